Context: an optimization exercise on an open-source flow, tuned for small area, a short achievable clock period and few clock cycles per item. The choices shown serve that exercise and are no tape-out recipe. Where RTL was checked, it was by simulation tests only, not by an equivalence proof against the original. Runs are listed by start time; runs that overlapped did not see each other's results, and the first one shown may already differ from the original design. The series may have gaps, and a smaller design here may also do less where the tests do not look. Function not checked in runs 2 to 10, 12, 14, 19, 20 and 28: the RTL went through the layout flow alone. No activity file was given, so power comes from the tool's default toggle rates.

<file path="flow/run.sh">
#!/bin/bash
# synth_recipe.tcl (not shown) runs the flow's synth.tcl, then flattens the netlist and writes it again
# the make line also repeats each setting of config.mk as NAME=value (left out here)
make -C /OpenROAD-flow-scripts/flow DESIGN_CONFIG=/design/flow/config.mk WORK_HOME=/design/flow/orfs CLKGATE_MAP_FILE= SYNTH_SCRIPT=/design/flow/synth_recipe.tcl finish
</file>
<file path="flow/config.mk">
export PLATFORM = sky130hd
export DESIGN_NAME = file_transfer_sector_splitter
export DESIGN_NICKNAME = file_transfer_sector_splitter
export VERILOG_FILES = /design/flow/design.v
export SDC_FILE = /design/flow/constraint.sdc
export NUM_CORES = 4
export LEC_CHECK = 0
export CAP_MARGIN = 20
export CORE_MARGIN = 2
export CORE_UTILIZATION = 40
export SLEW_MARGIN = 20
</file>
<file path="flow/constraint.sdc">
create_clock -name core_clock -period 5.5 [get_ports {aclk}]
set_input_delay 1.1000 -clock core_clock [delete_from_list [all_inputs] [get_ports {aclk}]]
set_output_delay 1.1000 -clock core_clock [all_outputs]
set_load 0.01 [all_outputs]
</file>
<file path="flow/design.v">
package ftss_pkg;
    localparam int FTSS_SECTOR_BYTES      = 512;
    localparam int FTSS_FILE_SECTOR_LIMIT = 32;
    localparam int FTSS_QUEUE_DEPTH       = 2;
    localparam int STATUS_W = 3;
    localparam int FILE_W   = 16;
    localparam int OFFSET_W = 9;
    localparam int COUNT_W  = 10;
    localparam int ADDR_W   = 4;
    typedef enum logic [STATUS_W-1:0] {
        ST_CHUNK   = 3'd0,
        ST_EMPTY   = 3'd1,
        ST_NOSPACE = 3'd2,
        ST_BADPOS  = 3'd3,
        ST_ERASED  = 3'd4
    } status_t;
    typedef enum logic [1:0] {
        REG_ERASED = 2'd0,
        REG_SPF    = 2'd1,
        REG_MAIN   = 2'd2,
        REG_BACKUP = 2'd3
    } reg_index_t;
endpackage
import ftss_pkg::*;
module ftss_queue
#(
    parameter int WIDTH = 8,
    parameter int DEPTH = FTSS_QUEUE_DEPTH
) (
    input  logic             aclk,
    input  logic             aresetn,
    input  logic             push,
    input  logic [WIDTH-1:0] push_data,
    output logic             full,
    input  logic             pop,
    output logic             pop_valid,
    output logic [WIDTH-1:0] pop_data
);
    localparam int PTR_W = (DEPTH > 1) ? $clog2(DEPTH) : 1;
    localparam int CNT_W = $clog2(DEPTH + 1);
    logic [WIDTH-1:0] mem_reg [DEPTH];
    logic [PTR_W-1:0] wr_ptr_reg, wr_ptr_next;
    logic [PTR_W-1:0] rd_ptr_reg, rd_ptr_next;
    logic [CNT_W-1:0] count_reg, count_next;
    logic             do_push, do_pop;
    assign full      = (count_reg == CNT_W'(DEPTH));
    assign pop_valid = (count_reg != '0);
    assign pop_data  = mem_reg[rd_ptr_reg];
    assign do_push   = push && !full;
    assign do_pop    = pop && pop_valid;
    always_comb begin
        wr_ptr_next = wr_ptr_reg;
        rd_ptr_next = rd_ptr_reg;
        count_next  = count_reg;
        if (do_push) begin
            wr_ptr_next = (wr_ptr_reg == PTR_W'(DEPTH - 1)) ? '0 : wr_ptr_reg + 1'b1;
        end
        if (do_pop) begin
            rd_ptr_next = (rd_ptr_reg == PTR_W'(DEPTH - 1)) ? '0 : rd_ptr_reg + 1'b1;
        end
        if (do_push && !do_pop) begin
            count_next = count_reg + 1'b1;
        end else if (do_pop && !do_push) begin
            count_next = count_reg - 1'b1;
        end
    end
    always_ff @(posedge aclk) begin
        if (!aresetn) begin
            wr_ptr_reg <= '0;
            rd_ptr_reg <= '0;
            count_reg  <= '0;
        end else begin
            wr_ptr_reg <= wr_ptr_next;
            rd_ptr_reg <= rd_ptr_next;
            count_reg  <= count_next;
        end
    end
    always_ff @(posedge aclk) begin
        if (do_push) begin
            mem_reg[wr_ptr_reg] <= push_data;
        end
    end
endmodule
import ftss_pkg::*;
module ftss_front
#(
    parameter int SECTOR_BYTES      = FTSS_SECTOR_BYTES,
    parameter int FILE_SECTOR_LIMIT = FTSS_FILE_SECTOR_LIMIT,
    parameter int ENTRY_W           = 8
) (
    input  logic               s_valid,
    output logic               s_ready,
    input  logic               s_req_type,
    input  logic [FILE_W-1:0]  s_file_index,
    input  logic signed [31:0] s_position,
    input  logic [31:0]        s_transfer_length,
    input  logic               erased,
    input  logic [5:0]         sectors_per_file,
    input  logic               q_full,
    output logic               q_push,
    output logic [ENTRY_W-1:0] q_entry
);
    localparam int SB_W  = $clog2(SECTOR_BYTES);
    localparam int SPF_W = $clog2(FILE_SECTOR_LIMIT + 1);
    localparam int FS_W  = SB_W + SPF_W;
    logic [SPF_W-1:0] spf_eff;
    logic [31:0]      fsize, pos_u, remain, len_eff;
    logic [STATUS_W-1:0] status;
    always_comb begin
        spf_eff = (32'(sectors_per_file) > 32'(FILE_SECTOR_LIMIT))
                ? SPF_W'(FILE_SECTOR_LIMIT) : SPF_W'(sectors_per_file);
        fsize   = 32'(spf_eff) << SB_W;
        pos_u   = {1'b0, s_position[30:0]};
        remain  = fsize - pos_u;
        len_eff = (s_transfer_length < remain) ? s_transfer_length : remain;
        if (erased) begin
            status = ST_ERASED;
        end else if (s_position[31]) begin
            status = ST_BADPOS;
        end else if (pos_u >= fsize) begin
            status = s_req_type ? ST_NOSPACE : ST_EMPTY;
        end else if (len_eff == '0) begin
            status = ST_EMPTY;
        end else begin
            status = ST_CHUNK;
        end
    end
    assign s_ready = !q_full;
    assign q_push  = s_valid && !q_full;
    assign q_entry = {status, s_file_index, spf_eff, FS_W'(pos_u), FS_W'(len_eff)};
endmodule
import ftss_pkg::*;
module ftss_back
#(
    parameter int SECTOR_BYTES      = FTSS_SECTOR_BYTES,
    parameter int FILE_SECTOR_LIMIT = FTSS_FILE_SECTOR_LIMIT,
    parameter int ENTRY_W           = 8
) (
    input  logic                aclk,
    input  logic                aresetn,
    input  logic                q_valid,
    input  logic [ENTRY_W-1:0]  q_entry,
    output logic                q_pop,
    input  logic [31:0]         main_super_sector,
    input  logic [31:0]         backup_super_sector,
    output logic                m_valid,
    input  logic                m_ready,
    output logic [STATUS_W-1:0] m_status,
    output logic [31:0]         m_physical_sector,
    output logic [OFFSET_W-1:0] m_sector_offset,
    output logic [COUNT_W-1:0]  m_chunk_bytes,
    output logic                m_last
);
    localparam int SB_W  = $clog2(SECTOR_BYTES);
    localparam int SPF_W = $clog2(FILE_SECTOR_LIMIT + 1);
    localparam int FS_W  = SB_W + SPF_W;
    typedef enum logic [3:0] {
        BK_IDLE = 4'b0001,
        BK_MUL  = 4'b0010,
        BK_ADD  = 4'b0100,
        BK_RUN  = 4'b1000
    } back_state_t;
    back_state_t        state_reg, state_next;
    logic [FILE_W-1:0]  file_reg, file_next;
    logic [SPF_W-1:0]   spf_reg, spf_next;
    logic [FS_W-1:0]    pos_reg, pos_next;
    logic [FS_W-1:0]    len_reg, len_next;
    logic [31:0]        sec_reg, sec_next;
    logic [31:0]        lo_reg, lo_next;
    logic [31:0]        hi_reg, hi_next;
    logic                out_valid_reg, out_valid_next;
    logic [STATUS_W-1:0] out_status_reg, out_status_next;
    logic [31:0]         out_sector_reg, out_sector_next;
    logic [OFFSET_W-1:0] out_offset_reg, out_offset_next;
    logic [COUNT_W-1:0]  out_count_reg, out_count_next;
    logic                out_last_reg, out_last_next;
    logic [STATUS_W-1:0] q_status;
    logic [FILE_W-1:0]   q_file;
    logic [SPF_W-1:0]    q_spf;
    logic [FS_W-1:0]     q_pos, q_len;
    logic                out_free;
    logic [SB_W-1:0]     off;
    logic [SB_W:0]       room, cnt;
    logic                ge_lo, ge_hi0, ge_hi1;
    logic [1:0]          bump;
    assign {q_status, q_file, q_spf, q_pos, q_len} = q_entry;
    assign out_free = !out_valid_reg || m_ready;
    always_comb begin
        off    = pos_reg[SB_W-1:0];
        room   = (SB_W+1)'(SECTOR_BYTES) - {1'b0, off};
        cnt    = (len_reg < FS_W'(room)) ? (SB_W+1)'(len_reg) : room;
        ge_lo  = sec_reg >= lo_reg;
        ge_hi0 = sec_reg >= hi_reg;
        ge_hi1 = ({1'b0, sec_reg} + 33'd1) >= {1'b0, hi_reg};
        bump   = {1'b0, ge_lo} + {1'b0, (ge_lo ? ge_hi1 : ge_hi0)};
    end
    always_comb begin
        state_next      = state_reg;
        file_next       = file_reg;
        spf_next        = spf_reg;
        pos_next        = pos_reg;
        len_next        = len_reg;
        sec_next        = sec_reg;
        lo_next         = lo_reg;
        hi_next         = hi_reg;
        out_valid_next  = out_valid_reg && !m_ready;
        out_status_next = out_status_reg;
        out_sector_next = out_sector_reg;
        out_offset_next = out_offset_reg;
        out_count_next  = out_count_reg;
        out_last_next   = out_last_reg;
        q_pop           = 1'b0;
        unique case (state_reg)
            BK_IDLE: begin
                if (q_valid && out_free) begin
                    q_pop = 1'b1;
                    if (q_status != ST_CHUNK) begin
                        out_valid_next  = 1'b1;
                        out_status_next = q_status;
                        out_sector_next = '0;
                        out_offset_next = '0;
                        out_count_next  = '0;
                        out_last_next   = 1'b1;
                    end else begin
                        file_next  = q_file;
                        spf_next   = q_spf;
                        pos_next   = q_pos;
                        len_next   = q_len;
                        lo_next    = (main_super_sector < backup_super_sector)
                                   ? main_super_sector : backup_super_sector;
                        hi_next    = (main_super_sector < backup_super_sector)
                                   ? backup_super_sector : main_super_sector;
                        state_next = BK_MUL;
                    end
                end
            end
            BK_MUL: begin
                sec_next   = 32'(file_reg) * 32'(spf_reg);
                state_next = BK_ADD;
            end
            BK_ADD: begin
                sec_next   = sec_reg + 32'(pos_reg >> SB_W);
                state_next = BK_RUN;
            end
            BK_RUN: begin
                if (out_free) begin
                    out_valid_next  = 1'b1;
                    out_status_next = ST_CHUNK;
                    out_sector_next = sec_reg + 32'(bump);
                    out_offset_next = OFFSET_W'(off);
                    out_count_next  = COUNT_W'(cnt);
                    len_next        = len_reg - FS_W'(cnt);
                    pos_next        = pos_reg + FS_W'(cnt);
                    sec_next        = sec_reg + 32'd1;
                    out_last_next   = (len_next == '0);
                    if (len_next == '0) begin
                        state_next = BK_IDLE;
                    end
                end
            end
            default: begin
                state_next = BK_IDLE;
            end
        endcase
    end
    always_ff @(posedge aclk) begin
        if (!aresetn) begin
            state_reg     <= BK_IDLE;
            out_valid_reg <= 1'b0;
        end else begin
            state_reg     <= state_next;
            out_valid_reg <= out_valid_next;
        end
    end
    always_ff @(posedge aclk) begin
        file_reg       <= file_next;
        spf_reg        <= spf_next;
        pos_reg        <= pos_next;
        len_reg        <= len_next;
        sec_reg        <= sec_next;
        lo_reg         <= lo_next;
        hi_reg         <= hi_next;
        out_status_reg <= out_status_next;
        out_sector_reg <= out_sector_next;
        out_offset_reg <= out_offset_next;
        out_count_reg  <= out_count_next;
        out_last_reg   <= out_last_next;
    end
    assign m_valid           = out_valid_reg;
    assign m_status          = out_status_reg;
    assign m_physical_sector = out_sector_reg;
    assign m_sector_offset   = out_offset_reg;
    assign m_chunk_bytes     = out_count_reg;
    assign m_last            = out_last_reg;
endmodule
import ftss_pkg::*;
module file_transfer_sector_splitter
#(
    parameter int SECTOR_BYTES      = FTSS_SECTOR_BYTES,
    parameter int FILE_SECTOR_LIMIT = FTSS_FILE_SECTOR_LIMIT
) (
    input  logic                aclk,
    input  logic                aresetn,
    input  logic                psel,
    input  logic                penable,
    input  logic                pwrite,
    input  logic [ADDR_W-1:0]   paddr,
    input  logic [31:0]         pwdata,
    output logic [31:0]         prdata,
    output logic                pready,
    input  logic                s_valid,
    output logic                s_ready,
    input  logic                s_req_type,
    input  logic [FILE_W-1:0]   s_file_index,
    input  logic signed [31:0]  s_position,
    input  logic [31:0]         s_transfer_length,
    output logic                m_valid,
    input  logic                m_ready,
    output logic [STATUS_W-1:0] m_status,
    output logic [31:0]         m_physical_sector,
    output logic [OFFSET_W-1:0] m_sector_offset,
    output logic [COUNT_W-1:0]  m_chunk_bytes,
    output logic                m_last
);
    localparam int SB_W    = $clog2(SECTOR_BYTES);
    localparam int SPF_W   = $clog2(FILE_SECTOR_LIMIT + 1);
    localparam int FS_W    = SB_W + SPF_W;
    localparam int ENTRY_W = STATUS_W + FILE_W + SPF_W + 2 * FS_W;
    logic        erased_reg;
    logic [5:0]  spf_reg;
    logic [31:0] main_reg;
    logic [31:0] backup_reg;
    logic        cfg_write;
    logic [1:0]  cfg_index;
    logic               q_full, q_push, q_pop, q_valid;
    logic [ENTRY_W-1:0] q_in, q_out;
    assign pready    = 1'b1;
    assign cfg_write = psel && penable && pwrite;
    assign cfg_index = paddr[3:2];
    always_ff @(posedge aclk) begin
        if (!aresetn) begin
            erased_reg <= 1'b0;
            spf_reg    <= 6'd1;
            main_reg   <= 32'd0;
            backup_reg <= 32'd1;
        end else if (cfg_write) begin
            unique case (cfg_index)
                REG_ERASED: erased_reg <= pwdata[0];
                REG_SPF:    spf_reg    <= pwdata[5:0];
                REG_MAIN:   main_reg   <= pwdata;
                REG_BACKUP: backup_reg <= pwdata;
                default:    erased_reg <= erased_reg;
            endcase
        end
    end
    always_comb begin
        unique case (cfg_index)
            REG_ERASED: prdata = {31'd0, erased_reg};
            REG_SPF:    prdata = {26'd0, spf_reg};
            REG_MAIN:   prdata = main_reg;
            REG_BACKUP: prdata = backup_reg;
            default:    prdata = '0;
        endcase
    end
    ftss_front #(
        .SECTOR_BYTES      (SECTOR_BYTES),
        .FILE_SECTOR_LIMIT (FILE_SECTOR_LIMIT),
        .ENTRY_W           (ENTRY_W)
    ) u_front (
        .s_valid           (s_valid),
        .s_ready           (s_ready),
        .s_req_type        (s_req_type),
        .s_file_index      (s_file_index),
        .s_position        (s_position),
        .s_transfer_length (s_transfer_length),
        .erased            (erased_reg),
        .sectors_per_file  (spf_reg),
        .q_full            (q_full),
        .q_push            (q_push),
        .q_entry           (q_in)
    );
    ftss_queue #(
        .WIDTH (ENTRY_W),
        .DEPTH (FTSS_QUEUE_DEPTH)
    ) u_queue (
        .aclk      (aclk),
        .aresetn   (aresetn),
        .push      (q_push),
        .push_data (q_in),
        .full      (q_full),
        .pop       (q_pop),
        .pop_valid (q_valid),
        .pop_data  (q_out)
    );
    ftss_back #(
        .SECTOR_BYTES      (SECTOR_BYTES),
        .FILE_SECTOR_LIMIT (FILE_SECTOR_LIMIT),
        .ENTRY_W           (ENTRY_W)
    ) u_back (
        .aclk                (aclk),
        .aresetn             (aresetn),
        .q_valid             (q_valid),
        .q_entry             (q_out),
        .q_pop               (q_pop),
        .main_super_sector   (main_reg),
        .backup_super_sector (backup_reg),
        .m_valid             (m_valid),
        .m_ready             (m_ready),
        .m_status            (m_status),
        .m_physical_sector   (m_physical_sector),
        .m_sector_offset     (m_sector_offset),
        .m_chunk_bytes       (m_chunk_bytes),
        .m_last              (m_last)
    );
endmodule
</file>
==> flow_summary.toml, run 1 <==
[synth]
syn_area_um2 = 26300
synthTopCellsByArea = "edfxtp_1 (36%), ha_1 (11%), dfxtp_1 (6.2%)"
ys_warn_count = 4
synthTopCellsByCount = "nand2_1 (316), edfxtp_1 (313), ha_1 (234)"
synthCells = 2566
yosysMostFrequentCell = "nand2_1"
ys.flop_type = "edfxtp_1"
synth_edf_count = 313
synth.ff_latch_count = 394
synthArstFlopShare_pct = 0
synth_top_area_cell = "edfxtp_1"
synth_top_area_share_pct = 35.7
avgSynthCellArea_um2 = 10.3
synth_seq_area_share_pct = 41.9
synth_cell_types = 69

[worst_setup_path]
crit_path_cell_trace = "clkdlybuf4s50_1 > inv_1 > ha_1 > nor3b_1 > and4_1 > nand4_1 > a21oi_1 > buf_4 > nor2b_1 > nand3_1 > xnor2_1 > ha_1 > nand4_1 > nor2_1 > o311ai_1 > nand3_1 > buf_4 > mux2_2"
critPathSlowestCell = "clkdlybuf4s50_1"
r2r_start = "u_back.pos_reg[2]"
critPathLaunchType = "input port"
setup.worst_path.class = "input port to flip-flop"
crit_required_ns = 5.81
cpPeakStageDelay_ns = 0.54
worstPathArrival_ns = 5.53
reg2reg_depth = 23
startpoint = "s_position[9]"
r2r_slack_ns = 0.33
crit_path_end_kind = "flip-flop"
crit_fanout = 15
r2r-end = "u_back.pos_reg[9]"

[sta]
fin_skew_ns = 0.0236
relSlewSlack_pct = 28.6
setup_viol = 0
final_max_slew_viol_count = 0
hold_violations = 0
max_freq_mhz = 191
period_needed_ns = 5.22
tightest_slew_ns = 1.05
rsz0062_at_grt = "false"
post-route-period-util_pct = 94.9

[cells_and_area]
area_growth_pct = 22.7
final_cell_area_um2 = 32300
largest_reg_flops = 110
fin_nets = 3344
diodes = 0
fillers = 6038
multi_input_area_um2 = 14300
final_layout_size_suffix_gt1_share_pct = 14.8
seq_area_um2 = 11000
stdcell_count = 3823

[clocking]
clk_path_buf_depth = 3
cts_buffers = 44
root_buffer = "clkbuf_16"
htree_levels = 2
clock_latency_ns = 0.58
clkSinkCount = 394
clkTransAtPathRegs_ns = 0.06
cts_tree = "built"
ctsHoldBuffers = 0

[drt]
via_per_inst = 5.23
drc = 0
drt_iter0_drc = 1123
post_drt_wl_per_cell_um = 17.9
routed_wl_mm = 68.5
ant_nets = 0
drt-pass1-iter-count = 5
vias = 20000

[hold_path]
whs_path_depth = 2
hp-class = "flip-flop to flip-flop"
min_to = "spf_reg[0]"
hp-start = "spf_reg[0]"

[global_route]
grt_pass1_vias = 20500
antenna_found_initial = 2
grt_usage_pct = 20.2
grt_overflow = 0
grt_max_degree = 82
grt_pass1_wl_mm = 110

[power_and_ir_drop]
p_seq_share_pct = 40.3
p_per_area_nw_per_um2 = 303
internal_power_mw = 6.80
combPwrFrac_pct = 30.5
power_frac_clock_pct = 29.1
vdd_drop_max_mv = 0.234
sw_frac_of_total_pct = 30.3
power.switching_mw = 2.96
p_leak_nw = 13.0

[placement]
portBuffers = 210
gp_congestion = 0.879
hpwl_mm = 53.1
placed_cells = 3740
placed_area_um2 = 30700

[job]
maxCapViolations = 0

[floorplanning]
core_area_um2 = 65400
die_x_um = 260
row_count = 94
io_pins = 214
dieArea_um2 = 67800
dieHeight_um = 260
start_util_pct = 40.2

[status]
outcome = "no timing/DRC/antenna violations"
[what timing repair did]
action	in CTS	in global routing
cloned	0	0
resized for setup	12	31
pin swaps	0	9
setup buffers	0	2
setup endpoints to repair	36	37
[area by class of cell]
| type | count | area share [%] |
|---|---|---|
| multi-input cells | 1847 | 44.3 |
| flip-flops and latches | 394 | 34.2 |
| repair buffers | 416 | 11.4 |
| clock buffers | 60 | 3.69 |
| well taps | 864 | 3.35 |
| inverters | 222 | 2.58 |
| clock inverters | 20 | 0.558 |
[power groups by stage]
stage	combinational (mW)	clock, mW	sequential [mW]
2_1_floorplan	1.77	0	4.07
3_3_place_gp	2.93	0	4.00
3_5_place_dp	2.98	0	4.00
4_1_cts	3.01	2.92	3.95
5_1_grt	3.31	3.04	3.98
6_report	2.98	2.85	3.94
[worst max-delay path: cells and delay by family]
family,cells,cell delay [ns]
AND/OR/NAND/NOR,8,1.83
multiplexers,1,0.39
buffers and inverters,4,1.03
adder cells (fa/ha/maj),2,0.60
XOR/XNOR,1,0.15
AO/OA/AOI/OAI,2,0.44
[per-layer routing]
layer | up-vias | share of wire, % | GRT usage [%]
met4 | 4 | 1.9 | 4.79
met2 | 362 | 49 | 34.9
met1 | 9725 | 45 | 26.5
met5 | - | 0.034 | 0
li1 | 9812 | - | -
met3 | 90 | 4.5 | 3.38
[placed cells by master (no fill, tap or decap), types with 7 or more instances in the layout]
cell,count
and2_1,32
or2_2,8
mux2_2,106
clkinv_2,7
dfxtp_1,80
o211ai_1,11
clkdlybuf4s50_1,208
clkbuf_1,14
nand2_1,315
o21a_1,17
mux2i_1,67
a21o_1,46
xor2_1,72
a21oi_1,95
and3_1,28
o21ai_0,84
nand4_1,37
nor3_1,35
a21boi_0,66
clkbuf_16,45
buf_4,202
nor2b_1,68
edfxtp_1,313
a2111oi_0,7
fa_1,61
o31ai_1,7
or3_1,25
xnor2_1,77
nor2_1,122
a211oi_1,22
nand3_1,36
nor4_1,26
nand2b_1,21
inv_1,222
ha_1,233
[stage by stage]
step	power (mW)	hold slack (ns)	setup TNS [ns]	utilization (%)	worst slack, ns
2_1_floorplan	5.84	0.452	0	-	0.0154
3_3_place_gp	6.93	0.487	-5.79	46.9	-0.295
3_5_place_dp	6.99	0.494	-13.11	46.9	-0.306
4_1_cts	9.88	0.509	0	49.1	0.00744
5_1_grt	10.3	0.538	0	49.4	0.000425
6_report	9.77	0.504	0	49.4	0.278
[kinds of logic after synthesis]
group / count (synthesis) / synth area share [%]
other: 1 / 0.0143
flip-flops: 394 / 41.9
AO/OA/AOI/OAI: 420 / 10.5
multiplexers: 177 / 7.29
adder cells (fa/ha/maj): 295 / 15.8
AND/OR/NAND/NOR: 805 / 14.9
buffers and inverters: 325 / 4.70
XOR/XNOR: 149 / 4.96
[worst max path at each step]
stage                     slack [ns]                         to
after global routing          0.0004        u_back.state_reg[3]
after global placement         -0.30        u_back.state_reg[3]
after detailed placement       -0.31     u_queue.mem_reg[1][14]
after floorplan                 0.02         u_back.file_reg[0]
final                           0.28     u_queue.mem_reg[0][14]
after CTS                      0.007  u_back.out_sector_reg[21]
Testbench counts, summed over its fixed seeds: cycles 81,035, requests 12,000.
==> run 2, diff against run 1 <==
==> flow/design.v (replaced) <==
package ftss_pkg;
    localparam int FTSS_SECTOR_BYTES      = 512;
    localparam int FTSS_FILE_SECTOR_LIMIT = 32;
    localparam int FTSS_QUEUE_DEPTH       = 2;
    localparam int STATUS_W = 3;
    localparam int FILE_W   = 16;
    localparam int OFFSET_W = 9;
    localparam int COUNT_W  = 10;
    localparam int ADDR_W   = 4;
    typedef enum logic [STATUS_W-1:0] {
        ST_CHUNK   = 3'd0,
        ST_EMPTY   = 3'd1,
        ST_NOSPACE = 3'd2,
        ST_BADPOS  = 3'd3,
        ST_ERASED  = 3'd4
    } status_t;
    typedef enum logic [1:0] {
        REG_ERASED = 2'd0,
        REG_SPF    = 2'd1,
        REG_MAIN   = 2'd2,
        REG_BACKUP = 2'd3
    } reg_index_t;
endpackage
import ftss_pkg::*;
module file_transfer_sector_splitter
#(
    parameter int SECTOR_BYTES      = FTSS_SECTOR_BYTES,
    parameter int FILE_SECTOR_LIMIT = FTSS_FILE_SECTOR_LIMIT
) (
    input  logic                aclk,
    input  logic                aresetn,
    input  logic                psel,
    input  logic                penable,
    input  logic                pwrite,
    input  logic [ADDR_W-1:0]   paddr,
    input  logic [31:0]         pwdata,
    output logic [31:0]         prdata,
    output logic                pready,
    input  logic                s_valid,
    output logic                s_ready,
    input  logic                s_req_type,
    input  logic [FILE_W-1:0]   s_file_index,
    input  logic signed [31:0]  s_position,
    input  logic [31:0]         s_transfer_length,
    output logic                m_valid,
    input  logic                m_ready,
    output logic [STATUS_W-1:0] m_status,
    output logic [31:0]         m_physical_sector,
    output logic [OFFSET_W-1:0] m_sector_offset,
    output logic [COUNT_W-1:0]  m_chunk_bytes,
    output logic                m_last
);
    logic        erased_reg;
    logic [5:0]  spf_reg;
    logic [31:0] main_reg;
    logic [31:0] backup_reg;
    logic        cfg_write;
    logic [1:0]  cfg_index;
    assign pready    = 1'b1;
    assign cfg_write = psel && penable && pwrite;
    assign cfg_index = paddr[3:2];
    always_ff @(posedge aclk) begin
        if (!aresetn) begin
            erased_reg <= 1'b0;
            spf_reg    <= 6'd1;
            main_reg   <= 32'd0;
            backup_reg <= 32'd1;
        end else if (cfg_write) begin
            unique case (cfg_index)
                REG_ERASED: erased_reg <= pwdata[0];
                REG_SPF:    spf_reg    <= pwdata[5:0];
                REG_MAIN:   main_reg   <= pwdata;
                REG_BACKUP: backup_reg <= pwdata;
                default:    erased_reg <= erased_reg;
            endcase
        end
    end
    always_comb begin
        unique case (cfg_index)
            REG_ERASED: prdata = {31'd0, erased_reg};
            REG_SPF:    prdata = {26'd0, spf_reg};
            REG_MAIN:   prdata = main_reg;
            REG_BACKUP: prdata = backup_reg;
            default:    prdata = '0;
        endcase
    end
    logic        cfg_lt, cfg_eq;
    logic [31:0] lo_c, hi_c, t2_c;
    logic [21:0] t1_reg, t2_reg;
    logic        t1_big_reg, t2_big_reg;
    always_comb begin
        cfg_lt = main_reg < backup_reg;
        cfg_eq = main_reg == backup_reg;
        lo_c   = cfg_lt ? main_reg : backup_reg;
        hi_c   = cfg_lt ? backup_reg : main_reg;
        t2_c   = cfg_eq ? lo_c : hi_c - 32'd1;
    end
    always_ff @(posedge aclk) begin
        t1_reg     <= lo_c[21:0];
        t1_big_reg <= |lo_c[31:22];
        t2_reg     <= t2_c[21:0];
        t2_big_reg <= |t2_c[31:22];
    end
    logic [5:0]          spf_e;
    logic                pos_oob;
    logic [STATUS_W-1:0] in_status;
    logic [15:0]         in_sum;
    logic [14:0]         in_end;
    logic [20:0]         in_s0;
    logic                r_valid;
    logic [STATUS_W-1:0] r_status;
    logic [20:0]         r_s0;
    logic [13:0]         r_pos;
    logic [14:0]         r_end;
    logic                o_take;
    always_comb begin
        spf_e   = spf_reg[5] ? 6'd32 : {1'b0, spf_reg[4:0]};
        pos_oob = (|s_position[30:14]) || ({1'b0, s_position[13:9]} >= spf_e);
        if (erased_reg)
            in_status = ST_ERASED;
        else if (s_position[31])
            in_status = ST_BADPOS;
        else if (pos_oob)
            in_status = s_req_type ? ST_NOSPACE : ST_EMPTY;
        else if (s_transfer_length == 32'd0)
            in_status = ST_EMPTY;
        else
            in_status = ST_CHUNK;
        in_sum = {2'b00, s_position[13:0]}
               + ((|s_transfer_length[31:15]) ? 16'h8000 : {1'b0, s_transfer_length[14:0]});
        in_end = (in_sum[15:9] >= {1'b0, spf_e}) ? {spf_e, 9'd0} : in_sum[14:0];
        in_s0  = 21'(s_file_index * spf_e) + 21'(s_position[13:9]);
    end
    assign s_ready = !r_valid || o_take;
    always_ff @(posedge aclk) begin
        if (!aresetn) begin
            r_valid <= 1'b0;
        end else if (s_valid && s_ready) begin
            r_valid <= 1'b1;
        end else if (o_take) begin
            r_valid <= 1'b0;
        end
    end
    always_ff @(posedge aclk) begin
        if (s_valid && s_ready) begin
            r_status <= in_status;
            r_s0     <= in_s0;
            r_pos    <= s_position[13:0];
            r_end    <= in_end;
        end
    end
    logic                o_valid;
    logic [STATUS_W-1:0] o_status;
    logic [21:0]         o_sector;
    logic [8:0]          o_offset;
    logic [9:0]          o_bytes;
    logic [4:0]          o_cnt;      
    logic [8:0]          o_lb;       
    logic                ld_ge1, ld_ge2;
    logic [21:0]         ld_sector;
    logic [4:0]          ld_ke, ld_k0, ld_cnt;
    logic [9:0]          ld_bytes;
    always_comb begin
        ld_ge1    = !t1_big_reg && ({1'b0, r_s0} >= t1_reg);
        ld_ge2    = !t2_big_reg && ({1'b0, r_s0} >= t2_reg);
        ld_sector = {1'b0, r_s0} + {20'd0, ld_ge1 && ld_ge2, ld_ge1 ^ ld_ge2};
        ld_ke     = 5'(r_end[14:9] - {5'd0, r_end[8:0] == 9'd0});
        ld_k0     = r_pos[13:9];
        ld_cnt    = ld_ke - ld_k0;
        ld_bytes  = (ld_ke == ld_k0) ? 10'(r_end - {1'b0, r_pos})
                                     : 10'd512 - {1'b0, r_pos[8:0]};
    end
    logic [21:0]         nx_q;
    logic                nx_e1, nx_f1, nx_f2;
    logic [1:0]          nx_inc;
    logic [21:0]         nx_sector;
    always_comb begin
        nx_q      = o_sector + 22'd1;
        nx_e1     = !t1_big_reg && (nx_q == t1_reg);
        nx_f1     = !t2_big_reg && (o_sector == t2_reg);
        nx_f2     = !t2_big_reg && (nx_q == t2_reg);
        nx_inc    = nx_e1 ? (nx_f2 ? 2'd3 : 2'd2) : (nx_f1 ? 2'd2 : 2'd1);
        nx_sector = o_sector + {20'd0, nx_inc};
    end
    logic o_done, o_step;
    assign o_done = o_valid && m_ready && (o_cnt == 5'd0);
    assign o_take = !o_valid || o_done;
    assign o_step = o_valid && m_ready && (o_cnt != 5'd0);
    always_ff @(posedge aclk) begin
        if (!aresetn) begin
            o_valid <= 1'b0;
        end else if (o_take) begin
            o_valid <= r_valid;
        end
    end
    always_ff @(posedge aclk) begin
        if (o_take && r_valid) begin
            o_status <= r_status;
            if (r_status == ST_CHUNK) begin
                o_sector <= ld_sector;
                o_offset <= r_pos[8:0];
                o_bytes  <= ld_bytes;
                o_cnt    <= ld_cnt;
                o_lb     <= r_end[8:0];
            end else begin
                o_sector <= '0;
                o_offset <= '0;
                o_bytes  <= '0;
                o_cnt    <= '0;
            end
        end else if (o_step) begin
            o_sector <= nx_sector;
            o_offset <= '0;
            o_bytes  <= (o_cnt == 5'd1) ? {o_lb == 9'd0, o_lb} : 10'd512;
            o_cnt    <= o_cnt - 5'd1;
        end
    end
    assign m_valid           = o_valid;
    assign m_status          = o_status;
    assign m_physical_sector = {10'd0, o_sector};
    assign m_sector_offset   = o_offset;
    assign m_chunk_bytes     = o_bytes;
    assign m_last            = (o_cnt == 5'd0);
endmodule
==> run 2 against run 1 <==
Wire length shrank 20%. Sequential power fell by 45%. First-iteration DRC count rose by 8.5%. Critical endpoint is now r_s0[20]. Highest routed layer is now met4.
==> flow_summary.toml, run 2 <==
[clocking]
cts_buffers = 27
ctsHoldBuffers = 0
clk_path_buf_depth = 3
cts_tree = "built"
htree_levels = 1
root_buffer = "clkbuf_16"
clkTransAtPathRegs_ns = 0.06
clkSinkCount = 229
clock_latency_ns = 0.55

[sta]
post-route-period-util_pct = 95.6
whs_ns = 0.474
max_freq_mhz = 190
final_max_slew_viol_count = 0
tightest_slew_ns = 0.895
period_needed_ns = 5.26
fin_skew_ns = 0.0199
setup_viol = 0
hold_violations = 0
relSlewSlack_pct = 40.3
setup_ws_ns = 0.242

[floorplanning]
io_pins = 214
core_area_um2 = 46800
die_x_um = 222
row_count = 79
dieArea_um2 = 49400
dieHeight_um = 222
start_util_pct = 40.7

[placement]
portBuffers = 200
hpwl_mm = 43.5
gp_congestion = 0.898
placed_area_um2 = 22100
place_ws_ns = -0.444

[worst_setup_path]
crit_fanout = 4
critPathLaunchType = "input port"
reg2reg_depth = 22
cpPeakStageDelay_ns = 0.56
critPathSlowestCell = "clkdlybuf4s50_1"
setup.worst_path.class = "input port to flip-flop"
r2r_start = "t2_reg[1]"
crit_path_cell_trace = "clkdlybuf4s50_1 > nand2_1 > fa_1 > inv_1 > ha_1 > inv_1 > fa_1 > fa_1 > inv_1 > ha_1 > o21a_1 > a21oi_1 > a211o_1 > a31oi_1 > a21boi_2 > a21oi_1 > o21ai_1 > a21oi_1 > a31oi_1"
startpoint = "s_file_index[2]"
crit_required_ns = 5.77
worstPathArrival_ns = 5.53
crit_path_end_kind = "flip-flop"

[cells_and_area]
fin_nets = 2798
diodes = 0
final_layout_size_suffix_gt1_share_pct = 8.58
final_core_util_pct = 49.4
multi_input_area_um2 = 12200
area_growth_pct = 21.3
layout_commonest_cell = "nand2_1"
fillers = 4474
final_cell_area_um2 = 23100
seq_area_um2 = 5690
final_cell_mix = "nand2_1 (315), inv_1 (202), clkdlybuf4s50_1 (197), ha_1 (173), dfxtp_1 (119)"

[synth]
synth_seq_area_share_pct = 29.8
ys_warn_count = 1
synthTopCellsByArea = "edfxtp_1 (17%), dfxtp_1 (13%), ha_1 (11%)"
synth_top_area_cell = "edfxtp_1"
synth_edf_count = 110
synth.ff_latch_count = 229
ys.flop_type = "dfxtp_1"
avgSynthCellArea_um2 = 8.62
synth_cell_types = 85
yosysMostFrequentCell = "nand2_1"
synthTopCellsByCount = "nand2_1 (315), inv_1 (202), ha_1 (173)"
synthCells = 2209
synthArstFlopShare_pct = 0
syn_area_um2 = 19000
synth_top_area_share_pct = 17.3

[global_route]
grt_pass1_wl_mm = 87.8
grt_pass1_vias = 16300
grt_max_degree = 92
antenna_found_initial = 1
grt_usage_pct = 21.8
grt_overflow = 0

[drt]
ant_nets = 0
post_drt_wl_per_cell_um = 17.8
via_per_inst = 5.35
vias = 16400
drc = 0
drt-pass1-iter-count = 5
routed_wl_mm = 54.6
drt_iter0_drc = 1218

[hold_path]
hp-start = "r_end[5]"
hp-class = "flip-flop to flip-flop"
whs_path_depth = 0

[status]
outcome = "no timing/DRC/antenna violations"

[power_and_ir_drop]
combPwrFrac_pct = 28.8
internal_power_mw = 3.74
power.switching_mw = 1.81
p_seq_share_pct = 39.3
sw_frac_of_total_pct = 32.6
power_frac_clock_pct = 31.9
p_per_area_nw_per_um2 = 240
p_leak_nw = 9.52
vdd_drop_max_mv = 0.196

[job]
maxCapViolations = 0
-- run 2: changes by cell type after synthesis, sizes merged, moves of 19 or more --
| cell | change |
|---|---|
| edfxtp | -203 |
| mux2 | -91 |
| ha | -61 |
| dfxtp | +38 |
| mux2i | -28 |
| nor2 | -24 |
| o22ai | +23 |
| xnor2 | +21 |
| a31oi | +20 |
| buf | +20 |
| inv | -19 |
| nor2b | -19 |
-- run 2: cell type report --
type / instances / area share (%)
Clock buffer: 36 / 3.38
Clock inverter: 13 / 0.449
Multi-Input combinational cell: 1666 / 52.7
Sequential cell: 229 / 24.6
Tap cell: 607 / 3.29
Timing Repair Buffer: 311 / 12.3
Inverter: 203 / 3.30
-- run 2: critical path: cells and delay by family --
| kind | cells | cell delay [ns] |
|---|---|---|
| adder cells (fa/ha/maj) | 5 | 2.14 |
| AO/OA/AOI/OAI | 9 | 1.49 |
| AND/OR/NAND/NOR | 1 | 0.11 |
| buffers and inverters | 4 | 0.71 |
-- run 2: through the flow --
step | cells | power (mW) | setup TNS (ns)
6_report | 3065 | 5.54 | 0
5_1_grt | 3065 | 5.84 | -0.0283
4_1_cts | 3060 | 5.57 | 0
3_5_place_dp | 3011 | 3.79 | -6.27
3_3_place_gp | 3011 | 3.76 | -5.12
2_1_floorplan | 2218 | 3.17 | 0
-- run 2: power groups by stage --
stage | Clock, mW | Combinational (mW) | Sequential (mW)
CTS | 1.81 | 1.59 | 2.17
finish | 1.77 | 1.60 | 2.18
global route | 1.88 | 1.77 | 2.19
global placement | 0 | 1.55 | 2.21
floorplan | 0 | 1.06 | 2.11
detailed placement | 0 | 1.58 | 2.21
-- run 2: kinds of logic (layout without fill, tap and decap cells) --
| family | after synthesis | count (layout) | share of synthesized area, % |
|---|---|---|---|
| XOR/XNOR | 171 | 171 | 7.86 |
| buffers and inverters | 323 | 563 | 6.92 |
| AO/OA/AOI/OAI | 424 | 424 | 14.4 |
| AND/OR/NAND/NOR | 766 | 766 | 19.7 |
| flip-flops | 229 | 229 | 29.8 |
| multiplexers | 58 | 58 | 3.21 |
| other | 2 | 11 | 0.0394 |
| adder cells (fa/ha/maj) | 236 | 236 | 18.0 |
-- run 2: per-layer routing --
layer | global-route usage (%) | wire length (um) | up-vias
met2 | 35.1 | 25000 | 392
li1 | - | - | 8081
met1 | 31.1 | 26000 | 7869
met4 | 4.99 | 986 | 0
met5 | 0 | 0 | -
met3 | 2.80 | 2670 | 64
-- run 2: final timing paths --
| kind | end | slack (ns) |
|---|---|---|
| max | r_s0[20] | 0.24 |
| min | o_lb[5] | 0.47 |
| max reg2reg | o_sector[20] | 0.49 |
| min reg2reg | o_lb[5] | 0.47 |
-- run 2: what timing repair did --
action	4_1_cts	5_1_grt
setup endpoints to repair	0	16
hold endpoints to repair	0	0
resized for setup	0	15
setup buffers	0	5
==> run 3, diff against run 2 <==
--- a/flow/config.mk
+++ b/flow/config.mk
@@ -5,7 +5,9 @@
 export SDC_FILE = /design/flow/constraint.sdc
 export NUM_CORES = 4
 export LEC_CHECK = 0
+export ABC_CLOCK_PERIOD_IN_PS = 2500
 export CAP_MARGIN = 20
 export CORE_MARGIN = 2
 export CORE_UTILIZATION = 40
+export SETUP_SLACK_MARGIN = 2.5
 export SLEW_MARGIN = 20
==> run 3 against run 2 <==
Global-route usage increased by 1.2 points. Via count increased by 6.9%. Critical path depth increased by 3. Count of clock-buffer cells in the layout decreased by 2. Sequential power about the same. Wire length increased by 10%. Highest routed layer unchanged.
==> flow_summary.toml, run 3 <==
[drt]
post_drt_wl_per_cell_um = 18.5
routed_wl_mm = 60.2
drt_iter0_drc = 1152
via_per_inst = 5.40
vias = 17500
ant_nets = 0
drc = 0
drt-pass1-iter-count = 5

[cells_and_area]
fin_nets = 2981
stdcell_count = 3249
final_cell_mix = "nand2_1 (289), buf_4 (205), inv_1 (182), ha_1 (133), clkdlybuf4s50_1 (128)"
layout_commonest_cell = "nand2_1"
diodes = 0
final_layout_size_suffix_gt1_share_pct = 29.1
area_growth_pct = 42.3
final_cell_area_um2 = 27100

[placement]
gp_congestion = 0.886
placed_area_um2 = 22600
placed_cells = 2988
portBuffers = 200
hpwl_mm = 42.1

[power_and_ir_drop]
p_leak_nw = 11.2
vdd_drop_max_mv = 0.261
p_per_area_nw_per_um2 = 233
p_total_mw = 6.32

[clocking]
htree_levels = 1
cts_tree = "built"
root_buffer = "clkbuf_16"
ctsHoldBuffers = 0
clk_path_buf_depth = 3
clkSinkCount = 229
clock_latency_ns = 0.57
clkTransAtPathRegs_ns = 0.06
cts_buffers = 27

[worst_setup_path]
worstPathArrival_ns = 5.20
crit_path_end_kind = "flip-flop"
crit_fanout = 5
setup.worst_path.class = "input port to flip-flop"
crit_required_ns = 5.79
critPathLaunchType = "input port"

[synth]
synth_top_area_cell = "edfxtp_1"
synthArstFlopShare_pct = 0
synthCells = 2209
synth_cell_types = 85
synthTopCellsByCount = "nand2_1 (315), inv_1 (202), ha_1 (173)"
syn_area_um2 = 19000
avgSynthCellArea_um2 = 8.62
ys.flop_type = "dfxtp_1"
synth_seq_area_share_pct = 29.8
synth.ff_latch_count = 229
synth_edf_count = 110
yosysMostFrequentCell = "nand2_1"
ys_warn_count = 1
synthTopCellsByArea = "edfxtp_1 (17%), dfxtp_1 (13%), ha_1 (11%)"
synth_top_area_share_pct = 17.3

[sta]
post-route-period-util_pct = 89.2
relSlewSlack_pct = 44.5
rsz0062_at_grt = "true"
period_needed_ns = 4.91
hold_violations = 0
setup_viol = 0
final_max_slew_viol_count = 0
tightest_slew_ns = 0.825
fin_skew_ns = 0.0339
max_freq_mhz = 204

[floorplanning]
io_pins = 214
start_util_pct = 40.7
dieArea_um2 = 49400
dieHeight_um = 222
die_x_um = 222
core_area_um2 = 46800
row_count = 79

[job]
maxCapViolations = 0

[global_route]
grt_pass1_wl_mm = 91.9
grt_usage_pct = 23.0
grt_max_degree = 74
grt_pass1_vias = 17200
antenna_found_initial = 0
grt_overflow = 0

[hold_path]
hp-class = "flip-flop to flip-flop"

[status]
outcome = "no timing/DRC/antenna violations"
## run 3: cell types whose count changed in the layout (fill, tap and decap cells not counted), moves of 22 or more
cell	delta
a21oi_1	-26
a21oi_2	+22
buf_2	+22
buf_4	+95
buf_6	+67
clkdlybuf4s50_1	-69
dfxtp_1	-51
dfxtp_2	+28
dfxtp_4	+23
ha_1	-40
ha_4	+37
nand2_1	-26
o21ai_0	-25
## run 3: logic make-up (layout without fill, tap and decap cells)
logic type	count (synthesis)	count (layout)	synth area share, %
buf+inv	323	745	6.92
xor+xnor	171	171	7.86
fa+ha+maj	236	236	18.0
mux	58	58	3.21
other cells	2	11	0.0394
compound gates	424	424	14.4
simple gates	766	768	19.7
flops	229	229	29.8
## run 3: what timing repair did
action / CTS / global route
endpoints found under the setup margin: 143 / 111
gates cloned: 8 / 6
resized for setup: 464 / 217
setup buffers: 132 / 65
pin swaps: 147 / 111
## run 3: per-stage QoR
stage | hold WS, ns | setup WS [ns] | setup TNS (ns) | util (%)
after floorplan | 0.427 | 0.161 | 0 | -
after global placement | 0.437 | -0.375 | -5.26 | 48.4
after detailed placement | 0.439 | -0.477 | -7.15 | 48.4
after CTS | 0.452 | 0.693 | 0 | 54.9
after global routing | 0.475 | 0.350 | 0 | 58.0
final | 0.452 | 0.592 | 0 | 58.0
## run 3: final timing paths
check | from | slack [ns] | end | cells past startpoint
min | r_status[1] | 0.45 | o_status[1] | 0
max | s_transfer_length[31] | 0.59 | r_end[11] | 22
min reg2reg | r_status[1] | 0.45 | o_status[1] | 0
max reg2reg | spf_reg[5] | 0.76 | r_s0[19] | 19
## run 3: power breakdown
part	total [mW]	internal [mW]	switching (mW)
sequential	2.15	1.96	0.198
clock	1.81	1.08	0.733
combinational	2.35	1.19	1.17
## run 3: final cells by class
type | instances | area, um^2
fill | 4082 | 19700
multi-input combinational | 1668 | 14200
sequential | 229 | 5810
timing repair buffer | 492 | 4640
inverter | 203 | 769
clock buffer | 34 | 763
tap | 607 | 759
clock inverter | 16 | 145
## run 3: critical path, cell delays in order
cell	delay, ns
buf_6	0.10
nor4_4	0.25
nand4_1	0.18
nor4_4	0.26
buf_4	0.16
and2_4	0.16
ha_4	0.19
a21o_1	0.15
a21o_1	0.19
a2111oi_4	0.40
o31ai_4	0.14
xnor2_1	0.20
ha_1	0.26
nand2b_4	0.13
a21o_1	0.15
a21o_1	0.17
a21oi_2	0.12
nor2b_1	0.05
o21ai_1	0.11
nand3_1	0.14
a41o_4	0.30
mux2_4	0.30
## run 3: metal layers
metal	part of all wire, %	GRT usage [%]	up-vias
met2	48	39.1	498
met3	5.1	3.03	102
li1	-	-	8455
met1	44	31.1	8488
met5	0	0	-
met4	2.4	5.10	0
==> run 4, diff against run 3 <==
--- a/flow/config.mk
+++ b/flow/config.mk
@@ -5,9 +5,9 @@
 export SDC_FILE = /design/flow/constraint.sdc
 export NUM_CORES = 4
 export LEC_CHECK = 0
-export ABC_CLOCK_PERIOD_IN_PS = 2500
+export ABC_CLOCK_PERIOD_IN_PS = 3500
 export CAP_MARGIN = 20
 export CORE_MARGIN = 2
 export CORE_UTILIZATION = 40
-export SETUP_SLACK_MARGIN = 2.5
+export SETUP_SLACK_MARGIN = 1.8
 export SLEW_MARGIN = 20
==> run 4 against run 3 <==
Maximum frequency down 0.82%. Combinational power down 12%. Highest routed layer unchanged. Design area down 4.2%. Clock power down 3%. First-iteration DRC count up 5.4%. Count of clock-buffer cells in the layout up 2. Sequential power about the same. Total power down 5.5%. Critical path depth down 1. Non-clock buffer count down 54. Worst hold slack worse by 0.0017 ns. Largest power group is now registers. Still clean on timing, DRC and antenna.
==> flow_summary.toml, run 4 <==
[synth]
synthCells = 2209
synthTopCellsByArea = "edfxtp_1 (17%), dfxtp_1 (13%), ha_1 (11%)"
avgSynthCellArea_um2 = 8.62
ys.flop_type = "dfxtp_1"
synth_cell_types = 85
synthTopCellsByCount = "nand2_1 (315), inv_1 (202), ha_1 (173)"
synth_top_area_cell = "edfxtp_1"
synth_edf_count = 110
synth.ff_latch_count = 229
syn_area_um2 = 19000
ys_warn_count = 1
yosysMostFrequentCell = "nand2_1"
synth_seq_area_share_pct = 29.8
synth_top_area_share_pct = 17.3
synthArstFlopShare_pct = 0

[sta]
max_freq_mhz = 202
post-route-period-util_pct = 90.0
fin_skew_ns = 0.0195
setup_viol = 0
tightest_slew_ns = 0.865
period_needed_ns = 4.95
hold_violations = 0
relSlewSlack_pct = 41.8
final_max_slew_viol_count = 0
rsz0062_at_grt = "true"
finalSetupTns_ns = 0

[global_route]
grt_overflow = 0
grt_usage_pct = 23.1
antenna_found_initial = 0
grt_pass1_vias = 17100
grt_pass1_wl_mm = 92.7
grt_max_degree = 74

[drt]
post_drt_wl_per_cell_um = 18.5
ant_nets = 0
drc = 0
drt-pass1-iter-count = 5
routed_wl_mm = 59.0
drt_iter0_drc = 1214
via_per_inst = 5.40
vias = 17200

[cells_and_area]
diodes = 0
final_cell_area_um2 = 25900
layout_commonest_cell = "nand2_1"
final_cell_mix = "nand2_1 (290), buf_4 (185), inv_1 (182), clkdlybuf4s50_1 (167), ha_1 (135)"
fillers = 4170
area_growth_pct = 36.2
final_layout_size_suffix_gt1_share_pct = 24.2
fin_nets = 2924

[worst_setup_path]
critPathSlowestCell = "a2111oi_4"
cpMostUsedCell = "a21o_1"
crit_path_end_kind = "flip-flop"
crit_path_cell_trace = "buf_6 > nor4_4 > nand4_1 > nor4_4 > and2_4 > ha_4 > a21o_1 > a21o_1 > a2111oi_4 > o31ai_2 > xnor2_1 > ha_1 > nand2b_1 > a21o_1 > a21o_1 > a21oi_2 > nor2b_1 > o21ai_1 > nand3_1 > a41o_4 > mux2_4"
startpoint = "s_transfer_length[26]"
crit_required_ns = 5.80
crit_fanout = 5
r2r_start = "spf_reg[5]"
worstPathArrival_ns = 5.25
cp_top_family = "compound AO/OA/AOI/OAI gates"
setup.worst_path.class = "input port to flip-flop"
cpPeakStageDelay_ns = 0.36
critPathLaunchType = "input port"
cp_num_buf_inv = 1

[floorplanning]
dieHeight_um = 222
start_util_pct = 40.7
dieArea_um2 = 49400
die_x_um = 222
row_count = 79
core_area_um2 = 46800
io_pins = 214

[power_and_ir_drop]
p_per_area_nw_per_um2 = 230
p_leak_nw = 10.6
vdd_drop_max_mv = 0.212

[clocking]
clk_path_buf_depth = 3
cts_buffers = 26
clock_latency_ns = 0.56
ctsHoldBuffers = 0
htree_levels = 1
clkTransAtPathRegs_ns = 0.06
clkSinkCount = 229
root_buffer = "clkbuf_16"
cts_tree = "built"

[placement]
gp_congestion = 0.910
portBuffers = 200
hpwl_mm = 43.2
placed_area_um2 = 22500

[job]
maxCapViolations = 0

[hold_path]
hp-start = "r_status[1]"
hp-class = "flip-flop to flip-flop"

[status]
outcome = "no timing/DRC/antenna violations"
-- run 4: cell types whose count changed in the layout (fill, tap and decap cells not counted), moves of 9 or more --
cell,change
buf_2,-16
buf_4,-20
buf_6,-12
clkbuf_2,-12
clkdlybuf4s50_1,+39
mux2i_1,+9
o21ai_0,+13
-- run 4: layout make-up --
cell class                      count  area, um^2  share of cell area (%)
Clock buffer                       36         728                    2.81
Clock inverter                     12         130                   0.502
Inverter                          203         769                    2.97
Multi-Input combinational cell   1666       13800                    53.1
Sequential cell                   229        5790                    22.3
Tap cell                          607         759                    2.93
Timing Repair Buffer              438        4000                    15.4
-- run 4: what timing repair did --
item / in CTS / in global routing
endpoints found under the setup margin: 106 / 79
cloned: 1 / 1
resized for setup: 306 / 143
pin swaps: 126 / 69
setup buffers: 114 / 36
endpoints found under the hold margin: 0 / 0
-- run 4: per-layer routing --
metal	GRT usage (%)	up-vias	part of all wire (%)
li1	-	8319	-
met1	32.1	8388	46
met2	39.2	443	48
met3	2.54	76	4.8
met4	4.16	0	1.7
met5	0	-	0
-- run 4: path summary, 6_finish.rpt --
path                            cells after the start     endpoint  slack [ns]
worst max-delay path                               21    r_end[10]        0.55
worst min register to register                      0  o_status[1]        0.45
worst min-delay path                                0  o_status[1]        0.45
worst max register to register                     17     r_s0[19]        0.89
-- run 4: cells by family (layout without fill, tap and decap cells) --
logic type,Yosys count,in the layout,synth area share (%)
and+or+nand+nor,766,766,19.7
AOI/OAI and AO/OA,424,424,14.4
buffers and inverters,323,689,6.92
adders and majority gates,236,236,18.0
DFF,229,229,29.8
xor gates and xnor gates,171,171,7.86
muxes,58,58,3.21
other,2,11,0.0394
-- run 4: report_power, final --
group          switching, mW  total [mW]  internal [mW]
Sequential             0.196        2.15           1.96
Combinational           1.06        2.07           1.01
Clock                  0.724        1.75           1.02
Total                   1.98        5.97           3.99
-- run 4: worst register-to-register path, delay by kind of cell (launching register included) --
family	cells	cell delay [ns]
xor+xnor	1	0.16
flops	1	0.40
compound gates	4	0.60
fa+ha+maj	5	2.05
simple gates	5	0.90
buf+inv	2	0.23
-- run 4: through the flow --
| stage | total power [mW] | hold WS, ns | worst slack, ns | std cells | util (%) |
|---|---|---|---|---|---|
| detailed placement | 3.84 | 0.438 | -0.457 | 2991 | 48.2 |
| finish | 5.97 | 0.450 | 0.551 | 3191 | 55.5 |
| global placement | 3.80 | 0.437 | -0.400 | 2991 | 48.2 |
| global route | 6.27 | 0.458 | 0.329 | 3191 | 55.5 |
| CTS | 5.84 | 0.452 | 0.603 | 3154 | 53.7 |
| floorplan | 3.26 | 0.427 | 0.161 | 2218 | - |
==> run 5, diff against run 4 <==
--- a/flow/design.v
+++ b/flow/design.v
@@ -126,9 +126,9 @@
             in_status = ST_EMPTY;
         else
             in_status = ST_CHUNK;
-        in_sum = {2'b00, s_position[13:0]}
-               + ((|s_transfer_length[31:15]) ? 16'h8000 : {1'b0, s_transfer_length[14:0]});
-        in_end = (in_sum[15:9] >= {1'b0, spf_e}) ? {spf_e, 9'd0} : in_sum[14:0];
+        in_sum = {2'b00, s_position[13:0]} + {1'b0, s_transfer_length[14:0]};
+        in_end = ((|s_transfer_length[31:15]) || (in_sum[15:9] >= {1'b0, spf_e}))
+               ? {spf_e, 9'd0} : in_sum[14:0];
         in_s0  = 21'(s_file_index * spf_e) + 21'(s_position[13:9]);
     end
     assign s_ready = !r_valid || o_take;
--- a/flow/config.mk
+++ b/flow/config.mk
@@ -5,9 +5,9 @@
 export SDC_FILE = /design/flow/constraint.sdc
 export NUM_CORES = 4
 export LEC_CHECK = 0
-export ABC_CLOCK_PERIOD_IN_PS = 3500
+export ABC_CLOCK_PERIOD_IN_PS = 1500
 export CAP_MARGIN = 20
 export CORE_MARGIN = 2
 export CORE_UTILIZATION = 40
-export SETUP_SLACK_MARGIN = 1.8
+export SETUP_SLACK_MARGIN = 2.6
 export SLEW_MARGIN = 20
==> run 5 against run 4 <==
Worst hold slack improved by 0.00086 ns. Sequential share of layout area decreased by 1.6 points. Critical endpoint is now r_s0[20]. Largest cell class unchanged. Still clean on timing, DRC and antenna. Largest power group is now combinational cells. Combinational power increased by 33%.
==> flow_summary.toml, run 5 <==
[status]
outcome = "no timing/DRC/antenna violations"

[synth]
yosysMostFrequentCell = "nand2_1"
synthArstFlopShare_pct = 0
synthCells = 2185
synth_seq_area_share_pct = 30.2
synth_top_area_cell = "edfxtp_1"
avgSynthCellArea_um2 = 8.62
synth.ff_latch_count = 229
synthTopCellsByCount = "nand2_1 (325), inv_1 (197), ha_1 (173)"
ys.flop_type = "dfxtp_1"
synth_edf_count = 110
syn_area_um2 = 18800
synth_cell_types = 85
synth_top_area_share_pct = 17.5
ys_warn_count = 1
synthTopCellsByArea = "edfxtp_1 (18%), dfxtp_1 (13%), ha_1 (11%)"

[worst_setup_path]
cpMostUsedCell = "fa_1"
crit_cells = 19
reg2reg_depth = 20
crit_path_end_kind = "flip-flop"
r2r_slack_ns = 0.55
cp_top_family = "adder cells"
crit_fanout = 4
setup.worst_path.class = "input port to flip-flop"
cpPeakStageDelay_ns = 0.54
cp_num_buf_inv = 3
worstPathArrival_ns = 5.30
r2r-end = "r_s0[20]"
critPathSlowestCell = "fa_1"
crit_required_ns = 5.82
critPathLaunchType = "input port"
r2r_start = "spf_reg[5]"
crit_path_cell_trace = "dlygate4sd2_1 > nand2_1 > fa_1 > fa_1 > fa_1 > inv_2 > ha_4 > ha_4 > a21oi_2 > o211ai_1 > a222oi_1 > buf_4 > a2111oi_4 > o21a_1 > o21ai_2 > a211o_1 > nor2_2 > a2111oi_2 > xnor2_1"

[cells_and_area]
layout_commonest_cell = "nand2_1"
fin_nets = 3062
final_layout_size_suffix_gt1_share_pct = 32.6
area_growth_pct = 48.2
fillers = 3951
final_cell_mix = "nand2_1 (294), buf_4 (283), inv_1 (170), ha_1 (134), clkdlybuf4s50_1 (130)"

[floorplanning]
io_pins = 214
row_count = 79
core_area_um2 = 46600
start_util_pct = 40.5
dieArea_um2 = 48900
dieHeight_um = 221
die_x_um = 221

[clocking]
clock_latency_ns = 0.57
clkTransAtPathRegs_ns = 0.06
cts_buffers = 28
root_buffer = "clkbuf_16"
clk_path_buf_depth = 3
htree_levels = 1
cts_tree = "built"
clkSinkCount = 229

[drt]
drt-pass1-iter-count = 7
drc = 0
routed_wl_mm = 65.0
post_drt_wl_per_cell_um = 19.5
vias = 18300
ant_nets = 0
drt_iter0_drc = 1388
via_per_inst = 5.49

[hold_path]
hp-class = "flip-flop to flip-flop"
whs_path_depth = 0
hp-start = "r_status[1]"
min_to = "o_status[1]"

[placement]
gp_congestion = 0.929
hpwl_mm = 43.7
place_ws_ns = -0.742
portBuffers = 200

[sta]
final_max_slew_viol_count = 0
fin_skew_ns = 0.0164
period_needed_ns = 4.99
post-route-period-util_pct = 90.7
relSlewSlack_pct = 34.1
max_freq_mhz = 201
setup_viol = 0
setup_ws_ns = 0.514
hold_violations = 0
tightest_slew_ns = 0.979
rsz0062_at_grt = "true"

[job]
maxCapViolations = 0

[power_and_ir_drop]
vdd_drop_max_mv = 0.284
p_leak_nw = 11.8
p_total_mw = 6.77
p_per_area_nw_per_um2 = 242

[global_route]
grt_overflow = 0
grt_usage_pct = 24.8
grt_pass1_vias = 17800
grt_pass1_wl_mm = 98.0
grt_max_degree = 74
antenna_found_initial = 0
## run 5: worst max-delay path by stage
| stage | from | end | slack [ns] |
|---|---|---|---|
| after floorplan | s_file_index[4] | r_s0[20] | 0.27 |
| after global placement | s_file_index[4] | r_s0[20] | -0.59 |
| after detailed placement | s_file_index[4] | r_s0[20] | -0.74 |
| after CTS | spf_reg[5] | r_s0[20] | 0.57 |
| after global routing | spf_reg[5] | r_s0[20] | 0.30 |
| final | s_file_index[0] | r_s0[20] | 0.51 |
## run 5: layout make-up
class                      count  area (um^2)  area share (%)
multi-input combinational   1653        14100            50.3
sequential                   229         5780            20.7
timing repair buffer         593         5630            20.2
clock buffer                  36          785            2.81
inverter                     197          764            2.74
tap                          607          759            2.72
clock inverter                16          153           0.546
antenna                        1         2.50         0.00896
## run 5: layer usage
layer | part of all wire, % | global-route usage, %
met1 | 43 | 33.8
met3 | 6.0 | 3.13
met4 | 2.9 | 7.43
met5 | 0.10 | 0
met2 | 48 | 41.1
## run 5: kinds of logic (layout without fill, tap and decap cells)
kind of cell,Yosys count,count (layout),share of synthesized area (%)
buffers and inverters,312,842,6.67
flip-flops,229,229,30.2
other,2,12,0.0399
XOR/XNOR,169,169,7.85
AND/OR/NAND/NOR,773,773,19.7
AO/OA/AOI/OAI,402,402,14.0
multiplexers,62,62,3.45
adder cells (fa/ha/maj),236,236,18.2
## run 5: report_power, final
part / switching [mW] / internal [mW]
sequential: 0.181 / 1.96
clock: 0.773 / 1.11
combinational: 1.35 / 1.40
## run 5: metrics by stage
step | hold slack [ns] | utilization, % | area (um^2) | setup TNS (ns) | instances
CTS | 0.453 | 56.3 | 26200 | 0 | 3211
global route | 0.467 | 60.0 | 27900 | 0 | 3331
global placement | 0.436 | 48.0 | 22300 | -1.94 | 2970
floorplan | 0.427 | - | 19500 | 0 | 2194
finish | 0.451 | 60.0 | 27900 | 0 | 3332
detailed placement | 0.435 | 48.0 | 22300 | -2.70 | 2971
## run 5: timing repair
item	in CTS	in global routing
setup buffers	178	112
endpoints found under the setup margin	161	163
pin swaps	170	126
resized for setup	400	304
cloned	10	8
hold buffers	0	0
==> run 6, diff against run 5 <==
--- a/flow/config.mk
+++ b/flow/config.mk
@@ -5,9 +5,9 @@
 export SDC_FILE = /design/flow/constraint.sdc
 export NUM_CORES = 4
 export LEC_CHECK = 0
-export ABC_CLOCK_PERIOD_IN_PS = 1500
+export ABC_CLOCK_PERIOD_IN_PS = 2000
 export CAP_MARGIN = 20
 export CORE_MARGIN = 2
 export CORE_UTILIZATION = 40
-export SETUP_SLACK_MARGIN = 2.6
+export SETUP_SLACK_MARGIN = 2.3
 export SLEW_MARGIN = 20
==> run 6 against run 5 <==
Still clean on timing, DRC and antenna. Sequential cell count is the same. Combinational power shrank 6%. Maximum frequency shrank 1.4%. Sequential share of layout area grew 0.72 points. Synthesized area is the same. Count of clock-buffer cells in the layout shrank 2. Synthesized cell count is the same. Global-route usage shrank 1.5 points. Die area is the same. Cell count shrank 2.3%. Worst hold slack gained 0.00068 ns. Highest routed layer is now met4.
==> flow_summary.toml, run 6 <==
[worst_setup_path]
r2r_slack_ns = 0.47
r2r-end = "r_s0[20]"
reg2reg_depth = 20
setup.worst_path.class = "input port to flip-flop"
crit_required_ns = 5.80
worstPathArrival_ns = 5.36
crit_path_end_kind = "flip-flop"
r2r_start = "spf_reg[5]"
critPathLaunchType = "input port"
crit_fanout = 4

[floorplanning]
row_count = 79
io_pins = 214
core_area_um2 = 46600
dieArea_um2 = 48900
dieHeight_um = 221
die_x_um = 221
start_util_pct = 40.5

[sta]
hold_violations = 0
relSlewSlack_pct = 52.9
setup_ws_ns = 0.446
setup_viol = 0
final_max_slew_viol_count = 0
period_needed_ns = 5.05
finalSetupTns_ns = 0
post-route-period-util_pct = 91.9
rsz0062_at_grt = "true"
max_freq_mhz = 198
fin_skew_ns = 0.0340
tightest_slew_ns = 0.706

[synth]
yosysMostFrequentCell = "nand2_1"
synth_top_area_share_pct = 17.5
synthCells = 2185
synth_cell_types = 85
synth.ff_latch_count = 229
synthArstFlopShare_pct = 0
ys_warn_count = 1
avgSynthCellArea_um2 = 8.62
syn_area_um2 = 18800
synthTopCellsByCount = "nand2_1 (325), inv_1 (197), ha_1 (173)"
ys.flop_type = "dfxtp_1"
synth_top_area_cell = "edfxtp_1"
synth_seq_area_share_pct = 30.2
synthTopCellsByArea = "edfxtp_1 (18%), dfxtp_1 (13%), ha_1 (11%)"
synth_edf_count = 110

[placement]
place_ws_ns = -0.633
gp_congestion = 0.946
placed_cells = 2970
portBuffers = 200
hpwl_mm = 42.7

[clocking]
cts_buffers = 26
clock_latency_ns = 0.56
htree_levels = 1
ctsHoldBuffers = 0
clkTransAtPathRegs_ns = 0.07
clk_path_buf_depth = 3
root_buffer = "clkbuf_16"
clkSinkCount = 229
cts_tree = "built"

[global_route]
grt_pass1_wl_mm = 92.6
grt_overflow = 0
antenna_found_initial = 0
grt_max_degree = 74
grt_pass1_vias = 17400
grt_usage_pct = 23.3

[power_and_ir_drop]
p_seq_share_pct = 33.0
combPwrFrac_pct = 39.9
power.switching_mw = 2.20
vdd_drop_max_mv = 0.219
p_leak_nw = 11.2
power_frac_clock_pct = 27.1
p_per_area_nw_per_um2 = 241
sw_frac_of_total_pct = 33.9
internal_power_mw = 4.29
p_total_mw = 6.50

[cells_and_area]
area_growth_pct = 43.0
stdcell_count = 3254
layout_commonest_cell = "nand2_1"
fillers = 4010
diodes = 0
final_layout_size_suffix_gt1_share_pct = 27.8
final_cell_mix = "nand2_1 (301), buf_4 (228), inv_1 (169), clkdlybuf4s50_1 (138), ha_1 (137)"
fin_nets = 2987

[drt]
drc = 0
drt_iter0_drc = 1245
post_drt_wl_per_cell_um = 18.8
vias = 17800
drt-pass1-iter-count = 7
ant_nets = 0
via_per_inst = 5.46
routed_wl_mm = 61.3

[hold_path]
min_to = "o_status[1]"
whs_path_depth = 0
hp-start = "r_status[1]"
hp-class = "flip-flop to flip-flop"

[job]
maxCapViolations = 0

[status]
outcome = "no timing/DRC/antenna violations"
## run 6: cell counts after synthesis
No cell type changed its count.
## run 6: what timing repair did
| item | 4_1_cts | 5_1_grt |
|---|---|---|
| setup buffers | 136 | 85 |
| hold endpoints to repair | 0 | 0 |
| pin swaps | 145 | 122 |
| cloned | 7 | 8 |
| gates resized for setup | 341 | 212 |
| endpoints found under the setup margin | 142 | 117 |
## run 6: how the worst max path moves through the flow
| stage | end | slack (ns) | cells after the start | startpoint |
|---|---|---|---|---|
| after floorplan | r_s0[20] | 0.27 | 19 | s_file_index[4] |
| after global placement | r_s0[20] | -0.59 | 19 | s_file_index[4] |
| after detailed placement | r_s0[20] | -0.63 | 19 | s_file_index[4] |
| after CTS | r_s0[20] | 0.53 | 20 | spf_reg[5] |
| after global routing | r_s0[20] | 0.21 | 20 | spf_reg[5] |
| final | r_s0[20] | 0.45 | 19 | s_file_index[0] |
## run 6: through the flow
stage / util [%] / area, um^2 / hold slack [ns]
after floorplan: - / 19400 / 0.427
after global placement: 47.9 / 22300 / 0.435
after detailed placement: 47.9 / 22300 / 0.439
after CTS: 54.4 / 25300 / 0.451
after global routing: 57.9 / 27000 / 0.482
final: 57.9 / 27000 / 0.451
## run 6: worst max-delay path: stages
cell,delay (ns)
clkdlybuf4s15_2,0.21
nand2_2,0.07
fa_1,0.55
fa_1,0.44
fa_1,0.56
inv_2,0.05
ha_4,0.23
ha_4,0.23
a21oi_2,0.11
o211ai_1,0.11
buf_4,0.16
a222oi_1,0.37
a2111oi_1,0.15
o21a_1,0.22
o21ai_2,0.14
a211o_1,0.18
nor2_2,0.06
a2111oi_4,0.30
xnor2_1,0.12
## run 6: final cells by class
| cell class | count | area [um^2] | area share [%] |
|---|---|---|---|
| multi-input cells | 1653 | 13800 | 51.1 |
| clock inverters | 14 | 135 | 0.501 |
| well taps | 607 | 759 | 2.82 |
| flip-flops and latches | 229 | 5770 | 21.4 |
| repair buffers | 520 | 5020 | 18.6 |
| inverters | 197 | 761 | 2.82 |
| clock buffers | 34 | 733 | 2.72 |
## run 6: kinds of logic after synthesis
family,synth area share (%)
xor+xnor,7.85
flops,30.2
compound gates,14.0
buf+inv,6.67
other cells,0.0399
mux,3.45
fa+ha+maj,18.2
simple gates,19.7
## run 6: power by group through the flow
stage,sequential [mW],clock (mW),combinational (mW)
after floorplan,2.12,0,1.24
after global placement,2.20,0,1.73
after detailed placement,2.21,0,1.76
after CTS,2.14,1.79,2.19
after global routing,2.16,1.86,2.78
final,2.14,1.76,2.59
## run 6: layer usage
metal / up-vias / part of all wire, % / track usage [%]
li1: 8432 / - / -
met1: 8633 / 44 / 31.3
met2: 591 / 47 / 38.2
met3: 120 / 5.9 / 3.68
met4: 0 / 3.1 / 7.86
met5: - / 0 / 0
==> run 7, diff against run 6 <==
--- a/flow/design.v
+++ b/flow/design.v
@@ -84,31 +84,47 @@
             default:    prdata = '0;
         endcase
     end
-    logic        cfg_lt, cfg_eq;
-    logic [31:0] lo_c, hi_c, t2_c;
-    logic [21:0] t1_reg, t2_reg;
-    logic        t1_big_reg, t2_big_reg;
-    always_comb begin
-        cfg_lt = main_reg < backup_reg;
-        cfg_eq = main_reg == backup_reg;
-        lo_c   = cfg_lt ? main_reg : backup_reg;
-        hi_c   = cfg_lt ? backup_reg : main_reg;
-        t2_c   = cfg_eq ? lo_c : hi_c - 32'd1;
-    end
-    always_ff @(posedge aclk) begin
-        t1_reg     <= lo_c[21:0];
-        t1_big_reg <= |lo_c[31:22];
-        t2_reg     <= t2_c[21:0];
-        t2_big_reg <= |t2_c[31:22];
+    logic        m_big, b_big, cfg_lt, cfg_eq, hi_big, hi_edge;
+    logic [20:0] lo_c, hi_c, t2_c;
+    logic [20:0] t1_reg, t2_reg;
+    logic        t1_big_reg, t2_big_reg, t12_reg;
+    always_comb begin
+        m_big   = |main_reg[31:21];
+        b_big   = |backup_reg[31:21];
+        cfg_lt  = (m_big == b_big) ? (main_reg[20:0] < backup_reg[20:0]) : b_big;
+        cfg_eq  = (m_big == b_big) && (main_reg[20:0] == backup_reg[20:0]);
+        lo_c    = cfg_lt ? main_reg[20:0] : backup_reg[20:0];
+        hi_c    = cfg_lt ? backup_reg[20:0] : main_reg[20:0];
+        hi_big  = m_big || b_big;
+        hi_edge = cfg_lt ? (backup_reg[31:21] == 11'd1) : (main_reg[31:21] == 11'd1);
+        t2_c    = cfg_eq ? lo_c : hi_c - 21'd1;
+    end
+    always_ff @(posedge aclk) begin
+        t1_reg     <= lo_c;
+        t1_big_reg <= m_big && b_big;
+        t2_reg     <= t2_c;
+        t2_big_reg <= cfg_eq ? (m_big && b_big)
+                             : (hi_big && !(hi_edge && (hi_c == 21'd0)));
+        t12_reg    <= !t1_big_reg && !t2_big_reg && (t1_reg == t2_reg);
     end
     logic [5:0]          spf_e;
     logic                pos_oob;
     logic [STATUS_W-1:0] in_status;
     logic [15:0]         in_sum;
     logic [14:0]         in_end;
-    logic [20:0]         in_s0;
+    logic [20:0]         pp0, pp1, pp2, pp3, pp4, pp5;
+    logic [41:0]         cs1, cs2, cs3, cs4;
+    logic [20:0]         in_s0a, in_s0b;
+    function automatic logic [41:0] csa(input logic [20:0] x, input logic [20:0] y,
+                                        input logic [20:0] z);
+        logic [20:0] sum, cry;
+        sum = x ^ y ^ z;
+        cry = {((x[19:0] & y[19:0]) | (x[19:0] & z[19:0]) | (y[19:0] & z[19:0])), 1'b0};
+        csa = {cry, sum};
+    endfunction
     logic                r_valid;
     logic [STATUS_W-1:0] r_status;
+    logic [20:0]         r_s0a, r_s0b;
     logic [20:0]         r_s0;
     logic [13:0]         r_pos;
     logic [14:0]         r_end;
@@ -129,7 +145,18 @@
         in_sum = {2'b00, s_position[13:0]} + {1'b0, s_transfer_length[14:0]};
         in_end = ((|s_transfer_length[31:15]) || (in_sum[15:9] >= {1'b0, spf_e}))
                ? {spf_e, 9'd0} : in_sum[14:0];
-        in_s0  = 21'(s_file_index * spf_e) + 21'(s_position[13:9]);
+        pp0 = {5'd0, s_file_index & {16{spf_e[0]}}};
+        pp1 = {4'd0, s_file_index & {16{spf_e[1]}}, 1'b0};
+        pp2 = {3'd0, s_file_index & {16{spf_e[2]}}, 2'b0};
+        pp3 = {2'd0, s_file_index & {16{spf_e[3]}}, 3'b0};
+        pp4 = spf_e[5] ? {s_file_index, 5'd0} : {1'd0, s_file_index & {16{spf_e[4]}}, 4'b0};
+        pp5 = {16'd0, s_position[13:9]};
+        cs1    = csa(pp0, pp1, pp2);
+        cs2    = csa(pp3, pp4, pp5);
+        cs3    = csa(cs1[20:0], cs1[41:21], cs2[20:0]);
+        cs4    = csa(cs3[20:0], cs3[41:21], cs2[41:21]);
+        in_s0a = cs4[20:0];
+        in_s0b = cs4[41:21];
     end
     assign s_ready = !r_valid || o_take;
     always_ff @(posedge aclk) begin
@@ -144,7 +171,8 @@
     always_ff @(posedge aclk) begin
         if (s_valid && s_ready) begin
             r_status <= in_status;
-            r_s0     <= in_s0;
+            r_s0a    <= in_s0a;
+            r_s0b    <= in_s0b;
             r_pos    <= s_position[13:0];
             r_end    <= in_end;
         end
@@ -161,8 +189,9 @@
     logic [4:0]          ld_ke, ld_k0, ld_cnt;
     logic [9:0]          ld_bytes;
     always_comb begin
-        ld_ge1    = !t1_big_reg && ({1'b0, r_s0} >= t1_reg);
-        ld_ge2    = !t2_big_reg && ({1'b0, r_s0} >= t2_reg);
+        r_s0      = r_s0a + r_s0b;
+        ld_ge1    = !t1_big_reg && (r_s0 >= t1_reg);
+        ld_ge2    = !t2_big_reg && (r_s0 >= t2_reg);
         ld_sector = {1'b0, r_s0} + {20'd0, ld_ge1 && ld_ge2, ld_ge1 ^ ld_ge2};
         ld_ke     = 5'(r_end[14:9] - {5'd0, r_end[8:0] == 9'd0});
         ld_k0     = r_pos[13:9];
@@ -171,15 +200,14 @@
                                      : 10'd512 - {1'b0, r_pos[8:0]};
     end
     logic [21:0]         nx_q;
-    logic                nx_e1, nx_f1, nx_f2;
+    logic                nx_e1, nx_f1;
     logic [1:0]          nx_inc;
     logic [21:0]         nx_sector;
     always_comb begin
         nx_q      = o_sector + 22'd1;
-        nx_e1     = !t1_big_reg && (nx_q == t1_reg);
-        nx_f1     = !t2_big_reg && (o_sector == t2_reg);
-        nx_f2     = !t2_big_reg && (nx_q == t2_reg);
-        nx_inc    = nx_e1 ? (nx_f2 ? 2'd3 : 2'd2) : (nx_f1 ? 2'd2 : 2'd1);
+        nx_e1     = !t1_big_reg && (nx_q == {1'b0, t1_reg});
+        nx_f1     = !t2_big_reg && (o_sector == {1'b0, t2_reg});
+        nx_inc    = nx_e1 ? (t12_reg ? 2'd3 : 2'd2) : (nx_f1 ? 2'd2 : 2'd1);
         nx_sector = o_sector + {20'd0, nx_inc};
     end
     logic o_done, o_step;
--- a/flow/config.mk
+++ b/flow/config.mk
@@ -5,9 +5,9 @@
 export SDC_FILE = /design/flow/constraint.sdc
 export NUM_CORES = 4
 export LEC_CHECK = 0
-export ABC_CLOCK_PERIOD_IN_PS = 2000
+export ABC_CLOCK_PERIOD_IN_PS = 3300
 export CAP_MARGIN = 20
 export CORE_MARGIN = 2
 export CORE_UTILIZATION = 40
-export SETUP_SLACK_MARGIN = 2.3
+export SETUP_SLACK_MARGIN = 2.2
 export SLEW_MARGIN = 20
==> run 7 against run 6 <==
Now fails the layout checks on setup timing. Synthesized area decreased by 1.1%. Critical path depth grew 8. First-iteration DRC count increased by 3.7%. Clock skew increased by 0.0036 ns. Global-route usage fell by 0.93 points. Maximum frequency shrank 9.3%. Worst hold slack gained 0.037 ns. Clock power is 9% higher. Design area is 7.3% lower. Critical path type is now flip-flop to flip-flop. Largest power group unchanged.
==> flow_summary.toml, run 7 <==
[worst_setup_path]
crit_required_ns = 5.79
setup.worst_path.class = "flip-flop to flip-flop"
cpMostUsedCell = "ha_4"
r2r_slack_ns = -0.07
crit_path_end_kind = "flip-flop"
r2r_start = "r_s0b[2]"
cpPeakStageDelay_ns = 0.38
reg2reg_depth = 27
startpoint = "r_s0b[2]"
critPathLaunchType = "flip-flop"
crit_fanout = 6
critPathSlowestCell = "edfxtp_1"
worstPathArrival_ns = 5.86
r2r-end = "o_sector[16]"

[clocking]
clkTransAtPathRegs_ns = 0.06
root_buffer = "clkbuf_16"
cts_buffers = 30
clock_latency_ns = 0.59
cts_tree = "built"
ctsHoldBuffers = 0
htree_levels = 1
clk_path_buf_depth = 3
clkSinkCount = 247

[placement]
portBuffers = 200
placed_cells = 2847
hpwl_mm = 41.1
gp_congestion = 0.871

[sta]
setup_viol = 7
final_max_slew_viol_count = 0
period_needed_ns = 5.57
rsz0062_at_grt = "true"
setup_ws_ns = -0.0715
fin_skew_ns = 0.0376
hold_violations = 0
tightest_slew_ns = 1.12
max_freq_mhz = 179
relSlewSlack_pct = 24.9
post-route-period-util_pct = 101

[floorplanning]
dieHeight_um = 220
start_util_pct = 40.3
dieArea_um2 = 48300
core_area_um2 = 46300
row_count = 79
io_pins = 214
die_x_um = 220

[global_route]
top_usage_layer = "met2"
grt_usage_pct = 22.4
grtUsageMet2_pct = 36.9
met3_usage_pct = 2.84
grt_pass1_wl_mm = 86.5
grt_overflow = 0
grt_max_degree = 74
met1_usage_pct = 31.2
grt_pass1_vias = 16000
antenna_found_initial = 0

[power_and_ir_drop]
sw_frac_of_total_pct = 34.7
p_total_mw = 7.41
vdd_drop_max_mv = 0.269
combPwrFrac_pct = 42.5
p_per_area_nw_per_um2 = 297
internal_power_mw = 4.84
power.switching_mw = 2.57
p_seq_share_pct = 31.7
p_leak_nw = 10.3
power_frac_clock_pct = 25.8

[synth]
synth_edf_count = 129
ys.flop_type = "edfxtp_1"
synthArstFlopShare_pct = 0
avgSynthCellArea_um2 = 9.05
synth_top_area_share_pct = 20.8
synthTopCellsByArea = "edfxtp_1 (21%), dfxtp_1 (13%), ha_1 (10%)"
yosysMostFrequentCell = "nand2_1"
ys_warn_count = 1
synth_seq_area_share_pct = 33.5
synthTopCellsByCount = "nand2_1 (248), ha_1 (156), inv_1 (134)"
synth_cell_types = 77
synth_top_area_cell = "edfxtp_1"
synth.ff_latch_count = 247
synthCells = 2060
syn_area_um2 = 18600

[cells_and_area]
area_growth_pct = 34.0
stdcell_count = 2995
final_layout_size_suffix_gt1_share_pct = 19.6
final_cell_mix = "nand2_1 (218), clkdlybuf4s50_1 (158), ha_1 (142), inv_1 (130), edfxtp_1 (129)"
layout_commonest_cell = "nand2_1"
fin_nets = 2698
fillers = 4081
diodes = 0

[drt]
drc = 0
ant_nets = 0
vias = 16500
post_drt_wl_per_cell_um = 19.0
drt-pass1-iter-count = 5
drt_iter0_drc = 1291
routed_wl_mm = 57.0
via_per_inst = 5.51

[hold_path]
min_to = "main_reg[21]"
whs_path_depth = 2
hp-start = "main_reg[21]"
hp-class = "flip-flop to flip-flop"

[status]
outcome = "finished with violations"
so.violations = "setup timing"

[job]
maxCapViolations = 0
-- run 7: cell types whose count changed in the layout (fill, tap and decap cells not counted), moves of 29 or more --
cell     previous run  this run
buf_4             228       119
nand2_1           301       218
and2_1             21        63
inv_1             169       130
buf_6              72        34
dfxtp_1            81       110
-- run 7: timing repair --
action	4_1_cts	5_1_grt
setup buffers	50	31
pin swaps	85	60
setup endpoints to repair	138	99
resized for setup	221	193
gates cloned	7	6
-- run 7: final cells by class --
type                       count  area (um^2)  share of cell area [%]
clock buffer                  40          838                    3.36
sequential                   247         6250                    25.0
inverter                     135          513                    2.05
timing repair buffer         375         3820                    15.3
clock inverter                14          119                   0.476
multi-input combinational   1577        12700                    50.8
tap                          607          759                    3.04
-- run 7: worst max-delay path by stage --
stage          depth (start not counted)  slack [ns]           end
3_3_place_gp                          26       -0.32  o_sector[20]
4_1_cts                               26       -0.17  o_sector[20]
2_1_floorplan                         25        0.31  o_sector[20]
3_5_place_dp                          26       -0.37  o_sector[20]
5_1_grt                               27       -0.29  o_sector[12]
6_report                              27       -0.07  o_sector[16]
-- run 7: cells by family after synthesis --
family	synth area share, %
buffers and inverters	5.46
other	0.0403
muxes	3.66
and+or+nand+nor	19.3
xor gates and xnor gates	7.28
adders and majority gates	16.1
AOI/OAI and AO/OA	14.8
DFF	33.5
-- run 7: power groups by stage --
stage          Sequential (mW)  Combinational [mW]  Clock [mW]
6_report                  2.35                3.15        1.92
5_1_grt                   2.37                3.38        2.02
4_1_cts                   2.34                2.76        1.94
3_5_place_dp              2.38                2.25           0
3_3_place_gp              2.37                2.19           0
2_1_floorplan             2.29                1.52           0
-- run 7: stage by stage --
stage          util (%)  TNS (ns)  setup slack (ns)  instance area [um^2]  hold slack [ns]
6_report           54.0    -0.218           -0.0715                 25000            0.488
5_1_grt            54.0     -3.66            -0.288                 25000            0.512
4_1_cts            51.8     -1.18            -0.168                 24000            0.495
3_5_place_dp       47.0     -3.92            -0.373                 21700            0.478
3_3_place_gp       47.0     -3.20            -0.317                 21700            0.470
2_1_floorplan         -         0             0.307                 18900            0.427
-- run 7: worst max-delay path: cells and delay by family (launching register included) --
| family | cells | cell delay, ns |
|---|---|---|
| xor gates and xnor gates | 2 | 0.32 |
| adders and majority gates | 6 | 1.59 |
| AOI/OAI and AO/OA | 9 | 1.81 |
| and+or+nand+nor | 8 | 0.87 |
| buffers and inverters | 2 | 0.32 |
| DFF | 1 | 0.38 |
-- run 7: routing by layer --
metal	wire, um	part of all wire [%]	up-vias
li1	-	-	7854
met1	24900	44	7987
met2	26900	47	564
met3	3570	6.3	107
met4	1640	2.9	0
met5	0	0	-
==> run 8, diff against run 7 <==
--- a/flow/config.mk
+++ b/flow/config.mk
@@ -5,9 +5,9 @@
 export SDC_FILE = /design/flow/constraint.sdc
 export NUM_CORES = 4
 export LEC_CHECK = 0
-export ABC_CLOCK_PERIOD_IN_PS = 3300
+export ABC_CLOCK_PERIOD_IN_PS = 2500
 export CAP_MARGIN = 20
 export CORE_MARGIN = 2
 export CORE_UTILIZATION = 40
-export SETUP_SLACK_MARGIN = 2.2
+export SETUP_SLACK_MARGIN = 2.5
 export SLEW_MARGIN = 20
==> run 8 against run 7 <==
Still fails the layout checks on setup timing. Maximum frequency down 0.86%. Largest cell class unchanged. Clock skew rose by 0.0041 ns. Combinational power grew 9.8%. Worst hold slack better by 0.0014 ns. Synthesized area did not move. Highest routed layer unchanged. Count of clock-buffer cells in the layout is 2 higher. First-iteration DRC count up 0.85%. Wire length is 4.3% higher.
==> flow_summary.toml, run 8 <==
[clocking]
cts_tree = "built"
clock_latency_ns = 0.59
clkSinkCount = 247
htree_levels = 1
clkTransAtPathRegs_ns = 0.06
clk_path_buf_depth = 3
cts_buffers = 30
root_buffer = "clkbuf_16"

[synth]
synth_compound_area_share_pct = 14.8
avgSynthCellArea_um2 = 9.05
synth_top_area_share_pct = 20.8
synth_xor_area_share_pct = 7.28
synthArstFlopShare_pct = 0
synth_cell_types = 77
synth_comb_area_leader = "simple AND/OR/NAND/NOR gates"
ys_warn_count = 1
yosysMostFrequentCell = "nand2_1"
synth_seq_area_share_pct = 33.5
synthSimpleGateAreaFrac_pct = 19.3
synthCells = 2060
synth_mux_area_share_pct = 3.66
synthTopCellsByCount = "nand2_1 (248), ha_1 (156), inv_1 (134)"
ys.flop_type = "edfxtp_1"
synth_fa_ha_area_share_pct = 16.1
synth_top_area_cell = "edfxtp_1"
syn_area_um2 = 18600
synth_edf_count = 129
synth.ff_latch_count = 247
synthTopCellsByArea = "edfxtp_1 (21%), dfxtp_1 (13%), ha_1 (10%)"

[sta]
max_freq_mhz = 178
hold_violations = 0
tightest_slew_ns = 0.816
whs_ns = 0.489
setup_ws_ns = -0.120
rsz0062_at_grt = "true"
fin_skew_ns = 0.0416
setup_viol = 7
period_needed_ns = 5.62
final_max_slew_viol_count = 0
post-route-period-util_pct = 102
finalSetupTns_ns = -0.366
relSlewSlack_pct = 45.2

[drt]
via_per_inst = 5.58
vias = 17100
post_drt_wl_per_cell_um = 19.5
drt-pass1-iter-count = 5
drt_iter0_drc = 1302
drc = 0
routed_wl_mm = 59.4
ant_nets = 0

[hold_path]
whs_path_depth = 2
hp-class = "flip-flop to flip-flop"

[global_route]
top_usage_layer = "met2"
met1_usage_pct = 31.2
met3_usage_pct = 2.72
grt_usage_pct = 23.4
antenna_found_initial = 0
grt_max_degree = 74
grt_pass1_wl_mm = 89.9
grtUsageMet2_pct = 39.8
grt_overflow = 0
grt_pass1_vias = 16600

[placement]
placed_cells = 2851
portBuffers = 200
gp_congestion = 0.896
hpwl_mm = 40.9
place_ws_ns = -0.346
placed_area_um2 = 21800

[floorplanning]
dieArea_um2 = 48300
dieHeight_um = 220
start_util_pct = 40.3
row_count = 79
die_x_um = 220
core_area_um2 = 46300
io_pins = 214

[worst_setup_path]
critPathSlowestCell = "edfxtp_1"
crit_required_ns = 5.82
setup.worst_path.class = "flip-flop to flip-flop"
worstPathArrival_ns = 5.94
crit_fanout = 6
reg2reg_depth = 28
critPathLaunchType = "flip-flop"
r2r_slack_ns = -0.12
cpPeakStageDelay_ns = 0.37
cpMostUsedCell = "buf_4"
crit_path_end_kind = "flip-flop"

[power_and_ir_drop]
p_leak_nw = 10.6
vdd_drop_max_mv = 0.261
p_total_mw = 7.86
p_per_area_nw_per_um2 = 303

[cells_and_area]
diodes = 0
area_growth_pct = 39.0
layout_commonest_cell = "nand2_1"
final_core_util_pct = 56.0
final_cell_mix = "nand2_1 (214), buf_4 (144), ha_1 (139), inv_1 (129), edfxtp_1 (129)"
final_layout_size_suffix_gt1_share_pct = 23.8
final_cell_area_um2 = 25900
multi_input_area_um2 = 12900
stdcell_count = 3055
fillers = 4002
seq_area_um2 = 6250
fin_nets = 2756

[status]
outcome = "finished with violations"
so.violations = "setup timing"

[job]
maxCapViolations = 0
-- run 8: cell counts after synthesis --
No cell type changed its count.
-- run 8: worst max-delay path, delay by kind of cell, from the launching register on --
family	cells	cell delay, ns
fa+ha+maj	6	1.61
xor+xnor	2	0.36
buf+inv	6	0.81
flops	1	0.37
simple gates	6	0.52
compound gates	8	1.72
-- run 8: kinds of logic after synthesis --
family	after synthesis
other cells	2
mux	64
xor+xnor	155
fa+ha+maj	208
flops	247
simple gates	727
compound gates	411
buf+inv	246
-- run 8: metal layers --
| metal | vias up | share of wire (%) |
|---|---|---|
| li1 | 7993 | - |
| met1 | 8205 | 42 |
| met2 | 680 | 48 |
| met3 | 177 | 6.1 |
| met4 | 0 | 3.5 |
| met5 | - | 0 |
-- run 8: path summary, 6_finish.rpt --
| kind | from | to |
|---|---|---|
| min | main_reg[31] | main_reg[31] |
| min reg2reg | main_reg[31] | main_reg[31] |
| max | r_s0b[2] | o_sector[18] |
| max reg2reg | r_s0b[2] | o_sector[18] |
-- run 8: report_power, final --
part	switching [mW]	leakage, nW	internal (mW)
clock network	0.822	0.512	1.24
logic	1.67	7.86	1.79
registers	0.219	2.23	2.12
total	2.71	10.6	5.15
-- run 8: final cells by class --
cell class                      count  share of cell area, %
Multi-Input combinational cell   1579                   49.9
Sequential cell                   247                   24.1
Timing Repair Buffer              431                   17.1
Clock buffer                       42                   3.47
Tap cell                          607                   2.93
Inverter                          135                   1.98
Clock inverter                     14                  0.570
-- run 8: timing repair --
item | in CTS | in global routing
setup endpoints to repair | 144 | 120
endpoints found under the hold margin | 0 | 0
hold buffers | 0 | 0
cloned | 20 | 2
setup buffers | 83 | 43
gates resized for setup | 460 | 133
pin swaps | 115 | 74
==> run 9, diff against run 8 <==
==> flow/flow/run.sh (new file) <==
#!/bin/bash
# The standard layout (standard.sh), with Yosys's adder-cell mapping turned off so
# that ABC maps the adders and comparators as plain logic. Registers are unchanged.
set -euo pipefail
bash standard.sh ADDER_MAP_FILE= finish > make_finish.log 2>&1
==> flow/standard.sh (new file) <==
#!/bin/bash
# synth_recipe.tcl (not shown) runs the flow's synth.tcl, then flattens the netlist and writes it again
# the make line also repeats each setting of config.mk as NAME=value (left out here)
make -C /OpenROAD-flow-scripts/flow DESIGN_CONFIG=/design/flow/config.mk WORK_HOME=/design/flow/orfs CLKGATE_MAP_FILE= SYNTH_SCRIPT=/design/flow/synth_recipe.tcl "${@:-finish}"
removed: flow/run.sh
==> run 9 against run 8 <==
Via count rose by 8.8%. Register-to-register slack improved by 1.4 ns. Clock power barely moved. Worst hold slack got worse by 0.031 ns. Largest cell class unchanged. Now clean on timing, DRC and antenna. Synthesized area rose by 1.8%.
==> flow_summary.toml, run 9 <==
[synth]
avgSynthCellArea_um2 = 8.33
synthCells = 2279
synth_cell_types = 102
ys_warn_count = 1
synthTopCellsByCount = "nand2_1 (319), xnor2_1 (219), nor2_1 (151)"
synth_top_area_cell = "edfxtp_1"
yosysMostFrequentCell = "nand2_1"
ys.flop_type = "edfxtp_1"
synth_top_area_share_pct = 20.4
synthTopCellsByArea = "edfxtp_1 (20%), dfxtp_1 (12%), xnor2_1 (10%)"
synth_seq_area_share_pct = 32.9
syn_area_um2 = 19000
synthArstFlopShare_pct = 0
synth.ff_latch_count = 247
synth_edf_count = 129

[clocking]
clock_latency_ns = 0.59
htree_levels = 1
cts_buffers = 27
clkTransAtPathRegs_ns = 0.06
root_buffer = "clkbuf_16"
ctsHoldBuffers = 0
clkSinkCount = 247
clk_path_buf_depth = 3
cts_tree = "built"

[placement]
placed_cells = 2966
portBuffers = 200
gp_congestion = 0.899
hpwl_mm = 43.6
placed_area_um2 = 21800

[cells_and_area]
layout_commonest_cell = "nand2_1"
fin_nets = 2754
final_cell_area_um2 = 26900
area_growth_pct = 41.7
final_layout_size_suffix_gt1_share_pct = 28.8
stdcell_count = 3258
multi_input_area_um2 = 14100
final_cell_mix = "nand2_1 (305), buf_4 (208), xnor2_1 (196), clkdlybuf4s50_1 (138), edfxtp_1 (129)"
diodes = 0
fillers = 4037
seq_area_um2 = 6330

[worst_setup_path]
critPathLaunchType = "flip-flop"
r2r-end = "o_sector[19]"
crit_required_ns = 5.83
crit_fanout = 7
r2r_slack_ns = 1.28
r2r_start = "r_s0a[7]"
worstPathArrival_ns = 4.56
reg2reg_depth = 14
setup.worst_path.class = "flip-flop to flip-flop"
startpoint = "r_s0a[7]"
crit_path_end_kind = "flip-flop"
crit_end = "o_sector[19]"

[drt]
wl_met2_mm = 30.4
wl_met1_mm = 28.0
topRoutingLayerUsed = "met4"
ant_nets = 0
via_per_inst = 5.70
drc = 0
routed_wl_mm = 64.0
vias = 18600
drt_iter0_drc = 1252
post_drt_wl_per_cell_um = 19.6
drt-pass1-iter-count = 17
met3_length_mm = 3.62

[sta]
relSlewSlack_pct = 31.2
hold_violations = 0
setup_viol = 0
rsz0062_at_grt = "true"
finalSetupTns_ns = 0
max_freq_mhz = 237
post-route-period-util_pct = 76.8
tightest_slew_ns = 1.02
final_max_slew_viol_count = 0
fin_skew_ns = 0.0303
whs_ns = 0.458
period_needed_ns = 4.22

[global_route]
grt_max_degree = 74
grt_pass1_vias = 17300
grt_usage_pct = 23.9
grt_overflow = 0
grt_pass1_wl_mm = 95.3
antenna_found_initial = 0

[floorplanning]
dieArea_um2 = 49200
row_count = 79
io_pins = 214
core_area_um2 = 46700
start_util_pct = 40.7
dieHeight_um = 222
die_x_um = 222

[hold_path]
hp-class = "flip-flop to flip-flop"
hp-start = "r_status[2]"

[job]
maxCapViolations = 0

[power_and_ir_drop]
p_per_area_nw_per_um2 = 265
p_leak_nw = 9.62
vdd_drop_max_mv = 0.196

[status]
outcome = "no timing/DRC/antenna violations"
==> run 9: metal layers <==
layer  up-vias  GRT usage, %
met5         -             0
met4         0          7.32
met3        99          2.44
met2       606          39.2
met1      8955          33.2
li1       8900             -
==> run 9: cell type report <==
class / instances / area share, %
tap: 607 / 2.82
inverter: 57 / 0.819
timing repair buffer: 469 / 16.5
sequential: 247 / 23.5
clock inverter: 17 / 0.977
multi-input combinational: 1828 / 52.5
clock buffer: 33 / 2.87
==> run 9: where the power goes <==
group	internal [mW]	switching (mW)	total (mW)
Sequential	2.10	0.253	2.35
Combinational	1.32	1.36	2.67
Clock	1.28	0.804	2.09
Total	4.70	2.42	7.12
==> run 9: what timing repair did <==
item,CTS,global route
gates resized for setup,385,307
pin swaps,81,138
cloned,5,4
endpoints found under the setup margin,175,117
setup buffers,139,94
==> run 9: worst min-delay path by stage <==
stage / to / slack (ns) / cells after the start
final: o_status[2] / 0.46 / 0
after global routing: o_status[2] / 0.47 / 0
after CTS: o_status[2] / 0.45 / 0
after detailed placement: o_status[2] / 0.43 / 0
after global placement: o_status[2] / 0.43 / 0
after floorplan: o_status[1] / 0.42 / 0
==> run 9: cells by family (layout without fill, tap and decap cells) <==
group / count (synthesis) / after routing / synth area share (%)
AO/OA/AOI/OAI: 571 / 572 / 21.0
XOR/XNOR: 316 / 316 / 14.8
adder cells (fa/ha/maj): 50 / 50 / 2.64
buffers and inverters: 214 / 576 / 4.65
flip-flops: 247 / 247 / 32.9
multiplexers: 56 / 56 / 3.15
other: 2 / 11 / 0.0396
AND/OR/NAND/NOR: 823 / 823 / 20.8
==> run 9: worst max-delay path, stage by stage (launching register included) <==
cell and delay, ns:
edfxtp_1 0.50, xnor2_4 0.24, nor4_1 0.52, a211oi_2 0.16, xnor2_2 0.36, nand2_2 0.14
a2111oi_4 0.37, a211oi_2 0.13, o2111a_2 0.32, o41ai_4 0.42, a21oi_4 0.13, buf_12 0.16
buf_4 0.14, a41o_1 0.17, a32o_1 0.24
==> run 9: metrics by stage <==
| stage | setup slack [ns] | power (mW) | utilization (%) |
|---|---|---|---|
| floorplan | 1.72 | 3.67 | - |
| global placement | 0.778 | 4.18 | 46.7 |
| detailed placement | 0.736 | 4.21 | 46.7 |
| CTS | 1.43 | 6.70 | 53.9 |
| global route | 1.14 | 7.42 | 57.6 |
| finish | 1.28 | 7.12 | 57.6 |
==> run 10, diff against run 9 <==
--- a/flow/design.v
+++ b/flow/design.v
@@ -84,34 +84,34 @@
             default:    prdata = '0;
         endcase
     end
-    logic        m_big, b_big, cfg_lt, cfg_eq, hi_big, hi_edge;
-    logic [20:0] lo_c, hi_c, t2_c;
-    logic [20:0] t1_reg, t2_reg;
-    logic        t1_big_reg, t2_big_reg, t12_reg;
-    always_comb begin
-        m_big   = |main_reg[31:21];
-        b_big   = |backup_reg[31:21];
-        cfg_lt  = (m_big == b_big) ? (main_reg[20:0] < backup_reg[20:0]) : b_big;
-        cfg_eq  = (m_big == b_big) && (main_reg[20:0] == backup_reg[20:0]);
-        lo_c    = cfg_lt ? main_reg[20:0] : backup_reg[20:0];
-        hi_c    = cfg_lt ? backup_reg[20:0] : main_reg[20:0];
+    logic        m_big, b_big, cfg_lt, cfg_eq, lo_big, hi_big;
+    logic [21:0] lo_c, hi_c, lo_m1_c, hi_m1_c;
+    logic [21:0] lo_m1_reg, t2_reg;
+    logic        lo_m1_big_reg, lo_z_reg, t2_big_reg, t12_reg;
+    always_comb begin
+        m_big   = |main_reg[31:22];
+        b_big   = |backup_reg[31:22];
+        cfg_lt  = (m_big == b_big) ? (main_reg[21:0] < backup_reg[21:0]) : b_big;
+        cfg_eq  = main_reg == backup_reg;
+        lo_c    = cfg_lt ? main_reg[21:0]  : backup_reg[21:0];
+        hi_c    = cfg_lt ? backup_reg[21:0] : main_reg[21:0];
+        lo_big  = m_big && b_big;
         hi_big  = m_big || b_big;
-        hi_edge = cfg_lt ? (backup_reg[31:21] == 11'd1) : (main_reg[31:21] == 11'd1);
-        t2_c    = cfg_eq ? lo_c : hi_c - 21'd1;
-    end
-    always_ff @(posedge aclk) begin
-        t1_reg     <= lo_c;
-        t1_big_reg <= m_big && b_big;
-        t2_reg     <= t2_c;
-        t2_big_reg <= cfg_eq ? (m_big && b_big)
-                             : (hi_big && !(hi_edge && (hi_c == 21'd0)));
-        t12_reg    <= !t1_big_reg && !t2_big_reg && (t1_reg == t2_reg);
+        lo_m1_c = lo_c - 22'd1;
+        hi_m1_c = hi_c - 22'd1;
+    end
+    always_ff @(posedge aclk) begin
+        lo_m1_reg     <= lo_m1_c;
+        lo_m1_big_reg <= lo_big;
+        lo_z_reg      <= !lo_big && (lo_c == 22'd0);
+        t2_reg        <= cfg_eq ? lo_c : hi_m1_c;
+        t2_big_reg    <= hi_big;
+        t12_reg       <= cfg_eq || (!hi_big && (hi_m1_c == lo_c));
     end
     logic [5:0]          spf_e;
     logic                pos_oob;
     logic [STATUS_W-1:0] in_status;
     logic [15:0]         in_sum;
-    logic [14:0]         in_end;
     logic [20:0]         pp0, pp1, pp2, pp3, pp4, pp5;
     logic [41:0]         cs1, cs2, cs3, cs4;
     logic [20:0]         in_s0a, in_s0b;
@@ -127,6 +127,8 @@
     logic [20:0]         r_s0a, r_s0b;
     logic [20:0]         r_s0;
     logic [13:0]         r_pos;
+    logic [15:0]         r_sum;
+    logic                r_big;
     logic [14:0]         r_end;
     logic                o_take;
     always_comb begin
@@ -143,8 +145,6 @@
         else
             in_status = ST_CHUNK;
         in_sum = {2'b00, s_position[13:0]} + {1'b0, s_transfer_length[14:0]};
-        in_end = ((|s_transfer_length[31:15]) || (in_sum[15:9] >= {1'b0, spf_e}))
-               ? {spf_e, 9'd0} : in_sum[14:0];
         pp0 = {5'd0, s_file_index & {16{spf_e[0]}}};
         pp1 = {4'd0, s_file_index & {16{spf_e[1]}}, 1'b0};
         pp2 = {3'd0, s_file_index & {16{spf_e[2]}}, 2'b0};
@@ -174,7 +174,8 @@
             r_s0a    <= in_s0a;
             r_s0b    <= in_s0b;
             r_pos    <= s_position[13:0];
-            r_end    <= in_end;
+            r_sum    <= in_sum;
+            r_big    <= |s_transfer_length[31:15];
         end
     end
     logic                o_valid;
@@ -185,28 +186,29 @@
     logic [4:0]          o_cnt;      
     logic [8:0]          o_lb;       
     logic                ld_ge1, ld_ge2;
-    logic [21:0]         ld_sector;
+    logic [21:0]         ld_sector, ld_s1, ld_s2;
     logic [4:0]          ld_ke, ld_k0, ld_cnt;
     logic [9:0]          ld_bytes;
     always_comb begin
         r_s0      = r_s0a + r_s0b;
-        ld_ge1    = !t1_big_reg && (r_s0 >= t1_reg);
-        ld_ge2    = !t2_big_reg && (r_s0 >= t2_reg);
-        ld_sector = {1'b0, r_s0} + {20'd0, ld_ge1 && ld_ge2, ld_ge1 ^ ld_ge2};
+        r_end     = (r_big || (r_sum[15:9] >= {1'b0, spf_e})) ? {spf_e, 9'd0} : r_sum[14:0];
+        ld_ge1    = lo_z_reg || (!lo_m1_big_reg && ({1'b0, r_s0} > lo_m1_reg));
+        ld_ge2    = !t2_big_reg && ({1'b0, r_s0} >= t2_reg);
+        ld_s1     = {1'b0, r_s0} + 22'd1;
+        ld_s2     = {1'b0, r_s0} + 22'd2;
+        ld_sector = ld_ge2 ? ld_s2 : (ld_ge1 ? ld_s1 : {1'b0, r_s0});
         ld_ke     = 5'(r_end[14:9] - {5'd0, r_end[8:0] == 9'd0});
         ld_k0     = r_pos[13:9];
         ld_cnt    = ld_ke - ld_k0;
         ld_bytes  = (ld_ke == ld_k0) ? 10'(r_end - {1'b0, r_pos})
                                      : 10'd512 - {1'b0, r_pos[8:0]};
     end
-    logic [21:0]         nx_q;
     logic                nx_e1, nx_f1;
     logic [1:0]          nx_inc;
     logic [21:0]         nx_sector;
     always_comb begin
-        nx_q      = o_sector + 22'd1;
-        nx_e1     = !t1_big_reg && (nx_q == {1'b0, t1_reg});
-        nx_f1     = !t2_big_reg && (o_sector == {1'b0, t2_reg});
+        nx_e1     = !lo_m1_big_reg && (o_sector == lo_m1_reg);
+        nx_f1     = !t2_big_reg && (o_sector == t2_reg);
         nx_inc    = nx_e1 ? (t12_reg ? 2'd3 : 2'd2) : (nx_f1 ? 2'd2 : 2'd1);
         nx_sector = o_sector + {20'd0, nx_inc};
     end
--- a/flow/config.mk
+++ b/flow/config.mk
@@ -9,5 +9,5 @@
 export CAP_MARGIN = 20
 export CORE_MARGIN = 2
 export CORE_UTILIZATION = 40
-export SETUP_SLACK_MARGIN = 2.5
+export SETUP_SLACK_MARGIN = 2.0
 export SLEW_MARGIN = 20
==> run 10 against run 9 <==
Core utilization fell by 3.2 points. Sequential share of layout area rose by 0.75 points. Die area rose by 3.9%. Total power rose by 12%. Largest cell class unchanged. Highest routed layer unchanged.
==> flow_summary.toml, run 10 <==
[sta]
finalSetupTns_ns = 0
rsz0062_at_grt = "true"
post-route-period-util_pct = 78.7
max_freq_mhz = 231
relSlewSlack_pct = 30.6
tightest_slew_ns = 1.04
hold_violations = 0
fin_skew_ns = 0.0101
final_max_slew_viol_count = 0
setup_ws_ns = 1.17
period_needed_ns = 4.33
setup_viol = 0

[drt]
via_per_inst = 5.63
ant_nets = 0
routed_wl_mm = 66.2
drc = 0
vias = 18700
drt-pass1-iter-count = 7
drt_iter0_drc = 1330
post_drt_wl_per_cell_um = 19.9

[power_and_ir_drop]
vdd_drop_max_mv = 0.231
combPwrFrac_pct = 42.5
p_total_mw = 7.98
power_frac_clock_pct = 24.8
p_leak_nw = 9.51
power.switching_mw = 2.90
p_per_area_nw_per_um2 = 300
p_seq_share_pct = 32.7
sw_frac_of_total_pct = 36.4
internal_power_mw = 5.08

[global_route]
grt_pass1_wl_mm = 99.5
grt_overflow = 0
grt_usage_pct = 24.6
grt_pass1_vias = 17900
antenna_found_initial = 2
grt_max_degree = 74

[synth]
synth.ff_latch_count = 253
syn_area_um2 = 19700
synth_seq_area_share_pct = 32.4
ys.flop_type = "edfxtp_1"
ys_warn_count = 1
synth_top_area_share_pct = 20.1
synthArstFlopShare_pct = 0
synth_top_area_cell = "edfxtp_1"
synth_cell_types = 103
synth_edf_count = 132
avgSynthCellArea_um2 = 8.43
synthCells = 2340
synthTopCellsByCount = "nand2_1 (312), xnor2_1 (240), nor2_1 (167)"
synthTopCellsByArea = "edfxtp_1 (20%), dfxtp_1 (12%), xnor2_1 (11%)"
yosysMostFrequentCell = "nand2_1"

[job]
maxCapViolations = 0

[placement]
portBuffers = 200
place_ws_ns = 0.439
hpwl_mm = 47.0
placed_cells = 3100
gp_congestion = 0.933
placed_area_um2 = 22500

[floorplanning]
dieHeight_um = 226
die_x_um = 226
core_area_um2 = 48800
io_pins = 214
row_count = 81
dieArea_um2 = 51100
start_util_pct = 40.4

[cells_and_area]
layout_commonest_cell = "nand2_1"
final_cell_area_um2 = 26600
final_cell_mix = "nand2_1 (305), xnor2_1 (212), clkdlybuf4s50_1 (177), buf_4 (162), nor2_1 (147)"
final_layout_size_suffix_gt1_share_pct = 22.1
fin_nets = 2761
stdcell_count = 3325
area_growth_pct = 34.8
diodes = 0

[clocking]
cts_buffers = 30
clk_path_buf_depth = 3
cts_tree = "built"
clkSinkCount = 253
clock_latency_ns = 0.58
htree_levels = 1
clkTransAtPathRegs_ns = 0.07
root_buffer = "clkbuf_16"

[status]
outcome = "no timing/DRC/antenna violations"

[worst_setup_path]
critPathLaunchType = "flip-flop"
crit_path_end_kind = "flip-flop"
crit_required_ns = 5.83
setup.worst_path.class = "flip-flop to flip-flop"
crit_fanout = 9
worstPathArrival_ns = 4.66

[hold_path]
hp-class = "flip-flop to flip-flop"
run 10: layout make-up:
cell class | instances | area [um^2]
Multi-Input combinational cell | 1870 | 14100
Clock inverter | 14 | 135
Sequential cell | 253 | 6460
Fill cell | 4380 | 22300
Inverter | 69 | 263
Clock buffer | 42 | 837
Tap cell | 664 | 831
Timing Repair Buffer | 413 | 3940
run 10: worst paths after layout:
path          startpoint            to  slack (ns)  cells past startpoint
max reg2reg     r_s0b[5]  o_sector[15]        1.17                     14
min          r_status[0]   o_status[0]        0.44                      0
min reg2reg  r_status[0]   o_status[0]        0.44                      0
max             r_s0b[5]  o_sector[15]        1.17                     14
run 10: repair_timing:
action / 4_1_cts / 5_1_grt
pin swaps: 85 / 95
setup endpoints to repair: 111 / 105
hold buffers: 0 / 0
setup buffers: 106 / 60
resized for setup: 260 / 168
gates cloned: 1 / 2
run 10: routing by layer:
layer | vias to the layer above | GRT usage, % | share of wire (%)
met5 | - | 0 | 0
met4 | 0 | 7.11 | 2.8
met3 | 128 | 3.33 | 6.1
met2 | 636 | 42.1 | 49
met1 | 9060 | 32.3 | 43
li1 | 8889 | - | -
run 10: logic make-up after synthesis:
family / count (synthesis) / synth area share, %
mux: 76 / 4.00
simple gates: 837 / 20.5
fa+ha+maj: 66 / 3.39
other cells: 2 / 0.0381
buf+inv: 226 / 4.69
xor+xnor: 366 / 16.8
flops: 253 / 32.4
compound gates: 514 / 18.2
run 10: power by group through the flow:
stage | sequential [mW] | clock [mW] | combinational, mW
finish | 2.61 | 1.98 | 3.39
global route | 2.63 | 2.08 | 3.60
CTS | 2.60 | 2.01 | 3.00
detailed placement | 2.65 | 0 | 2.48
global placement | 2.64 | 0 | 2.45
floorplan | 2.49 | 0 | 1.82
run 10: stage by stage:
step | util [%] | hold WS (ns)
2_1_floorplan | - | 0.418
3_3_place_gp | 46.1 | 0.433
3_5_place_dp | 46.1 | 0.432
4_1_cts | 51.8 | 0.446
5_1_grt | 54.4 | 0.457
6_report | 54.4 | 0.445
run 10: worst max-delay path, stage by stage (launching register included):
cell      delay, ns
edfxtp_1       0.47
xnor2_2        0.21
or4_4          0.54
a221oi_4       0.36
or2_1          0.16
a221oi_1       0.05
or4_4          0.56
nor4_2         0.25
o31a_1         0.20
nor3_2         0.07
o41a_1         0.46
buf_6          0.19
o211ai_2       0.18
mux2i_1        0.10
a311o_1        0.27
==> run 11, diff against run 10 <==
--- a/flow/design.v
+++ b/flow/design.v
@@ -84,51 +84,28 @@
             default:    prdata = '0;
         endcase
     end
-    logic        m_big, b_big, cfg_lt, cfg_eq, lo_big, hi_big;
-    logic [21:0] lo_c, hi_c, lo_m1_c, hi_m1_c;
-    logic [21:0] lo_m1_reg, t2_reg;
-    logic        lo_m1_big_reg, lo_z_reg, t2_big_reg, t12_reg;
-    always_comb begin
-        m_big   = |main_reg[31:22];
-        b_big   = |backup_reg[31:22];
-        cfg_lt  = (m_big == b_big) ? (main_reg[21:0] < backup_reg[21:0]) : b_big;
+    logic        a_big21, b_big21, a_big22, b_big22;
+    logic        cfg_eq, cfg_adj;
+    always_comb begin
+        a_big21 = |main_reg[31:21];
+        b_big21 = |backup_reg[31:21];
+        a_big22 = |main_reg[31:22];
+        b_big22 = |backup_reg[31:22];
         cfg_eq  = main_reg == backup_reg;
-        lo_c    = cfg_lt ? main_reg[21:0]  : backup_reg[21:0];
-        hi_c    = cfg_lt ? backup_reg[21:0] : main_reg[21:0];
-        lo_big  = m_big && b_big;
-        hi_big  = m_big || b_big;
-        lo_m1_c = lo_c - 22'd1;
-        hi_m1_c = hi_c - 22'd1;
-    end
-    always_ff @(posedge aclk) begin
-        lo_m1_reg     <= lo_m1_c;
-        lo_m1_big_reg <= lo_big;
-        lo_z_reg      <= !lo_big && (lo_c == 22'd0);
-        t2_reg        <= cfg_eq ? lo_c : hi_m1_c;
-        t2_big_reg    <= hi_big;
-        t12_reg       <= cfg_eq || (!hi_big && (hi_m1_c == lo_c));
+        cfg_adj = !a_big22 && !b_big22
+               && ((main_reg[21:0] + 22'd1 == backup_reg[21:0])
+                || (backup_reg[21:0] + 22'd1 == main_reg[21:0]));
     end
     logic [5:0]          spf_e;
     logic                pos_oob;
     logic [STATUS_W-1:0] in_status;
     logic [15:0]         in_sum;
-    logic [20:0]         pp0, pp1, pp2, pp3, pp4, pp5;
-    logic [41:0]         cs1, cs2, cs3, cs4;
-    logic [20:0]         in_s0a, in_s0b;
-    function automatic logic [41:0] csa(input logic [20:0] x, input logic [20:0] y,
-                                        input logic [20:0] z);
-        logic [20:0] sum, cry;
-        sum = x ^ y ^ z;
-        cry = {((x[19:0] & y[19:0]) | (x[19:0] & z[19:0]) | (y[19:0] & z[19:0])), 1'b0};
-        csa = {cry, sum};
-    endfunction
+    logic [14:0]         in_end;
+    logic [20:0]         in_s0;
     logic                r_valid;
     logic [STATUS_W-1:0] r_status;
-    logic [20:0]         r_s0a, r_s0b;
     logic [20:0]         r_s0;
     logic [13:0]         r_pos;
-    logic [15:0]         r_sum;
-    logic                r_big;
     logic [14:0]         r_end;
     logic                o_take;
     always_comb begin
@@ -145,18 +122,9 @@
         else
             in_status = ST_CHUNK;
         in_sum = {2'b00, s_position[13:0]} + {1'b0, s_transfer_length[14:0]};
-        pp0 = {5'd0, s_file_index & {16{spf_e[0]}}};
-        pp1 = {4'd0, s_file_index & {16{spf_e[1]}}, 1'b0};
-        pp2 = {3'd0, s_file_index & {16{spf_e[2]}}, 2'b0};
-        pp3 = {2'd0, s_file_index & {16{spf_e[3]}}, 3'b0};
-        pp4 = spf_e[5] ? {s_file_index, 5'd0} : {1'd0, s_file_index & {16{spf_e[4]}}, 4'b0};
-        pp5 = {16'd0, s_position[13:9]};
-        cs1    = csa(pp0, pp1, pp2);
-        cs2    = csa(pp3, pp4, pp5);
-        cs3    = csa(cs1[20:0], cs1[41:21], cs2[20:0]);
-        cs4    = csa(cs3[20:0], cs3[41:21], cs2[41:21]);
-        in_s0a = cs4[20:0];
-        in_s0b = cs4[41:21];
+        in_end = ((|s_transfer_length[31:15]) || (in_sum[15:9] >= {1'b0, spf_e}))
+               ? {spf_e, 9'd0} : in_sum[14:0];
+        in_s0  = 21'(s_file_index * spf_e) + 21'(s_position[13:9]);
     end
     assign s_ready = !r_valid || o_take;
     always_ff @(posedge aclk) begin
@@ -171,11 +139,9 @@
     always_ff @(posedge aclk) begin
         if (s_valid && s_ready) begin
             r_status <= in_status;
-            r_s0a    <= in_s0a;
-            r_s0b    <= in_s0b;
+            r_s0     <= in_s0;
             r_pos    <= s_position[13:0];
-            r_sum    <= in_sum;
-            r_big    <= |s_transfer_length[31:15];
+            r_end    <= in_end;
         end
     end
     logic                o_valid;
@@ -185,31 +151,35 @@
     logic [9:0]          o_bytes;
     logic [4:0]          o_cnt;      
     logic [8:0]          o_lb;       
-    logic                ld_ge1, ld_ge2;
-    logic [21:0]         ld_sector, ld_s1, ld_s2;
+    logic                ld_ge1, ld_ge2, ld_ca, ld_cb, ld_da, ld_db;
+    logic [21:0]         ld_sp1;
+    logic [21:0]         ld_sector;
     logic [4:0]          ld_ke, ld_k0, ld_cnt;
     logic [9:0]          ld_bytes;
     always_comb begin
-        r_s0      = r_s0a + r_s0b;
-        r_end     = (r_big || (r_sum[15:9] >= {1'b0, spf_e})) ? {spf_e, 9'd0} : r_sum[14:0];
-        ld_ge1    = lo_z_reg || (!lo_m1_big_reg && ({1'b0, r_s0} > lo_m1_reg));
-        ld_ge2    = !t2_big_reg && ({1'b0, r_s0} >= t2_reg);
-        ld_s1     = {1'b0, r_s0} + 22'd1;
-        ld_s2     = {1'b0, r_s0} + 22'd2;
-        ld_sector = ld_ge2 ? ld_s2 : (ld_ge1 ? ld_s1 : {1'b0, r_s0});
+        ld_sp1    = {1'b0, r_s0} + 22'd1;
+        ld_ca     = !a_big21 && (r_s0 >= main_reg[20:0]);
+        ld_cb     = !b_big21 && (r_s0 >= backup_reg[20:0]);
+        ld_da     = !a_big22 && (ld_sp1 >= main_reg[21:0]);
+        ld_db     = !b_big22 && (ld_sp1 >= backup_reg[21:0]);
+        ld_ge1    = ld_ca || ld_cb;
+        ld_ge2    = cfg_eq ? ld_ge1 : (ld_da && ld_db);
+        ld_sector = {1'b0, r_s0} + {20'd0, ld_ge1 && ld_ge2, ld_ge1 ^ ld_ge2};
         ld_ke     = 5'(r_end[14:9] - {5'd0, r_end[8:0] == 9'd0});
         ld_k0     = r_pos[13:9];
         ld_cnt    = ld_ke - ld_k0;
         ld_bytes  = (ld_ke == ld_k0) ? 10'(r_end - {1'b0, r_pos})
                                      : 10'd512 - {1'b0, r_pos[8:0]};
     end
-    logic                nx_e1, nx_f1;
+    logic [21:0]         nx_q;
+    logic                nx_e1;
     logic [1:0]          nx_inc;
     logic [21:0]         nx_sector;
     always_comb begin
-        nx_e1     = !lo_m1_big_reg && (o_sector == lo_m1_reg);
-        nx_f1     = !t2_big_reg && (o_sector == t2_reg);
-        nx_inc    = nx_e1 ? (t12_reg ? 2'd3 : 2'd2) : (nx_f1 ? 2'd2 : 2'd1);
+        nx_q      = o_sector + 22'd1;
+        nx_e1     = (!a_big22 && (nx_q == main_reg[21:0]))
+                 || (!b_big22 && (nx_q == backup_reg[21:0]));
+        nx_inc    = nx_e1 ? ((cfg_eq || cfg_adj) ? 2'd3 : 2'd2) : 2'd1;
         nx_sector = o_sector + {20'd0, nx_inc};
     end
     logic o_done, o_step;
==> flow/run.sh (new file) <==
#!/bin/bash
# synth_recipe.tcl (not shown) runs the flow's synth.tcl, then flattens the netlist and writes it again
# the make line also repeats each setting of config.mk as NAME=value (left out here)
make -C /OpenROAD-flow-scripts/flow DESIGN_CONFIG=/design/flow/config.mk WORK_HOME=/design/flow/orfs CLKGATE_MAP_FILE= SYNTH_SCRIPT=/design/flow/synth_recipe.tcl finish
--- a/flow/config.mk
+++ b/flow/config.mk
@@ -5,9 +5,7 @@
 export SDC_FILE = /design/flow/constraint.sdc
 export NUM_CORES = 4
 export LEC_CHECK = 0
-export ABC_CLOCK_PERIOD_IN_PS = 2500
 export CAP_MARGIN = 20
 export CORE_MARGIN = 2
 export CORE_UTILIZATION = 40
-export SETUP_SLACK_MARGIN = 2.0
 export SLEW_MARGIN = 20
removed: flow/flow/run.sh
removed: flow/standard.sh
==> run 11 against run 10 <==
Total power down 46%. Maximum frequency fell by 17%. Sequential power decreased by 37%. Clock skew rose by 0.0022 ns. Setup slack got worse by 0.91 ns. Wire length down 12%. Non-clock buffer count down 58. Critical endpoint is now o_sector[20].
==> flow_summary.toml, run 11 <==
[status]
outcome = "no timing/DRC/antenna violations"

[clocking]
htree_levels = 4
ctsHoldBuffers = 0
clk_path_buf_depth = 2
root_buffer = "clkbuf_16"
clkTransAtPathRegs_ns = 0.07
cts_buffers = 17
cts_tree = "built"
clock_latency_ns = 0.47
clkSinkCount = 183

[placement]
place_ws_ns = -0.411
placed_cells = 2973
gp_congestion = 0.973
portBuffers = 200
hpwl_mm = 47.0
placed_area_um2 = 21700

[worst_setup_path]
cpMostUsedCell = "ha_1"
worstPathArrival_ns = 5.44
critPathSlowestCell = "edfxtp_1"
crit_path_cell_trace = "nand3_1 > buf_4 > nor3_1 > xor2_1 > ha_1 > a21o_1 > a21o_1 > a2111oi_1 > nor4_2 > o41ai_1 > a31o_2 > mux2i_1 > ha_1 > ha_1 > fa_1 > nand4_1 > nor2_1 > nand2_1 > nor3_1 > xnor2_1 > o22ai_1"
setup.worst_path.class = "flip-flop to flip-flop"
critPathLaunchType = "flip-flop"
cpPeakStageDelay_ns = 0.49
crit_fanout = 5
crit_path_end_kind = "flip-flop"
crit_required_ns = 5.70

[drt]
drc = 0
ant_nets = 0
routed_wl_mm = 58.4
drt_iter0_drc = 1290
via_per_inst = 5.49
vias = 16500
drt-pass1-iter-count = 7
post_drt_wl_per_cell_um = 19.4

[sta]
relSlewSlack_pct = 37.8
finalSetupTns_ns = 0
tightest_slew_ns = 0.933
setup_viol = 0
setup_ws_ns = 0.261
rsz0062_at_grt = "false"
period_needed_ns = 5.24
max_freq_mhz = 191
hold_violations = 0
post-route-period-util_pct = 95.3
whs_ns = 0.451
final_max_slew_viol_count = 0
fin_skew_ns = 0.0123

[synth]
ys_warn_count = 1
synth_comb_area_leader = "simple AND/OR/NAND/NOR gates"
synth_fa_ha_area_share_pct = 19.7
synth_xor_area_share_pct = 10.6
synthCells = 2140
avgSynthCellArea_um2 = 8.54
yosysMostFrequentCell = "nand2_1"
synth_cell_types = 80
synth_mux_area_share_pct = 2.62
synthTopCellsByCount = "nand2_1 (308), ha_1 (187), inv_1 (162)"
synth_edf_count = 110
synthSimpleGateAreaFrac_pct = 20.4
synthArstFlopShare_pct = 0
synth_seq_area_share_pct = 26.1
syn_area_um2 = 18300
synth_top_area_share_pct = 18.1
ys.flop_type = "edfxtp_1"
synth_compound_area_share_pct = 14.1
synthTopCellsByArea = "edfxtp_1 (18%), ha_1 (13%), dfxtp_1 (8.0%)"
synth_top_area_cell = "edfxtp_1"
synth.ff_latch_count = 183

[floorplanning]
dieHeight_um = 218
core_area_um2 = 45300
dieArea_um2 = 47400
row_count = 78
die_x_um = 218
start_util_pct = 40.4
io_pins = 214

[job]
maxCapViolations = 0

[global_route]
grtUsageMet2_pct = 39.8
grt_usage_pct = 24.5
top_usage_layer = "met2"
met3_usage_pct = 4.46
grt_overflow = 0
grt_pass1_vias = 16100
met1_usage_pct = 33.1
grt_max_degree = 74
grt_pass1_wl_mm = 90.5
antenna_found_initial = 0

[cells_and_area]
stdcell_count = 3010
final_layout_size_suffix_gt1_share_pct = 9.59
diodes = 0
layout_commonest_cell = "nand2_1"
area_growth_pct = 22.5
final_cell_area_um2 = 22400
final_cell_mix = "nand2_1 (308), clkdlybuf4s50_1 (198), ha_1 (185), inv_1 (162), buf_4 (155)"
fin_nets = 2771

[power_and_ir_drop]
p_seq_share_pct = 37.9
power.switching_mw = 1.34
vdd_drop_max_mv = 0.170
sw_frac_of_total_pct = 30.9
p_leak_nw = 8.97
p_per_area_nw_per_um2 = 193
combPwrFrac_pct = 30.5
internal_power_mw = 2.99
power_frac_clock_pct = 31.6

[hold_path]
hp-class = "flip-flop to flip-flop"
-- run 11: changes by cell type after synthesis, moves of 35 or more --
cell,change
maj3_1,-60
xor2_1,-35
inv_1,+97
a21oi_1,-44
xnor2_1,-106
ha_1,+187
fa_1,+63
nor2_1,-48
dfxtp_1,-48
-- run 11: worst paths after layout --
check	startpoint	endpoint	slack, ns	cells after the start
worst min register to register	r_status[0]	o_status[0]	0.45	0
worst max-delay path	r_s0[0]	o_sector[20]	0.26	21
worst min-delay path	r_status[0]	o_status[0]	0.45	0
worst max register to register	r_s0[0]	o_sector[20]	0.26	21
-- run 11: metal layers --
metal	share of wire [%]	wire length, um	up-vias
met5	0	0	-
met4	2.3	1360	0
met3	6.1	3540	86
met2	47	27200	522
met1	45	26200	7983
li1	-	-	7948
-- run 11: power groups by stage --
stage	combinational, mW	sequential, mW	clock (mW)
6_report	1.32	1.64	1.37
5_1_grt	1.46	1.65	1.45
4_1_cts	1.30	1.64	1.39
3_5_place_dp	1.29	1.67	0
3_3_place_gp	1.27	1.67	0
2_1_floorplan	0.775	1.66	0
-- run 11: worst max-delay path, delay by kind of cell, from the launching register on --
family / cells / cell delay, ns
fa+ha+maj: 4 / 1.21
xor+xnor: 2 / 0.65
simple gates: 7 / 0.90
buf+inv: 1 / 0.18
compound gates: 6 / 1.44
mux: 1 / 0.10
flops: 1 / 0.49
-- run 11: cell families after synthesis --
logic type / count (synthesis)
mux: 46
fa+ha+maj: 250
buf+inv: 293
compound gates: 380
other cells: 2
xor+xnor: 218
simple gates: 768
flops: 183
-- run 11: layout make-up --
class	instances	area, um^2
Clock buffer	19	433
Clock inverter	13	215
Fill cell	4339	22900
Inverter	167	627
Multi-Input combinational cell	1673	12500
Sequential cell	183	4760
Tap cell	600	751
Timing Repair Buffer	355	3160
-- run 11: repair_timing --
item	4_1_cts	5_1_grt
setup buffers	0	5
resized for setup	0	13
endpoints found under the setup margin	0	11
-- run 11: per-stage QoR --
step	total power, mW	util (%)
floorplan	2.44	-
global placement	2.94	47.8
detailed placement	2.97	47.8
CTS	4.34	49.3
global route	4.56	49.5
finish	4.33	49.5
Testbench counts for the RTL of run 11, summed over its fixed seeds: cycles 49,244, requests 12,000.
==> run 12, diff against run 11 <==
==> flow/design.v: back to that of run 10 <==
==> flow/flow/run.sh (new file) <==
#!/bin/bash
# The standard layout (standard.sh), with Yosys's adder-cell mapping turned off so
# that ABC maps the adders and comparators as plain logic. Registers are unchanged.
set -euo pipefail
bash standard.sh ADDER_MAP_FILE= finish > make_finish.log 2>&1
==> flow/standard.sh (new file) <==
#!/bin/bash
# synth_recipe.tcl (not shown) runs the flow's synth.tcl, then flattens the netlist and writes it again
# the make line also repeats each setting of config.mk as NAME=value (left out here)
make -C /OpenROAD-flow-scripts/flow DESIGN_CONFIG=/design/flow/config.mk WORK_HOME=/design/flow/orfs CLKGATE_MAP_FILE= SYNTH_SCRIPT=/design/flow/synth_recipe.tcl "${@:-finish}"
--- a/flow/config.mk
+++ b/flow/config.mk
@@ -7,5 +7,5 @@
 export LEC_CHECK = 0
 export CAP_MARGIN = 20
 export CORE_MARGIN = 2
-export CORE_UTILIZATION = 40
+export CORE_UTILIZATION = 60
 export SLEW_MARGIN = 20
removed: flow/run.sh
==> run 12 against run 11 <==
Register-to-register slack improved by 0.096 ns. Global-route usage grew 7.4 points. Combinational power increased by 83%. Sequential share of layout area rose by 6.5 points. First-iteration DRC count up 11%. Synthesized cell count is 9.3% higher. Critical endpoint is now o_sector[7]. Largest cell class unchanged.
==> flow_summary.toml, run 12 <==
[worst_setup_path]
r2r-end = "o_sector[7]"
cpMostUsedCell = "maj3_1"
critPathSlowestCell = "xor2_1"
cp_num_buf_inv = 2
critPathLaunchType = "flip-flop"
crit_path_end_kind = "flip-flop"
reg2reg_depth = 14
cp_top_family = "compound AO/OA/AOI/OAI gates"
worstPathArrival_ns = 5.45
r2r_start = "r_s0a[13]"
setup.worst_path.class = "flip-flop to flip-flop"
crit_fanout = 10
cpPeakStageDelay_ns = 0.68
crit_path_cell_trace = "xnor2_1 > nor4_1 > nand3_1 > o211ai_2 > maj3_1 > xor2_1 > inv_1 > maj3_1 > a31oi_1 > o2bb2ai_1 > buf_4 > o21ai_4 > nor3_1 > a311o_1"
crit_required_ns = 5.81
r2r_slack_ns = 0.36

[cells_and_area]
fin_nets = 2601
stdcell_count = 2941
diodes = 0
fillers = 2581
area_growth_pct = 16.5
final_layout_size_suffix_gt1_share_pct = 6.80
final_cell_mix = "nand2_1 (312), xnor2_1 (240), clkdlybuf4s50_1 (198), nor2_1 (166), edfxtp_1 (132)"
final_core_util_pct = 70.8
layout_commonest_cell = "nand2_1"

[placement]
portBuffers = 200
placed_cells = 2889
place_ws_ns = -0.00156
hpwl_mm = 43.3
gp_congestion = 0.941

[sta]
rsz0062_at_grt = "false"
tightest_slew_ns = 1.24
final_max_slew_viol_count = 0
hold_violations = 0
finalSetupTns_ns = 0
relSlewSlack_pct = 16.8
post-route-period-util_pct = 93.5
max_freq_mhz = 194
period_needed_ns = 5.14
setup_viol = 0
setup_ws_ns = 0.357
fin_skew_ns = 0.0147
whs_ns = 0.439

[global_route]
grt_usage_pct = 31.9
antenna_found_initial = 2
grt_max_degree = 75
grt_overflow = 0
grt_pass1_wl_mm = 87.7
grt_pass1_vias = 16500

[synth]
ys.flop_type = "edfxtp_1"
synthTopCellsByCount = "nand2_1 (312), xnor2_1 (240), nor2_1 (167)"
ys_warn_count = 1
syn_area_um2 = 19700
synthCells = 2340
avgSynthCellArea_um2 = 8.43
synth_top_area_share_pct = 20.1
synth_seq_area_share_pct = 32.4
synthTopCellsByArea = "edfxtp_1 (20%), dfxtp_1 (12%), xnor2_1 (11%)"
synth.ff_latch_count = 253
synth_top_area_cell = "edfxtp_1"
synth_edf_count = 132
synthArstFlopShare_pct = 0
synth_cell_types = 103
yosysMostFrequentCell = "nand2_1"

[clocking]
cts_tree = "built"
htree_levels = 1
post_cts_resized = 0
root_buffer = "clkbuf_16"
ctsHoldBuffers = 0
clock_latency_ns = 0.55
clkSinkCount = 253
clkTransAtPathRegs_ns = 0.06
cts_buffers = 28
cts_setup_buffers = 0
clk_path_buf_depth = 3

[status]
outcome = "no timing/DRC/antenna violations"

[floorplanning]
io_pins = 214
dieHeight_um = 185
core_area_um2 = 32500
die_x_um = 185
row_count = 66
start_util_pct = 60.8
dieArea_um2 = 34400

[drt]
drt-pass1-iter-count = 5
post_drt_wl_per_cell_um = 19.1
ant_nets = 0
drt_iter0_drc = 1430
vias = 18000
drc = 0
via_per_inst = 6.11
routed_wl_mm = 56.1

[hold_path]
min_to = "o_status[0]"
hp-class = "flip-flop to flip-flop"
whs_path_depth = 0
hp-start = "r_status[0]"

[job]
maxCapViolations = 0

[power_and_ir_drop]
vdd_drop_max_mv = 0.243
p_leak_nw = 8.05
p_per_area_nw_per_um2 = 296
[run 12: cell count changes after synthesis, moves of 22 or more]
cell	delta
a21o_1	-26
a21oi_1	+44
clkbuf_1	+31
dfxtp_1	+48
edfxtp_1	+22
fa_1	-63
ha_1	-187
inv_1	-97
maj3_1	+60
mux2i_1	+25
nand4_1	-30
nor2_1	+48
xnor2_1	+106
xor2_1	+35
[run 12: final cells by class]
| class | count | area (um^2) | share of cell area [%] |
|---|---|---|---|
| timing repair buffer | 255 | 2410 | 10.5 |
| sequential | 253 | 6390 | 27.8 |
| multi-input combinational | 1870 | 12500 | 54.3 |
| tap | 442 | 553 | 2.41 |
| clock buffer | 41 | 811 | 3.53 |
| clock inverter | 11 | 76.3 | 0.332 |
| inverter | 69 | 259 | 1.13 |
[run 12: stage by stage]
step | area [um^2] | total power [mW]
finish | 23000 | 6.80
CTS | 23000 | 6.78
floorplan | 19800 | 4.24
detailed placement | 22100 | 4.98
global placement | 22100 | 4.92
global route | 23000 | 7.12
[run 12: where the power goes]
group / total, mW / switching (mW) / internal (mW)
Combinational: 2.42 / 1.31 / 1.10
Clock: 1.80 / 0.743 / 1.06
Sequential: 2.59 / 0.331 / 2.26
Total: 6.80 / 2.39 / 4.42
[run 12: how the worst max path moves through the flow]
stage | from | to | cells after the start
finish | r_s0a[13] | o_sector[7] | 14
global route | r_s0a[13] | o_sector[7] | 14
CTS | r_s0a[13] | o_sector[7] | 14
detailed placement | s_position[1] | r_sum[14] | 14
global placement | s_transfer_length[0] | r_sum[15] | 14
floorplan | s_transfer_length[2] | r_sum[15] | 12
[run 12: kinds of logic after synthesis]
group                    after synthesis  share of synthesized area, %
AO/OA/AOI/OAI                        514                          18.2
XOR/XNOR                             366                          16.8
adder cells (fa/ha/maj)               66                          3.39
buffers and inverters                226                          4.69
flip-flops                           253                          32.4
multiplexers                          76                          4.00
other                                  2                        0.0381
AND/OR/NAND/NOR                      837                          20.5
[run 12: per-layer routing]
| layer | vias up | track usage, % | share of wire (%) |
|---|---|---|---|
| li1 | 8574 | - | - |
| met3 | 92 | 4.19 | 8.0 |
| met2 | 719 | 51.2 | 46 |
| met1 | 8571 | 44.9 | 43 |
| met4 | 2 | 8.95 | 2.6 |
| met5 | - | 0 | 0.061 |
==> run 13, diff against run 12 <==
==> flow/design.v: back to that of run 11 <==
==> flow/run.sh (new file) <==
#!/bin/bash
# synth_recipe.tcl (not shown) runs the flow's synth.tcl, then flattens the netlist and writes it again
# the make line also repeats each setting of config.mk as NAME=value (left out here)
make -C /OpenROAD-flow-scripts/flow DESIGN_CONFIG=/design/flow/config.mk WORK_HOME=/design/flow/orfs CLKGATE_MAP_FILE= SYNTH_SCRIPT=/design/flow/synth_recipe.tcl finish
--- a/flow/config.mk
+++ b/flow/config.mk
@@ -5,7 +5,8 @@
 export SDC_FILE = /design/flow/constraint.sdc
 export NUM_CORES = 4
 export LEC_CHECK = 0
+export ABC_AREA = 1
 export CAP_MARGIN = 20
 export CORE_MARGIN = 2
-export CORE_UTILIZATION = 60
+export CORE_UTILIZATION = 65
 export SLEW_MARGIN = 20
removed: flow/flow/run.sh
removed: flow/standard.sh
==> run 13 against run 12 <==
Still clean on timing, DRC and antenna. Clock skew up 0.0046 ns. Sequential share of layout area shrank 5.6 points. Critical path depth rose by 6. Cell count grew 6.5%. Sequential cell count is 70 lower. Core utilization increased by 6.4 points. First-iteration DRC count rose by 76%. Global-route usage is 11 points higher. Total power shrank 35%. Count of clock-buffer cells in the layout is 24 lower. Via count rose by 8.2%. Design area fell by 6.7%.
==> flow_summary.toml, run 13 <==
[global_route]
grt_pass1_wl_mm = 96.6
antenna_found_initial = 1
grt_pass1_vias = 18600
met3_usage_pct = 8.17
grt_overflow = 0
top_usage_layer = "met2"
grtUsageMet2_pct = 70.5
grt_usage_pct = 42.8
met1_usage_pct = 50.7
grt_max_degree = 72

[clocking]
clock_latency_ns = 0.47
htree_levels = 4
clkTransAtPathRegs_ns = 0.08
cts_tree = "built"
root_buffer = "clkbuf_16"
cts_buffers = 17
ctsHoldBuffers = 0
clkSinkCount = 183
clk_path_buf_depth = 2

[floorplanning]
dieArea_um2 = 29600
row_count = 61
core_area_um2 = 27800
start_util_pct = 66.0
die_x_um = 172
dieHeight_um = 172
io_pins = 214

[sta]
setup_viol = 0
rsz0062_at_grt = "false"
relSlewSlack_pct = 25.3
tightest_slew_ns = 1.12
post-route-period-util_pct = 95.9
fin_skew_ns = 0.0193
final_max_slew_viol_count = 0
hold_violations = 0
max_freq_mhz = 190
period_needed_ns = 5.27

[worst_setup_path]
critPathSlowestCell = "fa_1"
crit_path_end_kind = "flip-flop"
crit_required_ns = 5.71
r2r_slack_ns = 0.29
reg2reg_depth = 22
crit_path_cell_trace = "clkdlybuf4s50_1 > nand2_1 > fa_1 > inv_1 > ha_1 > inv_1 > fa_1 > fa_1 > inv_1 > ha_1 > a21oi_1 > nand2_1 > a21oi_1 > o21ai_0 > a21boi_1 > o21ai_1 > nand2_1 > nand2_1 > nand2_1 > nand2_1"
cpMostUsedCell = "nand2_1"
worstPathArrival_ns = 5.49
crit_fanout = 4
critPathLaunchType = "input port"
cpPeakStageDelay_ns = 0.57
setup.worst_path.class = "input port to flip-flop"

[synth]
syn_area_um2 = 18300
ys_warn_count = 1
synth_seq_area_share_pct = 26.0
yosysMostFrequentCell = "nand2_1"
synth_top_area_cell = "edfxtp_1"
synthTopCellsByArea = "edfxtp_1 (18%), ha_1 (13%), nand2_1 (12%)"
synth_cell_types = 55
ys.flop_type = "edfxtp_1"
synthCells = 2535
synth_top_area_share_pct = 18.0
avgSynthCellArea_um2 = 7.24
synth_edf_count = 110
synth.ff_latch_count = 183
synthArstFlopShare_pct = 0
synthTopCellsByCount = "nand2_1 (602), inv_1 (346), nor2_1 (230)"

[drt]
drt-pass1-iter-count = 6
routed_wl_mm = 63.0
drc = 0
drt_iter0_drc = 2521
vias = 19400
post_drt_wl_per_cell_um = 20.1
ant_nets = 0
via_per_inst = 6.20

[power_and_ir_drop]
combPwrFrac_pct = 33.4
sw_frac_of_total_pct = 37.7
vdd_drop_max_mv = 0.235
p_seq_share_pct = 38.0
power.switching_mw = 1.66
p_per_area_nw_per_um2 = 206
p_leak_nw = 9.77
internal_power_mw = 2.76
power_frac_clock_pct = 28.7

[status]
outcome = "no timing/DRC/antenna violations"

[placement]
hpwl_mm = 49.0
portBuffers = 200
placed_cells = 3099
gp_congestion = 1.05

[cells_and_area]
final_core_util_pct = 77.2
stdcell_count = 3131
diodes = 0
fin_nets = 3114
final_layout_size_suffix_gt1_share_pct = 4.43
final_cell_mix = "nand2_1 (600), inv_1 (344), nor2_1 (230), clkdlybuf4s50_1 (199), ha_1 (187)"
layout_commonest_cell = "nand2_1"
area_growth_pct = 16.9
fillers = 2064

[job]
maxCapViolations = 0

[hold_path]
hp-class = "flip-flop to flip-flop"
whs_path_depth = 0
[run 13: changes by cell type after synthesis, sizes merged, moves of 59 or more]
| cell | change |
|---|---|
| nor2 | +82 |
| fa | +63 |
| nor2b | -59 |
| maj3 | -66 |
| clkbuf | -81 |
| xnor2 | -197 |
| o21ai | +75 |
| ha | +187 |
| nand2 | +302 |
| mux2i | -64 |
| nand3 | +129 |
| inv | +284 |
| a21boi | -68 |
[run 13: layout make-up]
cell class	instances	area (um^2)	area share, %
Clock buffer	17	425	1.98
Multi-Input combinational cell	1947	12000	56.0
Clock inverter	15	168	0.782
Sequential cell	183	4760	22.2
Tap cell	378	473	2.21
Inverter	353	1330	6.18
Timing Repair Buffer	238	2280	10.6
[run 13: power groups by stage]
stage / Clock [mW] / Sequential (mW) / Combinational [mW]
global route: 1.31 / 1.68 / 1.62
CTS: 1.26 / 1.67 / 1.43
global placement: 0 / 1.70 / 1.35
finish: 1.27 / 1.68 / 1.47
detailed placement: 0 / 1.70 / 1.41
floorplan: 0 / 1.67 / 0.893
[run 13: metrics by stage]
stage | total power [mW] | TNS, ns | instance area [um^2] | setup WS [ns] | hold WS, ns
finish | 4.42 | 0 | 21400 | 0.226 | 0.467
CTS | 4.36 | 0 | 21400 | 0.256 | 0.466
global placement | 3.05 | 0 | 20800 | 0.0629 | 0.436
floorplan | 2.57 | 0 | 18400 | 0.689 | 0.427
detailed placement | 3.11 | -0.436 | 20800 | -0.183 | 0.447
global route | 4.61 | 0 | 21400 | 0.00917 | 0.473
[run 13: kinds of logic (layout without fill, tap and decap cells)]
kind of cell	after synthesis	in the layout	share of synthesized area, %
compound gates	396	396	12.0
xor+xnor	126	126	6.17
simple gates	1163	1163	27.2
other cells	2	11	0.0409
buf+inv	414	623	8.88
mux	1	1	0.0546
fa+ha+maj	250	250	19.6
flops	183	183	26.0
[run 13: worst paths after layout]
check                  start     endpoint
max          s_file_index[2]     r_s0[19]
min              r_status[2]  o_status[2]
max reg2reg       spf_reg[5]     r_s0[19]
min reg2reg      r_status[2]  o_status[2]
[run 13: worst max-delay path: cells and delay by family]
family | cells | cell delay, ns
buffers and inverters | 4 | 0.73
AO/OA/AOI/OAI | 5 | 0.93
AND/OR/NAND/NOR | 6 | 0.48
adder cells (fa/ha/maj) | 5 | 2.24
[run 13: repair_timing]
item                                    CTS  global route
gates resized for setup                   0             5
endpoints found under the setup margin    0             5
setup buffers                             0             0
hold endpoints to repair                  0             0
[run 13: metal layers]
metal	part of all wire, %	wire [um]	vias to the layer above
met1	36	22400	8864
met3	11	6790	367
met4	7.8	4900	0
li1	-	-	8850
met5	0	0	-
met2	46	28900	1342
Testbench counts for the RTL of run 13, summed over its fixed seeds: cycles 49,244, requests 12,000.
==> run 14, diff against run 13 <==
--- a/flow/design.v
+++ b/flow/design.v
@@ -84,17 +84,11 @@
             default:    prdata = '0;
         endcase
     end
-    logic        a_big21, b_big21, a_big22, b_big22;
-    logic        cfg_eq, cfg_adj;
-    always_comb begin
-        a_big21 = |main_reg[31:21];
-        b_big21 = |backup_reg[31:21];
-        a_big22 = |main_reg[31:22];
-        b_big22 = |backup_reg[31:22];
-        cfg_eq  = main_reg == backup_reg;
-        cfg_adj = !a_big22 && !b_big22
-               && ((main_reg[21:0] + 22'd1 == backup_reg[21:0])
-                || (backup_reg[21:0] + 22'd1 == main_reg[21:0]));
+    logic        a_big, b_big, cfg_eq;
+    always_comb begin
+        a_big  = |main_reg[31:22];
+        b_big  = |backup_reg[31:22];
+        cfg_eq = main_reg == backup_reg;
     end
     logic [5:0]          spf_e;
     logic                pos_oob;
@@ -102,6 +96,15 @@
     logic [15:0]         in_sum;
     logic [14:0]         in_end;
     logic [20:0]         in_s0;
+    logic [20:0]         pp0, pp1, pp2, pp3, pp4, pp5;
+    logic [41:0]         cs1, cs2, cs3, cs4;
+    function automatic logic [41:0] csa(input logic [20:0] x, input logic [20:0] y,
+                                        input logic [20:0] z);
+        logic [20:0] sum, cry;
+        sum = x ^ y ^ z;
+        cry = {((x[19:0] & y[19:0]) | (x[19:0] & z[19:0]) | (y[19:0] & z[19:0])), 1'b0};
+        csa = {cry, sum};
+    endfunction
     logic                r_valid;
     logic [STATUS_W-1:0] r_status;
     logic [20:0]         r_s0;
@@ -124,7 +127,17 @@
         in_sum = {2'b00, s_position[13:0]} + {1'b0, s_transfer_length[14:0]};
         in_end = ((|s_transfer_length[31:15]) || (in_sum[15:9] >= {1'b0, spf_e}))
                ? {spf_e, 9'd0} : in_sum[14:0];
-        in_s0  = 21'(s_file_index * spf_e) + 21'(s_position[13:9]);
+        pp0 = {5'd0, s_file_index & {16{spf_e[0]}}};
+        pp1 = {4'd0, s_file_index & {16{spf_e[1]}}, 1'b0};
+        pp2 = {3'd0, s_file_index & {16{spf_e[2]}}, 2'b0};
+        pp3 = {2'd0, s_file_index & {16{spf_e[3]}}, 3'b0};
+        pp4 = spf_e[5] ? {s_file_index, 5'd0} : {1'd0, s_file_index & {16{spf_e[4]}}, 4'b0};
+        pp5 = {16'd0, s_position[13:9]};
+        cs1    = csa(pp0, pp1, pp2);
+        cs2    = csa(pp3, pp4, pp5);
+        cs3    = csa(cs1[20:0], cs1[41:21], cs2[20:0]);
+        cs4    = csa(cs3[20:0], cs3[41:21], cs2[41:21]);
+        in_s0  = cs4[20:0] + cs4[41:21];
     end
     assign s_ready = !r_valid || o_take;
     always_ff @(posedge aclk) begin
@@ -151,36 +164,42 @@
     logic [9:0]          o_bytes;
     logic [4:0]          o_cnt;      
     logic [8:0]          o_lb;       
-    logic                ld_ge1, ld_ge2, ld_ca, ld_cb, ld_da, ld_db;
-    logic [21:0]         ld_sp1;
-    logic [21:0]         ld_sector;
     logic [4:0]          ld_ke, ld_k0, ld_cnt;
     logic [9:0]          ld_bytes;
     always_comb begin
-        ld_sp1    = {1'b0, r_s0} + 22'd1;
-        ld_ca     = !a_big21 && (r_s0 >= main_reg[20:0]);
-        ld_cb     = !b_big21 && (r_s0 >= backup_reg[20:0]);
-        ld_da     = !a_big22 && (ld_sp1 >= main_reg[21:0]);
-        ld_db     = !b_big22 && (ld_sp1 >= backup_reg[21:0]);
-        ld_ge1    = ld_ca || ld_cb;
-        ld_ge2    = cfg_eq ? ld_ge1 : (ld_da && ld_db);
-        ld_sector = {1'b0, r_s0} + {20'd0, ld_ge1 && ld_ge2, ld_ge1 ^ ld_ge2};
         ld_ke     = 5'(r_end[14:9] - {5'd0, r_end[8:0] == 9'd0});
         ld_k0     = r_pos[13:9];
         ld_cnt    = ld_ke - ld_k0;
         ld_bytes  = (ld_ke == ld_k0) ? 10'(r_end - {1'b0, r_pos})
                                      : 10'd512 - {1'b0, r_pos[8:0]};
     end
-    logic [21:0]         nx_q;
-    logic                nx_e1;
-    logic [1:0]          nx_inc;
-    logic [21:0]         nx_sector;
-    always_comb begin
-        nx_q      = o_sector + 22'd1;
-        nx_e1     = (!a_big22 && (nx_q == main_reg[21:0]))
-                 || (!b_big22 && (nx_q == backup_reg[21:0]));
-        nx_inc    = nx_e1 ? ((cfg_eq || cfg_adj) ? 2'd3 : 2'd2) : 2'd1;
-        nx_sector = o_sector + {20'd0, nx_inc};
+    logic                sx_step;
+    logic [21:0]         sx_x;
+    logic [22:0]         sx_da, sx_db;
+    logic                sx_a_ge, sx_b_ge, sx_a_m1, sx_b_m1, sx_a_m2, sx_b_m2;
+    logic                sx_g1, sx_g2, sx_e1, sx_f;
+    logic [1:0]          sx_inc;
+    logic [21:0]         sx_sector;
+    always_comb begin
+        sx_step = o_valid && (o_cnt != 5'd0);
+        sx_x    = sx_step ? o_sector : {1'b0, r_s0};
+        sx_da   = {1'b0, sx_x} - {1'b0, main_reg[21:0]};
+        sx_db   = {1'b0, sx_x} - {1'b0, backup_reg[21:0]};
+        sx_a_ge = !a_big && !sx_da[22];
+        sx_b_ge = !b_big && !sx_db[22];
+        sx_a_m1 = !a_big && (sx_da == 23'h7F_FFFF);
+        sx_b_m1 = !b_big && (sx_db == 23'h7F_FFFF);
+        sx_a_m2 = !a_big && (sx_da == 23'h7F_FFFE);
+        sx_b_m2 = !b_big && (sx_db == 23'h7F_FFFE);
+        sx_g1   = sx_a_ge || sx_b_ge;
+        sx_g2   = cfg_eq ? sx_g1 : ((sx_a_ge || sx_a_m1) && (sx_b_ge || sx_b_m1));
+        sx_e1   = sx_a_m1 || sx_b_m1;
+        sx_f    = cfg_eq || sx_a_m2 || sx_b_m2;
+        if (sx_step)
+            sx_inc = sx_e1 ? (sx_f ? 2'd3 : 2'd2) : 2'd1;
+        else
+            sx_inc = {sx_g1 && sx_g2, sx_g1 ^ sx_g2};
+        sx_sector = sx_x + {20'd0, sx_inc};
     end
     logic o_done, o_step;
     assign o_done = o_valid && m_ready && (o_cnt == 5'd0);
@@ -197,7 +216,7 @@
         if (o_take && r_valid) begin
             o_status <= r_status;
             if (r_status == ST_CHUNK) begin
-                o_sector <= ld_sector;
+                o_sector <= sx_sector;
                 o_offset <= r_pos[8:0];
                 o_bytes  <= ld_bytes;
                 o_cnt    <= ld_cnt;
@@ -209,7 +228,7 @@
                 o_cnt    <= '0;
             end
         end else if (o_step) begin
-            o_sector <= nx_sector;
+            o_sector <= sx_sector;
             o_offset <= '0;
             o_bytes  <= (o_cnt == 5'd1) ? {o_lb == 9'd0, o_lb} : 10'd512;
             o_cnt    <= o_cnt - 5'd1;
--- a/flow/config.mk
+++ b/flow/config.mk
@@ -5,8 +5,7 @@
 export SDC_FILE = /design/flow/constraint.sdc
 export NUM_CORES = 4
 export LEC_CHECK = 0
-export ABC_AREA = 1
 export CAP_MARGIN = 20
 export CORE_MARGIN = 2
-export CORE_UTILIZATION = 65
+export CORE_UTILIZATION = 40
 export SLEW_MARGIN = 20
==> run 14 against run 13 <==
The layout now fails its checks (setup timing). Largest cell class unchanged. Maximum frequency shrank 12%. Cell count shrank 10%. Combinational power grew 72%. Non-clock buffer count grew 228. Critical path depth grew 8. Count of clock-buffer cells in the layout is the same.
==> flow_summary.toml, run 14 <==
[status]
outcome = "finished with violations"
so.violations = "setup timing"

[worst_setup_path]
cpPeakStageDelay_ns = 0.54
critPathSlowestCell = "or4_4"
r2r_slack_ns = -0.52
setup.worst_path.class = "flip-flop to flip-flop"
cp_num_buf_inv = 4
r2r_start = "o_cnt[1]"
r2r-end = "o_sector[16]"
crit_fanout = 5
critPathLaunchType = "flip-flop"
worstPathArrival_ns = 6.22
crit_cells = 28
cp_top_family = "simple AND/OR/NAND/NOR gates"
crit_path_end_kind = "flip-flop"
reg2reg_depth = 28
crit_required_ns = 5.70

[sta]
rsz0062_at_grt = "true"
post-route-period-util_pct = 110
whs_ns = 0.480
setup_viol = 21
max_freq_mhz = 166
final_max_slew_viol_count = 0
setup_ws_ns = -0.525
period_needed_ns = 6.02
hold_violations = 0
relSlewSlack_pct = 40.4
fin_skew_ns = 0.0166
tightest_slew_ns = 0.892

[clocking]
clk_path_buf_depth = 2
root_buffer = "clkbuf_16"
clkTransAtPathRegs_ns = 0.08
clkSinkCount = 183
clock_latency_ns = 0.45
htree_levels = 4
ctsHoldBuffers = 0
cts_tree = "built"
cts_buffers = 17

[synth]
synthArstFlopShare_pct = 0
ys_warn_count = 1
synthCells = 1855
yosysMostFrequentCell = "nand2_1"
synth_edf_count = 110
synth_cell_types = 81
avgSynthCellArea_um2 = 8.60
synth.ff_latch_count = 183
synthTopCellsByArea = "edfxtp_1 (21%), ha_1 (10%), dfxtp_1 (9.2%)"
synth_seq_area_share_pct = 29.9
syn_area_um2 = 15900
synth_top_area_share_pct = 20.7
ys.flop_type = "edfxtp_1"
synth_top_area_cell = "edfxtp_1"
synthTopCellsByCount = "nand2_1 (247), inv_1 (198), ha_1 (132)"

[power_and_ir_drop]
p_per_area_nw_per_um2 = 254
p_leak_nw = 8.72
vdd_drop_max_mv = 0.181
p_total_mw = 5.48

[global_route]
grt_pass1_wl_mm = 77.4
grt_pass1_vias = 14200
antenna_found_initial = 1
grt_usage_pct = 24.0
grt_overflow = 0
grt_max_degree = 74

[hold_path]
hp-class = "flip-flop to flip-flop"
whs_path_depth = 0
hp-start = "r_status[2]"
min_to = "o_status[2]"

[placement]
portBuffers = 200
gp_congestion = 0.932
place_ws_ns = -0.837
hpwl_mm = 40.8

[floorplanning]
dieHeight_um = 204
io_pins = 214
row_count = 73
die_x_um = 204
dieArea_um2 = 41500
core_area_um2 = 39500
start_util_pct = 40.3

[drt]
vias = 14700
drc = 0
routed_wl_mm = 50.4
via_per_inst = 5.24
ant_nets = 0
post_drt_wl_per_cell_um = 18.0
drt-pass1-iter-count = 5
drt_iter0_drc = 967

[cells_and_area]
final_layout_size_suffix_gt1_share_pct = 18.5
layout_commonest_cell = "buf_4"
final_cell_mix = "buf_4 (256), nand2_1 (238), clkdlybuf4s50_1 (198), inv_1 (192), ha_1 (113)"
fin_nets = 2577
area_growth_pct = 35.3
final_core_util_pct = 54.5

[job]
maxCapViolations = 0
==> run 14: power breakdown <==
group / switching, mW / internal [mW]
logic: 1.25 / 1.28
registers: 0.0946 / 1.59
clock network: 0.612 / 0.653
total: 1.95 / 3.52
==> run 14: metrics by stage <==
stage               setup TNS [ns]  std cells  instance area [um^2]
CTS                          -9.31       2804                 21300
detailed placement          -16.14       2761                 20300
global route                -13.83       2807                 21600
floorplan                    -3.03       1864                 16100
global placement            -12.94       2761                 20300
finish                       -8.81       2807                 21600
==> run 14: cell families (layout without fill, tap and decap cells) <==
kind of cell,after synthesis,in the layout,synth area share (%)
flip-flops,183,183,29.9
other,2,12,0.0471
buffers and inverters,280,697,7.08
AO/OA/AOI/OAI,370,370,15.7
adder cells (fa/ha/maj),185,185,17.0
XOR/XNOR,111,111,6.10
multiplexers,58,58,3.80
AND/OR/NAND/NOR,666,666,20.4
==> run 14: worst max-delay path by stage <==
stage,start,end,slack [ns]
after floorplan,o_cnt[0],o_sector[18],-0.28
after global placement,o_cnt[0],o_sector[18],-0.72
after detailed placement,o_cnt[0],o_sector[19],-0.84
after CTS,o_cnt[4],o_sector[18],-0.58
after global routing,o_cnt[2],o_sector[20],-0.78
final,o_cnt[1],o_sector[16],-0.52
==> run 14: worst register-to-register path, delay by kind of cell, from the launching register on <==
| kind | cells | cell delay, ns |
|---|---|---|
| AOI/OAI and AO/OA | 6 | 1.13 |
| DFF | 1 | 0.36 |
| xor gates and xnor gates | 1 | 0.16 |
| buffers and inverters | 4 | 0.46 |
| muxes | 1 | 0.24 |
| adders and majority gates | 5 | 1.11 |
| and+or+nand+nor | 11 | 2.33 |
==> run 14: what timing repair did <==
item,in CTS,in global routing
pin swaps,26,38
setup buffers,11,3
cloned,0,0
resized for setup,62,51
setup endpoints to repair,22,23
==> run 14: layer usage <==
layer / track usage [%] / routed length, um
met1: 33.8 / 23500
met2: 38.1 / 22900
met3: 2.88 / 2500
met4: 8.47 / 1490
met5: 0 / 0
==> run 14: layout make-up <==
| cell class | instances | area [um^2] |
|---|---|---|
| diodes | 1 | 2.50 |
| clock buffers | 17 | 425 |
| clock inverters | 15 | 178 |
| fillers | 3685 | 18000 |
| inverters | 199 | 747 |
| multi-input cells | 1401 | 10700 |
| flip-flops and latches | 183 | 4760 |
| well taps | 525 | 657 |
| repair buffers | 466 | 4050 |
==> run 15, diff against run 14 <==
--- a/flow/design.v
+++ b/flow/design.v
@@ -160,18 +160,15 @@
     logic                o_valid;
     logic [STATUS_W-1:0] o_status;
     logic [21:0]         o_sector;
-    logic [8:0]          o_offset;
-    logic [9:0]          o_bytes;
-    logic [4:0]          o_cnt;      
-    logic [8:0]          o_lb;       
-    logic [4:0]          ld_ke, ld_k0, ld_cnt;
-    logic [9:0]          ld_bytes;
-    always_comb begin
-        ld_ke     = 5'(r_end[14:9] - {5'd0, r_end[8:0] == 9'd0});
-        ld_k0     = r_pos[13:9];
-        ld_cnt    = ld_ke - ld_k0;
-        ld_bytes  = (ld_ke == ld_k0) ? 10'(r_end - {1'b0, r_pos})
-                                     : 10'd512 - {1'b0, r_pos[8:0]};
+    logic [13:0]         o_pos;      
+    logic [4:0]          o_ke;       
+    logic [9:0]          o_lb;       
+    logic                o_more;     
+    logic                o_last;
+    logic [9:0]          o_top;
+    always_comb begin
+        o_last = !o_more;
+        o_top  = o_last ? o_lb : 10'd512;
     end
     logic                sx_step;
     logic [21:0]         sx_x;
@@ -181,7 +178,7 @@
     logic [1:0]          sx_inc;
     logic [21:0]         sx_sector;
     always_comb begin
-        sx_step = o_valid && (o_cnt != 5'd0);
+        sx_step = o_more;
         sx_x    = sx_step ? o_sector : {1'b0, r_s0};
         sx_da   = {1'b0, sx_x} - {1'b0, main_reg[21:0]};
         sx_db   = {1'b0, sx_x} - {1'b0, backup_reg[21:0]};
@@ -202,14 +199,19 @@
         sx_sector = sx_x + {20'd0, sx_inc};
     end
     logic o_done, o_step;
-    assign o_done = o_valid && m_ready && (o_cnt == 5'd0);
+    assign o_done = o_valid && m_ready && o_last;
     assign o_take = !o_valid || o_done;
-    assign o_step = o_valid && m_ready && (o_cnt != 5'd0);
+    assign o_step = o_valid && m_ready && !o_last;
     always_ff @(posedge aclk) begin
         if (!aresetn) begin
             o_valid <= 1'b0;
+            o_more  <= 1'b0;
         end else if (o_take) begin
             o_valid <= r_valid;
+            o_more  <= r_valid && (r_status == ST_CHUNK)
+                    && (5'(r_end[14:9] - {5'd0, r_end[8:0] == 9'd0}) != r_pos[13:9]);
+        end else if (o_step) begin
+            o_more  <= (o_ke != o_pos[13:9] + 5'd1);
         end
     end
     always_ff @(posedge aclk) begin
@@ -217,27 +219,24 @@
             o_status <= r_status;
             if (r_status == ST_CHUNK) begin
                 o_sector <= sx_sector;
-                o_offset <= r_pos[8:0];
-                o_bytes  <= ld_bytes;
-                o_cnt    <= ld_cnt;
-                o_lb     <= r_end[8:0];
+                o_pos    <= r_pos;
+                o_ke     <= 5'(r_end[14:9] - {5'd0, r_end[8:0] == 9'd0});
+                o_lb     <= {r_end[8:0] == 9'd0, r_end[8:0]};
             end else begin
                 o_sector <= '0;
-                o_offset <= '0;
-                o_bytes  <= '0;
-                o_cnt    <= '0;
+                o_pos    <= '0;
+                o_ke     <= '0;
+                o_lb     <= '0;
             end
         end else if (o_step) begin
             o_sector <= sx_sector;
-            o_offset <= '0;
-            o_bytes  <= (o_cnt == 5'd1) ? {o_lb == 9'd0, o_lb} : 10'd512;
-            o_cnt    <= o_cnt - 5'd1;
+            o_pos    <= {o_pos[13:9] + 5'd1, 9'd0};
         end
     end
     assign m_valid           = o_valid;
     assign m_status          = o_status;
     assign m_physical_sector = {10'd0, o_sector};
-    assign m_sector_offset   = o_offset;
-    assign m_chunk_bytes     = o_bytes;
-    assign m_last            = (o_cnt == 5'd0);
+    assign m_sector_offset   = o_pos[8:0];
+    assign m_chunk_bytes     = o_top - {1'b0, o_pos[8:0]};
+    assign m_last            = o_last;
 endmodule
==> flow/flow/run.sh (new file) <==
#!/bin/bash
# The standard layout (standard.sh, standard synthesis), with the port buffers
# made as sky130_fd_sc_hd__buf_1 cells.
set -euo pipefail
bash standard.sh "BUFFER_PORTS_ARGS=-buffer_cell sky130_fd_sc_hd__buf_1" finish > make_finish.log 2>&1
==> flow/standard.sh (new file) <==
#!/bin/bash
# synth_recipe.tcl (not shown) runs the flow's synth.tcl, then flattens the netlist and writes it again
# the make line also repeats each setting of config.mk as NAME=value (left out here)
make -C /OpenROAD-flow-scripts/flow DESIGN_CONFIG=/design/flow/config.mk WORK_HOME=/design/flow/orfs CLKGATE_MAP_FILE= SYNTH_SCRIPT=/design/flow/synth_recipe.tcl "${@:-finish}"
removed: flow/run.sh
==> run 15 against run 14 <==
Still fails the layout checks on setup timing. Combinational power decreased by 38%. Synthesized area decreased by 1.7%. Critical path depth fell by 1. Non-clock buffer count shrank 54. Synthesized cell count shrank 2.4%. First-iteration DRC count shrank 24%. Maximum frequency is 8.2% higher. Wire length fell by 7.2%. Design area fell by 10%. Sequential cell count fell by 3. Clock power is 4% lower.
==> flow_summary.toml, run 15 <==
[floorplanning]
dieArea_um2 = 40800
row_count = 72
dieHeight_um = 202
io_pins = 214
core_area_um2 = 38600
start_util_pct = 40.6
die_x_um = 202

[global_route]
grt_pass1_vias = 13700
grt_max_degree = 50
grt_overflow = 0
grt_usage_pct = 23.1
grt_pass1_wl_mm = 74.5
antenna_found_initial = 0

[sta]
fin_skew_ns = 0.0127
post-route-period-util_pct = 101
setup_ws_ns = -0.0671
final_max_slew_viol_count = 0
relSlewSlack_pct = 26.3
rsz0062_at_grt = "true"
setup_viol = 2
max_freq_mhz = 180
hold_violations = 0
tightest_slew_ns = 1.11
period_needed_ns = 5.57

[worst_setup_path]
crit_required_ns = 5.68
r2r-end = "o_sector[18]"
setup.worst_path.class = "flip-flop to flip-flop"
reg2reg_depth = 27
r2r_slack_ns = -0.07
worstPathArrival_ns = 5.75
crit_path_end_kind = "flip-flop"
crit_fanout = 7
r2r_start = "o_more"
critPathLaunchType = "flip-flop"

[synth]
synthCells = 1811
synth_edf_count = 106
synth_cell_types = 77
syn_area_um2 = 15700
ys_warn_count = 1
synthArstFlopShare_pct = 0
synth.ff_latch_count = 180
synth_seq_area_share_pct = 29.8
synthTopCellsByArea = "edfxtp_1 (20%), ha_1 (10%), dfxtp_1 (9.5%)"
yosysMostFrequentCell = "nand2_1"
synthTopCellsByCount = "nand2_1 (207), inv_1 (192), ha_1 (125)"
ys.flop_type = "edfxtp_1"
synth_top_area_share_pct = 20.3
avgSynthCellArea_um2 = 8.65
synth_top_area_cell = "edfxtp_1"

[clocking]
clk_path_buf_depth = 2
cts_buffers = 17
clkSinkCount = 180
clkTransAtPathRegs_ns = 0.07
htree_levels = 4
root_buffer = "clkbuf_16"
clock_latency_ns = 0.46
cts_tree = "built"

[power_and_ir_drop]
vdd_drop_max_mv = 0.223
p_per_area_nw_per_um2 = 223
p_leak_nw = 8.07

[hold_path]
hp-class = "flip-flop to flip-flop"
whs_path_depth = 0
hp-start = "r_status[0]"
min_to = "o_status[0]"

[drt]
routed_wl_mm = 46.8
post_drt_wl_per_cell_um = 17.4
drt_iter0_drc = 736
via_per_inst = 5.13
vias = 13800
ant_nets = 0
drt-pass1-iter-count = 5
drc = 0

[cells_and_area]
stdcell_count = 2690
fillers = 3694
area_growth_pct = 23.6
diodes = 0
fin_nets = 2460
final_core_util_pct = 50.1
final_cell_area_um2 = 19400
final_cell_mix = "nand2_1 (206), buf_4 (206), buf_1 (198), inv_1 (183), ha_1 (113)"
final_layout_size_suffix_gt1_share_pct = 16.3

[placement]
hpwl_mm = 37.9
placed_area_um2 = 18300
placed_cells = 2649
portBuffers = 200
gp_congestion = 0.889

[job]
maxCapViolations = 0

[status]
so.violations = "setup timing"
outcome = "finished with violations"
## run 15: cell count changes in the layout (fill, tap and decap cells not counted), moves of 9 or more
cell             delta
xor2_1             +33
clkdlybuf4s50_1   -198
and2_1             +19
nand2_1            -32
xnor2_1            -37
buf_4              -50
and3_1             +12
inv_1               -9
nor2b_1            +12
buf_1             +198
ha_4               -10
## run 15: worst max-delay path by stage
stage | from | to | slack, ns | cells after the start
floorplan | o_more | o_sector[18] | 0.006 | 27
global placement | o_more | o_sector[18] | -0.43 | 26
detailed placement | o_more | o_sector[18] | -0.50 | 25
CTS | o_more | o_sector[18] | -0.03 | 24
global route | o_more | o_sector[18] | -0.35 | 26
finish | o_more | o_sector[18] | -0.07 | 27
## run 15: layout make-up
| cell class | instances | area (um^2) | area share [%] |
|---|---|---|---|
| Tap cell | 518 | 648 | 3.35 |
| Clock buffer | 20 | 468 | 2.42 |
| Sequential cell | 180 | 4670 | 24.1 |
| Multi-Input combinational cell | 1356 | 10400 | 53.5 |
| Timing Repair Buffer | 412 | 2390 | 12.3 |
| Clock inverter | 12 | 105 | 0.543 |
| Inverter | 192 | 721 | 3.72 |
## run 15: critical path, cell delays in order, from the launching register on
cell and delay, ns:
dfxtp_4 0.36, buf_12 0.15, mux2i_4 0.19, buf_4 0.14, ha_2 0.19, fa_1 0.44
nor2b_2 0.15, o31a_1 0.15, buf_4 0.13, o31ai_1 0.07, a21oi_1 0.27, nor4_1 0.10
a211oi_1 0.28, o2111ai_1 0.15, and4b_2 0.34, a22oi_1 0.10, o31ai_2 0.24, ha_1 0.15
o32a_1 0.14, ha_2 0.18, inv_2 0.04, fa_2 0.33, and3b_1 0.25, and2_4 0.18
and3_4 0.21, nand4_1 0.12, xnor2_1 0.16, nor2_1 0.06
## run 15: kinds of logic after synthesis
family / Yosys count / synth area share (%)
and+or+nand+nor: 651 / 21.2
AOI/OAI and AO/OA: 350 / 15.0
buffers and inverters: 284 / 7.34
DFF: 180 / 29.8
adders and majority gates: 177 / 16.6
xor gates and xnor gates: 105 / 5.87
muxes: 62 / 4.11
other: 2 / 0.0479
## run 15: power breakdown
part | total [mW] | internal, mW | switching (mW)
Clock | 1.22 | 0.648 | 0.568
Sequential | 1.55 | 1.51 | 0.0425
Combinational | 1.56 | 0.727 | 0.832
## run 15: stage by stage
stage / TNS, ns / power [mW] / hold WS [ns] / setup WS [ns]
after CTS: -0.0547 / 4.29 / 0.500 / -0.0328
after global placement: -3.02 / 3.00 / 0.476 / -0.428
final: -0.0914 / 4.32 / 0.498 / -0.0671
after global routing: -2.71 / 4.56 / 0.511 / -0.348
after floorplan: 0 / 2.44 / 0.442 / 0.00605
after detailed placement: -4.30 / 3.02 / 0.487 / -0.496
## run 15: repair_timing
action / in CTS / in global routing
resized for setup: 56 / 38
hold buffers: 0 / 0
setup buffers: 3 / 6
hold endpoints to repair: 0 / 0
endpoints found under the setup margin: 18 / 18
pin swaps: 17 / 15
## run 15: metal layers
metal	part of all wire [%]	GRT usage [%]	up-vias
met2	48	39.3	251
met3	3.8	2.84	56
met5	0	0	-
li1	-	-	6902
met1	46	30.8	6585
met4	2.5	6.93	0
Testbench counts for the RTL of run 15, summed over its fixed seeds: cycles 49,244, requests 12,000.
==> run 16, diff against run 15 <==
==> flow/run.sh (new file) <==
#!/bin/bash
# synth_recipe.tcl (not shown) runs the flow's synth.tcl, then flattens the netlist and writes it again
# the make line also repeats each setting of config.mk as NAME=value (left out here)
make -C /OpenROAD-flow-scripts/flow DESIGN_CONFIG=/design/flow/config.mk WORK_HOME=/design/flow/orfs CLKGATE_MAP_FILE= SYNTH_SCRIPT=/design/flow/synth_recipe.tcl finish
removed: flow/flow/run.sh
removed: flow/standard.sh
==> run 16 against run 15 <==
Still fails the layout checks on setup timing. Sequential power is essentially flat. Largest cell class unchanged. Highest routed layer unchanged. Combinational power grew 7%. Total power grew 4.9%. Non-clock buffer count grew 31. Critical endpoint unchanged. First-iteration DRC count grew 1.9%. Sequential cell count is the same. Setup slack lost 0.023 ns.
==> flow_summary.toml, run 16 <==
[status]
outcome = "finished with violations"
so.violations = "setup timing"

[worst_setup_path]
r2r_slack_ns = -0.09
crit_required_ns = 5.67
setup.worst_path.class = "flip-flop to flip-flop"
r2r-end = "o_sector[18]"
crit_fanout = 7
worstPathArrival_ns = 5.76
startpoint = "o_more"
crit_path_end_kind = "flip-flop"
critPathSlowestCell = "dfxtp_4"
r2r_start = "o_more"
cpPeakStageDelay_ns = 0.40
critPathLaunchType = "flip-flop"
reg2reg_depth = 26
cpMostUsedCell = "buf_4"

[power_and_ir_drop]
combPwrFrac_pct = 36.8
power.switching_mw = 1.47
vdd_drop_max_mv = 0.198
p_leak_nw = 8.79
sw_frac_of_total_pct = 32.5
power_frac_clock_pct = 29.1
p_seq_share_pct = 34.1
internal_power_mw = 3.06
p_per_area_nw_per_um2 = 217

[synth]
synth_xor_area_share_pct = 5.87
synth_mux_area_share_pct = 4.11
syn_area_um2 = 15700
synthTopCellsByCount = "nand2_1 (207), inv_1 (192), ha_1 (125)"
synthCells = 1811
synth_top_area_share_pct = 20.3
synthTopCellsByArea = "edfxtp_1 (20%), ha_1 (10%), dfxtp_1 (9.5%)"
synthArstFlopShare_pct = 0
synth_seq_area_share_pct = 29.8
synth_top_area_cell = "edfxtp_1"
yosysMostFrequentCell = "nand2_1"
avgSynthCellArea_um2 = 8.65
ys_warn_count = 1
synth_compound_area_share_pct = 15.0
ys.flop_type = "edfxtp_1"
synth_comb_area_leader = "simple AND/OR/NAND/NOR gates"
synth_cell_types = 77
synthSimpleGateAreaFrac_pct = 21.2
synth.ff_latch_count = 180
synth_edf_count = 106
synth_fa_ha_area_share_pct = 16.6

[cells_and_area]
fin_nets = 2491
final_core_util_pct = 54.1
layout_commonest_cell = "buf_4"
final_cell_area_um2 = 20900
area_growth_pct = 33.4
final_layout_size_suffix_gt1_share_pct = 17.5
final_cell_mix = "buf_4 (235), nand2_1 (205), clkdlybuf4s50_1 (198), inv_1 (180), ha_1 (116)"

[clocking]
clock_latency_ns = 0.45
cts_tree = "built"
root_buffer = "clkbuf_16"
clkSinkCount = 180
cts_buffers = 17
clkTransAtPathRegs_ns = 0.07
clk_path_buf_depth = 2
htree_levels = 4

[sta]
post-route-period-util_pct = 102
relSlewSlack_pct = 38.2
rsz0062_at_grt = "true"
fin_skew_ns = 0.0168
setup_ws_ns = -0.0897
final_max_slew_viol_count = 0
setup_viol = 9
max_freq_mhz = 179
period_needed_ns = 5.59
tightest_slew_ns = 0.927
hold_violations = 0

[placement]
placed_area_um2 = 19700
place_ws_ns = -0.449
hpwl_mm = 38.5
gp_congestion = 0.935
portBuffers = 200

[hold_path]
min_to = "main_reg[2]"
hp-start = "main_reg[2]"
whs_path_depth = 2
hp-class = "flip-flop to flip-flop"

[global_route]
grt_pass1_wl_mm = 75.4
grt_pass1_vias = 13900
antenna_found_initial = 0
grt_max_degree = 75
grt_overflow = 0
grt_usage_pct = 23.3

[drt]
drc = 0
vias = 14100
drt-pass1-iter-count = 5
post_drt_wl_per_cell_um = 17.5
routed_wl_mm = 47.6
drt_iter0_drc = 750
via_per_inst = 5.17
ant_nets = 0

[floorplanning]
dieArea_um2 = 40800
start_util_pct = 40.6
io_pins = 214
row_count = 72
dieHeight_um = 202
die_x_um = 202
core_area_um2 = 38600

[job]
maxCapViolations = 0
[run 16: power by group through the flow]
stage               registers, mW  clock network, mW  logic, mW
floorplan                    1.57                  0      0.866
global placement             1.57                  0       1.54
detailed placement           1.58                  0       1.56
CTS                          1.55               1.34       1.61
global route                 1.56               1.39       1.83
finish                       1.55               1.32       1.67
[run 16: cell families (layout without fill, tap and decap cells)]
| logic type | count (synthesis) | count (layout) |
|---|---|---|
| simple gates | 651 | 651 |
| compound gates | 350 | 350 |
| buf+inv | 284 | 667 |
| flops | 180 | 180 |
| fa+ha+maj | 177 | 177 |
| xor+xnor | 105 | 105 |
| mux | 62 | 62 |
| other cells | 2 | 12 |
[run 16: routing by layer]
metal	track usage [%]	up-vias	wire, um
li1	-	6969	-
met1	30.8	6776	21400
met2	40.0	294	23400
met3	3.06	47	1920
met4	6.14	0	877
met5	0	-	0
[run 16: final cells by class]
class | count | area [um^2]
diodes | 1 | 2.50
clock buffers | 19 | 475
clock inverters | 13 | 161
fillers | 3557 | 17700
inverters | 192 | 721
multi-input cells | 1356 | 10400
flip-flops and latches | 180 | 4670
well taps | 518 | 648
repair buffers | 443 | 3850
[run 16: worst max-delay path by stage]
| stage | end | cells after the start |
|---|---|---|
| finish | o_sector[18] | 26 |
| global route | o_sector[18] | 26 |
| CTS | o_sector[18] | 25 |
| detailed placement | o_sector[18] | 24 |
| global placement | o_sector[18] | 24 |
| floorplan | o_sector[18] | 27 |
[run 16: what timing repair did]
action | 4_1_cts | 5_1_grt
pin swaps | 22 | 29
hold endpoints to repair | 0 | 0
setup endpoints to repair | 18 | 34
setup buffers | 7 | 5
resized for setup | 44 | 57
gates cloned | 0 | 1
hold buffers | 0 | 0
[run 16: per-stage QoR]
stage,std cells,hold slack [ns],power [mW],setup TNS [ns]
CTS,2715,0.497,4.50,-0.314
global route,2721,0.525,4.77,-3.74
finish,2722,0.496,4.54,-0.431
detailed placement,2676,0.487,3.14,-6.09
floorplan,1820,0.442,2.44,0
global placement,2676,0.478,3.12,-2.57
[run 16: critical path, delay by kind of cell, from the launching register on]
| family | cells | cell delay, ns |
|---|---|---|
| muxes | 1 | 0.20 |
| buffers and inverters | 5 | 0.54 |
| adders and majority gates | 4 | 1.07 |
| xor gates and xnor gates | 2 | 0.33 |
| and+or+nand+nor | 10 | 1.88 |
| DFF | 1 | 0.40 |
| AOI/OAI and AO/OA | 4 | 0.89 |
==> run 17, diff against run 16 <==
==> flow/flow/run.sh (new file) <==
#!/bin/bash
# The standard layout (standard.sh, standard synthesis), with the port buffers
# made as sky130_fd_sc_hd__buf_1 cells.
set -euo pipefail
bash standard.sh "BUFFER_PORTS_ARGS=-buffer_cell sky130_fd_sc_hd__buf_1" finish > make_finish.log 2>&1
==> flow/standard.sh (new file) <==
#!/bin/bash
# synth_recipe.tcl (not shown) runs the flow's synth.tcl, then flattens the netlist and writes it again
# the make line also repeats each setting of config.mk as NAME=value (left out here)
make -C /OpenROAD-flow-scripts/flow DESIGN_CONFIG=/design/flow/config.mk WORK_HOME=/design/flow/orfs CLKGATE_MAP_FILE= SYNTH_SCRIPT=/design/flow/synth_recipe.tcl "${@:-finish}"
--- a/flow/config.mk
+++ b/flow/config.mk
@@ -8,4 +8,5 @@
 export CAP_MARGIN = 20
 export CORE_MARGIN = 2
 export CORE_UTILIZATION = 40
+export SETUP_SLACK_MARGIN = 0.3
 export SLEW_MARGIN = 20
removed: flow/run.sh
==> run 17 against run 16 <==
Sequential cell count did not move. Sequential power barely moved. Combinational power fell by 7%. Largest power group is now registers. Largest cell class unchanged. Design area fell by 7.5%. First-iteration DRC count rose by 4.9%. The layout still fails its checks (setup timing). Via count fell by 1.9%. Non-clock buffer count fell by 22.
==> flow_summary.toml, run 17 <==
[power_and_ir_drop]
internal_power_mw = 2.87
p_per_area_nw_per_um2 = 223
power_frac_clock_pct = 28.3
sw_frac_of_total_pct = 33.5
power.switching_mw = 1.45
p_total_mw = 4.32
p_seq_share_pct = 35.9
combPwrFrac_pct = 35.8
vdd_drop_max_mv = 0.249
p_leak_nw = 8.14

[sta]
max_freq_mhz = 177
setup_viol = 7
setup_ws_ns = -0.152
fin_skew_ns = 0.0104
hold_violations = 0
relSlewSlack_pct = 41.7
rsz0062_at_grt = "true"
tightest_slew_ns = 0.874
post-route-period-util_pct = 103
final_max_slew_viol_count = 0
period_needed_ns = 5.65
finalSetupTns_ns = -0.621

[worst_setup_path]
r2r_start = "o_more"
crit_required_ns = 5.68
reg2reg_depth = 24
critPathLaunchType = "flip-flop"
crit_fanout = 5
r2r_slack_ns = -0.15
worstPathArrival_ns = 5.83
crit_path_end_kind = "flip-flop"
startpoint = "o_more"
r2r-end = "o_sector[20]"
setup.worst_path.class = "flip-flop to flip-flop"
crit_end = "o_sector[20]"

[cells_and_area]
diodes = 0
fin_nets = 2469
final_cell_mix = "buf_4 (214), nand2_1 (205), buf_1 (198), inv_1 (188), ha_1 (119)"
layout_commonest_cell = "buf_4"
final_layout_size_suffix_gt1_share_pct = 16.0
area_growth_pct = 23.3

[clocking]
cts_buffers = 17
clkSinkCount = 180
htree_levels = 4
cts_tree = "built"
clk_path_buf_depth = 2
root_buffer = "clkbuf_16"
clock_latency_ns = 0.46
clkTransAtPathRegs_ns = 0.07

[global_route]
top_usage_layer = "met2"
grt_max_degree = 75
met1_usage_pct = 30.4
grt_overflow = 0
antenna_found_initial = 0
met3_usage_pct = 3.29
grtUsageMet2_pct = 39.6
grt_pass1_vias = 13600
grt_pass1_wl_mm = 74.1
grt_usage_pct = 22.9

[placement]
hpwl_mm = 37.7
portBuffers = 200
gp_congestion = 0.886

[synth]
yosysMostFrequentCell = "nand2_1"
avgSynthCellArea_um2 = 8.65
ys.flop_type = "edfxtp_1"
synthTopCellsByCount = "nand2_1 (207), inv_1 (192), ha_1 (125)"
synth_top_area_share_pct = 20.3
synth_seq_area_share_pct = 29.8
synthTopCellsByArea = "edfxtp_1 (20%), ha_1 (10%), dfxtp_1 (9.5%)"
synth_top_area_cell = "edfxtp_1"
synthArstFlopShare_pct = 0
syn_area_um2 = 15700
synth_edf_count = 106
synth_cell_types = 77
synth.ff_latch_count = 180
ys_warn_count = 1
synthCells = 1811

[status]
so.violations = "setup timing"
outcome = "finished with violations"

[drt]
ant_nets = 0
drt-pass1-iter-count = 5
routed_wl_mm = 46.6
via_per_inst = 5.12
post_drt_wl_per_cell_um = 17.3
drc = 0
vias = 13800
drt_iter0_drc = 787

[hold_path]
hp-start = "main_reg[2]"
hp-class = "flip-flop to flip-flop"

[floorplanning]
core_area_um2 = 38600
row_count = 72
start_util_pct = 40.6
io_pins = 214
die_x_um = 202
dieHeight_um = 202
dieArea_um2 = 40800

[job]
maxCapViolations = 0
==> run 17: layout make-up <==
| cell class | count | area, um^2 |
|---|---|---|
| clock buffer | 19 | 453 |
| clock inverter | 13 | 128 |
| fill | 3689 | 19300 |
| inverter | 192 | 721 |
| multi-input combinational | 1356 | 10200 |
| sequential | 180 | 4670 |
| tap | 518 | 648 |
| timing repair buffer | 421 | 2460 |
==> run 17: worst min-delay path by stage <==
stage | slack [ns] | depth (start not counted) | to
final | 0.50 | 2 | main_reg[2]
after global routing | 0.52 | 0 | o_status[2]
after CTS | 0.50 | 2 | main_reg[2]
after detailed placement | 0.49 | 0 | o_status[2]
after global placement | 0.48 | 0 | o_status[1]
after floorplan | 0.44 | 0 | o_status[2]
==> run 17: kinds of logic (layout without fill, tap and decap cells) <==
group / after synthesis / after routing / synth area share [%]
AOI/OAI and AO/OA: 350 / 350 / 15.0
xor gates and xnor gates: 105 / 105 / 5.87
adders and majority gates: 177 / 177 / 16.6
buffers and inverters: 284 / 645 / 7.34
DFF: 180 / 180 / 29.8
muxes: 62 / 62 / 4.11
other: 2 / 11 / 0.0479
and+or+nand+nor: 651 / 651 / 21.2
==> run 17: through the flow <==
stage	instances	setup slack [ns]	hold WS [ns]	cell area (um^2)	utilization (%)
floorplan	1820	0.0635	0.442	15800	-
global placement	2655	-0.429	0.483	18300	47.5
detailed placement	2655	-0.480	0.488	18300	47.5
CTS	2695	-0.0289	0.502	19100	49.5
global route	2699	-0.463	0.523	19300	50.0
finish	2699	-0.152	0.504	19300	50.0
==> run 17: power groups by stage <==
stage | Clock (mW) | Combinational (mW) | Sequential (mW)
global placement | 0 | 1.44 | 1.58
detailed placement | 0 | 1.46 | 1.58
floorplan | 0 | 0.871 | 1.57
global route | 1.29 | 1.70 | 1.55
CTS | 1.24 | 1.51 | 1.55
finish | 1.22 | 1.55 | 1.55
==> run 17: worst max-delay path: stages (launching register included) <==
cell	delay, ns
dfxtp_4	0.41
buf_12	0.13
mux2i_4	0.22
ha_2	0.21
fa_2	0.47
a2111oi_4	0.38
o2111a_1	0.24
nand4_1	0.11
nor4_2	0.34
nand4_1	0.17
nor4b_2	0.24
nand4_1	0.19
a2bb2oi_2	0.18
o31ai_1	0.25
ha_1	0.16
o32a_1	0.15
ha_2	0.18
inv_2	0.04
fa_2	0.34
and3b_1	0.25
and2_4	0.17
and3_4	0.21
nand3_1	0.10
xnor2_1	0.19
nor2_1	0.05
==> run 17: timing repair <==
action,in CTS,in global routing
hold buffers,0,0
setup endpoints to repair,21,26
setup buffers,8,4
gates resized for setup,37,29
pin swaps,17,13
==> run 17: metal layers <==
metal | routed length [um] | vias up
met5 | 0 | -
li1 | - | 6920
met2 | 23000 | 208
met4 | 586 | 0
met3 | 1650 | 28
met1 | 21400 | 6668
==> run 18, diff against run 17 <==
==> flow/design.v: back to that of run 11 <==
--- a/flow/config.mk
+++ b/flow/config.mk
@@ -5,8 +5,8 @@
 export SDC_FILE = /design/flow/constraint.sdc
 export NUM_CORES = 4
 export LEC_CHECK = 0
+export ABC_AREA = 1
 export CAP_MARGIN = 20
 export CORE_MARGIN = 2
-export CORE_UTILIZATION = 40
-export SETUP_SLACK_MARGIN = 0.3
+export CORE_UTILIZATION = 65
 export SLEW_MARGIN = 20
==> run 18 against run 17 <==
Now clean on timing, DRC and antenna. Sequential power up 8%. Critical path depth up 2. Synthesized area is 17% higher. Maximum frequency increased by 7.9%.
==> flow_summary.toml, run 18 <==
[status]
outcome = "no timing/DRC/antenna violations"

[placement]
portBuffers = 200
gp_congestion = 1.01
hpwl_mm = 47.3

[synth]
ys.flop_type = "edfxtp_1"
syn_area_um2 = 18300
synthCells = 2535
synth_top_area_cell = "edfxtp_1"
synthTopCellsByCount = "nand2_1 (602), inv_1 (346), nor2_1 (230)"
synth.ff_latch_count = 183
synth_edf_count = 110
synthTopCellsByArea = "edfxtp_1 (18%), ha_1 (13%), nand2_1 (12%)"
ys_warn_count = 1
synth_seq_area_share_pct = 26.0
synth_cell_types = 55
synthArstFlopShare_pct = 0
yosysMostFrequentCell = "nand2_1"
synth_top_area_share_pct = 18.0
avgSynthCellArea_um2 = 7.24

[drt]
topRoutingLayerUsed = "met5"
wl_met2_mm = 28.3
post_drt_wl_per_cell_um = 19.3
drt-pass1-iter-count = 6
drc = 0
routed_wl_mm = 60.7
drt_iter0_drc = 2233
ant_nets = 0
via_per_inst = 6.04
vias = 19000
met3_length_mm = 6.17
wl_met1_mm = 22.4

[sta]
final_max_slew_viol_count = 0
hold_violations = 0
tightest_slew_ns = 1.18
setup_viol = 0
relSlewSlack_pct = 21.2
fin_skew_ns = 0.0215
post-route-period-util_pct = 95.3
period_needed_ns = 5.24
whs_ns = 0.448
max_freq_mhz = 191
finalSetupTns_ns = 0

[clocking]
htree_levels = 4
root_buffer = "clkbuf_16"
cts_buffers = 17
clkSinkCount = 183
clkTransAtPathRegs_ns = 0.09
clk_path_buf_depth = 2
clock_latency_ns = 0.46
cts_tree = "built"

[hold_path]
whs_path_depth = 0
min_to = "o_status[0]"
hp-class = "flip-flop to flip-flop"
hp-start = "r_status[0]"

[global_route]
grt_max_degree = 72
grt_pass1_vias = 18000
antenna_found_initial = 1
grt_usage_pct = 40.9
grt_pass1_wl_mm = 92.6
grt_overflow = 0

[cells_and_area]
layout_commonest_cell = "nand2_1"
area_growth_pct = 10.5
final_cell_mix = "nand2_1 (600), inv_1 (344), nor2_1 (230), buf_1 (199), ha_1 (187)"
final_layout_size_suffix_gt1_share_pct = 4.67
fin_nets = 3121

[power_and_ir_drop]
p_total_mw = 4.32
p_per_area_nw_per_um2 = 213
p_leak_nw = 9.27
vdd_drop_max_mv = 0.216

[worst_setup_path]
r2r_start = "r_s0[14]"
cpMostUsedCell = "nand2_1"
setup.worst_path.class = "flip-flop to flip-flop"
crit_path_end_kind = "flip-flop"
cp_num_buf_inv = 5
crit_required_ns = 5.68
r2r-end = "o_sector[18]"
r2r_slack_ns = 0.26
critPathSlowestCell = "edfxtp_1"
cp_top_family = "simple AND/OR/NAND/NOR gates"
worstPathArrival_ns = 5.42
cpPeakStageDelay_ns = 0.65
crit_fanout = 7
reg2reg_depth = 26
critPathLaunchType = "flip-flop"

[floorplanning]
dieHeight_um = 172
core_area_um2 = 27800
io_pins = 214
start_util_pct = 66.0
dieArea_um2 = 29600
row_count = 61
die_x_um = 172

[job]
maxCapViolations = 0
run 18: changes by cell type after synthesis, moves of 66 or more:
| cell | change |
|---|---|
| nand2_1 | +395 |
| inv_1 | +154 |
| nand3_1 | +137 |
| nor2_1 | +130 |
| and2_1 | -89 |
| o21ai_0 | +89 |
| a21oi_1 | +81 |
| nor2b_1 | -67 |
| a21boi_0 | -66 |
run 18: logic make-up after synthesis:
group                    Yosys count  share of synthesized area, %
adder cells (fa/ha/maj)          250                          19.6
other                              2                        0.0409
flip-flops                       183                          26.0
multiplexers                       1                        0.0546
AO/OA/AOI/OAI                    396                          12.0
XOR/XNOR                         126                          6.17
AND/OR/NAND/NOR                 1163                          27.2
buffers and inverters            414                          8.88
run 18: worst max path at each step:
stage / start / to / slack [ns] / depth (start not counted)
2_1_floorplan: spf_reg[5] / r_s0[17] / 0.69 / 24
3_3_place_gp: s_file_index[4] / r_s0[19] / 0.28 / 20
3_5_place_dp: s_file_index[4] / r_s0[19] / 0.21 / 20
4_1_cts: spf_reg[5] / r_s0[19] / 0.33 / 19
5_1_grt: r_s0[14] / o_sector[13] / -0.13 / 26
6_report: r_s0[14] / o_sector[18] / 0.26 / 26
run 18: cell type report:
type / count / area, um^2
multi-input cells: 1947 / 12000
fillers: 2299 / 7510
inverters: 353 / 1330
well taps: 378 / 473
repair buffers: 245 / 1100
flip-flops and latches: 183 / 4760
diodes: 1 / 2.50
clock inverters: 15 / 161
clock buffers: 17 / 425
run 18: where the power goes:
| part | total (mW) | leakage, nW | internal (mW) | switching, mW |
|---|---|---|---|---|
| combinational | 1.37 | 7.33 | 0.497 | 0.873 |
| clock | 1.28 | 0.284 | 0.645 | 0.631 |
| sequential | 1.68 | 1.66 | 1.56 | 0.121 |
run 18: metal layers:
layer  GRT usage [%]  vias up
met5               0        -
met4            24.2        2
met3            9.36      267
met2            68.0     1194
met1            48.4     8657
li1                -     8850
run 18: stage by stage:
| step | instance area (um^2) | worst slack [ns] | util [%] | cells |
|---|---|---|---|---|
| final | 20300 | 0.260 | 73.0 | 3139 |
| after global routing | 20300 | -0.125 | 73.0 | 3138 |
| after CTS | 20200 | 0.331 | 72.8 | 3135 |
| after detailed placement | 19600 | 0.207 | 70.7 | 3103 |
| after global placement | 19600 | 0.278 | 70.6 | 3101 |
| after floorplan | 18400 | 0.689 | - | 2544 |
run 18: what timing repair did:
action	CTS	global route
resized for setup	0	5
setup buffers	0	3
setup endpoints to repair	0	8
hold buffers	0	0
Testbench counts for the RTL of run 18, summed over its fixed seeds: cycles 49,244, requests 12,000.
==> run 19, diff against run 18 <==
--- a/flow/design.v
+++ b/flow/design.v
@@ -84,17 +84,11 @@
             default:    prdata = '0;
         endcase
     end
-    logic        a_big21, b_big21, a_big22, b_big22;
-    logic        cfg_eq, cfg_adj;
-    always_comb begin
-        a_big21 = |main_reg[31:21];
-        b_big21 = |backup_reg[31:21];
-        a_big22 = |main_reg[31:22];
-        b_big22 = |backup_reg[31:22];
-        cfg_eq  = main_reg == backup_reg;
-        cfg_adj = !a_big22 && !b_big22
-               && ((main_reg[21:0] + 22'd1 == backup_reg[21:0])
-                || (backup_reg[21:0] + 22'd1 == main_reg[21:0]));
+    logic        a_big, b_big, cfg_eq;
+    always_comb begin
+        a_big  = |main_reg[31:22];
+        b_big  = |backup_reg[31:22];
+        cfg_eq = main_reg == backup_reg;
     end
     logic [5:0]          spf_e;
     logic                pos_oob;
@@ -102,6 +96,15 @@
     logic [15:0]         in_sum;
     logic [14:0]         in_end;
     logic [20:0]         in_s0;
+    logic [20:0]         pp0, pp1, pp2, pp3, pp4, pp5;
+    logic [41:0]         cs1, cs2, cs3, cs4;
+    function automatic logic [41:0] csa(input logic [20:0] x, input logic [20:0] y,
+                                        input logic [20:0] z);
+        logic [20:0] sum, cry;
+        sum = x ^ y ^ z;
+        cry = {((x[19:0] & y[19:0]) | (x[19:0] & z[19:0]) | (y[19:0] & z[19:0])), 1'b0};
+        csa = {cry, sum};
+    endfunction
     logic                r_valid;
     logic [STATUS_W-1:0] r_status;
     logic [20:0]         r_s0;
@@ -124,7 +127,17 @@
         in_sum = {2'b00, s_position[13:0]} + {1'b0, s_transfer_length[14:0]};
         in_end = ((|s_transfer_length[31:15]) || (in_sum[15:9] >= {1'b0, spf_e}))
                ? {spf_e, 9'd0} : in_sum[14:0];
-        in_s0  = 21'(s_file_index * spf_e) + 21'(s_position[13:9]);
+        pp0 = {5'd0, s_file_index & {16{spf_e[0]}}};
+        pp1 = {4'd0, s_file_index & {16{spf_e[1]}}, 1'b0};
+        pp2 = {3'd0, s_file_index & {16{spf_e[2]}}, 2'b0};
+        pp3 = {2'd0, s_file_index & {16{spf_e[3]}}, 3'b0};
+        pp4 = spf_e[5] ? {s_file_index, 5'd0} : {1'd0, s_file_index & {16{spf_e[4]}}, 4'b0};
+        pp5 = {16'd0, s_position[13:9]};
+        cs1    = csa(pp0, pp1, pp2);
+        cs2    = csa(pp3, pp4, pp5);
+        cs3    = csa(cs1[20:0], cs1[41:21], cs2[20:0]);
+        cs4    = csa(cs3[20:0], cs3[41:21], cs2[41:21]);
+        in_s0  = cs4[20:0] + cs4[41:21];
     end
     assign s_ready = !r_valid || o_take;
     always_ff @(posedge aclk) begin
@@ -147,78 +160,87 @@
     logic                o_valid;
     logic [STATUS_W-1:0] o_status;
     logic [21:0]         o_sector;
-    logic [8:0]          o_offset;
-    logic [9:0]          o_bytes;
-    logic [4:0]          o_cnt;      
-    logic [8:0]          o_lb;       
-    logic                ld_ge1, ld_ge2, ld_ca, ld_cb, ld_da, ld_db;
-    logic [21:0]         ld_sp1;
-    logic [21:0]         ld_sector;
-    logic [4:0]          ld_ke, ld_k0, ld_cnt;
-    logic [9:0]          ld_bytes;
-    always_comb begin
-        ld_sp1    = {1'b0, r_s0} + 22'd1;
-        ld_ca     = !a_big21 && (r_s0 >= main_reg[20:0]);
-        ld_cb     = !b_big21 && (r_s0 >= backup_reg[20:0]);
-        ld_da     = !a_big22 && (ld_sp1 >= main_reg[21:0]);
-        ld_db     = !b_big22 && (ld_sp1 >= backup_reg[21:0]);
-        ld_ge1    = ld_ca || ld_cb;
-        ld_ge2    = cfg_eq ? ld_ge1 : (ld_da && ld_db);
-        ld_sector = {1'b0, r_s0} + {20'd0, ld_ge1 && ld_ge2, ld_ge1 ^ ld_ge2};
-        ld_ke     = 5'(r_end[14:9] - {5'd0, r_end[8:0] == 9'd0});
-        ld_k0     = r_pos[13:9];
-        ld_cnt    = ld_ke - ld_k0;
-        ld_bytes  = (ld_ke == ld_k0) ? 10'(r_end - {1'b0, r_pos})
-                                     : 10'd512 - {1'b0, r_pos[8:0]};
-    end
-    logic [21:0]         nx_q;
-    logic                nx_e1;
-    logic [1:0]          nx_inc;
-    logic [21:0]         nx_sector;
-    always_comb begin
-        nx_q      = o_sector + 22'd1;
-        nx_e1     = (!a_big22 && (nx_q == main_reg[21:0]))
-                 || (!b_big22 && (nx_q == backup_reg[21:0]));
-        nx_inc    = nx_e1 ? ((cfg_eq || cfg_adj) ? 2'd3 : 2'd2) : 2'd1;
-        nx_sector = o_sector + {20'd0, nx_inc};
+    logic [13:0]         o_pos;      
+    logic [4:0]          o_ke;       
+    logic [9:0]          o_lb;       
+    logic                o_more;     
+    logic                o_last;
+    logic [9:0]          o_top;
+    always_comb begin
+        o_last = !o_more;
+        o_top  = o_last ? o_lb : 10'd512;
+    end
+    logic                sx_step;
+    logic [21:0]         sx_x;
+    logic [22:0]         sx_da, sx_db;
+    logic                sx_a_ge, sx_b_ge, sx_a_m1, sx_b_m1, sx_a_m2, sx_b_m2;
+    logic                sx_g1, sx_g2, sx_e1, sx_f;
+    logic [1:0]          sx_inc;
+    logic [21:0]         sx_sector;
+    logic [19:0]         sx_up1;
+    logic [2:0]          sx_lo;
+    always_comb begin
+        sx_step = o_more;
+        sx_x    = sx_step ? o_sector : {1'b0, r_s0};
+        sx_da   = {1'b0, sx_x} - {1'b0, main_reg[21:0]};
+        sx_db   = {1'b0, sx_x} - {1'b0, backup_reg[21:0]};
+        sx_a_ge = !a_big && !sx_da[22];
+        sx_b_ge = !b_big && !sx_db[22];
+        sx_a_m1 = !a_big && (sx_da == 23'h7F_FFFF);
+        sx_b_m1 = !b_big && (sx_db == 23'h7F_FFFF);
+        sx_a_m2 = !a_big && (sx_da == 23'h7F_FFFE);
+        sx_b_m2 = !b_big && (sx_db == 23'h7F_FFFE);
+        sx_g1   = sx_a_ge || sx_b_ge;
+        sx_g2   = cfg_eq ? sx_g1 : ((sx_a_ge || sx_a_m1) && (sx_b_ge || sx_b_m1));
+        sx_e1   = sx_a_m1 || sx_b_m1;
+        sx_f    = cfg_eq || sx_a_m2 || sx_b_m2;
+        if (sx_step)
+            sx_inc = sx_e1 ? (sx_f ? 2'd3 : 2'd2) : 2'd1;
+        else
+            sx_inc = {sx_g1 && sx_g2, sx_g1 ^ sx_g2};
+        sx_up1    = sx_x[21:2] + 20'd1;
+        sx_lo     = {1'b0, sx_x[1:0]} + {1'b0, sx_inc};
+        sx_sector = {sx_lo[2] ? sx_up1 : sx_x[21:2], sx_lo[1:0]};
     end
     logic o_done, o_step;
-    assign o_done = o_valid && m_ready && (o_cnt == 5'd0);
+    assign o_done = o_valid && m_ready && o_last;
     assign o_take = !o_valid || o_done;
-    assign o_step = o_valid && m_ready && (o_cnt != 5'd0);
+    assign o_step = o_valid && m_ready && !o_last;
     always_ff @(posedge aclk) begin
         if (!aresetn) begin
             o_valid <= 1'b0;
+            o_more  <= 1'b0;
         end else if (o_take) begin
             o_valid <= r_valid;
+            o_more  <= r_valid && (r_status == ST_CHUNK)
+                    && (5'(r_end[14:9] - {5'd0, r_end[8:0] == 9'd0}) != r_pos[13:9]);
+        end else if (o_step) begin
+            o_more  <= (o_ke != o_pos[13:9] + 5'd1);
         end
     end
     always_ff @(posedge aclk) begin
         if (o_take && r_valid) begin
             o_status <= r_status;
             if (r_status == ST_CHUNK) begin
-                o_sector <= ld_sector;
-                o_offset <= r_pos[8:0];
-                o_bytes  <= ld_bytes;
-                o_cnt    <= ld_cnt;
-                o_lb     <= r_end[8:0];
+                o_sector <= sx_sector;
+                o_pos    <= r_pos;
+                o_ke     <= 5'(r_end[14:9] - {5'd0, r_end[8:0] == 9'd0});
+                o_lb     <= {r_end[8:0] == 9'd0, r_end[8:0]};
             end else begin
                 o_sector <= '0;
-                o_offset <= '0;
-                o_bytes  <= '0;
-                o_cnt    <= '0;
+                o_pos    <= '0;
+                o_ke     <= '0;
+                o_lb     <= '0;
             end
         end else if (o_step) begin
-            o_sector <= nx_sector;
-            o_offset <= '0;
-            o_bytes  <= (o_cnt == 5'd1) ? {o_lb == 9'd0, o_lb} : 10'd512;
-            o_cnt    <= o_cnt - 5'd1;
+            o_sector <= sx_sector;
+            o_pos    <= {o_pos[13:9] + 5'd1, 9'd0};
         end
     end
     assign m_valid           = o_valid;
     assign m_status          = o_status;
     assign m_physical_sector = {10'd0, o_sector};
-    assign m_sector_offset   = o_offset;
-    assign m_chunk_bytes     = o_bytes;
-    assign m_last            = (o_cnt == 5'd0);
+    assign m_sector_offset   = o_pos[8:0];
+    assign m_chunk_bytes     = o_top - {1'b0, o_pos[8:0]};
+    assign m_last            = o_last;
 endmodule
--- a/flow/config.mk
+++ b/flow/config.mk
@@ -5,8 +5,7 @@
 export SDC_FILE = /design/flow/constraint.sdc
 export NUM_CORES = 4
 export LEC_CHECK = 0
-export ABC_AREA = 1
 export CAP_MARGIN = 20
 export CORE_MARGIN = 2
-export CORE_UTILIZATION = 65
+export CORE_UTILIZATION = 40
 export SLEW_MARGIN = 20
==> run 19 against run 18 <==
Synthesized cell count decreased by 29%. Combinational power rose by 18%. First-iteration DRC count shrank 62%. Wire length shrank 20%. Now fails the layout checks on setup timing. Critical endpoint is now o_sector[21]. Sequential share of layout area up 0.35 points. Synthesized area decreased by 14%. Critical path type unchanged. Count of clock-buffer cells in the layout is 1 higher. Largest power group is now combinational cells. Global-route usage decreased by 17 points. Via count is 25% lower. Design area decreased by 3.5%.
==> flow_summary.toml, run 19 <==
[status]
outcome = "finished with violations"
so.violations = "setup timing"

[synth]
synth_top_area_cell = "edfxtp_1"
ys.flop_type = "edfxtp_1"
synthArstFlopShare_pct = 0
synth.ff_latch_count = 180
synthTopCellsByArea = "edfxtp_1 (20%), ha_1 (10%), dfxtp_1 (9.4%)"
avgSynthCellArea_um2 = 8.70
synthCells = 1806
synth_cell_types = 73
syn_area_um2 = 15700
yosysMostFrequentCell = "nand2_1"
synth_seq_area_share_pct = 29.7
ys_warn_count = 1
synth_edf_count = 106
synthTopCellsByCount = "nand2_1 (198), inv_1 (185), ha_1 (125)"
synth_top_area_share_pct = 20.3

[drt]
drt_iter0_drc = 852
drt-pass1-iter-count = 6
drc = 0
via_per_inst = 5.19
post_drt_wl_per_cell_um = 17.9
routed_wl_mm = 48.8
ant_nets = 0
wl_met2_mm = 23.1
topRoutingLayerUsed = "met4"
vias = 14200
met3_length_mm = 2.06
wl_met1_mm = 22.4

[worst_setup_path]
crit_path_end_kind = "flip-flop"
critPathSlowestCell = "or4_4"
crit_required_ns = 5.67
cp_num_buf_inv = 2
worstPathArrival_ns = 5.92
startpoint = "o_more"
cp_top_family = "simple AND/OR/NAND/NOR gates"
r2r_start = "o_more"
crit_fanout = 7
cpPeakStageDelay_ns = 0.51
critPathLaunchType = "flip-flop"
setup.worst_path.class = "flip-flop to flip-flop"

[global_route]
antenna_found_initial = 0
grt_pass1_vias = 14000
grt_max_degree = 75
grt_usage_pct = 23.8
grt_overflow = 0
grt_pass1_wl_mm = 76.2

[placement]
portBuffers = 200
place_ws_ns = -0.764
placed_area_um2 = 18600
hpwl_mm = 40.0
placed_cells = 2683
gp_congestion = 0.940

[power_and_ir_drop]
vdd_drop_max_mv = 0.210
combPwrFrac_pct = 37.0
p_leak_nw = 8.18
power.switching_mw = 1.46
sw_frac_of_total_pct = 33.6
p_seq_share_pct = 35.6
p_total_mw = 4.35
p_per_area_nw_per_um2 = 222
power_frac_clock_pct = 27.4
internal_power_mw = 2.89

[cells_and_area]
final_layout_size_suffix_gt1_share_pct = 16.9
seq_area_um2 = 4670
fin_nets = 2498
layout_commonest_cell = "buf_4"
multi_input_area_um2 = 10300
fillers = 3709
diodes = 0
final_cell_mix = "buf_4 (249), buf_1 (198), nand2_1 (195), inv_1 (184), ha_1 (112)"
stdcell_count = 2728
area_growth_pct = 24.5
final_core_util_pct = 50.5
final_cell_area_um2 = 19600

[job]
maxCapViolations = 0

[floorplanning]
die_x_um = 202
io_pins = 214
row_count = 72
dieArea_um2 = 40900
start_util_pct = 40.6
dieHeight_um = 202
core_area_um2 = 38700

[sta]
hold_violations = 0
fin_skew_ns = 0.0130
period_needed_ns = 5.75
finalSetupTns_ns = -1.89
setup_ws_ns = -0.245
max_freq_mhz = 174
whs_ns = 0.502
rsz0062_at_grt = "true"
post-route-period-util_pct = 104
final_max_slew_viol_count = 0
setup_viol = 12
tightest_slew_ns = 0.906
relSlewSlack_pct = 39.6

[clocking]
clk_path_buf_depth = 2
clkSinkCount = 180
clkTransAtPathRegs_ns = 0.07
clock_latency_ns = 0.46
cts_tree = "built"
cts_buffers = 17
htree_levels = 4
root_buffer = "clkbuf_16"

[hold_path]
hp-start = "r_status[2]"
hp-class = "flip-flop to flip-flop"
==> run 19: cell types whose count changed in the layout (fill, tap and decap cells not counted), moves of 84 or more <==
cell     delta
a21oi_1    -84
and2_1     +87
buf_4     +206
inv_1     -160
nand2_1   -405
nand3_1   -140
nor2_1    -137
==> run 19: kinds of logic after synthesis <==
logic type	count (synthesis)	synth area share, %
AO/OA/AOI/OAI	374	16.1
other	2	0.0478
XOR/XNOR	107	5.96
buffers and inverters	277	7.25
multiplexers	66	4.40
adder cells (fa/ha/maj)	177	16.6
AND/OR/NAND/NOR	623	20.0
flip-flops	180	29.7
==> run 19: area by class of cell <==
type                    count  area share [%]
clock buffers              18            2.19
multi-input cells        1358            52.5
repair buffers            455            13.9
flip-flops and latches    180            23.9
well taps                 518            3.31
clock inverters            14           0.684
inverters                 185            3.55
==> run 19: worst paths after layout <==
check                  to  slack, ns  cells after the start
min           o_status[2]       0.50                      0
min reg2reg   o_status[2]       0.50                      0
max          o_sector[21]      -0.25                     25
max reg2reg  o_sector[21]      -0.25                     25
==> run 19: layer usage <==
metal / vias to the layer above / global-route usage [%]
met5: - / 0
li1: 6996 / -
met3: 55 / 2.92
met4: 0 / 6.73
met1: 6833 / 32.2
met2: 280 / 40.1
==> run 19: timing repair <==
action	CTS	global route
pin swaps	12	11
cloned	0	0
gates resized for setup	19	37
hold buffers	0	0
endpoints found under the setup margin	20	20
setup buffers	10	3
==> run 19: worst reg2reg max path, delay by kind of cell (launching register included) <==
family                     cells  cell delay, ns
and+or+nand+nor                9            1.60
AOI/OAI and AO/OA              7            1.32
buffers and inverters          2            0.32
muxes                          2            0.79
xor gates and xnor gates       1            0.13
DFF                            1            0.44
adders and majority gates      4            0.88
==> run 19: power groups by stage <==
stage / clock, mW / combinational, mW / sequential [mW]
after floorplan: 0 / 0.880 / 1.57
after global placement: 0 / 1.51 / 1.58
after detailed placement: 0 / 1.52 / 1.58
after CTS: 1.22 / 1.55 / 1.55
after global routing: 1.26 / 1.77 / 1.56
final: 1.19 / 1.61 / 1.55
==> run 20, diff against run 19 <==
--- a/flow/design.v
+++ b/flow/design.v
@@ -198,9 +198,9 @@
             sx_inc = sx_e1 ? (sx_f ? 2'd3 : 2'd2) : 2'd1;
         else
             sx_inc = {sx_g1 && sx_g2, sx_g1 ^ sx_g2};
-        sx_up1    = sx_x[21:2] + 20'd1;
+        sx_up1    = sx_x[21:2] ^ (sx_x[21:2] + 20'd1);
         sx_lo     = {1'b0, sx_x[1:0]} + {1'b0, sx_inc};
-        sx_sector = {sx_lo[2] ? sx_up1 : sx_x[21:2], sx_lo[1:0]};
+        sx_sector = {sx_x[21:2] ^ (sx_up1 & {20{sx_lo[2]}}), sx_lo[1:0]};
     end
     logic o_done, o_step;
     assign o_done = o_valid && m_ready && o_last;
==> run 20 against run 19 <==
Global-route usage is 0.30 points higher. Synthesized cell count is 3.2% higher. Largest cell class unchanged. Worst hold slack worse by 0.0055 ns. Register-to-register slack better by 0.16 ns. Total power is 3.4% higher. Still fails the layout checks on setup timing. Critical path depth is 2 higher. Wire length is 4.9% higher. Die area is 2.8% higher. Cell count is 1.8% higher. Critical path type unchanged. Clock power hardly changed.
==> flow_summary.toml, run 20 <==
[floorplanning]
row_count = 73
dieArea_um2 = 42000
io_pins = 214
dieHeight_um = 205
die_x_um = 205
core_area_um2 = 39800
start_util_pct = 40.6

[sta]
max_freq_mhz = 179
setup_ws_ns = -0.0857
period_needed_ns = 5.59
relSlewSlack_pct = 32.4
fin_skew_ns = 0.0106
tightest_slew_ns = 1.01
final_max_slew_viol_count = 0
rsz0062_at_grt = "true"
hold_violations = 0
post-route-period-util_pct = 102
setup_viol = 5

[global_route]
grt_max_degree = 75
top_usage_layer = "met2"
grtUsageMet2_pct = 39.3
grt_pass1_wl_mm = 78.6
met3_usage_pct = 2.51
antenna_found_initial = 0
met1_usage_pct = 34.0
grt_usage_pct = 24.1
grt_pass1_vias = 14100
grt_overflow = 0

[hold_path]
whs_path_depth = 0
hp-class = "flip-flop to flip-flop"

[cells_and_area]
area_growth_pct = 24.2
final_cell_mix = "buf_4 (237), nand2_1 (204), buf_1 (198), inv_1 (188), ha_1 (111)"
final_layout_size_suffix_gt1_share_pct = 17.6
layout_commonest_cell = "buf_4"
diodes = 0
final_core_util_pct = 50.4
fin_nets = 2541
stdcell_count = 2778

[power_and_ir_drop]
p_leak_nw = 8.43
vdd_drop_max_mv = 0.176
p_per_area_nw_per_um2 = 224
p_total_mw = 4.50

[clocking]
clkSinkCount = 180
clkTransAtPathRegs_ns = 0.07
clk_path_buf_depth = 2
cts_buffers = 17
cts_tree = "built"
root_buffer = "clkbuf_16"
clock_latency_ns = 0.46
htree_levels = 4
ctsHoldBuffers = 0

[placement]
portBuffers = 200
place_ws_ns = -0.491
gp_congestion = 0.925
placed_cells = 2730
hpwl_mm = 41.4

[synth]
synth_top_area_share_pct = 19.7
syn_area_um2 = 16200
synth_top_area_cell = "edfxtp_1"
synthTopCellsByArea = "edfxtp_1 (20%), ha_1 (9.7%), dfxtp_1 (9.2%)"
synthTopCellsByCount = "nand2_1 (209), inv_1 (190), ha_1 (125)"
ys.flop_type = "edfxtp_1"
ys_warn_count = 1
yosysMostFrequentCell = "nand2_1"
avgSynthCellArea_um2 = 8.67
synthArstFlopShare_pct = 0
synthCells = 1863
synth_cell_types = 84
synth_edf_count = 106
synth.ff_latch_count = 180
synth_seq_area_share_pct = 28.9

[job]
maxCapViolations = 0

[drt]
post_drt_wl_per_cell_um = 18.4
ant_nets = 0
drt_iter0_drc = 1224
drt-pass1-iter-count = 5
vias = 14700
routed_wl_mm = 51.2
via_per_inst = 5.30
drc = 0

[worst_setup_path]
crit_fanout = 5
crit_cells = 27
cp_num_buf_inv = 4
setup.worst_path.class = "flip-flop to flip-flop"
crit_required_ns = 5.68
cpPeakStageDelay_ns = 0.43
reg2reg_depth = 27
worstPathArrival_ns = 5.77
critPathLaunchType = "flip-flop"
critPathSlowestCell = "a2111o_1"
cp_top_family = "compound AO/OA/AOI/OAI gates"
crit_path_end_kind = "flip-flop"

[status]
so.violations = "setup timing"
outcome = "finished with violations"
## run 20: changes by cell type after synthesis, sizes merged, moves of 7 or more
cell,previous run,this run
a21oi,86,78
nand4,18,28
buf,40,29
nand2,198,209
mux2,15,22
o211ai,12,5
or3,4,12
and3,24,34
xnor2,49,41
clkbuf,52,63
## run 20: per-stage QoR
stage | cell area [um^2] | hold slack [ns] | setup TNS, ns
2_1_floorplan | 16200 | 0.442 | 0
3_3_place_gp | 18900 | 0.475 | -5.49
3_5_place_dp | 18900 | 0.487 | -6.13
4_1_cts | 19800 | 0.497 | -0.424
5_1_grt | 20100 | 0.517 | -3.66
6_report | 20100 | 0.497 | -0.303
## run 20: timing repair
| item | 4_1_cts | 5_1_grt |
|---|---|---|
| setup endpoints to repair | 20 | 20 |
| setup buffers | 11 | 6 |
| pin swaps | 19 | 23 |
| gates resized for setup | 41 | 54 |
## run 20: area by class of cell
type | instances | area [um^2]
multi-input cells | 1409 | 10800
clock inverters | 15 | 138
well taps | 525 | 657
inverters | 190 | 713
flip-flops and latches | 180 | 4670
clock buffers | 17 | 425
repair buffers | 442 | 2630
fillers | 3793 | 19800
## run 20: power breakdown
group	total, mW	internal (mW)	switching [mW]
clock network	1.20	0.648	0.549
registers	1.56	1.51	0.0562
logic	1.74	0.814	0.923
## run 20: kinds of logic (layout without fill, tap and decap cells)
| kind of cell | count (synthesis) | after routing | synth area share [%] |
|---|---|---|---|
| other | 2 | 11 | 0.0465 |
| xor gates and xnor gates | 102 | 102 | 5.53 |
| buffers and inverters | 283 | 664 | 7.22 |
| and+or+nand+nor | 674 | 674 | 21.6 |
| muxes | 71 | 71 | 4.67 |
| DFF | 180 | 180 | 28.9 |
| adders and majority gates | 177 | 177 | 16.1 |
| AOI/OAI and AO/OA | 374 | 374 | 16.0 |
## run 20: path summary, 6_finish.rpt
kind,from,endpoint,slack [ns]
max reg2reg,o_more,o_sector[16],-0.09
min reg2reg,r_status[2],o_status[2],0.50
min,r_status[2],o_status[2],0.50
max,o_more,o_sector[16],-0.09
## run 20: per-layer routing
layer | share of wire (%) | up-vias
met5 | 0 | -
met4 | 2.0 | 0
met3 | 4.1 | 41
met2 | 47 | 339
met1 | 47 | 7131
li1 | - | 7218
==> run 21, diff against run 20 <==
==> flow/design.v: back to that of run 11 <==
==> run 21 against run 20 <==
The run now finishes clean. Core utilization decreased by 4.3 points. First-iteration DRC count increased by 29%. Setup slack improved by 0.30 ns. Cell count increased by 7.3%. Wire length increased by 12%. Count of clock-buffer cells in the layout increased by 1. Worst hold slack got worse by 0.043 ns. Sequential share of layout area decreased by 0.45 points. Register-to-register slack improved by 0.30 ns. Clock skew increased by 0.0011 ns. Largest cell class unchanged.
==> flow_summary.toml, run 21 <==
[clocking]
clkTransAtPathRegs_ns = 0.08
cts_buffers = 17
clkSinkCount = 183
ctsHoldBuffers = 0
clock_latency_ns = 0.46
clk_path_buf_depth = 2
htree_levels = 4
cts_tree = "built"
root_buffer = "clkbuf_16"

[worst_setup_path]
r2r_start = "r_s0[1]"
reg2reg_depth = 22
crit_required_ns = 5.69
critPathLaunchType = "flip-flop"
crit_fanout = 5
r2r-end = "o_sector[20]"
crit_path_end_kind = "flip-flop"
worstPathArrival_ns = 5.48
setup.worst_path.class = "flip-flop to flip-flop"
r2r_slack_ns = 0.22

[sta]
setup_ws_ns = 0.218
period_needed_ns = 5.28
final_max_slew_viol_count = 0
fin_skew_ns = 0.0117
tightest_slew_ns = 0.888
max_freq_mhz = 189
whs_ns = 0.454
relSlewSlack_pct = 40.8
finalSetupTns_ns = 0
post-route-period-util_pct = 96.0
rsz0062_at_grt = "true"
hold_violations = 0
setup_viol = 0

[drt]
vias = 16500
via_per_inst = 5.53
met3_length_mm = 3.55
wl_met2_mm = 26.2
drt-pass1-iter-count = 5
post_drt_wl_per_cell_um = 19.2
topRoutingLayerUsed = "met5"
ant_nets = 0
routed_wl_mm = 57.2
drt_iter0_drc = 1582
wl_met1_mm = 26.1
drc = 0

[floorplanning]
start_util_pct = 40.4
core_area_um2 = 45300
dieArea_um2 = 47400
dieHeight_um = 218
row_count = 78
io_pins = 214
die_x_um = 218

[synth]
yosysMostFrequentCell = "nand2_1"
synthTopCellsByCount = "nand2_1 (308), ha_1 (187), inv_1 (162)"
synthArstFlopShare_pct = 0
synth_top_area_cell = "edfxtp_1"
avgSynthCellArea_um2 = 8.54
ys_warn_count = 1
ys.flop_type = "edfxtp_1"
synth_cell_types = 80
synth_seq_area_share_pct = 26.1
synthCells = 2140
synth_top_area_share_pct = 18.1
synth.ff_latch_count = 183
synthTopCellsByArea = "edfxtp_1 (18%), ha_1 (13%), dfxtp_1 (8.0%)"
synth_edf_count = 110
syn_area_um2 = 18300

[hold_path]
min_to = "o_status[0]"
hp-start = "r_status[0]"
whs_path_depth = 0
hp-class = "flip-flop to flip-flop"

[power_and_ir_drop]
vdd_drop_max_mv = 0.150
p_per_area_nw_per_um2 = 197
p_leak_nw = 8.28

[status]
outcome = "no timing/DRC/antenna violations"

[cells_and_area]
area_growth_pct = 14.3
fin_nets = 2742
layout_commonest_cell = "nand2_1"
final_layout_size_suffix_gt1_share_pct = 8.53
diodes = 0
final_cell_mix = "nand2_1 (308), buf_1 (198), ha_1 (186), inv_1 (162), xnor2_1 (134)"

[placement]
hpwl_mm = 45.8
portBuffers = 200
gp_congestion = 0.978
place_ws_ns = -0.00918

[global_route]
antenna_found_initial = 1
grt_pass1_wl_mm = 88.7
grt_pass1_vias = 15700
grt_max_degree = 74
grt_usage_pct = 24.0
grt_overflow = 0

[job]
maxCapViolations = 0
-- run 21: changes by cell type in the layout (fill, tap and decap cells not counted), sizes merged, moves of 26 or more --
cell | previous run | this run
nand2 | 209 | 308
and2 | 91 | 28
nand4 | 28 | 54
buf | 440 | 324
inv | 198 | 172
ha | 125 | 187
nand3 | 28 | 56
xnor2 | 41 | 134
-- run 21: area by class of cell --
| cell class | instances | area, um^2 |
|---|---|---|
| fillers | 4490 | 24400 |
| multi-input cells | 1673 | 12400 |
| flip-flops and latches | 183 | 4760 |
| repair buffers | 326 | 1700 |
| well taps | 600 | 751 |
| inverters | 167 | 627 |
| clock buffers | 18 | 439 |
| clock inverters | 14 | 179 |
-- run 21: power breakdown --
part	leakage, nW	switching, mW	total, mW	internal [mW]
registers	1.66	0.0834	1.64	1.55
logic	6.32	0.693	1.21	0.513
clock network	0.303	0.615	1.28	0.667
-- run 21: per-layer routing --
| metal | track usage [%] | vias to the layer above |
|---|---|---|
| met2 | 38.1 | 554 |
| met3 | 3.10 | 94 |
| met1 | 33.8 | 7957 |
| met4 | 7.39 | 2 |
| met5 | 0 | - |
| li1 | - | 7884 |
-- run 21: critical path: stages, from the launching register on --
cell       delay (ns)
edfxtp_1         0.48
ha_2             0.29
nand4_1          0.21
nor2_2           0.18
buf_4            0.13
xor2_1           0.21
ha_1             0.29
a21o_1           0.19
a2111oi_2        0.39
nor4_2           0.09
buf_4            0.14
o41ai_1          0.40
a31o_2           0.16
mux2i_1          0.09
ha_1             0.29
ha_1             0.21
fa_1             0.40
nand4_1          0.14
nor2_1           0.07
nand2_1          0.13
nor3_1           0.08
xnor2_1          0.33
o22ai_1          0.12
-- run 21: worst max path at each step --
stage / from / cells past startpoint / endpoint
after detailed placement: s_file_index[3] / 19 / r_s0[20]
after floorplan: s_file_index[6] / 16 / r_s0[19]
after CTS: r_s0[0] / 22 / o_sector[12]
final: r_s0[1] / 22 / o_sector[20]
after global routing: r_s0[1] / 23 / o_sector[12]
after global placement: s_file_index[3] / 19 / r_s0[20]
-- run 21: per-stage QoR --
step / instances / instance area, um^2 / power (mW) / util (%)
CTS: 2977 / 20800 / 4.12 / 46.0
floorplan: 2149 / 18300 / 2.44 / -
finish: 2981 / 20900 / 4.12 / 46.1
detailed placement: 2945 / 20200 / 2.84 / 44.6
global route: 2981 / 20900 / 4.34 / 46.1
global placement: 2945 / 20200 / 2.81 / 44.6
-- run 21: logic make-up (layout without fill, tap and decap cells) --
logic type	after synthesis	in the layout	share of synthesized area, %
other cells	2	11	0.0411
simple gates	768	768	20.4
xor+xnor	218	218	10.6
flops	183	183	26.1
mux	46	46	2.62
buf+inv	293	525	6.47
fa+ha+maj	250	250	19.7
compound gates	380	380	14.1
-- run 21: timing repair --
action | CTS | global route
hold endpoints to repair | 0 | 0
setup buffers | 0 | 4
endpoints found under the setup margin | 0 | 10
resized for setup | 0 | 11
Testbench counts for the RTL of run 21, summed over its fixed seeds: cycles 49,244, requests 12,000.
==> run 22, diff against run 21 <==
==> flow/design.v: back to that of run 15 <==
==> flow/flow/run.sh (replaced) <==
#!/bin/bash
# The standard layout (standard.sh), with Yosys's adder-cell mapping turned off
# (ABC maps adders and comparators as plain logic) and the port buffers made as
# sky130_fd_sc_hd__buf_1 cells. Registers are those of the standard synthesis.
set -euo pipefail
bash standard.sh ADDER_MAP_FILE= "BUFFER_PORTS_ARGS=-buffer_cell sky130_fd_sc_hd__buf_1" finish > make_finish.log 2>&1
==> run 22 against run 21 <==
Synthesized cell count decreased by 4.0%. Count of clock-buffer cells in the layout down 1. Combinational power is 3% higher. Wire length down 8.3%. Still clean. Largest cell class unchanged. Sequential cell count decreased by 3. Setup slack improved by 0.0060 ns.
==> flow_summary.toml, run 22 <==
[status]
outcome = "no timing/DRC/antenna violations"

[drt]
ant_nets = 0
drt_iter0_drc = 1375
via_per_inst = 5.66
drc = 0
vias = 16000
routed_wl_mm = 52.5
drt-pass1-iter-count = 5
post_drt_wl_per_cell_um = 18.5

[placement]
gp_congestion = 0.934
hpwl_mm = 41.5
portBuffers = 200
placed_area_um2 = 18500
placed_cells = 2794

[synth]
synth_edf_count = 106
synth.ff_latch_count = 180
synth_seq_area_share_pct = 28.2
ys_warn_count = 1
synth_cell_types = 92
synth_top_area_share_pct = 19.3
yosysMostFrequentCell = "nand2_1"
synthTopCellsByArea = "edfxtp_1 (19%), xnor2_1 (9.3%), dfxtp_1 (9.0%)"
synthCells = 2055
ys.flop_type = "edfxtp_1"
syn_area_um2 = 16500
synthArstFlopShare_pct = 0
synth_top_area_cell = "edfxtp_1"
synthTopCellsByCount = "nand2_1 (329), xnor2_1 (176), nor2_1 (127)"
avgSynthCellArea_um2 = 8.05

[worst_setup_path]
reg2reg_depth = 16
critPathSlowestCell = "or4_4"
worstPathArrival_ns = 5.48
r2r_slack_ns = 0.22
r2r_start = "o_more"
crit_required_ns = 5.71
crit_path_end_kind = "flip-flop"
crit_path_cell_trace = "buf_4 > mux2i_4 > a211oi_1 > or4_4 > o211a_1 > o311a_1 > or3_1 > a221o_1 > nor4b_4 > nand4_1 > o311ai_2 > o211a_1 > a21oi_1 > maj3_2 > or4_4 > and3_1"
cpPeakStageDelay_ns = 0.55
critPathLaunchType = "flip-flop"
r2r-end = "o_sector[11]"
crit_fanout = 8
setup.worst_path.class = "flip-flop to flip-flop"

[cells_and_area]
area_growth_pct = 16.7
fillers = 3997
final_layout_size_suffix_gt1_share_pct = 12.0
final_cell_area_um2 = 19300
final_core_util_pct = 47.2
layout_commonest_cell = "nand2_1"
fin_nets = 2410
final_cell_mix = "nand2_1 (329), buf_1 (198), xnor2_1 (176), buf_4 (167), nor2_1 (127)"
diodes = 0
stdcell_count = 2831

[power_and_ir_drop]
p_leak_nw = 6.94
vdd_drop_max_mv = 0.243
p_per_area_nw_per_um2 = 212

[global_route]
grt_overflow = 0
grt_pass1_vias = 15200
grt_pass1_wl_mm = 82.7
antenna_found_initial = 1
grt_max_degree = 75
grt_usage_pct = 23.9

[sta]
final_max_slew_viol_count = 0
tightest_slew_ns = 0.771
post-route-period-util_pct = 95.9
relSlewSlack_pct = 48.3
setup_viol = 0
hold_violations = 0
finalSetupTns_ns = 0
whs_ns = 0.497
fin_skew_ns = 0.0139
period_needed_ns = 5.28
max_freq_mhz = 190

[clocking]
clkTransAtPathRegs_ns = 0.08
clock_latency_ns = 0.45
htree_levels = 4
root_buffer = "clkbuf_16"
cts_tree = "built"
clkSinkCount = 180
cts_buffers = 17
clk_path_buf_depth = 2
ctsHoldBuffers = 0

[hold_path]
whs_path_depth = 0
hp-start = "r_status[2]"
hp-class = "flip-flop to flip-flop"
min_to = "o_status[2]"

[floorplanning]
dieArea_um2 = 43000
io_pins = 214
core_area_um2 = 40800
row_count = 74
start_util_pct = 40.5
die_x_um = 207
dieHeight_um = 207

[job]
maxCapViolations = 0
==> run 22: cell type report <==
cell class	count	area, um^2	share of cell area (%)
multi-input cells	1670	11100	57.6
flip-flops and latches	180	4670	24.2
repair buffers	369	2040	10.6
well taps	532	666	3.45
clock buffers	17	425	2.21
clock inverters	15	194	1.01
inverters	48	184	0.953
==> run 22: worst max-delay path, delay by kind of cell (launching register included) <==
family                   cells  cell delay [ns]
flip-flops                   1             0.42
AND/OR/NAND/NOR              6             2.00
adder cells (fa/ha/maj)      1             0.37
multiplexers                 1             0.26
AO/OA/AOI/OAI                7             1.78
buffers and inverters        1             0.19
==> run 22: where the power goes <==
group / internal, mW / switching, mW
clock: 0.626 / 0.650
sequential: 1.50 / 0.0665
combinational: 0.523 / 0.723
total: 2.65 / 1.44
==> run 22: worst max-delay path by stage <==
stage / startpoint / end / cells after the start
floorplan: s_transfer_length[2] / r_end[12] / 16
global placement: o_more / o_sector[11] / 19
detailed placement: o_more / o_sector[20] / 21
CTS: o_more / o_sector[20] / 17
global route: o_more / o_sector[16] / 20
finish: o_more / o_sector[11] / 16
==> run 22: per-layer routing <==
metal	routed length (um)	GRT usage [%]	up-vias
li1	-	-	7744
met1	24000	33.3	7642
met2	23300	37.1	536
met3	3590	4.33	89
met4	1600	8.13	0
met5	0	0	-
==> run 22: metrics by stage <==
stage | worst slack (ns) | power, mW
4_1_cts | 0.0115 | 4.09
2_1_floorplan | 0.242 | 2.38
3_3_place_gp | -0.304 | 2.79
6_report | 0.224 | 4.09
5_1_grt | -0.0161 | 4.29
3_5_place_dp | -0.229 | 2.81
==> run 22: what timing repair did <==
item,CTS,global route
resized for setup,3,21
setup buffers,0,5
endpoints found under the setup margin,20,22
pin swaps,0,4
endpoints found under the hold margin,0,0
==> run 22: cell families after synthesis <==
kind of cell	after synthesis	share of synthesized area [%]
flip-flops	180	28.2
AO/OA/AOI/OAI	455	19.4
AND/OR/NAND/NOR	779	22.4
buffers and inverters	214	5.50
multiplexers	81	5.30
other	2	0.0454
XOR/XNOR	285	15.6
adder cells (fa/ha/maj)	59	3.59
Testbench counts for the RTL of run 22, summed over its fixed seeds: cycles 49,244, requests 12,000.
==> run 23, diff against run 22 <==
--- a/flow/config.mk
+++ b/flow/config.mk
@@ -8,4 +8,5 @@
 export CAP_MARGIN = 20
 export CORE_MARGIN = 2
 export CORE_UTILIZATION = 40
+export SETUP_SLACK_MARGIN = 1.0
 export SLEW_MARGIN = 20
==> run 23 against run 22 <==
Critical path type unchanged. Synthesized area unchanged. Setup slack improved by 0.18 ns. Core utilization increased by 3.1 points. Non-clock buffer count increased by 11. Via count increased by 1.4%. Still clean. Sequential cell count unchanged. Clock power about the same. Design area increased by 6.6%. Global-route usage increased by 0.23 points. Maximum frequency increased by 3.5%. Total power increased by 4.5%.
==> flow_summary.toml, run 23 <==
[floorplanning]
core_area_um2 = 40800
dieArea_um2 = 43000
io_pins = 214
row_count = 74
dieHeight_um = 207
die_x_um = 207
start_util_pct = 40.5

[sta]
finalSetupTns_ns = 0
period_needed_ns = 5.10
final_max_slew_viol_count = 0
rsz0062_at_grt = "true"
hold_violations = 0
max_freq_mhz = 196
post-route-period-util_pct = 92.7
tightest_slew_ns = 0.926
fin_skew_ns = 0.0180
setup_viol = 0
relSlewSlack_pct = 38.3

[power_and_ir_drop]
internal_power_mw = 2.73
combPwrFrac_pct = 32.8
p_leak_nw = 7.37
p_per_area_nw_per_um2 = 208
power.switching_mw = 1.55
vdd_drop_max_mv = 0.223
p_seq_share_pct = 36.8
sw_frac_of_total_pct = 36.1
power_frac_clock_pct = 30.5

[global_route]
grt_overflow = 0
grt_pass1_vias = 15000
grt_usage_pct = 24.1
grt_pass1_wl_mm = 83.3
antenna_found_initial = 1
grt_max_degree = 75

[cells_and_area]
diodes = 0
fin_nets = 2422
layout_commonest_cell = "nand2_1"
final_cell_area_um2 = 20600
final_layout_size_suffix_gt1_share_pct = 18.8
stdcell_count = 2843
final_cell_mix = "nand2_1 (323), buf_1 (184), xnor2_1 (163), buf_4 (157), nor2_1 (123)"
area_growth_pct = 24.3

[drt]
drt-pass1-iter-count = 6
routed_wl_mm = 54.1
ant_nets = 0
vias = 16200
drt_iter0_drc = 1455
drc = 0
post_drt_wl_per_cell_um = 19.0
via_per_inst = 5.71

[synth]
avgSynthCellArea_um2 = 8.05
synthArstFlopShare_pct = 0
synth.ff_latch_count = 180
synth_edf_count = 106
synthCells = 2055
ys_warn_count = 1
synth_cell_types = 92
synth_top_area_cell = "edfxtp_1"
synth_top_area_share_pct = 19.3
synth_seq_area_share_pct = 28.2
yosysMostFrequentCell = "nand2_1"
ys.flop_type = "edfxtp_1"
syn_area_um2 = 16500
synthTopCellsByCount = "nand2_1 (329), xnor2_1 (176), nor2_1 (127)"
synthTopCellsByArea = "edfxtp_1 (19%), xnor2_1 (9.3%), dfxtp_1 (9.0%)"

[clocking]
clock_latency_ns = 0.45
clk_path_buf_depth = 2
htree_levels = 4
clkTransAtPathRegs_ns = 0.08
cts_buffers = 17
root_buffer = "clkbuf_16"
ctsHoldBuffers = 0
cts_tree = "built"
clkSinkCount = 180

[placement]
placed_area_um2 = 18500
hpwl_mm = 41.5
gp_congestion = 0.931
portBuffers = 200
placed_cells = 2751

[worst_setup_path]
crit_path_end_kind = "flip-flop"
critPathLaunchType = "flip-flop"
worstPathArrival_ns = 5.31
crit_fanout = 7
setup.worst_path.class = "flip-flop to flip-flop"
crit_required_ns = 5.71

[hold_path]
hp-class = "flip-flop to flip-flop"

[job]
maxCapViolations = 0

[status]
outcome = "no timing/DRC/antenna violations"
[run 23: cell counts after synthesis]
No cell type changed its count.
[run 23: layer usage]
layer	track usage, %	part of all wire [%]	vias up
met1	34.9	46	7838
met2	38.5	46	558
met3	2.42	6.1	59
li1	-	-	7774
met5	0	0	-
met4	5.79	1.8	0
[run 23: cells by family (layout without fill, tap and decap cells)]
kind of cell	Yosys count	after routing	synth area share [%]
other	2	11	0.0454
XOR/XNOR	285	285	15.6
multiplexers	81	81	5.30
flip-flops	180	180	28.2
buffers and inverters	214	460	5.50
AND/OR/NAND/NOR	779	779	22.4
AO/OA/AOI/OAI	455	455	19.4
adder cells (fa/ha/maj)	59	60	3.59
[run 23: per-stage QoR]
| stage | total power, mW | utilization, % | hold slack (ns) | worst slack (ns) |
|---|---|---|---|---|
| 2_1_floorplan | 2.43 | - | 0.442 | 0.794 |
| 3_3_place_gp | 2.79 | 45.4 | 0.494 | 0.166 |
| 3_5_place_dp | 2.81 | 45.4 | 0.499 | 0.0671 |
| 4_1_cts | 4.20 | 48.8 | 0.511 | 0.444 |
| 5_1_grt | 4.47 | 50.3 | 0.546 | 0.247 |
| 6_report | 4.28 | 50.3 | 0.514 | 0.403 |
[run 23: cell type report]
cell class	instances	area [um^2]
clock buffers	17	425
repair buffers	380	2300
fillers	3869	20300
multi-input cells	1671	12100
flip-flops and latches	180	4680
inverters	48	193
clock inverters	15	210
well taps	532	666
[run 23: worst paths after layout]
check | from | slack [ns] | cells after the start | to
setup / recovery | o_more | 0.40 | 16 | o_sector[11]
hold / removal | backup_reg[30] | 0.51 | 2 | backup_reg[30]
setup reg to reg | o_more | 0.40 | 16 | o_sector[11]
hold reg to reg | backup_reg[30] | 0.51 | 2 | backup_reg[30]
[run 23: worst max-delay path, stage by stage (launching register included)]
cell and delay [ns]:
dfxtp_4 0.45, buf_6 0.16, mux2i_4 0.30, nor2_2 0.08
or4_4 0.56, o211a_4 0.28, o311a_1 0.31, or3_1 0.31
a221o_1 0.36, nor4b_4 0.26, nand4_1 0.20, o311ai_2 0.31
o211a_1 0.24, a21oi_2 0.05, maj3_2 0.37, or4_4 0.44
and3_1 0.16
[run 23: repair_timing]
item,in CTS,in global routing
setup buffers,37,21
resized for setup,101,98
pin swaps,58,47
gates cloned,2,0
setup endpoints to repair,45,43
[run 23: power groups by stage]
stage / clock (mW) / sequential, mW / combinational [mW]
4_1_cts: 1.32 / 1.57 / 1.30
3_5_place_dp: 0 / 1.60 / 1.21
6_report: 1.30 / 1.57 / 1.40
3_3_place_gp: 0 / 1.60 / 1.18
5_1_grt: 1.38 / 1.58 / 1.51
2_1_floorplan: 0 / 1.57 / 0.852
==> run 24, diff against run 23 <==
--- a/flow/config.mk
+++ b/flow/config.mk
@@ -5,8 +5,8 @@
 export SDC_FILE = /design/flow/constraint.sdc
 export NUM_CORES = 4
 export LEC_CHECK = 0
+export ABC_AREA = 1
 export CAP_MARGIN = 20
 export CORE_MARGIN = 2
 export CORE_UTILIZATION = 40
-export SETUP_SLACK_MARGIN = 1.0
 export SLEW_MARGIN = 20
==> run 24 against run 23 <==
Still clean on timing, DRC and antenna. Count of clock-buffer cells in the layout up 1. Clock skew down 0.0011 ns. Synthesized cell count up 36%. Synthesized area up 0.24%. Design area down 11%. Sequential cell count unchanged. Critical path type unchanged. Largest cell class unchanged. Largest power group is now combinational cells.
==> flow_summary.toml, run 24 <==
[clocking]
htree_levels = 4
root_buffer = "clkbuf_16"
cts_tree = "built"
cts_buffers = 17
cts_setup_buffers = 0
clock_latency_ns = 0.46
clk_path_buf_depth = 2
ctsHoldBuffers = 0
clkSinkCount = 180
post_cts_resized = 0
clkTransAtPathRegs_ns = 0.08

[worst_setup_path]
cpMostUsedCell = "nand2_1"
r2r_start = "o_more"
cpPeakStageDelay_ns = 0.54
crit_path_end_kind = "flip-flop"
critPathLaunchType = "flip-flop"
crit_fanout = 36
cp_num_buf_inv = 2
reg2reg_depth = 22
cp_top_family = "simple AND/OR/NAND/NOR gates"
r2r-end = "o_sector[16]"
r2r_slack_ns = 0.76
crit_required_ns = 5.71
critPathSlowestCell = "inv_2"
crit_path_cell_trace = "inv_2 > buf_4 > nand2_1 > nand2_1 > nand2_1 > a21boi_1 > nand2_1 > nand2_1 > nand2_1 > nand2_1 > nand2_1 > nor2_1 > nand4_1 > nor3_1 > nand2_1 > o21ai_1 > or2_4 > a21oi_2 > o21ai_4 > nand4_1 > o21bai_1 > nor2_1"
setup.worst_path.class = "flip-flop to flip-flop"
worstPathArrival_ns = 4.95

[hold_path]
hp-class = "flip-flop to flip-flop"
min_to = "o_status[0]"
hp-start = "r_status[0]"
whs_path_depth = 0

[synth]
avgSynthCellArea_um2 = 5.94
synth.ff_latch_count = 180
synth_top_area_share_pct = 22.8
synth_top_area_cell = "nand2_1"
syn_area_um2 = 16600
synthTopCellsByArea = "nand2_1 (23%), edfxtp_1 (19%), dfxtp_1 (8.9%)"
synthTopCellsByCount = "nand2_1 (1006), inv_1 (390), nor2_1 (293)"
synth_edf_count = 106
synthCells = 2791
synthArstFlopShare_pct = 0
yosysMostFrequentCell = "nand2_1"
synth_cell_types = 58
ys_warn_count = 1
ys.flop_type = "edfxtp_1"
synth_seq_area_share_pct = 28.1

[power_and_ir_drop]
p_seq_share_pct = 34.8
p_leak_nw = 8.84
power.switching_mw = 1.81
sw_frac_of_total_pct = 40.0
combPwrFrac_pct = 35.4
power_frac_clock_pct = 29.8
vdd_drop_max_mv = 0.233
internal_power_mw = 2.73
p_per_area_nw_per_um2 = 247

[floorplanning]
die_x_um = 208
io_pins = 214
core_area_um2 = 40800
dieHeight_um = 208
dieArea_um2 = 43100
row_count = 74
start_util_pct = 40.6

[sta]
final_max_slew_viol_count = 0
tightest_slew_ns = 1.08
max_freq_mhz = 211
fin_skew_ns = 0.0169
relSlewSlack_pct = 27.4
hold_violations = 0
post-route-period-util_pct = 86.2
finalSetupTns_ns = 0
setup_viol = 0
whs_ns = 0.455
period_needed_ns = 4.74
rsz0062_at_grt = "false"

[drt]
ant_nets = 0
via_per_inst = 5.20
drc = 0
met3_length_mm = 3.45
post_drt_wl_per_cell_um = 15.9
drt-pass1-iter-count = 6
vias = 18300
wl_met2_mm = 25.6
routed_wl_mm = 55.8
wl_met1_mm = 24.9
drt_iter0_drc = 1353
topRoutingLayerUsed = "met5"

[global_route]
grt_usage_pct = 25.5
grt_pass1_vias = 16900
grt_max_degree = 53
grt_pass1_wl_mm = 88.1
grt_overflow = 0
antenna_found_initial = 5

[job]
maxCapViolations = 0

[placement]
gp_congestion = 1.05
hpwl_mm = 45.1
portBuffers = 200

[cells_and_area]
fin_nets = 3089
area_growth_pct = 10.9
final_layout_size_suffix_gt1_share_pct = 3.93
final_cell_mix = "nand2_1 (1006), inv_1 (389), nor2_1 (292), buf_1 (199), nand3_1 (163)"
layout_commonest_cell = "nand2_1"

[status]
outcome = "no timing/DRC/antenna violations"
run 24: worst max path at each step:
stage,depth (start not counted),slack [ns],end,from
final,22,0.76,o_sector[16],o_more
after global routing,23,0.36,o_sector[16],o_more
after CTS,19,0.76,m_chunk_bytes[9],o_more
after detailed placement,22,0.86,r_end[13],s_transfer_length[0]
after global placement,22,0.92,r_end[13],s_transfer_length[0]
after floorplan,6,1.16,o_pos[0],m_ready
run 24: logic make-up (layout without fill, tap and decap cells):
kind of cell,after synthesis,count (layout),share of synthesized area [%]
AO/OA/AOI/OAI,373,373,12.7
XOR/XNOR,109,109,5.76
buffers and inverters,473,651,11.6
flip-flops,180,180,28.1
other,2,12,0.0453
AND/OR/NAND/NOR,1654,1654,41.8
run 24: worst reg2reg max path, delay by kind of cell (launching register included):
kind / cells / cell delay [ns]
buffers and inverters: 2 / 0.90
and+or+nand+nor: 15 / 2.26
DFF: 1 / 0.32
AOI/OAI and AO/OA: 5 / 1.02
run 24: power groups by stage:
stage / Clock, mW / Sequential, mW / Combinational, mW
global route: 1.43 / 1.59 / 1.81
floorplan: 0 / 1.59 / 1.13
global placement: 0 / 1.61 / 1.56
finish: 1.35 / 1.58 / 1.61
CTS: 1.38 / 1.58 / 1.58
detailed placement: 0 / 1.61 / 1.58
run 24: cell type report:
cell class	count	area [um^2]
fillers	4422	22400
multi-input cells	2147	10000
flip-flops and latches	180	4670
inverters	404	1520
repair buffers	215	865
well taps	532	666
clock buffers	18	429
clock inverters	14	213
diodes	1	2.50
run 24: stage by stage:
step | utilization [%] | total power, mW | cells | instance area, um^2 | setup slack (ns)
final | 45.0 | 4.54 | 3511 | 18400 | 0.759
after CTS | 45.0 | 4.54 | 3510 | 18400 | 0.763
after floorplan | - | 2.72 | 2800 | 16600 | 1.16
after global placement | 43.5 | 3.17 | 3478 | 17700 | 0.923
after global routing | 45.0 | 4.82 | 3510 | 18400 | 0.357
after detailed placement | 43.5 | 3.18 | 3478 | 17700 | 0.861
run 24: routing by layer:
metal | GRT usage, % | vias up
met5 | 0 | -
met1 | 33.3 | 8341
li1 | - | 9300
met2 | 42.5 | 507
met4 | 9.95 | 6
met3 | 3.84 | 101
==> run 25, diff against run 24 <==
--- a/flow/design.v
+++ b/flow/design.v
@@ -88,7 +88,7 @@
     always_comb begin
         a_big  = |main_reg[31:22];
         b_big  = |backup_reg[31:22];
-        cfg_eq = main_reg == backup_reg;
+        cfg_eq = (a_big == b_big) && (main_reg[21:0] == backup_reg[21:0]);
     end
     logic [5:0]          spf_e;
     logic                pos_oob;
==> run 25 against run 24 <==
Setup slack got worse by 0.13 ns. Largest cell class unchanged. Via count down 2.5%. Synthesized cell count down 2.0%. Critical path depth grew 5. Cell count shrank 1.6%.
==> flow_summary.toml, run 25 <==
[worst_setup_path]
setup.worst_path.class = "flip-flop to flip-flop"
r2r-end = "o_sector[7]"
worstPathArrival_ns = 5.09
critPathLaunchType = "flip-flop"
r2r_slack_ns = 0.63
crit_required_ns = 5.72
crit_fanout = 31
reg2reg_depth = 27
crit_path_end_kind = "flip-flop"
r2r_start = "o_more"

[drt]
drc = 0
drt_iter0_drc = 1328
post_drt_wl_per_cell_um = 15.9
vias = 17800
ant_nets = 0
routed_wl_mm = 55.1
via_per_inst = 5.15
drt-pass1-iter-count = 5

[synth]
synth_seq_area_share_pct = 28.1
synth_top_area_cell = "nand2_1"
syn_area_um2 = 16600
synth.ff_latch_count = 180
synthArstFlopShare_pct = 0
ys.flop_type = "edfxtp_1"
synth_cell_types = 63
synthTopCellsByArea = "nand2_1 (20%), edfxtp_1 (19%), dfxtp_1 (8.9%)"
ys_warn_count = 1
avgSynthCellArea_um2 = 6.07
synthCells = 2736
synthTopCellsByCount = "nand2_1 (904), inv_1 (374), nor2_1 (279)"
synth_edf_count = 106
yosysMostFrequentCell = "nand2_1"
synth_top_area_share_pct = 20.4

[clocking]
ctsHoldBuffers = 0
clock_latency_ns = 0.45
cts_setup_buffers = 0
clk_path_buf_depth = 2
cts_buffers = 17
clkTransAtPathRegs_ns = 0.07
cts_tree = "built"
clkSinkCount = 180
root_buffer = "clkbuf_16"
post_cts_resized = 0
htree_levels = 4

[power_and_ir_drop]
p_seq_share_pct = 35.9
vdd_drop_max_mv = 0.210
sw_frac_of_total_pct = 40.2
p_leak_nw = 8.73
power_frac_clock_pct = 27.3
internal_power_mw = 2.63
combPwrFrac_pct = 36.8
power.switching_mw = 1.77
p_per_area_nw_per_um2 = 240

[sta]
fin_skew_ns = 0.0102
setup_viol = 0
relSlewSlack_pct = 26.5
rsz0062_at_grt = "false"
whs_ns = 0.460
setup_ws_ns = 0.626
period_needed_ns = 4.87
post-route-period-util_pct = 88.6
finalSetupTns_ns = 0
hold_violations = 0
tightest_slew_ns = 1.09
max_freq_mhz = 205
final_max_slew_viol_count = 0

[cells_and_area]
multi_input_area_um2 = 10100
fillers = 4445
stdcell_count = 3455
fin_nets = 3032
seq_area_um2 = 4670
layout_commonest_cell = "nand2_1"
area_growth_pct = 10.3
final_cell_mix = "nand2_1 (904), inv_1 (373), nor2_1 (278), buf_1 (199), nand3_1 (190)"
final_layout_size_suffix_gt1_share_pct = 6.61

[floorplanning]
start_util_pct = 40.6
core_area_um2 = 40900
die_x_um = 208
io_pins = 214
dieArea_um2 = 43200
dieHeight_um = 208
row_count = 74

[global_route]
antenna_found_initial = 1
grt_pass1_wl_mm = 86.6
grt_overflow = 0
grt_pass1_vias = 16400
grt_max_degree = 59
grt_usage_pct = 25.1

[placement]
placed_cells = 3421
gp_congestion = 0.932
portBuffers = 200
hpwl_mm = 45.6
place_ws_ns = 0.743

[job]
maxCapViolations = 0

[status]
outcome = "no timing/DRC/antenna violations"

[hold_path]
min_to = "o_status[2]"
whs_path_depth = 0
hp-start = "r_status[2]"
hp-class = "flip-flop to flip-flop"
==> run 25: power groups by stage <==
stage | combinational, mW | clock [mW] | sequential (mW)
finish | 1.62 | 1.20 | 1.58
global route | 1.82 | 1.26 | 1.58
CTS | 1.60 | 1.22 | 1.58
detailed placement | 1.60 | 0 | 1.61
global placement | 1.58 | 0 | 1.60
floorplan | 1.16 | 0 | 1.59
==> run 25: critical path: stages, from the launching register on <==
cell and delay [ns]:
dfxtp_2 0.32, inv_2 0.53, nand2_2 0.24, nand2_2 0.24, nand2_1 0.17, nand2_1 0.09
inv_1 0.04, nand2_1 0.05, nand3_1 0.10, nand2_1 0.21, nand2_1 0.10, nand2_1 0.12
nand2_1 0.08, nand2_1 0.06, nand2_1 0.05, nand2_1 0.06, nand3_1 0.08, nor2_1 0.30
nand2_1 0.16, nand2_1 0.11, nand3_1 0.10, nand3_2 0.10, nand2_1 0.05, nand2_1 0.17
a21oi_2 0.12, nor2_2 0.44, nand2_1 0.14, a21oi_1 0.37
==> run 25: kinds of logic after synthesis <==
kind of cell / after synthesis / share of synthesized area (%)
other cells: 2 / 0.0452
buf+inv: 463 / 11.5
compound gates: 377 / 13.1
simple gates: 1609 / 41.6
flops: 180 / 28.1
xor+xnor: 105 / 5.63
==> run 25: worst max-delay path by stage <==
stage,start,endpoint,slack [ns]
6_report,o_more,o_sector[7],0.63
5_1_grt,o_more,o_sector[10],0.19
4_1_cts,o_more,m_chunk_bytes[9],0.70
3_5_place_dp,o_more,o_sector[10],0.74
3_3_place_gp,o_more,o_sector[10],0.78
2_1_floorplan,m_ready,o_pos[0],1.16
==> run 25: metrics by stage <==
stage	area [um^2]	total power [mW]	util (%)
2_1_floorplan	16600	2.76	-
3_3_place_gp	17800	3.18	43.4
3_5_place_dp	17800	3.20	43.4
4_1_cts	18300	4.40	44.7
5_1_grt	18300	4.67	44.7
6_report	18300	4.39	44.8
==> run 25: layout make-up <==
cell class              instances  area share (%)
multi-input cells            2102            55.1
flip-flops and latches        180            25.5
inverters                     395            8.12
repair buffers                212            4.60
well taps                     532            3.63
clock buffers                  18            2.34
clock inverters                14           0.690
diodes                          2          0.0273
==> run 25: per-layer routing <==
metal,share of wire (%),global-route usage (%),vias to the layer above
met5,0,0,-
met4,2.2,8.17,0
met3,4.5,2.48,60
met2,47,42.2,408
met1,46,33.7,8179
li1,-,-,9160
Testbench counts for the RTL of run 25, summed over its fixed seeds: cycles 49,244, requests 12,000.
==> run 26, diff against run 25 <==
--- a/flow/config.mk
+++ b/flow/config.mk
@@ -9,4 +9,5 @@
 export CAP_MARGIN = 20
 export CORE_MARGIN = 2
 export CORE_UTILIZATION = 40
+export SETUP_SLACK_MARGIN = 2.2
 export SLEW_MARGIN = 20
==> run 26 against run 25 <==
Critical path depth down 2. Maximum frequency up 28%. Highest routed layer unchanged. Total power up 19%. Synthesized cell count unchanged. Combinational power up 49%. Setup slack better by 1.1 ns. Sequential power about the same. Largest cell class unchanged. Design area up 27%.
==> flow_summary.toml, run 26 <==
[drt]
drt_iter0_drc = 1268
drc = 0
vias = 19500
routed_wl_mm = 62.7
post_drt_wl_per_cell_um = 17.3
ant_nets = 0
drt-pass1-iter-count = 8
via_per_inst = 5.37

[clocking]
htree_levels = 4
root_buffer = "clkbuf_16"
cts_buffers = 17
cts_tree = "built"
clk_path_buf_depth = 2
clock_latency_ns = 0.46
clkTransAtPathRegs_ns = 0.07
ctsHoldBuffers = 0
clkSinkCount = 180

[worst_setup_path]
cpPeakStageDelay_ns = 0.48
reg2reg_depth = 25
crit_fanout = 8
critPathSlowestCell = "dfxtp_4"
setup.worst_path.class = "flip-flop to flip-flop"
r2r_start = "o_more"
crit_path_end_kind = "flip-flop"
worstPathArrival_ns = 4.00
critPathLaunchType = "flip-flop"
r2r_slack_ns = 1.70
r2r-end = "o_sector[18]"
crit_required_ns = 5.70

[global_route]
grt_usage_pct = 26.9
antenna_found_initial = 1
grt_max_degree = 63
grt_pass1_wl_mm = 93.3
grt_overflow = 0
grt_pass1_vias = 17800

[synth]
synthTopCellsByArea = "nand2_1 (20%), edfxtp_1 (19%), dfxtp_1 (8.9%)"
synth_cell_types = 63
synth_top_area_cell = "nand2_1"
synth_seq_area_share_pct = 28.1
synthTopCellsByCount = "nand2_1 (904), inv_1 (374), nor2_1 (279)"
synthArstFlopShare_pct = 0
synthCells = 2736
synth.ff_latch_count = 180
yosysMostFrequentCell = "nand2_1"
synth_edf_count = 106
synth_top_area_share_pct = 20.4
ys_warn_count = 1
syn_area_um2 = 16600
ys.flop_type = "edfxtp_1"
avgSynthCellArea_um2 = 6.07

[sta]
relSlewSlack_pct = 24.6
rsz0062_at_grt = "true"
period_needed_ns = 3.80
whs_ns = 0.448
tightest_slew_ns = 1.12
hold_violations = 0
max_freq_mhz = 263
finalSetupTns_ns = 0
setup_viol = 0
final_max_slew_viol_count = 0
fin_skew_ns = 0.0141
post-route-period-util_pct = 69.2

[cells_and_area]
area_growth_pct = 40.5
final_cell_mix = "nand2_1 (631), inv_1 (336), nand2_2 (238), nor2_1 (182), buf_1 (161)"
layout_commonest_cell = "nand2_1"
fillers = 3913
fin_nets = 3210
final_layout_size_suffix_gt1_share_pct = 32.5
final_core_util_pct = 57.0

[floorplanning]
die_x_um = 208
dieArea_um2 = 43200
io_pins = 214
start_util_pct = 40.6
row_count = 74
core_area_um2 = 40900
dieHeight_um = 208

[placement]
gp_congestion = 0.924
hpwl_mm = 45.6
portBuffers = 200

[status]
outcome = "no timing/DRC/antenna violations"

[job]
maxCapViolations = 0

[hold_path]
hp-start = "r_status[0]"
whs_path_depth = 0
min_to = "o_status[0]"
hp-class = "flip-flop to flip-flop"

[power_and_ir_drop]
vdd_drop_max_mv = 0.249
p_leak_nw = 10.5
p_per_area_nw_per_um2 = 224
## run 26: cell counts after synthesis
No cell type changed its count.
## run 26: layout make-up
| type | instances | area, um^2 | share of cell area (%) |
|---|---|---|---|
| clock inverter | 15 | 148 | 0.633 |
| inverter | 395 | 1580 | 6.75 |
| tap | 532 | 666 | 2.85 |
| timing repair buffer | 387 | 2630 | 11.3 |
| sequential | 180 | 4670 | 20.0 |
| clock buffer | 17 | 425 | 1.82 |
| antenna | 1 | 2.50 | 0.0107 |
| multi-input combinational | 2103 | 13200 | 56.5 |
| timing repair inverter | 2 | 17.5 | 0.0751 |
## run 26: how the worst max path moves through the flow
stage                           startpoint          endpoint  slack, ns
final                               o_more      o_sector[18]       1.70
after CTS                           o_more  m_chunk_bytes[9]       1.74
after detailed placement            o_more      o_sector[10]       0.74
after floorplan           s_file_index[14]          r_s0[18]       2.07
after global routing                o_more      o_sector[18]       1.52
after global placement              o_more      o_sector[10]       0.83
## run 26: stage by stage
stage	worst slack, ns	cells	cell area (um^2)	power (mW)
2_1_floorplan	2.07	2745	16800	2.78
5_1_grt	1.52	3632	23300	5.48
3_5_place_dp	0.739	3421	17900	3.22
3_3_place_gp	0.830	3421	17900	3.20
6_report	1.70	3632	23300	5.22
4_1_cts	1.74	3559	21100	4.83
## run 26: worst max-delay path, delay by kind of cell (launching register included)
kind	cells	cell delay [ns]
and+or+nand+nor	17	2.03
buffers and inverters	5	0.61
DFF	1	0.48
AOI/OAI and AO/OA	3	0.42
## run 26: repair_timing
action                     4_1_cts  5_1_grt
resized for setup              473      443
cloned                           9        0
pin swaps                      128      199
setup endpoints to repair      116       82
setup buffers                   97       72
## run 26: kinds of logic after synthesis
family,Yosys count,synth area share (%)
AO/OA/AOI/OAI,377,13.1
XOR/XNOR,105,5.63
buffers and inverters,463,11.5
flip-flops,180,28.1
other,2,0.0452
AND/OR/NAND/NOR,1609,41.6
## run 26: power by group
part	internal, mW	switching [mW]	total, mW	leakage [nW]
Combinational	0.862	1.55	2.41	8.61
Clock	0.599	0.623	1.22	0.270
Sequential	1.52	0.0646	1.59	1.62
## run 26: routing by layer
| layer | part of all wire [%] | vias up | GRT usage [%] | wire length, um |
|---|---|---|---|---|
| met4 | 3.2 | 0 | 8.90 | 1990 |
| li1 | - | 9510 | - | - |
| met2 | 49 | 580 | 46.4 | 30600 |
| met1 | 42 | 9297 | 35.0 | 26600 |
| met5 | 0 | - | 0 | 0 |
| met3 | 5.6 | 120 | 3.16 | 3490 |
==> run 27, diff against run 26 <==
--- a/flow/config.mk
+++ b/flow/config.mk
@@ -9,5 +9,5 @@
 export CAP_MARGIN = 20
 export CORE_MARGIN = 2
 export CORE_UTILIZATION = 40
-export SETUP_SLACK_MARGIN = 2.2
+export SETUP_SLACK_MARGIN = 0.8
 export SLEW_MARGIN = 20
==> run 27 against run 26 <==
First-iteration DRC count grew 9.1%. Via count fell by 8.3%. Design area down 21%. Critical endpoint is now prdata[11]. Register-to-register slack got worse by 0.49 ns. Die area unchanged. Cell count decreased by 4.9%. Still clean on timing, DRC and antenna. Largest power group unchanged. Worst hold slack better by 0.0099 ns.
==> flow_summary.toml, run 27 <==
[status]
outcome = "no timing/DRC/antenna violations"

[global_route]
met3_usage_pct = 2.48
grt_overflow = 0
grt_usage_pct = 25.1
antenna_found_initial = 1
grtUsageMet2_pct = 42.2
grt_pass1_wl_mm = 86.6
grt_pass1_vias = 16400
met1_usage_pct = 33.7
top_usage_layer = "met2"
grt_max_degree = 59

[clocking]
clk_path_buf_depth = 2
clkSinkCount = 180
cts_buffers = 17
root_buffer = "clkbuf_16"
ctsHoldBuffers = 0
cts_setup_buffers = 0
htree_levels = 4
clkTransAtPathRegs_ns = 0.07
clock_latency_ns = 0.46
cts_tree = "built"

[placement]
placed_area_um2 = 17800
hpwl_mm = 45.6
place_ws_ns = 0.743
placed_cells = 3421
gp_congestion = 0.932
portBuffers = 200

[synth]
avgSynthCellArea_um2 = 6.07
syn_area_um2 = 16600
synthArstFlopShare_pct = 0
synth.ff_latch_count = 180
synthTopCellsByArea = "nand2_1 (20%), edfxtp_1 (19%), dfxtp_1 (8.9%)"
ys_warn_count = 1
synth_edf_count = 106
synth_seq_area_share_pct = 28.1
yosysMostFrequentCell = "nand2_1"
ys.flop_type = "edfxtp_1"
synth_top_area_share_pct = 20.4
synth_top_area_cell = "nand2_1"
synth_cell_types = 63
synthCells = 2736
synthTopCellsByCount = "nand2_1 (904), inv_1 (374), nor2_1 (279)"

[worst_setup_path]
cpMostUsedCell = "buf_1"
cpPeakStageDelay_ns = 0.77
cp_top_family = "buffers and inverters"
crit_path_cell_trace = "buf_1 > inv_1 > nor2_1 > buf_4 > clkinv_1 > o22ai_1 > buf_1"
crit_path_end_kind = "output port"
cp_num_buf_inv = 5
setup.worst_path.class = "input port to output port"
worstPathArrival_ns = 3.31
crit_required_ns = 4.40
critPathLaunchType = "input port"
critPathSlowestCell = "clkinv_1"
crit_fanout = 25

[floorplanning]
die_x_um = 208
start_util_pct = 40.6
dieHeight_um = 208
dieArea_um2 = 43200
io_pins = 214
core_area_um2 = 40900
row_count = 74

[sta]
max_freq_mhz = 227
fin_skew_ns = 0.00990
finalSetupTns_ns = 0
final_max_slew_viol_count = 0
tightest_slew_ns = 1.11
setup_ws_ns = 1.09
relSlewSlack_pct = 25.6
post-route-period-util_pct = 80.1
whs_ns = 0.458
setup_viol = 0
hold_violations = 0
period_needed_ns = 4.41
rsz0062_at_grt = "false"

[drt]
drt-pass1-iter-count = 5
drc = 0
vias = 17900
drt_iter0_drc = 1384
via_per_inst = 5.18
routed_wl_mm = 55.2
post_drt_wl_per_cell_um = 16.0
ant_nets = 0

[hold_path]
hp-class = "flip-flop to flip-flop"

[cells_and_area]
area_growth_pct = 10.4
final_cell_area_um2 = 18300
layout_commonest_cell = "nand2_1"
fillers = 4438
fin_nets = 3032
final_cell_mix = "nand2_1 (904), inv_1 (373), nor2_1 (277), buf_1 (199), nand3_1 (190)"
stdcell_count = 3455
final_layout_size_suffix_gt1_share_pct = 6.68

[power_and_ir_drop]
vdd_drop_max_mv = 0.213
p_per_area_nw_per_um2 = 240
p_leak_nw = 8.74

[job]
maxCapViolations = 0
==> run 27: cell count changes in the layout (fill, tap and decap cells not counted), sizes merged <==
cell / delta
diode: +1
buf: -161
bufinv: +1
clkinvlp: -2
inv: -1
clkbuf: -13
nand3: -1
clkinv: -1
==> run 27: worst reg2reg max path: cells and delay by family (launching register included) <==
family,cells,cell delay [ns]
buffers and inverters,1,0.32
AND/OR/NAND/NOR,18,2.54
flip-flops,1,0.40
AO/OA/AOI/OAI,3,0.78
==> run 27: kinds of logic (layout without fill, tap and decap cells) <==
kind of cell / Yosys count / count (layout) / share of synthesized area [%]
simple gates: 1609 / 1609 / 41.6
other cells: 2 / 13 / 0.0452
buf+inv: 463 / 639 / 11.5
flops: 180 / 180 / 28.1
compound gates: 377 / 377 / 13.1
xor+xnor: 105 / 105 / 5.63
==> run 27: final timing paths <==
check                    from           end  slack, ns  depth (start not counted)
setup / recovery     paddr[3]    prdata[11]       1.09                          7
hold / removal    r_status[1]   o_status[1]       0.46                          0
setup reg to reg       o_more  o_sector[11]       1.21                         22
hold reg to reg   r_status[1]   o_status[1]       0.46                          0
==> run 27: area by class of cell <==
cell class / instances / area (um^2) / share of cell area [%]
well taps: 532 / 666 / 3.63
inverters: 395 / 1490 / 8.15
multi-input cells: 2102 / 10100 / 55.1
clock buffers: 18 / 429 / 2.34
flip-flops and latches: 180 / 4670 / 25.4
diodes: 2 / 5.00 / 0.0273
repair buffers: 212 / 850 / 4.63
clock inverters: 14 / 126 / 0.689
==> run 27: repair_timing <==
item                                   CTS  global route
endpoints found under the hold margin    0             0
cloned                                   0             0
setup endpoints to repair                3            19
resized for setup                        1             8
==> run 27: metrics by stage <==
stage	util, %	total power [mW]
6_report	44.8	4.40
5_1_grt	44.8	4.67
4_1_cts	44.7	4.40
3_5_place_dp	43.4	3.20
3_3_place_gp	43.4	3.18
2_1_floorplan	-	2.76
==> run 27: power breakdown <==
group,switching [mW],internal (mW)
Clock,0.574,0.627
Combinational,1.14,0.476
Sequential,0.0524,1.52
Total,1.77,2.63
==> run 27: layer usage <==
layer | wire, um | vias to the layer above
met2 | 25900 | 421
met1 | 25600 | 8241
met3 | 2500 | 60
met4 | 1240 | 0
li1 | - | 9159
met5 | 0 | -
==> run 28, diff against run 27 <==
--- a/flow/design.v
+++ b/flow/design.v
@@ -177,6 +177,8 @@
     logic                sx_g1, sx_g2, sx_e1, sx_f;
     logic [1:0]          sx_inc;
     logic [21:0]         sx_sector;
+    logic [19:0]         sx_up1;
+    logic [2:0]          sx_lo;
     always_comb begin
         sx_step = o_more;
         sx_x    = sx_step ? o_sector : {1'b0, r_s0};
@@ -196,7 +198,9 @@
             sx_inc = sx_e1 ? (sx_f ? 2'd3 : 2'd2) : 2'd1;
         else
             sx_inc = {sx_g1 && sx_g2, sx_g1 ^ sx_g2};
-        sx_sector = sx_x + {20'd0, sx_inc};
+        sx_up1    = sx_x[21:2] ^ (sx_x[21:2] + 20'd1);
+        sx_lo     = {1'b0, sx_x[1:0]} + {1'b0, sx_inc};
+        sx_sector = {sx_x[21:2] ^ (sx_up1 & {20{sx_lo[2]}}), sx_lo[1:0]};
     end
     logic o_done, o_step;
     assign o_done = o_valid && m_ready && o_last;
--- a/flow/config.mk
+++ b/flow/config.mk
@@ -9,5 +9,5 @@
 export CAP_MARGIN = 20
 export CORE_MARGIN = 2
 export CORE_UTILIZATION = 40
-export SETUP_SLACK_MARGIN = 0.8
+export SETUP_SLACK_MARGIN = 1.5
 export SLEW_MARGIN = 20
==> run 28 against run 27 <==
Total power increased by 8.5%. Via count increased by 7.3%. Core utilization increased by 2.3 points. Highest routed layer unchanged.
==> flow_summary.toml, run 28 <==
[status]
outcome = "no timing/DRC/antenna violations"

[floorplanning]
core_area_um2 = 41900
io_pins = 214
dieHeight_um = 210
dieArea_um2 = 44200
die_x_um = 210
row_count = 75
start_util_pct = 40.6

[worst_setup_path]
cpPeakStageDelay_ns = 0.38
crit_fanout = 4
critPathSlowestCell = "dfxtp_4"
critPathLaunchType = "flip-flop"
r2r_slack_ns = 1.65
crit_required_ns = 4.40
r2r-end = "o_sector[12]"
crit_path_end_kind = "output port"
crit_cells = 17
cp_num_buf_inv = 7
cpMostUsedCell = "a21oi_2"
worstPathArrival_ns = 2.82
startpoint = "o_more"
reg2reg_depth = 27
cp_top_family = "compound AO/OA/AOI/OAI gates"
setup.worst_path.class = "flip-flop to output port"
crit_path_cell_trace = "buf_12 > inv_16 > buf_12 > a21oi_4 > inv_2 > a21oi_4 > inv_2 > a21oi_2 > inv_1 > a21oi_2 > o21ai_2 > a21oi_2 > o21ai_2 > nand2_1 > a31oi_2 > xor2_1 > buf_2"
crit_end = "m_chunk_bytes[9]"
r2r_start = "o_more"

[power_and_ir_drop]
vdd_drop_max_mv = 0.141
sw_frac_of_total_pct = 41.7
internal_power_mw = 2.78
combPwrFrac_pct = 40.4
power_frac_clock_pct = 26.0
p_total_mw = 4.77
p_seq_share_pct = 33.6
p_per_area_nw_per_um2 = 241
power.switching_mw = 1.99
p_leak_nw = 9.57

[sta]
post-route-period-util_pct = 71.2
setup_viol = 0
relSlewSlack_pct = 35.8
period_needed_ns = 3.92
setup_ws_ns = 1.58
whs_ns = 0.453
fin_skew_ns = 0.0102
rsz0062_at_grt = "true"
hold_violations = 0
finalSetupTns_ns = 0
tightest_slew_ns = 0.963
max_freq_mhz = 255
final_max_slew_viol_count = 0

[drt]
vias = 19200
post_drt_wl_per_cell_um = 16.8
drt_iter0_drc = 1467
drt-pass1-iter-count = 6
routed_wl_mm = 61.5
via_per_inst = 5.25
ant_nets = 0
drc = 0

[cells_and_area]
final_layout_size_suffix_gt1_share_pct = 9.83
layout_commonest_cell = "nand2_1"
fin_nets = 3224
final_cell_mix = "nand2_1 (976), inv_1 (380), nor2_1 (300), buf_1 (197), nand3_1 (168)"
stdcell_count = 3652
area_growth_pct = 16.1
diodes = 0

[synth]
synth_top_area_cell = "nand2_1"
synth_seq_area_share_pct = 27.4
synthCells = 2897
synthTopCellsByCount = "nand2_1 (1023), inv_1 (385), nor2_1 (330)"
avgSynthCellArea_um2 = 5.88
synth_edf_count = 106
synth_top_area_share_pct = 22.6
ys_warn_count = 1
syn_area_um2 = 17000
synth.ff_latch_count = 180
ys.flop_type = "edfxtp_1"
synthArstFlopShare_pct = 0
synth_cell_types = 49
synthTopCellsByArea = "nand2_1 (23%), edfxtp_1 (19%), dfxtp_1 (8.7%)"
yosysMostFrequentCell = "nand2_1"

[clocking]
clock_latency_ns = 0.46
cts_buffers = 17
clkSinkCount = 180
clk_path_buf_depth = 2
clkTransAtPathRegs_ns = 0.08
cts_tree = "built"
htree_levels = 4
ctsHoldBuffers = 0
root_buffer = "clkbuf_16"

[global_route]
grt_max_degree = 72
antenna_found_initial = 0
grt_overflow = 0
grt_pass1_vias = 17700
grt_usage_pct = 26.8
grt_pass1_wl_mm = 92.8

[placement]
portBuffers = 200
placed_cells = 3584
place_ws_ns = 0.701
hpwl_mm = 47.9
gp_congestion = 0.932

[hold_path]
hp-class = "flip-flop to flip-flop"

[job]
maxCapViolations = 0
-- run 28: cell types whose count changed after synthesis, moves of 11 or more --
cell	previous run	this run
nand4_1	63	81
inv_1	374	385
nor2_1	279	330
buf_2	3	14
nand2_1	904	1023
nand2_2	68	43
nand3_1	190	179
-- run 28: kinds of logic (layout without fill, tap and decap cells) --
logic type / after synthesis / count (layout) / share of synthesized area, %
simple gates: 1760 / 1760 / 43.7
buf+inv: 486 / 693 / 11.6
compound gates: 365 / 365 / 11.9
flops: 180 / 180 / 27.4
xor+xnor: 104 / 104 / 5.35
other cells: 2 / 11 / 0.0441
-- run 28: how the worst min path moves through the flow --
stage	slack, ns	depth (start not counted)	end	start
floorplan	0.43	0	o_status[2]	r_status[2]
global placement	0.44	0	o_status[2]	r_status[2]
detailed placement	0.44	0	o_status[2]	r_status[2]
CTS	0.45	0	o_status[2]	r_status[2]
global route	0.46	0	o_status[2]	r_status[2]
finish	0.45	0	o_status[2]	r_status[2]
-- run 28: worst reg2reg max path: stages (launching register included) --
cell,delay [ns]
dfxtp_4,0.37
buf_4,0.14
buf_6,0.13
inv_6,0.15
nand2_2,0.15
nand2_4,0.17
nand2_1,0.09
nand2_1,0.09
nand3_1,0.12
nand2_2,0.16
nand2_1,0.08
nand2_1,0.12
nand3_1,0.15
nand3_1,0.10
nand2_1,0.06
nand2_1,0.08
nand3_1,0.13
nor2_4,0.18
nand3_1,0.13
nand2_1,0.09
nor2_1,0.04
nand3_1,0.10
nand3_2,0.13
o21ai_4,0.23
buf_12,0.21
nand2_1,0.09
nand2_1,0.06
nor2_1,0.05
-- run 28: area by class of cell --
type | count | area, um^2
tap | 539 | 674
timing repair buffer | 246 | 1270
inverter | 412 | 1590
clock inverter | 15 | 149
sequential | 180 | 4670
fill | 4546 | 22200
timing repair inverter | 3 | 27.5
multi-input combinational | 2240 | 11000
clock buffer | 17 | 425
-- run 28: repair_timing --
action | CTS | global route
setup endpoints to repair | 46 | 54
setup buffers | 11 | 18
cloned | 3 | 4
resized for setup | 38 | 139
pin swaps | 8 | 24
-- run 28: through the flow --
step / area, um^2 / util, %
after floorplan: 17100 / -
after global placement: 18200 / 43.3
after detailed placement: 18200 / 43.3
after CTS: 19000 / 45.4
after global routing: 19800 / 47.1
final: 19800 / 47.1
-- run 28: routing by layer --
layer,vias to the layer above,share of wire [%],routed length (um),GRT usage (%)
met2,626,46,28500,44.8
met5,-,0,0,0
met3,103,7.1,4390,4.11
met4,0,3.5,2140,10.2
met1,8777,43,26500,35.0
li1,9679,-,-,-
-- run 28: power by group through the flow --
stage | clock (mW) | combinational (mW) | sequential [mW]
floorplan | 0 | 1.25 | 1.61
global placement | 0 | 1.70 | 1.63
detailed placement | 0 | 1.72 | 1.63
CTS | 1.25 | 1.76 | 1.60
global route | 1.31 | 2.15 | 1.61
finish | 1.24 | 1.93 | 1.60
==> run 29, diff against run 28 <==
--- a/flow/design.v
+++ b/flow/design.v
@@ -177,8 +177,6 @@
     logic                sx_g1, sx_g2, sx_e1, sx_f;
     logic [1:0]          sx_inc;
     logic [21:0]         sx_sector;
-    logic [19:0]         sx_up1;
-    logic [2:0]          sx_lo;
     always_comb begin
         sx_step = o_more;
         sx_x    = sx_step ? o_sector : {1'b0, r_s0};
@@ -198,9 +196,7 @@
             sx_inc = sx_e1 ? (sx_f ? 2'd3 : 2'd2) : 2'd1;
         else
             sx_inc = {sx_g1 && sx_g2, sx_g1 ^ sx_g2};
-        sx_up1    = sx_x[21:2] ^ (sx_x[21:2] + 20'd1);
-        sx_lo     = {1'b0, sx_x[1:0]} + {1'b0, sx_inc};
-        sx_sector = {sx_x[21:2] ^ (sx_up1 & {20{sx_lo[2]}}), sx_lo[1:0]};
+        sx_sector = sx_x + {20'd0, sx_inc};
     end
     logic o_done, o_step;
     assign o_done = o_valid && m_ready && o_last;
--- a/flow/config.mk
+++ b/flow/config.mk
@@ -9,5 +9,5 @@
 export CAP_MARGIN = 20
 export CORE_MARGIN = 2
 export CORE_UTILIZATION = 40
-export SETUP_SLACK_MARGIN = 1.5
+export SETUP_SLACK_MARGIN = 1.8
 export SLEW_MARGIN = 20
==> run 29 against run 28 <==
Sequential share of layout area is 0.82 points lower. Critical path depth is 8 higher. Core utilization is 3.0 points higher. Total power is 0.60% higher. Largest power group unchanged.
==> flow_summary.toml, run 29 <==
[status]
outcome = "no timing/DRC/antenna violations"

[power_and_ir_drop]
p_seq_share_pct = 32.9
internal_power_mw = 2.82
vdd_drop_max_mv = 0.195
p_per_area_nw_per_um2 = 234
combPwrFrac_pct = 41.1
sw_frac_of_total_pct = 41.2
p_leak_nw = 9.44
power_frac_clock_pct = 26.0
power.switching_mw = 1.98

[worst_setup_path]
crit_required_ns = 5.72
critPathLaunchType = "flip-flop"
setup.worst_path.class = "flip-flop to flip-flop"
r2r_start = "o_more"
crit_path_end_kind = "flip-flop"
r2r-end = "o_sector[10]"
startpoint = "o_more"
crit_end = "o_sector[10]"
reg2reg_depth = 25
r2r_slack_ns = 1.59
crit_fanout = 9
worstPathArrival_ns = 4.13

[placement]
hpwl_mm = 45.2
place_ws_ns = 0.897
placed_cells = 3423
portBuffers = 200
gp_congestion = 0.918

[sta]
final_max_slew_viol_count = 0
fin_skew_ns = 0.00700
hold_violations = 0
rsz0062_at_grt = "true"
tightest_slew_ns = 1.11
relSlewSlack_pct = 25.1
post-route-period-util_pct = 71.1
setup_viol = 0
max_freq_mhz = 256
finalSetupTns_ns = 0
period_needed_ns = 3.91
setup_ws_ns = 1.59

[synth]
ys_warn_count = 1
ys.flop_type = "edfxtp_1"
synth.ff_latch_count = 180
synthTopCellsByCount = "nand2_1 (904), inv_1 (374), nor2_1 (279)"
synth_edf_count = 106
synth_top_area_share_pct = 20.4
avgSynthCellArea_um2 = 6.07
synthArstFlopShare_pct = 0
synth_cell_types = 63
synth_seq_area_share_pct = 28.1
synth_top_area_cell = "nand2_1"
yosysMostFrequentCell = "nand2_1"
syn_area_um2 = 16600
synthTopCellsByArea = "nand2_1 (20%), edfxtp_1 (19%), dfxtp_1 (8.9%)"
synthCells = 2736

[clocking]
clkTransAtPathRegs_ns = 0.08
htree_levels = 4
ctsHoldBuffers = 0
root_buffer = "clkbuf_16"
cts_buffers = 17
clk_path_buf_depth = 2
cts_tree = "built"
clkSinkCount = 180
clock_latency_ns = 0.46

[cells_and_area]
stdcell_count = 3527
final_core_util_pct = 50.1
final_cell_mix = "nand2_1 (792), inv_1 (355), nor2_1 (231), buf_1 (182), nand3_1 (159)"
area_growth_pct = 23.4
fin_nets = 3105
layout_commonest_cell = "nand2_1"
final_layout_size_suffix_gt1_share_pct = 18.5
fillers = 4188

[drt]
vias = 18500
ant_nets = 0
drt-pass1-iter-count = 6
post_drt_wl_per_cell_um = 16.5
routed_wl_mm = 58.1
drt_iter0_drc = 1403
via_per_inst = 5.25
drc = 0

[floorplanning]
die_x_um = 208
dieHeight_um = 208
start_util_pct = 40.6
io_pins = 214
row_count = 74
dieArea_um2 = 43200
core_area_um2 = 40900

[global_route]
grt_overflow = 0
grt_usage_pct = 25.7
grt_pass1_vias = 16800
grt_pass1_wl_mm = 88.4
grt_max_degree = 63
antenna_found_initial = 1

[job]
maxCapViolations = 0

[hold_path]
hp-class = "flip-flop to flip-flop"
[run 29: changes by cell type in the layout (fill, tap and decap cells not counted), sizes merged, moves of 3 or more]
cell	previous run	this run
nand2	1067	978
nor2	350	305
buf	243	269
nand4	81	63
inv	408	396
clkbuf	20	31
clkinv	16	10
o22ai	45	50
a21oi	136	132
nand3	189	193
a21boi	9	12
and2	3	0
or4	1	4
[run 29: how the worst min path moves through the flow]
stage	start	endpoint	slack, ns	cells past startpoint
2_1_floorplan	r_status[2]	o_status[2]	0.43	0
3_3_place_gp	r_status[2]	o_status[2]	0.44	0
3_5_place_dp	r_status[0]	o_status[0]	0.43	0
4_1_cts	r_status[0]	o_status[0]	0.45	0
5_1_grt	r_status[0]	o_status[0]	0.46	0
6_report	r_status[0]	o_status[0]	0.45	0
[run 29: power by group through the flow]
stage,sequential (mW),combinational [mW],clock [mW]
4_1_cts,1.58,1.71,1.26
3_3_place_gp,1.60,1.58,0
6_report,1.58,1.97,1.25
3_5_place_dp,1.60,1.59,0
2_1_floorplan,1.59,1.16,0
5_1_grt,1.59,2.17,1.31
[run 29: kinds of logic after synthesis]
| family | share of synthesized area, % |
|---|---|
| compound gates | 13.1 |
| simple gates | 41.6 |
| flops | 28.1 |
| buf+inv | 11.5 |
| other cells | 0.0452 |
| xor+xnor | 5.63 |
[run 29: area by class of cell]
cell class,count,area [um^2],area share (%)
clock buffer,17,425,2.08
inverter,395,1520,7.41
clock inverter,15,158,0.769
tap,532,666,3.25
multi-input combinational,2103,11400,55.8
timing repair buffer,283,1590,7.76
sequential,180,4670,22.8
timing repair inverter,1,16.3,0.0794
antenna,1,2.50,0.0122
[run 29: metal layers]
metal | up-vias | track usage [%] | share of wire (%)
met5 | - | 0 | 0
met4 | 0 | 9.10 | 3.5
met3 | 91 | 3.19 | 5.6
met2 | 510 | 43.3 | 47
met1 | 8598 | 33.8 | 44
li1 | 9314 | - | -
[run 29: metrics by stage]
step	area, um^2	power (mW)	hold slack, ns
after CTS	19100	4.55	0.450
after global placement	17800	3.18	0.436
after global routing	20500	5.07	0.458
final	20500	4.80	0.454
after floorplan	16600	2.76	0.427
after detailed placement	17800	3.20	0.435
[run 29: worst max-delay path: stages, from the launching register on]
cell and delay (ns):
dfxtp_4 0.41, buf_12 0.15, buf_16 0.15, o21ai_2 0.36
nand2_1 0.14, nand2_1 0.19, nor2_1 0.09, nand3_1 0.07
nand3b_1 0.10, a21oi_1 0.18, nand2_2 0.12, a21oi_1 0.14
nand3_1 0.09, nor2_2 0.19, nand2_2 0.09, nand2_1 0.08
nand3_1 0.09, nand3_2 0.12, nand2_1 0.07, nand2_2 0.11
a21oi_2 0.12, nor2_4 0.16, buf_6 0.15, nand2_1 0.09
o21ai_2 0.13, nor2_1 0.05
[run 29: what timing repair did]
| action | CTS | global route |
|---|---|---|
| endpoints found under the setup margin | 80 | 61 |
| pin swaps | 16 | 74 |
| gates resized for setup | 114 | 312 |
| setup buffers | 29 | 36 |
| gates cloned | 3 | 3 |
Testbench counts for the RTL of run 29, summed over its fixed seeds: cycles 49,244, requests 12,000.
==> run 30, diff against run 29 <==
--- a/flow/config.mk
+++ b/flow/config.mk
@@ -9,5 +9,5 @@
 export CAP_MARGIN = 20
 export CORE_MARGIN = 2
 export CORE_UTILIZATION = 40
-export SETUP_SLACK_MARGIN = 1.8
+export SETUP_SLACK_MARGIN = 1.5
 export SLEW_MARGIN = 20
==> run 30 against run 29 <==
Via count is 2.3% lower. Synthesized area stayed put. Register-to-register slack worse by 0.03 ns. Setup slack worse by 0.030 ns. Sequential share of layout area is 1.3 points higher. Core utilization is 2.8 points lower. Critical path depth is 4 higher. Wire length is 2.1% lower. Worst hold slack hardly changed. First-iteration DRC count is 3.3% lower. Global-route usage is 0.38 points lower. Non-clock buffer count is 33 lower. Highest routed layer unchanged.
==> flow_summary.toml, run 30 <==
[cells_and_area]
final_cell_area_um2 = 19300
area_growth_pct = 16.5
final_cell_mix = "nand2_1 (846), inv_1 (372), nor2_1 (256), buf_1 (196), nand3_1 (173)"
layout_commonest_cell = "nand2_1"
fillers = 4304
fin_nets = 3071
final_layout_size_suffix_gt1_share_pct = 12.1

[floorplanning]
die_x_um = 208
dieArea_um2 = 43200
dieHeight_um = 208
start_util_pct = 40.6
core_area_um2 = 40900
io_pins = 214
row_count = 74

[synth]
synthSimpleGateAreaFrac_pct = 41.6
synth_edf_count = 106
synth_comb_area_leader = "simple AND/OR/NAND/NOR gates"
synth_cell_types = 63
syn_area_um2 = 16600
synth_top_area_cell = "nand2_1"
synth_top_area_share_pct = 20.4
synth_xor_area_share_pct = 5.63
synth_seq_area_share_pct = 28.1
synth_mux_area_share_pct = 0
synthTopCellsByCount = "nand2_1 (904), inv_1 (374), nor2_1 (279)"
synth.ff_latch_count = 180
yosysMostFrequentCell = "nand2_1"
ys_warn_count = 1
ys.flop_type = "edfxtp_1"
synth_compound_area_share_pct = 13.1
avgSynthCellArea_um2 = 6.07
synthCells = 2736
synthArstFlopShare_pct = 0
synth_fa_ha_area_share_pct = 0
synthTopCellsByArea = "nand2_1 (20%), edfxtp_1 (19%), dfxtp_1 (8.9%)"

[clocking]
cts_buffers = 17
clkSinkCount = 180
clkTransAtPathRegs_ns = 0.08
htree_levels = 4
clock_latency_ns = 0.46
clk_path_buf_depth = 2
cts_tree = "built"
root_buffer = "clkbuf_16"

[global_route]
grt_pass1_vias = 16500
grt_overflow = 0
grt_pass1_wl_mm = 87.2
grt_usage_pct = 25.3
antenna_found_initial = 1
grt_max_degree = 63

[worst_setup_path]
worstPathArrival_ns = 4.25
cp_num_buf_inv = 5
cp_top_family = "simple AND/OR/NAND/NOR gates"
setup.worst_path.class = "flip-flop to flip-flop"
cpMostUsedCell = "nand2_1"
critPathSlowestCell = "dfxtp_4"
crit_required_ns = 5.81
critPathLaunchType = "flip-flop"
crit_path_end_kind = "flip-flop"
crit_fanout = 10
cpPeakStageDelay_ns = 0.42

[sta]
relSlewSlack_pct = 27.6
setup_viol = 0
fin_skew_ns = 0.00925
rsz0062_at_grt = "true"
max_freq_mhz = 254
final_max_slew_viol_count = 0
period_needed_ns = 3.94
whs_ns = 0.454
hold_violations = 0
tightest_slew_ns = 1.09
finalSetupTns_ns = 0
post-route-period-util_pct = 71.6

[drt]
vias = 18100
ant_nets = 0
post_drt_wl_per_cell_um = 16.3
drt_iter0_drc = 1357
routed_wl_mm = 56.9
drc = 0
via_per_inst = 5.18
drt-pass1-iter-count = 6

[power_and_ir_drop]
p_per_area_nw_per_um2 = 239
p_total_mw = 4.62
vdd_drop_max_mv = 0.185
p_leak_nw = 9.07

[placement]
hpwl_mm = 45.2
gp_congestion = 0.918
placed_area_um2 = 17800
portBuffers = 200

[hold_path]
hp-class = "flip-flop to flip-flop"

[job]
maxCapViolations = 0

[status]
outcome = "no timing/DRC/antenna violations"
==> run 30: worst paths after layout <==
path,start,end,slack (ns),cells after the start
max,o_more,o_sector[16],1.56,29
min,r_status[0],o_status[0],0.45,0
max reg2reg,o_more,o_sector[16],1.56,29
min reg2reg,r_status[0],o_status[0],0.45,0
==> run 30: metal layers <==
metal / vias up / track usage [%] / wire length [um]
met2: 483 / 42.8 / 26700
met1: 8317 / 33.8 / 25500
met3: 59 / 2.56 / 3120
met5: - / 0 / 0
met4: 0 / 8.29 / 1540
li1: 9231 / - / -
==> run 30: logic make-up after synthesis <==
| group | count (synthesis) |
|---|---|
| AO/OA/AOI/OAI | 377 |
| XOR/XNOR | 105 |
| buffers and inverters | 463 |
| flip-flops | 180 |
| other | 2 |
| AND/OR/NAND/NOR | 1609 |
==> run 30: per-stage QoR <==
| step | setup WS (ns) | instances | utilization [%] |
|---|---|---|---|
| after detailed placement | 0.897 | 3423 | 43.4 |
| after global routing | 1.34 | 3493 | 47.3 |
| final | 1.56 | 3493 | 47.3 |
| after global placement | 0.892 | 3423 | 43.4 |
| after floorplan | 1.84 | 2745 | - |
| after CTS | 1.27 | 3462 | 45.4 |
==> run 30: area by class of cell <==
class	instances	area [um^2]	area share, %
Multi-Input combinational cell	2102	10700	55.1
Sequential cell	180	4670	24.1
Inverter	395	1510	7.78
Timing Repair inverter	1	11.3	0.0582
Clock buffer	17	425	2.20
Clock inverter	15	158	0.815
Tap cell	532	666	3.44
Timing Repair Buffer	250	1240	6.42
Antenna cell	1	2.50	0.0129
==> run 30: what timing repair did <==
| item | 4_1_cts | 5_1_grt |
|---|---|---|
| gates resized for setup | 34 | 155 |
| pin swaps | 2 | 26 |
| hold buffers | 0 | 0 |
| gates cloned | 2 | 2 |
| endpoints found under the setup margin | 55 | 52 |
| setup buffers | 5 | 28 |
==> run 30: where the power goes <==
group | leakage [nW] | internal, mW | switching [mW]
logic | 7.17 | 0.574 | 1.23
clock network | 0.275 | 0.642 | 0.604
registers | 1.62 | 1.52 | 0.0537
total | 9.07 | 2.74 | 1.88
==> run 31, diff against run 30 <==
--- a/flow/config.mk
+++ b/flow/config.mk
@@ -9,5 +9,5 @@
 export CAP_MARGIN = 20
 export CORE_MARGIN = 2
 export CORE_UTILIZATION = 40
-export SETUP_SLACK_MARGIN = 1.5
+export SETUP_SLACK_MARGIN = 1.35
 export SLEW_MARGIN = 20
==> run 31 against run 30 <==
Cell count shrank 0.23%. Count of clock-buffer cells in the layout is the same. Via count shrank 0.22%. Total power shrank 1.1%. Highest routed layer unchanged.
==> flow_summary.toml, run 31 <==
[sta]
fin_skew_ns = 0.00696
period_needed_ns = 3.99
max_freq_mhz = 250
tightest_slew_ns = 1.09
hold_violations = 0
whs_ns = 0.455
setup_viol = 0
relSlewSlack_pct = 27.5
final_max_slew_viol_count = 0
rsz0062_at_grt = "true"
finalSetupTns_ns = 0
post-route-period-util_pct = 72.6

[drt]
drt-pass1-iter-count = 6
post_drt_wl_per_cell_um = 16.3
vias = 18100
via_per_inst = 5.18
drt_iter0_drc = 1403
ant_nets = 0
drc = 0
routed_wl_mm = 56.7

[worst_setup_path]
setup.worst_path.class = "flip-flop to flip-flop"
cp_top_family = "simple AND/OR/NAND/NOR gates"
cpMostUsedCell = "nand2_1"
crit_fanout = 9
cpPeakStageDelay_ns = 0.47
crit_required_ns = 5.70
critPathLaunchType = "flip-flop"
worstPathArrival_ns = 4.20
critPathSlowestCell = "dfxtp_4"
cp_num_buf_inv = 5
crit_path_end_kind = "flip-flop"

[synth]
synth_top_area_cell = "nand2_1"
synthTopCellsByArea = "nand2_1 (20%), edfxtp_1 (19%), dfxtp_1 (8.9%)"
ys_warn_count = 1
synth_top_area_share_pct = 20.4
ys.flop_type = "edfxtp_1"
yosysMostFrequentCell = "nand2_1"
synth_cell_types = 63
synth_comb_area_leader = "simple AND/OR/NAND/NOR gates"
synth_mux_area_share_pct = 0
synth_compound_area_share_pct = 13.1
avgSynthCellArea_um2 = 6.07
synth_seq_area_share_pct = 28.1
synth.ff_latch_count = 180
syn_area_um2 = 16600
synth_fa_ha_area_share_pct = 0
synth_xor_area_share_pct = 5.63
synthTopCellsByCount = "nand2_1 (904), inv_1 (374), nor2_1 (279)"
synthArstFlopShare_pct = 0
synthSimpleGateAreaFrac_pct = 41.6
synthCells = 2736
synth_edf_count = 106

[cells_and_area]
final_layout_size_suffix_gt1_share_pct = 10.6
final_cell_mix = "nand2_1 (860), inv_1 (373), nor2_1 (261), buf_1 (198), nand3_1 (179)"
area_growth_pct = 14.6
layout_commonest_cell = "nand2_1"
fin_nets = 3063

[floorplanning]
dieArea_um2 = 43200
row_count = 74
io_pins = 214
dieHeight_um = 208
core_area_um2 = 40900
die_x_um = 208
start_util_pct = 40.6

[clocking]
clkSinkCount = 180
cts_tree = "built"
clock_latency_ns = 0.46
ctsHoldBuffers = 0
htree_levels = 4
root_buffer = "clkbuf_16"
clk_path_buf_depth = 2
cts_buffers = 17
clkTransAtPathRegs_ns = 0.08

[hold_path]
hp-class = "flip-flop to flip-flop"

[global_route]
grt_usage_pct = 24.9
antenna_found_initial = 1
grt_pass1_wl_mm = 86.1
grt_pass1_vias = 16400
grt_max_degree = 63
grt_overflow = 0

[placement]
portBuffers = 200
hpwl_mm = 45.2
gp_congestion = 0.918

[power_and_ir_drop]
vdd_drop_max_mv = 0.198
p_per_area_nw_per_um2 = 240
p_leak_nw = 8.97

[status]
outcome = "no timing/DRC/antenna violations"

[job]
maxCapViolations = 0
## run 31: changes by cell type in the layout (fill, tap and decap cells not counted), moves of 5 or more
cell     delta
a21oi_2     -6
nand3_2     -6
nand3_1     +6
buf_4       -8
nand2_1    +14
nand2_4    -16
nor2_1      +5
a21oi_1     +6
## run 31: what timing repair did
item,in CTS,in global routing
setup buffers,3,22
gates cloned,0,4
pin swaps,1,17
setup endpoints to repair,29,47
gates resized for setup,10,117
## run 31: worst register-to-register path, delay by kind of cell, from the launching register on
kind / cells / cell delay, ns
buf+inv: 5 / 0.71
compound gates: 2 / 0.17
flops: 1 / 0.47
simple gates: 22 / 2.38
## run 31: kinds of logic (layout without fill, tap and decap cells)
kind of cell           Yosys count  after routing
other                            2             12
AND/OR/NAND/NOR               1609           1609
buffers and inverters          463            670
AO/OA/AOI/OAI                  377            377
XOR/XNOR                       105            105
flip-flops                     180            180
## run 31: area by class of cell
class | instances | area [um^2]
inverters | 395 | 1500
well taps | 532 | 666
repair buffers | 241 | 1150
multi-input cells | 2102 | 10500
clock buffers | 17 | 425
repair inverters | 2 | 20.0
fillers | 4338 | 21900
diodes | 1 | 2.50
clock inverters | 15 | 158
flip-flops and latches | 180 | 4670
## run 31: power by group
part	internal [mW]	total, mW	switching [mW]
Combinational	0.542	1.74	1.20
Clock	0.642	1.25	0.605
Sequential	1.52	1.58	0.0547
Total	2.71	4.57	1.86
## run 31: per-stage QoR
step	total power, mW	worst slack (ns)	cell area (um^2)	utilization (%)	std cells
2_1_floorplan	2.76	1.84	16600	-	2745
3_3_place_gp	3.18	0.892	17800	43.4	3423
3_5_place_dp	3.20	0.897	17800	43.4	3423
4_1_cts	4.46	1.23	18400	45.0	3458
5_1_grt	4.83	1.29	19000	46.5	3485
6_report	4.57	1.51	19000	46.5	3485
## run 31: worst paths after layout
path	start	end	slack, ns	cells past startpoint
worst min register to register	r_status[0]	o_status[0]	0.46	0
worst max register to register	o_more	o_sector[13]	1.51	29
worst max-delay path	o_more	o_sector[13]	1.51	29
worst min-delay path	r_status[0]	o_status[0]	0.46	0
## run 31: routing by layer
| metal | track usage (%) | routed length [um] | up-vias |
|---|---|---|---|
| li1 | - | - | 9210 |
| met1 | 33.1 | 25500 | 8318 |
| met2 | 42.1 | 26600 | 462 |
| met3 | 2.98 | 3170 | 61 |
| met4 | 8.07 | 1460 | 0 |
| met5 | 0 | 0 | - |
==> run 32, diff against run 31 <==
--- a/flow/config.mk
+++ b/flow/config.mk
@@ -9,5 +9,5 @@
 export CAP_MARGIN = 20
 export CORE_MARGIN = 2
 export CORE_UTILIZATION = 40
-export SETUP_SLACK_MARGIN = 1.35
+export SETUP_SLACK_MARGIN = 1.2
 export SLEW_MARGIN = 20
==> run 32 against run 31 <==
Sequential power is essentially flat. First-iteration DRC count grew 5.7%. Sequential cell count is the same. Core utilization shrank 1.2 points. Critical path type unchanged.
==> flow_summary.toml, run 32 <==
[floorplanning]
die_x_um = 208
start_util_pct = 40.6
core_area_um2 = 40900
dieHeight_um = 208
io_pins = 214
dieArea_um2 = 43200
row_count = 74

[worst_setup_path]
worstPathArrival_ns = 4.29
critPathLaunchType = "flip-flop"
setup.worst_path.class = "flip-flop to flip-flop"
crit_fanout = 38
crit_path_end_kind = "flip-flop"
crit_required_ns = 5.75

[clocking]
clock_latency_ns = 0.47
ctsHoldBuffers = 0
clk_path_buf_depth = 2
clkSinkCount = 180
cts_buffers = 17
clkTransAtPathRegs_ns = 0.08
root_buffer = "clkbuf_16"
cts_tree = "built"
htree_levels = 4

[synth]
synth_edf_count = 106
synthCells = 2736
synth_top_area_share_pct = 20.4
syn_area_um2 = 16600
synth.ff_latch_count = 180
synth_seq_area_share_pct = 28.1
ys_warn_count = 1
synthTopCellsByArea = "nand2_1 (20%), edfxtp_1 (19%), dfxtp_1 (8.9%)"
synth_top_area_cell = "nand2_1"
synth_cell_types = 63
avgSynthCellArea_um2 = 6.07
synthTopCellsByCount = "nand2_1 (904), inv_1 (374), nor2_1 (279)"
yosysMostFrequentCell = "nand2_1"
synthArstFlopShare_pct = 0
ys.flop_type = "edfxtp_1"

[sta]
setup_viol = 0
rsz0062_at_grt = "true"
finalSetupTns_ns = 0
max_freq_mhz = 247
post-route-period-util_pct = 73.5
whs_ns = 0.444
period_needed_ns = 4.04
fin_skew_ns = 0.0117
hold_violations = 0
relSlewSlack_pct = 28.9
final_max_slew_viol_count = 0
tightest_slew_ns = 1.06

[global_route]
grt_pass1_vias = 16500
grt_overflow = 0
antenna_found_initial = 2
grt_pass1_wl_mm = 86.1
grt_max_degree = 54
grt_usage_pct = 24.8

[cells_and_area]
final_cell_area_um2 = 18600
fillers = 4399
fin_nets = 3045
area_growth_pct = 11.8
final_cell_mix = "nand2_1 (900), inv_1 (373), nor2_1 (273), buf_1 (198), nand3_1 (188)"
layout_commonest_cell = "nand2_1"
final_layout_size_suffix_gt1_share_pct = 7.70

[drt]
via_per_inst = 5.20
post_drt_wl_per_cell_um = 15.9
drt_iter0_drc = 1483
vias = 18000
topRoutingLayerUsed = "met4"
ant_nets = 0
wl_met2_mm = 25.9
routed_wl_mm = 55.0
drt-pass1-iter-count = 8
met3_length_mm = 2.80
drc = 0
wl_met1_mm = 24.9

[placement]
gp_congestion = 0.927
placed_area_um2 = 17700
portBuffers = 200
hpwl_mm = 44.8

[power_and_ir_drop]
vdd_drop_max_mv = 0.221
p_total_mw = 4.49
p_per_area_nw_per_um2 = 242
p_leak_nw = 8.84

[job]
maxCapViolations = 0

[status]
outcome = "no timing/DRC/antenna violations"

[hold_path]
hp-class = "flip-flop to flip-flop"
run 32: path summary, 6_finish.rpt:
check / startpoint / end / slack, ns / depth (start not counted)
setup / recovery: o_more / o_sector[8] / 1.46 / 22
hold / removal: r_status[0] / o_status[0] / 0.44 / 0
setup reg to reg: o_more / o_sector[8] / 1.46 / 22
hold reg to reg: r_status[0] / o_status[0] / 0.44 / 0
run 32: what timing repair did:
item	4_1_cts	5_1_grt
pin swaps	1	3
setup endpoints to repair	26	45
setup buffers	2	11
gates resized for setup	7	24
endpoints found under the hold margin	0	0
cloned	0	1
run 32: metal layers:
metal | vias to the layer above | track usage, %
met2 | 493 | 42.1
li1 | 9179 | -
met1 | 8283 | 33.0
met3 | 78 | 2.95
met5 | - | 0
met4 | 0 | 7.58
run 32: worst max-delay path, stage by stage (launching register included):
cell	delay [ns]
dfxtp_4	0.38
buf_16	0.20
nand2_1	0.19
nand2_4	0.09
nand2_1	0.21
nand2_1	0.15
nor2_1	0.22
nand2_1	0.14
nor2_1	0.20
nand3_1	0.13
nand3_1	0.10
nand2_1	0.05
nand2_1	0.05
nand3_1	0.12
nor2_4	0.19
nand3_1	0.11
nand3_1	0.13
nand2_1	0.09
nand2_1	0.12
nand2_2	0.08
o21ai_4	0.27
nand3_1	0.20
a21oi_1	0.38
run 32: area by class of cell:
cell class | instances | area, um^2 | area share [%]
inverters | 395 | 1500 | 8.08
well taps | 532 | 666 | 3.58
multi-input cells | 2102 | 10100 | 54.7
repair buffers | 224 | 970 | 5.22
clock inverters | 14 | 161 | 0.869
repair inverters | 1 | 8.76 | 0.0472
flip-flops and latches | 180 | 4670 | 25.1
diodes | 2 | 5.00 | 0.0270
clock buffers | 18 | 439 | 2.37
run 32: logic make-up (layout without fill, tap and decap cells):
logic type	after synthesis	count (layout)	synth area share (%)
AOI/OAI and AO/OA	377	377	13.1
xor gates and xnor gates	105	105	5.63
buffers and inverters	463	652	11.5
DFF	180	180	28.1
other	2	13	0.0452
and+or+nand+nor	1609	1609	41.6
run 32: where the power goes:
| group | switching (mW) | total, mW | internal, mW |
|---|---|---|---|
| Clock | 0.613 | 1.27 | 0.659 |
| Combinational | 1.15 | 1.64 | 0.495 |
| Sequential | 0.0536 | 1.58 | 1.52 |
run 32: stage by stage:
step	setup slack (ns)	instances	util, %
2_1_floorplan	1.29	2745	-
3_3_place_gp	0.789	3420	43.4
3_5_place_dp	0.756	3420	43.4
4_1_cts	1.15	3454	44.9
5_1_grt	1.19	3468	45.4
6_report	1.46	3468	45.4
==> run 33, diff against run 32 <==
--- a/flow/config.mk
+++ b/flow/config.mk
@@ -8,6 +8,6 @@
 export ABC_AREA = 1
 export CAP_MARGIN = 20
 export CORE_MARGIN = 2
-export CORE_UTILIZATION = 40
+export CORE_UTILIZATION = 55
 export SETUP_SLACK_MARGIN = 1.2
 export SLEW_MARGIN = 20
==> run 33 against run 32 <==
Still clean on timing, DRC and antenna. Cell count decreased by 4.1%. Synthesized cell count unchanged. Wire length decreased by 2.9%. Global-route usage increased by 8.5 points. Setup slack got worse by 0.10 ns. Highest routed layer is now met5.
==> flow_summary.toml, run 33 <==
[cells_and_area]
multi_input_area_um2 = 10100
final_cell_area_um2 = 18400
final_core_util_pct = 62.0
fin_nets = 3047
final_cell_mix = "nand2_1 (902), inv_1 (373), nor2_1 (272), buf_1 (198), nand3_1 (189)"
seq_area_um2 = 4670
final_layout_size_suffix_gt1_share_pct = 7.60
layout_commonest_cell = "nand2_1"
fillers = 2966
area_growth_pct = 10.9

[floorplanning]
die_x_um = 178
dieArea_um2 = 31600
row_count = 63
io_pins = 214
dieHeight_um = 178
start_util_pct = 55.9
core_area_um2 = 29700

[drt]
drc = 0
via_per_inst = 5.52
routed_wl_mm = 53.4
drt_iter0_drc = 1885
ant_nets = 0
drt-pass1-iter-count = 6
post_drt_wl_per_cell_um = 16.1
vias = 18400

[placement]
placed_area_um2 = 17600
gp_congestion = 0.985
place_ws_ns = 0.919
hpwl_mm = 42.8
portBuffers = 200

[synth]
synthArstFlopShare_pct = 0
synth_top_area_share_pct = 20.4
synthTopCellsByCount = "nand2_1 (904), inv_1 (374), nor2_1 (279)"
synth_edf_count = 106
synthCells = 2736
ys.flop_type = "edfxtp_1"
ys_warn_count = 1
yosysMostFrequentCell = "nand2_1"
avgSynthCellArea_um2 = 6.07
synth_top_area_cell = "nand2_1"
synth_cell_types = 63
synthTopCellsByArea = "nand2_1 (20%), edfxtp_1 (19%), dfxtp_1 (8.9%)"
synth_seq_area_share_pct = 28.1
synth.ff_latch_count = 180
syn_area_um2 = 16600

[clocking]
clkTransAtPathRegs_ns = 0.08
htree_levels = 4
clkSinkCount = 180
ctsHoldBuffers = 0
cts_buffers = 17
root_buffer = "clkbuf_16"
clock_latency_ns = 0.45
cts_tree = "built"
clk_path_buf_depth = 2

[sta]
whs_ns = 0.479
setup_viol = 0
rsz0062_at_grt = "false"
fin_skew_ns = 0.0122
final_max_slew_viol_count = 0
period_needed_ns = 4.15
setup_ws_ns = 1.35
tightest_slew_ns = 0.874
hold_violations = 0
relSlewSlack_pct = 41.7
finalSetupTns_ns = 0
post-route-period-util_pct = 75.4
max_freq_mhz = 241

[global_route]
grt_usage_pct = 33.3
grt_overflow = 0
grt_pass1_wl_mm = 83.1
grt_max_degree = 62
antenna_found_initial = 3
grt_pass1_vias = 16500

[worst_setup_path]
crit_required_ns = 5.70
crit_fanout = 19
crit_path_end_kind = "flip-flop"
setup.worst_path.class = "flip-flop to flip-flop"
reg2reg_depth = 22
critPathLaunchType = "flip-flop"
worstPathArrival_ns = 4.35

[power_and_ir_drop]
vdd_drop_max_mv = 0.247
p_per_area_nw_per_um2 = 242
p_leak_nw = 8.86

[hold_path]
hp-class = "flip-flop to flip-flop"
whs_path_depth = 0

[status]
outcome = "no timing/DRC/antenna violations"

[job]
maxCapViolations = 0
run 33: cell counts after synthesis:
Identical to the previous run, type by type.
run 33: final cells by class:
class	count	share of cell area, %
diodes	1	0.0136
clock buffers	17	2.31
clock inverters	15	0.917
inverters	395	8.16
multi-input cells	2102	54.9
flip-flops and latches	180	25.3
well taps	390	2.65
repair buffers	226	5.62
repair inverters	1	0.0475
run 33: where the power goes:
group | internal (mW) | total (mW) | switching (mW) | leakage, nW
clock | 0.612 | 1.25 | 0.640 | 0.283
combinational | 0.500 | 1.63 | 1.13 | 6.96
sequential | 1.52 | 1.58 | 0.0575 | 1.62
run 33: final timing paths:
kind               start           end  slack [ns]
max               o_more  o_sector[11]        1.35
min          r_status[2]   o_status[2]        0.48
max reg2reg       o_more  o_sector[11]        1.35
min reg2reg  r_status[2]   o_status[2]        0.48
run 33: kinds of logic after synthesis:
logic type      synth area share, %
buf+inv                        11.5
compound gates                 13.1
simple gates                   41.6
other cells                  0.0452
xor+xnor                       5.63
flops                          28.1
run 33: layer usage:
layer | vias up | GRT usage (%) | part of all wire (%) | wire [um]
met5 | - | 0 | 0.024 | 13
met4 | 2 | 11.8 | 2.9 | 1570
met3 | 102 | 5.38 | 7.7 | 4120
met2 | 724 | 56.0 | 47 | 25100
met1 | 8356 | 43.1 | 42 | 22600
li1 | 9192 | - | - | -
run 33: critical path, stage by stage, from the launching register on:
cell and delay [ns]:
dfxtp_4 0.41, buf_12 0.15, clkbuf_16 0.20, nand2_1 0.20
inv_1 0.14, nor2_1 0.28, o21bai_1 0.21, o21bai_1 0.20
a21oi_1 0.17, nand2_1 0.15, a21oi_1 0.14, nand3_1 0.09
nor2_2 0.18, nand2_1 0.13, nand2_1 0.10, nand3_1 0.09
nand3_2 0.10, a21oi_1 0.11, o21ai_4 0.19, buf_12 0.15
nand2_1 0.09, o21ai_0 0.29, a21oi_1 0.13
run 33: per-stage QoR:
stage / power (mW) / cells
2_1_floorplan: 2.76 / 2745
3_5_place_dp: 3.17 / 3282
5_1_grt: 4.73 / 3326
3_3_place_gp: 3.14 / 3282
6_report: 4.47 / 3327
4_1_cts: 4.40 / 3314
run 33: timing repair:
action | CTS | global route
gates resized for setup | 5 | 29
pin swaps | 0 | 3
setup endpoints to repair | 16 | 46
setup buffers | 0 | 10
gates cloned | 0 | 2

## static timing again, ports no longer ideal
The flow's constraints put no driver on any port. The routed layouts listed below were extracted and timed again, unchanged, in two steps.
Step 1, drivers: a clkbuf_16 drives aclk and a buf_2 each remaining input, both assumed.
Step 2 moves the port delays by t, midway between the first and last clock arrival at a register: inputs arrive t later, outputs are due t later. That takes back most of the time a late clock gives input paths.
Slacks: ideal ports / drivers / drivers and shift; pairs: ideal ports / drivers.
run | t (ns) | slack for setup (ns) | worst setup path at the end | clock arrival spread, ns | slew at the worst register clock pin (ns)
run 1 | 0.619 | 0.278 / 0.307 / -0.311 | input to register | 0.026 / 0.027 | 0.07 / 0.07
run 2 | 0.593 | 0.242 / 0.260 / -0.334 | input to register | 0.022 / 0.021 | 0.06 / 0.06
run 3 | 0.609 | 0.592 / 0.617 / 0.008 | input to register | 0.034 / 0.034 | 0.06 / 0.06
run 4 | 0.607 | 0.551 / 0.573 / -0.034 | input to register | 0.019 / 0.020 | 0.07 / 0.07
run 5 | 0.613 | 0.514 / 0.533 / -0.080 | input to register | 0.017 / 0.017 | 0.06 / 0.06
run 6 | 0.604 | 0.446 / 0.468 / -0.136 | input to register | 0.034 / 0.034 | 0.07 / 0.07
run 7 | 0.624 | -0.071 / -0.071 / -0.071 | register to register | 0.038 / 0.038 | 0.07 / 0.07
run 8 | 0.620 | -0.120 / -0.120 / -0.120 | register to register | 0.042 / 0.042 | 0.07 / 0.07
run 9 | 0.627 | 1.276 / 1.276 / 1.276 | register to register | 0.030 / 0.031 | 0.07 / 0.07
run 10 | 0.627 | 1.170 / 1.170 / 0.969 | input to register | 0.012 / 0.012 | 0.07 / 0.07
run 11 | 0.512 | 0.261 / 0.261 / -0.218 | input to register | 0.013 / 0.013 | 0.07 / 0.07
run 12 | 0.601 | 0.357 / 0.357 / -0.008 | input to register | 0.016 / 0.016 | 0.06 / 0.06
run 13 | 0.512 | 0.226 / 0.252 / -0.260 | input to register | 0.020 / 0.020 | 0.09 / 0.09
run 14 | 0.490 | -0.525 / -0.525 / -0.525 | register to register | 0.017 / 0.017 | 0.08 / 0.08
run 15 | 0.504 | -0.067 / -0.067 / -0.067 | register to register | 0.017 / 0.017 | 0.08 / 0.08
run 16 | 0.493 | -0.090 / -0.090 / -0.193 | input to register | 0.018 / 0.017 | 0.08 / 0.08
run 17 | 0.506 | -0.152 / -0.152 / -0.152 | register to register | 0.012 / 0.013 | 0.08 / 0.08
run 18 | 0.498 | 0.260 / 0.260 / 0.094 | input to register | 0.021 / 0.021 | 0.09 / 0.09
run 19 | 0.504 | -0.245 / -0.245 / -0.245 | register to register | 0.014 / 0.013 | 0.07 / 0.07
run 20 | 0.504 | -0.086 / -0.086 / -0.086 | register to register | 0.011 / 0.011 | 0.07 / 0.07
run 21 | 0.506 | 0.218 / 0.218 / 0.012 | input to register | 0.015 / 0.015 | 0.08 / 0.08
run 22 | 0.494 | 0.224 / 0.224 / -0.031 | input to register | 0.016 / 0.016 | 0.08 / 0.08
run 23 | 0.497 | 0.403 / 0.403 / 0.230 | input to register | 0.020 / 0.020 | 0.09 / 0.09
run 24 | 0.504 | 0.759 / 0.759 / 0.759 | register to register | 0.017 / 0.017 | 0.08 / 0.08
run 25 | 0.498 | 0.626 / 0.626 / 0.626 | register to register | 0.013 / 0.013 | 0.07 / 0.07
run 26 | 0.501 | 1.696 / 1.654 / 1.613 | input to register | 0.014 / 0.014 | 0.08 / 0.08
run 27 | 0.501 | 1.095 / 1.035 / 0.826 | input to register | 0.010 / 0.010 | 0.07 / 0.07
run 28 | 0.508 | 1.583 / 1.533 / 1.249 | input to register | 0.010 / 0.010 | 0.08 / 0.08
run 29 | 0.502 | 1.590 / 1.590 / 1.563 | input to register | 0.008 / 0.007 | 0.08 / 0.08
run 30 | 0.504 | 1.559 / 1.559 / 1.318 | input to register | 0.009 / 0.009 | 0.08 / 0.08
run 31 | 0.504 | 1.506 / 1.496 / 1.241 | input to register | 0.007 / 0.008 | 0.08 / 0.08
run 32 | 0.509 | 1.459 / 1.427 / 1.131 | input to register | 0.013 / 0.012 | 0.08 / 0.08
run 33 | 0.497 | 1.355 / 1.355 / 1.147 | input to register | 0.013 / 0.013 | 0.08 / 0.08
Met with ideal ports but missed after step 2: setup timing in 9 of these runs. For run 5, which loses most, drivers alone change the setup slack by +0.019 ns; drivers and shift together by -0.594 ns.
